This design comes from an exercise in tuning for small area, a short achievable clock period and few clock cycles per item on the open sky130 flow, not from production work.
RTL that was checked went through simulation tests only; none was proved equivalent to the original.
Order is by start time. A run may have started before the one above it ended, and the first run may already hold edits.
Some runs may be left out. An edit can pass the tests and still lose a function that they never use.
Function not checked in runs 1 to 8 and 11: the RTL went through the layout flow alone.

==> design.v <==
    localparam int CORDIC_STAGES_DEF = 16;
    localparam int COORD_BITS_DEF    = 16;
    localparam int MAX_STAGES        = 24;
    localparam int X_W = 36;    
    localparam int Z_W = 33;    
    localparam logic [14:0] ANG_FULL     = 15'd23040;
    localparam logic [14:0] ANG_QUARTER  = 15'd5760;
    localparam logic [14:0] ANG_HALF     = 15'd11520;
    localparam logic [14:0] ANG_3QUARTER = 15'd17280;
    localparam logic [31:0] ANG_TO_RAD   = 32'd292818;
    localparam logic [29:0] INV_GAIN     = 30'd652032874;
    localparam logic [23:0] SCALE_RESET  = 24'd65536;
    localparam logic [11:0] CENTRE_X_RST = 12'd400;
    localparam logic [11:0] CENTRE_Y_RST = 12'd300;
    localparam logic [1:0] REG_PIXEL_SCALE = 2'd0;
    localparam logic [1:0] REG_CENTRE_X    = 2'd1;
    localparam logic [1:0] REG_CENTRE_Y    = 2'd2;
    localparam logic [1:0] QUAD_0 = 2'd0;
    localparam logic [1:0] QUAD_1 = 2'd1;
    localparam logic [1:0] QUAD_2 = 2'd2;
    localparam logic [1:0] QUAD_3 = 2'd3;
    function automatic logic signed [Z_W-1:0] atan_q30(input int i);
        logic signed [Z_W-1:0] r;
        case (i)
            0:       r = 33'sd843314857;
            1:       r = 33'sd497837829;
            2:       r = 33'sd263043837;
            3:       r = 33'sd133525159;
            4:       r = 33'sd67021687;
            5:       r = 33'sd33543516;
            6:       r = 33'sd16775851;
            7:       r = 33'sd8388437;
            8:       r = 33'sd4194283;
            9:       r = 33'sd2097149;
            10:      r = 33'sd1048576;
            11:      r = 33'sd524288;
            12:      r = 33'sd262144;
            13:      r = 33'sd131072;
            14:      r = 33'sd65536;
            15:      r = 33'sd32768;
            16:      r = 33'sd16384;
            17:      r = 33'sd8192;
            18:      r = 33'sd4096;
            19:      r = 33'sd2048;
            20:      r = 33'sd1024;
            21:      r = 33'sd512;
            22:      r = 33'sd256;
            23:      r = 33'sd128;
            default: r = 33'sd0;
        endcase
        atan_q30 = r;
    endfunction
    function automatic logic signed [X_W-11:0] trunc_px(input logic signed [X_W-1:0] v);
        logic signed [X_W-1:0] m;
        logic signed [X_W-1:0] t;
        m = -v;
        if (v[X_W-1])
            t = -(m >>> 10);
        else
            t = v >>> 10;
        trunc_px = t[X_W-11:0];
    endfunction
module lpp_cordic_stage #(
    parameter int SHIFT = 0
) (
    input  logic               clk,
    input  logic               rst_n,
    input  logic               en,
    input  logic               din_valid,
    input  logic signed [35:0] din_x,
    input  logic signed [35:0] din_y,
    input  logic signed [32:0] din_z,
    input  logic [1:0]         din_quad,
    input  logic [5:0]         din_qual,
    input  logic               din_start,
    output logic               dout_valid,
    output logic signed [35:0] dout_x,
    output logic signed [35:0] dout_y,
    output logic signed [32:0] dout_z,
    output logic [1:0]         dout_quad,
    output logic [5:0]         dout_qual,
    output logic               dout_start
);
    localparam int CORDIC_STAGES_DEF = 16;
    localparam int COORD_BITS_DEF    = 16;
    localparam int MAX_STAGES        = 24;
    localparam int X_W = 36;    
    localparam int Z_W = 33;    
    localparam logic [14:0] ANG_FULL     = 15'd23040;
    localparam logic [14:0] ANG_QUARTER  = 15'd5760;
    localparam logic [14:0] ANG_HALF     = 15'd11520;
    localparam logic [14:0] ANG_3QUARTER = 15'd17280;
    localparam logic [31:0] ANG_TO_RAD   = 32'd292818;
    localparam logic [29:0] INV_GAIN     = 30'd652032874;
    localparam logic [23:0] SCALE_RESET  = 24'd65536;
    localparam logic [11:0] CENTRE_X_RST = 12'd400;
    localparam logic [11:0] CENTRE_Y_RST = 12'd300;
    localparam logic [1:0] REG_PIXEL_SCALE = 2'd0;
    localparam logic [1:0] REG_CENTRE_X    = 2'd1;
    localparam logic [1:0] REG_CENTRE_Y    = 2'd2;
    localparam logic [1:0] QUAD_0 = 2'd0;
    localparam logic [1:0] QUAD_1 = 2'd1;
    localparam logic [1:0] QUAD_2 = 2'd2;
    localparam logic [1:0] QUAD_3 = 2'd3;
    function automatic logic signed [Z_W-1:0] atan_q30(input int i);
        logic signed [Z_W-1:0] r;
        case (i)
            0:       r = 33'sd843314857;
            1:       r = 33'sd497837829;
            2:       r = 33'sd263043837;
            3:       r = 33'sd133525159;
            4:       r = 33'sd67021687;
            5:       r = 33'sd33543516;
            6:       r = 33'sd16775851;
            7:       r = 33'sd8388437;
            8:       r = 33'sd4194283;
            9:       r = 33'sd2097149;
            10:      r = 33'sd1048576;
            11:      r = 33'sd524288;
            12:      r = 33'sd262144;
            13:      r = 33'sd131072;
            14:      r = 33'sd65536;
            15:      r = 33'sd32768;
            16:      r = 33'sd16384;
            17:      r = 33'sd8192;
            18:      r = 33'sd4096;
            19:      r = 33'sd2048;
            20:      r = 33'sd1024;
            21:      r = 33'sd512;
            22:      r = 33'sd256;
            23:      r = 33'sd128;
            default: r = 33'sd0;
        endcase
        atan_q30 = r;
    endfunction
    function automatic logic signed [X_W-11:0] trunc_px(input logic signed [X_W-1:0] v);
        logic signed [X_W-1:0] m;
        logic signed [X_W-1:0] t;
        m = -v;
        if (v[X_W-1])
            t = -(m >>> 10);
        else
            t = v >>> 10;
        trunc_px = t[X_W-11:0];
    endfunction
    localparam logic signed [Z_W-1:0] ATAN = atan_q30(SHIFT);
    logic signed [X_W-1:0] xs;
    logic signed [X_W-1:0] ys;
    logic signed [X_W-1:0] x_next;
    logic signed [X_W-1:0] y_next;
    logic signed [Z_W-1:0] z_next;
    always_comb
    begin
        xs = din_x >>> SHIFT;
        ys = din_y >>> SHIFT;
        if (!din_z[Z_W-1])
        begin
            x_next = din_x - ys;
            y_next = din_y + xs;
            z_next = din_z - ATAN;
        end
        else
        begin
            x_next = din_x + ys;
            y_next = din_y - xs;
            z_next = din_z + ATAN;
        end
    end
    always_ff @(posedge clk or negedge rst_n)
    begin
        if (!rst_n)
        begin
            dout_valid <= 1'b0;
            dout_x     <= '0;
            dout_y     <= '0;
            dout_z     <= '0;
            dout_quad  <= '0;
            dout_qual  <= '0;
            dout_start <= 1'b0;
        end
        else if (en)
        begin
            dout_valid <= din_valid;
            dout_x     <= x_next;
            dout_y     <= y_next;
            dout_z     <= z_next;
            dout_quad  <= din_quad;
            dout_qual  <= din_qual;
            dout_start <= din_start;
        end
    end
endmodule
module lidar_polar_to_pixel #(
    parameter int CORDIC_STAGES = CORDIC_STAGES_DEF,
    parameter int COORD_BITS    = COORD_BITS_DEF
) (
    input  logic        clk,
    input  logic        rst_n,
    input  logic        s_axis_tvalid,
    output logic        s_axis_tready,
    input  logic [39:0] s_axis_tdata,
    input  logic        s_axis_tuser,
    output logic        m_axis_tvalid,
    input  logic        m_axis_tready,
    output logic [39:0] m_axis_tdata,
    output logic        m_axis_tuser,
    input  logic        cfg_we,
    input  logic [1:0]  cfg_index,
    input  logic [23:0] cfg_data
);
    localparam int CORDIC_STAGES_DEF = 16;
    localparam int COORD_BITS_DEF    = 16;
    localparam int MAX_STAGES        = 24;
    localparam int X_W = 36;    
    localparam int Z_W = 33;    
    localparam logic [14:0] ANG_FULL     = 15'd23040;
    localparam logic [14:0] ANG_QUARTER  = 15'd5760;
    localparam logic [14:0] ANG_HALF     = 15'd11520;
    localparam logic [14:0] ANG_3QUARTER = 15'd17280;
    localparam logic [31:0] ANG_TO_RAD   = 32'd292818;
    localparam logic [29:0] INV_GAIN     = 30'd652032874;
    localparam logic [23:0] SCALE_RESET  = 24'd65536;
    localparam logic [11:0] CENTRE_X_RST = 12'd400;
    localparam logic [11:0] CENTRE_Y_RST = 12'd300;
    localparam logic [1:0] REG_PIXEL_SCALE = 2'd0;
    localparam logic [1:0] REG_CENTRE_X    = 2'd1;
    localparam logic [1:0] REG_CENTRE_Y    = 2'd2;
    localparam logic [1:0] QUAD_0 = 2'd0;
    localparam logic [1:0] QUAD_1 = 2'd1;
    localparam logic [1:0] QUAD_2 = 2'd2;
    localparam logic [1:0] QUAD_3 = 2'd3;
    function automatic logic signed [Z_W-1:0] atan_q30(input int i);
        logic signed [Z_W-1:0] r;
        case (i)
            0:       r = 33'sd843314857;
            1:       r = 33'sd497837829;
            2:       r = 33'sd263043837;
            3:       r = 33'sd133525159;
            4:       r = 33'sd67021687;
            5:       r = 33'sd33543516;
            6:       r = 33'sd16775851;
            7:       r = 33'sd8388437;
            8:       r = 33'sd4194283;
            9:       r = 33'sd2097149;
            10:      r = 33'sd1048576;
            11:      r = 33'sd524288;
            12:      r = 33'sd262144;
            13:      r = 33'sd131072;
            14:      r = 33'sd65536;
            15:      r = 33'sd32768;
            16:      r = 33'sd16384;
            17:      r = 33'sd8192;
            18:      r = 33'sd4096;
            19:      r = 33'sd2048;
            20:      r = 33'sd1024;
            21:      r = 33'sd512;
            22:      r = 33'sd256;
            23:      r = 33'sd128;
            default: r = 33'sd0;
        endcase
        atan_q30 = r;
    endfunction
    function automatic logic signed [X_W-11:0] trunc_px(input logic signed [X_W-1:0] v);
        logic signed [X_W-1:0] m;
        logic signed [X_W-1:0] t;
        m = -v;
        if (v[X_W-1])
            t = -(m >>> 10);
        else
            t = v >>> 10;
        trunc_px = t[X_W-11:0];
    endfunction
    localparam int NUM_ST   = (CORDIC_STAGES > MAX_STAGES) ? MAX_STAGES : CORDIC_STAGES;
    localparam int SAT_BITS = (COORD_BITS > 16) ? 16 : COORD_BITS;
    localparam logic signed [27:0] SAT_HI = 28'((64'sd1 <<< (SAT_BITS - 1)) - 1);
    localparam logic signed [27:0] SAT_LO = -SAT_HI - 28'sd1;
    logic [23:0] pixel_scale_reg;
    logic [11:0] centre_x_reg;
    logic [11:0] centre_y_reg;
    always_ff @(posedge clk or negedge rst_n)
    begin
        if (!rst_n)
        begin
            pixel_scale_reg <= SCALE_RESET;
            centre_x_reg    <= CENTRE_X_RST;
            centre_y_reg    <= CENTRE_Y_RST;
        end
        else if (cfg_we)
        begin
            case (cfg_index)
                REG_PIXEL_SCALE: pixel_scale_reg <= cfg_data;
                REG_CENTRE_X:    centre_x_reg    <= cfg_data[11:0];
                REG_CENTRE_Y:    centre_y_reg    <= cfg_data[11:0];
                default:         ;  
            endcase
        end
    end
    logic adv;
    logic m_valid_reg;
    assign adv           = !m_valid_reg || m_axis_tready;
    assign s_axis_tready = adv;
    logic [7:0]  in_qual;
    logic [15:0] in_angle;
    logic [15:0] in_dist;
    logic        s_accept;
    assign in_qual  = s_axis_tdata[7:0];
    assign in_angle = s_axis_tdata[23:8];
    assign in_dist  = s_axis_tdata[39:24];
    assign s_accept = s_axis_tvalid && s_axis_tready;
    logic [14:0] ang_raw;
    logic [14:0] ang_red;
    logic [1:0]  quad_next;
    logic [14:0] rem_wide;
    always_comb
    begin
        ang_raw = in_angle[15:1];
        ang_red = (ang_raw >= ANG_FULL) ? (ang_raw - ANG_FULL) : ang_raw;
        if (ang_red >= ANG_3QUARTER)
        begin
            quad_next = QUAD_3;
            rem_wide  = ang_red - ANG_3QUARTER;
        end
        else if (ang_red >= ANG_HALF)
        begin
            quad_next = QUAD_2;
            rem_wide  = ang_red - ANG_HALF;
        end
        else if (ang_red >= ANG_QUARTER)
        begin
            quad_next = QUAD_1;
            rem_wide  = ang_red - ANG_QUARTER;
        end
        else
        begin
            quad_next = QUAD_0;
            rem_wide  = ang_red;
        end
    end
    logic        s0_valid_reg;
    logic [39:0] s0_prod_reg;
    logic [1:0]  s0_quad_reg;
    logic [12:0] s0_rem_reg;
    logic [5:0]  s0_qual_reg;
    logic        s0_start_reg;
    always_ff @(posedge clk or negedge rst_n)
    begin
        if (!rst_n)
        begin
            s0_valid_reg <= 1'b0;
        end
        else if (adv)
        begin
            s0_valid_reg <= s_accept && (in_dist != 16'd0);
        end
    end
    always_ff @(posedge clk)
    begin
        if (adv)
        begin
            s0_prod_reg  <= 40'(in_dist) * 40'(pixel_scale_reg);
            s0_quad_reg  <= quad_next;
            s0_rem_reg   <= rem_wide[12:0];
            s0_qual_reg  <= in_qual[7:2];
            s0_start_reg <= s_axis_tuser;
        end
    end
    logic                  s1_valid_reg;
    logic [61:0]           s1_xprod_reg;
    logic [31:0]           s1_z_reg;
    logic [1:0]            s1_quad_reg;
    logic [5:0]            s1_qual_reg;
    logic                  s1_start_reg;
    always_ff @(posedge clk or negedge rst_n)
    begin
        if (!rst_n)
        begin
            s1_valid_reg <= 1'b0;
        end
        else if (adv)
        begin
            s1_valid_reg <= s0_valid_reg;
        end
    end
    always_ff @(posedge clk)
    begin
        if (adv)
        begin
            s1_xprod_reg <= 62'(s0_prod_reg[39:8]) * 62'(INV_GAIN);
            s1_z_reg     <= 32'(s0_rem_reg) * ANG_TO_RAD;
            s1_quad_reg  <= s0_quad_reg;
            s1_qual_reg  <= s0_qual_reg;
            s1_start_reg <= s0_start_reg;
        end
    end
    logic               p_valid [0:NUM_ST];
    logic signed [35:0] p_x     [0:NUM_ST];
    logic signed [35:0] p_y     [0:NUM_ST];
    logic signed [32:0] p_z     [0:NUM_ST];
    logic [1:0]         p_quad  [0:NUM_ST];
    logic [5:0]         p_qual  [0:NUM_ST];
    logic               p_start [0:NUM_ST];
    logic               s2_valid_reg;
    logic signed [35:0] s2_x_reg;
    logic signed [35:0] s2_y_reg;
    logic signed [32:0] s2_z_reg;
    logic [1:0]         s2_quad_reg;
    logic [5:0]         s2_qual_reg;
    logic               s2_start_reg;
    always_ff @(posedge clk or negedge rst_n)
    begin
        if (!rst_n)
        begin
            s2_valid_reg <= 1'b0;
            s2_x_reg     <= '0;
            s2_y_reg     <= '0;
            s2_z_reg     <= '0;
            s2_quad_reg  <= '0;
            s2_qual_reg  <= '0;
            s2_start_reg <= 1'b0;
        end
        else if (adv)
        begin
            s2_valid_reg <= s1_valid_reg;
            s2_x_reg     <= $signed({4'b0000, s1_xprod_reg[61:30]});
            s2_y_reg     <= '0;
            s2_z_reg     <= $signed({1'b0, s1_z_reg});
            s2_quad_reg  <= s1_quad_reg;
            s2_qual_reg  <= s1_qual_reg;
            s2_start_reg <= s1_start_reg;
        end
    end
    assign p_valid[0] = s2_valid_reg;
    assign p_x[0]     = s2_x_reg;
    assign p_y[0]     = s2_y_reg;
    assign p_z[0]     = s2_z_reg;
    assign p_quad[0]  = s2_quad_reg;
    assign p_qual[0]  = s2_qual_reg;
    assign p_start[0] = s2_start_reg;
    for (genvar g = 0; g < NUM_ST; g++)
    begin : g_cordic
        lpp_cordic_stage #(
            .SHIFT (g)
        ) u_stage (
            .clk        (clk),
            .rst_n      (rst_n),
            .en         (adv),
            .din_valid  (p_valid[g]),
            .din_x      (p_x[g]),
            .din_y      (p_y[g]),
            .din_z      (p_z[g]),
            .din_quad   (p_quad[g]),
            .din_qual   (p_qual[g]),
            .din_start  (p_start[g]),
            .dout_valid (p_valid[g + 1]),
            .dout_x     (p_x[g + 1]),
            .dout_y     (p_y[g + 1]),
            .dout_z     (p_z[g + 1]),
            .dout_quad  (p_quad[g + 1]),
            .dout_qual  (p_qual[g + 1]),
            .dout_start (p_start[g + 1])
        );
    end
    logic signed [X_W-1:0] last_x;
    logic signed [X_W-1:0] last_y;
    logic signed [X_W-1:0] sn;
    logic signed [X_W-1:0] ncs;
    logic signed [27:0]    px_sum;
    logic signed [27:0]    py_sum;
    logic [15:0]           px_sat;
    logic [15:0]           py_sat;
    assign last_x = p_x[NUM_ST];
    assign last_y = p_y[NUM_ST];
    always_comb
    begin
        case (p_quad[NUM_ST])
            QUAD_0:
            begin
                sn  = last_y;
                ncs = -last_x;
            end
            QUAD_1:
            begin
                sn  = last_x;
                ncs = last_y;
            end
            QUAD_2:
            begin
                sn  = -last_y;
                ncs = last_x;
            end
            default:
            begin
                sn  = -last_x;
                ncs = -last_y;
            end
        endcase
        px_sum = 28'(trunc_px(sn)) + $signed({16'd0, centre_x_reg});
        py_sum = 28'(trunc_px(ncs)) + $signed({16'd0, centre_y_reg});
        if (px_sum > SAT_HI)
            px_sat = SAT_HI[15:0];
        else if (px_sum < SAT_LO)
            px_sat = SAT_LO[15:0];
        else
            px_sat = px_sum[15:0];
        if (py_sum > SAT_HI)
            py_sat = SAT_HI[15:0];
        else if (py_sum < SAT_LO)
            py_sat = SAT_LO[15:0];
        else
            py_sat = py_sum[15:0];
    end
    logic [15:0] px_reg;
    logic [15:0] py_reg;
    logic [5:0]  qual_reg;
    logic        start_reg;
    always_ff @(posedge clk or negedge rst_n)
    begin
        if (!rst_n)
        begin
            m_valid_reg <= 1'b0;
        end
        else if (adv)
        begin
            m_valid_reg <= p_valid[NUM_ST];
        end
    end
    always_ff @(posedge clk)
    begin
        if (adv)
        begin
            px_reg    <= px_sat;
            py_reg    <= py_sat;
            qual_reg  <= p_qual[NUM_ST];
            start_reg <= p_start[NUM_ST];
        end
    end
    assign m_axis_tvalid = m_valid_reg;
    assign m_axis_tdata  = {2'b00, qual_reg, py_reg, px_reg};
    assign m_axis_tuser  = start_reg;
endmodule
==> run.sh <==
#!/bin/bash
# synth_recipe.tcl (not shown) runs the flow's synth.tcl, then flattens the netlist and writes it again
# the make line also repeats each setting of config.mk as NAME=value (left out here)
make -C /OpenROAD-flow-scripts/flow DESIGN_CONFIG=/design/flow/config.mk WORK_HOME=/design/flow/orfs CLKGATE_MAP_FILE= SYNTH_SCRIPT=/design/flow/synth_recipe.tcl finish
==> config.mk <==
export PLATFORM = sky130hd
export DESIGN_NAME = lidar_polar_to_pixel
export DESIGN_NICKNAME = lidar_polar_to_pixel
export VERILOG_FILES = /design/flow/design.v
export SDC_FILE = /design/flow/constraint.sdc
export NUM_CORES = 4
export LEC_CHECK = 0
export CAP_MARGIN = 20
export CORE_MARGIN = 2
export CORE_UTILIZATION = 40
export SLEW_MARGIN = 20
==> constraint.sdc <==
create_clock -name core_clock -period 10.0 [get_ports {clk}]
set_input_delay 2.0000 -clock core_clock [delete_from_list [all_inputs] [get_ports {clk}]]
set_output_delay 2.0000 -clock core_clock [all_outputs]
set_load 0.01 [all_outputs]
==> qor.csv, run 1 <==
metric,value,unit
sequential share of the synthesized area,0.266,
Worst EP arrival,9.76,ns
CP max stage delay,0.80,ns
Die Wd,685,um
Tcrit/Tclk final,0.910,
DRT iter0 DRCs,8629,
largest cells by area after synthesis,"dfrtp_1, ha_1, fa_1",
clk slew on worst S/H paths,0.06,ns
Setup Skew,0.0848,ns
most area-hungry cell type in the Yosys netlist,dfrtp_1,
setup TNS,0,ns
IO Pins,115,
first-pass GRT wire length,787000,um
CTS tree,done,
Initial DRT Pass Iterations,6,
final wirelength,483000,um
DR WL/cell,17.2,um
Inserted Clock Buffers,230,
post-cts resize count,0,
worst-margin pin slew,1.19,ns
max_slew headroom,0.204,
max-capacitance violation count,0,
share of cells above drive strength 1,0.0421,
CP Capture Type,flip-flop,
gr ovfl total,0,
Initial Util,0.401,
total clock sinks,1939,
synthesized area,186000,um2
ys flop type,dfrtp_1,
Post-DP HPWL,376000,um
Die Y,685,um
drt via density,5.28,
unrepaired setup endpoints after global routing,no,
GPL Wtd Cong,0.892,
"most common cell after layout, fill and taps aside",nand2_1,
largest net degree at the start of global routing,217,
PortBufs,109,
cell at the slowest stage of the critical path,edfxtp_1,
routed vias,148000,
H-tree lvl count,4,
Yosys warning count,31,
cell repeated most along the worst path,fa_1,
# Post-CTS Setup Buffers,0,
status,no timing/DRC/antenna violations,
most flop-heavy register,g_cordic.u_stage.dout_x,
mean area per synthesized cell,8.48,um2
max reg flops,569,
Die Area,469000,um2
clock root cell,clkbuf_16,
"Largest delay share family, worst path",adder cells,
number of synthesized register bits,1939,
share of the synthesized area in the top cell type,0.238,
initial antenna violation count,8,
total core area,463000,um2
Hold Fails Final Rpt,0,
area grow syn2layout,8.56,%
synthesized instance count,21900,
hold_buf cts,0,
Fmax achieved,0.110,GHz
Post-synth EDFFs,165,
Total Routing Usage GR,0.202,
"commonest non-fill, non-tap cells in the layout","nand2_1, nor2_1, a21oi_1, ha_1, dfrtp_1",
Max clock buf depth,4,
max-slew violations,0,
Critical Path RT,10.66,ns
vias in the first global route,145000,
CP Buf/Inv Count,6,
WS Path Type,reg -> reg,
NumNets Final,24700,
minimum clock period,9.10,ns
Clock Latency Late Sink,0.94,ns
Finish-stage setup viols,0,
fraction of registers with async set or reset after synthesis,0.915,
Worst Setup Start Kind,flip-flop,
critical path peak fanout,10,
Worst Hold Class,reg -> reg,
# rows,250,
DRC errors left,0,
"Distinct cells, synth",103,
DRT antenna net count,0,
## layer usage
| layer | vias to the layer above | track usage | routed length, um |
|---|---|---|---|
| met5 | - | 0 | 13 |
| met4 | 2 | 0.0602 | 15800 |
| met2 | 2201 | 0.342 | 225000 |
| li1 | 75100 | - | - |
| met3 | 700 | 0.0169 | 14600 |
| met1 | 70100 | 0.276 | 227000 |
## path summary, 6_finish.rpt
check,from,to,slack [ns],depth (start not counted)
worst max register to register,s0_prod_reg[17]$_DFFE_PN_,s1_xprod_reg[61]$_DFFE_PN_,0.90,32
min in group asynchronous,rst_n,g_cordic[13].u_stage.dout_z[16]$_DFFE_PN0N_,1.04,1
worst min register to register,s0_qual_reg[3]$_DFFE_PN_,s1_qual_reg[3]$_DFFE_PN_,0.42,0
max in group asynchronous,rst_n,g_cordic[4].u_stage.dout_x[10]$_DFFE_PN0N_,6.79,3
worst max-delay path,s0_prod_reg[17]$_DFFE_PN_,s1_xprod_reg[61]$_DFFE_PN_,0.90,32
worst min-delay path,s0_qual_reg[3]$_DFFE_PN_,s1_qual_reg[3]$_DFFE_PN_,0.42,0
## cell type report
cell class              instances  area [um2]
clock buffers                 311        6550
diodes                          6        15.0
fillers                     46200      261000
inverters                    1678        6310
flip-flops and latches       1939       49400
clock inverters               114        1450
repair buffers                314        2910
well taps                    6174        7720
multi-input cells           17500      127000
## through the flow
stage / worst slack (ns) / cell area (um2) / std cells / hold WS [ns] / utilization
after global routing: 0.222 / 201000 / 28100 / 0.424 / 0.435
after CTS: 0.820 / 201000 / 28100 / 0.423 / 0.435
final: 0.902 / 201000 / 28100 / 0.420 / 0.435
after global placement: 0.165 / 193000 / 27600 / 0.405 / 0.418
after detailed placement: 0.168 / 193000 / 27600 / 0.408 / 0.418
after floorplan: 0.476 / 186000 / 21900 / 0.400 / -
## synthesized netlist by cell type, types with 123 or more instances
cell / count
nand2_1: 2389
nor2_1: 2312
a21oi_1: 2218
ha_1: 2009
dfrtp_1: 1766
inv_1: 1672
xnor2_1: 1120
o21ai_0: 1047
xor2_1: 919
fa_1: 884
nor3_1: 632
clkbuf_1: 624
nand3_1: 357
a21o_1: 297
nand2b_1: 261
and2_1: 235
o31ai_1: 218
or3_1: 204
o21bai_1: 184
o21a_1: 182
a31oi_1: 179
and3_1: 168
edfxtp_1: 165
nor2b_1: 164
a211oi_1: 150
mux2_2: 123
## logic make-up after synthesis
logic type / count (synthesis) / share of synthesized area
compound gates: 5146 / 0.168
buf+inv: 2412 / 0.0492
other cells: 1 / 0.0000202
flops: 1939 / 0.266
mux: 227 / 0.0139
xor+xnor: 2039 / 0.0962
fa+ha+maj: 2893 / 0.231
simple gates: 7220 / 0.176
Power of run 1 is not shown: default switching activity piles up to over one toggle a cycle in this logic, so the estimate is an artifact.
==> run 2, diff against run 1 <==
==> design.v (replaced) <==
    localparam logic [23:0] SCALE_RESET  = 24'd65536;
    localparam logic [11:0] CENTRE_X_RST = 12'd400;
    localparam logic [11:0] CENTRE_Y_RST = 12'd300;
    localparam logic [1:0] REG_PIXEL_SCALE = 2'd0;
    localparam logic [1:0] REG_CENTRE_X    = 2'd1;
    localparam logic [1:0] REG_CENTRE_Y    = 2'd2;
    function automatic logic [29:0] atan_q30(input int i);
        logic [29:0] r;
        case (i)
            0:       r = 30'd843314857;
            1:       r = 30'd497837829;
            2:       r = 30'd263043837;
            3:       r = 30'd133525159;
            4:       r = 30'd67021687;
            5:       r = 30'd33543516;
            6:       r = 30'd16775851;
            7:       r = 30'd8388437;
            8:       r = 30'd4194283;
            9:       r = 30'd2097149;
            10:      r = 30'd1048576;
            11:      r = 30'd524288;
            12:      r = 30'd262144;
            13:      r = 30'd131072;
            14:      r = 30'd65536;
            15:      r = 30'd32768;
            default: r = 30'd0;
        endcase
        atan_q30 = r;
    endfunction
    function automatic logic [4:0] sig_prefix(input logic [12:0] r);
        logic [4:0] c;
        if (r <= 13'd54) c = 5'b00010;
        else if (r <= 13'd281) c = 5'b00011;
        else if (r <= 13'd508) c = 5'b00100;
        else if (r <= 13'd737) c = 5'b00101;
        else if (r <= 13'd966) c = 5'b00110;
        else if (r <= 13'd1179) c = 5'b00111;
        else if (r <= 13'd1393) c = 5'b01000;
        else if (r <= 13'd1622) c = 5'b01001;
        else if (r <= 13'd1851) c = 5'b01010;
        else if (r <= 13'd2078) c = 5'b01011;
        else if (r <= 13'd2305) c = 5'b01100;
        else if (r <= 13'd2534) c = 5'b01101;
        else if (r <= 13'd2763) c = 5'b01110;
        else if (r <= 13'd2879) c = 5'b01111;
        else if (r <= 13'd2996) c = 5'b10000;
        else if (r <= 13'd3225) c = 5'b10001;
        else if (r <= 13'd3454) c = 5'b10010;
        else if (r <= 13'd3681) c = 5'b10011;
        else if (r <= 13'd3908) c = 5'b10100;
        else if (r <= 13'd4137) c = 5'b10101;
        else if (r <= 13'd4366) c = 5'b10110;
        else if (r <= 13'd4580) c = 5'b10111;
        else if (r <= 13'd4793) c = 5'b11000;
        else if (r <= 13'd5022) c = 5'b11001;
        else if (r <= 13'd5251) c = 5'b11010;
        else if (r <= 13'd5478) c = 5'b11011;
        else if (r <= 13'd5705) c = 5'b11100;
        else c = 5'b11101;
        sig_prefix = c;
    endfunction
    function automatic logic [25:0] s6_of(input logic [4:0] c);
        logic [25:0] s;
        case (c)
            5'b00010: s = 26'd49495067;
            5'b00011: s = 26'd49473235;
            5'b00100: s = 26'd48284283;
            5'b00101: s = 26'd48262451;
            5'b00110: s = 26'd48109929;
            5'b00111: s = 26'd48088097;
            5'b01000: s = 26'd38886183;
            5'b01001: s = 26'd38864351;
            5'b01010: s = 26'd38711829;
            5'b01011: s = 26'd38689997;
            5'b01100: s = 26'd37501045;
            5'b01101: s = 26'd37479213;
            5'b01110: s = 26'd37326691;
            5'b01111: s = 26'd37304859;
            5'b10000: s = 26'd38712119;
            5'b10001: s = 26'd38690287;
            5'b10010: s = 26'd38537765;
            5'b10011: s = 26'd38515933;
            5'b10100: s = 26'd37326981;
            5'b10101: s = 26'd37305149;
            5'b10110: s = 26'd37152627;
            5'b10111: s = 26'd37130795;
            5'b11000: s = 26'd27928881;
            5'b11001: s = 26'd27907049;
            5'b11010: s = 26'd27754527;
            5'b11011: s = 26'd27732695;
            5'b11100: s = 26'd26543743;
            5'b11101: s = 26'd26521911;
            default: s = 26'd0;
        endcase
        s6_of = s;
    endfunction
module lpp_add #(
    parameter int W = 32
) (
    input  logic [W-1:0] a,
    input  logic [W-1:0] b,
    input  logic         ci,
    output logic [W-1:0] s
);
    localparam int L = $clog2(W + 1);
    logic [W:0] g [0:L];
    logic [W:0] p [0:L];
    logic [W-1:0] hx;
    assign hx      = a ^ b;
    assign g[0][0] = ci;
    assign p[0][0] = 1'b0;
    assign g[0][W:1] = a & b;
    assign p[0][W:1] = hx;
    for (genvar l = 0; l < L; l++)
    begin : g_lvl
        for (genvar i = 0; i <= W; i++)
        begin : g_bit
            if (((i >> l) & 1) == 1)
            begin : g_node
                localparam int J = ((i >> l) << l) - 1;
                assign g[l + 1][i] = g[l][i] | (p[l][i] & g[l][J]);
                assign p[l + 1][i] = p[l][i] & p[l][J];
            end
            else
            begin : g_pass
                assign g[l + 1][i] = g[l][i];
                assign p[l + 1][i] = p[l][i];
            end
        end
    end
    assign s = hx ^ g[L][W-1:0];
endmodule
module lpp_csa #(
    parameter int N = 3,
    parameter int W = 32
) (
    input  logic [N*W-1:0] rows,
    output logic [W-1:0]   s,
    output logic [W-1:0]   c
);
    function automatic int rows_at(input int lev);
        int n;
        n = N;
        for (int k = 0; k < lev; k++)
            n = 2 * (n / 3) + (n % 3);
        rows_at = n;
    endfunction
    function automatic int levels();
        int n;
        int k;
        n = N;
        k = 0;
        for (int j = 0; j < 32; j++)
        begin
            if (n > 2)
            begin
                n = 2 * (n / 3) + (n % 3);
                k++;
            end
        end
        levels = k;
    endfunction
    localparam int NL = levels();
    logic [N*W-1:0] lv [0:NL];
    assign lv[0] = rows;
    for (genvar l = 0; l < NL; l++)
    begin : g_lvl
        localparam int NI = rows_at(l);
        localparam int NG = NI / 3;
        localparam int NR = NI % 3;
        for (genvar k = 0; k < NG; k++)
        begin : g_grp
            logic [W-1:0] a;
            logic [W-1:0] b;
            logic [W-1:0] d;
            logic [W-1:0] mj;
            assign a  = lv[l][(3 * k) * W +: W];
            assign b  = lv[l][(3 * k + 1) * W +: W];
            assign d  = lv[l][(3 * k + 2) * W +: W];
            assign mj = (a & b) | (a & d) | (b & d);
            assign lv[l + 1][(2 * k) * W +: W]     = a ^ b ^ d;
            assign lv[l + 1][(2 * k + 1) * W +: W] = {mj[W-2:0], 1'b0};
        end
        for (genvar k = 0; k < NR; k++)
        begin : g_rest
            assign lv[l + 1][(2 * NG + k) * W +: W] = lv[l][(3 * NG + k) * W +: W];
        end
        if (2 * NG + NR < N)
        begin : g_zero
            assign lv[l + 1][N*W-1:(2 * NG + NR) * W] = '0;
        end
    end
    if (N == 1)
    begin : g_one
        assign s = lv[NL][W-1:0];
        assign c = '0;
    end
    else
    begin : g_two
        assign s = lv[NL][W-1:0];
        assign c = lv[NL][2*W-1:W];
    end
endmodule
module lpp_cordic_stage #(
    parameter int SHIFT = 1
) (
    input  logic               clk,
    input  logic               en,
    input  logic               sig,
    input  logic signed [32:0] din_x,
    input  logic signed [32:0] din_y,
    output logic signed [32:0] dout_x,
    output logic signed [32:0] dout_y
);
    logic signed [32:0] xs;
    logic signed [32:0] ys;
    logic [32:0]        x_next;
    logic [32:0]        y_next;
    assign xs = din_x >>> SHIFT;
    assign ys = din_y >>> SHIFT;
    lpp_add #(.W(33)) u_x (
        .a  (din_x),
        .b  (ys ^ {33{sig}}),
        .ci (sig),
        .s  (x_next)
    );
    lpp_add #(.W(33)) u_y (
        .a  (din_y),
        .b  (xs ^ {33{~sig}}),
        .ci (~sig),
        .s  (y_next)
    );
    always_ff @(posedge clk)
    begin
        if (en)
        begin
            dout_x <= x_next;
            dout_y <= y_next;
        end
    end
endmodule
module lidar_polar_to_pixel (
    input  logic        clk,
    input  logic        rst_n,
    input  logic        s_axis_tvalid,
    output logic        s_axis_tready,
    input  logic [39:0] s_axis_tdata,
    input  logic        s_axis_tuser,
    output logic        m_axis_tvalid,
    input  logic        m_axis_tready,
    output logic [39:0] m_axis_tdata,
    output logic        m_axis_tuser,
    input  logic        cfg_we,
    input  logic [1:0]  cfg_index,
    input  logic [23:0] cfg_data
);
    localparam logic [23:0] SCALE_RESET  = 24'd65536;
    localparam logic [11:0] CENTRE_X_RST = 12'd400;
    localparam logic [11:0] CENTRE_Y_RST = 12'd300;
    localparam logic [1:0] REG_PIXEL_SCALE = 2'd0;
    localparam logic [1:0] REG_CENTRE_X    = 2'd1;
    localparam logic [1:0] REG_CENTRE_Y    = 2'd2;
    function automatic logic [29:0] atan_q30(input int i);
        logic [29:0] r;
        case (i)
            0:       r = 30'd843314857;
            1:       r = 30'd497837829;
            2:       r = 30'd263043837;
            3:       r = 30'd133525159;
            4:       r = 30'd67021687;
            5:       r = 30'd33543516;
            6:       r = 30'd16775851;
            7:       r = 30'd8388437;
            8:       r = 30'd4194283;
            9:       r = 30'd2097149;
            10:      r = 30'd1048576;
            11:      r = 30'd524288;
            12:      r = 30'd262144;
            13:      r = 30'd131072;
            14:      r = 30'd65536;
            15:      r = 30'd32768;
            default: r = 30'd0;
        endcase
        atan_q30 = r;
    endfunction
    function automatic logic [4:0] sig_prefix(input logic [12:0] r);
        logic [4:0] c;
        if (r <= 13'd54) c = 5'b00010;
        else if (r <= 13'd281) c = 5'b00011;
        else if (r <= 13'd508) c = 5'b00100;
        else if (r <= 13'd737) c = 5'b00101;
        else if (r <= 13'd966) c = 5'b00110;
        else if (r <= 13'd1179) c = 5'b00111;
        else if (r <= 13'd1393) c = 5'b01000;
        else if (r <= 13'd1622) c = 5'b01001;
        else if (r <= 13'd1851) c = 5'b01010;
        else if (r <= 13'd2078) c = 5'b01011;
        else if (r <= 13'd2305) c = 5'b01100;
        else if (r <= 13'd2534) c = 5'b01101;
        else if (r <= 13'd2763) c = 5'b01110;
        else if (r <= 13'd2879) c = 5'b01111;
        else if (r <= 13'd2996) c = 5'b10000;
        else if (r <= 13'd3225) c = 5'b10001;
        else if (r <= 13'd3454) c = 5'b10010;
        else if (r <= 13'd3681) c = 5'b10011;
        else if (r <= 13'd3908) c = 5'b10100;
        else if (r <= 13'd4137) c = 5'b10101;
        else if (r <= 13'd4366) c = 5'b10110;
        else if (r <= 13'd4580) c = 5'b10111;
        else if (r <= 13'd4793) c = 5'b11000;
        else if (r <= 13'd5022) c = 5'b11001;
        else if (r <= 13'd5251) c = 5'b11010;
        else if (r <= 13'd5478) c = 5'b11011;
        else if (r <= 13'd5705) c = 5'b11100;
        else c = 5'b11101;
        sig_prefix = c;
    endfunction
    function automatic logic [25:0] s6_of(input logic [4:0] c);
        logic [25:0] s;
        case (c)
            5'b00010: s = 26'd49495067;
            5'b00011: s = 26'd49473235;
            5'b00100: s = 26'd48284283;
            5'b00101: s = 26'd48262451;
            5'b00110: s = 26'd48109929;
            5'b00111: s = 26'd48088097;
            5'b01000: s = 26'd38886183;
            5'b01001: s = 26'd38864351;
            5'b01010: s = 26'd38711829;
            5'b01011: s = 26'd38689997;
            5'b01100: s = 26'd37501045;
            5'b01101: s = 26'd37479213;
            5'b01110: s = 26'd37326691;
            5'b01111: s = 26'd37304859;
            5'b10000: s = 26'd38712119;
            5'b10001: s = 26'd38690287;
            5'b10010: s = 26'd38537765;
            5'b10011: s = 26'd38515933;
            5'b10100: s = 26'd37326981;
            5'b10101: s = 26'd37305149;
            5'b10110: s = 26'd37152627;
            5'b10111: s = 26'd37130795;
            5'b11000: s = 26'd27928881;
            5'b11001: s = 26'd27907049;
            5'b11010: s = 26'd27754527;
            5'b11011: s = 26'd27732695;
            5'b11100: s = 26'd26543743;
            5'b11101: s = 26'd26521911;
            default: s = 26'd0;
        endcase
        s6_of = s;
    endfunction
    localparam int NP = 20;    
    logic [23:0] pixel_scale_reg;
    logic [11:0] centre_x_reg;
    logic [11:0] centre_y_reg;
    always_ff @(posedge clk or negedge rst_n)
    begin
        if (!rst_n)
        begin
            pixel_scale_reg <= SCALE_RESET;
            centre_x_reg    <= CENTRE_X_RST;
            centre_y_reg    <= CENTRE_Y_RST;
        end
        else if (cfg_we)
        begin
            case (cfg_index)
                REG_PIXEL_SCALE: pixel_scale_reg <= cfg_data;
                REG_CENTRE_X:    centre_x_reg    <= cfg_data[11:0];
                REG_CENTRE_Y:    centre_y_reg    <= cfg_data[11:0];
                default:         ;  
            endcase
        end
    end
    logic stall_reg;
    logic en;
    assign en            = !stall_reg;
    assign s_axis_tready = en;
    logic [NP-1:0]      v_reg;
    logic [NP-1:1][1:0] quad_reg;
    logic [NP-1:0][5:0] qual_reg;
    logic [NP-1:0]      st_reg;
    always_ff @(posedge clk or negedge rst_n)
    begin
        if (!rst_n)
            v_reg <= '0;
        else if (en)
            v_reg <= {v_reg[NP-2:0], s_axis_tvalid && (s_axis_tdata[39:24] != 16'd0)};
    end
    logic [15:0] d0_reg;
    logic [14:0] a0_reg;
    always_ff @(posedge clk)
    begin
        if (en)
        begin
            d0_reg <= s_axis_tdata[39:24];
            a0_reg <= s_axis_tdata[23:9];
        end
    end
    localparam logic [39:0] BOOTH_K = 40'(-(40'd1 << 25) - (40'd1 << 27) - (40'd1 << 29)
                                          - (40'd1 << 31) - (40'd1 << 33) - (40'd1 << 35)
                                          - (40'd1 << 37) - (40'd1 << 39));
    localparam logic [14:0] BOOTH_U = BOOTH_K[39:25];
    logic [17:0]   dx;
    logic [9*40-1:0] brows;
    logic [7:0]    bneg;
    assign dx = {2'b00, d0_reg};
    always_comb
    begin
        brows = '0;
        for (int k = 0; k < 8; k++)
        begin
            logic b2;
            logic b1;
            logic b0;
            logic one;
            logic two;
            logic [24:0] m;
            logic [24:0] t;
            logic [39:0] row;
            b2 = dx[2 * k + 1];
            b1 = dx[2 * k];
            b0 = (k == 0) ? 1'b0 : dx[2 * k - 1];
            one = b1 ^ b0;
            two = (b2 & ~b1 & ~b0) | (~b2 & b1 & b0);
            m = ({25{one}} & {1'b0, pixel_scale_reg}) | ({25{two}} & {pixel_scale_reg, 1'b0});
            t = m ^ {25{b2}};
            bneg[k] = b2;
            if (k == 0)
                row = {(b2 ? BOOTH_U : BOOTH_U + 15'd1), t};
            else
                row = 40'({~b2, t}) << (2 * k);
            brows[k * 40 +: 40] = row;
        end
        brows[8 * 40 +: 40] = 40'(dx[15] ? pixel_scale_reg : 24'd0) << 16;
        for (int k = 0; k < 8; k++)
            brows[(k + 1) * 40 + 2 * k] = bneg[k];
    end
    logic [39:0] bs;
    logic [39:0] bc;
    lpp_csa #(.N(9), .W(40)) u_bcsa (
        .rows (brows),
        .s    (bs),
        .c    (bc)
    );
    logic [8:0] blo;
    assign blo = {1'b0, bs[7:0]} + {1'b0, bc[7:0]};
    logic [1:0]  quad_c1;
    logic [14:0] aoff;
    logic [14:0] rem15;
    always_comb
    begin
        if (a0_reg >= 15'd28800)
        begin
            quad_c1 = 2'd1;
            aoff    = 15'd28800;
        end
        else if (a0_reg >= 15'd23040)
        begin
            quad_c1 = 2'd0;
            aoff    = 15'd23040;
        end
        else if (a0_reg >= 15'd17280)
        begin
            quad_c1 = 2'd3;
            aoff    = 15'd17280;
        end
        else if (a0_reg >= 15'd11520)
        begin
            quad_c1 = 2'd2;
            aoff    = 15'd11520;
        end
        else if (a0_reg >= 15'd5760)
        begin
            quad_c1 = 2'd1;
            aoff    = 15'd5760;
        end
        else
        begin
            quad_c1 = 2'd0;
            aoff    = 15'd0;
        end
        rem15 = a0_reg - aoff;
    end
    logic [31:0] pa_reg;
    logic [31:0] pb_reg;
    logic        pc_reg;
    logic [8:1][12:0] r_reg;
    always_ff @(posedge clk)
    begin
        if (en)
        begin
            pa_reg <= bs[39:8];
            pb_reg <= bc[39:8];
            pc_reg <= blo[8];
        end
    end
    logic [31:0] p_sum;
    logic [31:0] p_reg;
    lpp_add #(.W(32)) u_padd (
        .a  (pa_reg),
        .b  (pb_reg),
        .ci (pc_reg),
        .s  (p_sum)
    );
    always_ff @(posedge clk)
    begin
        if (en)
            p_reg <= p_sum;
    end
    localparam int NCSD = 12;
    localparam logic [61:0] GAIN_K = 62'((62'd1 << 24) - (62'd1 << 56) + (62'd1 << 21) - (62'd1 << 53)
                                         + (62'd1 << 18) - (62'd1 << 50) + (62'd1 << 10) - (62'd1 << 42)
                                         + (62'd1 << 7) - (62'd1 << 39) + (62'd1 << 5) - (62'd1 << 37));
    logic [61:0] pp;
    logic [61:0] pn;
    logic [(NCSD+1)*62-1:0] grows;
    assign pp = 62'(p_reg);
    assign pn = {30'd0, ~p_reg};
    assign grows = {GAIN_K,
                    pp << 29, pp << 27, pn << 24, pn << 21, pn << 18, pp << 16,
                    pp << 14, pn << 10, pn << 7, pn << 5, pp << 3, pp << 1};
    logic [61:0] gs;
    logic [61:0] gc;
    lpp_csa #(.N(NCSD + 1), .W(62)) u_gcsa (
        .rows (grows),
        .s    (gs),
        .c    (gc)
    );
    logic [30:0] glo;
    assign glo = {1'b0, gs[29:0]} + {1'b0, gc[29:0]};
    logic [31:0] xa_reg;
    logic [31:0] xb_reg;
    logic        xc_reg;
    always_ff @(posedge clk)
    begin
        if (en)
        begin
            xa_reg <= gs[61:30];
            xb_reg <= gc[61:30];
            xc_reg <= glo[30];
        end
    end
    logic [31:0] x0_sum;
    lpp_add #(.W(32)) u_x0add (
        .a  (xa_reg),
        .b  (xb_reg),
        .ci (xc_reg),
        .s  (x0_sum)
    );
    logic signed [32:0] cx_reg [4:19];
    logic signed [32:0] cy_reg [4:19];
    logic [31:0]        x0_reg;
    logic [8:4][4:0]    code_reg;
    always_ff @(posedge clk)
    begin
        if (en)
            x0_reg <= x0_sum;
    end
    logic [15:0] sig_at [4:19];
    localparam int NZ = 7;
    logic [NZ*26-1:0] zrows;
    always_comb
    begin
        logic [25:0] rr;
        rr = 26'(r_reg[8]);
        zrows[0 * 26 +: 26] = rr << 1;
        zrows[1 * 26 +: 26] = rr << 4;
        zrows[2 * 26 +: 26] = ~(rr << 6);
        zrows[3 * 26 +: 26] = ~(rr << 11);
        zrows[4 * 26 +: 26] = rr << 15;
        zrows[5 * 26 +: 26] = rr << 18;
        zrows[6 * 26 +: 26] = 26'(~s6_of(code_reg[8])) + 26'd3;
    end
    logic [25:0] zs;
    logic [25:0] zc;
    logic [25:0] z6_sum;
    lpp_csa #(.N(NZ), .W(26)) u_zcsa (
        .rows (zrows),
        .s    (zs),
        .c    (zc)
    );
    lpp_add #(.W(26)) u_z6add (
        .a  (zs),
        .b  (zc),
        .ci (1'b0),
        .s  (z6_sum)
    );
    logic [25:0] z6_reg;
    logic [24:0] z7_reg;
    logic [23:0] z8_reg;
    logic [22:0] z9_reg;
    logic [24:0] z7_sum;
    logic [23:0] z8_sum;
    logic [22:0] z9_sum;
    logic [21:0] z10_sum;
    localparam logic [29:0] T6 = atan_q30(6);
    localparam logic [29:0] T7 = atan_q30(7);
    localparam logic [29:0] T8 = atan_q30(8);
    localparam logic [29:0] T9 = atan_q30(9);
    lpp_add #(.W(25)) u_z7 (
        .a  (z6_reg[24:0]),
        .b  (z6_reg[25] ? T6[24:0] : ~T6[24:0]),
        .ci (!z6_reg[25]),
        .s  (z7_sum)
    );
    lpp_add #(.W(24)) u_z8 (
        .a  (z7_reg[23:0]),
        .b  (z7_reg[24] ? T7[23:0] : ~T7[23:0]),
        .ci (!z7_reg[24]),
        .s  (z8_sum)
    );
    lpp_add #(.W(23)) u_z9 (
        .a  (z8_reg[22:0]),
        .b  (z8_reg[23] ? T8[22:0] : ~T8[22:0]),
        .ci (!z8_reg[23]),
        .s  (z9_sum)
    );
    lpp_add #(.W(22)) u_z10 (
        .a  (z9_reg[21:0]),
        .b  (z9_reg[22] ? T9[21:0] : ~T9[21:0]),
        .ci (!z9_reg[22]),
        .s  (z10_sum)
    );
    always_ff @(posedge clk)
    begin
        if (en)
        begin
            z6_reg <= z6_sum;
            z7_reg <= z7_sum;
            z8_reg <= z8_sum;
            z9_reg <= z9_sum;
        end
    end
    assign sig_at[4] = {10'd0, code_reg[4][0], code_reg[4][1], code_reg[4][2],
                        code_reg[4][3], code_reg[4][4], 1'b0};
    logic [15:0] sig_reg [5:19];
    for (genvar k = 5; k <= 19; k++)
    begin : g_sig
        logic [15:0] nxt;
        always_comb
        begin
            nxt = sig_at[k - 1];
            if (k == 9)
                nxt[6] = !z6_sum[25];
            if (k == 10)
                nxt[7] = !z7_sum[24];
            if (k == 11)
                nxt[8] = !z8_sum[23];
            if (k == 12)
                nxt[9] = !z9_sum[22];
            if (k == 13)
                nxt[15:10] = {z10_sum[16], z10_sum[17], z10_sum[18],
                              z10_sum[19], z10_sum[20], !z10_sum[21]};
            for (int i = 1; i <= 15; i++)
                if (i + 4 <= k)
                    nxt[i] = 1'b0;
            nxt[0] = 1'b0;
        end
        always_ff @(posedge clk)
        begin
            if (en)
                sig_reg[k] <= nxt;
        end
        assign sig_at[k] = sig_reg[k];
    end
    assign cx_reg[4] = $signed({1'b0, x0_reg});
    assign cy_reg[4] = $signed({1'b0, x0_reg});
    for (genvar i = 1; i <= 15; i++)
    begin : g_cordic
        lpp_cordic_stage #(
            .SHIFT (i)
        ) u_stage (
            .clk    (clk),
            .en     (en),
            .sig    (sig_at[i + 3][i]),
            .din_x  (cx_reg[i + 3]),
            .din_y  (cy_reg[i + 3]),
            .dout_x (cx_reg[i + 4]),
            .dout_y (cy_reg[i + 4])
        );
    end
    always_ff @(posedge clk)
    begin
        if (en)
        begin
            qual_reg <= {qual_reg[NP-2:0], s_axis_tdata[7:2]};
            st_reg   <= {st_reg[NP-2:0], s_axis_tuser};
            quad_reg <= {quad_reg[NP-2:1], quad_c1};
            r_reg    <= {r_reg[7:1], rem15[12:0]};
            code_reg <= {code_reg[7:4], sig_prefix(r_reg[3])};
        end
    end
    logic signed [32:0] fx;
    logic signed [32:0] fy;
    assign fx = cx_reg[19];
    assign fy = cy_reg[19];
    function automatic logic [15:0] place(input logic signed [32:0] v, input logic neg,
                                          input logic [11:0] centre);
        logic [22:0] vh;
        logic [22:0] nv;
        logic        fr;
        logic [23:0] sum;
        logic [15:0] o;
        vh  = v[32:10];
        fr  = v[32] && (v[9:0] != 10'd0);
        nv  = vh ^ {23{neg}};
        sum = 24'(centre) + {nv[22], nv} + 24'(neg ^ fr);
        if (sum[23] && !(&sum[22:15]))
            o = 16'h8000;
        else if (!sum[23] && (|sum[22:15]))
            o = 16'h7FFF;
        else
            o = sum[15:0];
        place = o;
    endfunction
    logic [1:0]  fq;
    logic [15:0] px;
    logic [15:0] py;
    assign fq = quad_reg[NP - 1];
    assign px = place(fq[0] ? fx : fy, fq[1], centre_x_reg);
    assign py = place(fq[0] ? fy : fx, !(fq[0] ^ fq[1]), centre_y_reg);
    logic [38:0] res;
    logic        res_v;
    logic        ov_reg;
    logic        o2v_reg;
    logic [38:0] o_reg;
    logic [38:0] o2_reg;
    logic        hs;
    assign res   = {st_reg[NP - 1], qual_reg[NP - 1], py, px};
    assign res_v = en && v_reg[NP - 1];
    assign hs    = ov_reg && m_axis_tready;
    always_ff @(posedge clk or negedge rst_n)
    begin
        if (!rst_n)
        begin
            ov_reg    <= 1'b0;
            o2v_reg   <= 1'b0;
            stall_reg <= 1'b0;
        end
        else
        begin
            if (hs)
            begin
                ov_reg    <= o2v_reg || res_v;
                o2v_reg   <= 1'b0;
                stall_reg <= 1'b0;
            end
            else if (!ov_reg)
            begin
                ov_reg    <= res_v;
                stall_reg <= 1'b0;
            end
            else if (res_v)
            begin
                o2v_reg   <= 1'b1;
                stall_reg <= 1'b1;
            end
        end
    end
    always_ff @(posedge clk)
    begin
        if (hs && o2v_reg)
            o_reg <= o2_reg;
        else if (hs || !ov_reg)
            o_reg <= res;
        if (ov_reg && !hs && res_v)
            o2_reg <= res;
    end
    assign m_axis_tvalid = ov_reg;
    assign m_axis_tdata  = {2'b00, o_reg[37:0]};
    assign m_axis_tuser  = o_reg[38];
endmodule
==> qor.csv, run 2 <==
metric,value,unit,change
Die Wd,587,um,-14%
max-slew violations,0,,unchanged
DRT antenna net count,0,,unchanged
clk slew on worst S/H paths,0.06,ns,about the same
initial antenna violation count,7,,-1
max reg flops,495,,-13%
max-capacitance violation count,0,,unchanged
internal reg-to-reg setup slack,4.43,ns,+3.53 ns
PortBufs,109,,unchanged
final wirelength,299000,um,-38%
Post-synth EDFFs,1722,,+940%
WS Path Type,reg -> reg,,
Layout Utilization,0.441,,+0.00616
drt via density,5.15,,-2.3%
Setup Skew,0.0983,ns,+0.0135 ns
DRT iter0 DRCs,5936,,-31%
IO Pins,115,,unchanged
"Distinct cells, synth",104,,+0.97%
Worst Setup Start Kind,flip-flop,,
CTS tree,done,,
Hold Fails Final Rpt,0,,unchanged
most area-hungry cell type in the Yosys netlist,edfxtp_1,,
"most common cell after layout, fill and taps aside",edfxtp_1,,
minimum clock period,5.57,ns,-3.53 ns
Yosys warning count,51,,+65%
critical path peak fanout,35,,+25
H-tree lvl count,4,,unchanged
clock root cell,clkbuf_16,,
synthesized area,136000,um2,-27%
setup TNS,0,ns,unchanged
most frequent cell after synthesis,edfxtp_1,,
largest cells by area after synthesis,"edfxtp_1, ha_1, fa_1",,
"commonest non-fill, non-tap cells in the layout","edfxtp_1, ha_1, inv_1, nor2_1, xnor2_1",,
Die Area,344000,um2,-27%
share of cells above drive strength 1,0.0502,,+0.00806
# Post-CTS Setup Buffers,0,,unchanged
Placed Area,142000,um2,-27%
Worst Hold Class,reg -> reg,,
Inserted Clock Buffers,211,,-8.3%
Initial DRT Pass Iterations,6,,unchanged
post-layout instance area,149000,um2,-26%
total core area,337000,um2,-27%
Worst EP arrival,6.12,ns,-3.64 ns
hold_ws,0.361,ns,-0.0588 ns
worst-margin pin slew,1.22,ns,+0.0275 ns
post-cts resize count,0,,unchanged
DR WL/cell,17.3,um,+0.77%
Max clock buf depth,4,,unchanged
vias in the first global route,87500,,-40%
Critical Path RT,10.56,ns,-0.10 ns
status,no timing/DRC/antenna violations,,
max_slew headroom,0.182,,-0.0225
synthesized instance count,12500,,-43%
largest net degree at the start of global routing,171,,-21%
area grow syn2layout,9.66,%,
Tcrit/Tclk final,0.557,,-0.353
DRC errors left,0,,unchanged
GPL Wtd Cong,0.851,,-4.6%
first-pass GRT wire length,480000,um,-39%
unrepaired setup endpoints after global routing,no,,
Initial Util,0.402,,+0.00158
NumNets Final,14600,,-41%
gr ovfl total,0,,unchanged
sequential share of the synthesized area,0.398,,+0.132
mean area per synthesized cell,10.9,um2,+28%
Finish-stage setup viols,0,,unchanged
Post-DP HPWL,226000,um,-40%
hold_buf cts,0,,unchanged
fraction of registers with async set or reset after synthesis,0.0390,,-0.876
"top cells by count, synth","edfxtp_1, ha_1, inv_1, nor2_1, xnor2_1",,
Fmax achieved,0.180,GHz,+63%
Clock Latency Late Sink,0.92,ns,-0.02 ns
routed vias,88900,,-40%
Die Y,587,um,-14%
total clock sinks,1819,,-6.2%
share of the synthesized area in the top cell type,0.381,,+0.143
CP Capture Type,flip-flop,,
ys flop type,edfxtp_1,,
Total Routing Usage GR,0.172,,-0.0303
number of synthesized register bits,1819,,-6.2%
# rows,213,,-15%
-- run 2: path summary, 6_finish.rpt --
check	end	depth (start not counted)	from
max in group asynchronous	stall_reg$_DFFE_PN0P_	1	rst_n
min	qual_reg[40]$_DFFE_PN_	0	qual_reg[34]$_DFFE_PN_
min in group asynchronous	ov_reg$_DFF_PN0_	1	rst_n
max reg2reg	g_cordic[11].u_stage.dout_x[32]$_DFFE_PN_	15	sig_reg[14][11]$_DFFE_PN_
min reg2reg	qual_reg[40]$_DFFE_PN_	0	qual_reg[34]$_DFFE_PN_
max	g_cordic[11].u_stage.dout_x[32]$_DFFE_PN_	15	sig_reg[14][11]$_DFFE_PN_
-- run 2: cell type report --
type,count,area [um2]
Clock buffer,277,5660
Multi-Input combinational cell,9040,75600
Fill cell,31800,188000
Inverter,1249,4690
Sequential cell,1819,54000
Clock inverter,111,1200
Tap cell,4515,5650
Timing Repair Buffer,236,2080
Antenna cell,5,12.5
-- run 2: layer usage --
metal / GRT usage / part of all wire / vias to the layer above
met4: 0.0508 / 0.029 / 2
met1: 0.236 / 0.46 / 42400
li1: - / - / 44400
met3: 0.0194 / 0.043 / 430
met5: 0 / 0.000047 / -
met2: 0.287 / 0.47 / 1657
-- run 2: cell families after synthesis --
kind of cell	synth area share
mux	0.0118
simple gates	0.0913
fa+ha+maj	0.230
flops	0.398
compound gates	0.121
other cells	0.0000276
buf+inv	0.0459
xor+xnor	0.102
-- run 2: worst max-delay path: stages, from the launching register on --
cell and delay (ns):
edfxtp_1 0.84, buf_4 0.61, xor2_1 0.20, ha_1 0.33, o21ai_0 0.11, a221oi_2 0.44, a31oi_1 0.25, o22ai_2 0.27
a221o_2 0.32, a41oi_2 0.24, o311ai_2 0.45, nand3_1 0.20, a21oi_1 0.27, a21oi_1 0.12, fa_1 0.39, xor2_1 0.19
-- run 2: through the flow --
step / setup slack [ns] / instances
finish: 4.43 / 17300
global placement: 4.45 / 16900
floorplan: -15.94 / 12500
global route: 4.11 / 17200
CTS: 4.40 / 17200
detailed placement: 4.44 / 16900
Power of run 2 is left out for the same reason.
==> run 3, diff against run 2 <==
--- a/config.mk
+++ b/config.mk
@@ -7,5 +7,6 @@
 export LEC_CHECK = 0
 export CAP_MARGIN = 20
 export CORE_MARGIN = 2
-export CORE_UTILIZATION = 40
+export CORE_UTILIZATION = 60
+export PLACE_DENSITY = 0.72
 export SLEW_MARGIN = 20
==> qor.csv, run 3 <==
metric,value,unit,change
status,no timing/DRC/antenna violations,,
hold_buf cts,0,,unchanged
Total Routing Usage GR,0.265,,+0.0929
R2R Path Start,quad_reg[36]$_DFFE_PN_,,
post-cts resize count,0,,unchanged
Hold Fails Final Rpt,0,,unchanged
mean area per synthesized cell,10.9,um2,unchanged
Worst R2R End,o_reg[14]$_DFFE_PP_,,
PortBufs,109,,unchanged
H-tree lvl count,4,,unchanged
routed vias,92300,,+3.8%
drt via density,5.88,,+14%
Finish-stage setup viols,0,,unchanged
total core area,225000,um2,-33%
first-pass GRT wire length,492000,um,+2.4%
share of cells above drive strength 1,0.0494,,-0.000803
share of the synthesized area in the top cell type,0.381,,unchanged
GPL Wtd Cong,0.906,,+6.4%
hold path depth,0,,unchanged
cell at the slowest stage of the critical path,nor2_1,,
Worst Setup Start Kind,flip-flop,,
synthesized instance count,12500,,unchanged
unrepaired setup endpoints after global routing,no,,
CP Capture Type,flip-flop,,
initial antenna violation count,2,,-5
synthesized area,136000,um2,unchanged
Placed Area,140000,um2,-1.4%
CP max stage delay,0.75,ns,-0.09 ns
DR WL/cell,19.4,um,+12%
Max clock buf depth,3,,-1
total clock sinks,1819,,unchanged
Simple-Gate Fraction of Synth Area,0.0913,,unchanged
worst-margin pin slew,1.13,ns,-0.0856 ns
# rows,174,,-18%
max-slew violations,0,,unchanged
post-layout instance area,147000,um2,-1.5%
setup TNS,0,ns,unchanged
reg2reg path depth,16,,+1
Tcrit/Tclk final,0.578,,+0.0213
fraction of registers with async set or reset after synthesis,0.0390,,unchanged
Fmax achieved,0.173,GHz,-3.7%
area grow syn2layout,8.02,%,
Initial Util,0.604,,+0.201
Setup WS pre-CTS,4.36,ns,-0.0751 ns
worst hold start,qual_reg[39]$_DFFE_PN_,,
most frequent cell after synthesis,edfxtp_1,,
sequential share of the synthesized area,0.398,,unchanged
compound-cell area share of the yosys netlist,0.121,,unchanged
multiplexer share of the synthesized area,0.0118,,unchanged
end of the worst hold path,qual_reg[45]$_DFFE_PN_,,
"most common cell after layout, fill and taps aside",edfxtp_1,,
Inserted Clock Buffers,198,,-6.2%
"Distinct cells, synth",104,,unchanged
largest cells by area after synthesis,"edfxtp_1, ha_1, fa_1",,
WS Path Type,reg -> reg,,
Critical Path RT,10.61,ns,+0.05 ns
vias in the first global route,93400,,+6.7%
largest family of logic cells by synthesized area,adder cells,,
CTS tree,done,,
# Post-CTS Setup Buffers,0,,unchanged
max reg flops,495,,unchanged
Post-synth EDFFs,1722,,unchanged
area share of fa/ha/maj cells after synthesis,0.230,,unchanged
gr ovfl total,0,,unchanged
ys flop type,edfxtp_1,,
max_slew headroom,0.245,,+0.0629
Yosys warning count,51,,unchanged
Initial DRT Pass Iterations,6,,unchanged
"commonest non-fill, non-tap cells in the layout","edfxtp_1, ha_1, inv_1, nor2_1, xnor2_1",,
CP cell instances,buf_4 > inv_2 > mux2i_1 > xnor2_1 > fa_1 > fa_1 > a21o_1 > a21oi_1 > o211ai_1 > a211oi_1 > nor3_1 > xnor2_1 > nor4b_1 > nor2_1 > o21bai_1 > mux2_2,,
clk slew on worst S/H paths,0.07,ns,about the same
"top cells by count, synth","edfxtp_1, ha_1, inv_1, nor2_1, xnor2_1",,
NumNets Final,14600,,-0.21%
Die Area,230000,um2,-33%
Die Y,480,um,-18%
final wirelength,304000,um,+1.8%
largest net degree at the start of global routing,180,,+5.3%
Worst EP arrival,6.39,ns,+0.27 ns
internal reg-to-reg setup slack,4.22,ns,-0.21 ns
minimum clock period,5.78,ns,+0.213 ns
critical path peak fanout,79,,+130%
Die Wd,480,um,-18%
DRT iter0 DRCs,7180,,+21%
most area-hungry cell type in the Yosys netlist,edfxtp_1,,
clock root cell,clkbuf_16,,
IO Pins,115,,unchanged
Setup Skew,0.0639,ns,-0.0344 ns
Setup WS post-layout,4.22,ns,-0.213 ns
xor and xnor area share after synthesis,0.102,,unchanged
Clock Latency Late Sink,0.87,ns,-0.05 ns
Post-DP HPWL,231000,um,+2.1%
DRC errors left,0,,unchanged
max-capacitance violation count,0,,unchanged
DRT antenna net count,0,,unchanged
Worst Hold Class,reg -> reg,,
number of synthesized register bits,1819,,unchanged
==> run 3: cell counts after synthesis <==
No cell type changed its count.
==> run 3: logic make-up (layout without fill, tap and decap cells) <==
| family | after synthesis | in the layout |
|---|---|---|
| and+or+nand+nor | 2698 | 2698 |
| AOI/OAI and AO/OA | 2488 | 2488 |
| adders and majority gates | 2117 | 2117 |
| DFF | 1819 | 1819 |
| buffers and inverters | 1649 | 1837 |
| xor gates and xnor gates | 1586 | 1586 |
| muxes | 149 | 149 |
| other | 1 | 6 |
==> run 3: how the worst max path moves through the flow <==
stage                           start             endpoint  slack [ns]  depth (start not counted)
5_1_grt        quad_reg[36]$_DFFE_PN_  o_reg[14]$_DFFE_PP_        3.93                         16
3_5_place_dp   quad_reg[36]$_DFFE_PN_  o_reg[14]$_DFFE_PP_        4.36                         16
2_1_floorplan   stall_reg$_DFFE_PN0P_  a0_reg[0]$_DFFE_PN_      -15.94                          3
4_1_cts            p_reg[9]$_DFFE_PN_     xc_reg$_DFFE_PN_        4.32                         18
6_report       quad_reg[36]$_DFFE_PN_  o_reg[14]$_DFFE_PP_        4.22                         16
3_3_place_gp      p_reg[11]$_DFFE_PN_     xc_reg$_DFFE_PN_        4.43                         18
==> run 3: layout make-up <==
| class | instances | area [um2] |
|---|---|---|
| well taps | 2992 | 3740 |
| fillers | 17200 | 78200 |
| inverters | 1249 | 4690 |
| flip-flops and latches | 1819 | 54000 |
| repair buffers | 218 | 2000 |
| multi-input cells | 9040 | 75600 |
| clock inverters | 139 | 1480 |
| diodes | 4 | 10.0 |
| clock buffers | 231 | 5140 |
==> run 3: layer usage <==
| layer | GRT usage | vias to the layer above | share of wire |
|---|---|---|---|
| li1 | - | 44200 | - |
| met1 | 0.354 | 45100 | 0.43 |
| met4 | 0.0811 | 0 | 0.031 |
| met3 | 0.0358 | 529 | 0.052 |
| met5 | 0 | - | 0 |
| met2 | 0.450 | 2380 | 0.49 |
==> run 3: per-stage QoR <==
stage | util | hold WS (ns) | std cells
2_1_floorplan | - | 0.400 | 12500
3_3_place_gp | 0.623 | 0.400 | 15300
3_5_place_dp | 0.623 | 0.405 | 15300
4_1_cts | 0.652 | 0.370 | 15700
5_1_grt | 0.652 | 0.374 | 15700
6_report | 0.652 | 0.360 | 15700
==> run 3: critical path, delay by kind of cell, from the launching register on <==
kind                     cells  cell delay [ns]
AO/OA/AOI/OAI                5             1.36
XOR/XNOR                     2             0.30
adder cells (fa/ha/maj)      2             0.88
buffers and inverters        2             0.93
flip-flops                   1             0.33
multiplexers                 2             0.64
AND/OR/NAND/NOR              3             1.01
Power of run 3 is left out for the same reason.
==> run 4, diff against run 3 <==
--- a/design.v
+++ b/design.v
@@ -100,6 +100,7 @@
     input  logic [W-1:0] a,
     input  logic [W-1:0] b,
     input  logic         ci,
+    input  logic         inv,
     output logic [W-1:0] s
 );
     localparam int L = $clog2(W + 1);
@@ -128,7 +129,7 @@
             end
         end
     end
-    assign s = hx ^ g[L][W-1:0];
+    assign s = (hx ^ {W{inv}}) ^ g[L][W-1:0];
 endmodule
 module lpp_csa #(
     parameter int N = 3,
@@ -202,40 +203,43 @@
     end
 endmodule
 module lpp_cordic_stage #(
-    parameter int SHIFT = 1
+    parameter int SHIFT = 2
 ) (
     input  logic               clk,
     input  logic               en,
     input  logic               sig,
+    input  logic               sig_next,
     input  logic signed [32:0] din_x,
-    input  logic signed [32:0] din_y,
+    input  logic signed [32:0] din_yp,
     output logic signed [32:0] dout_x,
-    output logic signed [32:0] dout_y
+    output logic signed [32:0] dout_yp
 );
     logic signed [32:0] xs;
     logic signed [32:0] ys;
     logic [32:0]        x_next;
     logic [32:0]        y_next;
     assign xs = din_x >>> SHIFT;
-    assign ys = din_y >>> SHIFT;
+    assign ys = din_yp >>> SHIFT;
     lpp_add #(.W(33)) u_x (
-        .a  (din_x),
-        .b  (ys ^ {33{sig}}),
-        .ci (sig),
-        .s  (x_next)
+        .a   (din_x),
+        .b   (ys),
+        .ci  (sig),
+        .inv (1'b0),
+        .s   (x_next)
     );
     lpp_add #(.W(33)) u_y (
-        .a  (din_y),
-        .b  (xs ^ {33{~sig}}),
-        .ci (~sig),
-        .s  (y_next)
+        .a   (din_yp),
+        .b   (~xs),
+        .ci  (1'b1),
+        .inv (sig ^ sig_next),
+        .s   (y_next)
     );
     always_ff @(posedge clk)
     begin
         if (en)
         begin
-            dout_x <= x_next;
-            dout_y <= y_next;
+            dout_x  <= x_next;
+            dout_yp <= y_next;
         end
     end
 endmodule
@@ -373,9 +377,10 @@
         end
     end
     logic stall_reg;
+    logic rdy_reg;
     logic en;
     assign en            = !stall_reg;
-    assign s_axis_tready = en;
+    assign s_axis_tready = rdy_reg;
     logic [NP-1:0]      v_reg;
     logic [NP-1:1][1:0] quad_reg;
     logic [NP-1:0][5:0] qual_reg;
@@ -485,7 +490,7 @@
     logic [31:0] pa_reg;
     logic [31:0] pb_reg;
     logic        pc_reg;
-    logic [8:1][12:0] r_reg;
+    logic [6:1][12:0] r_reg;
     always_ff @(posedge clk)
     begin
         if (en)
@@ -498,10 +503,11 @@
     logic [31:0] p_sum;
     logic [31:0] p_reg;
     lpp_add #(.W(32)) u_padd (
-        .a  (pa_reg),
-        .b  (pb_reg),
-        .ci (pc_reg),
-        .s  (p_sum)
+        .a   (pa_reg),
+        .b   (pb_reg),
+        .ci  (pc_reg),
+        .inv (1'b0),
+        .s   (p_sum)
     );
     always_ff @(posedge clk)
     begin
@@ -515,7 +521,7 @@
     logic [61:0] pp;
     logic [61:0] pn;
     logic [(NCSD+1)*62-1:0] grows;
-    assign pp = 62'(p_reg);
+    assign pp = {30'd0, p_reg};
     assign pn = {30'd0, ~p_reg};
     assign grows = {GAIN_K,
                     pp << 29, pp << 27, pn << 24, pn << 21, pn << 18, pp << 16,
@@ -527,65 +533,66 @@
         .s    (gs),
         .c    (gc)
     );
-    logic [30:0] glo;
-    assign glo = {1'b0, gs[29:0]} + {1'b0, gc[29:0]};
-    logic [31:0] xa_reg;
-    logic [31:0] xb_reg;
-    logic        xc_reg;
+    logic [61:0] gs_reg;
+    logic [61:1] gc_reg;
     always_ff @(posedge clk)
     begin
         if (en)
         begin
-            xa_reg <= gs[61:30];
-            xb_reg <= gc[61:30];
-            xc_reg <= glo[30];
-        end
-    end
-    logic [31:0] x0_sum;
-    lpp_add #(.W(32)) u_x0add (
-        .a  (xa_reg),
-        .b  (xb_reg),
-        .ci (xc_reg),
-        .s  (x0_sum)
-    );
-    logic signed [32:0] cx_reg [4:19];
-    logic signed [32:0] cy_reg [4:19];
-    logic [31:0]        x0_reg;
-    logic [8:4][4:0]    code_reg;
+            gs_reg <= gs;
+            gc_reg <= gc[61:1];
+        end
+    end
+    logic [61:0] x0_full;
+    logic [31:0] x0_reg;
+    logic [7:4][4:0] code_reg;
+    lpp_add #(.W(62)) u_x0add (
+        .a   (gs_reg),
+        .b   ({gc_reg, 1'b0}),
+        .ci  (1'b0),
+        .inv (1'b0),
+        .s   (x0_full)
+    );
     always_ff @(posedge clk)
     begin
         if (en)
-            x0_reg <= x0_sum;
+            x0_reg <= x0_full[61:30];
     end
-    logic [15:0] sig_at [4:19];
-    localparam int NZ = 7;
-    logic [NZ*26-1:0] zrows;
-    always_comb
+    logic [16:0] sig_at [4:19];
+    logic [16:0] r9_reg;
+    logic [17:0] r33_reg;
+    always_ff @(posedge clk)
     begin
-        logic [25:0] rr;
-        rr = 26'(r_reg[8]);
-        zrows[0 * 26 +: 26] = rr << 1;
-        zrows[1 * 26 +: 26] = rr << 4;
-        zrows[2 * 26 +: 26] = ~(rr << 6);
-        zrows[3 * 26 +: 26] = ~(rr << 11);
-        zrows[4 * 26 +: 26] = rr << 15;
-        zrows[5 * 26 +: 26] = rr << 18;
-        zrows[6 * 26 +: 26] = 26'(~s6_of(code_reg[8])) + 26'd3;
+        if (en)
+        begin
+            r9_reg  <= 17'(r_reg[6]) + (17'(r_reg[6]) << 3);
+            r33_reg <= 18'(r_reg[6]) + (18'(r_reg[6]) << 5);
+        end
     end
+    logic [4*26-1:0] zrows;
+    assign zrows = {26'(~s6_of(code_reg[7])) + 26'd1,
+                    ~(26'(r33_reg) << 6),
+                    26'(r9_reg) << 1,
+                    26'(r9_reg) << 15};
     logic [25:0] zs;
     logic [25:0] zc;
     logic [25:0] z6_sum;
-    lpp_csa #(.N(NZ), .W(26)) u_zcsa (
+    lpp_csa #(.N(4), .W(26)) u_zcsa (
         .rows (zrows),
         .s    (zs),
         .c    (zc)
     );
     lpp_add #(.W(26)) u_z6add (
-        .a  (zs),
-        .b  (zc),
-        .ci (1'b0),
-        .s  (z6_sum)
+        .a   (zs),
+        .b   (zc),
+        .ci  (1'b1),
+        .inv (1'b0),
+        .s   (z6_sum)
     );
+    localparam logic [29:0] T6 = atan_q30(6);
+    localparam logic [29:0] T7 = atan_q30(7);
+    localparam logic [29:0] T8 = atan_q30(8);
+    localparam logic [29:0] T9 = atan_q30(9);
     logic [25:0] z6_reg;
     logic [24:0] z7_reg;
     logic [23:0] z8_reg;
@@ -594,33 +601,33 @@
     logic [23:0] z8_sum;
     logic [22:0] z9_sum;
     logic [21:0] z10_sum;
-    localparam logic [29:0] T6 = atan_q30(6);
-    localparam logic [29:0] T7 = atan_q30(7);
-    localparam logic [29:0] T8 = atan_q30(8);
-    localparam logic [29:0] T9 = atan_q30(9);
     lpp_add #(.W(25)) u_z7 (
-        .a  (z6_reg[24:0]),
-        .b  (z6_reg[25] ? T6[24:0] : ~T6[24:0]),
-        .ci (!z6_reg[25]),
-        .s  (z7_sum)
+        .a   (z6_reg[24:0]),
+        .b   (z6_reg[25] ? T6[24:0] : ~T6[24:0]),
+        .ci  (!z6_reg[25]),
+        .inv (1'b0),
+        .s   (z7_sum)
     );
     lpp_add #(.W(24)) u_z8 (
-        .a  (z7_reg[23:0]),
-        .b  (z7_reg[24] ? T7[23:0] : ~T7[23:0]),
-        .ci (!z7_reg[24]),
-        .s  (z8_sum)
+        .a   (z7_reg[23:0]),
+        .b   (z7_reg[24] ? T7[23:0] : ~T7[23:0]),
+        .ci  (!z7_reg[24]),
+        .inv (1'b0),
+        .s   (z8_sum)
     );
     lpp_add #(.W(23)) u_z9 (
-        .a  (z8_reg[22:0]),
-        .b  (z8_reg[23] ? T8[22:0] : ~T8[22:0]),
-        .ci (!z8_reg[23]),
-        .s  (z9_sum)
+        .a   (z8_reg[22:0]),
+        .b   (z8_reg[23] ? T8[22:0] : ~T8[22:0]),
+        .ci  (!z8_reg[23]),
+        .inv (1'b0),
+        .s   (z9_sum)
     );
     lpp_add #(.W(22)) u_z10 (
-        .a  (z9_reg[21:0]),
-        .b  (z9_reg[22] ? T9[21:0] : ~T9[21:0]),
-        .ci (!z9_reg[22]),
-        .s  (z10_sum)
+        .a   (z9_reg[21:0]),
+        .b   (z9_reg[22] ? T9[21:0] : ~T9[21:0]),
+        .ci  (!z9_reg[22]),
+        .inv (1'b0),
+        .s   (z10_sum)
     );
     always_ff @(posedge clk)
     begin
@@ -632,52 +639,93 @@
             z9_reg <= z9_sum;
         end
     end
-    assign sig_at[4] = {10'd0, code_reg[4][0], code_reg[4][1], code_reg[4][2],
+    logic [16:0] sig_reg [5:19];
+    assign sig_at[4] = {11'd0, code_reg[4][0], code_reg[4][1], code_reg[4][2],
                         code_reg[4][3], code_reg[4][4], 1'b0};
-    logic [15:0] sig_reg [5:19];
     for (genvar k = 5; k <= 19; k++)
     begin : g_sig
-        logic [15:0] nxt;
+        logic [16:0] nxt;
         always_comb
         begin
             nxt = sig_at[k - 1];
-            if (k == 9)
-                nxt[6] = !z6_sum[25];
-            if (k == 10)
-                nxt[7] = !z7_sum[24];
-            if (k == 11)
-                nxt[8] = !z8_sum[23];
             if (k == 12)
-                nxt[9] = !z9_sum[22];
-            if (k == 13)
                 nxt[15:10] = {z10_sum[16], z10_sum[17], z10_sum[18],
                               z10_sum[19], z10_sum[20], !z10_sum[21]};
-            for (int i = 1; i <= 15; i++)
-                if (i + 4 <= k)
+            for (int i = 0; i <= 16; i++)
+                if (i + 3 < k || i == 0 || i == 16 || (i >= 6 && i <= 9 && k == i + 2))
                     nxt[i] = 1'b0;
-            nxt[0] = 1'b0;
         end
         always_ff @(posedge clk)
         begin
             if (en)
                 sig_reg[k] <= nxt;
         end
-        assign sig_at[k] = sig_reg[k];
+        logic [16:0] at;
+        always_comb
+        begin
+            at = sig_reg[k];
+            if (k == 8)
+                at[6] = !z6_reg[25];
+            if (k == 9)
+                at[7] = !z7_reg[24];
+            if (k == 10)
+                at[8] = !z8_reg[23];
+            if (k == 11)
+                at[9] = !z9_reg[22];
+        end
+        assign sig_at[k] = at;
+    end
+    logic signed [32:0] cx_reg [5:19];
+    logic signed [32:0] cy_reg [5:19];
+    logic [32:0]        it1_a;
+    logic [32:0]        it1_b;
+    logic [32:0]        it1_an;
+    logic [32:0]        it1_bn;
+    logic               s1;
+    logic               s2;
+    assign s1 = sig_at[4][1];
+    assign s2 = sig_at[4][2];
+    lpp_add #(.W(33)) u_it1a (
+        .a   ({1'b0, x0_reg}),
+        .b   ({2'b00, x0_reg[31:1]}),
+        .ci  (1'b0),
+        .inv (1'b0),
+        .s   (it1_a)
+    );
+    lpp_add #(.W(33)) u_it1an (
+        .a   ({1'b0, x0_reg}),
+        .b   ({2'b00, x0_reg[31:1]}),
+        .ci  (1'b0),
+        .inv (1'b1),
+        .s   (it1_an)
+    );
+    assign it1_b  = {2'b00, x0_reg[31:1]} + 33'(x0_reg[0]);
+    assign it1_bn = ~it1_b;
+    logic signed [32:0] c5_x;
+    logic signed [32:0] c5_yp;
+    always_ff @(posedge clk)
+    begin
+        if (en)
+        begin
+            c5_x  <= s1 ? it1_b : it1_a;
+            c5_yp <= s1 ? (s2 ? it1_an : it1_a) : (s2 ? it1_bn : it1_b);
+        end
     end
-    assign cx_reg[4] = $signed({1'b0, x0_reg});
-    assign cy_reg[4] = $signed({1'b0, x0_reg});
-    for (genvar i = 1; i <= 15; i++)
+    assign cx_reg[5] = c5_x;
+    assign cy_reg[5] = c5_yp;
+    for (genvar i = 2; i <= 15; i++)
     begin : g_cordic
         lpp_cordic_stage #(
             .SHIFT (i)
         ) u_stage (
-            .clk    (clk),
-            .en     (en),
-            .sig    (sig_at[i + 3][i]),
-            .din_x  (cx_reg[i + 3]),
-            .din_y  (cy_reg[i + 3]),
-            .dout_x (cx_reg[i + 4]),
-            .dout_y (cy_reg[i + 4])
+            .clk      (clk),
+            .en       (en),
+            .sig      (sig_at[i + 3][i]),
+            .sig_next (sig_at[i + 3][i + 1]),
+            .din_x    (cx_reg[i + 3]),
+            .din_yp   (cy_reg[i + 3]),
+            .dout_x   (cx_reg[i + 4]),
+            .dout_yp  (cy_reg[i + 4])
         );
     end
     always_ff @(posedge clk)
@@ -687,8 +735,8 @@
             qual_reg <= {qual_reg[NP-2:0], s_axis_tdata[7:2]};
             st_reg   <= {st_reg[NP-2:0], s_axis_tuser};
             quad_reg <= {quad_reg[NP-2:1], quad_c1};
-            r_reg    <= {r_reg[7:1], rem15[12:0]};
-            code_reg <= {code_reg[7:4], sig_prefix(r_reg[3])};
+            r_reg    <= {r_reg[5:1], rem15[12:0]};
+            code_reg <= {code_reg[6:4], sig_prefix(r_reg[3])};
         end
     end
     logic signed [32:0] fx;
@@ -737,6 +785,7 @@
             ov_reg    <= 1'b0;
             o2v_reg   <= 1'b0;
             stall_reg <= 1'b0;
+            rdy_reg   <= 1'b1;
         end
         else
         begin
@@ -745,16 +794,19 @@
                 ov_reg    <= o2v_reg || res_v;
                 o2v_reg   <= 1'b0;
                 stall_reg <= 1'b0;
+                rdy_reg   <= 1'b1;
             end
             else if (!ov_reg)
             begin
                 ov_reg    <= res_v;
                 stall_reg <= 1'b0;
+                rdy_reg   <= 1'b1;
             end
             else if (res_v)
             begin
                 o2v_reg   <= 1'b1;
                 stall_reg <= 1'b1;
+                rdy_reg   <= 1'b0;
             end
         end
     end
--- a/config.mk
+++ b/config.mk
@@ -7,6 +7,5 @@
 export LEC_CHECK = 0
 export CAP_MARGIN = 20
 export CORE_MARGIN = 2
-export CORE_UTILIZATION = 60
-export PLACE_DENSITY = 0.72
+export CORE_UTILIZATION = 40
 export SLEW_MARGIN = 20
==> qor.csv, run 4 <==
metric,value,unit,change
Tcrit/Tclk final,0.565,,-0.0130
worst-margin pin slew,1.17,ns,+0.0361 ns
ys flop type,edfxtp_1,,
# Post-CTS Setup Buffers,0,,unchanged
NumNets Final,14100,,-3.9%
GPL Wtd Cong,0.876,,-3.3%
routed vias,85000,,-7.9%
PortBufs,109,,unchanged
Inserted Clock Buffers,217,,+9.6%
Hold Fails Final Rpt,0,,unchanged
"top cells by count, synth","edfxtp_1, ha_1, inv_1, xnor2_1, a21oi_1",,
largest cells by area after synthesis,"edfxtp_1, ha_1, fa_1",,
gr ovfl total,0,,unchanged
critical path peak fanout,83,,+5.1%
hold_ws,0.310,ns,-0.0503 ns
status,no timing/DRC/antenna violations,,
max-capacitance violation count,0,,unchanged
sequential share of the synthesized area,0.419,,+0.0213
DR WL/cell,18.0,um,-7.3%
number of synthesized register bits,1874,,+3.0%
largest net degree at the start of global routing,190,,+5.6%
"commonest non-fill, non-tap cells in the layout","edfxtp_1, ha_1, inv_1, xnor2_1, a21oi_1",,
WS Path Type,reg -> reg,,
total clock sinks,1874,,+3.0%
minimum clock period,5.65,ns,-0.130 ns
Die Y,580,um,+21%
Worst Hold Class,reg -> reg,,
total core area,331000,um2,+47%
Setup Skew,0.115,ns,+0.0511 ns
Total Routing Usage GR,0.177,,-0.0883
fraction of registers with async set or reset after synthesis,0.0384,,-0.000612
Initial DRT Pass Iterations,6,,unchanged
Finish-stage setup viols,0,,unchanged
IO Pins,115,,unchanged
Worst EP arrival,6.35,ns,-0.04 ns
H-tree lvl count,4,,unchanged
CP Capture Type,flip-flop,,
fill count,31000,,+81%
Yosys warning count,53,,+3.9%
first-pass GRT wire length,474000,um,-3.7%
Fmax achieved,0.177,GHz,+2.3%
max-slew violations,0,,unchanged
Max clock buf depth,4,,+1
setup TNS,0,ns,unchanged
mean area per synthesized cell,11.1,um2,+1.9%
Die Area,337000,um2,+46%
hold_buf cts,0,,unchanged
Worst Setup Start Kind,flip-flop,,
vias in the first global route,84300,,-9.8%
drt via density,5.12,,-13%
area grow syn2layout,10.2,%,
final wirelength,298000,um,-2.0%
Post-synth EDFFs,1776,,+3.1%
CTS tree,done,,
# rows,211,,+21%
clock root cell,clkbuf_16,,
most frequent cell after synthesis,edfxtp_1,,
Initial Util,0.402,,-0.202
Post-DP HPWL,226000,um,-1.8%
initial antenna violation count,13,,+11
DRT iter0 DRCs,5496,,-23%
max_slew headroom,0.219,,-0.0260
"Distinct cells, synth",88,,-15%
share of cells above drive strength 1,0.0501,,+0.000704
synthesized instance count,12000,,-4.0%
Critical Path RT,10.70,ns,+0.09 ns
"most common cell after layout, fill and taps aside",edfxtp_1,,
post-cts resize count,0,,unchanged
share of the synthesized area in the top cell type,0.402,,+0.0207
unrepaired setup endpoints after global routing,no,,
DRT antenna net count,0,,unchanged
synthesized area,133000,um2,-2.2%
clk slew on worst S/H paths,0.06,ns,about the same
Clock Latency Late Sink,0.92,ns,+0.05 ns
most area-hungry cell type in the Yosys netlist,edfxtp_1,,
Die Wd,580,um,+21%
DRC errors left,0,,unchanged
-- run 4: changes by cell type after synthesis, moves of 46 or more --
cell / change
a21o_1: +90
a21oi_1: +139
clkbuf_1: +46
edfxtp_1: +54
fa_1: -89
inv_1: -76
nand2b_1: +59
nor2_1: -256
nor3_1: -139
o21ai_0: +53
xnor2_1: +176
xor2_1: -142
-- run 4: cell type report --
class | count | area [um2] | area share
well taps | 4366 | 5460 | 0.0373
diodes | 13 | 32.5 | 0.000222
multi-input cells | 8553 | 71500 | 0.489
repair buffers | 222 | 2030 | 0.0139
clock inverters | 140 | 1550 | 0.0106
inverters | 1179 | 4430 | 0.0303
clock buffers | 250 | 5610 | 0.0383
flip-flops and latches | 1874 | 55700 | 0.380
-- run 4: routing by layer --
layer	up-vias	track usage	wire length (um)
met5	-	0	41
met4	6	0.0615	10800
met3	485	0.0217	12300
met2	1524	0.288	137000
met1	40500	0.242	138000
li1	42500	-	-
-- run 4: critical path, cell delays in order (launching register included) --
cell,delay [ns]
edfxtp_1,0.53
buf_4,0.71
nor2_1,0.11
a21oi_1,0.19
xnor2_1,0.10
fa_1,0.42
fa_1,0.42
a21o_1,0.18
a21oi_1,0.22
o21bai_1,0.13
a21oi_1,0.32
nor2_1,0.08
nor4_1,0.38
nor2_1,0.20
or4b_1,0.49
a21oi_1,0.14
o2111ai_1,0.12
and3_1,0.42
a211oi_1,0.27
-- run 4: final timing paths --
path	start	end	slack, ns	cells past startpoint
worst max register to register	quad_reg[36]$_DFFE_PN_	o_reg[20]$_DFFE_PP_	4.35	18
min in group asynchronous	rst_n	centre_x_reg[10]$_DFFE_PN0P_	1.03	1
worst max-delay path	quad_reg[36]$_DFFE_PN_	o_reg[20]$_DFFE_PP_	4.35	18
max in group asynchronous	rst_n	pixel_scale_reg[9]$_DFFE_PN0P_	7.73	2
worst min-delay path	qual_reg[29]$_DFFE_PN_	qual_reg[35]$_DFFE_PN_	0.31	0
worst min register to register	qual_reg[29]$_DFFE_PN_	qual_reg[35]$_DFFE_PN_	0.31	0
-- run 4: stage by stage --
step	instances	worst slack [ns]	util	cell area, um2
4_1_cts	16600	4.35	0.442	146000
3_5_place_dp	16200	4.37	0.421	139000
3_3_place_gp	16200	4.30	0.421	139000
6_report	16600	4.35	0.443	146000
2_1_floorplan	12000	-17.14	-	133000
5_1_grt	16600	3.70	0.443	146000
-- run 4: cell families after synthesis --
| family | count (synthesis) | synth area share |
|---|---|---|
| and+or+nand+nor | 2304 | 0.0820 |
| muxes | 98 | 0.00793 |
| xor gates and xnor gates | 1620 | 0.107 |
| AOI/OAI and AO/OA | 2536 | 0.120 |
| other | 1 | 0.0000282 |
| adders and majority gates | 1993 | 0.219 |
| buffers and inverters | 1575 | 0.0446 |
| DFF | 1874 | 0.419 |
Power of run 4 is left out for the same reason.
==> run 5, diff against run 4 <==
--- a/design.v
+++ b/design.v
@@ -61,37 +61,34 @@
     endfunction
     function automatic logic [25:0] s6_of(input logic [4:0] c);
         logic [25:0] s;
-        case (c)
-            5'b00010: s = 26'd49495067;
-            5'b00011: s = 26'd49473235;
-            5'b00100: s = 26'd48284283;
-            5'b00101: s = 26'd48262451;
-            5'b00110: s = 26'd48109929;
-            5'b00111: s = 26'd48088097;
-            5'b01000: s = 26'd38886183;
-            5'b01001: s = 26'd38864351;
-            5'b01010: s = 26'd38711829;
-            5'b01011: s = 26'd38689997;
-            5'b01100: s = 26'd37501045;
-            5'b01101: s = 26'd37479213;
-            5'b01110: s = 26'd37326691;
-            5'b01111: s = 26'd37304859;
-            5'b10000: s = 26'd38712119;
-            5'b10001: s = 26'd38690287;
-            5'b10010: s = 26'd38537765;
-            5'b10011: s = 26'd38515933;
-            5'b10100: s = 26'd37326981;
-            5'b10101: s = 26'd37305149;
-            5'b10110: s = 26'd37152627;
-            5'b10111: s = 26'd37130795;
-            5'b11000: s = 26'd27928881;
-            5'b11001: s = 26'd27907049;
-            5'b11010: s = 26'd27754527;
-            5'b11011: s = 26'd27732695;
-            5'b11100: s = 26'd26543743;
-            5'b11101: s = 26'd26521911;
-            default: s = 26'd0;
-        endcase
+        if (c == 5'b00010) s = 26'd49495067;
+        else if (c == 5'b00011) s = 26'd49473235;
+        else if (c == 5'b00100) s = 26'd48284283;
+        else if (c == 5'b00101) s = 26'd48262451;
+        else if (c == 5'b00110) s = 26'd48109929;
+        else if (c == 5'b00111) s = 26'd48088097;
+        else if (c == 5'b01000) s = 26'd38886183;
+        else if (c == 5'b01001) s = 26'd38864351;
+        else if (c == 5'b01010) s = 26'd38711829;
+        else if (c == 5'b01011) s = 26'd38689997;
+        else if (c == 5'b01100) s = 26'd37501045;
+        else if (c == 5'b01101) s = 26'd37479213;
+        else if (c == 5'b01110) s = 26'd37326691;
+        else if (c == 5'b01111) s = 26'd37304859;
+        else if (c == 5'b10000) s = 26'd38712119;
+        else if (c == 5'b10001) s = 26'd38690287;
+        else if (c == 5'b10010) s = 26'd38537765;
+        else if (c == 5'b10011) s = 26'd38515933;
+        else if (c == 5'b10100) s = 26'd37326981;
+        else if (c == 5'b10101) s = 26'd37305149;
+        else if (c == 5'b10110) s = 26'd37152627;
+        else if (c == 5'b10111) s = 26'd37130795;
+        else if (c == 5'b11000) s = 26'd27928881;
+        else if (c == 5'b11001) s = 26'd27907049;
+        else if (c == 5'b11010) s = 26'd27754527;
+        else if (c == 5'b11011) s = 26'd27732695;
+        else if (c == 5'b11100) s = 26'd26543743;
+        else s = 26'd26521911;
         s6_of = s;
     endfunction
 module lpp_add #(
@@ -321,37 +318,34 @@
     endfunction
     function automatic logic [25:0] s6_of(input logic [4:0] c);
         logic [25:0] s;
-        case (c)
-            5'b00010: s = 26'd49495067;
-            5'b00011: s = 26'd49473235;
-            5'b00100: s = 26'd48284283;
-            5'b00101: s = 26'd48262451;
-            5'b00110: s = 26'd48109929;
-            5'b00111: s = 26'd48088097;
-            5'b01000: s = 26'd38886183;
-            5'b01001: s = 26'd38864351;
-            5'b01010: s = 26'd38711829;
-            5'b01011: s = 26'd38689997;
-            5'b01100: s = 26'd37501045;
-            5'b01101: s = 26'd37479213;
-            5'b01110: s = 26'd37326691;
-            5'b01111: s = 26'd37304859;
-            5'b10000: s = 26'd38712119;
-            5'b10001: s = 26'd38690287;
-            5'b10010: s = 26'd38537765;
-            5'b10011: s = 26'd38515933;
-            5'b10100: s = 26'd37326981;
-            5'b10101: s = 26'd37305149;
-            5'b10110: s = 26'd37152627;
-            5'b10111: s = 26'd37130795;
-            5'b11000: s = 26'd27928881;
-            5'b11001: s = 26'd27907049;
-            5'b11010: s = 26'd27754527;
-            5'b11011: s = 26'd27732695;
-            5'b11100: s = 26'd26543743;
-            5'b11101: s = 26'd26521911;
-            default: s = 26'd0;
-        endcase
+        if (c == 5'b00010) s = 26'd49495067;
+        else if (c == 5'b00011) s = 26'd49473235;
+        else if (c == 5'b00100) s = 26'd48284283;
+        else if (c == 5'b00101) s = 26'd48262451;
+        else if (c == 5'b00110) s = 26'd48109929;
+        else if (c == 5'b00111) s = 26'd48088097;
+        else if (c == 5'b01000) s = 26'd38886183;
+        else if (c == 5'b01001) s = 26'd38864351;
+        else if (c == 5'b01010) s = 26'd38711829;
+        else if (c == 5'b01011) s = 26'd38689997;
+        else if (c == 5'b01100) s = 26'd37501045;
+        else if (c == 5'b01101) s = 26'd37479213;
+        else if (c == 5'b01110) s = 26'd37326691;
+        else if (c == 5'b01111) s = 26'd37304859;
+        else if (c == 5'b10000) s = 26'd38712119;
+        else if (c == 5'b10001) s = 26'd38690287;
+        else if (c == 5'b10010) s = 26'd38537765;
+        else if (c == 5'b10011) s = 26'd38515933;
+        else if (c == 5'b10100) s = 26'd37326981;
+        else if (c == 5'b10101) s = 26'd37305149;
+        else if (c == 5'b10110) s = 26'd37152627;
+        else if (c == 5'b10111) s = 26'd37130795;
+        else if (c == 5'b11000) s = 26'd27928881;
+        else if (c == 5'b11001) s = 26'd27907049;
+        else if (c == 5'b11010) s = 26'd27754527;
+        else if (c == 5'b11011) s = 26'd27732695;
+        else if (c == 5'b11100) s = 26'd26543743;
+        else s = 26'd26521911;
         s6_of = s;
     endfunction
     localparam int NP = 20;    
@@ -392,54 +386,55 @@
         else if (en)
             v_reg <= {v_reg[NP-2:0], s_axis_tvalid && (s_axis_tdata[39:24] != 16'd0)};
     end
-    logic [15:0] d0_reg;
+    logic [7:0]  bone_reg;
+    logic [7:0]  btwo_reg;
+    logic [7:0]  bneg_reg;
+    logic        btop_reg;
     logic [14:0] a0_reg;
+    logic [16:0] din;
+    assign din = {s_axis_tdata[39:24], 1'b0};
     always_ff @(posedge clk)
     begin
         if (en)
         begin
-            d0_reg <= s_axis_tdata[39:24];
-            a0_reg <= s_axis_tdata[23:9];
+            for (int k = 0; k < 8; k++)
+            begin
+                bone_reg[k] <= din[2 * k + 1] ^ din[2 * k];
+                btwo_reg[k] <= (din[2 * k + 2] & ~din[2 * k + 1] & ~din[2 * k]) |
+                               (~din[2 * k + 2] & din[2 * k + 1] & din[2 * k]);
+                bneg_reg[k] <= din[2 * k + 2];
+            end
+            btop_reg <= din[16];
+            a0_reg   <= s_axis_tdata[23:9];
         end
     end
     localparam logic [39:0] BOOTH_K = 40'(-(40'd1 << 25) - (40'd1 << 27) - (40'd1 << 29)
                                           - (40'd1 << 31) - (40'd1 << 33) - (40'd1 << 35)
                                           - (40'd1 << 37) - (40'd1 << 39));
     localparam logic [14:0] BOOTH_U = BOOTH_K[39:25];
-    logic [17:0]   dx;
     logic [9*40-1:0] brows;
-    logic [7:0]    bneg;
-    assign dx = {2'b00, d0_reg};
     always_comb
     begin
         brows = '0;
         for (int k = 0; k < 8; k++)
         begin
             logic b2;
-            logic b1;
-            logic b0;
-            logic one;
-            logic two;
             logic [24:0] m;
             logic [24:0] t;
             logic [39:0] row;
-            b2 = dx[2 * k + 1];
-            b1 = dx[2 * k];
-            b0 = (k == 0) ? 1'b0 : dx[2 * k - 1];
-            one = b1 ^ b0;
-            two = (b2 & ~b1 & ~b0) | (~b2 & b1 & b0);
-            m = ({25{one}} & {1'b0, pixel_scale_reg}) | ({25{two}} & {pixel_scale_reg, 1'b0});
+            b2 = bneg_reg[k];
+            m = ({25{bone_reg[k]}} & {1'b0, pixel_scale_reg}) |
+                ({25{btwo_reg[k]}} & {pixel_scale_reg, 1'b0});
             t = m ^ {25{b2}};
-            bneg[k] = b2;
             if (k == 0)
                 row = {(b2 ? BOOTH_U : BOOTH_U + 15'd1), t};
             else
                 row = 40'({~b2, t}) << (2 * k);
             brows[k * 40 +: 40] = row;
         end
-        brows[8 * 40 +: 40] = 40'(dx[15] ? pixel_scale_reg : 24'd0) << 16;
+        brows[8 * 40 +: 40] = 40'(btop_reg ? pixel_scale_reg : 24'd0) << 16;
         for (int k = 0; k < 8; k++)
-            brows[(k + 1) * 40 + 2 * k] = bneg[k];
+            brows[(k + 1) * 40 + 2 * k] = bneg_reg[k];
     end
     logic [39:0] bs;
     logic [39:0] bc;
@@ -448,8 +443,6 @@
         .s    (bs),
         .c    (bc)
     );
-    logic [8:0] blo;
-    assign blo = {1'b0, bs[7:0]} + {1'b0, bc[7:0]};
     logic [1:0]  quad_c1;
     logic [14:0] aoff;
     logic [14:0] rem15;
@@ -487,32 +480,30 @@
         end
         rem15 = a0_reg - aoff;
     end
-    logic [31:0] pa_reg;
-    logic [31:0] pb_reg;
-    logic        pc_reg;
+    logic [39:0] pa_reg;
+    logic [39:1] pb_reg;
     logic [6:1][12:0] r_reg;
     always_ff @(posedge clk)
     begin
         if (en)
         begin
-            pa_reg <= bs[39:8];
-            pb_reg <= bc[39:8];
-            pc_reg <= blo[8];
+            pa_reg <= bs;
+            pb_reg <= bc[39:1];
         end
     end
-    logic [31:0] p_sum;
+    logic [39:0] p_sum;
     logic [31:0] p_reg;
-    lpp_add #(.W(32)) u_padd (
+    lpp_add #(.W(40)) u_padd (
         .a   (pa_reg),
-        .b   (pb_reg),
-        .ci  (pc_reg),
+        .b   ({pb_reg, 1'b0}),
+        .ci  (1'b0),
         .inv (1'b0),
         .s   (p_sum)
     );
     always_ff @(posedge clk)
     begin
         if (en)
-            p_reg <= p_sum;
+            p_reg <= p_sum[39:8];
     end
     localparam int NCSD = 12;
     localparam logic [61:0] GAIN_K = 62'((62'd1 << 24) - (62'd1 << 56) + (62'd1 << 21) - (62'd1 << 53)
@@ -675,45 +666,43 @@
         end
         assign sig_at[k] = at;
     end
-    logic signed [32:0] cx_reg [5:19];
-    logic signed [32:0] cy_reg [5:19];
-    logic [32:0]        it1_a;
-    logic [32:0]        it1_b;
-    logic [32:0]        it1_an;
-    logic [32:0]        it1_bn;
+    logic signed [32:0] cx_reg [5:18];
+    logic signed [32:0] cy_reg [5:18];
+    logic [32:0]        it1_h;
+    logic [32:0]        it1_x;
+    logic [32:0]        it1_yp;
     logic               s1;
     logic               s2;
-    assign s1 = sig_at[4][1];
-    assign s2 = sig_at[4][2];
-    lpp_add #(.W(33)) u_it1a (
+    assign s1    = sig_at[4][1];
+    assign s2    = sig_at[4][2];
+    assign it1_h = {2'b00, x0_reg[31:1]};
+    lpp_add #(.W(33)) u_it1x (
         .a   ({1'b0, x0_reg}),
-        .b   ({2'b00, x0_reg[31:1]}),
-        .ci  (1'b0),
+        .b   (it1_h ^ {33{s1}}),
+        .ci  (s1),
         .inv (1'b0),
-        .s   (it1_a)
+        .s   (it1_x)
     );
-    lpp_add #(.W(33)) u_it1an (
+    lpp_add #(.W(33)) u_it1y (
         .a   ({1'b0, x0_reg}),
-        .b   ({2'b00, x0_reg[31:1]}),
-        .ci  (1'b0),
-        .inv (1'b1),
-        .s   (it1_an)
+        .b   (it1_h ^ {33{!s1}}),
+        .ci  (!s1),
+        .inv (s2),
+        .s   (it1_yp)
     );
-    assign it1_b  = {2'b00, x0_reg[31:1]} + 33'(x0_reg[0]);
-    assign it1_bn = ~it1_b;
     logic signed [32:0] c5_x;
     logic signed [32:0] c5_yp;
     always_ff @(posedge clk)
     begin
         if (en)
         begin
-            c5_x  <= s1 ? it1_b : it1_a;
-            c5_yp <= s1 ? (s2 ? it1_an : it1_a) : (s2 ? it1_bn : it1_b);
+            c5_x  <= it1_x;
+            c5_yp <= it1_yp;
         end
     end
     assign cx_reg[5] = c5_x;
     assign cy_reg[5] = c5_yp;
-    for (genvar i = 2; i <= 15; i++)
+    for (genvar i = 2; i <= 14; i++)
     begin : g_cordic
         lpp_cordic_stage #(
             .SHIFT (i)
@@ -728,6 +717,48 @@
             .dout_yp  (cy_reg[i + 4])
         );
     end
+    logic [1:0]  q18;
+    logic        negx;
+    logic        negy;
+    logic [32:0] x16n;
+    logic [32:0] y16n;
+    logic signed [32:0] xs15;
+    logic signed [32:0] ys15;
+    assign q18  = quad_reg[NP - 2];
+    assign negx = !(q18[0] ^ q18[1]);
+    assign negy = q18[1];
+    assign xs15 = cx_reg[18] >>> 15;
+    assign ys15 = cy_reg[18] >>> 15;
+    lpp_add #(.W(33)) u_it15x (
+        .a   (cx_reg[18]),
+        .b   (ys15),
+        .ci  (sig_at[18][15]),
+        .inv (negx),
+        .s   (x16n)
+    );
+    lpp_add #(.W(33)) u_it15y (
+        .a   (cy_reg[18]),
+        .b   (~xs15),
+        .ci  (1'b1),
+        .inv (sig_at[18][15] ^ negy),
+        .s   (y16n)
+    );
+    logic [22:0] pv_reg;
+    logic [22:0] qv_reg;
+    logic        pnz_reg;
+    logic        qnz_reg;
+    always_ff @(posedge clk)
+    begin
+        if (en)
+        begin
+            pv_reg  <= q18[0] ? x16n[32:10] : y16n[32:10];
+            qv_reg  <= q18[0] ? y16n[32:10] : x16n[32:10];
+            pnz_reg <= q18[0] ? (negx ? !(&x16n[9:0]) : (|x16n[9:0]))
+                              : (negy ? !(&y16n[9:0]) : (|y16n[9:0]));
+            qnz_reg <= q18[0] ? (negy ? !(&y16n[9:0]) : (|y16n[9:0]))
+                              : (negx ? !(&x16n[9:0]) : (|x16n[9:0]));
+        end
+    end
     always_ff @(posedge clk)
     begin
         if (en)
@@ -739,35 +770,37 @@
             code_reg <= {code_reg[6:4], sig_prefix(r_reg[3])};
         end
     end
-    logic signed [32:0] fx;
-    logic signed [32:0] fy;
-    assign fx = cx_reg[19];
-    assign fy = cy_reg[19];
-    function automatic logic [15:0] place(input logic signed [32:0] v, input logic neg,
-                                          input logic [11:0] centre);
-        logic [22:0] vh;
-        logic [22:0] nv;
+    function automatic logic [15:0] place(input logic [22:0] nv, input logic nz,
+                                          input logic neg, input logic [11:0] centre);
         logic        fr;
-        logic [23:0] sum;
+        logic [15:0] lo;
+        logic        c15;
+        logic        z0;
+        logic        m1;
+        logic        m2;
+        logic        ok;
         logic [15:0] o;
-        vh  = v[32:10];
-        fr  = v[32] && (v[9:0] != 10'd0);
-        nv  = vh ^ {23{neg}};
-        sum = 24'(centre) + {nv[22], nv} + 24'(neg ^ fr);
-        if (sum[23] && !(&sum[22:15]))
+        fr  = (nv[22] ^ neg) && nz;
+        lo  = {1'b0, nv[14:0]} + {4'd0, centre} + 16'(neg ^ fr);
+        c15 = lo[15];
+        z0  = (nv[22:15] == 8'h00);
+        m1  = (nv[22:15] == 8'hFF);
+        m2  = (nv[22:15] == 8'hFE);
+        ok  = c15 ? (m1 || m2) : (z0 || m1);
+        if (ok)
+            o = {nv[15] ^ c15, lo[14:0]};
+        else if (nv[22])
             o = 16'h8000;
-        else if (!sum[23] && (|sum[22:15]))
-            o = 16'h7FFF;
         else
-            o = sum[15:0];
+            o = 16'h7FFF;
         place = o;
     endfunction
     logic [1:0]  fq;
     logic [15:0] px;
     logic [15:0] py;
     assign fq = quad_reg[NP - 1];
-    assign px = place(fq[0] ? fx : fy, fq[1], centre_x_reg);
-    assign py = place(fq[0] ? fy : fx, !(fq[0] ^ fq[1]), centre_y_reg);
+    assign px = place(pv_reg, pnz_reg, fq[1], centre_x_reg);
+    assign py = place(qv_reg, qnz_reg, !(fq[0] ^ fq[1]), centre_y_reg);
     logic [38:0] res;
     logic        res_v;
     logic        ov_reg;
--- a/config.mk
+++ b/config.mk
@@ -8,4 +8,5 @@
 export CAP_MARGIN = 20
 export CORE_MARGIN = 2
 export CORE_UTILIZATION = 40
+export SETUP_SLACK_MARGIN = 5
 export SLEW_MARGIN = 20
==> qor.csv, run 5 <==
metric,value,unit,change
area grow syn2layout,10.9,%,
PortBufs,109,,unchanged
ys flop type,edfxtp_1,,
fraction of registers with async set or reset after synthesis,0.0391,,+0.000667
met2 routed wirelength,143000,um,+4.6%
Clock Latency Late Sink,0.89,ns,-0.03 ns
Inserted Clock Buffers,211,,-2.8%
CTS tree,done,,
Hold Fails Final Rpt,0,,unchanged
Initial DRT Pass Iterations,6,,unchanged
minimum clock period,5.82,ns,+0.174 ns
routed vias,80800,,-5.0%
Initial Util,0.403,,+0.000665
worst-margin pin slew,1.11,ns,-0.0557 ns
hold_ws,0.365,ns,+0.0553 ns
NumNets Final,13300,,-5.5%
placed insts,15200,,-6.1%
initial antenna violation count,4,,-9
met3 wire len,10800,um,-12%
clock root cell,clkbuf_16,,
cell at the slowest stage of the critical path,edfxtp_1,,
Max clock buf depth,4,,unchanged
CP Capture Type,flip-flop,,
Post-synth EDFFs,1770,,-0.34%
wl on met1,127000,um,-7.8%
first-pass GRT wire length,464000,um,-2.1%
number of synthesized register bits,1842,,-1.7%
critical path peak fanout,4,,-95%
max_slew headroom,0.258,,+0.0391
WS Path Type,reg -> reg,,
Die Y,570,um,-1.7%
largest net degree at the start of global routing,185,,-2.6%
Finish-stage setup viols,0,,unchanged
H-tree lvl count,4,,unchanged
drt via density,5.17,,+0.87%
synthesized area,128000,um2,-3.5%
share of the synthesized area in the top cell type,0.415,,+0.0130
most area-hungry cell type in the Yosys netlist,edfxtp_1,,
DRC errors left,0,,unchanged
"Distinct cells, synth",90,,+2.3%
Top Metal Used,met4,,
final wirelength,292000,um,-2.2%
"top cells by count, synth","edfxtp_1, ha_1, xnor2_1, inv_1, a21oi_1",,
share of cells above drive strength 1,0.0583,,+0.00818
vias in the first global route,84700,,+0.50%
Die Area,325000,um2,-3.4%
total clock sinks,1842,,-1.7%
Die Wd,570,um,-1.7%
Worst Setup Start Kind,flip-flop,,
max-slew violations,0,,unchanged
status,no timing/DRC/antenna violations,,
DRT iter0 DRCs,4748,,-14%
synthesized instance count,11100,,-7.7%
total core area,319000,um2,-3.6%
Post-DP HPWL,226000,um,-0.37%
Yosys warning count,52,,-1.9%
largest cells by area after synthesis,"edfxtp_1, ha_1, fa_1",,
cell repeated most along the worst path,o21ai_2,,
hold_buf cts,0,,unchanged
DR WL/cell,18.7,um,+3.8%
most frequent cell after synthesis,edfxtp_1,,
gr ovfl total,0,,unchanged
max-capacitance violation count,0,,unchanged
mean area per synthesized cell,11.6,um2,+4.6%
CP max stage delay,0.47,ns,-0.24 ns
"most common cell after layout, fill and taps aside",edfxtp_1,,
Setup Skew,0.0659,ns,-0.0492 ns
Fmax achieved,0.172,GHz,-3.0%
setup TNS,0,ns,unchanged
sequential share of the synthesized area,0.429,,+0.00956
GPL Wtd Cong,0.870,,-0.69%
"commonest non-fill, non-tap cells in the layout","edfxtp_1, ha_1, xnor2_1, inv_1, a21oi_1",,
clk slew on worst S/H paths,0.06,ns,about the same
Worst EP arrival,6.41,ns,+0.06 ns
DRT antenna net count,0,,unchanged
Critical Path RT,10.59,ns,-0.11 ns
IO Pins,115,,unchanged
Non-Filler Instances,15600,,-5.8%
Tcrit/Tclk final,0.582,,+0.0174
unrepaired setup endpoints after global routing,yes,,
Total Routing Usage GR,0.179,,+0.00213
Worst Hold Class,reg -> reg,,
# rows,207,,-1.9%
run 5: layout make-up:
| class | instances | area, um2 |
|---|---|---|
| antenna | 4 | 10.0 |
| clock buffer | 258 | 5580 |
| clock inverter | 132 | 1560 |
| fill | 28900 | 176000 |
| inverter | 1262 | 4740 |
| multi-input combinational | 7760 | 68200 |
| sequential | 1842 | 55000 |
| tap | 4180 | 5230 |
| timing repair buffer | 193 | 1940 |
run 5: path summary, 6_finish.rpt:
path,startpoint,endpoint,slack [ns],cells after the start
worst max-delay path,code_reg[15]$_DFFE_PN_,z6_reg[25]$_DFFE_PN_,4.18,27
worst min-delay path,quad_reg[13]$_DFFE_PN_,quad_reg[15]$_DFFE_PN_,0.37,0
worst max register to register,code_reg[15]$_DFFE_PN_,z6_reg[25]$_DFFE_PN_,4.18,27
worst min register to register,quad_reg[13]$_DFFE_PN_,quad_reg[15]$_DFFE_PN_,0.37,0
max in group asynchronous,rst_n,centre_x_reg[10]$_DFFE_PN0P_,8.12,1
min in group asynchronous,rst_n,o2v_reg$_DFFE_PN0P_,1.25,1
run 5: worst max-delay path, delay by kind of cell, from the launching register on:
| family | cells | cell delay, ns |
|---|---|---|
| AND/OR/NAND/NOR | 2 | 0.27 |
| flip-flops | 1 | 0.47 |
| XOR/XNOR | 1 | 0.07 |
| adder cells (fa/ha/maj) | 3 | 0.95 |
| AO/OA/AOI/OAI | 19 | 3.51 |
| buffers and inverters | 2 | 0.30 |
run 5: timing repair:
| item | in CTS | in global routing |
|---|---|---|
| gates resized for setup | 57 | 16 |
| setup buffers | 23 | 3 |
| gates cloned | 1 | 0 |
| pin swaps | 32 | 26 |
| setup endpoints to repair | 20 | 18 |
run 5: kinds of logic (layout without fill, tap and decap cells):
logic type	Yosys count	in the layout	share of synthesized area
DFF	1842	1842	0.429
other	2	8	0.0000586
AOI/OAI and AO/OA	2182	2182	0.110
muxes	132	132	0.0113
and+or+nand+nor	1783	1783	0.0662
buffers and inverters	1479	1845	0.0435
xor gates and xnor gates	1727	1727	0.118
adders and majority gates	1932	1932	0.222
run 5: stage by stage:
stage | util | worst slack [ns] | instance area, um2
after floorplan | - | -16.36 | 128000
after global placement | 0.422 | 2.98 | 134000
after detailed placement | 0.422 | 3.16 | 135000
after CTS | 0.446 | 4.15 | 142000
after global routing | 0.446 | 3.87 | 142000
final | 0.446 | 4.18 | 142000
run 5: routing by layer:
layer	global-route usage	up-vias
met5	0	-
met4	0.0626	0
met3	0.0197	500
met2	0.312	1532
met1	0.230	39300
li1	-	39400
Power of run 5 is left out for the same reason.
==> run 6, diff against run 5 <==
==> flow/run.sh (new file) <==
#!/bin/bash
# Standard layout, run as a flow of its own.
cp standard.sh standard.sh.txt 2>/dev/null
bash standard.sh > standard.log 2>&1
==> standard.sh (new file) <==
#!/bin/bash
# synth_recipe.tcl (not shown) runs the flow's synth.tcl, then flattens the netlist and writes it again
# the make line also repeats each setting of config.mk as NAME=value (left out here)
make -C /OpenROAD-flow-scripts/flow DESIGN_CONFIG=/design/flow/config.mk WORK_HOME=/design/flow/orfs CLKGATE_MAP_FILE= SYNTH_SCRIPT=/design/flow/synth_recipe.tcl "${@:-finish}"
--- a/config.mk
+++ b/config.mk
@@ -8,5 +8,4 @@
 export CAP_MARGIN = 20
 export CORE_MARGIN = 2
 export CORE_UTILIZATION = 40
-export SETUP_SLACK_MARGIN = 5
 export SLEW_MARGIN = 20
removed: run.sh
==> qor.csv, run 6 <==
metric,value,unit,change
status,no timing/DRC/antenna violations,,
"Distinct cells, synth",90,,unchanged
total core area,319000,um2,unchanged
max-slew violations,0,,unchanged
largest cells by area after synthesis,"edfxtp_1, ha_1, fa_1",,
setup TNS,0,ns,unchanged
minimum clock period,6.77,ns,+0.946 ns
Die Wd,570,um,unchanged
share of the synthesized area in the top cell type,0.415,,unchanged
cell repeated most along the worst path,o21ai_0,,
# rows,207,,unchanged
WS Path Type,reg -> reg,,
max_slew headroom,0.237,,-0.0211
DRT iter0 DRCs,4741,,-0.15%
DRC errors left,0,,unchanged
cell at the slowest stage of the critical path,ha_2,,
total clock sinks,1842,,unchanged
first-pass GRT wire length,463000,um,-0.23%
largest net degree at the start of global routing,185,,unchanged
Worst Setup Start Kind,flip-flop,,
Post-synth EDFFs,1770,,unchanged
Tcrit/Tclk final,0.677,,+0.0946
Worst EP arrival,7.37,ns,+0.96 ns
"most common cell after layout, fill and taps aside",edfxtp_1,,
"commonest non-fill, non-tap cells in the layout","edfxtp_1, ha_1, xnor2_1, inv_1, a21oi_1",,
# Post-CTS Setup Buffers,0,,-100%
Total Routing Usage GR,0.179,,-0.000427
unrepaired setup endpoints after global routing,no,,
clock root cell,clkbuf_16,,
critical path peak fanout,19,,+15
Finish-stage setup viols,0,,unchanged
CTS tree,done,,
DRT antenna net count,0,,unchanged
post-cts resize count,0,,-100%
Max clock buf depth,4,,unchanged
most frequent cell after synthesis,edfxtp_1,,
Post-DP HPWL,226000,um,unchanged
Layout Utilization,0.445,,-0.00154
sequential share of the synthesized area,0.429,,unchanged
max-capacitance violation count,0,,unchanged
fraction of registers with async set or reset after synthesis,0.0391,,unchanged
initial antenna violation count,4,,unchanged
drt via density,5.16,,about the same
"top cells by count, synth","edfxtp_1, ha_1, xnor2_1, inv_1, a21oi_1",,
gr ovfl total,0,,unchanged
PortBufs,109,,unchanged
CP Capture Type,flip-flop,,
Fmax achieved,0.148,GHz,-14%
Setup Skew,0.0664,ns,+0.000575 ns
Die Y,570,um,unchanged
area grow syn2layout,10.5,%,
Inserted Clock Buffers,211,,unchanged
ys flop type,edfxtp_1,,
Die Area,325000,um2,unchanged
Top Metal Used,met4,,
synthesized area,128000,um2,unchanged
Initial DRT Pass Iterations,6,,unchanged
IO Pins,115,,unchanged
Worst Hold Class,reg -> reg,,
mean area per synthesized cell,11.6,um2,unchanged
GPL Wtd Cong,0.870,,unchanged
Hold Fails Final Rpt,0,,unchanged
DR WL/cell,18.7,um,about the same
final wirelength,291000,um,-0.21%
Initial Util,0.403,,unchanged
wl on met1,128000,um,+0.16%
most area-hungry cell type in the Yosys netlist,edfxtp_1,,
Clock Latency Late Sink,0.89,ns,about the same
worst-margin pin slew,1.15,ns,+0.0317 ns
H-tree lvl count,4,,unchanged
vias in the first global route,84500,,-0.27%
Critical Path RT,10.61,ns,+0.02 ns
synthesized instance count,11100,,unchanged
share of cells above drive strength 1,0.0523,,-0.00599
number of synthesized register bits,1842,,unchanged
clk slew on worst S/H paths,0.06,ns,about the same
met3 wire len,10400,um,-3.7%
CP max stage delay,0.50,ns,+0.03 ns
hold_buf cts,0,,unchanged
met2 routed wirelength,143000,um,-0.20%
Yosys warning count,52,,unchanged
routed vias,80600,,-0.24%
NumNets Final,13200,,-0.20%
==> run 6: cell count changes in the layout (fill, tap and decap cells not counted), sizes merged <==
| cell | before | now |
|---|---|---|
| buf | 83 | 58 |
| bufbuf | 1 | 0 |
| clkbuf | 259 | 258 |
| diode | 4 | 3 |
==> run 6: per-stage QoR <==
step | worst slack, ns | hold slack, ns | cell area [um2] | instances
global placement | 2.98 | 0.401 | 134000 | 15200
floorplan | -16.36 | 0.400 | 128000 | 11100
finish | 3.23 | 0.364 | 142000 | 15600
global route | 2.67 | 0.362 | 142000 | 15600
CTS | 3.15 | 0.360 | 142000 | 15600
detailed placement | 3.16 | 0.405 | 135000 | 15200
==> run 6: worst paths after layout <==
check	startpoint	to	slack (ns)	depth (start not counted)
hold / removal	quad_reg[13]$_DFFE_PN_	quad_reg[15]$_DFFE_PN_	0.36	0
hold reg to reg	quad_reg[13]$_DFFE_PN_	quad_reg[15]$_DFFE_PN_	0.36	0
setup / recovery	code_reg[16]$_DFFE_PN_	z6_reg[16]$_DFFE_PN_	3.23	27
max in group asynchronous	rst_n	centre_x_reg[10]$_DFFE_PN0P_	8.12	1
setup reg to reg	code_reg[16]$_DFFE_PN_	z6_reg[16]$_DFFE_PN_	3.23	27
min in group asynchronous	rst_n	o2v_reg$_DFFE_PN0P_	1.25	1
==> run 6: worst max-delay path: cells and delay by family, from the launching register on <==
| family | cells | cell delay, ns |
|---|---|---|
| compound gates | 17 | 3.45 |
| flops | 1 | 0.42 |
| simple gates | 4 | 0.64 |
| xor+xnor | 1 | 0.17 |
| buf+inv | 1 | 0.17 |
| fa+ha+maj | 4 | 1.67 |
==> run 6: metal layers <==
layer,track usage,up-vias
li1,-,39400
met1,0.229,39200
met2,0.311,1523
met3,0.0197,489
met4,0.0622,0
met5,0,-
==> run 6: kinds of logic after synthesis <==
group,synth area share
simple gates,0.0662
xor+xnor,0.118
flops,0.429
mux,0.0113
fa+ha+maj,0.222
other cells,0.0000586
buf+inv,0.0435
compound gates,0.110
==> run 6: area by class of cell <==
cell class	count	area, um2
repair buffers	166	1680
clock buffers	258	5580
fillers	29000	177000
multi-input cells	7760	68000
flip-flops and latches	1842	55000
inverters	1262	4740
well taps	4180	5230
diodes	3	7.51
clock inverters	132	1560
Power of run 6 is left out for the same reason.
==> run 7, diff against run 6 <==
--- a/design.v
+++ b/design.v
@@ -61,34 +61,32 @@
     endfunction
     function automatic logic [25:0] s6_of(input logic [4:0] c);
         logic [25:0] s;
-        if (c == 5'b00010) s = 26'd49495067;
-        else if (c == 5'b00011) s = 26'd49473235;
-        else if (c == 5'b00100) s = 26'd48284283;
-        else if (c == 5'b00101) s = 26'd48262451;
-        else if (c == 5'b00110) s = 26'd48109929;
-        else if (c == 5'b00111) s = 26'd48088097;
-        else if (c == 5'b01000) s = 26'd38886183;
-        else if (c == 5'b01001) s = 26'd38864351;
-        else if (c == 5'b01010) s = 26'd38711829;
-        else if (c == 5'b01011) s = 26'd38689997;
-        else if (c == 5'b01100) s = 26'd37501045;
-        else if (c == 5'b01101) s = 26'd37479213;
-        else if (c == 5'b01110) s = 26'd37326691;
-        else if (c == 5'b01111) s = 26'd37304859;
-        else if (c == 5'b10000) s = 26'd38712119;
-        else if (c == 5'b10001) s = 26'd38690287;
-        else if (c == 5'b10010) s = 26'd38537765;
-        else if (c == 5'b10011) s = 26'd38515933;
-        else if (c == 5'b10100) s = 26'd37326981;
-        else if (c == 5'b10101) s = 26'd37305149;
-        else if (c == 5'b10110) s = 26'd37152627;
-        else if (c == 5'b10111) s = 26'd37130795;
-        else if (c == 5'b11000) s = 26'd27928881;
-        else if (c == 5'b11001) s = 26'd27907049;
-        else if (c == 5'b11010) s = 26'd27754527;
-        else if (c == 5'b11011) s = 26'd27732695;
-        else if (c == 5'b11100) s = 26'd26543743;
-        else s = 26'd26521911;
+        s[0] = (c == 5'b00010) | (c == 5'b00011) | (c == 5'b00100) | (c == 5'b00101) | (c == 5'b00110) | (c == 5'b00111) | (c == 5'b01000) | (c == 5'b01001) | (c == 5'b01010) | (c == 5'b01011) | (c == 5'b01100) | (c == 5'b01101) | (c == 5'b01110) | (c == 5'b01111) | (c == 5'b10000) | (c == 5'b10001) | (c == 5'b10010) | (c == 5'b10011) | (c == 5'b10100) | (c == 5'b10101) | (c == 5'b10110) | (c == 5'b10111) | (c == 5'b11000) | (c == 5'b11001) | (c == 5'b11010) | (c == 5'b11011) | (c == 5'b11100) | (c == 5'b11101);
+        s[1] = (c == 5'b00010) | (c == 5'b00011) | (c == 5'b00100) | (c == 5'b00101) | (c == 5'b01000) | (c == 5'b01001) | (c == 5'b01110) | (c == 5'b01111) | (c == 5'b10000) | (c == 5'b10001) | (c == 5'b10110) | (c == 5'b10111) | (c == 5'b11010) | (c == 5'b11011) | (c == 5'b11100) | (c == 5'b11101);
+        s[2] = (c == 5'b01000) | (c == 5'b01001) | (c == 5'b01010) | (c == 5'b01011) | (c == 5'b01100) | (c == 5'b01101) | (c == 5'b10000) | (c == 5'b10001) | (c == 5'b10010) | (c == 5'b10011) | (c == 5'b10100) | (c == 5'b10101) | (c == 5'b11010) | (c == 5'b11011) | (c == 5'b11100) | (c == 5'b11101);
+        s[3] = (c == 5'b00010) | (c == 5'b00100) | (c == 5'b00110) | (c == 5'b01001) | (c == 5'b01011) | (c == 5'b01101) | (c == 5'b01111) | (c == 5'b10001) | (c == 5'b10011) | (c == 5'b10101) | (c == 5'b10111) | (c == 5'b11001) | (c == 5'b11010) | (c == 5'b11100);
+        s[4] = (c == 5'b00010) | (c == 5'b00011) | (c == 5'b00100) | (c == 5'b00101) | (c == 5'b01001) | (c == 5'b01010) | (c == 5'b01100) | (c == 5'b01111) | (c == 5'b10000) | (c == 5'b10011) | (c == 5'b10101) | (c == 5'b10110) | (c == 5'b11000) | (c == 5'b11010) | (c == 5'b11011) | (c == 5'b11100) | (c == 5'b11101);
+        s[5] = (c == 5'b00100) | (c == 5'b00101) | (c == 5'b00110) | (c == 5'b00111) | (c == 5'b01000) | (c == 5'b01100) | (c == 5'b01101) | (c == 5'b01110) | (c == 5'b10000) | (c == 5'b10001) | (c == 5'b10010) | (c == 5'b10101) | (c == 5'b10110) | (c == 5'b10111) | (c == 5'b11000) | (c == 5'b11001) | (c == 5'b11100) | (c == 5'b11101);
+        s[6] = (c == 5'b00011) | (c == 5'b00100) | (c == 5'b00110) | (c == 5'b01001) | (c == 5'b01011) | (c == 5'b01100) | (c == 5'b01110) | (c == 5'b10001) | (c == 5'b10011) | (c == 5'b10110) | (c == 5'b11001) | (c == 5'b11011) | (c == 5'b11100);
+        s[7] = (c == 5'b00011) | (c == 5'b01001) | (c == 5'b01011) | (c == 5'b10001) | (c == 5'b10011) | (c == 5'b10100) | (c == 5'b11001) | (c == 5'b11011);
+        s[8] = (c == 5'b00101) | (c == 5'b00110) | (c == 5'b01000) | (c == 5'b01001) | (c == 5'b01101) | (c == 5'b01110) | (c == 5'b10000) | (c == 5'b10001) | (c == 5'b10101) | (c == 5'b10110) | (c == 5'b11000) | (c == 5'b11001) | (c == 5'b11101);
+        s[9] = (c == 5'b00011) | (c == 5'b00100) | (c == 5'b01000) | (c == 5'b01010) | (c == 5'b01101) | (c == 5'b01110) | (c == 5'b01111) | (c == 5'b10000) | (c == 5'b10010) | (c == 5'b10101) | (c == 5'b10110) | (c == 5'b10111) | (c == 5'b11001) | (c == 5'b11011) | (c == 5'b11100);
+        s[10] = (c == 5'b00010) | (c == 5'b00011) | (c == 5'b00101) | (c == 5'b00111) | (c == 5'b01001) | (c == 5'b01011) | (c == 5'b01110) | (c == 5'b10001) | (c == 5'b10011) | (c == 5'b10110) | (c == 5'b11100);
+        s[11] = (c == 5'b00010) | (c == 5'b00101) | (c == 5'b00110) | (c == 5'b01000) | (c == 5'b01011) | (c == 5'b01100) | (c == 5'b01110) | (c == 5'b01111) | (c == 5'b10001) | (c == 5'b10010) | (c == 5'b10101) | (c == 5'b11000) | (c == 5'b11011);
+        s[12] = (c == 5'b00010) | (c == 5'b00110) | (c == 5'b01000) | (c == 5'b01010) | (c == 5'b01011) | (c == 5'b01100) | (c == 5'b01111) | (c == 5'b10000) | (c == 5'b10001) | (c == 5'b10011) | (c == 5'b10100) | (c == 5'b10101) | (c == 5'b10111) | (c == 5'b11001) | (c == 5'b11101);
+        s[13] = (c == 5'b00010) | (c == 5'b00011) | (c == 5'b00101) | (c == 5'b01010) | (c == 5'b01100) | (c == 5'b01101) | (c == 5'b01111) | (c == 5'b10000) | (c == 5'b10011) | (c == 5'b10101) | (c == 5'b10110) | (c == 5'b11000) | (c == 5'b11011) | (c == 5'b11101);
+        s[14] = (c == 5'b00011) | (c == 5'b00100) | (c == 5'b00101) | (c == 5'b00111) | (c == 5'b01000) | (c == 5'b01011) | (c == 5'b01101) | (c == 5'b10001) | (c == 5'b10110) | (c == 5'b11001);
+        s[15] = (c == 5'b00011) | (c == 5'b00100) | (c == 5'b00111) | (c == 5'b01010) | (c == 5'b01101) | (c == 5'b01110) | (c == 5'b10000) | (c == 5'b10011) | (c == 5'b10100) | (c == 5'b10110) | (c == 5'b10111) | (c == 5'b11001) | (c == 5'b11010) | (c == 5'b11101);
+        s[16] = (c == 5'b00010) | (c == 5'b00111) | (c == 5'b01000) | (c == 5'b01001) | (c == 5'b01101) | (c == 5'b01110) | (c == 5'b01111) | (c == 5'b10011) | (c == 5'b10100) | (c == 5'b10101) | (c == 5'b11001) | (c == 5'b11010) | (c == 5'b11011) | (c == 5'b11100);
+        s[17] = (c == 5'b00010) | (c == 5'b00011) | (c == 5'b00110) | (c == 5'b01010) | (c == 5'b01011) | (c == 5'b01101) | (c == 5'b10000) | (c == 5'b10001) | (c == 5'b10011) | (c == 5'b10110) | (c == 5'b10111) | (c == 5'b11000) | (c == 5'b11010) | (c == 5'b11011);
+        s[18] = (c == 5'b00110) | (c == 5'b00111) | (c == 5'b01010) | (c == 5'b01011) | (c == 5'b01100) | (c == 5'b10000) | (c == 5'b10001) | (c == 5'b10010) | (c == 5'b10110) | (c == 5'b10111) | (c == 5'b11010) | (c == 5'b11011) | (c == 5'b11100) | (c == 5'b11101);
+        s[19] = (c == 5'b00110) | (c == 5'b00111) | (c == 5'b01010) | (c == 5'b01011) | (c == 5'b01100) | (c == 5'b01101) | (c == 5'b01110) | (c == 5'b01111) | (c == 5'b10000) | (c == 5'b10001) | (c == 5'b10010) | (c == 5'b10011) | (c == 5'b10100) | (c == 5'b10101) | (c == 5'b11000) | (c == 5'b11001);
+        s[20] = (c == 5'b00010) | (c == 5'b00011) | (c == 5'b00110) | (c == 5'b00111) | (c == 5'b01000) | (c == 5'b01001) | (c == 5'b01100) | (c == 5'b01101) | (c == 5'b01110) | (c == 5'b01111) | (c == 5'b10100) | (c == 5'b10101) | (c == 5'b10110) | (c == 5'b10111) | (c == 5'b11100) | (c == 5'b11101);
+        s[21] = (c == 5'b00010) | (c == 5'b00011) | (c == 5'b00100) | (c == 5'b00101) | (c == 5'b01100) | (c == 5'b01101) | (c == 5'b01110) | (c == 5'b01111) | (c == 5'b10100) | (c == 5'b10101) | (c == 5'b10110) | (c == 5'b10111) | (c == 5'b11000) | (c == 5'b11001) | (c == 5'b11010) | (c == 5'b11011);
+        s[22] = (c == 5'b00010) | (c == 5'b00011) | (c == 5'b00100) | (c == 5'b00101) | (c == 5'b00110) | (c == 5'b00111) | (c == 5'b01000) | (c == 5'b01001) | (c == 5'b01010) | (c == 5'b01011) | (c == 5'b10000) | (c == 5'b10001) | (c == 5'b10010) | (c == 5'b10011);
+        s[23] = (c == 5'b00010) | (c == 5'b00011) | (c == 5'b00100) | (c == 5'b00101) | (c == 5'b00110) | (c == 5'b00111) | (c == 5'b11000) | (c == 5'b11001) | (c == 5'b11010) | (c == 5'b11011) | (c == 5'b11100) | (c == 5'b11101);
+        s[24] = (c == 5'b11000) | (c == 5'b11001) | (c == 5'b11010) | (c == 5'b11011) | (c == 5'b11100) | (c == 5'b11101);
+        s[25] = (c == 5'b00010) | (c == 5'b00011) | (c == 5'b00100) | (c == 5'b00101) | (c == 5'b00110) | (c == 5'b00111) | (c == 5'b01000) | (c == 5'b01001) | (c == 5'b01010) | (c == 5'b01011) | (c == 5'b01100) | (c == 5'b01101) | (c == 5'b01110) | (c == 5'b01111) | (c == 5'b10000) | (c == 5'b10001) | (c == 5'b10010) | (c == 5'b10011) | (c == 5'b10100) | (c == 5'b10101) | (c == 5'b10110) | (c == 5'b10111);
         s6_of = s;
     endfunction
 module lpp_add #(
@@ -318,34 +316,32 @@
     endfunction
     function automatic logic [25:0] s6_of(input logic [4:0] c);
         logic [25:0] s;
-        if (c == 5'b00010) s = 26'd49495067;
-        else if (c == 5'b00011) s = 26'd49473235;
-        else if (c == 5'b00100) s = 26'd48284283;
-        else if (c == 5'b00101) s = 26'd48262451;
-        else if (c == 5'b00110) s = 26'd48109929;
-        else if (c == 5'b00111) s = 26'd48088097;
-        else if (c == 5'b01000) s = 26'd38886183;
-        else if (c == 5'b01001) s = 26'd38864351;
-        else if (c == 5'b01010) s = 26'd38711829;
-        else if (c == 5'b01011) s = 26'd38689997;
-        else if (c == 5'b01100) s = 26'd37501045;
-        else if (c == 5'b01101) s = 26'd37479213;
-        else if (c == 5'b01110) s = 26'd37326691;
-        else if (c == 5'b01111) s = 26'd37304859;
-        else if (c == 5'b10000) s = 26'd38712119;
-        else if (c == 5'b10001) s = 26'd38690287;
-        else if (c == 5'b10010) s = 26'd38537765;
-        else if (c == 5'b10011) s = 26'd38515933;
-        else if (c == 5'b10100) s = 26'd37326981;
-        else if (c == 5'b10101) s = 26'd37305149;
-        else if (c == 5'b10110) s = 26'd37152627;
-        else if (c == 5'b10111) s = 26'd37130795;
-        else if (c == 5'b11000) s = 26'd27928881;
-        else if (c == 5'b11001) s = 26'd27907049;
-        else if (c == 5'b11010) s = 26'd27754527;
-        else if (c == 5'b11011) s = 26'd27732695;
-        else if (c == 5'b11100) s = 26'd26543743;
-        else s = 26'd26521911;
+        s[0] = (c == 5'b00010) | (c == 5'b00011) | (c == 5'b00100) | (c == 5'b00101) | (c == 5'b00110) | (c == 5'b00111) | (c == 5'b01000) | (c == 5'b01001) | (c == 5'b01010) | (c == 5'b01011) | (c == 5'b01100) | (c == 5'b01101) | (c == 5'b01110) | (c == 5'b01111) | (c == 5'b10000) | (c == 5'b10001) | (c == 5'b10010) | (c == 5'b10011) | (c == 5'b10100) | (c == 5'b10101) | (c == 5'b10110) | (c == 5'b10111) | (c == 5'b11000) | (c == 5'b11001) | (c == 5'b11010) | (c == 5'b11011) | (c == 5'b11100) | (c == 5'b11101);
+        s[1] = (c == 5'b00010) | (c == 5'b00011) | (c == 5'b00100) | (c == 5'b00101) | (c == 5'b01000) | (c == 5'b01001) | (c == 5'b01110) | (c == 5'b01111) | (c == 5'b10000) | (c == 5'b10001) | (c == 5'b10110) | (c == 5'b10111) | (c == 5'b11010) | (c == 5'b11011) | (c == 5'b11100) | (c == 5'b11101);
+        s[2] = (c == 5'b01000) | (c == 5'b01001) | (c == 5'b01010) | (c == 5'b01011) | (c == 5'b01100) | (c == 5'b01101) | (c == 5'b10000) | (c == 5'b10001) | (c == 5'b10010) | (c == 5'b10011) | (c == 5'b10100) | (c == 5'b10101) | (c == 5'b11010) | (c == 5'b11011) | (c == 5'b11100) | (c == 5'b11101);
+        s[3] = (c == 5'b00010) | (c == 5'b00100) | (c == 5'b00110) | (c == 5'b01001) | (c == 5'b01011) | (c == 5'b01101) | (c == 5'b01111) | (c == 5'b10001) | (c == 5'b10011) | (c == 5'b10101) | (c == 5'b10111) | (c == 5'b11001) | (c == 5'b11010) | (c == 5'b11100);
+        s[4] = (c == 5'b00010) | (c == 5'b00011) | (c == 5'b00100) | (c == 5'b00101) | (c == 5'b01001) | (c == 5'b01010) | (c == 5'b01100) | (c == 5'b01111) | (c == 5'b10000) | (c == 5'b10011) | (c == 5'b10101) | (c == 5'b10110) | (c == 5'b11000) | (c == 5'b11010) | (c == 5'b11011) | (c == 5'b11100) | (c == 5'b11101);
+        s[5] = (c == 5'b00100) | (c == 5'b00101) | (c == 5'b00110) | (c == 5'b00111) | (c == 5'b01000) | (c == 5'b01100) | (c == 5'b01101) | (c == 5'b01110) | (c == 5'b10000) | (c == 5'b10001) | (c == 5'b10010) | (c == 5'b10101) | (c == 5'b10110) | (c == 5'b10111) | (c == 5'b11000) | (c == 5'b11001) | (c == 5'b11100) | (c == 5'b11101);
+        s[6] = (c == 5'b00011) | (c == 5'b00100) | (c == 5'b00110) | (c == 5'b01001) | (c == 5'b01011) | (c == 5'b01100) | (c == 5'b01110) | (c == 5'b10001) | (c == 5'b10011) | (c == 5'b10110) | (c == 5'b11001) | (c == 5'b11011) | (c == 5'b11100);
+        s[7] = (c == 5'b00011) | (c == 5'b01001) | (c == 5'b01011) | (c == 5'b10001) | (c == 5'b10011) | (c == 5'b10100) | (c == 5'b11001) | (c == 5'b11011);
+        s[8] = (c == 5'b00101) | (c == 5'b00110) | (c == 5'b01000) | (c == 5'b01001) | (c == 5'b01101) | (c == 5'b01110) | (c == 5'b10000) | (c == 5'b10001) | (c == 5'b10101) | (c == 5'b10110) | (c == 5'b11000) | (c == 5'b11001) | (c == 5'b11101);
+        s[9] = (c == 5'b00011) | (c == 5'b00100) | (c == 5'b01000) | (c == 5'b01010) | (c == 5'b01101) | (c == 5'b01110) | (c == 5'b01111) | (c == 5'b10000) | (c == 5'b10010) | (c == 5'b10101) | (c == 5'b10110) | (c == 5'b10111) | (c == 5'b11001) | (c == 5'b11011) | (c == 5'b11100);
+        s[10] = (c == 5'b00010) | (c == 5'b00011) | (c == 5'b00101) | (c == 5'b00111) | (c == 5'b01001) | (c == 5'b01011) | (c == 5'b01110) | (c == 5'b10001) | (c == 5'b10011) | (c == 5'b10110) | (c == 5'b11100);
+        s[11] = (c == 5'b00010) | (c == 5'b00101) | (c == 5'b00110) | (c == 5'b01000) | (c == 5'b01011) | (c == 5'b01100) | (c == 5'b01110) | (c == 5'b01111) | (c == 5'b10001) | (c == 5'b10010) | (c == 5'b10101) | (c == 5'b11000) | (c == 5'b11011);
+        s[12] = (c == 5'b00010) | (c == 5'b00110) | (c == 5'b01000) | (c == 5'b01010) | (c == 5'b01011) | (c == 5'b01100) | (c == 5'b01111) | (c == 5'b10000) | (c == 5'b10001) | (c == 5'b10011) | (c == 5'b10100) | (c == 5'b10101) | (c == 5'b10111) | (c == 5'b11001) | (c == 5'b11101);
+        s[13] = (c == 5'b00010) | (c == 5'b00011) | (c == 5'b00101) | (c == 5'b01010) | (c == 5'b01100) | (c == 5'b01101) | (c == 5'b01111) | (c == 5'b10000) | (c == 5'b10011) | (c == 5'b10101) | (c == 5'b10110) | (c == 5'b11000) | (c == 5'b11011) | (c == 5'b11101);
+        s[14] = (c == 5'b00011) | (c == 5'b00100) | (c == 5'b00101) | (c == 5'b00111) | (c == 5'b01000) | (c == 5'b01011) | (c == 5'b01101) | (c == 5'b10001) | (c == 5'b10110) | (c == 5'b11001);
+        s[15] = (c == 5'b00011) | (c == 5'b00100) | (c == 5'b00111) | (c == 5'b01010) | (c == 5'b01101) | (c == 5'b01110) | (c == 5'b10000) | (c == 5'b10011) | (c == 5'b10100) | (c == 5'b10110) | (c == 5'b10111) | (c == 5'b11001) | (c == 5'b11010) | (c == 5'b11101);
+        s[16] = (c == 5'b00010) | (c == 5'b00111) | (c == 5'b01000) | (c == 5'b01001) | (c == 5'b01101) | (c == 5'b01110) | (c == 5'b01111) | (c == 5'b10011) | (c == 5'b10100) | (c == 5'b10101) | (c == 5'b11001) | (c == 5'b11010) | (c == 5'b11011) | (c == 5'b11100);
+        s[17] = (c == 5'b00010) | (c == 5'b00011) | (c == 5'b00110) | (c == 5'b01010) | (c == 5'b01011) | (c == 5'b01101) | (c == 5'b10000) | (c == 5'b10001) | (c == 5'b10011) | (c == 5'b10110) | (c == 5'b10111) | (c == 5'b11000) | (c == 5'b11010) | (c == 5'b11011);
+        s[18] = (c == 5'b00110) | (c == 5'b00111) | (c == 5'b01010) | (c == 5'b01011) | (c == 5'b01100) | (c == 5'b10000) | (c == 5'b10001) | (c == 5'b10010) | (c == 5'b10110) | (c == 5'b10111) | (c == 5'b11010) | (c == 5'b11011) | (c == 5'b11100) | (c == 5'b11101);
+        s[19] = (c == 5'b00110) | (c == 5'b00111) | (c == 5'b01010) | (c == 5'b01011) | (c == 5'b01100) | (c == 5'b01101) | (c == 5'b01110) | (c == 5'b01111) | (c == 5'b10000) | (c == 5'b10001) | (c == 5'b10010) | (c == 5'b10011) | (c == 5'b10100) | (c == 5'b10101) | (c == 5'b11000) | (c == 5'b11001);
+        s[20] = (c == 5'b00010) | (c == 5'b00011) | (c == 5'b00110) | (c == 5'b00111) | (c == 5'b01000) | (c == 5'b01001) | (c == 5'b01100) | (c == 5'b01101) | (c == 5'b01110) | (c == 5'b01111) | (c == 5'b10100) | (c == 5'b10101) | (c == 5'b10110) | (c == 5'b10111) | (c == 5'b11100) | (c == 5'b11101);
+        s[21] = (c == 5'b00010) | (c == 5'b00011) | (c == 5'b00100) | (c == 5'b00101) | (c == 5'b01100) | (c == 5'b01101) | (c == 5'b01110) | (c == 5'b01111) | (c == 5'b10100) | (c == 5'b10101) | (c == 5'b10110) | (c == 5'b10111) | (c == 5'b11000) | (c == 5'b11001) | (c == 5'b11010) | (c == 5'b11011);
+        s[22] = (c == 5'b00010) | (c == 5'b00011) | (c == 5'b00100) | (c == 5'b00101) | (c == 5'b00110) | (c == 5'b00111) | (c == 5'b01000) | (c == 5'b01001) | (c == 5'b01010) | (c == 5'b01011) | (c == 5'b10000) | (c == 5'b10001) | (c == 5'b10010) | (c == 5'b10011);
+        s[23] = (c == 5'b00010) | (c == 5'b00011) | (c == 5'b00100) | (c == 5'b00101) | (c == 5'b00110) | (c == 5'b00111) | (c == 5'b11000) | (c == 5'b11001) | (c == 5'b11010) | (c == 5'b11011) | (c == 5'b11100) | (c == 5'b11101);
+        s[24] = (c == 5'b11000) | (c == 5'b11001) | (c == 5'b11010) | (c == 5'b11011) | (c == 5'b11100) | (c == 5'b11101);
+        s[25] = (c == 5'b00010) | (c == 5'b00011) | (c == 5'b00100) | (c == 5'b00101) | (c == 5'b00110) | (c == 5'b00111) | (c == 5'b01000) | (c == 5'b01001) | (c == 5'b01010) | (c == 5'b01011) | (c == 5'b01100) | (c == 5'b01101) | (c == 5'b01110) | (c == 5'b01111) | (c == 5'b10000) | (c == 5'b10001) | (c == 5'b10010) | (c == 5'b10011) | (c == 5'b10100) | (c == 5'b10101) | (c == 5'b10110) | (c == 5'b10111);
         s6_of = s;
     endfunction
     localparam int NP = 20;    
@@ -536,7 +532,7 @@
     end
     logic [61:0] x0_full;
     logic [31:0] x0_reg;
-    logic [7:4][4:0] code_reg;
+    logic [6:4][4:0] code_reg;
     lpp_add #(.W(62)) u_x0add (
         .a   (gs_reg),
         .b   ({gc_reg, 1'b0}),
@@ -552,18 +548,20 @@
     logic [16:0] sig_at [4:19];
     logic [16:0] r9_reg;
     logic [17:0] r33_reg;
+    logic [25:0] s6n_reg;
     always_ff @(posedge clk)
     begin
         if (en)
         begin
             r9_reg  <= 17'(r_reg[6]) + (17'(r_reg[6]) << 3);
             r33_reg <= 18'(r_reg[6]) + (18'(r_reg[6]) << 5);
+            s6n_reg <= ~s6_of(code_reg[6]);
         end
     end
     logic [4*26-1:0] zrows;
-    assign zrows = {26'(~s6_of(code_reg[7])) + 26'd1,
+    assign zrows = {s6n_reg,
                     ~(26'(r33_reg) << 6),
-                    26'(r9_reg) << 1,
+                    (26'(r9_reg) << 1) | 26'd1,
                     26'(r9_reg) << 15};
     logic [25:0] zs;
     logic [25:0] zc;
@@ -767,7 +765,7 @@
             st_reg   <= {st_reg[NP-2:0], s_axis_tuser};
             quad_reg <= {quad_reg[NP-2:1], quad_c1};
             r_reg    <= {r_reg[5:1], rem15[12:0]};
-            code_reg <= {code_reg[6:4], sig_prefix(r_reg[3])};
+            code_reg <= {code_reg[5:4], sig_prefix(r_reg[3])};
         end
     end
     function automatic logic [15:0] place(input logic [22:0] nv, input logic nz,
==> run.sh (new file) <==
#!/bin/bash
# synth_recipe.tcl (not shown) runs the flow's synth.tcl, then flattens the netlist and writes it again
# the make line also repeats each setting of config.mk as NAME=value (left out here)
make -C /OpenROAD-flow-scripts/flow DESIGN_CONFIG=/design/flow/config.mk WORK_HOME=/design/flow/orfs CLKGATE_MAP_FILE= SYNTH_SCRIPT=/design/flow/synth_recipe.tcl finish
--- a/config.mk
+++ b/config.mk
@@ -8,4 +8,5 @@
 export CAP_MARGIN = 20
 export CORE_MARGIN = 2
 export CORE_UTILIZATION = 40
+export SETUP_SLACK_MARGIN = 5
 export SLEW_MARGIN = 20
removed: flow/run.sh
removed: standard.sh
==> qor.csv, run 7 <==
metric,value,unit,change
most area-hungry cell type in the Yosys netlist,edfxtp_1,,
# rows,208,,+0.48%
max-slew violations,0,,unchanged
met2 routed wirelength,140000,um,-1.9%
total clock sinks,1867,,+1.4%
# Post-CTS Setup Buffers,0,,unchanged
PortBufs,109,,unchanged
synthesized instance count,11100,,+0.0090%
setup TNS,0,ns,unchanged
Max clock buf depth,4,,unchanged
clk slew on worst S/H paths,0.06,ns,about the same
Worst Setup Start Kind,flip-flop,,
Initial DRT Pass Iterations,6,,unchanged
share of the synthesized area in the top cell type,0.418,,+0.00322
DRT antenna net count,0,,unchanged
wl on met1,132000,um,+3.6%
Finish-stage setup viols,0,,unchanged
Top Metal Used,met4,,
drt via density,5.18,,+0.33%
minimum clock period,4.68,ns,-2.09 ns
area grow syn2layout,10.5,%,about the same
Setup Skew,0.0656,ns,-0.000868 ns
share of cells above drive strength 1,0.0505,,-0.00177
Inserted Clock Buffers,216,,+2.4%
NumNets Final,13300,,+0.083%
GPL Wtd Cong,0.875,,+0.60%
clock root cell,clkbuf_16,,
sequential share of the synthesized area,0.432,,+0.00313
Tcrit/Tclk final,0.468,,-0.209
DRC errors left,0,,unchanged
CTS tree,done,,
ys flop type,edfxtp_1,,
Hold Fails Final Rpt,0,,unchanged
fill count,29400,,+1.4%
"Distinct cells, synth",91,,+1.1%
mean area per synthesized cell,11.6,um2,+0.62%
final wirelength,292000,um,+0.15%
status,no timing/DRC/antenna violations,,
Post-synth EDFFs,1795,,+1.4%
unrepaired setup endpoints after global routing,yes,,
Fmax achieved,0.214,GHz,+45%
Setup WS pre-CTS,5.18,ns,+2.02 ns
worst-margin pin slew,1.22,ns,+0.0704 ns
Worst Hold Class,reg -> reg,,
Total Routing Usage GR,0.178,,-0.000951
DR WL/cell,18.5,um,-0.65%
Yosys warning count,52,,unchanged
largest cells by area after synthesis,"edfxtp_1, ha_1, fa_1",,
CP Capture Type,flip-flop,,
fraction of registers with async set or reset after synthesis,0.0386,,-0.000523
DRT iter0 DRCs,4924,,+3.9%
"commonest non-fill, non-tap cells in the layout","edfxtp_1, ha_1, inv_1, xnor2_1, a21oi_1",,
gr ovfl total,0,,unchanged
total core area,321000,um2,+0.81%
Clock Latency Late Sink,0.89,ns,about the same
IO Pins,115,,unchanged
"top cells by count, synth","edfxtp_1, ha_1, inv_1, xnor2_1, a21oi_1",,
max-capacitance violation count,0,,unchanged
vias in the first global route,84100,,-0.38%
Critical Path RT,10.57,ns,-0.04 ns
"most common cell after layout, fill and taps aside",edfxtp_1,,
number of synthesized register bits,1867,,+1.4%
Initial Util,0.402,,-0.000717
max_slew headroom,0.190,,-0.0469
Die Wd,572,um,+0.31%
first-pass GRT wire length,464000,um,about the same
routed vias,81500,,+1.1%
WS Path Type,reg -> reg,,
critical path peak fanout,4,,-15
met3 wire len,12300,um,+18%
Die Area,327000,um2,+0.63%
most frequent cell after synthesis,edfxtp_1,,
hold_ws,0.380,ns,+0.0161 ns
Layout Utilization,0.444,,-0.00101
Post-DP HPWL,225000,um,-0.39%
H-tree lvl count,4,,unchanged
initial antenna violation count,10,,+6
largest net degree at the start of global routing,162,,-12%
Setup WS post-layout,5.32,ns,+2.09 ns
Worst EP arrival,5.25,ns,-2.12 ns
synthesized area,129000,um2,+0.63%
Die Y,572,um,+0.31%
-- run 7: logic make-up (layout without fill, tap and decap cells) --
kind of cell / count (synthesis) / in the layout / share of synthesized area
buffers and inverters: 1543 / 1886 / 0.0450
muxes: 134 / 134 / 0.0113
AOI/OAI and AO/OA: 2068 / 2068 / 0.105
adders and majority gates: 1933 / 1933 / 0.221
DFF: 1867 / 1867 / 0.432
and+or+nand+nor: 1790 / 1790 / 0.0677
xor gates and xnor gates: 1744 / 1744 / 0.118
other: 1 / 3 / 0.0000291
-- run 7: timing repair --
item	in CTS	in global routing
hold buffers	0	0
endpoints found under the setup margin	0	3
resized for setup	0	2
-- run 7: path summary, 6_finish.rpt --
path / startpoint / to / slack [ns] / depth (start not counted)
setup reg to reg: g_cordic[8].u_stage.dout_yp[9]$_DFFE_PN_ / g_cordic[9].u_stage.dout_x[32]$_DFFE_PN_ / 5.32 / 15
setup / recovery: g_cordic[8].u_stage.dout_yp[9]$_DFFE_PN_ / g_cordic[9].u_stage.dout_x[32]$_DFFE_PN_ / 5.32 / 15
min in group asynchronous: rst_n / stall_reg$_DFFE_PN0P_ / 1.24 / 1
hold / removal: quad_reg[13]$_DFFE_PN_ / quad_reg[15]$_DFFE_PN_ / 0.38 / 0
hold reg to reg: quad_reg[13]$_DFFE_PN_ / quad_reg[15]$_DFFE_PN_ / 0.38 / 0
max in group asynchronous: rst_n / pixel_scale_reg[22]$_DFFE_PN0P_ / 8.11 / 1
-- run 7: stage by stage --
step / area [um2] / std cells
floorplan: 129000 / 11100
global placement: 135000 / 15300
detailed placement: 135000 / 15300
CTS: 142000 / 15700
global route: 143000 / 15700
finish: 143000 / 15700
-- run 7: metal layers --
| layer | global-route usage | up-vias |
|---|---|---|
| li1 | - | 39300 |
| met1 | 0.241 | 40200 |
| met2 | 0.300 | 1564 |
| met3 | 0.0225 | 408 |
| met4 | 0.0455 | 0 |
| met5 | 0 | - |
-- run 7: worst max-delay path, stage by stage (launching register included) --
cell and delay, ns:
edfxtp_1 0.50, inv_1 0.12, fa_1 0.29, nor2b_1 0.09, o31a_1 0.26, o21ai_1 0.32
a31oi_1 0.17, a2111oi_0 0.73, o21ai_1 0.29, o41a_1 0.45, a211oi_2 0.26, nor2b_1 0.10
o21ai_1 0.17, nand2b_1 0.09, fa_1 0.38, xnor2_1 0.14
-- run 7: final cells by class --
type                            instances  area, um2  share of cell area
Antenna cell                            1       2.50           0.0000176
Clock inverter                        137       1290             0.00907
Tap cell                             4305       5390              0.0378
Timing Repair Buffer                  176       1730              0.0121
Multi-Input combinational cell       7671      67800               0.476
Sequential cell                      1867      55700               0.391
Clock buffer                          252       5680              0.0398
Inverter                             1321       4960              0.0348
Power of run 7 is left out for the same reason.
==> run 8, diff against run 7 <==
==> flow/run.sh (new file) <==
#!/bin/bash
# The standard layout, with timing repair aimed at a 3.6 ns period (the
# clock and constraints stay the design's: only repair_timing's setup
# margin changes).
set -euo pipefail
bash standard.sh SETUP_SLACK_MARGIN=6.4 finish > standard.log 2>&1
==> standard.sh (new file) <==
#!/bin/bash
# synth_recipe.tcl (not shown) runs the flow's synth.tcl, then flattens the netlist and writes it again
# the make line also repeats each setting of config.mk as NAME=value (left out here)
make -C /OpenROAD-flow-scripts/flow DESIGN_CONFIG=/design/flow/config.mk WORK_HOME=/design/flow/orfs CLKGATE_MAP_FILE= SYNTH_SCRIPT=/design/flow/synth_recipe.tcl "${@:-finish}"
--- a/config.mk
+++ b/config.mk
@@ -8,5 +8,4 @@
 export CAP_MARGIN = 20
 export CORE_MARGIN = 2
 export CORE_UTILIZATION = 40
-export SETUP_SLACK_MARGIN = 5
 export SLEW_MARGIN = 20
removed: run.sh
==> qor.csv, run 8 <==
metric,value,unit,change
status,no timing/DRC/antenna violations,,
Post-synth EDFFs,1795,,unchanged
CP Capture Type,flip-flop,,
minimum clock period,3.88,ns,-0.805 ns
DRT antenna net count,0,,unchanged
setup TNS,0,ns,unchanged
gr ovfl total,0,,unchanged
DR WL/cell,18.9,um,+1.9%
internal reg-to-reg setup slack,6.12,ns,+0.81 ns
met2 routed wirelength,149000,um,+5.9%
Max clock buf depth,4,,unchanged
Tcrit/Tclk final,0.388,,-0.0805
PortBufs,109,,unchanged
Hold Fails Final Rpt,0,,unchanged
most frequent cell after synthesis,edfxtp_1,,
synthesized instance count,11100,,unchanged
met3 wire len,14600,um,+19%
total clock sinks,1867,,unchanged
reg2reg path depth,18,,+3
IO Pins,115,,unchanged
clock root cell,clkbuf_16,,
"Distinct cells, synth",91,,unchanged
GPL Wtd Cong,0.875,,unchanged
H-tree lvl count,4,,unchanged
area grow syn2layout,17.0,%,
"commonest non-fill, non-tap cells in the layout","edfxtp_1, ha_1, xnor2_1, inv_1, a21oi_1",,
critical path peak fanout,7,,+3
worst hold start,quad_reg[13]$_DFFE_PN_,,
Clock Latency Late Sink,0.89,ns,about the same
largest cells by area after synthesis,"edfxtp_1, ha_1, fa_1",,
drt via density,5.19,,+0.21%
max-capacitance violation count,0,,unchanged
total core area,321000,um2,unchanged
Total Routing Usage GR,0.184,,+0.00609
fill count,28700,,-2.5%
Critical Path RT,10.64,ns,+0.07 ns
DRC errors left,0,,unchanged
max-slew violations,0,,unchanged
Post-DP HPWL,225000,um,unchanged
Top Metal Used,met4,,
most area-hungry cell type in the Yosys netlist,edfxtp_1,,
final wirelength,307000,um,+5.3%
DRT iter0 DRCs,5384,,+9.3%
hold path depth,0,,unchanged
share of cells above drive strength 1,0.141,,+0.0905
mean area per synthesized cell,11.6,um2,unchanged
fraction of registers with async set or reset after synthesis,0.0386,,unchanged
Yosys warning count,52,,unchanged
sequential share of the synthesized area,0.432,,unchanged
clk slew on worst S/H paths,0.06,ns,about the same
Initial DRT Pass Iterations,6,,unchanged
# rows,208,,unchanged
"top cells by count, synth","edfxtp_1, ha_1, inv_1, xnor2_1, a21oi_1",,
Die Wd,572,um,unchanged
hold_buf cts,0,,unchanged
wl on met1,136000,um,+2.8%
CTS tree,done,,
R2R Path Start,code_reg[4]$_SDFFCE_PP0N_,,
Worst Setup Start Kind,flip-flop,,
Setup Skew,0.0654,ns,-0.000178 ns
Worst EP arrival,4.52,ns,-0.73 ns
Initial Util,0.402,,unchanged
number of synthesized register bits,1867,,unchanged
ys flop type,edfxtp_1,,
Fmax achieved,0.258,GHz,+21%
Die Y,572,um,unchanged
Inserted Clock Buffers,216,,unchanged
Finish-stage setup viols,0,,unchanged
unrepaired setup endpoints after global routing,yes,,
Die Area,327000,um2,unchanged
worst-margin pin slew,1.05,ns,-0.165 ns
"most common cell after layout, fill and taps aside",edfxtp_1,,
first-pass GRT wire length,478000,um,+3.1%
WS Path Type,reg -> reg,,
largest net degree at the start of global routing,162,,unchanged
Worst Hold Class,reg -> reg,,
NumNets Final,13800,,+3.9%
max_slew headroom,0.300,,+0.110
initial antenna violation count,9,,-1
share of the synthesized area in the top cell type,0.418,,unchanged
synthesized area,129000,um2,unchanged
vias in the first global route,86700,,+3.0%
end of the worst hold path,quad_reg[15]$_DFFE_PN_,,
Worst R2R End,c5_x[32]$_DFFE_PN_,,
routed vias,84300,,+3.5%
[run 8: cell types whose count changed in the layout (fill, tap and decap cells not counted), moves of 41 or more]
cell	change
a21oi_2	+52
buf_4	+360
a21oi_1	-59
fa_2	+70
ha_4	+57
clkdlybuf4s50_1	-41
o21ai_1	-42
fa_1	-70
ha_1	-70
inv_2	+59
buf_6	+99
buf_12	+43
inv_1	-95
[run 8: cells by family (layout without fill, tap and decap cells)]
kind of cell	count (synthesis)	count (layout)	synth area share
AOI/OAI and AO/OA	2068	2069	0.105
DFF	1867	1867	0.432
and+or+nand+nor	1790	1791	0.0677
muxes	134	134	0.0113
xor gates and xnor gates	1744	1744	0.118
buffers and inverters	1543	2399	0.0450
adders and majority gates	1933	1933	0.221
other	1	3	0.0000291
[run 8: worst max-delay path by stage]
stage	startpoint	end	slack, ns	cells past startpoint
floorplan	stall_reg$_DFFE_PN0P_	a0_reg[0]$_DFFE_PN_	-16.74	1
global placement	g_cordic[12].u_stage.dout_x[1]$_DFFE_PN_	g_cordic[13].u_stage.dout_x[32]$_DFFE_PN_	5.23	14
detailed placement	code_reg[4]$_SDFFCE_PP0N_	c5_x[32]$_DFFE_PN_	5.18	17
CTS	g_cordic[13].u_stage.dout_yp[15]$_DFFE_PN_	g_cordic[14].u_stage.dout_x[32]$_DFFE_PN_	5.98	14
global route	g_cordic[13].u_stage.dout_x[1]$_DFFE_PN_	g_cordic[14].u_stage.dout_x[32]$_DFFE_PN_	5.99	14
finish	code_reg[4]$_SDFFCE_PP0N_	c5_x[32]$_DFFE_PN_	6.12	18
[run 8: critical path, cell delays in order, from the launching register on]
cell	delay, ns
edfxtp_1	0.39
buf_6	0.16
clkbuf_16	0.19
xnor2_4	0.17
inv_2	0.07
ha_4	0.24
a21o_1	0.19
a21oi_2	0.14
nor2_2	0.06
or4b_1	0.47
a31oi_1	0.20
o21ai_2	0.10
a21oi_2	0.22
o2111ai_1	0.14
o2111a_1	0.18
o21ai_2	0.17
nand2b_1	0.09
fa_2	0.33
xor2_1	0.15
[run 8: per-layer routing]
layer | vias to the layer above | track usage
li1 | 40400 | -
met1 | 41700 | 0.247
met2 | 1760 | 0.311
met3 | 491 | 0.0246
met4 | 0 | 0.0496
met5 | - | 0
[run 8: layout make-up]
| class | instances | area, um2 | area share |
|---|---|---|---|
| antenna | 1 | 2.50 | 0.0000166 |
| clock buffer | 252 | 5680 | 0.0376 |
| clock inverter | 137 | 1290 | 0.00856 |
| inverter | 1321 | 5110 | 0.0339 |
| multi-input combinational | 7673 | 71200 | 0.471 |
| sequential | 1867 | 55800 | 0.369 |
| tap | 4305 | 5390 | 0.0357 |
| timing repair buffer | 689 | 6610 | 0.0438 |
[run 8: through the flow]
step | hold WS (ns) | instance area [um2] | setup slack [ns] | util | cells
4_1_cts | 0.373 | 147000 | 5.98 | 0.459 | 16100
6_report | 0.383 | 151000 | 6.12 | 0.470 | 16200
2_1_floorplan | 0.400 | 129000 | -16.74 | - | 11100
3_5_place_dp | 0.405 | 135000 | 5.18 | 0.422 | 15300
3_3_place_gp | 0.400 | 135000 | 5.23 | 0.422 | 15300
5_1_grt | 0.379 | 151000 | 5.99 | 0.470 | 16200
[run 8: timing repair]
action | in CTS | in global routing
endpoints found under the setup margin | 588 | 463
setup buffers | 335 | 178
pin swaps | 212 | 288
resized for setup | 489 | 447
cloned | 3 | 5
Power of run 8 is left out for the same reason.
==> run 9, diff against run 8 <==
--- a/design.v
+++ b/design.v
@@ -98,7 +98,15 @@
     input  logic         inv,
     output logic [W-1:0] s
 );
-    localparam int L = $clog2(W + 1);
+    function automatic int levels(input int n);
+        int l;
+        l = 0;
+        for (int k = 0; k < 32; k++)
+            if ((1 << k) < n)
+                l = k + 1;
+        levels = l;
+    endfunction
+    localparam int L = levels(W + 1);
     logic [W:0] g [0:L];
     logic [W:0] p [0:L];
     logic [W-1:0] hx;
==> qor.csv, run 9 <==
metric,value,unit,change
status,no timing/DRC/antenna violations,,
first-pass GRT wire length,468000,um,-2.2%
Die Wd,571,um,-0.23%
Clock Latency Late Sink,0.87,ns,-0.02 ns
Initial DRT Pass Iterations,5,,-1
DR WL/cell,18.6,um,-1.6%
max-slew violations,0,,unchanged
Finish-stage setup viols,0,,unchanged
Inserted Clock Buffers,217,,+0.46%
unrepaired setup endpoints after global routing,yes,,
gr ovfl total,0,,unchanged
largest cells by area after synthesis,"edfxtp_1, ha_1, fa_1",,
clk slew on worst S/H paths,0.06,ns,about the same
number of synthesized register bits,1867,,unchanged
cell at the slowest stage of the critical path,edfxtp_1,,
PortBufs,109,,unchanged
routed vias,81900,,-2.8%
critical path peak fanout,6,,-1
Die Y,571,um,-0.23%
CTS tree,done,,
clock root cell,clkbuf_16,,
DRC errors left,0,,unchanged
minimum clock period,4.03,ns,+0.153 ns
Total Routing Usage GR,0.180,,-0.00330
initial antenna violation count,4,,-5
largest net degree at the start of global routing,187,,+15%
"Distinct cells, synth",97,,+6.6%
max-capacitance violation count,0,,unchanged
DRT antenna net count,0,,unchanged
"most common cell after layout, fill and taps aside",edfxtp_1,,
Worst EP arrival,4.61,ns,+0.09 ns
Fmax achieved,0.248,GHz,-3.8%
NumNets Final,13600,,-1.2%
CP startpoint,code_reg[4]$_SDFFCE_PP0N_,,
Placed Area,135000,um2,-0.42%
# rows,208,,unchanged
share of the synthesized area in the top cell type,0.420,,+0.00192
Post-DP HPWL,219000,um,-2.6%
Hold Fails Final Rpt,0,,unchanged
synthesized area,128000,um2,-0.46%
Worst Hold Class,reg -> reg,,
max_slew headroom,0.314,,+0.0142
Layout Utilization,0.472,,+0.00188
GPL Wtd Cong,0.871,,-0.45%
final wirelength,299000,um,-2.6%
ys flop type,edfxtp_1,,
vias in the first global route,85600,,-1.3%
"commonest non-fill, non-tap cells in the layout","edfxtp_1, xnor2_1, ha_1, inv_1, buf_4",,
fraction of registers with async set or reset after synthesis,0.0386,,unchanged
Tcrit/Tclk final,0.403,,+0.0153
most frequent cell after synthesis,edfxtp_1,,
CP Capture Type,flip-flop,,
CP cell instances,buf_12 > xnor2_4 > inv_2 > ha_4 > o21a_4 > a2111oi_4 > a21o_1 > a31oi_4 > nand4_1 > nor2_2 > nor3_2 > o21bai_1 > a21o_1 > a21oi_2 > o21bai_1 > fa_2 > xor2_1,,
Yosys warning count,52,,unchanged
total core area,320000,um2,-0.24%
total clock sinks,1867,,unchanged
Die Area,326000,um2,-0.45%
sequential share of the synthesized area,0.434,,+0.00198
IO Pins,115,,unchanged
"Largest delay share family, worst path",compound AO/OA/AOI/OAI gates,,
CP Buf/Inv Count,2,,-1
CP max stage delay,0.49,ns,+0.02 ns
DRT iter0 DRCs,4570,,-15%
hold_buf cts,0,,unchanged
Setup Skew,0.0505,ns,-0.0149 ns
most area-hungry cell type in the Yosys netlist,edfxtp_1,,
area grow syn2layout,17.8,%,
mean area per synthesized cell,11.8,um2,+1.6%
"top cells by count, synth","edfxtp_1, ha_1, xnor2_1, inv_1, fa_1",,
worst-margin pin slew,1.02,ns,-0.0308 ns
share of cells above drive strength 1,0.157,,+0.0160
worst hold start,st_reg[13]$_DFFE_PN_,,
Critical Path RT,10.58,ns,-0.06 ns
WS Path Type,reg -> reg,,
drt via density,5.10,,-1.9%
Post-synth EDFFs,1795,,unchanged
H-tree lvl count,4,,unchanged
Max clock buf depth,4,,unchanged
R2R Path Start,code_reg[4]$_SDFFCE_PP0N_,,
synthesized instance count,10900,,-2.1%
Initial Util,0.401,,-0.000860
post-layout instance area,151000,um2,+0.16%
Worst Setup Start Kind,flip-flop,,
setup TNS,0,ns,unchanged
## run 9: path summary, 6_finish.rpt
path | to | depth (start not counted) | slack, ns
worst max-delay path | c5_x[32]$_DFFE_PN_ | 17 | 5.97
worst max register to register | c5_x[32]$_DFFE_PN_ | 17 | 5.97
worst min register to register | st_reg[14]$_DFFE_PN_ | 0 | 0.40
worst min-delay path | st_reg[14]$_DFFE_PN_ | 0 | 0.40
max in group asynchronous | pixel_scale_reg[5]$_DFFE_PN0P_ | 1 | 7.99
min in group asynchronous | o2v_reg$_DFFE_PN0P_ | 1 | 1.28
## run 9: what timing repair did
| action | in CTS | in global routing |
|---|---|---|
| setup buffers | 407 | 167 |
| resized for setup | 733 | 420 |
| cloned | 5 | 3 |
| endpoints found under the setup margin | 812 | 627 |
| pin swaps | 304 | 347 |
## run 9: cell families after synthesis
family,after synthesis,synth area share
multiplexers,126,0.0108
other,1,0.0000292
XOR/XNOR,1780,0.121
AO/OA/AOI/OAI,2110,0.109
buffers and inverters,1476,0.0433
adder cells (fa/ha/maj),1933,0.222
AND/OR/NAND/NOR,1558,0.0598
flip-flops,1867,0.434
## run 9: per-stage QoR
| step | setup WS (ns) | hold slack, ns | instances |
|---|---|---|---|
| 6_report | 5.97 | 0.399 | 16100 |
| 5_1_grt | 5.81 | 0.410 | 16100 |
| 4_1_cts | 5.99 | 0.402 | 15900 |
| 3_5_place_dp | 4.83 | 0.405 | 15100 |
| 3_3_place_gp | 4.94 | 0.400 | 15100 |
| 2_1_floorplan | -16.74 | 0.400 | 10900 |
## run 9: layer usage
metal | GRT usage | up-vias | part of all wire
met5 | 0 | - | 0
met4 | 0.0609 | 0 | 0.037
met3 | 0.0211 | 567 | 0.037
met2 | 0.316 | 1511 | 0.50
met1 | 0.230 | 40100 | 0.43
li1 | - | 39700 | -
## run 9: area by class of cell
cell class              instances  area [um2]
clock inverters               126        1400
inverters                    1254        4850
flip-flops and latches       1867       55800
diodes                          3        7.51
fillers                     28300      169000
repair buffers                751        6940
well taps                    4305        5390
multi-input cells            7510       71200
clock buffers                 265        5670
## run 9: worst reg2reg max path: stages (launching register included)
cell and delay, ns:
edfxtp_1 0.49, buf_12 0.21, xnor2_4 0.16, inv_2 0.06, ha_4 0.23, o21a_4 0.21, a2111oi_4 0.40, a21o_1 0.24
a31oi_4 0.13, nand4_1 0.19, nor2_2 0.07, nor3_2 0.19, o21bai_1 0.12, a21o_1 0.22, a21oi_2 0.20, o21bai_1 0.11
fa_2 0.39, xor2_1 0.14
Testbench counts for the RTL of run 9, summed over its fixed seeds: cycles 8,168, items 8,000.
Power of run 9 is left out for the same reason.
==> run 10, diff against run 9 <==
--- a/design.v
+++ b/design.v
@@ -27,6 +27,33 @@
         endcase
         atan_q30 = r;
     endfunction
+    function automatic logic [63:0] sk_add(input logic [63:0] a, input logic [63:0] b,
+                                           input logic ci);
+        logic [64:0] g;
+        logic [64:0] p;
+        logic [64:0] gn;
+        logic [64:0] pn;
+        logic [63:0] hx;
+        hx = a ^ b;
+        g  = {a & b, ci};
+        p  = {hx, 1'b0};
+        for (int l = 0; l < 7; l++)
+        begin
+            gn = g;
+            pn = p;
+            for (int i = 0; i <= 64; i++)
+            begin
+                if (((i >> l) & 1) == 1)
+                begin
+                    gn[i] = g[i] | (p[i] & g[((i >> l) << l) - 1]);
+                    pn[i] = p[i] & p[((i >> l) << l) - 1];
+                end
+            end
+            g = gn;
+            p = pn;
+        end
+        sk_add = hx ^ g[63:0];
+    endfunction
     function automatic logic [4:0] sig_prefix(input logic [12:0] r);
         logic [4:0] c;
         if (r <= 13'd54) c = 5'b00010;
@@ -89,160 +116,461 @@
         s[25] = (c == 5'b00010) | (c == 5'b00011) | (c == 5'b00100) | (c == 5'b00101) | (c == 5'b00110) | (c == 5'b00111) | (c == 5'b01000) | (c == 5'b01001) | (c == 5'b01010) | (c == 5'b01011) | (c == 5'b01100) | (c == 5'b01101) | (c == 5'b01110) | (c == 5'b01111) | (c == 5'b10000) | (c == 5'b10001) | (c == 5'b10010) | (c == 5'b10011) | (c == 5'b10100) | (c == 5'b10101) | (c == 5'b10110) | (c == 5'b10111);
         s6_of = s;
     endfunction
-module lpp_add #(
-    parameter int W = 32
+module lpp_cordic_stage #(
+    parameter int SHIFT = 2
 ) (
-    input  logic [W-1:0] a,
-    input  logic [W-1:0] b,
-    input  logic         ci,
-    input  logic         inv,
-    output logic [W-1:0] s
+    input  logic               clk,
+    input  logic               en,
+    input  logic               sig,
+    input  logic               sig_next,
+    input  logic signed [32:0] din_x,
+    input  logic signed [32:0] din_yp,
+    output logic signed [32:0] dout_x,
+    output logic signed [32:0] dout_yp
 );
-    function automatic int levels(input int n);
-        int l;
-        l = 0;
-        for (int k = 0; k < 32; k++)
-            if ((1 << k) < n)
-                l = k + 1;
-        levels = l;
-    endfunction
-    localparam int L = levels(W + 1);
-    logic [W:0] g [0:L];
-    logic [W:0] p [0:L];
-    logic [W-1:0] hx;
-    assign hx      = a ^ b;
-    assign g[0][0] = ci;
-    assign p[0][0] = 1'b0;
-    assign g[0][W:1] = a & b;
-    assign p[0][W:1] = hx;
-    for (genvar l = 0; l < L; l++)
-    begin : g_lvl
-        for (genvar i = 0; i <= W; i++)
-        begin : g_bit
-            if (((i >> l) & 1) == 1)
-            begin : g_node
-                localparam int J = ((i >> l) << l) - 1;
-                assign g[l + 1][i] = g[l][i] | (p[l][i] & g[l][J]);
-                assign p[l + 1][i] = p[l][i] & p[l][J];
-            end
-            else
-            begin : g_pass
-                assign g[l + 1][i] = g[l][i];
-                assign p[l + 1][i] = p[l][i];
+    logic signed [32:0] xs;
+    logic signed [32:0] ys;
+    logic [32:0]        x_next;
+    logic [32:0]        y_next;
+    assign xs = din_x >>> SHIFT;
+    assign ys = din_yp >>> SHIFT;
+    localparam logic [23:0] SCALE_RESET  = 24'd65536;
+    localparam logic [11:0] CENTRE_X_RST = 12'd400;
+    localparam logic [11:0] CENTRE_Y_RST = 12'd300;
+    localparam logic [1:0] REG_PIXEL_SCALE = 2'd0;
+    localparam logic [1:0] REG_CENTRE_X    = 2'd1;
+    localparam logic [1:0] REG_CENTRE_Y    = 2'd2;
+    function automatic logic [29:0] atan_q30(input int i);
+        logic [29:0] r;
+        case (i)
+            0:       r = 30'd843314857;
+            1:       r = 30'd497837829;
+            2:       r = 30'd263043837;
+            3:       r = 30'd133525159;
+            4:       r = 30'd67021687;
+            5:       r = 30'd33543516;
+            6:       r = 30'd16775851;
+            7:       r = 30'd8388437;
+            8:       r = 30'd4194283;
+            9:       r = 30'd2097149;
+            10:      r = 30'd1048576;
+            11:      r = 30'd524288;
+            12:      r = 30'd262144;
+            13:      r = 30'd131072;
+            14:      r = 30'd65536;
+            15:      r = 30'd32768;
+            default: r = 30'd0;
+        endcase
+        atan_q30 = r;
+    endfunction
+    function automatic logic [63:0] sk_add(input logic [63:0] a, input logic [63:0] b,
+                                           input logic ci);
+        logic [64:0] g;
+        logic [64:0] p;
+        logic [64:0] gn;
+        logic [64:0] pn;
+        logic [63:0] hx;
+        hx = a ^ b;
+        g  = {a & b, ci};
+        p  = {hx, 1'b0};
+        for (int l = 0; l < 7; l++)
+        begin
+            gn = g;
+            pn = p;
+            for (int i = 0; i <= 64; i++)
+            begin
+                if (((i >> l) & 1) == 1)
+                begin
+                    gn[i] = g[i] | (p[i] & g[((i >> l) << l) - 1]);
+                    pn[i] = p[i] & p[((i >> l) << l) - 1];
+                end
             end
+            g = gn;
+            p = pn;
+        end
+        sk_add = hx ^ g[63:0];
+    endfunction
+    function automatic logic [4:0] sig_prefix(input logic [12:0] r);
+        logic [4:0] c;
+        if (r <= 13'd54) c = 5'b00010;
+        else if (r <= 13'd281) c = 5'b00011;
+        else if (r <= 13'd508) c = 5'b00100;
+        else if (r <= 13'd737) c = 5'b00101;
+        else if (r <= 13'd966) c = 5'b00110;
+        else if (r <= 13'd1179) c = 5'b00111;
+        else if (r <= 13'd1393) c = 5'b01000;
+        else if (r <= 13'd1622) c = 5'b01001;
+        else if (r <= 13'd1851) c = 5'b01010;
+        else if (r <= 13'd2078) c = 5'b01011;
+        else if (r <= 13'd2305) c = 5'b01100;
+        else if (r <= 13'd2534) c = 5'b01101;
+        else if (r <= 13'd2763) c = 5'b01110;
+        else if (r <= 13'd2879) c = 5'b01111;
+        else if (r <= 13'd2996) c = 5'b10000;
+        else if (r <= 13'd3225) c = 5'b10001;
+        else if (r <= 13'd3454) c = 5'b10010;
+        else if (r <= 13'd3681) c = 5'b10011;
+        else if (r <= 13'd3908) c = 5'b10100;
+        else if (r <= 13'd4137) c = 5'b10101;
+        else if (r <= 13'd4366) c = 5'b10110;
+        else if (r <= 13'd4580) c = 5'b10111;
+        else if (r <= 13'd4793) c = 5'b11000;
+        else if (r <= 13'd5022) c = 5'b11001;
+        else if (r <= 13'd5251) c = 5'b11010;
+        else if (r <= 13'd5478) c = 5'b11011;
+        else if (r <= 13'd5705) c = 5'b11100;
+        else c = 5'b11101;
+        sig_prefix = c;
+    endfunction
+    function automatic logic [25:0] s6_of(input logic [4:0] c);
+        logic [25:0] s;
+        s[0] = (c == 5'b00010) | (c == 5'b00011) | (c == 5'b00100) | (c == 5'b00101) | (c == 5'b00110) | (c == 5'b00111) | (c == 5'b01000) | (c == 5'b01001) | (c == 5'b01010) | (c == 5'b01011) | (c == 5'b01100) | (c == 5'b01101) | (c == 5'b01110) | (c == 5'b01111) | (c == 5'b10000) | (c == 5'b10001) | (c == 5'b10010) | (c == 5'b10011) | (c == 5'b10100) | (c == 5'b10101) | (c == 5'b10110) | (c == 5'b10111) | (c == 5'b11000) | (c == 5'b11001) | (c == 5'b11010) | (c == 5'b11011) | (c == 5'b11100) | (c == 5'b11101);
+        s[1] = (c == 5'b00010) | (c == 5'b00011) | (c == 5'b00100) | (c == 5'b00101) | (c == 5'b01000) | (c == 5'b01001) | (c == 5'b01110) | (c == 5'b01111) | (c == 5'b10000) | (c == 5'b10001) | (c == 5'b10110) | (c == 5'b10111) | (c == 5'b11010) | (c == 5'b11011) | (c == 5'b11100) | (c == 5'b11101);
+        s[2] = (c == 5'b01000) | (c == 5'b01001) | (c == 5'b01010) | (c == 5'b01011) | (c == 5'b01100) | (c == 5'b01101) | (c == 5'b10000) | (c == 5'b10001) | (c == 5'b10010) | (c == 5'b10011) | (c == 5'b10100) | (c == 5'b10101) | (c == 5'b11010) | (c == 5'b11011) | (c == 5'b11100) | (c == 5'b11101);
+        s[3] = (c == 5'b00010) | (c == 5'b00100) | (c == 5'b00110) | (c == 5'b01001) | (c == 5'b01011) | (c == 5'b01101) | (c == 5'b01111) | (c == 5'b10001) | (c == 5'b10011) | (c == 5'b10101) | (c == 5'b10111) | (c == 5'b11001) | (c == 5'b11010) | (c == 5'b11100);
+        s[4] = (c == 5'b00010) | (c == 5'b00011) | (c == 5'b00100) | (c == 5'b00101) | (c == 5'b01001) | (c == 5'b01010) | (c == 5'b01100) | (c == 5'b01111) | (c == 5'b10000) | (c == 5'b10011) | (c == 5'b10101) | (c == 5'b10110) | (c == 5'b11000) | (c == 5'b11010) | (c == 5'b11011) | (c == 5'b11100) | (c == 5'b11101);
+        s[5] = (c == 5'b00100) | (c == 5'b00101) | (c == 5'b00110) | (c == 5'b00111) | (c == 5'b01000) | (c == 5'b01100) | (c == 5'b01101) | (c == 5'b01110) | (c == 5'b10000) | (c == 5'b10001) | (c == 5'b10010) | (c == 5'b10101) | (c == 5'b10110) | (c == 5'b10111) | (c == 5'b11000) | (c == 5'b11001) | (c == 5'b11100) | (c == 5'b11101);
+        s[6] = (c == 5'b00011) | (c == 5'b00100) | (c == 5'b00110) | (c == 5'b01001) | (c == 5'b01011) | (c == 5'b01100) | (c == 5'b01110) | (c == 5'b10001) | (c == 5'b10011) | (c == 5'b10110) | (c == 5'b11001) | (c == 5'b11011) | (c == 5'b11100);
+        s[7] = (c == 5'b00011) | (c == 5'b01001) | (c == 5'b01011) | (c == 5'b10001) | (c == 5'b10011) | (c == 5'b10100) | (c == 5'b11001) | (c == 5'b11011);
+        s[8] = (c == 5'b00101) | (c == 5'b00110) | (c == 5'b01000) | (c == 5'b01001) | (c == 5'b01101) | (c == 5'b01110) | (c == 5'b10000) | (c == 5'b10001) | (c == 5'b10101) | (c == 5'b10110) | (c == 5'b11000) | (c == 5'b11001) | (c == 5'b11101);
+        s[9] = (c == 5'b00011) | (c == 5'b00100) | (c == 5'b01000) | (c == 5'b01010) | (c == 5'b01101) | (c == 5'b01110) | (c == 5'b01111) | (c == 5'b10000) | (c == 5'b10010) | (c == 5'b10101) | (c == 5'b10110) | (c == 5'b10111) | (c == 5'b11001) | (c == 5'b11011) | (c == 5'b11100);
+        s[10] = (c == 5'b00010) | (c == 5'b00011) | (c == 5'b00101) | (c == 5'b00111) | (c == 5'b01001) | (c == 5'b01011) | (c == 5'b01110) | (c == 5'b10001) | (c == 5'b10011) | (c == 5'b10110) | (c == 5'b11100);
+        s[11] = (c == 5'b00010) | (c == 5'b00101) | (c == 5'b00110) | (c == 5'b01000) | (c == 5'b01011) | (c == 5'b01100) | (c == 5'b01110) | (c == 5'b01111) | (c == 5'b10001) | (c == 5'b10010) | (c == 5'b10101) | (c == 5'b11000) | (c == 5'b11011);
+        s[12] = (c == 5'b00010) | (c == 5'b00110) | (c == 5'b01000) | (c == 5'b01010) | (c == 5'b01011) | (c == 5'b01100) | (c == 5'b01111) | (c == 5'b10000) | (c == 5'b10001) | (c == 5'b10011) | (c == 5'b10100) | (c == 5'b10101) | (c == 5'b10111) | (c == 5'b11001) | (c == 5'b11101);
+        s[13] = (c == 5'b00010) | (c == 5'b00011) | (c == 5'b00101) | (c == 5'b01010) | (c == 5'b01100) | (c == 5'b01101) | (c == 5'b01111) | (c == 5'b10000) | (c == 5'b10011) | (c == 5'b10101) | (c == 5'b10110) | (c == 5'b11000) | (c == 5'b11011) | (c == 5'b11101);
+        s[14] = (c == 5'b00011) | (c == 5'b00100) | (c == 5'b00101) | (c == 5'b00111) | (c == 5'b01000) | (c == 5'b01011) | (c == 5'b01101) | (c == 5'b10001) | (c == 5'b10110) | (c == 5'b11001);
+        s[15] = (c == 5'b00011) | (c == 5'b00100) | (c == 5'b00111) | (c == 5'b01010) | (c == 5'b01101) | (c == 5'b01110) | (c == 5'b10000) | (c == 5'b10011) | (c == 5'b10100) | (c == 5'b10110) | (c == 5'b10111) | (c == 5'b11001) | (c == 5'b11010) | (c == 5'b11101);
+        s[16] = (c == 5'b00010) | (c == 5'b00111) | (c == 5'b01000) | (c == 5'b01001) | (c == 5'b01101) | (c == 5'b01110) | (c == 5'b01111) | (c == 5'b10011) | (c == 5'b10100) | (c == 5'b10101) | (c == 5'b11001) | (c == 5'b11010) | (c == 5'b11011) | (c == 5'b11100);
+        s[17] = (c == 5'b00010) | (c == 5'b00011) | (c == 5'b00110) | (c == 5'b01010) | (c == 5'b01011) | (c == 5'b01101) | (c == 5'b10000) | (c == 5'b10001) | (c == 5'b10011) | (c == 5'b10110) | (c == 5'b10111) | (c == 5'b11000) | (c == 5'b11010) | (c == 5'b11011);
+        s[18] = (c == 5'b00110) | (c == 5'b00111) | (c == 5'b01010) | (c == 5'b01011) | (c == 5'b01100) | (c == 5'b10000) | (c == 5'b10001) | (c == 5'b10010) | (c == 5'b10110) | (c == 5'b10111) | (c == 5'b11010) | (c == 5'b11011) | (c == 5'b11100) | (c == 5'b11101);
+        s[19] = (c == 5'b00110) | (c == 5'b00111) | (c == 5'b01010) | (c == 5'b01011) | (c == 5'b01100) | (c == 5'b01101) | (c == 5'b01110) | (c == 5'b01111) | (c == 5'b10000) | (c == 5'b10001) | (c == 5'b10010) | (c == 5'b10011) | (c == 5'b10100) | (c == 5'b10101) | (c == 5'b11000) | (c == 5'b11001);
+        s[20] = (c == 5'b00010) | (c == 5'b00011) | (c == 5'b00110) | (c == 5'b00111) | (c == 5'b01000) | (c == 5'b01001) | (c == 5'b01100) | (c == 5'b01101) | (c == 5'b01110) | (c == 5'b01111) | (c == 5'b10100) | (c == 5'b10101) | (c == 5'b10110) | (c == 5'b10111) | (c == 5'b11100) | (c == 5'b11101);
+        s[21] = (c == 5'b00010) | (c == 5'b00011) | (c == 5'b00100) | (c == 5'b00101) | (c == 5'b01100) | (c == 5'b01101) | (c == 5'b01110) | (c == 5'b01111) | (c == 5'b10100) | (c == 5'b10101) | (c == 5'b10110) | (c == 5'b10111) | (c == 5'b11000) | (c == 5'b11001) | (c == 5'b11010) | (c == 5'b11011);
+        s[22] = (c == 5'b00010) | (c == 5'b00011) | (c == 5'b00100) | (c == 5'b00101) | (c == 5'b00110) | (c == 5'b00111) | (c == 5'b01000) | (c == 5'b01001) | (c == 5'b01010) | (c == 5'b01011) | (c == 5'b10000) | (c == 5'b10001) | (c == 5'b10010) | (c == 5'b10011);
+        s[23] = (c == 5'b00010) | (c == 5'b00011) | (c == 5'b00100) | (c == 5'b00101) | (c == 5'b00110) | (c == 5'b00111) | (c == 5'b11000) | (c == 5'b11001) | (c == 5'b11010) | (c == 5'b11011) | (c == 5'b11100) | (c == 5'b11101);
+        s[24] = (c == 5'b11000) | (c == 5'b11001) | (c == 5'b11010) | (c == 5'b11011) | (c == 5'b11100) | (c == 5'b11101);
+        s[25] = (c == 5'b00010) | (c == 5'b00011) | (c == 5'b00100) | (c == 5'b00101) | (c == 5'b00110) | (c == 5'b00111) | (c == 5'b01000) | (c == 5'b01001) | (c == 5'b01010) | (c == 5'b01011) | (c == 5'b01100) | (c == 5'b01101) | (c == 5'b01110) | (c == 5'b01111) | (c == 5'b10000) | (c == 5'b10001) | (c == 5'b10010) | (c == 5'b10011) | (c == 5'b10100) | (c == 5'b10101) | (c == 5'b10110) | (c == 5'b10111);
+        s6_of = s;
+    endfunction
+    logic [32:0] xsn;
+    logic [63:0] x_sum;
+    logic [63:0] y_sum;
+    assign xsn   = ~xs;
+    assign x_sum = sk_add({31'd0, din_x}, {31'd0, ys}, sig);
+    assign y_sum = sk_add({31'd0, din_yp}, {31'd0, xsn}, 1'b1);
+    assign x_next = x_sum[32:0];
+    assign y_next = y_sum[32:0] ^ {33{sig ^ sig_next}};
+    always_ff @(posedge clk)
+    begin
+        if (en)
+        begin
+            dout_x  <= x_next;
+            dout_yp <= y_next;
         end
     end
-    assign s = (hx ^ {W{inv}}) ^ g[L][W-1:0];
 endmodule
-module lpp_csa #(
-    parameter int N = 3,
-    parameter int W = 32
-) (
-    input  logic [N*W-1:0] rows,
-    output logic [W-1:0]   s,
-    output logic [W-1:0]   c
+module lpp_cordic_first (
+    input  logic               clk,
+    input  logic               en,
+    input  logic               s1,
+    input  logic               s2,
+    input  logic [31:0]        x0,
+    output logic signed [32:0] dout_x,
+    output logic signed [32:0] dout_yp
 );
-    function automatic int rows_at(input int lev);
-        int n;
-        n = N;
-        for (int k = 0; k < lev; k++)
-            n = 2 * (n / 3) + (n % 3);
-        rows_at = n;
-    endfunction
-    function automatic int levels();
-        int n;
-        int k;
-        n = N;
-        k = 0;
-        for (int j = 0; j < 32; j++)
-        begin
-            if (n > 2)
+    localparam logic [23:0] SCALE_RESET  = 24'd65536;
+    localparam logic [11:0] CENTRE_X_RST = 12'd400;
+    localparam logic [11:0] CENTRE_Y_RST = 12'd300;
+    localparam logic [1:0] REG_PIXEL_SCALE = 2'd0;
+    localparam logic [1:0] REG_CENTRE_X    = 2'd1;
+    localparam logic [1:0] REG_CENTRE_Y    = 2'd2;
+    function automatic logic [29:0] atan_q30(input int i);
+        logic [29:0] r;
+        case (i)
+            0:       r = 30'd843314857;
+            1:       r = 30'd497837829;
+            2:       r = 30'd263043837;
+            3:       r = 30'd133525159;
+            4:       r = 30'd67021687;
+            5:       r = 30'd33543516;
+            6:       r = 30'd16775851;
+            7:       r = 30'd8388437;
+            8:       r = 30'd4194283;
+            9:       r = 30'd2097149;
+            10:      r = 30'd1048576;
+            11:      r = 30'd524288;
+            12:      r = 30'd262144;
+            13:      r = 30'd131072;
+            14:      r = 30'd65536;
+            15:      r = 30'd32768;
+            default: r = 30'd0;
+        endcase
+        atan_q30 = r;
+    endfunction
+    function automatic logic [63:0] sk_add(input logic [63:0] a, input logic [63:0] b,
+                                           input logic ci);
+        logic [64:0] g;
+        logic [64:0] p;
+        logic [64:0] gn;
+        logic [64:0] pn;
+        logic [63:0] hx;
+        hx = a ^ b;
+        g  = {a & b, ci};
+        p  = {hx, 1'b0};
+        for (int l = 0; l < 7; l++)
+        begin
+            gn = g;
+            pn = p;
+            for (int i = 0; i <= 64; i++)
             begin
-                n = 2 * (n / 3) + (n % 3);
-                k++;
+                if (((i >> l) & 1) == 1)
+                begin
+                    gn[i] = g[i] | (p[i] & g[((i >> l) << l) - 1]);
+                    pn[i] = p[i] & p[((i >> l) << l) - 1];
+                end
             end
+            g = gn;
+            p = pn;
         end
-        levels = k;
+        sk_add = hx ^ g[63:0];
+    endfunction
+    function automatic logic [4:0] sig_prefix(input logic [12:0] r);
+        logic [4:0] c;
+        if (r <= 13'd54) c = 5'b00010;
+        else if (r <= 13'd281) c = 5'b00011;
+        else if (r <= 13'd508) c = 5'b00100;
+        else if (r <= 13'd737) c = 5'b00101;
+        else if (r <= 13'd966) c = 5'b00110;
+        else if (r <= 13'd1179) c = 5'b00111;
+        else if (r <= 13'd1393) c = 5'b01000;
+        else if (r <= 13'd1622) c = 5'b01001;
+        else if (r <= 13'd1851) c = 5'b01010;
+        else if (r <= 13'd2078) c = 5'b01011;
+        else if (r <= 13'd2305) c = 5'b01100;
+        else if (r <= 13'd2534) c = 5'b01101;
+        else if (r <= 13'd2763) c = 5'b01110;
+        else if (r <= 13'd2879) c = 5'b01111;
+        else if (r <= 13'd2996) c = 5'b10000;
+        else if (r <= 13'd3225) c = 5'b10001;
+        else if (r <= 13'd3454) c = 5'b10010;
+        else if (r <= 13'd3681) c = 5'b10011;
+        else if (r <= 13'd3908) c = 5'b10100;
+        else if (r <= 13'd4137) c = 5'b10101;
+        else if (r <= 13'd4366) c = 5'b10110;
+        else if (r <= 13'd4580) c = 5'b10111;
+        else if (r <= 13'd4793) c = 5'b11000;
+        else if (r <= 13'd5022) c = 5'b11001;
+        else if (r <= 13'd5251) c = 5'b11010;
+        else if (r <= 13'd5478) c = 5'b11011;
+        else if (r <= 13'd5705) c = 5'b11100;
+        else c = 5'b11101;
+        sig_prefix = c;
     endfunction
-    localparam int NL = levels();
-    logic [N*W-1:0] lv [0:NL];
-    assign lv[0] = rows;
-    for (genvar l = 0; l < NL; l++)
-    begin : g_lvl
-        localparam int NI = rows_at(l);
-        localparam int NG = NI / 3;
-        localparam int NR = NI % 3;
-        for (genvar k = 0; k < NG; k++)
-        begin : g_grp
-            logic [W-1:0] a;
-            logic [W-1:0] b;
-            logic [W-1:0] d;
-            logic [W-1:0] mj;
-            assign a  = lv[l][(3 * k) * W +: W];
-            assign b  = lv[l][(3 * k + 1) * W +: W];
-            assign d  = lv[l][(3 * k + 2) * W +: W];
-            assign mj = (a & b) | (a & d) | (b & d);
-            assign lv[l + 1][(2 * k) * W +: W]     = a ^ b ^ d;
-            assign lv[l + 1][(2 * k + 1) * W +: W] = {mj[W-2:0], 1'b0};
-        end
-        for (genvar k = 0; k < NR; k++)
-        begin : g_rest
-            assign lv[l + 1][(2 * NG + k) * W +: W] = lv[l][(3 * NG + k) * W +: W];
-        end
-        if (2 * NG + NR < N)
-        begin : g_zero
-            assign lv[l + 1][N*W-1:(2 * NG + NR) * W] = '0;
-        end
-    end
-    if (N == 1)
-    begin : g_one
-        assign s = lv[NL][W-1:0];
-        assign c = '0;
-    end
-    else
-    begin : g_two
-        assign s = lv[NL][W-1:0];
-        assign c = lv[NL][2*W-1:W];
+    function automatic logic [25:0] s6_of(input logic [4:0] c);
+        logic [25:0] s;
+        s[0] = (c == 5'b00010) | (c == 5'b00011) | (c == 5'b00100) | (c == 5'b00101) | (c == 5'b00110) | (c == 5'b00111) | (c == 5'b01000) | (c == 5'b01001) | (c == 5'b01010) | (c == 5'b01011) | (c == 5'b01100) | (c == 5'b01101) | (c == 5'b01110) | (c == 5'b01111) | (c == 5'b10000) | (c == 5'b10001) | (c == 5'b10010) | (c == 5'b10011) | (c == 5'b10100) | (c == 5'b10101) | (c == 5'b10110) | (c == 5'b10111) | (c == 5'b11000) | (c == 5'b11001) | (c == 5'b11010) | (c == 5'b11011) | (c == 5'b11100) | (c == 5'b11101);
+        s[1] = (c == 5'b00010) | (c == 5'b00011) | (c == 5'b00100) | (c == 5'b00101) | (c == 5'b01000) | (c == 5'b01001) | (c == 5'b01110) | (c == 5'b01111) | (c == 5'b10000) | (c == 5'b10001) | (c == 5'b10110) | (c == 5'b10111) | (c == 5'b11010) | (c == 5'b11011) | (c == 5'b11100) | (c == 5'b11101);
+        s[2] = (c == 5'b01000) | (c == 5'b01001) | (c == 5'b01010) | (c == 5'b01011) | (c == 5'b01100) | (c == 5'b01101) | (c == 5'b10000) | (c == 5'b10001) | (c == 5'b10010) | (c == 5'b10011) | (c == 5'b10100) | (c == 5'b10101) | (c == 5'b11010) | (c == 5'b11011) | (c == 5'b11100) | (c == 5'b11101);
+        s[3] = (c == 5'b00010) | (c == 5'b00100) | (c == 5'b00110) | (c == 5'b01001) | (c == 5'b01011) | (c == 5'b01101) | (c == 5'b01111) | (c == 5'b10001) | (c == 5'b10011) | (c == 5'b10101) | (c == 5'b10111) | (c == 5'b11001) | (c == 5'b11010) | (c == 5'b11100);
+        s[4] = (c == 5'b00010) | (c == 5'b00011) | (c == 5'b00100) | (c == 5'b00101) | (c == 5'b01001) | (c == 5'b01010) | (c == 5'b01100) | (c == 5'b01111) | (c == 5'b10000) | (c == 5'b10011) | (c == 5'b10101) | (c == 5'b10110) | (c == 5'b11000) | (c == 5'b11010) | (c == 5'b11011) | (c == 5'b11100) | (c == 5'b11101);
+        s[5] = (c == 5'b00100) | (c == 5'b00101) | (c == 5'b00110) | (c == 5'b00111) | (c == 5'b01000) | (c == 5'b01100) | (c == 5'b01101) | (c == 5'b01110) | (c == 5'b10000) | (c == 5'b10001) | (c == 5'b10010) | (c == 5'b10101) | (c == 5'b10110) | (c == 5'b10111) | (c == 5'b11000) | (c == 5'b11001) | (c == 5'b11100) | (c == 5'b11101);
+        s[6] = (c == 5'b00011) | (c == 5'b00100) | (c == 5'b00110) | (c == 5'b01001) | (c == 5'b01011) | (c == 5'b01100) | (c == 5'b01110) | (c == 5'b10001) | (c == 5'b10011) | (c == 5'b10110) | (c == 5'b11001) | (c == 5'b11011) | (c == 5'b11100);
+        s[7] = (c == 5'b00011) | (c == 5'b01001) | (c == 5'b01011) | (c == 5'b10001) | (c == 5'b10011) | (c == 5'b10100) | (c == 5'b11001) | (c == 5'b11011);
+        s[8] = (c == 5'b00101) | (c == 5'b00110) | (c == 5'b01000) | (c == 5'b01001) | (c == 5'b01101) | (c == 5'b01110) | (c == 5'b10000) | (c == 5'b10001) | (c == 5'b10101) | (c == 5'b10110) | (c == 5'b11000) | (c == 5'b11001) | (c == 5'b11101);
+        s[9] = (c == 5'b00011) | (c == 5'b00100) | (c == 5'b01000) | (c == 5'b01010) | (c == 5'b01101) | (c == 5'b01110) | (c == 5'b01111) | (c == 5'b10000) | (c == 5'b10010) | (c == 5'b10101) | (c == 5'b10110) | (c == 5'b10111) | (c == 5'b11001) | (c == 5'b11011) | (c == 5'b11100);
+        s[10] = (c == 5'b00010) | (c == 5'b00011) | (c == 5'b00101) | (c == 5'b00111) | (c == 5'b01001) | (c == 5'b01011) | (c == 5'b01110) | (c == 5'b10001) | (c == 5'b10011) | (c == 5'b10110) | (c == 5'b11100);
+        s[11] = (c == 5'b00010) | (c == 5'b00101) | (c == 5'b00110) | (c == 5'b01000) | (c == 5'b01011) | (c == 5'b01100) | (c == 5'b01110) | (c == 5'b01111) | (c == 5'b10001) | (c == 5'b10010) | (c == 5'b10101) | (c == 5'b11000) | (c == 5'b11011);
+        s[12] = (c == 5'b00010) | (c == 5'b00110) | (c == 5'b01000) | (c == 5'b01010) | (c == 5'b01011) | (c == 5'b01100) | (c == 5'b01111) | (c == 5'b10000) | (c == 5'b10001) | (c == 5'b10011) | (c == 5'b10100) | (c == 5'b10101) | (c == 5'b10111) | (c == 5'b11001) | (c == 5'b11101);
+        s[13] = (c == 5'b00010) | (c == 5'b00011) | (c == 5'b00101) | (c == 5'b01010) | (c == 5'b01100) | (c == 5'b01101) | (c == 5'b01111) | (c == 5'b10000) | (c == 5'b10011) | (c == 5'b10101) | (c == 5'b10110) | (c == 5'b11000) | (c == 5'b11011) | (c == 5'b11101);
+        s[14] = (c == 5'b00011) | (c == 5'b00100) | (c == 5'b00101) | (c == 5'b00111) | (c == 5'b01000) | (c == 5'b01011) | (c == 5'b01101) | (c == 5'b10001) | (c == 5'b10110) | (c == 5'b11001);
+        s[15] = (c == 5'b00011) | (c == 5'b00100) | (c == 5'b00111) | (c == 5'b01010) | (c == 5'b01101) | (c == 5'b01110) | (c == 5'b10000) | (c == 5'b10011) | (c == 5'b10100) | (c == 5'b10110) | (c == 5'b10111) | (c == 5'b11001) | (c == 5'b11010) | (c == 5'b11101);
+        s[16] = (c == 5'b00010) | (c == 5'b00111) | (c == 5'b01000) | (c == 5'b01001) | (c == 5'b01101) | (c == 5'b01110) | (c == 5'b01111) | (c == 5'b10011) | (c == 5'b10100) | (c == 5'b10101) | (c == 5'b11001) | (c == 5'b11010) | (c == 5'b11011) | (c == 5'b11100);
+        s[17] = (c == 5'b00010) | (c == 5'b00011) | (c == 5'b00110) | (c == 5'b01010) | (c == 5'b01011) | (c == 5'b01101) | (c == 5'b10000) | (c == 5'b10001) | (c == 5'b10011) | (c == 5'b10110) | (c == 5'b10111) | (c == 5'b11000) | (c == 5'b11010) | (c == 5'b11011);
+        s[18] = (c == 5'b00110) | (c == 5'b00111) | (c == 5'b01010) | (c == 5'b01011) | (c == 5'b01100) | (c == 5'b10000) | (c == 5'b10001) | (c == 5'b10010) | (c == 5'b10110) | (c == 5'b10111) | (c == 5'b11010) | (c == 5'b11011) | (c == 5'b11100) | (c == 5'b11101);
+        s[19] = (c == 5'b00110) | (c == 5'b00111) | (c == 5'b01010) | (c == 5'b01011) | (c == 5'b01100) | (c == 5'b01101) | (c == 5'b01110) | (c == 5'b01111) | (c == 5'b10000) | (c == 5'b10001) | (c == 5'b10010) | (c == 5'b10011) | (c == 5'b10100) | (c == 5'b10101) | (c == 5'b11000) | (c == 5'b11001);
+        s[20] = (c == 5'b00010) | (c == 5'b00011) | (c == 5'b00110) | (c == 5'b00111) | (c == 5'b01000) | (c == 5'b01001) | (c == 5'b01100) | (c == 5'b01101) | (c == 5'b01110) | (c == 5'b01111) | (c == 5'b10100) | (c == 5'b10101) | (c == 5'b10110) | (c == 5'b10111) | (c == 5'b11100) | (c == 5'b11101);
+        s[21] = (c == 5'b00010) | (c == 5'b00011) | (c == 5'b00100) | (c == 5'b00101) | (c == 5'b01100) | (c == 5'b01101) | (c == 5'b01110) | (c == 5'b01111) | (c == 5'b10100) | (c == 5'b10101) | (c == 5'b10110) | (c == 5'b10111) | (c == 5'b11000) | (c == 5'b11001) | (c == 5'b11010) | (c == 5'b11011);
+        s[22] = (c == 5'b00010) | (c == 5'b00011) | (c == 5'b00100) | (c == 5'b00101) | (c == 5'b00110) | (c == 5'b00111) | (c == 5'b01000) | (c == 5'b01001) | (c == 5'b01010) | (c == 5'b01011) | (c == 5'b10000) | (c == 5'b10001) | (c == 5'b10010) | (c == 5'b10011);
+        s[23] = (c == 5'b00010) | (c == 5'b00011) | (c == 5'b00100) | (c == 5'b00101) | (c == 5'b00110) | (c == 5'b00111) | (c == 5'b11000) | (c == 5'b11001) | (c == 5'b11010) | (c == 5'b11011) | (c == 5'b11100) | (c == 5'b11101);
+        s[24] = (c == 5'b11000) | (c == 5'b11001) | (c == 5'b11010) | (c == 5'b11011) | (c == 5'b11100) | (c == 5'b11101);
+        s[25] = (c == 5'b00010) | (c == 5'b00011) | (c == 5'b00100) | (c == 5'b00101) | (c == 5'b00110) | (c == 5'b00111) | (c == 5'b01000) | (c == 5'b01001) | (c == 5'b01010) | (c == 5'b01011) | (c == 5'b01100) | (c == 5'b01101) | (c == 5'b01110) | (c == 5'b01111) | (c == 5'b10000) | (c == 5'b10001) | (c == 5'b10010) | (c == 5'b10011) | (c == 5'b10100) | (c == 5'b10101) | (c == 5'b10110) | (c == 5'b10111);
+        s6_of = s;
+    endfunction
+    logic [32:0] h;
+    logic [63:0] x_sum;
+    logic [63:0] y_sum;
+    assign h     = {2'b00, x0[31:1]};
+    assign x_sum = sk_add({32'd0, x0}, {31'd0, h ^ {33{s1}}}, s1);
+    assign y_sum = sk_add({32'd0, x0}, {31'd0, h ^ {33{!s1}}}, !s1);
+    always_ff @(posedge clk)
+    begin
+        if (en)
+        begin
+            dout_x  <= x_sum[32:0];
+            dout_yp <= y_sum[32:0] ^ {33{s2}};
+        end
     end
 endmodule
-module lpp_cordic_stage #(
-    parameter int SHIFT = 2
-) (
+module lpp_cordic_last (
     input  logic               clk,
     input  logic               en,
     input  logic               sig,
-    input  logic               sig_next,
+    input  logic [1:0]         quad,
     input  logic signed [32:0] din_x,
     input  logic signed [32:0] din_yp,
-    output logic signed [32:0] dout_x,
-    output logic signed [32:0] dout_yp
+    output logic [22:0]        pv,
+    output logic               pnz,
+    output logic [22:0]        qv,
+    output logic               qnz
 );
+    localparam logic [23:0] SCALE_RESET  = 24'd65536;
+    localparam logic [11:0] CENTRE_X_RST = 12'd400;
+    localparam logic [11:0] CENTRE_Y_RST = 12'd300;
+    localparam logic [1:0] REG_PIXEL_SCALE = 2'd0;
+    localparam logic [1:0] REG_CENTRE_X    = 2'd1;
+    localparam logic [1:0] REG_CENTRE_Y    = 2'd2;
+    function automatic logic [29:0] atan_q30(input int i);
+        logic [29:0] r;
+        case (i)
+            0:       r = 30'd843314857;
+            1:       r = 30'd497837829;
+            2:       r = 30'd263043837;
+            3:       r = 30'd133525159;
+            4:       r = 30'd67021687;
+            5:       r = 30'd33543516;
+            6:       r = 30'd16775851;
+            7:       r = 30'd8388437;
+            8:       r = 30'd4194283;
+            9:       r = 30'd2097149;
+            10:      r = 30'd1048576;
+            11:      r = 30'd524288;
+            12:      r = 30'd262144;
+            13:      r = 30'd131072;
+            14:      r = 30'd65536;
+            15:      r = 30'd32768;
+            default: r = 30'd0;
+        endcase
+        atan_q30 = r;
+    endfunction
+    function automatic logic [63:0] sk_add(input logic [63:0] a, input logic [63:0] b,
+                                           input logic ci);
+        logic [64:0] g;
+        logic [64:0] p;
+        logic [64:0] gn;
+        logic [64:0] pn;
+        logic [63:0] hx;
+        hx = a ^ b;
+        g  = {a & b, ci};
+        p  = {hx, 1'b0};
+        for (int l = 0; l < 7; l++)
+        begin
+            gn = g;
+            pn = p;
+            for (int i = 0; i <= 64; i++)
+            begin
+                if (((i >> l) & 1) == 1)
+                begin
+                    gn[i] = g[i] | (p[i] & g[((i >> l) << l) - 1]);
+                    pn[i] = p[i] & p[((i >> l) << l) - 1];
+                end
+            end
+            g = gn;
+            p = pn;
+        end
+        sk_add = hx ^ g[63:0];
+    endfunction
+    function automatic logic [4:0] sig_prefix(input logic [12:0] r);
+        logic [4:0] c;
+        if (r <= 13'd54) c = 5'b00010;
+        else if (r <= 13'd281) c = 5'b00011;
+        else if (r <= 13'd508) c = 5'b00100;
+        else if (r <= 13'd737) c = 5'b00101;
+        else if (r <= 13'd966) c = 5'b00110;
+        else if (r <= 13'd1179) c = 5'b00111;
+        else if (r <= 13'd1393) c = 5'b01000;
+        else if (r <= 13'd1622) c = 5'b01001;
+        else if (r <= 13'd1851) c = 5'b01010;
+        else if (r <= 13'd2078) c = 5'b01011;
+        else if (r <= 13'd2305) c = 5'b01100;
+        else if (r <= 13'd2534) c = 5'b01101;
+        else if (r <= 13'd2763) c = 5'b01110;
+        else if (r <= 13'd2879) c = 5'b01111;
+        else if (r <= 13'd2996) c = 5'b10000;
+        else if (r <= 13'd3225) c = 5'b10001;
+        else if (r <= 13'd3454) c = 5'b10010;
+        else if (r <= 13'd3681) c = 5'b10011;
+        else if (r <= 13'd3908) c = 5'b10100;
+        else if (r <= 13'd4137) c = 5'b10101;
+        else if (r <= 13'd4366) c = 5'b10110;
+        else if (r <= 13'd4580) c = 5'b10111;
+        else if (r <= 13'd4793) c = 5'b11000;
+        else if (r <= 13'd5022) c = 5'b11001;
+        else if (r <= 13'd5251) c = 5'b11010;
+        else if (r <= 13'd5478) c = 5'b11011;
+        else if (r <= 13'd5705) c = 5'b11100;
+        else c = 5'b11101;
+        sig_prefix = c;
+    endfunction
+    function automatic logic [25:0] s6_of(input logic [4:0] c);
+        logic [25:0] s;
+        s[0] = (c == 5'b00010) | (c == 5'b00011) | (c == 5'b00100) | (c == 5'b00101) | (c == 5'b00110) | (c == 5'b00111) | (c == 5'b01000) | (c == 5'b01001) | (c == 5'b01010) | (c == 5'b01011) | (c == 5'b01100) | (c == 5'b01101) | (c == 5'b01110) | (c == 5'b01111) | (c == 5'b10000) | (c == 5'b10001) | (c == 5'b10010) | (c == 5'b10011) | (c == 5'b10100) | (c == 5'b10101) | (c == 5'b10110) | (c == 5'b10111) | (c == 5'b11000) | (c == 5'b11001) | (c == 5'b11010) | (c == 5'b11011) | (c == 5'b11100) | (c == 5'b11101);
+        s[1] = (c == 5'b00010) | (c == 5'b00011) | (c == 5'b00100) | (c == 5'b00101) | (c == 5'b01000) | (c == 5'b01001) | (c == 5'b01110) | (c == 5'b01111) | (c == 5'b10000) | (c == 5'b10001) | (c == 5'b10110) | (c == 5'b10111) | (c == 5'b11010) | (c == 5'b11011) | (c == 5'b11100) | (c == 5'b11101);
+        s[2] = (c == 5'b01000) | (c == 5'b01001) | (c == 5'b01010) | (c == 5'b01011) | (c == 5'b01100) | (c == 5'b01101) | (c == 5'b10000) | (c == 5'b10001) | (c == 5'b10010) | (c == 5'b10011) | (c == 5'b10100) | (c == 5'b10101) | (c == 5'b11010) | (c == 5'b11011) | (c == 5'b11100) | (c == 5'b11101);
+        s[3] = (c == 5'b00010) | (c == 5'b00100) | (c == 5'b00110) | (c == 5'b01001) | (c == 5'b01011) | (c == 5'b01101) | (c == 5'b01111) | (c == 5'b10001) | (c == 5'b10011) | (c == 5'b10101) | (c == 5'b10111) | (c == 5'b11001) | (c == 5'b11010) | (c == 5'b11100);
+        s[4] = (c == 5'b00010) | (c == 5'b00011) | (c == 5'b00100) | (c == 5'b00101) | (c == 5'b01001) | (c == 5'b01010) | (c == 5'b01100) | (c == 5'b01111) | (c == 5'b10000) | (c == 5'b10011) | (c == 5'b10101) | (c == 5'b10110) | (c == 5'b11000) | (c == 5'b11010) | (c == 5'b11011) | (c == 5'b11100) | (c == 5'b11101);
+        s[5] = (c == 5'b00100) | (c == 5'b00101) | (c == 5'b00110) | (c == 5'b00111) | (c == 5'b01000) | (c == 5'b01100) | (c == 5'b01101) | (c == 5'b01110) | (c == 5'b10000) | (c == 5'b10001) | (c == 5'b10010) | (c == 5'b10101) | (c == 5'b10110) | (c == 5'b10111) | (c == 5'b11000) | (c == 5'b11001) | (c == 5'b11100) | (c == 5'b11101);
+        s[6] = (c == 5'b00011) | (c == 5'b00100) | (c == 5'b00110) | (c == 5'b01001) | (c == 5'b01011) | (c == 5'b01100) | (c == 5'b01110) | (c == 5'b10001) | (c == 5'b10011) | (c == 5'b10110) | (c == 5'b11001) | (c == 5'b11011) | (c == 5'b11100);
+        s[7] = (c == 5'b00011) | (c == 5'b01001) | (c == 5'b01011) | (c == 5'b10001) | (c == 5'b10011) | (c == 5'b10100) | (c == 5'b11001) | (c == 5'b11011);
+        s[8] = (c == 5'b00101) | (c == 5'b00110) | (c == 5'b01000) | (c == 5'b01001) | (c == 5'b01101) | (c == 5'b01110) | (c == 5'b10000) | (c == 5'b10001) | (c == 5'b10101) | (c == 5'b10110) | (c == 5'b11000) | (c == 5'b11001) | (c == 5'b11101);
+        s[9] = (c == 5'b00011) | (c == 5'b00100) | (c == 5'b01000) | (c == 5'b01010) | (c == 5'b01101) | (c == 5'b01110) | (c == 5'b01111) | (c == 5'b10000) | (c == 5'b10010) | (c == 5'b10101) | (c == 5'b10110) | (c == 5'b10111) | (c == 5'b11001) | (c == 5'b11011) | (c == 5'b11100);
+        s[10] = (c == 5'b00010) | (c == 5'b00011) | (c == 5'b00101) | (c == 5'b00111) | (c == 5'b01001) | (c == 5'b01011) | (c == 5'b01110) | (c == 5'b10001) | (c == 5'b10011) | (c == 5'b10110) | (c == 5'b11100);
+        s[11] = (c == 5'b00010) | (c == 5'b00101) | (c == 5'b00110) | (c == 5'b01000) | (c == 5'b01011) | (c == 5'b01100) | (c == 5'b01110) | (c == 5'b01111) | (c == 5'b10001) | (c == 5'b10010) | (c == 5'b10101) | (c == 5'b11000) | (c == 5'b11011);
+        s[12] = (c == 5'b00010) | (c == 5'b00110) | (c == 5'b01000) | (c == 5'b01010) | (c == 5'b01011) | (c == 5'b01100) | (c == 5'b01111) | (c == 5'b10000) | (c == 5'b10001) | (c == 5'b10011) | (c == 5'b10100) | (c == 5'b10101) | (c == 5'b10111) | (c == 5'b11001) | (c == 5'b11101);
+        s[13] = (c == 5'b00010) | (c == 5'b00011) | (c == 5'b00101) | (c == 5'b01010) | (c == 5'b01100) | (c == 5'b01101) | (c == 5'b01111) | (c == 5'b10000) | (c == 5'b10011) | (c == 5'b10101) | (c == 5'b10110) | (c == 5'b11000) | (c == 5'b11011) | (c == 5'b11101);
+        s[14] = (c == 5'b00011) | (c == 5'b00100) | (c == 5'b00101) | (c == 5'b00111) | (c == 5'b01000) | (c == 5'b01011) | (c == 5'b01101) | (c == 5'b10001) | (c == 5'b10110) | (c == 5'b11001);
+        s[15] = (c == 5'b00011) | (c == 5'b00100) | (c == 5'b00111) | (c == 5'b01010) | (c == 5'b01101) | (c == 5'b01110) | (c == 5'b10000) | (c == 5'b10011) | (c == 5'b10100) | (c == 5'b10110) | (c == 5'b10111) | (c == 5'b11001) | (c == 5'b11010) | (c == 5'b11101);
+        s[16] = (c == 5'b00010) | (c == 5'b00111) | (c == 5'b01000) | (c == 5'b01001) | (c == 5'b01101) | (c == 5'b01110) | (c == 5'b01111) | (c == 5'b10011) | (c == 5'b10100) | (c == 5'b10101) | (c == 5'b11001) | (c == 5'b11010) | (c == 5'b11011) | (c == 5'b11100);
+        s[17] = (c == 5'b00010) | (c == 5'b00011) | (c == 5'b00110) | (c == 5'b01010) | (c == 5'b01011) | (c == 5'b01101) | (c == 5'b10000) | (c == 5'b10001) | (c == 5'b10011) | (c == 5'b10110) | (c == 5'b10111) | (c == 5'b11000) | (c == 5'b11010) | (c == 5'b11011);
+        s[18] = (c == 5'b00110) | (c == 5'b00111) | (c == 5'b01010) | (c == 5'b01011) | (c == 5'b01100) | (c == 5'b10000) | (c == 5'b10001) | (c == 5'b10010) | (c == 5'b10110) | (c == 5'b10111) | (c == 5'b11010) | (c == 5'b11011) | (c == 5'b11100) | (c == 5'b11101);
+        s[19] = (c == 5'b00110) | (c == 5'b00111) | (c == 5'b01010) | (c == 5'b01011) | (c == 5'b01100) | (c == 5'b01101) | (c == 5'b01110) | (c == 5'b01111) | (c == 5'b10000) | (c == 5'b10001) | (c == 5'b10010) | (c == 5'b10011) | (c == 5'b10100) | (c == 5'b10101) | (c == 5'b11000) | (c == 5'b11001);
+        s[20] = (c == 5'b00010) | (c == 5'b00011) | (c == 5'b00110) | (c == 5'b00111) | (c == 5'b01000) | (c == 5'b01001) | (c == 5'b01100) | (c == 5'b01101) | (c == 5'b01110) | (c == 5'b01111) | (c == 5'b10100) | (c == 5'b10101) | (c == 5'b10110) | (c == 5'b10111) | (c == 5'b11100) | (c == 5'b11101);
+        s[21] = (c == 5'b00010) | (c == 5'b00011) | (c == 5'b00100) | (c == 5'b00101) | (c == 5'b01100) | (c == 5'b01101) | (c == 5'b01110) | (c == 5'b01111) | (c == 5'b10100) | (c == 5'b10101) | (c == 5'b10110) | (c == 5'b10111) | (c == 5'b11000) | (c == 5'b11001) | (c == 5'b11010) | (c == 5'b11011);
+        s[22] = (c == 5'b00010) | (c == 5'b00011) | (c == 5'b00100) | (c == 5'b00101) | (c == 5'b00110) | (c == 5'b00111) | (c == 5'b01000) | (c == 5'b01001) | (c == 5'b01010) | (c == 5'b01011) | (c == 5'b10000) | (c == 5'b10001) | (c == 5'b10010) | (c == 5'b10011);
+        s[23] = (c == 5'b00010) | (c == 5'b00011) | (c == 5'b00100) | (c == 5'b00101) | (c == 5'b00110) | (c == 5'b00111) | (c == 5'b11000) | (c == 5'b11001) | (c == 5'b11010) | (c == 5'b11011) | (c == 5'b11100) | (c == 5'b11101);
+        s[24] = (c == 5'b11000) | (c == 5'b11001) | (c == 5'b11010) | (c == 5'b11011) | (c == 5'b11100) | (c == 5'b11101);
+        s[25] = (c == 5'b00010) | (c == 5'b00011) | (c == 5'b00100) | (c == 5'b00101) | (c == 5'b00110) | (c == 5'b00111) | (c == 5'b01000) | (c == 5'b01001) | (c == 5'b01010) | (c == 5'b01011) | (c == 5'b01100) | (c == 5'b01101) | (c == 5'b01110) | (c == 5'b01111) | (c == 5'b10000) | (c == 5'b10001) | (c == 5'b10010) | (c == 5'b10011) | (c == 5'b10100) | (c == 5'b10101) | (c == 5'b10110) | (c == 5'b10111);
+        s6_of = s;
+    endfunction
+    logic               negx;
+    logic               negy;
     logic signed [32:0] xs;
     logic signed [32:0] ys;
-    logic [32:0]        x_next;
-    logic [32:0]        y_next;
-    assign xs = din_x >>> SHIFT;
-    assign ys = din_yp >>> SHIFT;
-    lpp_add #(.W(33)) u_x (
-        .a   (din_x),
-        .b   (ys),
-        .ci  (sig),
-        .inv (1'b0),
-        .s   (x_next)
-    );
-    lpp_add #(.W(33)) u_y (
-        .a   (din_yp),
-        .b   (~xs),
-        .ci  (1'b1),
-        .inv (sig ^ sig_next),
-        .s   (y_next)
-    );
+    logic [32:0]        xsn;
+    logic [63:0]        x_sum;
+    logic [63:0]        y_sum;
+    logic [32:0]        x16n;
+    logic [32:0]        y16n;
+    logic               xnz;
+    logic               ynz;
+    assign negx  = !(quad[0] ^ quad[1]);
+    assign negy  = quad[1];
+    assign xs    = din_x >>> 15;
+    assign ys    = din_yp >>> 15;
+    assign xsn   = ~xs;
+    assign x_sum = sk_add({31'd0, din_x}, {31'd0, ys}, sig);
+    assign y_sum = sk_add({31'd0, din_yp}, {31'd0, xsn}, 1'b1);
+    assign x16n  = x_sum[32:0] ^ {33{negx}};
+    assign y16n  = y_sum[32:0] ^ {33{sig ^ negy}};
+    assign xnz   = negx ? !(&x16n[9:0]) : (|x16n[9:0]);
+    assign ynz   = negy ? !(&y16n[9:0]) : (|y16n[9:0]);
     always_ff @(posedge clk)
     begin
         if (en)
         begin
-            dout_x  <= x_next;
-            dout_yp <= y_next;
+            pv  <= quad[0] ? x16n[32:10] : y16n[32:10];
+            qv  <= quad[0] ? y16n[32:10] : x16n[32:10];
+            pnz <= quad[0] ? xnz : ynz;
+            qnz <= quad[0] ? ynz : xnz;
         end
     end
 endmodule
@@ -290,6 +618,33 @@
         endcase
         atan_q30 = r;
     endfunction
+    function automatic logic [63:0] sk_add(input logic [63:0] a, input logic [63:0] b,
+                                           input logic ci);
+        logic [64:0] g;
+        logic [64:0] p;
+        logic [64:0] gn;
+        logic [64:0] pn;
+        logic [63:0] hx;
+        hx = a ^ b;
+        g  = {a & b, ci};
+        p  = {hx, 1'b0};
+        for (int l = 0; l < 7; l++)
+        begin
+            gn = g;
+            pn = p;
+            for (int i = 0; i <= 64; i++)
+            begin
+                if (((i >> l) & 1) == 1)
+                begin
+                    gn[i] = g[i] | (p[i] & g[((i >> l) << l) - 1]);
+                    pn[i] = p[i] & p[((i >> l) << l) - 1];
+                end
+            end
+            g = gn;
+            p = pn;
+        end
+        sk_add = hx ^ g[63:0];
+    endfunction
     function automatic logic [4:0] sig_prefix(input logic [12:0] r);
         logic [4:0] c;
         if (r <= 13'd54) c = 5'b00010;
@@ -352,7 +707,7 @@
         s[25] = (c == 5'b00010) | (c == 5'b00011) | (c == 5'b00100) | (c == 5'b00101) | (c == 5'b00110) | (c == 5'b00111) | (c == 5'b01000) | (c == 5'b01001) | (c == 5'b01010) | (c == 5'b01011) | (c == 5'b01100) | (c == 5'b01101) | (c == 5'b01110) | (c == 5'b01111) | (c == 5'b10000) | (c == 5'b10001) | (c == 5'b10010) | (c == 5'b10011) | (c == 5'b10100) | (c == 5'b10101) | (c == 5'b10110) | (c == 5'b10111);
         s6_of = s;
     endfunction
-    localparam int NP = 20;    
+    localparam int NP = 21;    
     logic [23:0] pixel_scale_reg;
     logic [11:0] centre_x_reg;
     logic [11:0] centre_y_reg;
@@ -380,7 +735,7 @@
     assign en            = !stall_reg;
     assign s_axis_tready = rdy_reg;
     logic [NP-1:0]      v_reg;
-    logic [NP-1:1][1:0] quad_reg;
+    logic [NP-2:1][1:0] quad_reg;
     logic [NP-1:0][5:0] qual_reg;
     logic [NP-1:0]      st_reg;
     always_ff @(posedge clk or negedge rst_n)
@@ -442,11 +797,54 @@
     end
     logic [39:0] bs;
     logic [39:0] bc;
-    lpp_csa #(.N(9), .W(40)) u_bcsa (
-        .rows (brows),
-        .s    (bs),
-        .c    (bc)
-    );
+    logic [39:0] u_bcsa_r0;
+    assign u_bcsa_r0 = brows[39:0];
+    logic [39:0] u_bcsa_r1;
+    assign u_bcsa_r1 = brows[79:40];
+    logic [39:0] u_bcsa_r2;
+    assign u_bcsa_r2 = brows[119:80];
+    logic [39:0] u_bcsa_r3;
+    assign u_bcsa_r3 = brows[159:120];
+    logic [39:0] u_bcsa_r4;
+    assign u_bcsa_r4 = brows[199:160];
+    logic [39:0] u_bcsa_r5;
+    assign u_bcsa_r5 = brows[239:200];
+    logic [39:0] u_bcsa_r6;
+    assign u_bcsa_r6 = brows[279:240];
+    logic [39:0] u_bcsa_r7;
+    assign u_bcsa_r7 = brows[319:280];
+    logic [39:0] u_bcsa_r8;
+    assign u_bcsa_r8 = brows[359:320];
+    logic [39:0] u_bcsa_l0_s0;
+    logic [39:0] u_bcsa_l0_c0;
+    assign u_bcsa_l0_s0 = u_bcsa_r0 ^ u_bcsa_r1 ^ u_bcsa_r2;
+    assign u_bcsa_l0_c0 = {(u_bcsa_r0[38:0] & u_bcsa_r1[38:0]) | (u_bcsa_r0[38:0] & u_bcsa_r2[38:0]) | (u_bcsa_r1[38:0] & u_bcsa_r2[38:0]), 1'b0};
+    logic [39:0] u_bcsa_l0_s1;
+    logic [39:0] u_bcsa_l0_c1;
+    assign u_bcsa_l0_s1 = u_bcsa_r3 ^ u_bcsa_r4 ^ u_bcsa_r5;
+    assign u_bcsa_l0_c1 = {(u_bcsa_r3[38:0] & u_bcsa_r4[38:0]) | (u_bcsa_r3[38:0] & u_bcsa_r5[38:0]) | (u_bcsa_r4[38:0] & u_bcsa_r5[38:0]), 1'b0};
+    logic [39:0] u_bcsa_l0_s2;
+    logic [39:0] u_bcsa_l0_c2;
+    assign u_bcsa_l0_s2 = u_bcsa_r6 ^ u_bcsa_r7 ^ u_bcsa_r8;
+    assign u_bcsa_l0_c2 = {(u_bcsa_r6[38:0] & u_bcsa_r7[38:0]) | (u_bcsa_r6[38:0] & u_bcsa_r8[38:0]) | (u_bcsa_r7[38:0] & u_bcsa_r8[38:0]), 1'b0};
+    logic [39:0] u_bcsa_l1_s0;
+    logic [39:0] u_bcsa_l1_c0;
+    assign u_bcsa_l1_s0 = u_bcsa_l0_s0 ^ u_bcsa_l0_c0 ^ u_bcsa_l0_s1;
+    assign u_bcsa_l1_c0 = {(u_bcsa_l0_s0[38:0] & u_bcsa_l0_c0[38:0]) | (u_bcsa_l0_s0[38:0] & u_bcsa_l0_s1[38:0]) | (u_bcsa_l0_c0[38:0] & u_bcsa_l0_s1[38:0]), 1'b0};
+    logic [39:0] u_bcsa_l1_s1;
+    logic [39:0] u_bcsa_l1_c1;
+    assign u_bcsa_l1_s1 = u_bcsa_l0_c1 ^ u_bcsa_l0_s2 ^ u_bcsa_l0_c2;
+    assign u_bcsa_l1_c1 = {(u_bcsa_l0_c1[38:0] & u_bcsa_l0_s2[38:0]) | (u_bcsa_l0_c1[38:0] & u_bcsa_l0_c2[38:0]) | (u_bcsa_l0_s2[38:0] & u_bcsa_l0_c2[38:0]), 1'b0};
+    logic [39:0] u_bcsa_l2_s0;
+    logic [39:0] u_bcsa_l2_c0;
+    assign u_bcsa_l2_s0 = u_bcsa_l1_s0 ^ u_bcsa_l1_c0 ^ u_bcsa_l1_s1;
+    assign u_bcsa_l2_c0 = {(u_bcsa_l1_s0[38:0] & u_bcsa_l1_c0[38:0]) | (u_bcsa_l1_s0[38:0] & u_bcsa_l1_s1[38:0]) | (u_bcsa_l1_c0[38:0] & u_bcsa_l1_s1[38:0]), 1'b0};
+    logic [39:0] u_bcsa_l3_s0;
+    logic [39:0] u_bcsa_l3_c0;
+    assign u_bcsa_l3_s0 = u_bcsa_l2_s0 ^ u_bcsa_l2_c0 ^ u_bcsa_l1_c1;
+    assign u_bcsa_l3_c0 = {(u_bcsa_l2_s0[38:0] & u_bcsa_l2_c0[38:0]) | (u_bcsa_l2_s0[38:0] & u_bcsa_l1_c1[38:0]) | (u_bcsa_l2_c0[38:0] & u_bcsa_l1_c1[38:0]), 1'b0};
+    assign bs = u_bcsa_l3_s0;
+    assign bc = u_bcsa_l3_c0;
     logic [1:0]  quad_c1;
     logic [14:0] aoff;
     logic [14:0] rem15;
@@ -497,13 +895,13 @@
     end
     logic [39:0] p_sum;
     logic [31:0] p_reg;
-    lpp_add #(.W(40)) u_padd (
-        .a   (pa_reg),
-        .b   ({pb_reg, 1'b0}),
-        .ci  (1'b0),
-        .inv (1'b0),
-        .s   (p_sum)
-    );
+    logic [39:0] u_padd_a;
+    logic [39:0] u_padd_b;
+    logic [63:0] u_padd_s;
+    assign u_padd_a = pa_reg;
+    assign u_padd_b = {pb_reg, 1'b0};
+    assign u_padd_s = sk_add({24'd0, u_padd_a}, {24'd0, u_padd_b}, 1'b0);
+    assign p_sum = u_padd_s[39:0];
     always_ff @(posedge clk)
     begin
         if (en)
@@ -523,11 +921,78 @@
                     pp << 14, pn << 10, pn << 7, pn << 5, pp << 3, pp << 1};
     logic [61:0] gs;
     logic [61:0] gc;
-    lpp_csa #(.N(NCSD + 1), .W(62)) u_gcsa (
-        .rows (grows),
-        .s    (gs),
-        .c    (gc)
-    );
+    logic [61:0] u_gcsa_r0;
+    assign u_gcsa_r0 = grows[61:0];
+    logic [61:0] u_gcsa_r1;
+    assign u_gcsa_r1 = grows[123:62];
+    logic [61:0] u_gcsa_r2;
+    assign u_gcsa_r2 = grows[185:124];
+    logic [61:0] u_gcsa_r3;
+    assign u_gcsa_r3 = grows[247:186];
+    logic [61:0] u_gcsa_r4;
+    assign u_gcsa_r4 = grows[309:248];
+    logic [61:0] u_gcsa_r5;
+    assign u_gcsa_r5 = grows[371:310];
+    logic [61:0] u_gcsa_r6;
+    assign u_gcsa_r6 = grows[433:372];
+    logic [61:0] u_gcsa_r7;
+    assign u_gcsa_r7 = grows[495:434];
+    logic [61:0] u_gcsa_r8;
+    assign u_gcsa_r8 = grows[557:496];
+    logic [61:0] u_gcsa_r9;
+    assign u_gcsa_r9 = grows[619:558];
+    logic [61:0] u_gcsa_r10;
+    assign u_gcsa_r10 = grows[681:620];
+    logic [61:0] u_gcsa_r11;
+    assign u_gcsa_r11 = grows[743:682];
+    logic [61:0] u_gcsa_r12;
+    assign u_gcsa_r12 = grows[805:744];
+    logic [61:0] u_gcsa_l0_s0;
+    logic [61:0] u_gcsa_l0_c0;
+    assign u_gcsa_l0_s0 = u_gcsa_r0 ^ u_gcsa_r1 ^ u_gcsa_r2;
+    assign u_gcsa_l0_c0 = {(u_gcsa_r0[60:0] & u_gcsa_r1[60:0]) | (u_gcsa_r0[60:0] & u_gcsa_r2[60:0]) | (u_gcsa_r1[60:0] & u_gcsa_r2[60:0]), 1'b0};
+    logic [61:0] u_gcsa_l0_s1;
+    logic [61:0] u_gcsa_l0_c1;
+    assign u_gcsa_l0_s1 = u_gcsa_r3 ^ u_gcsa_r4 ^ u_gcsa_r5;
+    assign u_gcsa_l0_c1 = {(u_gcsa_r3[60:0] & u_gcsa_r4[60:0]) | (u_gcsa_r3[60:0] & u_gcsa_r5[60:0]) | (u_gcsa_r4[60:0] & u_gcsa_r5[60:0]), 1'b0};
+    logic [61:0] u_gcsa_l0_s2;
+    logic [61:0] u_gcsa_l0_c2;
+    assign u_gcsa_l0_s2 = u_gcsa_r6 ^ u_gcsa_r7 ^ u_gcsa_r8;
+    assign u_gcsa_l0_c2 = {(u_gcsa_r6[60:0] & u_gcsa_r7[60:0]) | (u_gcsa_r6[60:0] & u_gcsa_r8[60:0]) | (u_gcsa_r7[60:0] & u_gcsa_r8[60:0]), 1'b0};
+    logic [61:0] u_gcsa_l0_s3;
+    logic [61:0] u_gcsa_l0_c3;
+    assign u_gcsa_l0_s3 = u_gcsa_r9 ^ u_gcsa_r10 ^ u_gcsa_r11;
+    assign u_gcsa_l0_c3 = {(u_gcsa_r9[60:0] & u_gcsa_r10[60:0]) | (u_gcsa_r9[60:0] & u_gcsa_r11[60:0]) | (u_gcsa_r10[60:0] & u_gcsa_r11[60:0]), 1'b0};
+    logic [61:0] u_gcsa_l1_s0;
+    logic [61:0] u_gcsa_l1_c0;
+    assign u_gcsa_l1_s0 = u_gcsa_l0_s0 ^ u_gcsa_l0_c0 ^ u_gcsa_l0_s1;
+    assign u_gcsa_l1_c0 = {(u_gcsa_l0_s0[60:0] & u_gcsa_l0_c0[60:0]) | (u_gcsa_l0_s0[60:0] & u_gcsa_l0_s1[60:0]) | (u_gcsa_l0_c0[60:0] & u_gcsa_l0_s1[60:0]), 1'b0};
+    logic [61:0] u_gcsa_l1_s1;
+    logic [61:0] u_gcsa_l1_c1;
+    assign u_gcsa_l1_s1 = u_gcsa_l0_c1 ^ u_gcsa_l0_s2 ^ u_gcsa_l0_c2;
+    assign u_gcsa_l1_c1 = {(u_gcsa_l0_c1[60:0] & u_gcsa_l0_s2[60:0]) | (u_gcsa_l0_c1[60:0] & u_gcsa_l0_c2[60:0]) | (u_gcsa_l0_s2[60:0] & u_gcsa_l0_c2[60:0]), 1'b0};
+    logic [61:0] u_gcsa_l1_s2;
+    logic [61:0] u_gcsa_l1_c2;
+    assign u_gcsa_l1_s2 = u_gcsa_l0_s3 ^ u_gcsa_l0_c3 ^ u_gcsa_r12;
+    assign u_gcsa_l1_c2 = {(u_gcsa_l0_s3[60:0] & u_gcsa_l0_c3[60:0]) | (u_gcsa_l0_s3[60:0] & u_gcsa_r12[60:0]) | (u_gcsa_l0_c3[60:0] & u_gcsa_r12[60:0]), 1'b0};
+    logic [61:0] u_gcsa_l2_s0;
+    logic [61:0] u_gcsa_l2_c0;
+    assign u_gcsa_l2_s0 = u_gcsa_l1_s0 ^ u_gcsa_l1_c0 ^ u_gcsa_l1_s1;
+    assign u_gcsa_l2_c0 = {(u_gcsa_l1_s0[60:0] & u_gcsa_l1_c0[60:0]) | (u_gcsa_l1_s0[60:0] & u_gcsa_l1_s1[60:0]) | (u_gcsa_l1_c0[60:0] & u_gcsa_l1_s1[60:0]), 1'b0};
+    logic [61:0] u_gcsa_l2_s1;
+    logic [61:0] u_gcsa_l2_c1;
+    assign u_gcsa_l2_s1 = u_gcsa_l1_c1 ^ u_gcsa_l1_s2 ^ u_gcsa_l1_c2;
+    assign u_gcsa_l2_c1 = {(u_gcsa_l1_c1[60:0] & u_gcsa_l1_s2[60:0]) | (u_gcsa_l1_c1[60:0] & u_gcsa_l1_c2[60:0]) | (u_gcsa_l1_s2[60:0] & u_gcsa_l1_c2[60:0]), 1'b0};
+    logic [61:0] u_gcsa_l3_s0;
+    logic [61:0] u_gcsa_l3_c0;
+    assign u_gcsa_l3_s0 = u_gcsa_l2_s0 ^ u_gcsa_l2_c0 ^ u_gcsa_l2_s1;
+    assign u_gcsa_l3_c0 = {(u_gcsa_l2_s0[60:0] & u_gcsa_l2_c0[60:0]) | (u_gcsa_l2_s0[60:0] & u_gcsa_l2_s1[60:0]) | (u_gcsa_l2_c0[60:0] & u_gcsa_l2_s1[60:0]), 1'b0};
+    logic [61:0] u_gcsa_l4_s0;
+    logic [61:0] u_gcsa_l4_c0;
+    assign u_gcsa_l4_s0 = u_gcsa_l3_s0 ^ u_gcsa_l3_c0 ^ u_gcsa_l2_c1;
+    assign u_gcsa_l4_c0 = {(u_gcsa_l3_s0[60:0] & u_gcsa_l3_c0[60:0]) | (u_gcsa_l3_s0[60:0] & u_gcsa_l2_c1[60:0]) | (u_gcsa_l3_c0[60:0] & u_gcsa_l2_c1[60:0]), 1'b0};
+    assign gs = u_gcsa_l4_s0;
+    assign gc = u_gcsa_l4_c0;
     logic [61:0] gs_reg;
     logic [61:1] gc_reg;
     always_ff @(posedge clk)
@@ -541,13 +1006,13 @@
     logic [61:0] x0_full;
     logic [31:0] x0_reg;
     logic [6:4][4:0] code_reg;
-    lpp_add #(.W(62)) u_x0add (
-        .a   (gs_reg),
-        .b   ({gc_reg, 1'b0}),
-        .ci  (1'b0),
-        .inv (1'b0),
-        .s   (x0_full)
-    );
+    logic [61:0] u_x0add_a;
+    logic [61:0] u_x0add_b;
+    logic [63:0] u_x0add_s;
+    assign u_x0add_a = gs_reg;
+    assign u_x0add_b = {gc_reg, 1'b0};
+    assign u_x0add_s = sk_add({2'd0, u_x0add_a}, {2'd0, u_x0add_b}, 1'b0);
+    assign x0_full = u_x0add_s[61:0];
     always_ff @(posedge clk)
     begin
         if (en)
@@ -574,18 +1039,31 @@
     logic [25:0] zs;
     logic [25:0] zc;
     logic [25:0] z6_sum;
-    lpp_csa #(.N(4), .W(26)) u_zcsa (
-        .rows (zrows),
-        .s    (zs),
-        .c    (zc)
-    );
-    lpp_add #(.W(26)) u_z6add (
-        .a   (zs),
-        .b   (zc),
-        .ci  (1'b1),
-        .inv (1'b0),
-        .s   (z6_sum)
-    );
+    logic [25:0] u_zcsa_r0;
+    assign u_zcsa_r0 = zrows[25:0];
+    logic [25:0] u_zcsa_r1;
+    assign u_zcsa_r1 = zrows[51:26];
+    logic [25:0] u_zcsa_r2;
+    assign u_zcsa_r2 = zrows[77:52];
+    logic [25:0] u_zcsa_r3;
+    assign u_zcsa_r3 = zrows[103:78];
+    logic [25:0] u_zcsa_l0_s0;
+    logic [25:0] u_zcsa_l0_c0;
+    assign u_zcsa_l0_s0 = u_zcsa_r0 ^ u_zcsa_r1 ^ u_zcsa_r2;
+    assign u_zcsa_l0_c0 = {(u_zcsa_r0[24:0] & u_zcsa_r1[24:0]) | (u_zcsa_r0[24:0] & u_zcsa_r2[24:0]) | (u_zcsa_r1[24:0] & u_zcsa_r2[24:0]), 1'b0};
+    logic [25:0] u_zcsa_l1_s0;
+    logic [25:0] u_zcsa_l1_c0;
+    assign u_zcsa_l1_s0 = u_zcsa_l0_s0 ^ u_zcsa_l0_c0 ^ u_zcsa_r3;
+    assign u_zcsa_l1_c0 = {(u_zcsa_l0_s0[24:0] & u_zcsa_l0_c0[24:0]) | (u_zcsa_l0_s0[24:0] & u_zcsa_r3[24:0]) | (u_zcsa_l0_c0[24:0] & u_zcsa_r3[24:0]), 1'b0};
+    assign zs = u_zcsa_l1_s0;
+    assign zc = u_zcsa_l1_c0;
+    logic [25:0] u_z6add_a;
+    logic [25:0] u_z6add_b;
+    logic [63:0] u_z6add_s;
+    assign u_z6add_a = zs;
+    assign u_z6add_b = zc;
+    assign u_z6add_s = sk_add({38'd0, u_z6add_a}, {38'd0, u_z6add_b}, 1'b1);
+    assign z6_sum = u_z6add_s[25:0];
     localparam logic [29:0] T6 = atan_q30(6);
     localparam logic [29:0] T7 = atan_q30(7);
     localparam logic [29:0] T8 = atan_q30(8);
@@ -598,34 +1076,34 @@
     logic [23:0] z8_sum;
     logic [22:0] z9_sum;
     logic [21:0] z10_sum;
-    lpp_add #(.W(25)) u_z7 (
-        .a   (z6_reg[24:0]),
-        .b   (z6_reg[25] ? T6[24:0] : ~T6[24:0]),
-        .ci  (!z6_reg[25]),
-        .inv (1'b0),
-        .s   (z7_sum)
-    );
-    lpp_add #(.W(24)) u_z8 (
-        .a   (z7_reg[23:0]),
-        .b   (z7_reg[24] ? T7[23:0] : ~T7[23:0]),
-        .ci  (!z7_reg[24]),
-        .inv (1'b0),
-        .s   (z8_sum)
-    );
-    lpp_add #(.W(23)) u_z9 (
-        .a   (z8_reg[22:0]),
-        .b   (z8_reg[23] ? T8[22:0] : ~T8[22:0]),
-        .ci  (!z8_reg[23]),
-        .inv (1'b0),
-        .s   (z9_sum)
-    );
-    lpp_add #(.W(22)) u_z10 (
-        .a   (z9_reg[21:0]),
-        .b   (z9_reg[22] ? T9[21:0] : ~T9[21:0]),
-        .ci  (!z9_reg[22]),
-        .inv (1'b0),
-        .s   (z10_sum)
-    );
+    logic [24:0] u_z7_a;
+    logic [24:0] u_z7_b;
+    logic [63:0] u_z7_s;
+    assign u_z7_a = z6_reg[24:0];
+    assign u_z7_b = z6_reg[25] ? T6[24:0] : ~T6[24:0];
+    assign u_z7_s = sk_add({39'd0, u_z7_a}, {39'd0, u_z7_b}, !z6_reg[25]);
+    assign z7_sum = u_z7_s[24:0];
+    logic [23:0] u_z8_a;
+    logic [23:0] u_z8_b;
+    logic [63:0] u_z8_s;
+    assign u_z8_a = z7_reg[23:0];
+    assign u_z8_b = z7_reg[24] ? T7[23:0] : ~T7[23:0];
+    assign u_z8_s = sk_add({40'd0, u_z8_a}, {40'd0, u_z8_b}, !z7_reg[24]);
+    assign z8_sum = u_z8_s[23:0];
+    logic [22:0] u_z9_a;
+    logic [22:0] u_z9_b;
+    logic [63:0] u_z9_s;
+    assign u_z9_a = z8_reg[22:0];
+    assign u_z9_b = z8_reg[23] ? T8[22:0] : ~T8[22:0];
+    assign u_z9_s = sk_add({41'd0, u_z9_a}, {41'd0, u_z9_b}, !z8_reg[23]);
+    assign z9_sum = u_z9_s[22:0];
+    logic [21:0] u_z10_a;
+    logic [21:0] u_z10_b;
+    logic [63:0] u_z10_s;
+    assign u_z10_a = z9_reg[21:0];
+    assign u_z10_b = z9_reg[22] ? T9[21:0] : ~T9[21:0];
+    assign u_z10_s = sk_add({42'd0, u_z10_a}, {42'd0, u_z10_b}, !z9_reg[22]);
+    assign z10_sum = u_z10_s[21:0];
     always_ff @(posedge clk)
     begin
         if (en)
@@ -674,38 +1152,17 @@
     end
     logic signed [32:0] cx_reg [5:18];
     logic signed [32:0] cy_reg [5:18];
-    logic [32:0]        it1_h;
-    logic [32:0]        it1_x;
-    logic [32:0]        it1_yp;
-    logic               s1;
-    logic               s2;
-    assign s1    = sig_at[4][1];
-    assign s2    = sig_at[4][2];
-    assign it1_h = {2'b00, x0_reg[31:1]};
-    lpp_add #(.W(33)) u_it1x (
-        .a   ({1'b0, x0_reg}),
-        .b   (it1_h ^ {33{s1}}),
-        .ci  (s1),
-        .inv (1'b0),
-        .s   (it1_x)
-    );
-    lpp_add #(.W(33)) u_it1y (
-        .a   ({1'b0, x0_reg}),
-        .b   (it1_h ^ {33{!s1}}),
-        .ci  (!s1),
-        .inv (s2),
-        .s   (it1_yp)
-    );
     logic signed [32:0] c5_x;
     logic signed [32:0] c5_yp;
-    always_ff @(posedge clk)
-    begin
-        if (en)
-        begin
-            c5_x  <= it1_x;
-            c5_yp <= it1_yp;
-        end
-    end
+    lpp_cordic_first u_first (
+        .clk     (clk),
+        .en      (en),
+        .s1      (sig_at[4][1]),
+        .s2      (sig_at[4][2]),
+        .x0      (x0_reg),
+        .dout_x  (c5_x),
+        .dout_yp (c5_yp)
+    );
     assign cx_reg[5] = c5_x;
     assign cy_reg[5] = c5_yp;
     for (genvar i = 2; i <= 14; i++)
@@ -723,60 +1180,34 @@
             .dout_yp  (cy_reg[i + 4])
         );
     end
-    logic [1:0]  q18;
-    logic        negx;
-    logic        negy;
-    logic [32:0] x16n;
-    logic [32:0] y16n;
-    logic signed [32:0] xs15;
-    logic signed [32:0] ys15;
-    assign q18  = quad_reg[NP - 2];
-    assign negx = !(q18[0] ^ q18[1]);
-    assign negy = q18[1];
-    assign xs15 = cx_reg[18] >>> 15;
-    assign ys15 = cy_reg[18] >>> 15;
-    lpp_add #(.W(33)) u_it15x (
-        .a   (cx_reg[18]),
-        .b   (ys15),
-        .ci  (sig_at[18][15]),
-        .inv (negx),
-        .s   (x16n)
-    );
-    lpp_add #(.W(33)) u_it15y (
-        .a   (cy_reg[18]),
-        .b   (~xs15),
-        .ci  (1'b1),
-        .inv (sig_at[18][15] ^ negy),
-        .s   (y16n)
-    );
     logic [22:0] pv_reg;
     logic [22:0] qv_reg;
     logic        pnz_reg;
     logic        qnz_reg;
-    always_ff @(posedge clk)
-    begin
-        if (en)
-        begin
-            pv_reg  <= q18[0] ? x16n[32:10] : y16n[32:10];
-            qv_reg  <= q18[0] ? y16n[32:10] : x16n[32:10];
-            pnz_reg <= q18[0] ? (negx ? !(&x16n[9:0]) : (|x16n[9:0]))
-                              : (negy ? !(&y16n[9:0]) : (|y16n[9:0]));
-            qnz_reg <= q18[0] ? (negy ? !(&y16n[9:0]) : (|y16n[9:0]))
-                              : (negx ? !(&x16n[9:0]) : (|x16n[9:0]));
-        end
-    end
+    lpp_cordic_last u_last (
+        .clk    (clk),
+        .en     (en),
+        .sig    (sig_at[18][15]),
+        .quad   (quad_reg[NP - 3]),
+        .din_x  (cx_reg[18]),
+        .din_yp (cy_reg[18]),
+        .pv     (pv_reg),
+        .pnz    (pnz_reg),
+        .qv     (qv_reg),
+        .qnz    (qnz_reg)
+    );
     always_ff @(posedge clk)
     begin
         if (en)
         begin
             qual_reg <= {qual_reg[NP-2:0], s_axis_tdata[7:2]};
             st_reg   <= {st_reg[NP-2:0], s_axis_tuser};
-            quad_reg <= {quad_reg[NP-2:1], quad_c1};
+            quad_reg <= {quad_reg[NP-3:1], quad_c1};
             r_reg    <= {r_reg[5:1], rem15[12:0]};
             code_reg <= {code_reg[5:4], sig_prefix(r_reg[3])};
         end
     end
-    function automatic logic [15:0] place(input logic [22:0] nv, input logic nz,
+    function automatic logic [17:0] place(input logic [22:0] nv, input logic nz,
                                           input logic neg, input logic [11:0] centre);
         logic        fr;
         logic [15:0] lo;
@@ -785,7 +1216,6 @@
         logic        m1;
         logic        m2;
         logic        ok;
-        logic [15:0] o;
         fr  = (nv[22] ^ neg) && nz;
         lo  = {1'b0, nv[14:0]} + {4'd0, centre} + 16'(neg ^ fr);
         c15 = lo[15];
@@ -793,20 +1223,34 @@
         m1  = (nv[22:15] == 8'hFF);
         m2  = (nv[22:15] == 8'hFE);
         ok  = c15 ? (m1 || m2) : (z0 || m1);
-        if (ok)
-            o = {nv[15] ^ c15, lo[14:0]};
-        else if (nv[22])
+        place = {ok, nv[22], nv[15] ^ c15, lo[14:0]};
+    endfunction
+    function automatic logic [15:0] saturate(input logic [17:0] pl);
+        logic [15:0] o;
+        if (pl[17])
+            o = pl[15:0];
+        else if (pl[16])
             o = 16'h8000;
         else
             o = 16'h7FFF;
-        place = o;
+        saturate = o;
     endfunction
     logic [1:0]  fq;
+    logic [17:0] pxp_reg;
+    logic [17:0] pyp_reg;
     logic [15:0] px;
     logic [15:0] py;
-    assign fq = quad_reg[NP - 1];
-    assign px = place(pv_reg, pnz_reg, fq[1], centre_x_reg);
-    assign py = place(qv_reg, qnz_reg, !(fq[0] ^ fq[1]), centre_y_reg);
+    assign fq = quad_reg[NP - 2];
+    always_ff @(posedge clk)
+    begin
+        if (en)
+        begin
+            pxp_reg <= place(pv_reg, pnz_reg, fq[1], centre_x_reg);
+            pyp_reg <= place(qv_reg, qnz_reg, !(fq[0] ^ fq[1]), centre_y_reg);
+        end
+    end
+    assign px = saturate(pxp_reg);
+    assign py = saturate(pyp_reg);
     logic [38:0] res;
     logic        res_v;
     logic        ov_reg;
==> flow/run.sh (replaced) <==
#!/bin/bash
# The standard layout, with timing repair after placement aimed at a
# 3.3 ns period. The clock and constraints stay the design's: only
# repair_timing's setup margin changes. Synthesis and floorplan run first,
# the floorplan removing synthesis buffers rather than repairing timing
# (that repair cannot buffer, so it only spins on the pipeline enable net);
# placement re-buffers.
set -euo pipefail
bash standard.sh REMOVE_ABC_BUFFERS=1 floorplan > standard_floorplan.log 2>&1
bash standard.sh SETUP_SLACK_MARGIN=6.7 finish > standard_finish.log 2>&1
--- a/config.mk
+++ b/config.mk
@@ -9,3 +9,4 @@
 export CORE_MARGIN = 2
 export CORE_UTILIZATION = 40
 export SLEW_MARGIN = 20
+export SYNTH_HIERARCHICAL = 1
==> qor.csv, run 10 <==
metric,value,unit,change
status,no timing/DRC/antenna violations,,
clk slew on worst S/H paths,0.06,ns,about the same
critical path peak fanout,3,,-3
Worst Hold Class,reg -> reg,,
max-capacitance violation count,0,,unchanged
reg2reg path depth,15,,-2
mean area per synthesized cell,11.9,um2,+0.46%
largest family of logic cells by synthesized area,adder cells,,
# rows,211,,+1.4%
fraction of registers with async set or reset after synthesis,0.0382,,-0.000365
multiplexer share of the synthesized area,0.0122,,+0.00143
Die Y,580,um,+1.6%
max-slew violations,0,,unchanged
Post-synth EDFFs,1838,,+2.4%
Layout Utilization,0.487,,+0.0148
compound-cell area share of the yosys netlist,0.114,,+0.00496
"commonest non-fill, non-tap cells in the layout","edfxtp_1, inv_1, xnor2_1, ha_1, buf_4",,
first-pass GRT wire length,500000,um,+6.8%
most area-hungry cell type in the Yosys netlist,edfxtp_1,,
PortBufs,109,,unchanged
"most common cell after layout, fill and taps aside",edfxtp_1,,
total core area,330000,um2,+3.0%
DRC errors left,0,,unchanged
DR WL/cell,19.3,um,+4.0%
share of cells above drive strength 1,0.221,,+0.0637
clock root cell,clkbuf_16,,
Clock Latency Late Sink,0.96,ns,+0.09 ns
Simple-Gate Fraction of Synth Area,0.0575,,-0.00224
routed vias,86000,,+5.0%
synthesized instance count,11100,,+2.7%
initial antenna violation count,2,,-2
Setup Skew,0.122,ns,+0.0714 ns
Max clock buf depth,4,,unchanged
area share of fa/ha/maj cells after synthesis,0.226,,+0.00397
NumNets Final,14200,,+4.3%
hold path depth,0,,unchanged
Fmax achieved,0.263,GHz,+5.8%
Post-DP HPWL,228000,um,+3.9%
Initial DRT Pass Iterations,5,,unchanged
gr ovfl total,0,,unchanged
"top cells by count, synth","edfxtp_1, inv_1, ha_1, xnor2_1, fa_1",,
area grow syn2layout,21.3,%,
"Distinct cells, synth",131,,+35%
ys flop type,edfxtp_1,,
number of synthesized register bits,1911,,+2.4%
Placed Area,139000,um2,+3.0%
largest cells by area after synthesis,"edfxtp_1, ha_1, fa_1",,
xor and xnor area share after synthesis,0.114,,-0.00751
largest net degree at the start of global routing,181,,-3.2%
Die Wd,580,um,+1.6%
synthesized area,133000,um2,+3.2%
post-layout instance area,161000,um2,+6.2%
Total Routing Usage GR,0.186,,+0.00545
CTS tree,done,,
max_slew headroom,0.228,,-0.0863
Worst Setup Start Kind,flip-flop,,
Hold Fails Final Rpt,0,,unchanged
hold_buf cts,0,,unchanged
Worst EP arrival,4.43,ns,-0.18 ns
sequential share of the synthesized area,0.430,,-0.00344
IO Pins,115,,unchanged
minimum clock period,3.81,ns,-0.222 ns
Critical Path RT,10.62,ns,+0.04 ns
unrepaired setup endpoints after global routing,yes,,
most frequent cell after synthesis,edfxtp_1,,
total clock sinks,1911,,+2.4%
Inserted Clock Buffers,222,,+2.3%
setup TNS,0,ns,unchanged
Finish-stage setup viols,0,,unchanged
drt via density,5.16,,+1.3%
H-tree lvl count,4,,unchanged
GPL Wtd Cong,0.876,,+0.55%
Initial Util,0.402,,+0.000675
Tcrit/Tclk final,0.381,,-0.0222
WS Path Type,reg -> reg,,
DRT iter0 DRCs,4743,,+3.8%
final wirelength,322000,um,+7.7%
Yosys warning count,30,,-42%
share of the synthesized area in the top cell type,0.416,,-0.00320
Die Area,336000,um2,+3.2%
worst-margin pin slew,1.16,ns,+0.139 ns
vias in the first global route,90100,,+5.3%
DRT antenna net count,0,,unchanged
CP Capture Type,flip-flop,,
[run 10: cells by family (layout without fill, tap and decap cells)]
family,after synthesis,in the layout
DFF,1911,1911
and+or+nand+nor,1518,1520
adders and majority gates,1999,1999
AOI/OAI and AO/OA,2228,2228
muxes,146,146
buffers and inverters,1619,2766
other,1,4
xor gates and xnor gates,1723,1723
[run 10: metal layers]
metal,GRT usage,part of all wire
met5,0,0
met4,0.0722,0.042
met3,0.0231,0.040
met2,0.327,0.50
met1,0.232,0.42
[run 10: modules after synthesis, one instance, submodules excluded, excerpt]
module,flops+latches,cells inside,times used,cell area [um2]
lpp_cordic_first,66,491,1,5250
lpp_cordic_last,48,526,1,5090
lidar_polar_to_pixel,939,4469,1,58500
[run 10: path summary, 6_finish.rpt]
path | slack [ns] | end | startpoint
setup / recovery | 6.19 | z6_reg[24]$_DFFE_PN_ | r9_reg[7]$_DFFE_PN_
hold / removal | 0.35 | qual_reg[43]$_DFFE_PN_ | qual_reg[37]$_DFFE_PN_
setup reg to reg | 6.19 | z6_reg[24]$_DFFE_PN_ | r9_reg[7]$_DFFE_PN_
hold reg to reg | 0.35 | qual_reg[43]$_DFFE_PN_ | qual_reg[37]$_DFFE_PN_
max in group asynchronous | 8.04 | pixel_scale_reg[5]$_DFFE_PN0P_ | rst_n
min in group asynchronous | 1.21 | ov_reg$_DFF_PN0_ | rst_n
[run 10: layout make-up]
class,instances,area [um2]
clock inverters,133,1310
flip-flops and latches,1911,57100
inverters,1393,5380
diodes,2,5.00
multi-input cells,7618,76400
repair buffers,972,9170
fillers,28700,169000
clock buffers,268,5880
well taps,4366,5460
[run 10: through the flow]
step	setup slack (ns)	hold slack, ns	instances
final	6.19	0.351	16700
after global routing	6.02	0.354	16700
after CTS	6.18	0.350	16400
after detailed placement	5.18	0.405	15500
after global placement	5.26	0.401	15500
after floorplan	-30.93	0.400	10900
[run 10: repair_timing]
action                      CTS  global route
pin swaps                   624           497
setup buffers               569           221
setup endpoints to repair  1031           802
gates cloned                  9             6
resized for setup          1156           649
[run 10: worst max-delay path: stages (launching register included)]
cell      delay [ns]
edfxtp_1        0.46
ha_4            0.30
inv_1           0.05
fa_1            0.51
inv_2           0.05
ha_4            0.22
a211oi_2        0.24
a32oi_2         0.16
a221o_1         0.34
a41o_1          0.21
nor4_2          0.25
nor4b_2         0.10
o21a_1          0.24
o21ai_4         0.19
a21boi_2        0.10
xor2_1          0.15
Testbench counts for the RTL of run 10, summed over its fixed seeds: cycles 8,176, items 8,000.
Power of run 10 is left out for the same reason.
==> run 11, diff against run 10 <==
--- a/design.v
+++ b/design.v
@@ -116,6 +116,44 @@
         s[25] = (c == 5'b00010) | (c == 5'b00011) | (c == 5'b00100) | (c == 5'b00101) | (c == 5'b00110) | (c == 5'b00111) | (c == 5'b01000) | (c == 5'b01001) | (c == 5'b01010) | (c == 5'b01011) | (c == 5'b01100) | (c == 5'b01101) | (c == 5'b01110) | (c == 5'b01111) | (c == 5'b10000) | (c == 5'b10001) | (c == 5'b10010) | (c == 5'b10011) | (c == 5'b10100) | (c == 5'b10101) | (c == 5'b10110) | (c == 5'b10111);
         s6_of = s;
     endfunction
+    function automatic logic [33:0] nib_gain(input logic [3:0] v);
+        logic [33:0] s;
+        s[0] = 1'b0;
+        s[1] = (v == 4'd1) | (v == 4'd3) | (v == 4'd5) | (v == 4'd7) | (v == 4'd9) | (v == 4'd11) | (v == 4'd13) | (v == 4'd15);
+        s[2] = (v == 4'd2) | (v == 4'd3) | (v == 4'd6) | (v == 4'd7) | (v == 4'd10) | (v == 4'd11) | (v == 4'd14) | (v == 4'd15);
+        s[3] = (v == 4'd1) | (v == 4'd3) | (v == 4'd4) | (v == 4'd6) | (v == 4'd9) | (v == 4'd11) | (v == 4'd12) | (v == 4'd14);
+        s[4] = (v == 4'd2) | (v == 4'd3) | (v == 4'd5) | (v == 4'd6) | (v == 4'd8) | (v == 4'd9) | (v == 4'd12) | (v == 4'd15);
+        s[5] = (v == 4'd1) | (v == 4'd3) | (v == 4'd4) | (v == 4'd6) | (v == 4'd7) | (v == 4'd9) | (v == 4'd10) | (v == 4'd12) | (v == 4'd13) | (v == 4'd15);
+        s[6] = (v == 4'd1) | (v == 4'd2) | (v == 4'd6) | (v == 4'd7) | (v == 4'd8) | (v == 4'd12) | (v == 4'd13) | (v == 4'd14);
+        s[7] = (v == 4'd2) | (v == 4'd4) | (v == 4'd7) | (v == 4'd9) | (v == 4'd11) | (v == 4'd12) | (v == 4'd14);
+        s[8] = (v == 4'd1) | (v == 4'd4) | (v == 4'd5) | (v == 4'd7) | (v == 4'd8) | (v == 4'd11) | (v == 4'd14) | (v == 4'd15);
+        s[9] = (v == 4'd1) | (v == 4'd2) | (v == 4'd3) | (v == 4'd7) | (v == 4'd8) | (v == 4'd9) | (v == 4'd10) | (v == 4'd14) | (v == 4'd15);
+        s[10] = (v == 4'd2) | (v == 4'd4) | (v == 4'd6) | (v == 4'd7) | (v == 4'd9) | (v == 4'd11) | (v == 4'd13) | (v == 4'd14);
+        s[11] = (v == 4'd1) | (v == 4'd4) | (v == 4'd5) | (v == 4'd7) | (v == 4'd8) | (v == 4'd11) | (v == 4'd12) | (v == 4'd14) | (v == 4'd15);
+        s[12] = (v == 4'd1) | (v == 4'd2) | (v == 4'd3) | (v == 4'd7) | (v == 4'd8) | (v == 4'd9) | (v == 4'd10) | (v == 4'd14) | (v == 4'd15);
+        s[13] = (v == 4'd1) | (v == 4'd2) | (v == 4'd3) | (v == 4'd4) | (v == 4'd5) | (v == 4'd6) | (v == 4'd14) | (v == 4'd15);
+        s[14] = (v == 4'd2) | (v == 4'd4) | (v == 4'd6) | (v == 4'd8) | (v == 4'd10) | (v == 4'd12) | (v == 4'd15);
+        s[15] = (v == 4'd3) | (v == 4'd4) | (v == 4'd7) | (v == 4'd8) | (v == 4'd11) | (v == 4'd12);
+        s[16] = (v == 4'd1) | (v == 4'd3) | (v == 4'd6) | (v == 4'd8) | (v == 4'd9) | (v == 4'd11) | (v == 4'd14);
+        s[17] = (v == 4'd2) | (v == 4'd3) | (v == 4'd5) | (v == 4'd6) | (v == 4'd9) | (v == 4'd12) | (v == 4'd15);
+        s[18] = (v == 4'd1) | (v == 4'd3) | (v == 4'd4) | (v == 4'd6) | (v == 4'd7) | (v == 4'd9) | (v == 4'd10) | (v == 4'd12) | (v == 4'd13) | (v == 4'd15);
+        s[19] = (v == 4'd1) | (v == 4'd2) | (v == 4'd6) | (v == 4'd7) | (v == 4'd8) | (v == 4'd12) | (v == 4'd13) | (v == 4'd14);
+        s[20] = (v == 4'd1) | (v == 4'd2) | (v == 4'd3) | (v == 4'd4) | (v == 4'd5) | (v == 4'd12) | (v == 4'd13) | (v == 4'd14) | (v == 4'd15);
+        s[21] = (v == 4'd2) | (v == 4'd4) | (v == 4'd6) | (v == 4'd8) | (v == 4'd10) | (v == 4'd13) | (v == 4'd15);
+        s[22] = (v == 4'd1) | (v == 4'd4) | (v == 4'd5) | (v == 4'd8) | (v == 4'd9) | (v == 4'd12) | (v == 4'd15);
+        s[23] = (v == 4'd1) | (v == 4'd2) | (v == 4'd3) | (v == 4'd8) | (v == 4'd9) | (v == 4'd10) | (v == 4'd11) | (v == 4'd15);
+        s[24] = (v == 4'd2) | (v == 4'd4) | (v == 4'd6) | (v == 4'd9) | (v == 4'd11) | (v == 4'd13);
+        s[25] = (v == 4'd1) | (v == 4'd4) | (v == 4'd5) | (v == 4'd8) | (v == 4'd11) | (v == 4'd12) | (v == 4'd15);
+        s[26] = (v == 4'd1) | (v == 4'd2) | (v == 4'd3) | (v == 4'd8) | (v == 4'd9) | (v == 4'd10) | (v == 4'd15);
+        s[27] = (v == 4'd2) | (v == 4'd4) | (v == 4'd6) | (v == 4'd9) | (v == 4'd11) | (v == 4'd13);
+        s[28] = (v == 4'd3) | (v == 4'd4) | (v == 4'd7) | (v == 4'd8) | (v == 4'd9) | (v == 4'd12) | (v == 4'd13);
+        s[29] = (v == 4'd1) | (v == 4'd3) | (v == 4'd6) | (v == 4'd8) | (v == 4'd11) | (v == 4'd13) | (v == 4'd14);
+        s[30] = (v == 4'd2) | (v == 4'd3) | (v == 4'd5) | (v == 4'd6) | (v == 4'd9) | (v == 4'd12) | (v == 4'd13) | (v == 4'd15);
+        s[31] = (v == 4'd4) | (v == 4'd5) | (v == 4'd6) | (v == 4'd10) | (v == 4'd11) | (v == 4'd12) | (v == 4'd13);
+        s[32] = (v == 4'd7) | (v == 4'd8) | (v == 4'd9) | (v == 4'd10) | (v == 4'd11) | (v == 4'd12) | (v == 4'd13);
+        s[33] = (v == 4'd14) | (v == 4'd15);
+        nib_gain = s;
+    endfunction
 module lpp_cordic_stage #(
     parameter int SHIFT = 2
 ) (
@@ -252,6 +290,44 @@
         s[25] = (c == 5'b00010) | (c == 5'b00011) | (c == 5'b00100) | (c == 5'b00101) | (c == 5'b00110) | (c == 5'b00111) | (c == 5'b01000) | (c == 5'b01001) | (c == 5'b01010) | (c == 5'b01011) | (c == 5'b01100) | (c == 5'b01101) | (c == 5'b01110) | (c == 5'b01111) | (c == 5'b10000) | (c == 5'b10001) | (c == 5'b10010) | (c == 5'b10011) | (c == 5'b10100) | (c == 5'b10101) | (c == 5'b10110) | (c == 5'b10111);
         s6_of = s;
     endfunction
+    function automatic logic [33:0] nib_gain(input logic [3:0] v);
+        logic [33:0] s;
+        s[0] = 1'b0;
+        s[1] = (v == 4'd1) | (v == 4'd3) | (v == 4'd5) | (v == 4'd7) | (v == 4'd9) | (v == 4'd11) | (v == 4'd13) | (v == 4'd15);
+        s[2] = (v == 4'd2) | (v == 4'd3) | (v == 4'd6) | (v == 4'd7) | (v == 4'd10) | (v == 4'd11) | (v == 4'd14) | (v == 4'd15);
+        s[3] = (v == 4'd1) | (v == 4'd3) | (v == 4'd4) | (v == 4'd6) | (v == 4'd9) | (v == 4'd11) | (v == 4'd12) | (v == 4'd14);
+        s[4] = (v == 4'd2) | (v == 4'd3) | (v == 4'd5) | (v == 4'd6) | (v == 4'd8) | (v == 4'd9) | (v == 4'd12) | (v == 4'd15);
+        s[5] = (v == 4'd1) | (v == 4'd3) | (v == 4'd4) | (v == 4'd6) | (v == 4'd7) | (v == 4'd9) | (v == 4'd10) | (v == 4'd12) | (v == 4'd13) | (v == 4'd15);
+        s[6] = (v == 4'd1) | (v == 4'd2) | (v == 4'd6) | (v == 4'd7) | (v == 4'd8) | (v == 4'd12) | (v == 4'd13) | (v == 4'd14);
+        s[7] = (v == 4'd2) | (v == 4'd4) | (v == 4'd7) | (v == 4'd9) | (v == 4'd11) | (v == 4'd12) | (v == 4'd14);
+        s[8] = (v == 4'd1) | (v == 4'd4) | (v == 4'd5) | (v == 4'd7) | (v == 4'd8) | (v == 4'd11) | (v == 4'd14) | (v == 4'd15);
+        s[9] = (v == 4'd1) | (v == 4'd2) | (v == 4'd3) | (v == 4'd7) | (v == 4'd8) | (v == 4'd9) | (v == 4'd10) | (v == 4'd14) | (v == 4'd15);
+        s[10] = (v == 4'd2) | (v == 4'd4) | (v == 4'd6) | (v == 4'd7) | (v == 4'd9) | (v == 4'd11) | (v == 4'd13) | (v == 4'd14);
+        s[11] = (v == 4'd1) | (v == 4'd4) | (v == 4'd5) | (v == 4'd7) | (v == 4'd8) | (v == 4'd11) | (v == 4'd12) | (v == 4'd14) | (v == 4'd15);
+        s[12] = (v == 4'd1) | (v == 4'd2) | (v == 4'd3) | (v == 4'd7) | (v == 4'd8) | (v == 4'd9) | (v == 4'd10) | (v == 4'd14) | (v == 4'd15);
+        s[13] = (v == 4'd1) | (v == 4'd2) | (v == 4'd3) | (v == 4'd4) | (v == 4'd5) | (v == 4'd6) | (v == 4'd14) | (v == 4'd15);
+        s[14] = (v == 4'd2) | (v == 4'd4) | (v == 4'd6) | (v == 4'd8) | (v == 4'd10) | (v == 4'd12) | (v == 4'd15);
+        s[15] = (v == 4'd3) | (v == 4'd4) | (v == 4'd7) | (v == 4'd8) | (v == 4'd11) | (v == 4'd12);
+        s[16] = (v == 4'd1) | (v == 4'd3) | (v == 4'd6) | (v == 4'd8) | (v == 4'd9) | (v == 4'd11) | (v == 4'd14);
+        s[17] = (v == 4'd2) | (v == 4'd3) | (v == 4'd5) | (v == 4'd6) | (v == 4'd9) | (v == 4'd12) | (v == 4'd15);
+        s[18] = (v == 4'd1) | (v == 4'd3) | (v == 4'd4) | (v == 4'd6) | (v == 4'd7) | (v == 4'd9) | (v == 4'd10) | (v == 4'd12) | (v == 4'd13) | (v == 4'd15);
+        s[19] = (v == 4'd1) | (v == 4'd2) | (v == 4'd6) | (v == 4'd7) | (v == 4'd8) | (v == 4'd12) | (v == 4'd13) | (v == 4'd14);
+        s[20] = (v == 4'd1) | (v == 4'd2) | (v == 4'd3) | (v == 4'd4) | (v == 4'd5) | (v == 4'd12) | (v == 4'd13) | (v == 4'd14) | (v == 4'd15);
+        s[21] = (v == 4'd2) | (v == 4'd4) | (v == 4'd6) | (v == 4'd8) | (v == 4'd10) | (v == 4'd13) | (v == 4'd15);
+        s[22] = (v == 4'd1) | (v == 4'd4) | (v == 4'd5) | (v == 4'd8) | (v == 4'd9) | (v == 4'd12) | (v == 4'd15);
+        s[23] = (v == 4'd1) | (v == 4'd2) | (v == 4'd3) | (v == 4'd8) | (v == 4'd9) | (v == 4'd10) | (v == 4'd11) | (v == 4'd15);
+        s[24] = (v == 4'd2) | (v == 4'd4) | (v == 4'd6) | (v == 4'd9) | (v == 4'd11) | (v == 4'd13);
+        s[25] = (v == 4'd1) | (v == 4'd4) | (v == 4'd5) | (v == 4'd8) | (v == 4'd11) | (v == 4'd12) | (v == 4'd15);
+        s[26] = (v == 4'd1) | (v == 4'd2) | (v == 4'd3) | (v == 4'd8) | (v == 4'd9) | (v == 4'd10) | (v == 4'd15);
+        s[27] = (v == 4'd2) | (v == 4'd4) | (v == 4'd6) | (v == 4'd9) | (v == 4'd11) | (v == 4'd13);
+        s[28] = (v == 4'd3) | (v == 4'd4) | (v == 4'd7) | (v == 4'd8) | (v == 4'd9) | (v == 4'd12) | (v == 4'd13);
+        s[29] = (v == 4'd1) | (v == 4'd3) | (v == 4'd6) | (v == 4'd8) | (v == 4'd11) | (v == 4'd13) | (v == 4'd14);
+        s[30] = (v == 4'd2) | (v == 4'd3) | (v == 4'd5) | (v == 4'd6) | (v == 4'd9) | (v == 4'd12) | (v == 4'd13) | (v == 4'd15);
+        s[31] = (v == 4'd4) | (v == 4'd5) | (v == 4'd6) | (v == 4'd10) | (v == 4'd11) | (v == 4'd12) | (v == 4'd13);
+        s[32] = (v == 4'd7) | (v == 4'd8) | (v == 4'd9) | (v == 4'd10) | (v == 4'd11) | (v == 4'd12) | (v == 4'd13);
+        s[33] = (v == 4'd14) | (v == 4'd15);
+        nib_gain = s;
+    endfunction
     logic [32:0] xsn;
     logic [63:0] x_sum;
     logic [63:0] y_sum;
@@ -275,6 +351,7 @@
     input  logic               s1,
     input  logic               s2,
     input  logic [31:0]        x0,
+    input  logic [31:0]        w,
     output logic signed [32:0] dout_x,
     output logic signed [32:0] dout_yp
 );
@@ -396,12 +473,52 @@
         s[25] = (c == 5'b00010) | (c == 5'b00011) | (c == 5'b00100) | (c == 5'b00101) | (c == 5'b00110) | (c == 5'b00111) | (c == 5'b01000) | (c == 5'b01001) | (c == 5'b01010) | (c == 5'b01011) | (c == 5'b01100) | (c == 5'b01101) | (c == 5'b01110) | (c == 5'b01111) | (c == 5'b10000) | (c == 5'b10001) | (c == 5'b10010) | (c == 5'b10011) | (c == 5'b10100) | (c == 5'b10101) | (c == 5'b10110) | (c == 5'b10111);
         s6_of = s;
     endfunction
-    logic [32:0] h;
+    function automatic logic [33:0] nib_gain(input logic [3:0] v);
+        logic [33:0] s;
+        s[0] = 1'b0;
+        s[1] = (v == 4'd1) | (v == 4'd3) | (v == 4'd5) | (v == 4'd7) | (v == 4'd9) | (v == 4'd11) | (v == 4'd13) | (v == 4'd15);
+        s[2] = (v == 4'd2) | (v == 4'd3) | (v == 4'd6) | (v == 4'd7) | (v == 4'd10) | (v == 4'd11) | (v == 4'd14) | (v == 4'd15);
+        s[3] = (v == 4'd1) | (v == 4'd3) | (v == 4'd4) | (v == 4'd6) | (v == 4'd9) | (v == 4'd11) | (v == 4'd12) | (v == 4'd14);
+        s[4] = (v == 4'd2) | (v == 4'd3) | (v == 4'd5) | (v == 4'd6) | (v == 4'd8) | (v == 4'd9) | (v == 4'd12) | (v == 4'd15);
+        s[5] = (v == 4'd1) | (v == 4'd3) | (v == 4'd4) | (v == 4'd6) | (v == 4'd7) | (v == 4'd9) | (v == 4'd10) | (v == 4'd12) | (v == 4'd13) | (v == 4'd15);
+        s[6] = (v == 4'd1) | (v == 4'd2) | (v == 4'd6) | (v == 4'd7) | (v == 4'd8) | (v == 4'd12) | (v == 4'd13) | (v == 4'd14);
+        s[7] = (v == 4'd2) | (v == 4'd4) | (v == 4'd7) | (v == 4'd9) | (v == 4'd11) | (v == 4'd12) | (v == 4'd14);
+        s[8] = (v == 4'd1) | (v == 4'd4) | (v == 4'd5) | (v == 4'd7) | (v == 4'd8) | (v == 4'd11) | (v == 4'd14) | (v == 4'd15);
+        s[9] = (v == 4'd1) | (v == 4'd2) | (v == 4'd3) | (v == 4'd7) | (v == 4'd8) | (v == 4'd9) | (v == 4'd10) | (v == 4'd14) | (v == 4'd15);
+        s[10] = (v == 4'd2) | (v == 4'd4) | (v == 4'd6) | (v == 4'd7) | (v == 4'd9) | (v == 4'd11) | (v == 4'd13) | (v == 4'd14);
+        s[11] = (v == 4'd1) | (v == 4'd4) | (v == 4'd5) | (v == 4'd7) | (v == 4'd8) | (v == 4'd11) | (v == 4'd12) | (v == 4'd14) | (v == 4'd15);
+        s[12] = (v == 4'd1) | (v == 4'd2) | (v == 4'd3) | (v == 4'd7) | (v == 4'd8) | (v == 4'd9) | (v == 4'd10) | (v == 4'd14) | (v == 4'd15);
+        s[13] = (v == 4'd1) | (v == 4'd2) | (v == 4'd3) | (v == 4'd4) | (v == 4'd5) | (v == 4'd6) | (v == 4'd14) | (v == 4'd15);
+        s[14] = (v == 4'd2) | (v == 4'd4) | (v == 4'd6) | (v == 4'd8) | (v == 4'd10) | (v == 4'd12) | (v == 4'd15);
+        s[15] = (v == 4'd3) | (v == 4'd4) | (v == 4'd7) | (v == 4'd8) | (v == 4'd11) | (v == 4'd12);
+        s[16] = (v == 4'd1) | (v == 4'd3) | (v == 4'd6) | (v == 4'd8) | (v == 4'd9) | (v == 4'd11) | (v == 4'd14);
+        s[17] = (v == 4'd2) | (v == 4'd3) | (v == 4'd5) | (v == 4'd6) | (v == 4'd9) | (v == 4'd12) | (v == 4'd15);
+        s[18] = (v == 4'd1) | (v == 4'd3) | (v == 4'd4) | (v == 4'd6) | (v == 4'd7) | (v == 4'd9) | (v == 4'd10) | (v == 4'd12) | (v == 4'd13) | (v == 4'd15);
+        s[19] = (v == 4'd1) | (v == 4'd2) | (v == 4'd6) | (v == 4'd7) | (v == 4'd8) | (v == 4'd12) | (v == 4'd13) | (v == 4'd14);
+        s[20] = (v == 4'd1) | (v == 4'd2) | (v == 4'd3) | (v == 4'd4) | (v == 4'd5) | (v == 4'd12) | (v == 4'd13) | (v == 4'd14) | (v == 4'd15);
+        s[21] = (v == 4'd2) | (v == 4'd4) | (v == 4'd6) | (v == 4'd8) | (v == 4'd10) | (v == 4'd13) | (v == 4'd15);
+        s[22] = (v == 4'd1) | (v == 4'd4) | (v == 4'd5) | (v == 4'd8) | (v == 4'd9) | (v == 4'd12) | (v == 4'd15);
+        s[23] = (v == 4'd1) | (v == 4'd2) | (v == 4'd3) | (v == 4'd8) | (v == 4'd9) | (v == 4'd10) | (v == 4'd11) | (v == 4'd15);
+        s[24] = (v == 4'd2) | (v == 4'd4) | (v == 4'd6) | (v == 4'd9) | (v == 4'd11) | (v == 4'd13);
+        s[25] = (v == 4'd1) | (v == 4'd4) | (v == 4'd5) | (v == 4'd8) | (v == 4'd11) | (v == 4'd12) | (v == 4'd15);
+        s[26] = (v == 4'd1) | (v == 4'd2) | (v == 4'd3) | (v == 4'd8) | (v == 4'd9) | (v == 4'd10) | (v == 4'd15);
+        s[27] = (v == 4'd2) | (v == 4'd4) | (v == 4'd6) | (v == 4'd9) | (v == 4'd11) | (v == 4'd13);
+        s[28] = (v == 4'd3) | (v == 4'd4) | (v == 4'd7) | (v == 4'd8) | (v == 4'd9) | (v == 4'd12) | (v == 4'd13);
+        s[29] = (v == 4'd1) | (v == 4'd3) | (v == 4'd6) | (v == 4'd8) | (v == 4'd11) | (v == 4'd13) | (v == 4'd14);
+        s[30] = (v == 4'd2) | (v == 4'd3) | (v == 4'd5) | (v == 4'd6) | (v == 4'd9) | (v == 4'd12) | (v == 4'd13) | (v == 4'd15);
+        s[31] = (v == 4'd4) | (v == 4'd5) | (v == 4'd6) | (v == 4'd10) | (v == 4'd11) | (v == 4'd12) | (v == 4'd13);
+        s[32] = (v == 4'd7) | (v == 4'd8) | (v == 4'd9) | (v == 4'd10) | (v == 4'd11) | (v == 4'd12) | (v == 4'd13);
+        s[33] = (v == 4'd14) | (v == 4'd15);
+        nib_gain = s;
+    endfunction
+    logic [32:0] hs;
+    logic [32:0] hn;
     logic [63:0] x_sum;
     logic [63:0] y_sum;
-    assign h     = {2'b00, x0[31:1]};
-    assign x_sum = sk_add({32'd0, x0}, {31'd0, h ^ {33{s1}}}, s1);
-    assign y_sum = sk_add({32'd0, x0}, {31'd0, h ^ {33{!s1}}}, !s1);
+    assign hs    = {s1, s1, w[31:1]};
+    assign hn    = ~hs;
+    assign x_sum = sk_add({32'd0, x0}, {31'd0, hs}, s1);
+    assign y_sum = sk_add({32'd0, x0}, {31'd0, hn}, !s1);
     always_ff @(posedge clk)
     begin
         if (en)
@@ -418,10 +535,10 @@
     input  logic [1:0]         quad,
     input  logic signed [32:0] din_x,
     input  logic signed [32:0] din_yp,
-    output logic [22:0]        pv,
-    output logic               pnz,
-    output logic [22:0]        qv,
-    output logic               qnz
+    output logic [22:0]        xv,
+    output logic               xnz_q,
+    output logic [22:0]        yv,
+    output logic               ynz_q
 );
     localparam logic [23:0] SCALE_RESET  = 24'd65536;
     localparam logic [11:0] CENTRE_X_RST = 12'd400;
@@ -541,6 +658,44 @@
         s[25] = (c == 5'b00010) | (c == 5'b00011) | (c == 5'b00100) | (c == 5'b00101) | (c == 5'b00110) | (c == 5'b00111) | (c == 5'b01000) | (c == 5'b01001) | (c == 5'b01010) | (c == 5'b01011) | (c == 5'b01100) | (c == 5'b01101) | (c == 5'b01110) | (c == 5'b01111) | (c == 5'b10000) | (c == 5'b10001) | (c == 5'b10010) | (c == 5'b10011) | (c == 5'b10100) | (c == 5'b10101) | (c == 5'b10110) | (c == 5'b10111);
         s6_of = s;
     endfunction
+    function automatic logic [33:0] nib_gain(input logic [3:0] v);
+        logic [33:0] s;
+        s[0] = 1'b0;
+        s[1] = (v == 4'd1) | (v == 4'd3) | (v == 4'd5) | (v == 4'd7) | (v == 4'd9) | (v == 4'd11) | (v == 4'd13) | (v == 4'd15);
+        s[2] = (v == 4'd2) | (v == 4'd3) | (v == 4'd6) | (v == 4'd7) | (v == 4'd10) | (v == 4'd11) | (v == 4'd14) | (v == 4'd15);
+        s[3] = (v == 4'd1) | (v == 4'd3) | (v == 4'd4) | (v == 4'd6) | (v == 4'd9) | (v == 4'd11) | (v == 4'd12) | (v == 4'd14);
+        s[4] = (v == 4'd2) | (v == 4'd3) | (v == 4'd5) | (v == 4'd6) | (v == 4'd8) | (v == 4'd9) | (v == 4'd12) | (v == 4'd15);
+        s[5] = (v == 4'd1) | (v == 4'd3) | (v == 4'd4) | (v == 4'd6) | (v == 4'd7) | (v == 4'd9) | (v == 4'd10) | (v == 4'd12) | (v == 4'd13) | (v == 4'd15);
+        s[6] = (v == 4'd1) | (v == 4'd2) | (v == 4'd6) | (v == 4'd7) | (v == 4'd8) | (v == 4'd12) | (v == 4'd13) | (v == 4'd14);
+        s[7] = (v == 4'd2) | (v == 4'd4) | (v == 4'd7) | (v == 4'd9) | (v == 4'd11) | (v == 4'd12) | (v == 4'd14);
+        s[8] = (v == 4'd1) | (v == 4'd4) | (v == 4'd5) | (v == 4'd7) | (v == 4'd8) | (v == 4'd11) | (v == 4'd14) | (v == 4'd15);
+        s[9] = (v == 4'd1) | (v == 4'd2) | (v == 4'd3) | (v == 4'd7) | (v == 4'd8) | (v == 4'd9) | (v == 4'd10) | (v == 4'd14) | (v == 4'd15);
+        s[10] = (v == 4'd2) | (v == 4'd4) | (v == 4'd6) | (v == 4'd7) | (v == 4'd9) | (v == 4'd11) | (v == 4'd13) | (v == 4'd14);
+        s[11] = (v == 4'd1) | (v == 4'd4) | (v == 4'd5) | (v == 4'd7) | (v == 4'd8) | (v == 4'd11) | (v == 4'd12) | (v == 4'd14) | (v == 4'd15);
+        s[12] = (v == 4'd1) | (v == 4'd2) | (v == 4'd3) | (v == 4'd7) | (v == 4'd8) | (v == 4'd9) | (v == 4'd10) | (v == 4'd14) | (v == 4'd15);
+        s[13] = (v == 4'd1) | (v == 4'd2) | (v == 4'd3) | (v == 4'd4) | (v == 4'd5) | (v == 4'd6) | (v == 4'd14) | (v == 4'd15);
+        s[14] = (v == 4'd2) | (v == 4'd4) | (v == 4'd6) | (v == 4'd8) | (v == 4'd10) | (v == 4'd12) | (v == 4'd15);
+        s[15] = (v == 4'd3) | (v == 4'd4) | (v == 4'd7) | (v == 4'd8) | (v == 4'd11) | (v == 4'd12);
+        s[16] = (v == 4'd1) | (v == 4'd3) | (v == 4'd6) | (v == 4'd8) | (v == 4'd9) | (v == 4'd11) | (v == 4'd14);
+        s[17] = (v == 4'd2) | (v == 4'd3) | (v == 4'd5) | (v == 4'd6) | (v == 4'd9) | (v == 4'd12) | (v == 4'd15);
+        s[18] = (v == 4'd1) | (v == 4'd3) | (v == 4'd4) | (v == 4'd6) | (v == 4'd7) | (v == 4'd9) | (v == 4'd10) | (v == 4'd12) | (v == 4'd13) | (v == 4'd15);
+        s[19] = (v == 4'd1) | (v == 4'd2) | (v == 4'd6) | (v == 4'd7) | (v == 4'd8) | (v == 4'd12) | (v == 4'd13) | (v == 4'd14);
+        s[20] = (v == 4'd1) | (v == 4'd2) | (v == 4'd3) | (v == 4'd4) | (v == 4'd5) | (v == 4'd12) | (v == 4'd13) | (v == 4'd14) | (v == 4'd15);
+        s[21] = (v == 4'd2) | (v == 4'd4) | (v == 4'd6) | (v == 4'd8) | (v == 4'd10) | (v == 4'd13) | (v == 4'd15);
+        s[22] = (v == 4'd1) | (v == 4'd4) | (v == 4'd5) | (v == 4'd8) | (v == 4'd9) | (v == 4'd12) | (v == 4'd15);
+        s[23] = (v == 4'd1) | (v == 4'd2) | (v == 4'd3) | (v == 4'd8) | (v == 4'd9) | (v == 4'd10) | (v == 4'd11) | (v == 4'd15);
+        s[24] = (v == 4'd2) | (v == 4'd4) | (v == 4'd6) | (v == 4'd9) | (v == 4'd11) | (v == 4'd13);
+        s[25] = (v == 4'd1) | (v == 4'd4) | (v == 4'd5) | (v == 4'd8) | (v == 4'd11) | (v == 4'd12) | (v == 4'd15);
+        s[26] = (v == 4'd1) | (v == 4'd2) | (v == 4'd3) | (v == 4'd8) | (v == 4'd9) | (v == 4'd10) | (v == 4'd15);
+        s[27] = (v == 4'd2) | (v == 4'd4) | (v == 4'd6) | (v == 4'd9) | (v == 4'd11) | (v == 4'd13);
+        s[28] = (v == 4'd3) | (v == 4'd4) | (v == 4'd7) | (v == 4'd8) | (v == 4'd9) | (v == 4'd12) | (v == 4'd13);
+        s[29] = (v == 4'd1) | (v == 4'd3) | (v == 4'd6) | (v == 4'd8) | (v == 4'd11) | (v == 4'd13) | (v == 4'd14);
+        s[30] = (v == 4'd2) | (v == 4'd3) | (v == 4'd5) | (v == 4'd6) | (v == 4'd9) | (v == 4'd12) | (v == 4'd13) | (v == 4'd15);
+        s[31] = (v == 4'd4) | (v == 4'd5) | (v == 4'd6) | (v == 4'd10) | (v == 4'd11) | (v == 4'd12) | (v == 4'd13);
+        s[32] = (v == 4'd7) | (v == 4'd8) | (v == 4'd9) | (v == 4'd10) | (v == 4'd11) | (v == 4'd12) | (v == 4'd13);
+        s[33] = (v == 4'd14) | (v == 4'd15);
+        nib_gain = s;
+    endfunction
     logic               negx;
     logic               negy;
     logic signed [32:0] xs;
@@ -567,10 +722,10 @@
     begin
         if (en)
         begin
-            pv  <= quad[0] ? x16n[32:10] : y16n[32:10];
-            qv  <= quad[0] ? y16n[32:10] : x16n[32:10];
-            pnz <= quad[0] ? xnz : ynz;
-            qnz <= quad[0] ? ynz : xnz;
+            xv    <= x16n[32:10];
+            yv    <= y16n[32:10];
+            xnz_q <= xnz;
+            ynz_q <= ynz;
         end
     end
 endmodule
@@ -707,6 +862,44 @@
         s[25] = (c == 5'b00010) | (c == 5'b00011) | (c == 5'b00100) | (c == 5'b00101) | (c == 5'b00110) | (c == 5'b00111) | (c == 5'b01000) | (c == 5'b01001) | (c == 5'b01010) | (c == 5'b01011) | (c == 5'b01100) | (c == 5'b01101) | (c == 5'b01110) | (c == 5'b01111) | (c == 5'b10000) | (c == 5'b10001) | (c == 5'b10010) | (c == 5'b10011) | (c == 5'b10100) | (c == 5'b10101) | (c == 5'b10110) | (c == 5'b10111);
         s6_of = s;
     endfunction
+    function automatic logic [33:0] nib_gain(input logic [3:0] v);
+        logic [33:0] s;
+        s[0] = 1'b0;
+        s[1] = (v == 4'd1) | (v == 4'd3) | (v == 4'd5) | (v == 4'd7) | (v == 4'd9) | (v == 4'd11) | (v == 4'd13) | (v == 4'd15);
+        s[2] = (v == 4'd2) | (v == 4'd3) | (v == 4'd6) | (v == 4'd7) | (v == 4'd10) | (v == 4'd11) | (v == 4'd14) | (v == 4'd15);
+        s[3] = (v == 4'd1) | (v == 4'd3) | (v == 4'd4) | (v == 4'd6) | (v == 4'd9) | (v == 4'd11) | (v == 4'd12) | (v == 4'd14);
+        s[4] = (v == 4'd2) | (v == 4'd3) | (v == 4'd5) | (v == 4'd6) | (v == 4'd8) | (v == 4'd9) | (v == 4'd12) | (v == 4'd15);
+        s[5] = (v == 4'd1) | (v == 4'd3) | (v == 4'd4) | (v == 4'd6) | (v == 4'd7) | (v == 4'd9) | (v == 4'd10) | (v == 4'd12) | (v == 4'd13) | (v == 4'd15);
+        s[6] = (v == 4'd1) | (v == 4'd2) | (v == 4'd6) | (v == 4'd7) | (v == 4'd8) | (v == 4'd12) | (v == 4'd13) | (v == 4'd14);
+        s[7] = (v == 4'd2) | (v == 4'd4) | (v == 4'd7) | (v == 4'd9) | (v == 4'd11) | (v == 4'd12) | (v == 4'd14);
+        s[8] = (v == 4'd1) | (v == 4'd4) | (v == 4'd5) | (v == 4'd7) | (v == 4'd8) | (v == 4'd11) | (v == 4'd14) | (v == 4'd15);
+        s[9] = (v == 4'd1) | (v == 4'd2) | (v == 4'd3) | (v == 4'd7) | (v == 4'd8) | (v == 4'd9) | (v == 4'd10) | (v == 4'd14) | (v == 4'd15);
+        s[10] = (v == 4'd2) | (v == 4'd4) | (v == 4'd6) | (v == 4'd7) | (v == 4'd9) | (v == 4'd11) | (v == 4'd13) | (v == 4'd14);
+        s[11] = (v == 4'd1) | (v == 4'd4) | (v == 4'd5) | (v == 4'd7) | (v == 4'd8) | (v == 4'd11) | (v == 4'd12) | (v == 4'd14) | (v == 4'd15);
+        s[12] = (v == 4'd1) | (v == 4'd2) | (v == 4'd3) | (v == 4'd7) | (v == 4'd8) | (v == 4'd9) | (v == 4'd10) | (v == 4'd14) | (v == 4'd15);
+        s[13] = (v == 4'd1) | (v == 4'd2) | (v == 4'd3) | (v == 4'd4) | (v == 4'd5) | (v == 4'd6) | (v == 4'd14) | (v == 4'd15);
+        s[14] = (v == 4'd2) | (v == 4'd4) | (v == 4'd6) | (v == 4'd8) | (v == 4'd10) | (v == 4'd12) | (v == 4'd15);
+        s[15] = (v == 4'd3) | (v == 4'd4) | (v == 4'd7) | (v == 4'd8) | (v == 4'd11) | (v == 4'd12);
+        s[16] = (v == 4'd1) | (v == 4'd3) | (v == 4'd6) | (v == 4'd8) | (v == 4'd9) | (v == 4'd11) | (v == 4'd14);
+        s[17] = (v == 4'd2) | (v == 4'd3) | (v == 4'd5) | (v == 4'd6) | (v == 4'd9) | (v == 4'd12) | (v == 4'd15);
+        s[18] = (v == 4'd1) | (v == 4'd3) | (v == 4'd4) | (v == 4'd6) | (v == 4'd7) | (v == 4'd9) | (v == 4'd10) | (v == 4'd12) | (v == 4'd13) | (v == 4'd15);
+        s[19] = (v == 4'd1) | (v == 4'd2) | (v == 4'd6) | (v == 4'd7) | (v == 4'd8) | (v == 4'd12) | (v == 4'd13) | (v == 4'd14);
+        s[20] = (v == 4'd1) | (v == 4'd2) | (v == 4'd3) | (v == 4'd4) | (v == 4'd5) | (v == 4'd12) | (v == 4'd13) | (v == 4'd14) | (v == 4'd15);
+        s[21] = (v == 4'd2) | (v == 4'd4) | (v == 4'd6) | (v == 4'd8) | (v == 4'd10) | (v == 4'd13) | (v == 4'd15);
+        s[22] = (v == 4'd1) | (v == 4'd4) | (v == 4'd5) | (v == 4'd8) | (v == 4'd9) | (v == 4'd12) | (v == 4'd15);
+        s[23] = (v == 4'd1) | (v == 4'd2) | (v == 4'd3) | (v == 4'd8) | (v == 4'd9) | (v == 4'd10) | (v == 4'd11) | (v == 4'd15);
+        s[24] = (v == 4'd2) | (v == 4'd4) | (v == 4'd6) | (v == 4'd9) | (v == 4'd11) | (v == 4'd13);
+        s[25] = (v == 4'd1) | (v == 4'd4) | (v == 4'd5) | (v == 4'd8) | (v == 4'd11) | (v == 4'd12) | (v == 4'd15);
+        s[26] = (v == 4'd1) | (v == 4'd2) | (v == 4'd3) | (v == 4'd8) | (v == 4'd9) | (v == 4'd10) | (v == 4'd15);
+        s[27] = (v == 4'd2) | (v == 4'd4) | (v == 4'd6) | (v == 4'd9) | (v == 4'd11) | (v == 4'd13);
+        s[28] = (v == 4'd3) | (v == 4'd4) | (v == 4'd7) | (v == 4'd8) | (v == 4'd9) | (v == 4'd12) | (v == 4'd13);
+        s[29] = (v == 4'd1) | (v == 4'd3) | (v == 4'd6) | (v == 4'd8) | (v == 4'd11) | (v == 4'd13) | (v == 4'd14);
+        s[30] = (v == 4'd2) | (v == 4'd3) | (v == 4'd5) | (v == 4'd6) | (v == 4'd9) | (v == 4'd12) | (v == 4'd13) | (v == 4'd15);
+        s[31] = (v == 4'd4) | (v == 4'd5) | (v == 4'd6) | (v == 4'd10) | (v == 4'd11) | (v == 4'd12) | (v == 4'd13);
+        s[32] = (v == 4'd7) | (v == 4'd8) | (v == 4'd9) | (v == 4'd10) | (v == 4'd11) | (v == 4'd12) | (v == 4'd13);
+        s[33] = (v == 4'd14) | (v == 4'd15);
+        nib_gain = s;
+    endfunction
     localparam int NP = 21;    
     logic [23:0] pixel_scale_reg;
     logic [11:0] centre_x_reg;
@@ -907,46 +1100,24 @@
         if (en)
             p_reg <= p_sum[39:8];
     end
-    localparam int NCSD = 12;
-    localparam logic [61:0] GAIN_K = 62'((62'd1 << 24) - (62'd1 << 56) + (62'd1 << 21) - (62'd1 << 53)
-                                         + (62'd1 << 18) - (62'd1 << 50) + (62'd1 << 10) - (62'd1 << 42)
-                                         + (62'd1 << 7) - (62'd1 << 39) + (62'd1 << 5) - (62'd1 << 37));
-    logic [61:0] pp;
-    logic [61:0] pn;
-    logic [(NCSD+1)*62-1:0] grows;
-    assign pp = {30'd0, p_reg};
-    assign pn = {30'd0, ~p_reg};
-    assign grows = {GAIN_K,
-                    pp << 29, pp << 27, pn << 24, pn << 21, pn << 18, pp << 16,
-                    pp << 14, pn << 10, pn << 7, pn << 5, pp << 3, pp << 1};
     logic [61:0] gs;
     logic [61:0] gc;
     logic [61:0] u_gcsa_r0;
-    assign u_gcsa_r0 = grows[61:0];
+    assign u_gcsa_r0 = 62'(nib_gain(p_reg[3:0])) << 0;
     logic [61:0] u_gcsa_r1;
-    assign u_gcsa_r1 = grows[123:62];
+    assign u_gcsa_r1 = 62'(nib_gain(p_reg[7:4])) << 4;
     logic [61:0] u_gcsa_r2;
-    assign u_gcsa_r2 = grows[185:124];
+    assign u_gcsa_r2 = 62'(nib_gain(p_reg[11:8])) << 8;
     logic [61:0] u_gcsa_r3;
-    assign u_gcsa_r3 = grows[247:186];
+    assign u_gcsa_r3 = 62'(nib_gain(p_reg[15:12])) << 12;
     logic [61:0] u_gcsa_r4;
-    assign u_gcsa_r4 = grows[309:248];
+    assign u_gcsa_r4 = 62'(nib_gain(p_reg[19:16])) << 16;
     logic [61:0] u_gcsa_r5;
-    assign u_gcsa_r5 = grows[371:310];
+    assign u_gcsa_r5 = 62'(nib_gain(p_reg[23:20])) << 20;
     logic [61:0] u_gcsa_r6;
-    assign u_gcsa_r6 = grows[433:372];
+    assign u_gcsa_r6 = 62'(nib_gain(p_reg[27:24])) << 24;
     logic [61:0] u_gcsa_r7;
-    assign u_gcsa_r7 = grows[495:434];
-    logic [61:0] u_gcsa_r8;
-    assign u_gcsa_r8 = grows[557:496];
-    logic [61:0] u_gcsa_r9;
-    assign u_gcsa_r9 = grows[619:558];
-    logic [61:0] u_gcsa_r10;
-    assign u_gcsa_r10 = grows[681:620];
-    logic [61:0] u_gcsa_r11;
-    assign u_gcsa_r11 = grows[743:682];
-    logic [61:0] u_gcsa_r12;
-    assign u_gcsa_r12 = grows[805:744];
+    assign u_gcsa_r7 = 62'(nib_gain(p_reg[31:28])) << 28;
     logic [61:0] u_gcsa_l0_s0;
     logic [61:0] u_gcsa_l0_c0;
     assign u_gcsa_l0_s0 = u_gcsa_r0 ^ u_gcsa_r1 ^ u_gcsa_r2;
@@ -955,44 +1126,24 @@
     logic [61:0] u_gcsa_l0_c1;
     assign u_gcsa_l0_s1 = u_gcsa_r3 ^ u_gcsa_r4 ^ u_gcsa_r5;
     assign u_gcsa_l0_c1 = {(u_gcsa_r3[60:0] & u_gcsa_r4[60:0]) | (u_gcsa_r3[60:0] & u_gcsa_r5[60:0]) | (u_gcsa_r4[60:0] & u_gcsa_r5[60:0]), 1'b0};
-    logic [61:0] u_gcsa_l0_s2;
-    logic [61:0] u_gcsa_l0_c2;
-    assign u_gcsa_l0_s2 = u_gcsa_r6 ^ u_gcsa_r7 ^ u_gcsa_r8;
-    assign u_gcsa_l0_c2 = {(u_gcsa_r6[60:0] & u_gcsa_r7[60:0]) | (u_gcsa_r6[60:0] & u_gcsa_r8[60:0]) | (u_gcsa_r7[60:0] & u_gcsa_r8[60:0]), 1'b0};
-    logic [61:0] u_gcsa_l0_s3;
-    logic [61:0] u_gcsa_l0_c3;
-    assign u_gcsa_l0_s3 = u_gcsa_r9 ^ u_gcsa_r10 ^ u_gcsa_r11;
-    assign u_gcsa_l0_c3 = {(u_gcsa_r9[60:0] & u_gcsa_r10[60:0]) | (u_gcsa_r9[60:0] & u_gcsa_r11[60:0]) | (u_gcsa_r10[60:0] & u_gcsa_r11[60:0]), 1'b0};
     logic [61:0] u_gcsa_l1_s0;
     logic [61:0] u_gcsa_l1_c0;
     assign u_gcsa_l1_s0 = u_gcsa_l0_s0 ^ u_gcsa_l0_c0 ^ u_gcsa_l0_s1;
     assign u_gcsa_l1_c0 = {(u_gcsa_l0_s0[60:0] & u_gcsa_l0_c0[60:0]) | (u_gcsa_l0_s0[60:0] & u_gcsa_l0_s1[60:0]) | (u_gcsa_l0_c0[60:0] & u_gcsa_l0_s1[60:0]), 1'b0};
     logic [61:0] u_gcsa_l1_s1;
     logic [61:0] u_gcsa_l1_c1;
-    assign u_gcsa_l1_s1 = u_gcsa_l0_c1 ^ u_gcsa_l0_s2 ^ u_gcsa_l0_c2;
-    assign u_gcsa_l1_c1 = {(u_gcsa_l0_c1[60:0] & u_gcsa_l0_s2[60:0]) | (u_gcsa_l0_c1[60:0] & u_gcsa_l0_c2[60:0]) | (u_gcsa_l0_s2[60:0] & u_gcsa_l0_c2[60:0]), 1'b0};
-    logic [61:0] u_gcsa_l1_s2;
-    logic [61:0] u_gcsa_l1_c2;
-    assign u_gcsa_l1_s2 = u_gcsa_l0_s3 ^ u_gcsa_l0_c3 ^ u_gcsa_r12;
-    assign u_gcsa_l1_c2 = {(u_gcsa_l0_s3[60:0] & u_gcsa_l0_c3[60:0]) | (u_gcsa_l0_s3[60:0] & u_gcsa_r12[60:0]) | (u_gcsa_l0_c3[60:0] & u_gcsa_r12[60:0]), 1'b0};
+    assign u_gcsa_l1_s1 = u_gcsa_l0_c1 ^ u_gcsa_r6 ^ u_gcsa_r7;
+    assign u_gcsa_l1_c1 = {(u_gcsa_l0_c1[60:0] & u_gcsa_r6[60:0]) | (u_gcsa_l0_c1[60:0] & u_gcsa_r7[60:0]) | (u_gcsa_r6[60:0] & u_gcsa_r7[60:0]), 1'b0};
     logic [61:0] u_gcsa_l2_s0;
     logic [61:0] u_gcsa_l2_c0;
     assign u_gcsa_l2_s0 = u_gcsa_l1_s0 ^ u_gcsa_l1_c0 ^ u_gcsa_l1_s1;
     assign u_gcsa_l2_c0 = {(u_gcsa_l1_s0[60:0] & u_gcsa_l1_c0[60:0]) | (u_gcsa_l1_s0[60:0] & u_gcsa_l1_s1[60:0]) | (u_gcsa_l1_c0[60:0] & u_gcsa_l1_s1[60:0]), 1'b0};
-    logic [61:0] u_gcsa_l2_s1;
-    logic [61:0] u_gcsa_l2_c1;
-    assign u_gcsa_l2_s1 = u_gcsa_l1_c1 ^ u_gcsa_l1_s2 ^ u_gcsa_l1_c2;
-    assign u_gcsa_l2_c1 = {(u_gcsa_l1_c1[60:0] & u_gcsa_l1_s2[60:0]) | (u_gcsa_l1_c1[60:0] & u_gcsa_l1_c2[60:0]) | (u_gcsa_l1_s2[60:0] & u_gcsa_l1_c2[60:0]), 1'b0};
     logic [61:0] u_gcsa_l3_s0;
     logic [61:0] u_gcsa_l3_c0;
-    assign u_gcsa_l3_s0 = u_gcsa_l2_s0 ^ u_gcsa_l2_c0 ^ u_gcsa_l2_s1;
-    assign u_gcsa_l3_c0 = {(u_gcsa_l2_s0[60:0] & u_gcsa_l2_c0[60:0]) | (u_gcsa_l2_s0[60:0] & u_gcsa_l2_s1[60:0]) | (u_gcsa_l2_c0[60:0] & u_gcsa_l2_s1[60:0]), 1'b0};
-    logic [61:0] u_gcsa_l4_s0;
-    logic [61:0] u_gcsa_l4_c0;
-    assign u_gcsa_l4_s0 = u_gcsa_l3_s0 ^ u_gcsa_l3_c0 ^ u_gcsa_l2_c1;
-    assign u_gcsa_l4_c0 = {(u_gcsa_l3_s0[60:0] & u_gcsa_l3_c0[60:0]) | (u_gcsa_l3_s0[60:0] & u_gcsa_l2_c1[60:0]) | (u_gcsa_l3_c0[60:0] & u_gcsa_l2_c1[60:0]), 1'b0};
-    assign gs = u_gcsa_l4_s0;
-    assign gc = u_gcsa_l4_c0;
+    assign u_gcsa_l3_s0 = u_gcsa_l2_s0 ^ u_gcsa_l2_c0 ^ u_gcsa_l1_c1;
+    assign u_gcsa_l3_c0 = {(u_gcsa_l2_s0[60:0] & u_gcsa_l2_c0[60:0]) | (u_gcsa_l2_s0[60:0] & u_gcsa_l1_c1[60:0]) | (u_gcsa_l2_c0[60:0] & u_gcsa_l1_c1[60:0]), 1'b0};
+    assign gs = u_gcsa_l3_s0;
+    assign gc = u_gcsa_l3_c0;
     logic [61:0] gs_reg;
     logic [61:1] gc_reg;
     always_ff @(posedge clk)
@@ -1005,6 +1156,9 @@
     end
     logic [61:0] x0_full;
     logic [31:0] x0_reg;
+    logic [31:0] w_reg;
+    logic [4:0]  code_c4;
+    assign code_c4 = sig_prefix(r_reg[3]);
     logic [6:4][4:0] code_reg;
     logic [61:0] u_x0add_a;
     logic [61:0] u_x0add_b;
@@ -1016,47 +1170,43 @@
     always_ff @(posedge clk)
     begin
         if (en)
+        begin
             x0_reg <= x0_full[61:30];
+            w_reg  <= x0_full[61:30] ^ {32{code_c4[4]}};
+        end
     end
     logic [16:0] sig_at [4:19];
-    logic [16:0] r9_reg;
+    logic [16:0] r9;
+    logic [63:0] u_sum;
+    logic [25:0] u_reg;
     logic [17:0] r33_reg;
     logic [25:0] s6n_reg;
+    assign r9    = 17'(r_reg[6]) + (17'(r_reg[6]) << 3);
+    assign u_sum = sk_add({38'd0, 26'(r9) << 15}, {38'd0, 26'(r9) << 1}, 1'b0);
     always_ff @(posedge clk)
     begin
         if (en)
         begin
-            r9_reg  <= 17'(r_reg[6]) + (17'(r_reg[6]) << 3);
+            u_reg   <= u_sum[25:0];
             r33_reg <= 18'(r_reg[6]) + (18'(r_reg[6]) << 5);
             s6n_reg <= ~s6_of(code_reg[6]);
         end
     end
-    logic [4*26-1:0] zrows;
-    assign zrows = {s6n_reg,
-                    ~(26'(r33_reg) << 6),
-                    (26'(r9_reg) << 1) | 26'd1,
-                    26'(r9_reg) << 15};
+    logic [25:0] zr0;
+    logic [25:0] zr1;
+    logic [25:0] zr2;
+    logic [25:0] zsx;
+    logic [25:0] zcx;
+    assign zr0 = u_reg | 26'd1;
+    assign zr1 = ~(26'(r33_reg) << 6);
+    assign zr2 = s6n_reg;
+    assign zsx = zr0 ^ zr1 ^ zr2;
+    assign zcx = {(zr0[24:0] & zr1[24:0]) | (zr0[24:0] & zr2[24:0]) | (zr1[24:0] & zr2[24:0]), 1'b0};
     logic [25:0] zs;
     logic [25:0] zc;
     logic [25:0] z6_sum;
-    logic [25:0] u_zcsa_r0;
-    assign u_zcsa_r0 = zrows[25:0];
-    logic [25:0] u_zcsa_r1;
-    assign u_zcsa_r1 = zrows[51:26];
-    logic [25:0] u_zcsa_r2;
-    assign u_zcsa_r2 = zrows[77:52];
-    logic [25:0] u_zcsa_r3;
-    assign u_zcsa_r3 = zrows[103:78];
-    logic [25:0] u_zcsa_l0_s0;
-    logic [25:0] u_zcsa_l0_c0;
-    assign u_zcsa_l0_s0 = u_zcsa_r0 ^ u_zcsa_r1 ^ u_zcsa_r2;
-    assign u_zcsa_l0_c0 = {(u_zcsa_r0[24:0] & u_zcsa_r1[24:0]) | (u_zcsa_r0[24:0] & u_zcsa_r2[24:0]) | (u_zcsa_r1[24:0] & u_zcsa_r2[24:0]), 1'b0};
-    logic [25:0] u_zcsa_l1_s0;
-    logic [25:0] u_zcsa_l1_c0;
-    assign u_zcsa_l1_s0 = u_zcsa_l0_s0 ^ u_zcsa_l0_c0 ^ u_zcsa_r3;
-    assign u_zcsa_l1_c0 = {(u_zcsa_l0_s0[24:0] & u_zcsa_l0_c0[24:0]) | (u_zcsa_l0_s0[24:0] & u_zcsa_r3[24:0]) | (u_zcsa_l0_c0[24:0] & u_zcsa_r3[24:0]), 1'b0};
-    assign zs = u_zcsa_l1_s0;
-    assign zc = u_zcsa_l1_c0;
+    assign zs = zsx;
+    assign zc = zcx;
     logic [25:0] u_z6add_a;
     logic [25:0] u_z6add_b;
     logic [63:0] u_z6add_s;
@@ -1160,6 +1310,7 @@
         .s1      (sig_at[4][1]),
         .s2      (sig_at[4][2]),
         .x0      (x0_reg),
+        .w       (w_reg),
         .dout_x  (c5_x),
         .dout_yp (c5_yp)
     );
@@ -1180,10 +1331,10 @@
             .dout_yp  (cy_reg[i + 4])
         );
     end
-    logic [22:0] pv_reg;
-    logic [22:0] qv_reg;
-    logic        pnz_reg;
-    logic        qnz_reg;
+    logic [22:0] xv_reg;
+    logic [22:0] yv_reg;
+    logic        xnz_reg;
+    logic        ynz_reg;
     lpp_cordic_last u_last (
         .clk    (clk),
         .en     (en),
@@ -1191,10 +1342,10 @@
         .quad   (quad_reg[NP - 3]),
         .din_x  (cx_reg[18]),
         .din_yp (cy_reg[18]),
-        .pv     (pv_reg),
-        .pnz    (pnz_reg),
-        .qv     (qv_reg),
-        .qnz    (qnz_reg)
+        .xv     (xv_reg),
+        .xnz_q  (xnz_reg),
+        .yv     (yv_reg),
+        .ynz_q  (ynz_reg)
     );
     always_ff @(posedge clk)
     begin
@@ -1204,7 +1355,7 @@
             st_reg   <= {st_reg[NP-2:0], s_axis_tuser};
             quad_reg <= {quad_reg[NP-3:1], quad_c1};
             r_reg    <= {r_reg[5:1], rem15[12:0]};
-            code_reg <= {code_reg[5:4], sig_prefix(r_reg[3])};
+            code_reg <= {code_reg[5:4], code_c4};
         end
     end
     function automatic logic [17:0] place(input logic [22:0] nv, input logic nz,
@@ -1245,8 +1396,10 @@
     begin
         if (en)
         begin
-            pxp_reg <= place(pv_reg, pnz_reg, fq[1], centre_x_reg);
-            pyp_reg <= place(qv_reg, qnz_reg, !(fq[0] ^ fq[1]), centre_y_reg);
+            pxp_reg <= place(fq[0] ? xv_reg : yv_reg, fq[0] ? xnz_reg : ynz_reg,
+                             fq[1], centre_x_reg);
+            pyp_reg <= place(fq[0] ? yv_reg : xv_reg, fq[0] ? ynz_reg : xnz_reg,
+                             !(fq[0] ^ fq[1]), centre_y_reg);
         end
     end
     assign px = saturate(pxp_reg);
==> flow/run.sh (replaced) <==
#!/bin/bash
# The standard layout, with timing repair after placement aimed at a
# 3.6 ns period. The clock and constraints stay the design's: only
# repair_timing's setup margin changes. Synthesis and floorplan run first,
# the floorplan removing synthesis buffers rather than repairing timing
# (that repair cannot buffer, so it only spins on the pipeline enable net);
# placement re-buffers.
set -euo pipefail
bash standard.sh REMOVE_ABC_BUFFERS=1 floorplan > standard_floorplan.log 2>&1
bash standard.sh SETUP_SLACK_MARGIN=6.4 finish > standard_finish.log 2>&1
==> qor.csv, run 11 <==
metric,value,unit,change
Non-Filler Instances,16800,,+0.55%
WS Path Type,reg -> reg,,
mean area per synthesized cell,11.5,um2,-3.3%
clk slew on worst S/H paths,0.06,ns,about the same
Fmax achieved,0.260,GHz,-0.99%
vias in the first global route,90100,,-0.027%
synthesized instance count,11600,,+4.5%
minimum clock period,3.85,ns,+0.0380 ns
Worst Setup Start Kind,flip-flop,,
Die Area,340000,um2,+1.1%
area grow syn2layout,15.2,%,
Tcrit/Tclk final,0.385,,+0.00380
CP Capture Type,flip-flop,,
Hold Fails Final Rpt,0,,unchanged
drt via density,5.24,,+1.6%
share of cells above drive strength 1,0.139,,-0.0818
Worst R2R End,gs_reg[38]$_DFFE_PN_,,
GPL Wtd Cong,0.913,,+4.2%
max_slew headroom,0.287,,+0.0590
NumNets Final,14100,,-0.95%
Worst Hold Class,reg -> reg,,
Placed Area,140000,um2,+0.80%
first-pass GRT wire length,504000,um,+0.73%
end of the worst hold path,g_sig[15].at[13]$_DFFE_PN_,,
hold_buf cts,0,,unchanged
Worst EP arrival,4.45,ns,+0.02 ns
Clock Latency Late Sink,0.89,ns,-0.07 ns
IO Pins,115,,unchanged
DRT iter0 DRCs,5520,,+16%
routed vias,87800,,+2.1%
clock root cell,clkbuf_16,,
"commonest non-fill, non-tap cells in the layout","edfxtp_1, xnor2_1, ha_1, inv_1, a21oi_1",,
max-slew violations,0,,unchanged
R2R Path Start,p_reg[10]$_DFFE_PN_,,
Critical Path RT,10.61,ns,about the same
H-tree lvl count,4,,unchanged
CTS tree,done,,
Initial Util,0.402,,about the same
Finish-stage setup viols,0,,unchanged
initial antenna violation count,5,,+3
Total Routing Usage GR,0.186,,about the same
DRC errors left,0,,unchanged
Setup Skew,0.0734,ns,-0.0485 ns
PortBufs,109,,unchanged
Die Y,583,um,+0.54%
DR WL/cell,19.4,um,+0.35%
worst hold start,g_sig[14].at[13]$_DFFE_PN_,,
fill count,29900,,+4.0%
DRT antenna net count,0,,unchanged
unrepaired setup endpoints after global routing,yes,,
synthesized area,134000,um2,+1.1%
"most common cell after layout, fill and taps aside",edfxtp_1,,
reg2reg path depth,10,,-5
Post-DP HPWL,238000,um,+4.5%
hold path depth,0,,unchanged
met2 Track Usage GR,0.327,,about the same
post-layout instance area,154000,um2,-3.9%
CP startpoint,p_reg[10]$_DFFE_PN_,,
setup TNS,0,ns,unchanged
Yosys warning count,30,,unchanged
internal reg-to-reg setup slack,6.15,ns,-0.04 ns
placed insts,15900,,+2.8%
largest net degree at the start of global routing,172,,-5.0%
final wirelength,325000,um,+0.90%
hold_ws,0.376,ns,+0.0255 ns
status,no timing/DRC/antenna violations,,
met3 Resource Use GR,0.0198,,-0.00325
max-capacitance violation count,0,,unchanged
gr ovfl total,0,,unchanged
GR peak layer,met2,,
total clock sinks,1944,,+1.7%
# rows,212,,+0.47%
Inserted Clock Buffers,221,,-0.45%
critical path peak fanout,7,,+4
total core area,333000,um2,+1.0%
Die Wd,583,um,+0.54%
met1 Use GR,0.236,,+0.00402
Initial DRT Pass Iterations,6,,+1
Max clock buf depth,4,,unchanged
worst-margin pin slew,1.07,ns,-0.0925 ns
run 11: cell type report:
type / count / area, um2 / share of cell area
Multi-Input combinational cell: 8122 / 72800 / 0.472
Clock buffer: 273 / 5840 / 0.0378
Sequential cell: 1944 / 58100 / 0.376
Antenna cell: 2 / 5.00 / 0.0000324
Timing Repair Buffer: 633 / 6000 / 0.0389
Tap cell: 4387 / 5490 / 0.0356
Clock inverter: 138 / 1280 / 0.00831
Inverter: 1256 / 4850 / 0.0314
run 11: how the worst max path moves through the flow:
stage / endpoint / slack, ns / depth (start not counted)
after floorplan: o2_reg[0]$_DFFE_PP_ / -31.64 / 3
after global routing: u_reg[24]$_DFFE_PN_ / 6.10 / 20
final: gs_reg[38]$_DFFE_PN_ / 6.15 / 10
after global placement: gs_reg[30]$_DFFE_PN_ / 5.24 / 10
after detailed placement: gs_reg[30]$_DFFE_PN_ / 5.26 / 10
after CTS: pxp_reg[14]$_DFFE_PN_ / 6.17 / 16
run 11: routing by layer:
| metal | part of all wire | wire [um] |
|---|---|---|
| met5 | 0 | 0 |
| met4 | 0.039 | 12500 |
| met3 | 0.041 | 13400 |
| met2 | 0.50 | 162000 |
| met1 | 0.42 | 137000 |
run 11: critical path, stage by stage, from the launching register on:
cell and delay (ns):
edfxtp_1 0.40, buf_6 0.14, buf_4 0.12, nor2_2 0.25, or2_4 0.20, nor2_1 0.04, nor3_1 0.74, fa_2 0.61
fa_2 0.55, inv_2 0.04, fa_2 0.47
run 11: through the flow:
| stage | setup slack [ns] | utilization |
|---|---|---|
| 6_report | 6.15 | 0.463 |
| 5_1_grt | 6.10 | 0.463 |
| 4_1_cts | 6.17 | 0.453 |
| 3_5_place_dp | 5.26 | 0.420 |
| 3_3_place_gp | 5.24 | 0.420 |
| 2_1_floorplan | -31.64 | - |
run 11: repair_timing:
item / in CTS / in global routing
setup buffers: 270 / 176
pin swaps: 137 / 260
gates cloned: 4 / 7
resized for setup: 509 / 392
endpoints found under the setup margin: 692 / 823
hold endpoints to repair: 0 / 0
Power of run 11 is left out for the same reason.
==> run 12, diff against run 11 <==
==> design.v: back to that of run 10 <==
==> qor.csv, run 12 <==
metric,value,unit,change
internal reg-to-reg setup slack,6.18,ns,+0.03 ns
max_slew headroom,0.301,,+0.0149
PortBufs,109,,unchanged
final wirelength,309000,um,-5.0%
# rows,211,,-0.47%
Max clock buf depth,4,,unchanged
largest family of logic cells by synthesized area,adder cells,,
Clock Latency Late Sink,0.95,ns,+0.06 ns
first-pass GRT wire length,483000,um,-4.2%
worst hold start,qual_reg[37]$_DFFE_PN_,,
Finish-stage setup viols,0,,unchanged
Fmax achieved,0.262,GHz,+0.73%
most area-hungry cell type in the Yosys netlist,edfxtp_1,,
mean area per synthesized cell,11.9,um2,+3.4%
Total Routing Usage GR,0.179,,-0.00700
most frequent cell after synthesis,edfxtp_1,,
gr ovfl total,0,,unchanged
CP Buf/Inv Count,4,,+1
vias in the first global route,87600,,-2.7%
synthesized instance count,11100,,-4.3%
Die Wd,580,um,-0.53%
DRT iter0 DRCs,4505,,-18%
post-layout instance area,153000,um2,-0.81%
critical path peak fanout,4,,-3
xor and xnor area share after synthesis,0.114,,
Initial DRT Pass Iterations,6,,unchanged
CTS tree,done,,
Die Y,580,um,-0.53%
Placed Area,139000,um2,-0.79%
CP startpoint,p_reg[4]$_DFFE_PN_,,
hold_buf cts,0,,unchanged
Tcrit/Tclk final,0.382,,-0.00279
fraction of registers with async set or reset after synthesis,0.0382,,
end of the worst hold path,qual_reg[43]$_DFFE_PN_,,
CP max stage delay,0.57,ns,-0.17 ns
routed vias,84000,,-4.4%
"most common cell after layout, fill and taps aside",edfxtp_1,,
share of the synthesized area in the top cell type,0.416,,
Post-synth EDFFs,1838,,
DR WL/cell,19.0,um,-2.3%
"Largest delay share family, worst path",adder cells,,
drt via density,5.15,,-1.7%
CP Capture Type,flip-flop,,
worst-margin pin slew,1.05,ns,-0.0183 ns
area grow syn2layout,15.6,%,
hold path depth,0,,unchanged
minimum clock period,3.82,ns,-0.0279 ns
total core area,330000,um2,-1.0%
number of synthesized register bits,1911,,
sequential share of the synthesized area,0.430,,
IO Pins,115,,unchanged
"Distinct cells, synth",131,,
Hold Fails Final Rpt,0,,unchanged
Worst Setup Start Kind,flip-flop,,
Die Area,336000,um2,-1.1%
Simple-Gate Fraction of Synth Area,0.0575,,
Critical Path RT,10.63,ns,+0.02 ns
H-tree lvl count,4,,unchanged
WS Path Type,reg -> reg,,
ys flop type,edfxtp_1,,
area share of fa/ha/maj cells after synthesis,0.226,,
R2R Path Start,p_reg[4]$_DFFE_PN_,,
reg2reg path depth,9,,-1
synthesized area,133000,um2,-1.1%
max-capacitance violation count,0,,unchanged
largest cells by area after synthesis,"edfxtp_1, ha_1, fa_1",,
DRC errors left,0,,unchanged
"top cells by count, synth","edfxtp_1, inv_1, ha_1, xnor2_1, fa_1",,
clk slew on worst S/H paths,0.06,ns,about the same
Yosys warning count,30,,unchanged
clock root cell,clkbuf_16,,
cell at the slowest stage of the critical path,fa_2,,
Initial Util,0.402,,about the same
GPL Wtd Cong,0.876,,-4.1%
status,no timing/DRC/antenna violations,,
Worst Hold Class,reg -> reg,,
multiplexer share of the synthesized area,0.0122,,
unrepaired setup endpoints after global routing,yes,,
initial antenna violation count,2,,-3
max-slew violations,0,,unchanged
DRT antenna net count,0,,unchanged
cell repeated most along the worst path,fa_2,,
setup TNS,0,ns,unchanged
total clock sinks,1911,,-1.7%
Post-DP HPWL,228000,um,-4.3%
Inserted Clock Buffers,222,,+0.45%
CP cell instances,clkinvlp_4 > buf_6 > fa_2 > inv_2 > fa_1 > fa_2 > inv_2 > fa_2 > fa_2,,
Setup Skew,0.118,ns,+0.0451 ns
Worst EP arrival,4.45,ns,about the same
NumNets Final,13800,,-1.6%
compound-cell area share of the yosys netlist,0.114,,
largest net degree at the start of global routing,181,,+5.2%
Worst R2R End,gs_reg[25]$_DFFE_PN_,,
share of cells above drive strength 1,0.146,,+0.00685
"commonest non-fill, non-tap cells in the layout","edfxtp_1, ha_1, inv_1, xnor2_1",,
## run 12: worst max-delay path by stage
| stage | end | slack [ns] | cells after the start |
|---|---|---|---|
| final | gs_reg[25]$_DFFE_PN_ | 6.18 | 9 |
| after floorplan | o2_reg[0]$_DFFE_PP_ | -30.93 | 3 |
| after detailed placement | o2_reg[31]$_DFFE_PP_ | 5.18 | 4 |
| after CTS | gs_reg[25]$_DFFE_PN_ | 6.15 | 9 |
| after global routing | z6_reg[24]$_DFFE_PN_ | 6.03 | 17 |
| after global placement | pa_reg[21]$_DFFE_PN_ | 5.26 | 7 |
## run 12: stage by stage
stage / hold slack [ns] / setup WS, ns / std cells / util
after floorplan: 0.400 / -30.93 / 10900 / -
after global placement: 0.401 / 5.26 / 15500 / 0.421
after detailed placement: 0.405 / 5.18 / 15500 / 0.421
after CTS: 0.350 / 6.15 / 16100 / 0.454
after global routing: 0.358 / 6.03 / 16300 / 0.464
final: 0.353 / 6.18 / 16300 / 0.464
## run 12: routing by layer
| metal | vias to the layer above | GRT usage | part of all wire | wire, um |
|---|---|---|---|---|
| met1 | 41200 | 0.226 | 0.43 | 132000 |
| met5 | - | 0 | 0 | 0 |
| li1 | 40600 | - | - | - |
| met2 | 1615 | 0.313 | 0.49 | 153000 |
| met4 | 0 | 0.0677 | 0.040 | 12300 |
| met3 | 595 | 0.0213 | 0.038 | 11800 |
## run 12: cell families (layout without fill, tap and decap cells)
family | after synthesis | in the layout
adder cells (fa/ha/maj) | 1999 | 1999
AND/OR/NAND/NOR | 1518 | 1519
other | 1 | 5
buffers and inverters | 1619 | 2401
multiplexers | 146 | 146
XOR/XNOR | 1723 | 1723
AO/OA/AOI/OAI | 2228 | 2228
flip-flops | 1911 | 1911
## run 12: per-module statistics from Yosys (local to each module, per instance), a selection
| module | flops+latches | cells |
|---|---|---|
| lpp_cordic_first | 66 | 491 |
| lpp_cordic_last | 48 | 526 |
| lidar_polar_to_pixel | 939 | 4469 |
## run 12: repair_timing
item | 4_1_cts | 5_1_grt
gates cloned | 2 | 4
setup buffers | 263 | 170
endpoints found under the setup margin | 437 | 326
pin swaps | 219 | 250
endpoints found under the hold margin | 0 | 0
gates resized for setup | 514 | 403
## run 12: layout make-up
| cell class | count | area (um2) |
|---|---|---|
| Fill cell | 29500 | 177000 |
| Sequential cell | 1911 | 57100 |
| Timing Repair Buffer | 607 | 5490 |
| Clock inverter | 133 | 1310 |
| Tap cell | 4366 | 5460 |
| Multi-Input combinational cell | 7617 | 72500 |
| Clock buffer | 268 | 5880 |
| Antenna cell | 3 | 7.51 |
| Inverter | 1393 | 5370 |
Testbench counts for the RTL of run 12, summed over its fixed seeds: cycles 8,176, items 8,000.
Power of run 12 is left out for the same reason.
==> run 13, diff against run 12 <==
--- a/config.mk
+++ b/config.mk
@@ -8,5 +8,7 @@
 export CAP_MARGIN = 20
 export CORE_MARGIN = 2
 export CORE_UTILIZATION = 40
+export CTS_CLUSTER_DIAMETER = 120
+export CTS_CLUSTER_SIZE = 22
 export SLEW_MARGIN = 20
 export SYNTH_HIERARCHICAL = 1
==> qor.csv, run 13 <==
metric,value,unit,change
final wirelength,305000,um,-1.3%
xor and xnor area share after synthesis,0.114,,unchanged
largest family of logic cells by synthesized area,adder cells,,
met3 Resource Use GR,0.0192,,-0.00216
unrepaired setup endpoints after global routing,yes,,
max-slew violations,0,,unchanged
CP cell instances,ha_4 > inv_1 > fa_1 > inv_2 > ha_4 > o21a_1 > o21ai_2 > a32oi_2 > a221o_1 > a41o_1 > nor4_2 > nor4b_2 > o21a_1 > o21ai_2 > a21boi_2 > xor2_1,,
most frequent cell after synthesis,edfxtp_1,,
"most common cell after layout, fill and taps aside",edfxtp_1,,
Post-DP HPWL,228000,um,unchanged
GR peak layer,met2,,
Total Routing Usage GR,0.178,,-0.00126
# rows,211,,unchanged
worst-margin pin slew,1.05,ns,+0.00653 ns
"commonest non-fill, non-tap cells in the layout","edfxtp_1, ha_1, inv_1, xnor2_1, fa_1",,
DRT iter0 DRCs,4664,,+3.5%
most area-hungry cell type in the Yosys netlist,edfxtp_1,,
fraction of registers with async set or reset after synthesis,0.0382,,unchanged
WS Path Type,reg -> reg,,
compound-cell area share of the yosys netlist,0.114,,unchanged
IO Pins,115,,unchanged
CP Capture Type,flip-flop,,
Initial DRT Pass Iterations,6,,unchanged
PortBufs,109,,unchanged
ys flop type,edfxtp_1,,
synthesized instance count,11100,,unchanged
Max clock buf depth,4,,unchanged
setup TNS,0,ns,unchanged
Clock Latency Late Sink,0.91,ns,-0.04 ns
vias in the first global route,86400,,-1.4%
first-pass GRT wire length,479000,um,-0.73%
sequential share of the synthesized area,0.430,,unchanged
multiplexer share of the synthesized area,0.0122,,unchanged
Yosys warning count,30,,unchanged
routed vias,82800,,-1.4%
Simple-Gate Fraction of Synth Area,0.0575,,unchanged
CP max stage delay,0.53,ns,-0.04 ns
"Distinct cells, synth",131,,unchanged
Post-synth EDFFs,1838,,unchanged
total clock sinks,1911,,unchanged
clock root cell,clkbuf_16,,
minimum clock period,3.84,ns,+0.0217 ns
area grow syn2layout,12.4,%,
Die Y,580,um,unchanged
largest cells by area after synthesis,"edfxtp_1, ha_1, fa_1",,
Inserted Clock Buffers,106,,-52%
area share of fa/ha/maj cells after synthesis,0.226,,unchanged
Hold Fails Final Rpt,0,,unchanged
DRC errors left,0,,unchanged
internal reg-to-reg setup slack,6.16,ns,-0.02 ns
Worst Setup EP,z6_reg[24]$_DFFE_PN_,,
Worst Hold Class,reg -> reg,,
NumNets Final,13700,,-0.82%
share of cells above drive strength 1,0.131,,-0.0147
critical path peak fanout,3,,-1
Non-Filler Instances,16000,,-1.5%
gr ovfl total,0,,unchanged
drt via density,5.16,,about the same
Initial Util,0.402,,unchanged
reg2reg path depth,16,,+7
synthesized area,133000,um2,unchanged
worst hold start,quad_reg[22]$_DFFE_PN_,,
R2R Path Start,r9_reg[6]$_DFFE_PN_,,
Die Area,336000,um2,unchanged
Worst Setup Start Kind,flip-flop,,
number of synthesized register bits,1911,,unchanged
Tcrit/Tclk final,0.384,,+0.00217
largest net degree at the start of global routing,181,,unchanged
max_slew headroom,0.297,,-0.00435
CP startpoint,r9_reg[6]$_DFFE_PN_,,
Finish-stage setup viols,0,,unchanged
GPL Wtd Cong,0.876,,unchanged
met2 Track Usage GR,0.315,,+0.00233
H-tree lvl count,3,,-1
Setup Skew,0.157,ns,+0.0383 ns
total core area,330000,um2,unchanged
Die Wd,580,um,unchanged
initial antenna violation count,2,,unchanged
Fmax achieved,0.260,GHz,-0.56%
CTS tree,done,,
share of the synthesized area in the top cell type,0.416,,unchanged
"top cells by count, synth","edfxtp_1, inv_1, ha_1, xnor2_1, fa_1",,
DRT antenna net count,0,,unchanged
fill count,29800,,+1.1%
DR WL/cell,19.0,um,+0.27%
met1 Use GR,0.227,,+0.000869
Critical Path RT,10.64,ns,about the same
placed insts,15500,,unchanged
Worst EP arrival,4.48,ns,+0.03 ns
cell at the slowest stage of the critical path,fa_1,,
status,no timing/DRC/antenna violations,,
Worst R2R End,z6_reg[24]$_DFFE_PN_,,
mean area per synthesized cell,11.9,um2,unchanged
clk slew on worst S/H paths,0.09,ns,+0.03 ns
hold_buf cts,0,,unchanged
max-capacitance violation count,0,,unchanged
==> run 13: final cells by class <==
type	count	area, um2	share of cell area
diodes	4	10.0	0.0000672
clock buffers	131	2790	0.0187
clock inverters	18	210	0.00141
inverters	1393	5380	0.0361
multi-input cells	7617	72500	0.487
flip-flops and latches	1911	57100	0.383
well taps	4366	5460	0.0367
repair buffers	609	5530	0.0371
==> run 13: Yosys stat by module, one instance, submodules excluded, a selection <==
module | cells inside | area (um2)
lidar_polar_to_pixel | 4469 | 58500
lpp_cordic_first | 491 | 5250
lpp_cordic_last | 526 | 5090
==> run 13: worst min-delay path by stage <==
stage	to	slack (ns)	cells past startpoint
final	quad_reg[24]$_DFFE_PN_	0.34	0
after global routing	quad_reg[24]$_DFFE_PN_	0.36	0
after CTS	quad_reg[24]$_DFFE_PN_	0.33	0
after detailed placement	quad_reg[24]$_DFFE_PN_	0.40	0
after global placement	qual_reg[31]$_DFFE_PN_	0.40	0
after floorplan	code_reg[10]$_DFFE_PN_	0.40	0
==> run 13: through the flow <==
step | setup slack [ns] | utilization | hold WS [ns] | area [um2]
2_1_floorplan | -30.93 | - | 0.400 | 132000
3_3_place_gp | 5.26 | 0.421 | 0.401 | 139000
3_5_place_dp | 5.18 | 0.421 | 0.405 | 139000
4_1_cts | 6.16 | 0.443 | 0.328 | 146000
5_1_grt | 5.99 | 0.452 | 0.358 | 149000
6_report | 6.16 | 0.452 | 0.340 | 149000
==> run 13: routing by layer <==
metal	vias up	wire length [um]
li1	40200	-
met1	40700	131000
met2	1456	153000
met4	0	10000
met5	-	0
met3	448	10800
==> run 13: kinds of logic (layout without fill, tap and decap cells) <==
| logic type | Yosys count | after routing |
|---|---|---|
| DFF | 1911 | 1911 |
| muxes | 146 | 146 |
| AOI/OAI and AO/OA | 2228 | 2228 |
| buffers and inverters | 1619 | 2151 |
| and+or+nand+nor | 1518 | 1519 |
| other | 1 | 6 |
| xor gates and xnor gates | 1723 | 1723 |
| adders and majority gates | 1999 | 1999 |
==> run 13: repair_timing <==
action                                  4_1_cts  5_1_grt
endpoints found under the setup margin      442      203
resized for setup                           529      377
gates cloned                                  4        1
pin swaps                                   237      279
setup buffers                               284      153
endpoints found under the hold margin         0        0
==> run 13: worst max-delay path: cells and delay by family (launching register included) <==
family | cells | cell delay [ns]
AOI/OAI and AO/OA | 8 | 1.50
xor gates and xnor gates | 1 | 0.15
adders and majority gates | 3 | 1.04
buffers and inverters | 2 | 0.10
DFF | 1 | 0.46
and+or+nand+nor | 2 | 0.35
Power of run 13 is left out for the same reason.

-- what the ideal ports hide --
How much do the figures lean on ideal ports? The routed layouts below were timed once more, with nothing changed but the port constraints.
Step 1 assumes that a clkbuf_16 drives the clock port and a buf_2 every other input.
Step 2 times the ports against the registers' clock, not the clock port: input delays grow and output delays shrink by t, the midpoint of the rising clock arrivals with the driver on.
a / b / c = ideal / step 1 / step 2; a / b = the first two.
run	shift t [ns]	setup slack, ns	worst slew at a driven data input, ns
run 1	1.020	0.902 / 0.902 / 0.123	0.18
run 2	0.972	4.434 / 4.434 / 4.434	0.08
run 3	0.932	4.221 / 4.221 / 4.221	0.11
run 4	0.955	4.351 / 4.351 / 4.351	0.17
run 5	0.953	4.177 / 4.177 / 4.177	0.09
run 6	0.951	3.231 / 3.231 / 3.231	0.09
run 7	0.945	5.317 / 5.317 / 5.317	0.07
run 8	0.951	6.123 / 6.123 / 5.761	0.07
run 9	0.945	5.969 / 5.969 / 5.969	0.10
run 10	0.993	6.192 / 6.192 / 6.173	0.09
run 11	0.950	6.154 / 6.154 / 6.145	0.11
run 12	0.985	6.182 / 6.182 / 6.015	0.12
run 13	0.929	6.160 / 6.160 / 6.003	0.12
After both steps setup and hold are still met in every run listed. For run 1, which loses most, drivers alone change the setup slack by 0.000 ns; drivers and shift together by -0.779 ns.
